This is an optimization exercise on Yosys and OpenROAD, whose aim is small area, a short achievable clock period and few clock cycles per item, not a production implementation. At most, simulation tests tie the RTL to the original design; equivalence was not proved. The runs stand in the order in which they began. Some may have run side by side, so a run need not build on the results above it, and the first need not be the original design. Some runs may be left out. An edit can pass the tests and still lose a function that they never use. Function not checked in runs 11, 29 and 36: the RTL went through the layout flow alone. The clock port is modelled as an ideal driver; clocking choices that lean on that would not hold on a real chip.

==> config.mk <==
export PLATFORM = sky130hd
export DESIGN_NAME = aesDecryptTop
export DESIGN_NICKNAME = aesDecryptTop
export VERILOG_FILES = /design/flow/design.v
export SDC_FILE = /design/flow/constraint.sdc
export NUM_CORES = 8
export LEC_CHECK = 0
export CAP_MARGIN = 20
export CORE_MARGIN = 2
export CORE_UTILIZATION = 40
export SLEW_MARGIN = 20
==> design.v <==
`timescale 1ns/1ps
module invSbox
(
    input  logic [7:0] inByte,
    output logic [7:0] outByte
);
    logic [7:0] affOut;
    logic [7:0] p2;
    logic [7:0] p3;
    logic [7:0] p6;
    logic [7:0] p12;
    logic [7:0] p15;
    logic [7:0] p30;
    logic [7:0] p60;
    logic [7:0] p120;
    logic [7:0] p240;
    logic [7:0] p252;
    function automatic logic [7:0] gfMul(input logic [7:0] a, input logic [7:0] b);
        logic [7:0] acc;
        logic [7:0] sh;
        acc = '0;
        sh = a;
        for (int i = 0; i < 8; i++)
        begin
            if (b[i])
                acc = acc ^ sh;
            sh = {sh[6:0], 1'b0} ^ (sh[7] ? 8'h1b : 8'h00);
        end
        gfMul = acc;
    endfunction
    assign affOut = {inByte[6:0], inByte[7]} ^ {inByte[4:0], inByte[7:5]}
                  ^ {inByte[1:0], inByte[7:2]} ^ 8'h05;
    assign p2   = gfMul(affOut, affOut);
    assign p3   = gfMul(p2, affOut);
    assign p6   = gfMul(p3, p3);
    assign p12  = gfMul(p6, p6);
    assign p15  = gfMul(p12, p3);
    assign p30  = gfMul(p15, p15);
    assign p60  = gfMul(p30, p30);
    assign p120 = gfMul(p60, p60);
    assign p240 = gfMul(p120, p120);
    assign p252 = gfMul(p240, p12);
    assign outByte = gfMul(p252, p2);
endmodule
`timescale 1ns/1ps
module invMixColumns
(
    input  logic [128-1:0] inBlock,
    output logic [128-1:0] outBlock
);
    function automatic logic [7:0] xtime(input logic [7:0] a);
        xtime = {a[6:0], 1'b0} ^ (a[7] ? 8'h1b : 8'h00);
    endfunction
    function automatic logic [7:0] mul09(input logic [7:0] a);
        mul09 = xtime(xtime(xtime(a))) ^ a;
    endfunction
    function automatic logic [7:0] mul0b(input logic [7:0] a);
        mul0b = xtime(xtime(xtime(a))) ^ xtime(a) ^ a;
    endfunction
    function automatic logic [7:0] mul0d(input logic [7:0] a);
        mul0d = xtime(xtime(xtime(a))) ^ xtime(xtime(a)) ^ a;
    endfunction
    function automatic logic [7:0] mul0e(input logic [7:0] a);
        mul0e = xtime(xtime(xtime(a))) ^ xtime(xtime(a)) ^ xtime(a);
    endfunction
    for (genvar c = 0; c < 4; c++)
    begin : genCol
        logic [31:0] colIn;
        logic [7:0] a0;
        logic [7:0] a1;
        logic [7:0] a2;
        logic [7:0] a3;
        assign colIn = inBlock[127-32*c -: 32];
        assign a0 = colIn[31:24];
        assign a1 = colIn[23:16];
        assign a2 = colIn[15:8];
        assign a3 = colIn[7:0];
        assign outBlock[127-32*c -: 8] = mul0e(a0) ^ mul0b(a1) ^ mul0d(a2) ^ mul09(a3);
        assign outBlock[119-32*c -: 8] = mul09(a0) ^ mul0e(a1) ^ mul0b(a2) ^ mul0d(a3);
        assign outBlock[111-32*c -: 8] = mul0d(a0) ^ mul09(a1) ^ mul0e(a2) ^ mul0b(a3);
        assign outBlock[103-32*c -: 8] = mul0b(a0) ^ mul0d(a1) ^ mul09(a2) ^ mul0e(a3);
    end
endmodule
`timescale 1ns/1ps
module invRoundDatapath
(
    input  logic [128-1:0] roundState,
    input  logic [128-1:0] roundKey,
    input  logic  finalRound,
    output logic [128-1:0] nextState
);
    logic [128-1:0] shifted;
    logic [128-1:0] substituted;
    logic [128-1:0] keyed;
    logic [128-1:0] mixed;
    for (genvar c = 0; c < 4; c++)
    begin : genShiftCol
        for (genvar r = 0; r < 4; r++)
        begin : genShiftRow
            assign shifted[127-32*c-8*r -: 8] =
                roundState[127-32*((c+4-r)%4)-8*r -: 8];
        end
    end
    for (genvar b = 0; b < 16; b++)
    begin : genSbox
        invSbox invSbox_i
        (
            .inByte  (shifted[127-8*b -: 8]),
            .outByte (substituted[127-8*b -: 8])
        );
    end
    assign keyed = substituted ^ roundKey;
    invMixColumns invMixColumns_i
    (
        .inBlock  (keyed),
        .outBlock (mixed)
    );
    assign nextState = finalRound ? keyed : mixed;
endmodule
`timescale 1ns/1ps
module roundKeyStore
(
    input  logic     clk,
    input  logic     rstN,
    input  logic     keyLoad,
    input  logic [1408-1:0]   expandedKey,
    input  logic [3:0] keyRound,
    output logic [128-1:0]    roundKey
);
    logic [31:0]       keyWords [0:44-1];
    logic [5:0] baseIdx;
    logic       loaded;
    always_ff @(posedge clk)
    begin
        if (keyLoad)
        begin
            for (int i = 0; i < 44; i++)
                keyWords[i] <= expandedKey[32*i +: 32];
        end
    end
    always_ff @(posedge clk)
    begin
        if (!rstN)
            loaded <= 1'b0;
        else if (keyLoad)
            loaded <= 1'b1;
    end
    assign baseIdx  = 6'(keyRound) * 6'(4);
    assign roundKey = {keyWords[baseIdx], keyWords[baseIdx + 6'd1],
                       keyWords[baseIdx + 6'd2], keyWords[baseIdx + 6'd3]};
endmodule
`timescale 1ns/1ps
module aesDecryptCtrl
(
    input  logic     clk,
    input  logic     rstN,
    input  logic     inValid,
    input  logic [128-1:0]    cipherText,
    input  logic [128-1:0]    roundKey,
    input  logic [128-1:0]    nextState,
    output logic     keyLoad,
    output logic [3:0] keyRound,
    output logic [128-1:0]    roundState,
    output logic     finalRound,
    output logic     outValid,
    output logic [128-1:0]    plainText
);
    localparam logic [1:0] IDLE   = 2'd0;
    localparam logic [1:0] WHITEN = 2'd1;
    localparam logic [1:0] ROUNDS = 2'd2;
    logic [1:0] curState;
    assign keyLoad    = (curState == IDLE) && inValid;
    assign finalRound = (keyRound == '0);
    always_ff @(posedge clk)
    begin
        if (!rstN)
        begin
            curState  <= IDLE;
            keyRound  <= '0;
            outValid  <= 1'b0;
            plainText <= '0;
        end
        else
        begin
            outValid <= 1'b0;
            case (curState)
                IDLE:
                begin
                    if (inValid)
                    begin
                        keyRound <= 4'(10);
                        curState <= WHITEN;
                    end
                end
                WHITEN:
                begin
                    keyRound <= keyRound - 4'd1;
                    curState <= ROUNDS;
                end
                ROUNDS:
                begin
                    if (finalRound)
                    begin
                        outValid  <= 1'b1;
                        plainText <= nextState;
                        curState  <= IDLE;
                    end
                    else
                        keyRound <= keyRound - 4'd1;
                end
                default:
                    curState <= IDLE;
            endcase
        end
    end
    always_ff @(posedge clk)
    begin
        if (keyLoad)
            roundState <= cipherText;
        else if (curState == WHITEN)
            roundState <= roundState ^ roundKey;
        else if (curState == ROUNDS)
            roundState <= nextState;
    end
endmodule
`timescale 1ns/1ps
module aesDecryptTop
(
    input  logic   clk,
    input  logic   rstN,
    input  logic   inValid,
    input  logic [128-1:0]  cipherText,
    input  logic [1408-1:0] expandedKey,
    output logic   outValid,
    output logic [128-1:0]  plainText
);
    logic     keyLoad;
    logic [3:0] keyRound;
    logic [128-1:0]    roundKey;
    logic [128-1:0]    roundState;
    logic     finalRound;
    logic [128-1:0]    nextState;
    aesDecryptCtrl aesDecryptCtrl_i
    (
        .clk        (clk),
        .rstN       (rstN),
        .inValid    (inValid),
        .cipherText (cipherText),
        .roundKey   (roundKey),
        .nextState  (nextState),
        .keyLoad    (keyLoad),
        .keyRound   (keyRound),
        .roundState (roundState),
        .finalRound (finalRound),
        .outValid   (outValid),
        .plainText  (plainText)
    );
    roundKeyStore roundKeyStore_i
    (
        .clk         (clk),
        .rstN        (rstN),
        .keyLoad     (keyLoad),
        .expandedKey (expandedKey),
        .keyRound    (keyRound),
        .roundKey    (roundKey)
    );
    invRoundDatapath invRoundDatapath_i
    (
        .roundState (roundState),
        .roundKey   (roundKey),
        .finalRound (finalRound),
        .nextState  (nextState)
    );
endmodule
==> run.sh <==
#!/bin/bash
# synth_recipe.tcl (not shown) runs the flow's synth.tcl, then flattens the netlist and writes it again
# the make line also repeats each setting of config.mk as NAME=value (left out here)
make -C /OpenROAD-flow-scripts/flow DESIGN_CONFIG=/design/flow/config.mk WORK_HOME=/design/flow/orfs CLKGATE_MAP_FILE= SYNTH_SCRIPT=/design/flow/synth_recipe.tcl finish
==> constraint.sdc <==
create_clock -name core_clock -period 21.0 [get_ports {clk}]
set_input_delay 4.2000 -clock core_clock [delete_from_list [all_inputs] [get_ports {clk}]]
set_output_delay 4.2000 -clock core_clock [all_outputs]
set_load 0.01 [all_outputs]
==> results of run 1 <==
-- state kept, by name (all words and copies together) (netlist names) --
signal                       count
aesDecryptCtrl_i.plainText     128
aesDecryptCtrl_i.roundState    128
aesDecryptCtrl_i.keyRound        4
roundKeyStore_i.keyWords      1408
aesDecryptCtrl_i.outValid        1
aesDecryptCtrl_i.curState        2
-- per-stage QoR --
step	area (µm²)	util, %	setup WS [ns]
after floorplan	256000	-	-0.314
after global placement	291000	45.5	-0.781
after detailed placement	291000	45.5	-0.622
after CTS	299000	46.8	0.00793
after global routing	305000	47.7	-0.157
final	306000	47.8	0.661
-- logic make-up (layout without fill, tap and decap cells) --
logic type,count (synthesis),after routing,synth area share (%)
compound gates,5599,5599,14.9
simple gates,8990,8990,15.9
flops,1671,1671,19.1
fa+ha+maj,144,144,0.679
buf+inv,2388,4811,4.29
other cells,0,913,0
xor+xnor,9169,9169,41.4
mux,912,912,3.74
-- cell type report --
type	count	area, µm²	share of cell area, %
Multi-Input combinational cell	24800	201000	65.6
Sequential cell	1671	48800	16.0
Timing Repair Buffer	3912	33900	11.1
Tap cell	8436	10600	3.45
Clock buffer	245	5690	1.86
Antenna cell	913	2280	0.747
Clock inverter	159	1960	0.640
Inverter	495	1900	0.621
-- per-layer routing --
metal	GRT usage [%]	wire length, µm
met4	30.0	115000
met5	0	936
met1	47.1	493000
met3	10.5	131000
met2	53.8	538000
-- final timing paths --
path	from	endpoint	slack (ns)	cells after the start
worst min-delay path	aesDecryptCtrl_i.plainText[12]	aesDecryptCtrl_i.plainText[12]	0.46	2
worst min register to register	aesDecryptCtrl_i.plainText[12]	aesDecryptCtrl_i.plainText[12]	0.46	2
worst max-delay path	aesDecryptCtrl_i.roundState[68]	aesDecryptCtrl_i.roundState[124]	0.66	65
worst max register to register	aesDecryptCtrl_i.roundState[68]	aesDecryptCtrl_i.roundState[124]	0.66	65
-- worst max-delay path: cells and delay by family, from the launching register on --
family / cells / cell delay (ns)
AND/OR/NAND/NOR: 8 / 1.67
multiplexers: 3 / 0.50
XOR/XNOR: 30 / 11.02
flip-flops: 1 / 0.56
adder cells (fa/ha/maj): 2 / 0.78
buffers and inverters: 8 / 1.78
AO/OA/AOI/OAI: 14 / 3.65
-- layout by cell type, fill, tap and decap left out, types with 749 or more instances in the layout --
master,instances
buf_4,2204
edfxtp_1,1536
xnor3_1,1234
clkdlybuf4s50_1,1666
xor2_1,1620
mux2i_1,749
nor2_1,3430
o21ai_0,983
a21oi_1,1222
diode_2,913
nand2_1,2415
xnor2_1,5221
-- repair_timing --
item	CTS	global route
setup endpoints to repair	66	134
endpoints found under the hold margin	0	0
pin swaps	1	68
setup buffers	5	162
gates resized for setup	52	493
==> flow_summary.yaml, run 1 <==
run_status:
  status: "complete, no violations"
place:
  gp_congestion: 1.11
  dp.cells: 39200
  numPortBuffers: 1667
  dp_hpwl_um: 1030000
detailed_routing:
  wl_per_cell_um: 31.4
  drc_errors: 0
  firstDrtPassIters: 10
  drtAntennaViolNets: 0
  vias: 239000
  wl_um: 1280000
  viasPerCell: 5.87
  initialDrtViolationCount: 28400
floorplanning:
  core_area_um2: 640000
  die_area_um2: 647000
  ios: 1668
  rows: 294
  start_util_pct: 40.1
  die_x_um: 804
  die_h_um: 804
finish:
  layout.nets: 32800
  instances_no_fill: 40600
  final_layout_size_suffix_gt1_share_pct: 13.2
  fill_cells: 61000
  area_delta_synth_final_pct: 19.4
worst_setup_path:
  cp.required_ns: 21.73
  critPathLaunchType: "flip-flop"
  path_common_cell: "xnor3_1"
  slowest_delay_ns: 0.86
  crit_fanout: 23
  cp_data_arrival_time_ns: 21.07
  crit_path_end_kind: "flip-flop"
  cpMaxStageDelayCell: "xnor3_1"
  critPathKind: "flip-flop to flip-flop"
sta:
  hold_viol: 0
  final.period_utilization_pct: 96.9
  relSlewSlack_pct: 6.13
  finalClockSkew_ns: 0.144
  fmax_ghz: 0.0492
  setup_viol: 0
  whs_ns: 0.463
  fin_crit_ns: 20.34
  tightest_slew_ns: 1.40
  final.setup.tns_ns: 0
  slew_violations: 0
grt:
  overflow: 0
  grt_max_degree: 189
  grt_pass1_wl_um: 1730000
  antenna_found_initial: 499
  grt_use_total_pct: 37.5
  grt_pass1_vias: 215000
clocking:
  cts_buffers: 217
  clock-sinks: 1671
  cts_tree: "done"
  hold_buffers: 0
  clockBufferDepth: 4
  cts.clk_slew.worst_paths_ns: 0.06
  root_buffer: "clkbuf_16"
  clk-insertion-delay-late_ns: 1.09
  htreeDepth: 4
synthesis:
  yosysTopAreaCell: "xnor2_1"
  synth_edf_count: 1536
  synth_most_common_cell: "xnor2_1"
  synth.distinct_cells: 164
  syn_avg_cell_area_um2: 8.88
  synthTopCellsByCount: "5474 x xnor2_1, 3441 x nor2_1, 2421 x nand2_1, 1692 x xor2_1, 1536 x edfxtp_1"
  syn_inst: 28900
  synth_nets: 30500
  netlist_area_um2: 256000
  ys_ff_latch: 1671
  async_flop_share_pct: 0
  synth_flop_cell: "edfxtp_1"
  ys_warn_count: 5
  synth_top_area_share_pct: 18.7
  ys_top_cells_by_area: "xnor2_1 19%, edfxtp_1 18%, xnor3_1 11%, xor2_1 5.8%, nor2_1 5.0%"
  yosysSeqAreaShare_pct: 19.1
worst_hold_path:
  hold_path.class: "flip-flop to flip-flop"
run:
  cap_violations: 0
Testbench counts, summed over its fixed seeds: cycles 6,152, items 512.
Power of run 1 is left out: the tool's default activity adds up to more than one toggle a clock period on the data nets, which glitch-free logic cannot reach.
==> run 2, diff against run 1 <==
==> design.v (replaced) <==
`timescale 1ns/1ps
module invSbox
(
    input  logic [7:0] inByte,
    output logic [7:0] outByte
);
    logic [3:0] ah, al, s, d;
    logic [8:0] p, q, r, fdi;
    assign ah = inByte[7:4];
    assign al = inByte[3:0];
    assign s  = ah ^ al;
    assign p[0] = ah[3] & al[3];
    assign p[1] = ah[2] & al[2];
    assign p[2] = (ah[3] ^ ah[2]) & (al[3] ^ al[2]);
    assign p[3] = ah[1] & al[1];
    assign p[4] = ah[0] & al[0];
    assign p[5] = (ah[1] ^ ah[0]) & (al[1] ^ al[0]);
    assign p[6] = (ah[3] ^ ah[1]) & (al[3] ^ al[1]);
    assign p[7] = (ah[2] ^ ah[0]) & (al[2] ^ al[0]);
    assign p[8] = (ah[3] ^ ah[2] ^ ah[1] ^ ah[0]) & (al[3] ^ al[2] ^ al[1] ^ al[0]);
    assign d[0] = p[0] ^ p[2] ^ p[3] ^ p[4] ^ inByte[0] ^ inByte[1] ^ inByte[2] ^ inByte[4] ^ inByte[6];
    assign d[1] = p[0] ^ p[1] ^ p[4] ^ p[5] ^ inByte[1] ^ inByte[2] ^ inByte[3] ^ inByte[4] ^ inByte[5] ^ inByte[6] ^ inByte[7];
    assign d[2] = p[3] ^ p[4] ^ p[6] ^ p[7] ^ inByte[2] ^ inByte[3] ^ inByte[5];
    assign d[3] = p[4] ^ p[5] ^ p[7] ^ p[8] ^ inByte[3] ^ inByte[4];
    always_comb
    begin
        case (d)
            4'd0: fdi = 9'b000000000;
            4'd1: fdi = 9'b110110000;
            4'd2: fdi = 9'b011011000;
            4'd3: fdi = 9'b101101000;
            4'd4: fdi = 9'b000101101;
            4'd5: fdi = 9'b101000101;
            4'd6: fdi = 9'b110101011;
            4'd7: fdi = 9'b101110011;
            4'd8: fdi = 9'b000110110;
            4'd9: fdi = 9'b110011101;
            4'd10: fdi = 9'b110000110;
            4'd11: fdi = 9'b011110101;
            4'd12: fdi = 9'b000011011;
            4'd13: fdi = 9'b101011110;
            4'd14: fdi = 9'b011101110;
            4'd15: fdi = 9'b011000011;
            default: fdi = 9'b0;
        endcase
    end
    assign q[0] = ah[3] & fdi[0];
    assign r[0] = s[3] & fdi[0];
    assign q[1] = ah[2] & fdi[1];
    assign r[1] = s[2] & fdi[1];
    assign q[2] = (ah[3] ^ ah[2]) & fdi[2];
    assign r[2] = (s[3] ^ s[2]) & fdi[2];
    assign q[3] = ah[1] & fdi[3];
    assign r[3] = s[1] & fdi[3];
    assign q[4] = ah[0] & fdi[4];
    assign r[4] = s[0] & fdi[4];
    assign q[5] = (ah[1] ^ ah[0]) & fdi[5];
    assign r[5] = (s[1] ^ s[0]) & fdi[5];
    assign q[6] = (ah[3] ^ ah[1]) & fdi[6];
    assign r[6] = (s[3] ^ s[1]) & fdi[6];
    assign q[7] = (ah[2] ^ ah[0]) & fdi[7];
    assign r[7] = (s[2] ^ s[0]) & fdi[7];
    assign q[8] = (ah[3] ^ ah[2] ^ ah[1] ^ ah[0]) & fdi[8];
    assign r[8] = (s[3] ^ s[2] ^ s[1] ^ s[0]) & fdi[8];
    assign outByte[0] = q[0] ^ q[1] ^ q[7] ^ q[8] ^ r[1] ^ r[2] ^ r[6] ^ r[8];
    assign outByte[1] = q[0] ^ q[2] ^ q[3] ^ q[4];
    assign outByte[2] = q[0] ^ q[1] ^ q[7] ^ q[8] ^ r[0] ^ r[1] ^ r[3] ^ r[5] ^ r[6] ^ r[7];
    assign outByte[3] = r[0] ^ r[1] ^ r[3] ^ r[5] ^ r[6] ^ r[7];
    assign outByte[4] = q[0] ^ q[1] ^ q[3] ^ q[5] ^ q[6] ^ q[7] ^ r[0] ^ r[1] ^ r[3] ^ r[4] ^ r[6] ^ r[8];
    assign outByte[5] = q[0] ^ q[1] ^ q[7] ^ q[8] ^ r[0] ^ r[1] ^ r[4] ^ r[5];
    assign outByte[6] = q[1] ^ q[2] ^ q[3] ^ q[5] ^ r[3] ^ r[5] ^ r[6] ^ r[8];
    assign outByte[7] = q[0] ^ q[1] ^ q[4] ^ q[5] ^ r[0] ^ r[1] ^ r[4] ^ r[5];
endmodule
`timescale 1ns/1ps
module invMixColumns
(
    input  logic [31:0] inCol,
    input  logic        flip,
    output logic [31:0] outCol
);
    logic l32, l33, l34, l35, l36, l37, l38, l39, l40, l41, l42, l43, l44, l45, l46, l47, l48, l49, l50, l51, l52, l53, l54, l55, l56, l57, l58, l59, l60, l61, l62, l63, l64, l65, l66, l67, l68, l69, l70, l71, l72, l73, l74, l75, l76, l77, l78, l79, l80, l81, l82, l83, l84, l85, l86, l87, l88, l89, l90, l91, l92, l93, l94, l95, l96, l97, l98, l99, l100, l101, l102, l103, l104, l105, l106, l107, l108, l109, l110, l111, l112, l113, l114, l115, l116, l117, l118, l119, l120, l121, l122, l123, l124, l125, l126, l127, l128, l129, l130, l131, l132, l133, l134, l135, l136, l137, l138, l139, l140, l141, l142, l143, l144, l145, l146, l147, l148, l149, l150, l151, l152, l153, l154, l155, l156, l157, l158, l159, l160, l161, l162, l163, l164, l165, l166, l167, l168, l169, l170, l171, l172, l173, l174, l175, l176, l177, l178, l179, l180, l181, l182, l183, l184, l185, l186, l187, l188, l189, l190, l191, l192, l193, l194, l195, l196, l197, l198, l199, l200, l201, l202, l203, l204, l205, l206, l207, l208, l209, l210, l211, l212, l213, l214, l215, l216, l217, l218, l219, l220, l221, l222, l223, l224, l225, l226, l227, l228, l229, l230, l231, l232, l233, l234, l235, l236, l237, l238, l239, l240, l241, l242, l243, l244, l245, l246, l247, l248, l249, l250, l251, l252, l253, l254, l255, l256, l257, l258, l259, l260;
    assign l32 = inCol[2] ^ inCol[10];
    assign l33 = inCol[18] ^ inCol[26];
    assign l34 = inCol[9] ^ inCol[25];
    assign l35 = inCol[13] ^ inCol[21];
    assign l36 = inCol[1] ^ inCol[17];
    assign l37 = inCol[5] ^ inCol[29];
    assign l38 = inCol[7] ^ inCol[15];
    assign l39 = inCol[23] ^ inCol[31];
    assign l40 = inCol[3] ^ inCol[19];
    assign l41 = inCol[14] ^ inCol[30];
    assign l42 = inCol[6] ^ inCol[22];
    assign l43 = inCol[11] ^ inCol[27];
    assign l44 = l32 ^ l38;
    assign l45 = l33 ^ l39;
    assign l46 = inCol[4] ^ inCol[16];
    assign l47 = inCol[8] ^ inCol[28];
    assign l48 = l35 ^ l37;
    assign l49 = inCol[0] ^ inCol[20];
    assign l50 = inCol[12] ^ inCol[24];
    assign l51 = l34 ^ l40;
    assign l52 = l36 ^ l43;
    assign l53 = l33 ^ l42;
    assign l54 = l44 ^ l45;
    assign l55 = inCol[10] ^ inCol[16];
    assign l56 = inCol[26] ^ l41;
    assign l57 = inCol[2] ^ l49;
    assign l58 = l34 ^ l36;
    assign l59 = inCol[18] ^ l46;
    assign l60 = inCol[0] ^ l47;
    assign l61 = inCol[15] ^ inCol[23];
    assign l62 = inCol[0] ^ inCol[2];
    assign l63 = l38 ^ l52;
    assign l64 = inCol[28] ^ l50;
    assign l65 = inCol[8] ^ l37;
    assign l66 = inCol[11] ^ l42;
    assign l67 = inCol[24] ^ l35;
    assign l68 = inCol[7] ^ inCol[31];
    assign l69 = inCol[10] ^ inCol[19];
    assign l70 = l33 ^ l40;
    assign l71 = inCol[17] ^ l51;
    assign l72 = inCol[29] ^ l60;
    assign l73 = l48 ^ l53;
    assign l74 = inCol[3] ^ inCol[20];
    assign l75 = inCol[12] ^ inCol[25];
    assign l76 = inCol[27] ^ l44;
    assign l77 = l48 ^ l74;
    assign l78 = inCol[3] ^ inCol[22];
    assign l79 = inCol[5] ^ l55;
    assign l80 = l56 ^ l58;
    assign l81 = inCol[26] ^ l39;
    assign l82 = inCol[9] ^ l64;
    assign l83 = inCol[13] ^ inCol[14];
    assign l84 = l32 ^ l43;
    assign l85 = l46 ^ l50;
    assign l86 = l53 ^ l84;
    assign l87 = inCol[21] ^ l52;
    assign l88 = l34 ^ l41;
    assign l89 = l45 ^ l48;
    assign l90 = inCol[1] ^ l59;
    assign l91 = l32 ^ l66;
    assign l92 = inCol[16] ^ inCol[18];
    assign l93 = inCol[19] ^ l57;
    assign l94 = l32 ^ l40;
    assign l95 = l49 ^ l50;
    assign l96 = l41 ^ l69;
    assign l97 = inCol[6] ^ inCol[20];
    assign l98 = inCol[21] ^ inCol[27];
    assign l99 = l47 ^ l49;
    assign l100 = inCol[5] ^ inCol[24];
    assign l101 = l41 ^ l46;
    assign l102 = l47 ^ l100;
    assign l103 = l44 ^ l70;
    assign l104 = l101 ^ l102;
    assign l105 = l103 ^ l104;
    assign l106 = l35 ^ l46;
    assign l107 = l106 ^ l54;
    assign l108 = l71 ^ l72;
    assign l109 = l107 ^ l108;
    assign l110 = inCol[9] ^ inCol[24];
    assign l111 = l36 ^ l55;
    assign l112 = l61 ^ l110;
    assign l113 = l111 ^ l112;
    assign l114 = l73 ^ l113;
    assign l115 = l47 ^ l75;
    assign l116 = l56 ^ l115;
    assign l117 = l76 ^ l77;
    assign l118 = l116 ^ l117;
    assign l119 = inCol[4] ^ l36;
    assign l120 = l37 ^ l78;
    assign l121 = l56 ^ l57;
    assign l122 = l119 ^ l120;
    assign l123 = l121 ^ l122;
    assign l124 = inCol[8] ^ inCol[11];
    assign l125 = l35 ^ l50;
    assign l126 = l78 ^ l124;
    assign l127 = l79 ^ l125;
    assign l128 = l126 ^ l80;
    assign l129 = l127 ^ l128;
    assign l130 = inCol[19] ^ l62;
    assign l131 = l81 ^ l130;
    assign l132 = l63 ^ l131;
    assign l133 = inCol[23] ^ l83;
    assign l134 = l70 ^ l79;
    assign l135 = l133 ^ l63;
    assign l136 = l82 ^ l134;
    assign l137 = l135 ^ l136;
    assign l138 = inCol[0] ^ inCol[13];
    assign l139 = l61 ^ l138;
    assign l140 = l85 ^ l139;
    assign l141 = l86 ^ l140;
    assign l142 = inCol[25] ^ l65;
    assign l143 = l85 ^ l54;
    assign l144 = l87 ^ l142;
    assign l145 = l143 ^ l144;
    assign l146 = inCol[17] ^ inCol[24];
    assign l147 = l62 ^ l146;
    assign l148 = l88 ^ l147;
    assign l149 = l89 ^ l148;
    assign l150 = inCol[28] ^ l61;
    assign l151 = l150 ^ l77;
    assign l152 = l90 ^ l91;
    assign l153 = l151 ^ l152;
    assign l154 = inCol[5] ^ inCol[12];
    assign l155 = inCol[13] ^ inCol[30];
    assign l156 = l34 ^ l47;
    assign l157 = l154 ^ l155;
    assign l158 = l156 ^ l157;
    assign l159 = l91 ^ l158;
    assign l160 = inCol[29] ^ inCol[30];
    assign l161 = l92 ^ l160;
    assign l162 = l58 ^ l66;
    assign l163 = l67 ^ l161;
    assign l164 = l93 ^ l162;
    assign l165 = l163 ^ l164;
    assign l166 = inCol[8] ^ l39;
    assign l167 = l51 ^ l166;
    assign l168 = l76 ^ l167;
    assign l169 = inCol[4] ^ inCol[15];
    assign l170 = inCol[22] ^ l43;
    assign l171 = l169 ^ l45;
    assign l172 = l57 ^ l67;
    assign l173 = l170 ^ l71;
    assign l174 = l171 ^ l172;
    assign l175 = l173 ^ l174;
    assign l176 = inCol[8] ^ inCol[21];
    assign l177 = l41 ^ l176;
    assign l178 = l45 ^ l94;
    assign l179 = l95 ^ l177;
    assign l180 = l178 ^ l179;
    assign l181 = inCol[1] ^ inCol[13];
    assign l182 = inCol[16] ^ l37;
    assign l183 = l181 ^ l51;
    assign l184 = l95 ^ l182;
    assign l185 = l54 ^ l183;
    assign l186 = l184 ^ l185;
    assign l187 = inCol[0] ^ inCol[8];
    assign l188 = inCol[25] ^ inCol[26];
    assign l189 = l32 ^ l36;
    assign l190 = l42 ^ l68;
    assign l191 = l187 ^ l188;
    assign l192 = l48 ^ l189;
    assign l193 = l190 ^ l191;
    assign l194 = l192 ^ l193;
    assign l195 = inCol[4] ^ inCol[11];
    assign l196 = l195 ^ l96;
    assign l197 = l82 ^ l89;
    assign l198 = l196 ^ l197;
    assign l199 = l35 ^ l36;
    assign l200 = l97 ^ l59;
    assign l201 = l96 ^ l199;
    assign l202 = l200 ^ l201;
    assign l203 = inCol[6] ^ inCol[24];
    assign l204 = l37 ^ l69;
    assign l205 = l98 ^ l203;
    assign l206 = l60 ^ l204;
    assign l207 = l205 ^ l80;
    assign l208 = l206 ^ l207;
    assign l209 = inCol[3] ^ inCol[18];
    assign l210 = l39 ^ l55;
    assign l211 = l209 ^ l210;
    assign l212 = l63 ^ l211;
    assign l213 = inCol[7] ^ inCol[30];
    assign l214 = l75 ^ l213;
    assign l215 = l81 ^ l94;
    assign l216 = l214 ^ l72;
    assign l217 = l87 ^ l215;
    assign l218 = l216 ^ l217;
    assign l219 = inCol[16] ^ inCol[29];
    assign l220 = l68 ^ l219;
    assign l221 = l99 ^ l220;
    assign l222 = l86 ^ l221;
    assign l223 = inCol[5] ^ inCol[9];
    assign l224 = l223 ^ l52;
    assign l225 = l67 ^ l99;
    assign l226 = l54 ^ l224;
    assign l227 = l225 ^ l226;
    assign l228 = inCol[1] ^ inCol[8];
    assign l229 = l92 ^ l228;
    assign l230 = l44 ^ l48;
    assign l231 = l88 ^ l229;
    assign l232 = l230 ^ l231;
    assign l233 = inCol[4] ^ inCol[12];
    assign l234 = inCol[17] ^ inCol[27];
    assign l235 = l68 ^ l233;
    assign l236 = l234 ^ l235;
    assign l237 = l73 ^ l93;
    assign l238 = l236 ^ l237;
    assign l239 = inCol[14] ^ inCol[29];
    assign l240 = l34 ^ l98;
    assign l241 = l239 ^ l53;
    assign l242 = l64 ^ l240;
    assign l243 = l241 ^ l242;
    assign l244 = inCol[3] ^ inCol[27];
    assign l245 = l42 ^ l62;
    assign l246 = l83 ^ l244;
    assign l247 = l58 ^ l59;
    assign l248 = l65 ^ l245;
    assign l249 = l246 ^ l247;
    assign l250 = l248 ^ l249;
    assign l251 = inCol[11] ^ inCol[24];
    assign l252 = l38 ^ l251;
    assign l253 = l45 ^ l51;
    assign l254 = l252 ^ l253;
    assign l255 = inCol[31] ^ l43;
    assign l256 = l97 ^ l44;
    assign l257 = l51 ^ l65;
    assign l258 = l255 ^ l90;
    assign l259 = l256 ^ l257;
    assign l260 = l258 ^ l259;
    assign outCol[0] = l105;
    assign outCol[1] = ~(l109 ^ flip);
    assign outCol[2] = ~(l114);
    assign outCol[3] = l118;
    assign outCol[4] = l123 ^ flip;
    assign outCol[5] = ~(l129);
    assign outCol[6] = ~(l132);
    assign outCol[7] = l137;
    assign outCol[8] = l141;
    assign outCol[9] = ~(l145 ^ flip);
    assign outCol[10] = ~(l149);
    assign outCol[11] = l153;
    assign outCol[12] = l159 ^ flip;
    assign outCol[13] = ~(l165);
    assign outCol[14] = ~(l168);
    assign outCol[15] = l175;
    assign outCol[16] = l180;
    assign outCol[17] = ~(l186 ^ flip);
    assign outCol[18] = ~(l194);
    assign outCol[19] = l198;
    assign outCol[20] = l202 ^ flip;
    assign outCol[21] = ~(l208);
    assign outCol[22] = ~(l212);
    assign outCol[23] = l218;
    assign outCol[24] = l222;
    assign outCol[25] = ~(l227 ^ flip);
    assign outCol[26] = ~(l232);
    assign outCol[27] = l238;
    assign outCol[28] = l243 ^ flip;
    assign outCol[29] = ~(l250);
    assign outCol[30] = ~(l254);
    assign outCol[31] = l260;
endmodule
module mixColumns
(
    input  logic [31:0] inCol,
    output logic [31:0] outCol
);
    logic m32, m33, m34, m35, m36, m37, m38, m39, m40, m41, m42, m43, m44, m45, m46, m47, m48, m49, m50, m51, m52, m53, m54, m55, m56, m57, m58, m59, m60, m61, m62, m63, m64, m65, m66, m67, m68, m69, m70, m71, m72, m73, m74, m75, m76, m77, m78, m79, m80, m81, m82, m83, m84, m85, m86, m87, m88, m89, m90, m91, m92, m93, m94, m95, m96, m97, m98, m99, m100, m101, m102, m103, m104, m105, m106, m107, m108, m109, m110, m111, m112, m113, m114, m115, m116, m117, m118, m119, m120, m121, m122, m123, m124, m125, m126, m127, m128, m129, m130, m131, m132, m133, m134, m135, m136, m137, m138, m139;
    assign m32 = inCol[7] ^ inCol[31];
    assign m33 = inCol[15] ^ inCol[23];
    assign m34 = inCol[7] ^ inCol[15];
    assign m35 = inCol[23] ^ inCol[31];
    assign m36 = inCol[8] ^ inCol[16];
    assign m37 = inCol[0] ^ inCol[24];
    assign m38 = inCol[9] ^ inCol[17];
    assign m39 = inCol[1] ^ inCol[25];
    assign m40 = inCol[10] ^ inCol[18];
    assign m41 = inCol[2] ^ inCol[26];
    assign m42 = inCol[11] ^ inCol[19];
    assign m43 = inCol[3] ^ inCol[27];
    assign m44 = inCol[12] ^ inCol[20];
    assign m45 = inCol[4] ^ inCol[28];
    assign m46 = inCol[13] ^ inCol[21];
    assign m47 = inCol[5] ^ inCol[29];
    assign m48 = inCol[14] ^ inCol[22];
    assign m49 = inCol[6] ^ inCol[30];
    assign m50 = inCol[24] ^ m32;
    assign m51 = m36 ^ m50;
    assign m52 = inCol[25] ^ m32;
    assign m53 = m37 ^ m38;
    assign m54 = m52 ^ m53;
    assign m55 = inCol[26] ^ m39;
    assign m56 = m40 ^ m55;
    assign m57 = inCol[27] ^ m32;
    assign m58 = m41 ^ m42;
    assign m59 = m57 ^ m58;
    assign m60 = inCol[28] ^ m32;
    assign m61 = m43 ^ m44;
    assign m62 = m60 ^ m61;
    assign m63 = inCol[29] ^ m45;
    assign m64 = m46 ^ m63;
    assign m65 = inCol[30] ^ m47;
    assign m66 = m48 ^ m65;
    assign m67 = inCol[31] ^ m33;
    assign m68 = m49 ^ m67;
    assign m69 = inCol[16] ^ m34;
    assign m70 = m37 ^ m69;
    assign m71 = inCol[0] ^ inCol[8];
    assign m72 = inCol[17] ^ m34;
    assign m73 = m39 ^ m71;
    assign m74 = m72 ^ m73;
    assign m75 = inCol[1] ^ inCol[9];
    assign m76 = inCol[18] ^ m41;
    assign m77 = m75 ^ m76;
    assign m78 = inCol[2] ^ inCol[10];
    assign m79 = inCol[19] ^ m34;
    assign m80 = m43 ^ m78;
    assign m81 = m79 ^ m80;
    assign m82 = inCol[3] ^ inCol[11];
    assign m83 = inCol[20] ^ m34;
    assign m84 = m45 ^ m82;
    assign m85 = m83 ^ m84;
    assign m86 = inCol[4] ^ inCol[12];
    assign m87 = inCol[21] ^ m47;
    assign m88 = m86 ^ m87;
    assign m89 = inCol[5] ^ inCol[13];
    assign m90 = inCol[22] ^ m49;
    assign m91 = m89 ^ m90;
    assign m92 = inCol[6] ^ inCol[14];
    assign m93 = inCol[23] ^ m32;
    assign m94 = m92 ^ m93;
    assign m95 = inCol[8] ^ m33;
    assign m96 = m37 ^ m95;
    assign m97 = inCol[9] ^ m33;
    assign m98 = m36 ^ m39;
    assign m99 = m97 ^ m98;
    assign m100 = inCol[10] ^ m38;
    assign m101 = m41 ^ m100;
    assign m102 = inCol[11] ^ m33;
    assign m103 = m40 ^ m43;
    assign m104 = m102 ^ m103;
    assign m105 = inCol[12] ^ m33;
    assign m106 = m42 ^ m45;
    assign m107 = m105 ^ m106;
    assign m108 = inCol[13] ^ m44;
    assign m109 = m47 ^ m108;
    assign m110 = inCol[14] ^ m46;
    assign m111 = m49 ^ m110;
    assign m112 = inCol[15] ^ m32;
    assign m113 = m48 ^ m112;
    assign m114 = inCol[0] ^ m35;
    assign m115 = m36 ^ m114;
    assign m116 = inCol[1] ^ inCol[16];
    assign m117 = inCol[24] ^ m35;
    assign m118 = m38 ^ m116;
    assign m119 = m117 ^ m118;
    assign m120 = inCol[2] ^ inCol[17];
    assign m121 = inCol[25] ^ m40;
    assign m122 = m120 ^ m121;
    assign m123 = inCol[3] ^ inCol[18];
    assign m124 = inCol[26] ^ m35;
    assign m125 = m42 ^ m123;
    assign m126 = m124 ^ m125;
    assign m127 = inCol[4] ^ inCol[19];
    assign m128 = inCol[27] ^ m35;
    assign m129 = m44 ^ m127;
    assign m130 = m128 ^ m129;
    assign m131 = inCol[5] ^ inCol[20];
    assign m132 = inCol[28] ^ m46;
    assign m133 = m131 ^ m132;
    assign m134 = inCol[6] ^ inCol[21];
    assign m135 = inCol[29] ^ m48;
    assign m136 = m134 ^ m135;
    assign m137 = inCol[7] ^ inCol[22];
    assign m138 = inCol[30] ^ m33;
    assign m139 = m137 ^ m138;
    assign outCol[0] = m51;
    assign outCol[1] = m54;
    assign outCol[2] = m56;
    assign outCol[3] = m59;
    assign outCol[4] = m62;
    assign outCol[5] = m64;
    assign outCol[6] = m66;
    assign outCol[7] = m68;
    assign outCol[8] = m70;
    assign outCol[9] = m74;
    assign outCol[10] = m77;
    assign outCol[11] = m81;
    assign outCol[12] = m85;
    assign outCol[13] = m88;
    assign outCol[14] = m91;
    assign outCol[15] = m94;
    assign outCol[16] = m96;
    assign outCol[17] = m99;
    assign outCol[18] = m101;
    assign outCol[19] = m104;
    assign outCol[20] = m107;
    assign outCol[21] = m109;
    assign outCol[22] = m111;
    assign outCol[23] = m113;
    assign outCol[24] = m115;
    assign outCol[25] = m119;
    assign outCol[26] = m122;
    assign outCol[27] = m126;
    assign outCol[28] = m130;
    assign outCol[29] = m133;
    assign outCol[30] = m136;
    assign outCol[31] = m139;
endmodule
`timescale 1ns/1ps
module invRoundDatapath
(
    input  logic [128-1:0] roundState,
    input  logic [128-1:0] roundKey,
    input  logic  stateFlip,
    output logic [128-1:0] nextState
);
    logic [128-1:0] mixed;
    logic [128-1:0] substituted;
    for (genvar c = 0; c < 4; c++)
    begin : genMixCol
        invMixColumns invMixColumns_i
        (
            .inCol  (roundState[127-32*c -: 32]),
            .flip   (stateFlip),
            .outCol (mixed[127-32*c -: 32])
        );
    end
    for (genvar c = 0; c < 4; c++)
    begin : genSboxCol
        for (genvar r = 0; r < 4; r++)
        begin : genSboxRow
            invSbox invSbox_i
            (
                .inByte  (mixed[127-32*((c+4-r)%4)-8*r -: 8]),
                .outByte (substituted[127-32*c-8*r -: 8])
            );
        end
    end
    assign nextState = substituted ^ roundKey;
endmodule
`timescale 1ns/1ps
module roundKeyStore
(
    input  logic     clk,
    input  logic     busy,
    input  logic     busyN,
    input  logic [1408-1:0]   expandedKey,
    output logic [128-1:0]    roundKey
);
    logic [128-1:0] keySlot [0:10-1];
    function automatic logic [128-1:0] keyOf(input logic [1408-1:0] sched, input int r);
        keyOf = {sched[32*(4*r) +: 32], sched[32*(4*r+1) +: 32],
                 sched[32*(4*r+2) +: 32], sched[32*(4*r+3) +: 32]};
    endfunction
    always_ff @(posedge clk)
    begin
        for (int i = 0; i < 10-1; i++)
            keySlot[i] <= ~(({128{busyN}} | keySlot[i+1]) &
                            ({128{busy}} | keyOf(expandedKey, 10-1-i)));
        keySlot[10-1] <= keyOf(expandedKey, 0);
    end
    assign roundKey = keySlot[0];
endmodule
`timescale 1ns/1ps
module aesDecryptCtrl
(
    input  logic     clk,
    input  logic     rstN,
    input  logic     inValid,
    input  logic [128-1:0]    cipherText,
    input  logic [128-1:0]    whitenKey,
    input  logic [128-1:0]    nextState,
    output logic     busy,
    output logic     busyN,
    output logic [128-1:0]    roundState,
    output logic     stateFlip,
    output logic     outValid
);
    logic [3:0] roundsLeft;
    logic       finalRound;
    logic [128-1:0] whitened;
    logic [128-1:0] whitenedMixed;
    assign finalRound = (roundsLeft == 4'd0);
    assign stateFlip  = roundsLeft[0];
    always_ff @(posedge clk)
    begin
        if (!rstN)
        begin
            busy     <= 1'b0;
            busyN    <= 1'b1;
            outValid <= 1'b0;
        end
        else
        begin
            outValid <= busy && finalRound;
            if (!busy)
            begin
                busy  <= inValid;
                busyN <= !inValid;
            end
            else if (finalRound)
            begin
                busy  <= 1'b0;
                busyN <= 1'b1;
            end
        end
    end
    always_ff @(posedge clk)
    begin
        if (!busy)
            roundsLeft <= 4'(10 - 1);
        else
            roundsLeft <= roundsLeft - 4'd1;
    end
    assign whitened = cipherText ^ whitenKey;
    for (genvar c = 0; c < 4; c++)
    begin : genWhitenCol
        mixColumns mixColumns_i
        (
            .inCol  (whitened[127-32*c -: 32]),
            .outCol (whitenedMixed[127-32*c -: 32])
        );
    end
    always_ff @(posedge clk)
        roundState <= ~(({128{busyN}} | nextState) &
                        ({128{busy}} | whitenedMixed));
endmodule
`timescale 1ns/1ps
module aesDecryptTop
(
    input  logic   clk,
    input  logic   rstN,
    input  logic   inValid,
    input  logic [128-1:0]  cipherText,
    input  logic [1408-1:0] expandedKey,
    output logic   outValid,
    output logic [128-1:0]  plainText
);
    logic     busy;
    logic     busyN;
    logic     stateFlip;
    logic [128-1:0]    roundKey;
    logic [128-1:0]    roundState;
    logic [128-1:0]    nextState;
    aesDecryptCtrl aesDecryptCtrl_i
    (
        .clk        (clk),
        .rstN       (rstN),
        .inValid    (inValid),
        .cipherText (cipherText),
        .whitenKey  ({expandedKey[32*40 +: 32], expandedKey[32*41 +: 32],
                      expandedKey[32*42 +: 32], expandedKey[32*43 +: 32]}),
        .nextState  (nextState),
        .busy       (busy),
        .busyN      (busyN),
        .roundState (roundState),
        .stateFlip  (stateFlip),
        .outValid   (outValid)
    );
    roundKeyStore roundKeyStore_i
    (
        .clk         (clk),
        .busy        (busy),
        .busyN       (busyN),
        .expandedKey (expandedKey),
        .roundKey    (roundKey)
    );
    invRoundDatapath invRoundDatapath_i
    (
        .roundState (roundState),
        .roundKey   (roundKey),
        .stateFlip  (stateFlip),
        .nextState  (nextState)
    );
    assign plainText = roundState;
endmodule
==> flow/run.sh (new file) <==
#!/bin/bash
# The standard layout (standard.sh), with:
#  - synthesis by synth_recipe.tcl, but ABC mapping with an area-oriented script
#    (abc -script replaced; flip-flops are mapped before ABC, so unchanged);
#  - buf_1 port buffers, pins one track apart;
#  - timing repair aiming below the 21 ns period (SETUP_SLACK_MARGIN);
#  - a clock tree of clkbuf_4/clkbuf_8 without dummy loads.
set -uo pipefail
W=$PWD
MARGIN=${MARGIN:-15.5}
cp flow/map.abc $W/map.abc
cat > $W/my_synth.tcl <<EOT
proc abc {args} {
  set i [lsearch -exact \$args -script]
  if {\$i >= 0} { lset args [expr {\$i+1}] $W/map.abc }
  yosys abc {*}\$args
}
source $W/synth_recipe.tcl
EOT
bash standard.sh \
    SYNTH_SCRIPT=$W/my_synth.tcl \
    BUFFER_PORTS_ARGS="-buffer_cell sky130_fd_sc_hd__buf_1" \
    PLACE_PINS_ARGS="-min_distance 1 -min_distance_in_tracks" \
    SETUP_SLACK_MARGIN=$MARGIN \
    CTS_ARGS="-sink_clustering_enable -repair_clock_nets -dont_use_dummy_load -buf_list {sky130_fd_sc_hd__clkbuf_4 sky130_fd_sc_hd__clkbuf_8}" \
    finish > standard_flow.log 2>&1
==> flow/map.abc (new file) <==
&get -n; &st; &dch; &nf -R 1000; &put
==> standard.sh (new file) <==
#!/bin/bash
# synth_recipe.tcl (not shown) runs the flow's synth.tcl, then flattens the netlist and writes it again
# the make line also repeats each setting of config.mk as NAME=value (left out here)
make -C /OpenROAD-flow-scripts/flow DESIGN_CONFIG=/design/flow/config.mk WORK_HOME=/design/flow/orfs CLKGATE_MAP_FILE= SYNTH_SCRIPT=/design/flow/synth_recipe.tcl "${@:-finish}"
--- a/config.mk
+++ b/config.mk
@@ -7,5 +7,5 @@
 export LEC_CHECK = 0
 export CAP_MARGIN = 20
-export CORE_MARGIN = 2
-export CORE_UTILIZATION = 40
+export CORE_AREA = 4 4 446 446
+export DIE_AREA = 0 0 450 450
 export SLEW_MARGIN = 20
removed: run.sh
==> run 2 against run 1 <==
Compared with the run above: synthesized cell count is 77% lower; highest routed layer unchanged; clock skew grew 0.030 ns; critical endpoint is now plainText[37]; sequential share of layout area increased by 14 points.
==> flow_summary.yaml, run 2 <==
detailed_routing:
  wl_per_cell_um: 22.7
  firstDrtPassIters: 5
  vias: 60200
  viasPerCell: 5.04
  wl_um: 271000
  drtAntennaViolNets: 0
  drc_errors: 0
  initialDrtViolationCount: 3826
finish:
  layout.nets: 11000
  largest_register_ffs: 1280
  final_cell_mix: "1697 x xnor2_1, 1538 x buf_1, 1283 x dfxtp_1, 1269 x o22ai_1, 652 x buf_4"
  area_delta_synth_final_pct: 39.8
  fill_cells: 17800
  final_layout_size_suffix_gt1_share_pct: 21.0
  reg_top3: "roundKeyStore_i.keySlot (1280), aesDecryptCtrl_i.roundState (128), aesDecryptCtrl_i.roundsLeft (4)"
  final_common_cell: "xnor2_1"
  top_register: "roundKeyStore_i.keySlot"
  instances_no_fill: 11900
worst_setup_path:
  crit_cells: 1
  timing.critical_path.cells: "buf_6"
  cp_top_family: "flip-flops"
  r2r_start: "aesDecryptCtrl_i.roundState[79]"
  cp_data_arrival_time_ns: 1.56
  crit_fanout: 4
  r2r.worst_path.cells: 26
  critPathKind: "flip-flop to output port"
  crit_path_end_kind: "output port"
  cpMaxStageDelayCell: "dfxtp_4"
  path_buf_inv: 1
  critPathLaunchType: "flip-flop"
  cp.required_ns: 16.80
  slowest_delay_ns: 0.39
  worstSetupStartpoint: "aesDecryptCtrl_i.roundState[37]"
synthesis:
  synth_flop_cell: "dfxtp_1"
  yosysSeqAreaShare_pct: 41.7
  syn_inst: 6667
  synth_top_area_share_pct: 41.7
  synth_most_common_cell: "xnor2_1"
  synth_edf_count: 0
  synth_nets: 8353
  ys_ff_latch: 1415
  ys_warn_count: 4
  syn_avg_cell_area_um2: 10.2
  yosysTopAreaCell: "dfxtp_1"
  netlist_area_um2: 68000
  synthTopCellsByCount: "2144 x xnor2_1, 1415 x dfxtp_1, 1274 x o22ai_1, 634 x xor2_1, 241 x nand2_1"
  ys_top_cells_by_area: "dfxtp_1 42%, xnor2_1 28%, o22ai_1 12%, xor2_1 8.2%, ha_1 2.7%"
  async_flop_share_pct: 0
  synth.distinct_cells: 44
clocking:
  cts.clk_slew.worst_paths_ns: 0.06
  cts_buffers: 231
  root_buffer: "clkbuf_8"
  clk-insertion-delay-late_ns: 1.04
  clock-sinks: 1415
  cts_tree: "done"
  clockBufferDepth: 3
  htreeDepth: 4
floorplanning:
  core_area_um2: 193000
  die_h_um: 450
  start_util_pct: 35.2
  rows: 161
  ios: 1668
  die_x_um: 450
  die_area_um2: 203000
grt:
  grt_pass1_wl_um: 373000
  grt_pass1_vias: 59400
  grt_max_degree: 220
  antenna_found_initial: 122
  grt_use_total_pct: 24.3
  overflow: 0
sta:
  finalClockSkew_ns: 0.174
  slew_violations: 0
  setup_viol: 0
  fmax_ghz: 0.173
  rsz0062_at_grt: "yes"
  relSlewSlack_pct: 10.6
  hold_viol: 0
  final.period_utilization_pct: 27.4
  fin_crit_ns: 5.76
  tightest_slew_ns: 1.34
  final.setup.tns_ns: 0
place:
  numPortBuffers: 1667
  gp_congestion: 0.972
  dp.cells: 10900
  dp_hpwl_um: 201000
run_status:
  status: "complete, no violations"
run:
  cap_violations: 0
worst_hold_path:
  hold_depth: 1
  hold_path.class: "flip-flop to flip-flop"
  min-delay-start: "roundKeyStore_i.keySlot[7][54]"
run 2: cell types whose count changed after synthesis, moves of 626 or more:
cell      previous run  this run
nor2_1            3441       234
xor2_1            1692       634
nand2_1           2421       241
a21oi_1           1251       104
mux2i_1            751        42
edfxtp_1          1536         0
nand3_1            633         7
dfxtp_1            135      1415
xnor3_1           1305         3
xnor2_1           5474      2144
clkbuf_1           995         0
o21ai_0           1022       107
nor3_1             668         9
o22ai_1            267      1274
run 2: cell type report:
cell class	count	area, µm²	share of cell area [%]
sequential	1415	28800	30.3
multi-input combinational	5133	45900	48.3
clock buffer	231	3180	3.35
antenna	128	320	0.337
timing repair buffer	2381	13200	13.9
inverter	119	458	0.482
tap	2526	3160	3.33
run 2: repair_timing:
| item | in CTS | in global routing |
|---|---|---|
| setup buffers | 210 | 463 |
| endpoints found under the setup margin | 257 | 255 |
| gates cloned | 0 | 1 |
| hold endpoints to repair | 0 | 0 |
| pin swaps | 35 | 285 |
| gates resized for setup | 992 | 595 |
| hold buffers | 0 | 0 |
run 2: metrics by stage:
step / cell area, µm² / util [%] / hold WS (ns) / setup slack (ns)
finish: 95000 / 49.1 / 0.351 / 15.24
global route: 94900 / 49.1 / 0.373 / 15.12
CTS: 86800 / 44.9 / 0.344 / 15.04
detailed placement: 77800 / 40.2 / 0.405 / 13.48
global placement: 77800 / 40.2 / 0.400 / 13.60
floorplan: 68000 / - / 0.399 / 13.63
run 2: kinds of logic after synthesis:
logic type	count (synthesis)	synth area share [%]
buf+inv	119	0.657
compound gates	1548	14.0
mux	69	1.40
fa+ha+maj	147	2.71
xor+xnor	2783	36.0
flops	1415	41.7
simple gates	586	3.62
run 2: final timing paths:
check                               endpoint  slack (ns)
max                            plainText[37]       15.24
min           roundKeyStore_i.keySlot[6][54]        0.35
max reg2reg  aesDecryptCtrl_i.roundState[50]       15.31
min reg2reg   roundKeyStore_i.keySlot[6][54]        0.35
run 2: routing by layer:
metal  track usage [%]  part of all wire [%]  vias up
li1                  -                     -    28400
met1              27.4                    38    28400
met2              38.9                    47     2522
met3              6.80                   7.1      868
met4              18.9                   8.2       32
met5                 0                 0.082        -
Testbench counts for the RTL of run 2, summed over its fixed seeds: cycles 5,640, items 512.
Power of run 2 is left out for the same reason.
==> run 3, diff against run 2 <==
--- a/flow/run.sh
+++ b/flow/run.sh
@@ -5,8 +5,11 @@
 #  - buf_1 port buffers, pins one track apart;
 #  - timing repair aiming below the 21 ns period (SETUP_SLACK_MARGIN);
-#  - a clock tree of clkbuf_4/clkbuf_8 without dummy loads.
+#  - a clock tree of small clock buffers without dummy loads.
 set -uo pipefail
 W=$PWD
-MARGIN=${MARGIN:-15.5}
+MARGIN="15.0"
+CTSBUF="sky130_fd_sc_hd__clkbuf_4 sky130_fd_sc_hd__clkbuf_8"
+CTSEXTRA=""
+EXTRA=""
 cp flow/map.abc $W/map.abc
 cat > $W/my_synth.tcl <<EOT
@@ -23,4 +26,5 @@
     PLACE_PINS_ARGS="-min_distance 1 -min_distance_in_tracks" \
     SETUP_SLACK_MARGIN=$MARGIN \
-    CTS_ARGS="-sink_clustering_enable -repair_clock_nets -dont_use_dummy_load -buf_list {sky130_fd_sc_hd__clkbuf_4 sky130_fd_sc_hd__clkbuf_8}" \
+    CTS_ARGS="-sink_clustering_enable -repair_clock_nets -dont_use_dummy_load -buf_list {$CTSBUF} $CTSEXTRA" \
+    $EXTRA \
     finish > standard_flow.log 2>&1
==> run 3 against run 2 <==
Compared with the run above: the layout now fails its checks (antenna violations); critical path depth unchanged; maximum frequency down 3.3%; flip-flop and latch count unchanged; sequential share of layout area up 2.8 points; setup slack worse by 0.20 ns; first-iteration DRC count down 2.8%; largest cell class unchanged; highest routed layer unchanged.
==> flow_summary.yaml, run 3 <==
run_status:
  status: "failed layout checks"
  check-failures: "antenna violations"
floorplanning:
  die_x_um: 450
  die_h_um: 450
  start_util_pct: 35.2
  core_area_um2: 193000
  die_area_um2: 203000
  ios: 1668
  rows: 161
clocking:
  cts_tree: "done"
  cts.clk_slew.worst_paths_ns: 0.06
  cts_buffers: 231
  clock-sinks: 1415
  hold_buffers: 0
  root_buffer: "clkbuf_8"
  htreeDepth: 4
  clk-insertion-delay-late_ns: 1.04
  clockBufferDepth: 3
synthesis:
  synth.distinct_cells: 44
  synth_compound_area_share_pct: 14.0
  ys_ff_latch: 1415
  synth-xor-area-share_pct: 36.0
  synthTopCellsByCount: "2144 x xnor2_1, 1415 x dfxtp_1, 1274 x o22ai_1, 634 x xor2_1, 241 x nand2_1"
  synth_mux_area_share_pct: 1.40
  synth_top_area_share_pct: 41.7
  syn_inst: 6667
  yosysTopAreaCell: "dfxtp_1"
  synth_most_common_cell: "xnor2_1"
  synth_nets: 8353
  syn_avg_cell_area_um2: 10.2
  synthAdderAreaFrac_pct: 2.71
  yosysSeqAreaShare_pct: 41.7
  synth_comb_area_leader: "XOR/XNOR gates"
  synthSimpleGateAreaFrac_pct: 3.62
  netlist_area_um2: 68000
  ys_warn_count: 4
  async_flop_share_pct: 0
  ys_top_cells_by_area: "dfxtp_1 42%, xnor2_1 28%, o22ai_1 12%, xor2_1 8.2%, ha_1 2.7%"
  synth_edf_count: 0
  synth_flop_cell: "dfxtp_1"
grt:
  grt_use_total_pct: 23.9
  met2_usage_pct: 38.4
  overflow: 0
  gr-usage-met1_pct: 27.2
  top_usage_layer: "met2"
  grt_pass1_vias: 58300
  grt_pass1_wl_um: 366000
  gr-usage-met3_pct: 6.47
  grt_max_degree: 220
  antenna_found_initial: 121
finish:
  largest_register_ffs: 1280
  final_cell_area_um2: 86400
  layout.nets: 10400
  top_register: "roundKeyStore_i.keySlot"
  final_cell_mix: "1877 x xnor2_1, 1546 x buf_1, 1292 x dfxtp_1, 1273 x o22ai_1, 554 x xor2_1"
  reg_top3: "roundKeyStore_i.keySlot (1280), aesDecryptCtrl_i.roundState (128), aesDecryptCtrl_i.roundsLeft (4)"
  area_delta_synth_final_pct: 27.1
  final_common_cell: "xnor2_1"
  final_layout_size_suffix_gt1_share_pct: 11.9
detailed_routing:
  drtAntennaViolNets: 1
  initialDrtViolationCount: 3717
  vias: 57200
  wl_per_cell_um: 22.6
  viasPerCell: 5.02
  firstDrtPassIters: 5
  drc_errors: 0
  wl_um: 257000
worst_setup_path:
  r2r.worst_path.cells: 23
  cp_data_arrival_time_ns: 1.76
  critPathKind: "flip-flop to output port"
  crit_path_end_kind: "output port"
  path_buf_inv: 1
  cp_top_family: "flip-flops"
  crit_cells: 1
  crit_fanout: 4
  cpMaxStageDelayCell: "dfxtp_1"
  timing.critical_path.cells: "buf_2"
  cp.required_ns: 16.80
  slowest_delay_ns: 0.53
  critPathLaunchType: "flip-flop"
sta:
  tightest_slew_ns: 1.37
  finalWorstSetupSlack_ns: 15.04
  relSlewSlack_pct: 8.85
  final.period_utilization_pct: 28.4
  hold_viol: 0
  rsz0062_at_grt: "yes"
  whs_ns: 0.341
  slew_violations: 0
  fin_crit_ns: 5.96
  setup_viol: 0
  final.setup.tns_ns: 0
  fmax_ghz: 0.168
  finalClockSkew_ns: 0.186
run:
  cap_violations: 0
place:
  numPortBuffers: 1667
  gp_congestion: 0.972
  place_area_um2: 77800
  place_ws_ns: 13.48
  dp_hpwl_um: 201000
worst_hold_path:
  hold_path.class: "flip-flop to flip-flop"
  hold_depth: 1
run 3: kinds of logic after synthesis:
| family | after synthesis |
|---|---|
| compound gates | 1548 |
| simple gates | 586 |
| xor+xnor | 2783 |
| buf+inv | 119 |
| mux | 69 |
| fa+ha+maj | 147 |
| flops | 1415 |
run 3: path summary, 6_finish.rpt:
path	from	endpoint	slack, ns
worst min-delay path	roundKeyStore_i.keySlot[7][54]	roundKeyStore_i.keySlot[6][54]	0.34
worst min register to register	roundKeyStore_i.keySlot[7][54]	roundKeyStore_i.keySlot[6][54]	0.34
worst max-delay path	aesDecryptCtrl_i.roundState[127]	plainText[127]	15.04
worst max register to register	aesDecryptCtrl_i.roundState[90]	aesDecryptCtrl_i.roundState[50]	15.15
run 3: per-stage QoR:
step                      util (%)  instances
after floorplan                  -       6667
after global placement        40.2      10900
after detailed placement      40.2      10900
after CTS                     43.3      11200
after global routing          44.6      11400
final                         44.7      11400
run 3: layout make-up:
cell class	instances	area, µm²
flip-flops and latches	1415	28600
inverters	119	453
repair buffers	1849	7950
fillers	18800	107000
diodes	119	298
well taps	2526	3160
multi-input cells	5133	42700
clock buffers	231	3180
run 3: metal layers:
layer | part of all wire [%] | wire length [µm]
met4 | 7.7 | 19900
met2 | 47 | 120000
met3 | 6.8 | 17400
met1 | 39 | 100000
met5 | 0.077 | 197
run 3: repair_timing:
item / CTS / global route
pin swaps: 17 / 64
setup buffers: 31 / 111
endpoints found under the setup margin: 255 / 115
resized for setup: 580 / 183
cloned: 0 / 0
Power of run 3 is left out for the same reason.
==> run 4, diff against run 3 <==
--- a/flow/run.sh
+++ b/flow/run.sh
@@ -8,7 +8,7 @@
 set -uo pipefail
 W=$PWD
-MARGIN="15.0"
-CTSBUF="sky130_fd_sc_hd__clkbuf_4 sky130_fd_sc_hd__clkbuf_8"
-CTSEXTRA=""
+MARGIN="15.5"
+CTSBUF="sky130_fd_sc_hd__clkbuf_16"
+CTSEXTRA="-sink_clustering_size 30 -sink_clustering_max_diameter 100"
 EXTRA=""
 cp flow/map.abc $W/map.abc
==> run 4 against run 3 <==
Compared with the run above: the run now finishes clean; first-iteration DRC count is 7.3% higher; hold slack better by 0.0099 ns; cell count is 2.4% higher; core utilization is 3.1 points higher; sequential share of layout area is 1.9 points lower; non-clock buffer count is 429 higher; global-route usage is 0.36 points higher; register-to-register slack better by 0.34 ns; wire length is 3.7% higher; critical path type unchanged.
==> flow_summary.yaml, run 4 <==
worst_setup_path:
  path_common_cell: "buf_6"
  crit_path_end_kind: "output port"
  slowest_delay_ns: 0.37
  crit_fanout: 2
  cpMaxStageDelayCell: "dfxtp_4"
  cp_data_arrival_time_ns: 1.44
  cp.required_ns: 16.80
  critPathLaunchType: "flip-flop"
  critPathKind: "flip-flop to output port"
  timing.critical_path.cells: "buf_6 > buf_6 > buf_6"
detailed_routing:
  firstDrtPassIters: 8
  wl_um: 267000
  vias: 58800
  drtAntennaViolNets: 0
  viasPerCell: 5.04
  drc_errors: 0
  wl_per_cell_um: 22.9
  initialDrtViolationCount: 3987
finish:
  layout.nets: 10700
  final_layout_size_suffix_gt1_share_pct: 18.4
  reg_top3: "roundKeyStore_i.keySlot (1280), aesDecryptCtrl_i.roundState (128), aesDecryptCtrl_i.roundsLeft (4)"
  final_cell_mix: "1701 x xnor2_1, 1538 x buf_1, 1284 x dfxtp_1, 1270 x o22ai_1, 575 x buf_4"
  largest_register_ffs: 1280
  top_register: "roundKeyStore_i.keySlot"
  final_common_cell: "xnor2_1"
  area_delta_synth_final_pct: 35.8
  instances_no_fill: 11700
synthesis:
  async_flop_share_pct: 0
  synth_most_common_cell: "xnor2_1"
  synth_flop_cell: "dfxtp_1"
  synth.distinct_cells: 44
  synth_comb_area_leader: "XOR/XNOR gates"
  ys_top_cells_by_area: "dfxtp_1 42%, xnor2_1 28%, o22ai_1 12%, xor2_1 8.2%, ha_1 2.7%"
  synthSimpleGateAreaFrac_pct: 3.62
  synth_edf_count: 0
  synth_top_area_share_pct: 41.7
  ys_warn_count: 4
  synth_compound_area_share_pct: 14.0
  syn_avg_cell_area_um2: 10.2
  synthTopCellsByCount: "2144 x xnor2_1, 1415 x dfxtp_1, 1274 x o22ai_1, 634 x xor2_1, 241 x nand2_1"
  netlist_area_um2: 68000
  syn_inst: 6667
  yosysTopAreaCell: "dfxtp_1"
  synth_nets: 8353
  yosysSeqAreaShare_pct: 41.7
  synth_mux_area_share_pct: 1.40
  ys_ff_latch: 1415
  synth-xor-area-share_pct: 36.0
  synthAdderAreaFrac_pct: 2.71
sta:
  final.setup.tns_ns: 0
  finalWorstSetupSlack_ns: 15.36
  slew_violations: 0
  hold_viol: 0
  finalClockSkew_ns: 0.112
  rsz0062_at_grt: "yes"
  fmax_ghz: 0.177
  tightest_slew_ns: 1.33
  final.period_utilization_pct: 26.9
  fin_crit_ns: 5.64
  setup_viol: 0
  relSlewSlack_pct: 11.3
clocking:
  htreeDepth: 3
  cts.clk_slew.worst_paths_ns: 0.10
  cts_tree: "done"
  hold_buffers: 0
  cts_buffers: 70
  clk-insertion-delay-late_ns: 0.76
  clock-sinks: 1415
  root_buffer: "clkbuf_16"
  clockBufferDepth: 3
floorplanning:
  die_h_um: 450
  rows: 161
  die_x_um: 450
  ios: 1668
  die_area_um2: 203000
  start_util_pct: 35.2
  core_area_um2: 193000
place:
  gp_congestion: 0.972
  place_ws_ns: 13.48
  numPortBuffers: 1667
  dp.cells: 10900
  dp_hpwl_um: 201000
grt:
  grt_pass1_wl_um: 372000
  grt_max_degree: 220
  antenna_found_initial: 132
  grt_pass1_vias: 58900
  overflow: 0
  grt_use_total_pct: 24.2
run:
  cap_violations: 0
worst_hold_path:
  hold_path.class: "flip-flop to flip-flop"
run_status:
  status: "complete, no violations"
run 4: cells by family (layout without fill, tap and decap cells):
family | after synthesis | in the layout
muxes | 69 | 69
AOI/OAI and AO/OA | 1548 | 1548
xor gates and xnor gates | 2783 | 2783
buffers and inverters | 119 | 2467
and+or+nand+nor | 586 | 586
DFF | 1415 | 1415
other | 0 | 129
adders and majority gates | 147 | 147
run 4: worst paths after layout:
kind / from / end / slack [ns] / cells after the start
worst max-delay path: aesDecryptCtrl_i.roundState[95] / plainText[95] / 15.36 / 3
worst max register to register: aesDecryptCtrl_i.roundState[94] / aesDecryptCtrl_i.roundState[50] / 15.49 / 24
worst min-delay path: roundKeyStore_i.keySlot[7][10] / roundKeyStore_i.keySlot[6][10] / 0.35 / 1
worst min register to register: roundKeyStore_i.keySlot[7][10] / roundKeyStore_i.keySlot[6][10] / 0.35 / 1
run 4: critical path, delay by kind of cell (launching register included):
kind	cells	cell delay (ns)
DFF	1	0.37
buffers and inverters	3	0.35
run 4: repair_timing:
action	in CTS	in global routing
setup buffers	299	272
endpoints found under the setup margin	257	214
gates resized for setup	1081	416
pin swaps	101	223
run 4: cell type report:
type | instances | area, µm²
tap | 2526 | 3160
timing repair buffer | 2278 | 12300
sequential | 1415 | 28800
inverter | 119 | 457
fill | 18100 | 101000
antenna | 129 | 323
clock buffer | 70 | 1750
multi-input combinational | 5133 | 45500
run 4: routing by layer:
metal  track usage [%]  part of all wire (%)  up-vias
li1                  -                     -    27900
met1              27.5                    38    27800
met2              39.6                    47     2287
met3              6.17                   6.9      822
met4              17.6                   8.0       30
met5                 0                 0.082        -
run 4: through the flow:
stage	cell area (µm²)	hold slack (ns)	util, %
floorplan	68000	0.399	-
global placement	77800	0.400	40.2
detailed placement	77800	0.405	40.2
CTS	87000	0.350	45.0
global route	92200	0.367	47.7
finish	92300	0.351	47.7
Power of run 4 is left out for the same reason.
==> run 5, diff against run 4 <==
--- a/design.v
+++ b/design.v
@@ -3,7 +3,8 @@
 (
     input  logic [7:0] inByte,
+    input  logic [7:0] keyByte,
     output logic [7:0] outByte
 );
-    logic [3:0] ah, al, s, d;
+    logic [3:0] ah, al, s, d, lam;
     logic [8:0] p, q, r, fdi;
     assign ah = inByte[7:4];
@@ -18,9 +19,38 @@
     assign p[6] = (ah[3] ^ ah[1]) & (al[3] ^ al[1]);
     assign p[7] = (ah[2] ^ ah[0]) & (al[2] ^ al[0]);
-    assign p[8] = (ah[3] ^ ah[2] ^ ah[1] ^ ah[0]) & (al[3] ^ al[2] ^ al[1] ^ al[0]);
-    assign d[0] = p[0] ^ p[2] ^ p[3] ^ p[4] ^ inByte[0] ^ inByte[1] ^ inByte[2] ^ inByte[4] ^ inByte[6];
-    assign d[1] = p[0] ^ p[1] ^ p[4] ^ p[5] ^ inByte[1] ^ inByte[2] ^ inByte[3] ^ inByte[4] ^ inByte[5] ^ inByte[6] ^ inByte[7];
-    assign d[2] = p[3] ^ p[4] ^ p[6] ^ p[7] ^ inByte[2] ^ inByte[3] ^ inByte[5];
-    assign d[3] = p[4] ^ p[5] ^ p[7] ^ p[8] ^ inByte[3] ^ inByte[4];
+    assign p[8] = ((ah[3] ^ ah[2]) ^ (ah[1] ^ ah[0])) & ((al[3] ^ al[2]) ^ (al[1] ^ al[0]));
+    logic x8, x9, x10, x11, x12, x13, x14, x15, x16;
+    assign x8 = inByte[1] ^ inByte[2];
+    assign x9 = inByte[4] ^ inByte[6];
+    assign x10 = x8 ^ x9;
+    assign x11 = inByte[3] ^ inByte[5];
+    assign x12 = inByte[0] ^ x10;
+    assign x13 = inByte[7] ^ x11;
+    assign x14 = x10 ^ x13;
+    assign x15 = inByte[2] ^ x11;
+    assign x16 = inByte[3] ^ inByte[4];
+    assign lam[0] = x12;
+    assign lam[1] = x14;
+    assign lam[2] = x15;
+    assign lam[3] = x16;
+    logic y13, y14, y15, y16, y17, y18, y19, y20, y21, y22, y23, y24, y25, y26;
+    assign y13 = p[0] ^ p[4];
+    assign y14 = p[4] ^ p[7];
+    assign y15 = p[2] ^ p[3];
+    assign y16 = lam[0] ^ y13;
+    assign y17 = y15 ^ y16;
+    assign y18 = p[1] ^ p[5];
+    assign y19 = lam[1] ^ y13;
+    assign y20 = y18 ^ y19;
+    assign y21 = p[3] ^ p[6];
+    assign y22 = lam[2] ^ y14;
+    assign y23 = y21 ^ y22;
+    assign y24 = p[5] ^ p[8];
+    assign y25 = lam[3] ^ y14;
+    assign y26 = y24 ^ y25;
+    assign d[0] = y17;
+    assign d[1] = y20;
+    assign d[2] = y23;
+    assign d[3] = y26;
     always_comb
     begin
@@ -61,14 +91,57 @@
     assign q[7] = (ah[2] ^ ah[0]) & fdi[7];
     assign r[7] = (s[2] ^ s[0]) & fdi[7];
-    assign q[8] = (ah[3] ^ ah[2] ^ ah[1] ^ ah[0]) & fdi[8];
-    assign r[8] = (s[3] ^ s[2] ^ s[1] ^ s[0]) & fdi[8];
-    assign outByte[0] = q[0] ^ q[1] ^ q[7] ^ q[8] ^ r[1] ^ r[2] ^ r[6] ^ r[8];
-    assign outByte[1] = q[0] ^ q[2] ^ q[3] ^ q[4];
-    assign outByte[2] = q[0] ^ q[1] ^ q[7] ^ q[8] ^ r[0] ^ r[1] ^ r[3] ^ r[5] ^ r[6] ^ r[7];
-    assign outByte[3] = r[0] ^ r[1] ^ r[3] ^ r[5] ^ r[6] ^ r[7];
-    assign outByte[4] = q[0] ^ q[1] ^ q[3] ^ q[5] ^ q[6] ^ q[7] ^ r[0] ^ r[1] ^ r[3] ^ r[4] ^ r[6] ^ r[8];
-    assign outByte[5] = q[0] ^ q[1] ^ q[7] ^ q[8] ^ r[0] ^ r[1] ^ r[4] ^ r[5];
-    assign outByte[6] = q[1] ^ q[2] ^ q[3] ^ q[5] ^ r[3] ^ r[5] ^ r[6] ^ r[8];
-    assign outByte[7] = q[0] ^ q[1] ^ q[4] ^ q[5] ^ r[0] ^ r[1] ^ r[4] ^ r[5];
+    assign q[8] = ((ah[3] ^ ah[2]) ^ (ah[1] ^ ah[0])) & fdi[8];
+    assign r[8] = ((s[3] ^ s[2]) ^ (s[1] ^ s[0])) & fdi[8];
+    logic z26, z27, z28, z29, z30, z31, z32, z33, z34, z35, z36, z37, z38, z39, z40, z41, z42, z43, z44, z45, z46, z47, z48, z49, z50, z51, z52, z53, z54, z55, z56, z57, z58, z59, z60, z61, z62, z63, z64, z65, z66, z67;
+    assign z26 = q[0] ^ q[1];
+    assign z27 = r[1] ^ z26;
+    assign z28 = r[0] ^ r[5];
+    assign z29 = r[3] ^ r[6];
+    assign z30 = q[7] ^ q[8];
+    assign z31 = z27 ^ z30;
+    assign z32 = q[2] ^ q[3];
+    assign z33 = r[7] ^ z28;
+    assign z34 = q[5] ^ r[4];
+    assign z35 = r[8] ^ z29;
+    assign z36 = r[2] ^ r[6];
+    assign z37 = r[8] ^ keyByte[0];
+    assign z38 = z36 ^ z37;
+    assign z39 = z38 ^ z31;
+    assign z40 = q[0] ^ q[4];
+    assign z41 = keyByte[1] ^ z32;
+    assign z42 = z40 ^ z41;
+    assign z43 = keyByte[2] ^ z29;
+    assign z44 = z33 ^ z43;
+    assign z45 = z31 ^ z44;
+    assign z46 = r[1] ^ keyByte[3];
+    assign z47 = z29 ^ z46;
+    assign z48 = z33 ^ z47;
+    assign z49 = q[3] ^ q[6];
+    assign z50 = q[7] ^ r[0];
+    assign z51 = keyByte[4] ^ z34;
+    assign z52 = z49 ^ z50;
+    assign z53 = z27 ^ z35;
+    assign z54 = z51 ^ z52;
+    assign z55 = z53 ^ z54;
+    assign z56 = r[4] ^ keyByte[5];
+    assign z57 = z28 ^ z56;
+    assign z58 = z57 ^ z31;
+    assign z59 = q[1] ^ q[5];
+    assign z60 = r[5] ^ keyByte[6];
+    assign z61 = z32 ^ z59;
+    assign z62 = z60 ^ z35;
+    assign z63 = z61 ^ z62;
+    assign z64 = q[4] ^ keyByte[7];
+    assign z65 = z28 ^ z34;
+    assign z66 = z64 ^ z27;
+    assign z67 = z65 ^ z66;
+    assign outByte[0] = z39;
+    assign outByte[1] = z42;
+    assign outByte[2] = z45;
+    assign outByte[3] = z48;
+    assign outByte[4] = z55;
+    assign outByte[5] = z58;
+    assign outByte[6] = z63;
+    assign outByte[7] = z67;
 endmodule
 `timescale 1ns/1ps
@@ -498,5 +571,4 @@
 );
     logic [128-1:0] mixed;
-    logic [128-1:0] substituted;
     for (genvar c = 0; c < 4; c++)
     begin : genMixCol
@@ -515,9 +587,9 @@
             (
                 .inByte  (mixed[127-32*((c+4-r)%4)-8*r -: 8]),
-                .outByte (substituted[127-32*c-8*r -: 8])
+                .keyByte (roundKey[127-32*c-8*r -: 8]),
+                .outByte (nextState[127-32*c-8*r -: 8])
             );
         end
     end
-    assign nextState = substituted ^ roundKey;
 endmodule
 `timescale 1ns/1ps
--- a/flow/run.sh
+++ b/flow/run.sh
@@ -9,6 +9,6 @@
 W=$PWD
 MARGIN="15.5"
-CTSBUF="sky130_fd_sc_hd__clkbuf_16"
-CTSEXTRA="-sink_clustering_size 30 -sink_clustering_max_diameter 100"
+CTSBUF="sky130_fd_sc_hd__clkbuf_4 sky130_fd_sc_hd__clkbuf_8"
+CTSEXTRA=""
 EXTRA=""
 cp flow/map.abc $W/map.abc
==> run 5 against run 4 <==
Compared with the run above: still clean on timing, DRC and antenna; critical path depth down 2; flip-flop and latch count unchanged; maximum frequency down 1.5%; clock-buffer cell count up 164; largest cell class unchanged.
==> flow_summary.yaml, run 5 <==
run_status:
  status: "complete, no violations"
grt:
  antenna_found_initial: 146
  grt_pass1_vias: 58400
  grt_pass1_wl_um: 371000
  grt_max_degree: 218
  overflow: 0
  grt_use_total_pct: 24.2
worst_setup_path:
  r2r.worst_path.cells: 25
  critPathLaunchType: "flip-flop"
  cpMaxStageDelayCell: "dfxtp_4"
  cp_data_arrival_time_ns: 1.53
  r2r_start: "aesDecryptCtrl_i.roundState[122]"
  crit_path_end_kind: "output port"
  critPathKind: "flip-flop to output port"
  cp.required_ns: 16.80
  timing.critical_path.cells: "buf_6"
  crit_cells: 1
  worstSetupStartpoint: "aesDecryptCtrl_i.roundState[114]"
  cp_top_family: "flip-flops"
  crit_fanout: 3
  ff2ff_setup_slack_ns: 15.48
  slowest_delay_ns: 0.41
  path_buf_inv: 1
sta:
  slew_violations: 0
  finalClockSkew_ns: 0.122
  fmax_ghz: 0.174
  whs_ns: 0.323
  final.setup.tns_ns: 0
  relSlewSlack_pct: 20.5
  final.period_utilization_pct: 27.3
  fin_crit_ns: 5.73
  setup_viol: 0
  hold_viol: 0
  rsz0062_at_grt: "yes"
  tightest_slew_ns: 1.18
synthesis:
  synth_flop_cell: "dfxtp_1"
  ys_warn_count: 4
  synth_edf_count: 0
  ys_top_cells_by_area: "dfxtp_1 42%, xnor2_1 26%, o22ai_1 12%, xor2_1 9.3%, ha_1 3.0%"
  ys_ff_latch: 1415
  netlist_area_um2: 67300
  syn_avg_cell_area_um2: 10.1
  synth_most_common_cell: "xnor2_1"
  syn_inst: 6640
  synth_top_area_share_pct: 42.1
  yosysSeqAreaShare_pct: 42.1
  yosysTopAreaCell: "dfxtp_1"
  synth_nets: 8341
  synth.distinct_cells: 41
  async_flop_share_pct: 0
  synthTopCellsByCount: "2035 x xnor2_1, 1415 x dfxtp_1, 1282 x o22ai_1, 713 x xor2_1, 286 x nand2_1"
worst_hold_path:
  min-delay-start: "roundKeyStore_i.keySlot[7][47]"
  hold_depth: 1
  hold_path.class: "flip-flop to flip-flop"
clocking:
  clock-sinks: 1415
  cts_tree: "done"
  root_buffer: "clkbuf_8"
  clockBufferDepth: 3
  cts.clk_slew.worst_paths_ns: 0.06
  cts_buffers: 234
  clk-insertion-delay-late_ns: 1.00
  htreeDepth: 4
detailed_routing:
  drc_errors: 0
  wl_um: 266000
  firstDrtPassIters: 5
  drtAntennaViolNets: 0
  viasPerCell: 4.99
  initialDrtViolationCount: 3935
  wl_per_cell_um: 22.5
  vias: 59000
floorplanning:
  core_area_um2: 193000
  die_area_um2: 203000
  die_h_um: 450
  ios: 1668
  rows: 161
  start_util_pct: 34.8
  die_x_um: 450
finish:
  multi_input_area_um2: 43700
  largest_register_ffs: 1280
  top_register: "roundKeyStore_i.keySlot"
  reg_top3: "roundKeyStore_i.keySlot (1280), aesDecryptCtrl_i.roundState (128), aesDecryptCtrl_i.roundsLeft (4)"
  layout.nets: 10900
  area_delta_synth_final_pct: 36.8
  final_common_cell: "xnor2_1"
  final_cell_mix: "1680 x xnor2_1, 1538 x buf_1, 1283 x dfxtp_1, 1282 x o22ai_1, 607 x buf_4"
  fill_cells: 18200
  ff_latch_area_um2: 28800
  final_layout_size_suffix_gt1_share_pct: 18.5
place:
  gp_congestion: 0.985
  dp_hpwl_um: 202000
  numPortBuffers: 1667
run:
  cap_violations: 0
run 5: cell types whose count changed after synthesis, sizes merged, moves of 14 or more:
cell    before   now
o21ai      107    93
nand2      241   286
ha         147   162
mux4        20     1
xnor2     2144  2035
clkinv     119   135
nor2       234   213
xor2       634   713
a21oi      104    62
mux2i       42     8
run 5: what timing repair did:
action	4_1_cts	5_1_grt
hold buffers	0	0
setup endpoints to repair	258	259
setup buffers	204	397
pin swaps	24	175
gates resized for setup	904	430
run 5: final cells by class:
cell class | count | share of cell area [%]
inverters | 135 | 0.552
repair buffers | 2305 | 13.5
diodes | 121 | 0.329
flip-flops and latches | 1415 | 31.3
well taps | 2526 | 3.43
multi-input cells | 5090 | 47.4
clock buffers | 234 | 3.50
run 5: metal layers:
layer / vias up / track usage, % / wire [µm]
met5: - / 0 / 411
met4: 58 / 17.3 / 20000
met3: 859 / 8.11 / 21500
met2: 2510 / 38.3 / 123000
met1: 27500 / 27.4 / 102000
li1: 28100 / - / -
run 5: logic make-up (layout without fill, tap and decap cells):
kind of cell             count (synthesis)  count (layout)  share of synthesized area (%)
XOR/XNOR                              2750            2750                           35.8
other                                    0             121                              0
adder cells (fa/ha/maj)                162             162                           3.01
AND/OR/NAND/NOR                        635             635                           4.01
buffers and inverters                  135            2674                          0.753
AO/OA/AOI/OAI                         1531            1531                           14.2
multiplexers                            12              12                          0.203
flip-flops                            1415            1415                           42.1
run 5: path summary, 6_finish.rpt:
check | to
setup reg to reg | aesDecryptCtrl_i.roundState[4]
setup / recovery | plainText[114]
hold / removal | roundKeyStore_i.keySlot[6][47]
hold reg to reg | roundKeyStore_i.keySlot[6][47]
run 5: through the flow:
stage	instances	setup WS (ns)	cell area (µm²)	util (%)
finish	11800	15.27	92100	47.6
global placement	10900	13.73	77100	39.9
detailed placement	10900	13.96	77100	39.9
floorplan	6640	13.62	67300	-
global route	11800	15.18	92000	47.6
CTS	11300	15.10	85500	44.2
run 5: worst reg2reg max path, cell delays in order, from the launching register on:
cell and delay [ns]:
dfxtp_4 0.34, buf_4 0.13, buf_4 0.15, xor2_4 0.28
xor2_4 0.27, buf_4 0.18, xnor2_4 0.09, xnor2_2 0.30
xnor2_1 0.18, xnor2_2 0.30, clkinv_1 0.12, ha_1 0.23
xnor2_1 0.20, xnor2_1 0.13, xnor2_2 0.37, inv_2 0.12
ha_1 0.38, o21ai_1 0.11, nor2_1 0.18, a21oi_2 0.06
nor2b_1 0.28, xnor2_2 0.18, xnor2_1 0.11, xnor2_1 0.27
xnor2_2 0.19, o22ai_1 0.15
Testbench counts for the RTL of run 5, summed over its fixed seeds: cycles 5,640, items 512.
Power of run 5 is left out for the same reason.
==> run 6, diff against run 5 <==
--- a/flow/run.sh
+++ b/flow/run.sh
@@ -5,10 +5,15 @@
 #  - buf_1 port buffers, pins one track apart;
 #  - timing repair aiming below the 21 ns period (SETUP_SLACK_MARGIN);
-#  - a clock tree of small clock buffers without dummy loads.
+#  - a clock tree of clkbuf_16 without dummy loads;
+#  - if the routed layout has antenna violations, placement and routing are
+#    redone once or twice with a slightly different placement density.
+# Each run of standard.sh logs to standard_flow_N.log; ORFS keeps each step's
+# log under orfs/logs/.
 set -uo pipefail
 W=$PWD
-MARGIN="15.5"
-CTSBUF="sky130_fd_sc_hd__clkbuf_4 sky130_fd_sc_hd__clkbuf_8"
-CTSEXTRA=""
+MARGIN="15.0"
+CTSBUF="sky130_fd_sc_hd__clkbuf_16"
+CTSEXTRA="-sink_clustering_size 20 -sink_clustering_max_diameter 100"
+DENSITY="0.60"
 EXTRA=""
 cp flow/map.abc $W/map.abc
@@ -21,5 +26,6 @@
 source $W/synth_recipe.tcl
 EOT
-bash standard.sh \
+run_flow() {
+  bash standard.sh \
     SYNTH_SCRIPT=$W/my_synth.tcl \
     BUFFER_PORTS_ARGS="-buffer_cell sky130_fd_sc_hd__buf_1" \
@@ -27,4 +33,20 @@
     SETUP_SLACK_MARGIN=$MARGIN \
     CTS_ARGS="-sink_clustering_enable -repair_clock_nets -dont_use_dummy_load -buf_list {$CTSBUF} $CTSEXTRA" \
-    $EXTRA \
-    finish > standard_flow.log 2>&1
+    $EXTRA "$@"
+}
+antennas() {
+  local odb=$W/orfs/results/sky130hd/aesDecryptTop/base/6_final.odb
+  [[ -f $odb ]] || { echo 1; return; }
+  printf 'read_db %s\nputs "ANTENNAS [check_antennas]"\n' "$odb" > $W/antennas.tcl
+  openroad -no_init -exit $W/antennas.tcl > $W/antennas_check.log 2>&1
+  grep -o 'ANTENNAS [0-9]*' $W/antennas_check.log | awk '{print $2}' | tail -1
+}
+run_flow PLACE_DENSITY=$DENSITY finish > standard_flow_0.log 2>&1
+for try in 1 2; do
+  n=$(antennas)
+  echo "antenna check after try $((try-1)): ${n:-unknown}" >> flow_retries.log
+  [[ "$n" == "0" ]] && break
+  bash standard.sh clean_place clean_cts clean_route clean_finish > standard_clean_$try.log 2>&1
+  d=$(python3 -c "print(f'{$DENSITY + 0.01*$try:.2f}')")
+  run_flow PLACE_DENSITY=$d finish > standard_flow_$try.log 2>&1
+done
==> run 6 against run 5 <==
Compared with the run above: still clean on timing, DRC and antenna; hold slack better by 0.026 ns; global-route usage down 0.70 points; sequential share of layout area increased by 2.7 points; clock-buffer cell count is 144 lower; synthesized area is the same; cell count decreased by 5.4%; register-to-register slack got worse by 0.26 ns; flip-flop and latch count unchanged; setup slack got worse by 0.26 ns; die area unchanged; critical path depth stayed put; highest routed layer unchanged.
==> flow_summary.yaml, run 6 <==
finish:
  final_common_cell: "xnor2_1"
  final_cell_area_um2: 83600
  final_layout_size_suffix_gt1_share_pct: 7.32
  top_register: "roundKeyStore_i.keySlot"
  layout.nets: 10200
  largest_register_ffs: 1280
  reg_top3: "roundKeyStore_i.keySlot (1280), aesDecryptCtrl_i.roundState (128), aesDecryptCtrl_i.roundsLeft (4)"
  final_util_pct: 43.2
  final_cell_mix: "1812 x xnor2_1, 1666 x buf_1, 1332 x dfxtp_1, 1282 x o22ai_1, 631 x xor2_1"
  area_delta_synth_final_pct: 24.2
clocking:
  cts.clk_slew.worst_paths_ns: 0.09
  clockBufferDepth: 3
  root_buffer: "clkbuf_16"
  clk-insertion-delay-late_ns: 0.78
  htreeDepth: 3
  cts_buffers: 90
  cts_tree: "done"
  clock-sinks: 1415
worst_setup_path:
  crit_path_end_kind: "output port"
  slowest_delay_ns: 0.65
  cpMaxStageDelayCell: "dfxtp_1"
  timing.critical_path.cells: "buf_1"
  critPathKind: "flip-flop to output port"
  critPathLaunchType: "flip-flop"
  cp_data_arrival_time_ns: 1.79
  path_buf_inv: 1
  crit_fanout: 5
  cp.required_ns: 16.80
  cp_top_family: "flip-flops"
sta:
  fin_crit_ns: 5.99
  relSlewSlack_pct: 24.6
  rsz0062_at_grt: "yes"
  final.period_utilization_pct: 28.5
  finalClockSkew_ns: 0.104
  whs_ns: 0.349
  final.setup.tns_ns: 0
  hold_viol: 0
  setup_viol: 0
  tightest_slew_ns: 1.13
  slew_violations: 0
  fmax_ghz: 0.167
place:
  gp_congestion: 0.985
  numPortBuffers: 1667
  place_area_um2: 77100
  dp_hpwl_um: 202000
synthesis:
  syn_avg_cell_area_um2: 10.1
  synth_edf_count: 0
  synth_flop_cell: "dfxtp_1"
  synth_nets: 8341
  async_flop_share_pct: 0
  synthTopCellsByCount: "2035 x xnor2_1, 1415 x dfxtp_1, 1282 x o22ai_1, 713 x xor2_1, 286 x nand2_1"
  synth.distinct_cells: 41
  ys_ff_latch: 1415
  synth_most_common_cell: "xnor2_1"
  netlist_area_um2: 67300
  yosysTopAreaCell: "dfxtp_1"
  syn_inst: 6640
  synth_top_area_share_pct: 42.1
  yosysSeqAreaShare_pct: 42.1
  ys_warn_count: 4
  ys_top_cells_by_area: "dfxtp_1 42%, xnor2_1 26%, o22ai_1 12%, xor2_1 9.3%, ha_1 3.0%"
detailed_routing:
  drtAntennaViolNets: 0
  vias: 55900
  drc_errors: 0
  wl_per_cell_um: 22.7
  initialDrtViolationCount: 3630
  wl_um: 254000
  firstDrtPassIters: 7
  viasPerCell: 5.00
grt:
  grt_pass1_vias: 56100
  grt_max_degree: 218
  met2_usage_pct: 37.2
  overflow: 0
  grt_use_total_pct: 23.5
  top_usage_layer: "met2"
  antenna_found_initial: 155
  gr-usage-met1_pct: 27.1
  grt_pass1_wl_um: 361000
  gr-usage-met3_pct: 7.30
run_status:
  status: "complete, no violations"
floorplanning:
  start_util_pct: 34.8
  die_area_um2: 203000
  ios: 1668
  rows: 161
  core_area_um2: 193000
  die_x_um: 450
  die_h_um: 450
run:
  cap_violations: 0
worst_hold_path:
  hold_path.class: "flip-flop to flip-flop"
-- run 6: cell types whose count changed in the layout (fill, tap and decap cells not counted), moves of 74 or more --
cell,change
buf_1,+128
buf_4,-478
buf_6,-121
clkbuf_16,+90
clkbuf_8,-234
dfxtp_2,+74
dfxtp_4,-123
xnor2_1,+132
xnor2_2,-108
-- run 6: through the flow --
step | std cells | setup slack (ns)
floorplan | 6640 | 13.62
global placement | 10900 | 13.73
detailed placement | 10900 | 13.96
CTS | 11000 | 14.96
global route | 11200 | 14.85
finish | 11200 | 15.01
-- run 6: path summary, 6_finish.rpt --
kind	start	end	slack (ns)	depth (start not counted)
min reg2reg	roundKeyStore_i.keySlot[7][45]	roundKeyStore_i.keySlot[6][45]	0.35	1
min	roundKeyStore_i.keySlot[7][45]	roundKeyStore_i.keySlot[6][45]	0.35	1
max reg2reg	aesDecryptCtrl_i.roundState[114]	aesDecryptCtrl_i.roundState[42]	15.22	20
max	aesDecryptCtrl_i.roundState[51]	plainText[51]	15.01	1
-- run 6: layer usage --
layer,wire [µm],up-vias,share of wire [%]
met5,495,-,0.20
met4,20000,72,7.9
met3,19500,783,7.7
met2,114000,2199,45
met1,99200,25900,39
li1,-,26900,-
-- run 6: cell families (layout without fill, tap and decap cells) --
group                      after synthesis  in the layout  share of synthesized area (%)
and+or+nand+nor                        635            635                           4.01
AOI/OAI and AO/OA                     1531           1531                           14.2
other                                    0            122                              0
DFF                                   1415           1415                           42.1
adders and majority gates              162            162                           3.01
xor gates and xnor gates              2750           2750                           35.8
muxes                                   12             12                          0.203
buffers and inverters                  135           2029                          0.753
-- run 6: what timing repair did --
| item | CTS | global route |
|---|---|---|
| setup buffers | 17 | 83 |
| resized for setup | 256 | 213 |
| endpoints found under the setup margin | 142 | 121 |
| hold buffers | 0 | 0 |
| pin swaps | 11 | 44 |
-- run 6: cell type report --
cell class              count  area [µm²]
flip-flops and latches   1415       28400
repair buffers           1804        7360
diodes                    122         305
inverters                 135         510
fillers                 19100      110000
clock buffers              90        2250
well taps                2526        3160
multi-input cells        5090       41600
Power of run 6 is left out for the same reason.
==> run 7, diff against run 6 <==
--- a/flow/run.sh
+++ b/flow/run.sh
@@ -12,5 +12,5 @@
 set -uo pipefail
 W=$PWD
-MARGIN="15.0"
+MARGIN="15.3"
 CTSBUF="sky130_fd_sc_hd__clkbuf_16"
 CTSEXTRA="-sink_clustering_size 20 -sink_clustering_max_diameter 100"
==> run 7 against run 6 <==
Compared with the run above: still clean; global-route usage grew 0.11 points; sequential share of layout area down 0.56 points; cell area grew 2.5%; flip-flop and latch count stayed put; synthesized cell count is the same; clock skew rose by 0.0036 ns; setup slack improved by 0.29 ns; die area stayed put; core utilization up 1.1 points; synthesized area stayed put; maximum frequency is 5.1% higher; critical path type unchanged; critical endpoint is now plainText[57]; largest cell class unchanged; highest routed layer unchanged.
==> flow_summary.yaml, run 7 <==
sta:
  relSlewSlack_pct: 24.1
  fin_crit_ns: 5.70
  setup_viol: 0
  final.setup.tns_ns: 0
  fmax_ghz: 0.175
  slew_violations: 0
  tightest_slew_ns: 1.13
  hold_viol: 0
  final.period_utilization_pct: 27.2
  rsz0062_at_grt: "yes"
  finalClockSkew_ns: 0.107
grt:
  grt_max_degree: 218
  grt_use_total_pct: 23.6
  overflow: 0
  antenna_found_initial: 154
  grt_pass1_vias: 56400
  grt_pass1_wl_um: 363000
synthesis:
  synth_edf_count: 0
  synth_top_area_share_pct: 42.1
  synth_flop_cell: "dfxtp_1"
  async_flop_share_pct: 0
  ys_top_cells_by_area: "dfxtp_1 42%, xnor2_1 26%, o22ai_1 12%, xor2_1 9.3%, ha_1 3.0%"
  synth_nets: 8341
  yosysTopAreaCell: "dfxtp_1"
  synth.distinct_cells: 41
  synth_most_common_cell: "xnor2_1"
  netlist_area_um2: 67300
  ys_warn_count: 4
  syn_inst: 6640
  yosysSeqAreaShare_pct: 42.1
  synthTopCellsByCount: "2035 x xnor2_1, 1415 x dfxtp_1, 1282 x o22ai_1, 713 x xor2_1, 286 x nand2_1"
  ys_ff_latch: 1415
  syn_avg_cell_area_um2: 10.1
clocking:
  clock-sinks: 1415
  htreeDepth: 3
  cts.clk_slew.worst_paths_ns: 0.09
  clockBufferDepth: 3
  hold_buffers: 0
  clk-insertion-delay-late_ns: 0.78
  cts_tree: "done"
  root_buffer: "clkbuf_16"
  cts_buffers: 90
detailed_routing:
  drc_errors: 0
  viasPerCell: 5.01
  wl_met1_um: 99100
  vias: 56500
  wl_um: 255000
  firstDrtPassIters: 8
  wl_per_cell_um: 22.6
  route.met2.wl_um: 116000
  initialDrtViolationCount: 3962
  maxUsedRoutingLayer: "met5"
  met3_wirelength_um: 19800
  drtAntennaViolNets: 0
floorplanning:
  rows: 161
  ios: 1668
  die_area_um2: 203000
  die_x_um: 450
  start_util_pct: 34.8
  core_area_um2: 193000
  die_h_um: 450
worst_setup_path:
  cp.required_ns: 16.80
  rr_endpoint: "aesDecryptCtrl_i.roundState[4]"
  worstSetupStartpoint: "aesDecryptCtrl_i.roundState[57]"
  r2r.worst_path.cells: 22
  cp_data_arrival_time_ns: 1.50
  crit_end: "plainText[57]"
  path_buf_inv: 1
  cpMaxStageDelayCell: "dfxtp_2"
  slowest_delay_ns: 0.46
  r2r_start: "aesDecryptCtrl_i.roundState[122]"
  ff2ff_setup_slack_ns: 15.54
  critPathKind: "flip-flop to output port"
  crit_cells: 1
  cp_top_family: "flip-flops"
  critPathLaunchType: "flip-flop"
  crit_fanout: 5
  timing.critical_path.cells: "buf_2"
  crit_path_end_kind: "output port"
place:
  dp.cells: 10900
  numPortBuffers: 1667
  gp_congestion: 0.985
  dp_hpwl_um: 202000
  place_area_um2: 77100
finish:
  instances_no_fill: 11300
  final_layout_size_suffix_gt1_share_pct: 11.3
  final_cell_area_um2: 85700
  area_delta_synth_final_pct: 27.3
  final_cell_mix: "1767 x xnor2_1, 1551 x buf_1, 1288 x dfxtp_1, 1282 x o22ai_1, 602 x xor2_1"
  final_common_cell: "xnor2_1"
  top_register: "roundKeyStore_i.keySlot"
  reg_top3: "roundKeyStore_i.keySlot (1280), aesDecryptCtrl_i.roundState (128), aesDecryptCtrl_i.roundsLeft (4)"
  layout.nets: 10300
  largest_register_ffs: 1280
worst_hold_path:
  hold_path.class: "flip-flop to flip-flop"
run_status:
  status: "complete, no violations"
run:
  cap_violations: 0
## run 7: cell types whose count changed in the layout (fill, tap and decap cells not counted), moves of 11 or more
cell     delta
buf_2      +86
xor2_1     -29
dfxtp_4    +73
dfxtp_2    -29
xnor2_4    +11
xnor2_1    -45
buf_4     +128
buf_1     -115
xnor2_2    +34
dfxtp_1    -44
xor2_2     +23
## run 7: per-stage QoR
stage               utilization (%)  worst slack (ns)  hold WS (ns)
floorplan                         -             13.62         0.399
global placement               39.9             13.73         0.401
detailed placement             39.9             13.96         0.405
CTS                            42.8             15.22         0.361
global route                   44.3             15.20         0.373
finish                         44.3             15.30         0.349
## run 7: logic make-up after synthesis
group / Yosys count / synth area share [%]
buf+inv: 135 / 0.753
compound gates: 1531 / 14.2
simple gates: 635 / 4.01
flops: 1415 / 42.1
xor+xnor: 2750 / 35.8
mux: 12 / 0.203
fa+ha+maj: 162 / 3.01
## run 7: worst min path at each step
stage	from	to	slack [ns]	cells past startpoint
after CTS	roundKeyStore_i.keySlot[7][47]	roundKeyStore_i.keySlot[6][47]	0.36	1
after detailed placement	roundKeyStore_i.keySlot[7][42]	roundKeyStore_i.keySlot[6][42]	0.40	1
after global routing	roundKeyStore_i.keySlot[5][42]	roundKeyStore_i.keySlot[4][42]	0.37	1
final	roundKeyStore_i.keySlot[7][102]	roundKeyStore_i.keySlot[6][102]	0.35	1
after floorplan	roundKeyStore_i.keySlot[4][5]	roundKeyStore_i.keySlot[3][5]	0.40	1
after global placement	roundKeyStore_i.keySlot[9][109]	roundKeyStore_i.keySlot[8][109]	0.40	1
## run 7: what timing repair did
item	CTS	global route
endpoints found under the hold margin	0	0
setup endpoints to repair	255	127
pin swaps	37	88
cloned	0	0
gates resized for setup	643	188
setup buffers	56	154
## run 7: layout make-up
cell class,instances,area (µm²)
diodes,121,303
clock buffers,90,2250
fillers,18800,108000
inverters,135,508
multi-input cells,5090,42300
flip-flops and latches,1415,28700
well taps,2526,3160
repair buffers,1914,8490
## run 7: metal layers
layer | vias to the layer above | track usage (%)
met4 | 72 | 16.2
met3 | 799 | 7.27
met5 | - | 0.0473
met2 | 2221 | 37.5
li1 | 27100 | -
met1 | 26400 | 27.2
Power of run 7 is left out for the same reason.
==> run 8, diff against run 7 <==
--- a/flow/run.sh
+++ b/flow/run.sh
@@ -12,5 +12,5 @@
 set -uo pipefail
 W=$PWD
-MARGIN="15.3"
+MARGIN="15.6"
 CTSBUF="sky130_fd_sc_hd__clkbuf_16"
 CTSEXTRA="-sink_clustering_size 20 -sink_clustering_max_diameter 100"
==> run 8 against run 7 <==
Compared with the run above: via count rose by 4.0%; core utilization up 3.6 points; sequential share of layout area shrank 2.3 points; largest cell class unchanged; critical endpoint is now plainText[51]; setup slack improved by 0.13 ns; critical path type unchanged.
==> flow_summary.yaml, run 8 <==
detailed_routing:
  vias: 58800
  wl_per_cell_um: 22.8
  viasPerCell: 5.02
  initialDrtViolationCount: 4036
  wl_um: 266000
  firstDrtPassIters: 8
  drc_errors: 0
  drtAntennaViolNets: 0
synthesis:
  syn_inst: 6640
  netlist_area_um2: 67300
  synth_most_common_cell: "xnor2_1"
  synth_comb_area_leader: "XOR/XNOR gates"
  synth_flop_cell: "dfxtp_1"
  ys_top_cells_by_area: "dfxtp_1 42%, xnor2_1 26%, o22ai_1 12%, xor2_1 9.3%, ha_1 3.0%"
  synth_nets: 8341
  yosysTopAreaCell: "dfxtp_1"
  synth_mux_area_share_pct: 0.203
  synthTopCellsByCount: "2035 x xnor2_1, 1415 x dfxtp_1, 1282 x o22ai_1, 713 x xor2_1, 286 x nand2_1"
  synthAdderAreaFrac_pct: 3.01
  syn_avg_cell_area_um2: 10.1
  ys_warn_count: 4
  synth.distinct_cells: 41
  synthSimpleGateAreaFrac_pct: 4.01
  synth-xor-area-share_pct: 35.8
  synth_edf_count: 0
  async_flop_share_pct: 0
  ys_ff_latch: 1415
  synth_compound_area_share_pct: 14.2
  yosysSeqAreaShare_pct: 42.1
  synth_top_area_share_pct: 42.1
finish:
  top_register: "roundKeyStore_i.keySlot"
  layout.nets: 10800
  final_layout_size_suffix_gt1_share_pct: 18.4
  instances_no_fill: 11700
  largest_register_ffs: 1280
  final_util_pct: 47.9
  final_common_cell: "xnor2_1"
  area_delta_synth_final_pct: 37.6
  reg_top3: "roundKeyStore_i.keySlot (1280), aesDecryptCtrl_i.roundState (128), aesDecryptCtrl_i.roundsLeft (4)"
  final_cell_mix: "1620 x xnor2_1, 1538 x buf_1, 1284 x dfxtp_1, 1281 x o22ai_1, 604 x buf_4"
place:
  numPortBuffers: 1667
  dp.cells: 10900
  dp_hpwl_um: 202000
  gp_congestion: 0.985
grt:
  grt_pass1_vias: 57900
  met2_usage_pct: 38.0
  overflow: 0
  antenna_found_initial: 151
  grt_use_total_pct: 24.1
  top_usage_layer: "met2"
  gr-usage-met1_pct: 27.5
  grt_pass1_wl_um: 370000
  grt_max_degree: 218
  gr-usage-met3_pct: 7.36
sta:
  whs_ns: 0.345
  final.period_utilization_pct: 26.6
  fin_crit_ns: 5.58
  final.setup.tns_ns: 0
  fmax_ghz: 0.179
  slew_violations: 0
  tightest_slew_ns: 1.14
  hold_viol: 0
  relSlewSlack_pct: 23.9
  rsz0062_at_grt: "yes"
  finalClockSkew_ns: 0.113
  setup_viol: 0
worst_setup_path:
  cpMaxStageDelayCell: "dfxtp_4"
  crit_fanout: 5
  timing.critical_path.cells: "buf_6"
  cp_data_arrival_time_ns: 1.38
  cp.required_ns: 16.80
  crit_path_end_kind: "output port"
  slowest_delay_ns: 0.43
  critPathLaunchType: "flip-flop"
  path_buf_inv: 1
  cp_top_family: "flip-flops"
  critPathKind: "flip-flop to output port"
floorplanning:
  die_h_um: 450
  die_area_um2: 203000
  rows: 161
  ios: 1668
  core_area_um2: 193000
  die_x_um: 450
  start_util_pct: 34.8
clocking:
  cts_tree: "done"
  root_buffer: "clkbuf_16"
  cts.clk_slew.worst_paths_ns: 0.09
  clk-insertion-delay-late_ns: 0.79
  clockBufferDepth: 3
  cts_buffers: 90
  clock-sinks: 1415
  htreeDepth: 3
run_status:
  status: "complete, no violations"
run:
  cap_violations: 0
worst_hold_path:
  hold_path.class: "flip-flop to flip-flop"
run 8: cell counts after synthesis:
No cell type changed its count.
run 8: final cells by class:
| type | instances | area (µm²) |
|---|---|---|
| timing repair buffer | 2332 | 13000 |
| multi-input combinational | 5090 | 44600 |
| tap | 2526 | 3160 |
| fill | 18000 | 101000 |
| clock buffer | 90 | 2250 |
| sequential | 1415 | 28800 |
| inverter | 135 | 510 |
| antenna | 120 | 300 |
run 8: kinds of logic after synthesis:
group / Yosys count
and+or+nand+nor: 635
xor gates and xnor gates: 2750
AOI/OAI and AO/OA: 1531
muxes: 12
DFF: 1415
adders and majority gates: 162
buffers and inverters: 135
run 8: per-stage QoR:
step / worst slack (ns) / instance area [µm²]
after global routing: 15.29 / 92600
after global placement: 13.73 / 77100
final: 15.42 / 92600
after detailed placement: 13.96 / 77100
after CTS: 15.37 / 86400
after floorplan: 13.62 / 67300
run 8: routing by layer:
metal,up-vias,routed length (µm)
li1,27900,-
met1,27600,102000
met2,2388,122000
met3,890,20500
met4,70,21900
met5,-,479
run 8: worst paths after layout:
| kind | start | to | slack, ns | depth (start not counted) |
|---|---|---|---|---|
| setup / recovery | aesDecryptCtrl_i.roundState[51] | plainText[51] | 15.42 | 1 |
| hold / removal | roundKeyStore_i.keySlot[7][45] | roundKeyStore_i.keySlot[6][45] | 0.34 | 1 |
| setup reg to reg | aesDecryptCtrl_i.roundState[38] | aesDecryptCtrl_i.roundState[106] | 15.60 | 23 |
| hold reg to reg | roundKeyStore_i.keySlot[7][45] | roundKeyStore_i.keySlot[6][45] | 0.34 | 1 |
run 8: repair_timing:
| action | 4_1_cts | 5_1_grt |
|---|---|---|
| resized for setup | 1028 | 420 |
| pin swaps | 74 | 174 |
| endpoints found under the setup margin | 258 | 259 |
| hold buffers | 0 | 0 |
| setup buffers | 293 | 336 |
| hold endpoints to repair | 0 | 0 |
Power of run 8 is left out for the same reason.
==> run 9, diff against run 8 <==
--- a/flow/run.sh
+++ b/flow/run.sh
@@ -12,5 +12,5 @@
 set -uo pipefail
 W=$PWD
-MARGIN="15.6"
+MARGIN="15.45"
 CTSBUF="sky130_fd_sc_hd__clkbuf_16"
 CTSEXTRA="-sink_clustering_size 20 -sink_clustering_max_diameter 100"
--- a/config.mk
+++ b/config.mk
@@ -7,5 +7,5 @@
 export LEC_CHECK = 0
 export CAP_MARGIN = 20
-export CORE_AREA = 4 4 446 446
-export DIE_AREA = 0 0 450 450
+export CORE_AREA = 4 4 376 376
+export DIE_AREA = 0 0 380 380
 export SLEW_MARGIN = 20
==> run 9 against run 8 <==
Compared with the run above: clock-buffer cell count fell by 6; die area fell by 29%; via count fell by 3.1%; hold slack improved by 0.046 ns; wire length fell by 8.6%; setup slack barely moved.
==> flow_summary.yaml, run 9 <==
run_status:
  status: "complete, no violations"
run:
  cap_violations: 0
sta:
  final.setup.tns_ns: 0
  rsz0062_at_grt: "yes"
  hold_viol: 0
  fin_crit_ns: 5.58
  tightest_slew_ns: 1.08
  finalClockSkew_ns: 0.0882
  fmax_ghz: 0.179
  setup_viol: 0
  final.period_utilization_pct: 26.6
  relSlewSlack_pct: 28.2
  slew_violations: 0
  whs_ns: 0.391
clocking:
  clock-sinks: 1415
  cts_buffers: 84
  htreeDepth: 3
  cts.clk_slew.worst_paths_ns: 0.08
  cts_tree: "done"
  hold_buffers: 0
  root_buffer: "clkbuf_16"
  clk-insertion-delay-late_ns: 0.74
  clockBufferDepth: 3
grt:
  grt_pass1_vias: 56300
  grt_use_total_pct: 31.4
  antenna_found_initial: 80
  overflow: 0
  grt_max_degree: 215
  grt_pass1_wl_um: 349000
detailed_routing:
  wl_per_cell_um: 23.0
  drc_errors: 0
  viasPerCell: 5.38
  firstDrtPassIters: 6
  initialDrtViolationCount: 3926
  drtAntennaViolNets: 0
  wl_um: 243000
  vias: 56900
synthesis:
  synth_top_area_share_pct: 42.1
  synth.distinct_cells: 41
  synth_most_common_cell: "xnor2_1"
  async_flop_share_pct: 0
  synth_flop_cell: "dfxtp_1"
  syn_avg_cell_area_um2: 10.1
  yosysTopAreaCell: "dfxtp_1"
  syn_inst: 6640
  ys_top_cells_by_area: "dfxtp_1 42%, xnor2_1 26%, o22ai_1 12%, xor2_1 9.3%, ha_1 3.0%"
  yosysSeqAreaShare_pct: 42.1
  synth_nets: 8341
  ys_ff_latch: 1415
  synthTopCellsByCount: "2035 x xnor2_1, 1415 x dfxtp_1, 1282 x o22ai_1, 713 x xor2_1, 286 x nand2_1"
  synth_edf_count: 0
  netlist_area_um2: 67300
  ys_warn_count: 4
worst_setup_path:
  critPathLaunchType: "input pin"
  timing.critical_path.cells: "buf_1 > xnor2_1 > xnor2_1 > xnor2_1 > xnor2_1 > o22ai_1"
  cp_data_arrival_time_ns: 6.10
  crit_path_end_kind: "flip-flop"
  cp.required_ns: 21.53
  slowest_delay_ns: 0.75
  critPathKind: "input pin to flip-flop"
  path_common_cell: "xnor2_1"
  crit_fanout: 3
  cpMaxStageDelayCell: "xnor2_1"
finish:
  largest_register_ffs: 1280
  reg_top3: "roundKeyStore_i.keySlot (1280), aesDecryptCtrl_i.roundState (128), aesDecryptCtrl_i.roundsLeft (4)"
  final_layout_size_suffix_gt1_share_pct: 13.1
  top_register: "roundKeyStore_i.keySlot"
  fill_cells: 11900
  multi_input_area_um2: 42900
  layout.nets: 10400
  final_cell_mix: "1737 x xnor2_1, 1549 x buf_1, 1284 x dfxtp_1, 1282 x o22ai_1, 574 x xor2_1"
  ff_latch_area_um2: 28800
  area_delta_synth_final_pct: 27.6
  final_common_cell: "xnor2_1"
floorplanning:
  die_x_um: 380
  die_area_um2: 144000
  die_h_um: 380
  start_util_pct: 49.0
  core_area_um2: 137000
  ios: 1668
  rows: 136
place:
  dp_hpwl_um: 189000
  gp_congestion: 1.00
  numPortBuffers: 1667
worst_hold_path:
  hold_path.class: "flip-flop to flip-flop"
run 9: logic make-up after synthesis:
| group | after synthesis | share of synthesized area [%] |
|---|---|---|
| AOI/OAI and AO/OA | 1531 | 14.2 |
| and+or+nand+nor | 635 | 4.01 |
| adders and majority gates | 162 | 3.01 |
| muxes | 12 | 0.203 |
| xor gates and xnor gates | 2750 | 35.8 |
| DFF | 1415 | 42.1 |
| buffers and inverters | 135 | 0.753 |
run 9: worst max-delay path: cells and delay by family:
family | cells | cell delay [ns]
buffers and inverters | 1 | 0.08
XOR/XNOR | 4 | 1.68
AO/OA/AOI/OAI | 1 | 0.14
run 9: layout make-up:
cell class / instances / share of cell area, %
antenna: 55 / 0.160
clock buffer: 84 / 2.45
inverter: 135 / 0.591
multi-input combinational: 5090 / 49.9
sequential: 1415 / 33.5
tap: 1794 / 2.61
timing repair buffer: 2008 / 10.8
run 9: path summary, 6_finish.rpt:
path                                                         to  cells after the start                            start  slack (ns)
worst max register to register  aesDecryptCtrl_i.roundState[68]                     22  aesDecryptCtrl_i.roundState[48]       15.54
worst min-delay path             roundKeyStore_i.keySlot[2][47]                      1   roundKeyStore_i.keySlot[3][47]        0.39
worst min register to register   roundKeyStore_i.keySlot[2][47]                      1   roundKeyStore_i.keySlot[3][47]        0.39
worst max-delay path             aesDecryptCtrl_i.roundState[3]                      6                expandedKey[1395]       15.42
run 9: what timing repair did:
item	4_1_cts	5_1_grt
resized for setup	734	252
pin swaps	43	113
setup endpoints to repair	256	139
setup buffers	102	200
run 9: stage by stage:
step                      cells  setup WS (ns)  cell area, µm²  util [%]
after floorplan            6640          13.62           67300         -
after global placement    10100          13.67           76200      55.4
after detailed placement  10100          13.91           76200      55.4
after CTS                 10300          15.37           82400      59.9
after global routing      10600          15.29           85900      62.5
final                     10600          15.42           85900      62.5
run 9: metal layers:
layer	up-vias	GRT usage [%]	share of wire (%)
li1	27200	-	-
met1	26800	38.1	40
met2	2282	50.4	46
met3	689	8.64	8.0
met4	46	17.4	6.3
met5	-	0	0.12
Power of run 9 is left out for the same reason.
==> run 10, diff against run 9 <==
--- a/flow/run.sh
+++ b/flow/run.sh
@@ -6,4 +6,6 @@
 #  - timing repair aiming below the 21 ns period (SETUP_SLACK_MARGIN);
 #  - a clock tree of clkbuf_16 without dummy loads;
+#  - larger port buffers on the timing-critical ports (flow/io_size.tcl, run
+#    after global placement);
 #  - if the routed layout has antenna violations, placement and routing are
 #    redone once or twice with a slightly different placement density.
@@ -12,5 +14,5 @@
 set -uo pipefail
 W=$PWD
-MARGIN="15.45"
+MARGIN="15.3"
 CTSBUF="sky130_fd_sc_hd__clkbuf_16"
 CTSEXTRA="-sink_clustering_size 20 -sink_clustering_max_diameter 100"
@@ -32,4 +34,5 @@
     PLACE_PINS_ARGS="-min_distance 1 -min_distance_in_tracks" \
     SETUP_SLACK_MARGIN=$MARGIN \
+    POST_GLOBAL_PLACE_TCL=$W/flow/io_size.tcl \
     CTS_ARGS="-sink_clustering_enable -repair_clock_nets -dont_use_dummy_load -buf_list {$CTSBUF} $CTSEXTRA" \
     $EXTRA "$@"
==> flow/io_size.tcl (new file) <==
# upsize the port buffers of the timing-critical ports: the plainText outputs
# and the cipherText / whitening-key inputs (other inputs drive one gate each).
proc my_port_buffers {pattern cell} {
  set n 0
  foreach bt [[ord::get_db_block] getBTerms] {
    if {![regexp $pattern [$bt getName]]} { continue }
    set net [$bt getNet]
    if {$net eq "NULL"} { continue }
    foreach it [$net getITerms] {
      set inst [$it getInst]
      set m [[$inst getMaster] getName]
      if {[string match "sky130_fd_sc_hd__buf_*" $m] && $m ne $cell} {
        replace_cell [get_cells [$inst getName]] $cell
        incr n
      }
    }
  }
  puts "resized $n port buffers matching $pattern to $cell"
}
my_port_buffers {^plainText} sky130_fd_sc_hd__buf_4
my_port_buffers {^cipherText} sky130_fd_sc_hd__buf_2
my_port_buffers {^expandedKey\[(12[89]\d|13\d\d|140[0-7])\]$} sky130_fd_sc_hd__buf_2
==> run 10 against run 9 <==
Compared with the run above: setup slack worse by 0.12 ns; clock-buffer cell count is the same; critical path depth decreased by 5.
==> flow_summary.yaml, run 10 <==
clocking:
  clockBufferDepth: 3
  htreeDepth: 3
  root_buffer: "clkbuf_16"
  clk-insertion-delay-late_ns: 0.73
  hold_buffers: 0
  cts_buffers: 84
  cts_tree: "done"
  cts.clk_slew.worst_paths_ns: 0.08
  clock-sinks: 1415
synthesis:
  yosysTopAreaCell: "dfxtp_1"
  synth_most_common_cell: "xnor2_1"
  netlist_area_um2: 67300
  ys_ff_latch: 1415
  synthTopCellsByCount: "2035 x xnor2_1, 1415 x dfxtp_1, 1282 x o22ai_1, 713 x xor2_1, 286 x nand2_1"
  synth_flop_cell: "dfxtp_1"
  syn_inst: 6640
  syn_avg_cell_area_um2: 10.1
  synth_edf_count: 0
  ys_warn_count: 4
  ys_top_cells_by_area: "dfxtp_1 42%, xnor2_1 26%, o22ai_1 12%, xor2_1 9.3%, ha_1 3.0%"
  synth_nets: 8341
  async_flop_share_pct: 0
  yosysSeqAreaShare_pct: 42.1
  synth_top_area_share_pct: 42.1
  synth.distinct_cells: 41
worst_setup_path:
  cp.required_ns: 16.80
  crit_path_end_kind: "output port"
  critPathKind: "flip-flop to output port"
  critPathLaunchType: "flip-flop"
  slowest_delay_ns: 0.57
  cp_data_arrival_time_ns: 1.50
  timing.critical_path.cells: "buf_4"
  crit_fanout: 6
  cpMaxStageDelayCell: "dfxtp_1"
  cp_top_family: "flip-flops"
  path_buf_inv: 1
grt:
  antenna_found_initial: 73
  grt_pass1_wl_um: 346000
  overflow: 0
  grt_max_degree: 215
  grt_pass1_vias: 55800
  grt_use_total_pct: 31.1
sta:
  final.setup.tns_ns: 0
  fin_crit_ns: 5.70
  relSlewSlack_pct: 27.8
  slew_violations: 0
  final.period_utilization_pct: 27.1
  setup_viol: 0
  hold_viol: 0
  rsz0062_at_grt: "yes"
  finalClockSkew_ns: 0.0715
  fmax_ghz: 0.175
  tightest_slew_ns: 1.08
finish:
  ff_latch_area_um2: 28600
  multi_input_area_um2: 42400
  top_register: "roundKeyStore_i.keySlot"
  layout.nets: 10300
  reg_top3: "roundKeyStore_i.keySlot (1280), aesDecryptCtrl_i.roundState (128), aesDecryptCtrl_i.roundsLeft (4)"
  final_common_cell: "xnor2_1"
  area_delta_synth_final_pct: 25.8
  fill_cells: 12100
  final_cell_mix: "1772 x xnor2_1, 1297 x dfxtp_1, 1283 x buf_1, 1282 x o22ai_1, 602 x xor2_1"
  largest_register_ffs: 1280
  final_layout_size_suffix_gt1_share_pct: 14.0
floorplanning:
  die_area_um2: 144000
  die_x_um: 380
  ios: 1668
  rows: 136
  start_util_pct: 49.0
  core_area_um2: 137000
  die_h_um: 380
worst_hold_path:
  hold_path.class: "flip-flop to flip-flop"
place:
  numPortBuffers: 1667
  dp_hpwl_um: 190000
run_status:
  status: "complete, no violations"
detailed_routing:
  vias: 56000
  drc_errors: 0
  drtAntennaViolNets: 0
  initialDrtViolationCount: 3713
  wl_um: 241000
  viasPerCell: 5.36
  wl_per_cell_um: 23.0
  firstDrtPassIters: 7
run:
  cap_violations: 0
run 10: logic make-up (layout without fill, tap and decap cells):
family / after synthesis / in the layout / synth area share, %
DFF: 1415 / 1415 / 42.1
other: 0 / 44 / 0
and+or+nand+nor: 635 / 635 / 4.01
muxes: 12 / 12 / 0.203
AOI/OAI and AO/OA: 1531 / 1531 / 14.2
xor gates and xnor gates: 2750 / 2750 / 35.8
adders and majority gates: 162 / 162 / 3.01
buffers and inverters: 135 / 2108 / 0.753
run 10: final timing paths:
path	start	endpoint	slack (ns)	depth (start not counted)
max	aesDecryptCtrl_i.roundState[67]	plainText[67]	15.30	1
max reg2reg	aesDecryptCtrl_i.roundState[50]	aesDecryptCtrl_i.roundState[66]	15.48	21
min reg2reg	roundKeyStore_i.keySlot[6][122]	roundKeyStore_i.keySlot[5][122]	0.39	1
min	roundKeyStore_i.keySlot[6][122]	roundKeyStore_i.keySlot[5][122]	0.39	1
run 10: timing repair:
item                       CTS  global route
setup buffers               29           154
pin swaps                   24            89
resized for setup          375           261
setup endpoints to repair  185           149
run 10: final cells by class:
cell class	instances	share of cell area (%)
multi-input combinational	5090	50.0
inverter	135	0.598
tap	1794	2.65
sequential	1415	33.7
timing repair buffer	1889	10.4
clock buffer	84	2.48
antenna	44	0.130
run 10: through the flow:
| step | std cells | hold slack, ns | instance area [µm²] | setup WS, ns | utilization (%) |
|---|---|---|---|---|---|
| CTS | 10300 | 0.379 | 81800 | 15.21 | 59.5 |
| floorplan | 6640 | 0.399 | 67300 | 13.62 | - |
| global placement | 10100 | 0.400 | 76200 | 13.67 | 55.4 |
| detailed placement | 10100 | 0.405 | 77000 | 13.83 | 56.0 |
| finish | 10500 | 0.392 | 84700 | 15.30 | 61.6 |
| global route | 10400 | 0.398 | 84700 | 15.20 | 61.6 |
run 10: layer usage:
layer  track usage, %  wire [µm]  vias to the layer above
met5                0        350                        -
met4             16.7      14900                       54
met3             8.39      18500                      646
met2             50.0     110000                     2123
met1             38.1      97000                    26300
li1                 -          -                    26900
Power of run 10 is left out for the same reason.
==> run 11, diff against run 10 <==
--- a/design.v
+++ b/design.v
@@ -93,55 +93,54 @@
     assign q[8] = ((ah[3] ^ ah[2]) ^ (ah[1] ^ ah[0])) & fdi[8];
     assign r[8] = ((s[3] ^ s[2]) ^ (s[1] ^ s[0])) & fdi[8];
-    logic z26, z27, z28, z29, z30, z31, z32, z33, z34, z35, z36, z37, z38, z39, z40, z41, z42, z43, z44, z45, z46, z47, z48, z49, z50, z51, z52, z53, z54, z55, z56, z57, z58, z59, z60, z61, z62, z63, z64, z65, z66, z67;
-    assign z26 = q[0] ^ q[1];
-    assign z27 = r[1] ^ z26;
-    assign z28 = r[0] ^ r[5];
-    assign z29 = r[3] ^ r[6];
+    logic z26, z27, z28, z29, z30, z31, z32, z33, z34, z35, z36, z37, z38, z39, z40, z41, z42, z43, z44, z45, z46, z47, z48, z49, z50, z51, z52, z53, z54, z55, z56, z57, z58, z59, z60, z61, z62, z63, z64, z65, z66;
+    assign z26 = r[0] ^ r[1];
+    assign z27 = q[4] ^ q[5];
+    assign z28 = r[3] ^ z27;
+    assign z29 = r[8] ^ z26;
     assign z30 = q[7] ^ q[8];
-    assign z31 = z27 ^ z30;
-    assign z32 = q[2] ^ q[3];
-    assign z33 = r[7] ^ z28;
-    assign z34 = q[5] ^ r[4];
-    assign z35 = r[8] ^ z29;
-    assign z36 = r[2] ^ r[6];
-    assign z37 = r[8] ^ keyByte[0];
-    assign z38 = z36 ^ z37;
-    assign z39 = z38 ^ z31;
-    assign z40 = q[0] ^ q[4];
-    assign z41 = keyByte[1] ^ z32;
-    assign z42 = z40 ^ z41;
-    assign z43 = keyByte[2] ^ z29;
-    assign z44 = z33 ^ z43;
-    assign z45 = z31 ^ z44;
-    assign z46 = r[1] ^ keyByte[3];
-    assign z47 = z29 ^ z46;
-    assign z48 = z33 ^ z47;
-    assign z49 = q[3] ^ q[6];
-    assign z50 = q[7] ^ r[0];
-    assign z51 = keyByte[4] ^ z34;
-    assign z52 = z49 ^ z50;
-    assign z53 = z27 ^ z35;
-    assign z54 = z51 ^ z52;
-    assign z55 = z53 ^ z54;
-    assign z56 = r[4] ^ keyByte[5];
-    assign z57 = z28 ^ z56;
-    assign z58 = z57 ^ z31;
-    assign z59 = q[1] ^ q[5];
-    assign z60 = r[5] ^ keyByte[6];
-    assign z61 = z32 ^ z59;
-    assign z62 = z60 ^ z35;
-    assign z63 = z61 ^ z62;
+    assign z31 = r[5] ^ z28;
+    assign z32 = q[0] ^ q[2];
+    assign z33 = r[4] ^ r[6];
+    assign z34 = q[0] ^ q[1];
+    assign z35 = q[3] ^ r[7];
+    assign z36 = z29 ^ z32;
+    assign z37 = r[1] ^ r[2];
+    assign z38 = keyByte[0] ^ z30;
+    assign z39 = z37 ^ z38;
+    assign z40 = z31 ^ z39;
+    assign z41 = q[6] ^ q[7];
+    assign z42 = keyByte[1] ^ z32;
+    assign z43 = z41 ^ z42;
+    assign z44 = r[3] ^ keyByte[2];
+    assign z45 = z33 ^ z44;
+    assign z46 = z29 ^ z45;
+    assign z47 = keyByte[3] ^ z33;
+    assign z48 = z34 ^ z28;
+    assign z49 = z29 ^ z47;
+    assign z50 = z48 ^ z49;
+    assign z51 = r[6] ^ r[7];
+    assign z52 = keyByte[4] ^ z26;
+    assign z53 = z34 ^ z51;
+    assign z54 = z52 ^ z53;
+    assign z55 = z31 ^ z54;
+    assign z56 = q[5] ^ keyByte[5];
+    assign z57 = z30 ^ z35;
+    assign z58 = z56 ^ z57;
+    assign z59 = z36 ^ z58;
+    assign z60 = r[6] ^ r[8];
+    assign z61 = keyByte[6] ^ z30;
+    assign z62 = z60 ^ z61;
+    assign z63 = z31 ^ z62;
     assign z64 = q[4] ^ keyByte[7];
-    assign z65 = z28 ^ z34;
-    assign z66 = z64 ^ z27;
-    assign z67 = z65 ^ z66;
-    assign outByte[0] = z39;
-    assign outByte[1] = z42;
-    assign outByte[2] = z45;
-    assign outByte[3] = z48;
+    assign z65 = z35 ^ z64;
+    assign z66 = z65 ^ z36;
+    assign outByte[0] = z40;
+    assign outByte[1] = z43;
+    assign outByte[2] = z46;
+    assign outByte[3] = z50;
     assign outByte[4] = z55;
-    assign outByte[5] = z58;
+    assign outByte[5] = z59;
     assign outByte[6] = z63;
-    assign outByte[7] = z67;
+    assign outByte[7] = z66;
 endmodule
 `timescale 1ns/1ps
@@ -152,266 +151,246 @@
     output logic [31:0] outCol
 );
-    logic l32, l33, l34, l35, l36, l37, l38, l39, l40, l41, l42, l43, l44, l45, l46, l47, l48, l49, l50, l51, l52, l53, l54, l55, l56, l57, l58, l59, l60, l61, l62, l63, l64, l65, l66, l67, l68, l69, l70, l71, l72, l73, l74, l75, l76, l77, l78, l79, l80, l81, l82, l83, l84, l85, l86, l87, l88, l89, l90, l91, l92, l93, l94, l95, l96, l97, l98, l99, l100, l101, l102, l103, l104, l105, l106, l107, l108, l109, l110, l111, l112, l113, l114, l115, l116, l117, l118, l119, l120, l121, l122, l123, l124, l125, l126, l127, l128, l129, l130, l131, l132, l133, l134, l135, l136, l137, l138, l139, l140, l141, l142, l143, l144, l145, l146, l147, l148, l149, l150, l151, l152, l153, l154, l155, l156, l157, l158, l159, l160, l161, l162, l163, l164, l165, l166, l167, l168, l169, l170, l171, l172, l173, l174, l175, l176, l177, l178, l179, l180, l181, l182, l183, l184, l185, l186, l187, l188, l189, l190, l191, l192, l193, l194, l195, l196, l197, l198, l199, l200, l201, l202, l203, l204, l205, l206, l207, l208, l209, l210, l211, l212, l213, l214, l215, l216, l217, l218, l219, l220, l221, l222, l223, l224, l225, l226, l227, l228, l229, l230, l231, l232, l233, l234, l235, l236, l237, l238, l239, l240, l241, l242, l243, l244, l245, l246, l247, l248, l249, l250, l251, l252, l253, l254, l255, l256, l257, l258, l259, l260;
-    assign l32 = inCol[2] ^ inCol[10];
-    assign l33 = inCol[18] ^ inCol[26];
-    assign l34 = inCol[9] ^ inCol[25];
-    assign l35 = inCol[13] ^ inCol[21];
-    assign l36 = inCol[1] ^ inCol[17];
-    assign l37 = inCol[5] ^ inCol[29];
-    assign l38 = inCol[7] ^ inCol[15];
-    assign l39 = inCol[23] ^ inCol[31];
-    assign l40 = inCol[3] ^ inCol[19];
-    assign l41 = inCol[14] ^ inCol[30];
-    assign l42 = inCol[6] ^ inCol[22];
-    assign l43 = inCol[11] ^ inCol[27];
-    assign l44 = l32 ^ l38;
-    assign l45 = l33 ^ l39;
-    assign l46 = inCol[4] ^ inCol[16];
-    assign l47 = inCol[8] ^ inCol[28];
-    assign l48 = l35 ^ l37;
-    assign l49 = inCol[0] ^ inCol[20];
-    assign l50 = inCol[12] ^ inCol[24];
-    assign l51 = l34 ^ l40;
-    assign l52 = l36 ^ l43;
-    assign l53 = l33 ^ l42;
-    assign l54 = l44 ^ l45;
-    assign l55 = inCol[10] ^ inCol[16];
-    assign l56 = inCol[26] ^ l41;
-    assign l57 = inCol[2] ^ l49;
-    assign l58 = l34 ^ l36;
-    assign l59 = inCol[18] ^ l46;
-    assign l60 = inCol[0] ^ l47;
-    assign l61 = inCol[15] ^ inCol[23];
-    assign l62 = inCol[0] ^ inCol[2];
-    assign l63 = l38 ^ l52;
-    assign l64 = inCol[28] ^ l50;
-    assign l65 = inCol[8] ^ l37;
-    assign l66 = inCol[11] ^ l42;
-    assign l67 = inCol[24] ^ l35;
-    assign l68 = inCol[7] ^ inCol[31];
-    assign l69 = inCol[10] ^ inCol[19];
-    assign l70 = l33 ^ l40;
-    assign l71 = inCol[17] ^ l51;
-    assign l72 = inCol[29] ^ l60;
-    assign l73 = l48 ^ l53;
-    assign l74 = inCol[3] ^ inCol[20];
-    assign l75 = inCol[12] ^ inCol[25];
-    assign l76 = inCol[27] ^ l44;
-    assign l77 = l48 ^ l74;
-    assign l78 = inCol[3] ^ inCol[22];
-    assign l79 = inCol[5] ^ l55;
-    assign l80 = l56 ^ l58;
-    assign l81 = inCol[26] ^ l39;
-    assign l82 = inCol[9] ^ l64;
-    assign l83 = inCol[13] ^ inCol[14];
-    assign l84 = l32 ^ l43;
-    assign l85 = l46 ^ l50;
-    assign l86 = l53 ^ l84;
-    assign l87 = inCol[21] ^ l52;
-    assign l88 = l34 ^ l41;
-    assign l89 = l45 ^ l48;
-    assign l90 = inCol[1] ^ l59;
-    assign l91 = l32 ^ l66;
-    assign l92 = inCol[16] ^ inCol[18];
-    assign l93 = inCol[19] ^ l57;
-    assign l94 = l32 ^ l40;
-    assign l95 = l49 ^ l50;
-    assign l96 = l41 ^ l69;
-    assign l97 = inCol[6] ^ inCol[20];
-    assign l98 = inCol[21] ^ inCol[27];
-    assign l99 = l47 ^ l49;
-    assign l100 = inCol[5] ^ inCol[24];
-    assign l101 = l41 ^ l46;
-    assign l102 = l47 ^ l100;
-    assign l103 = l44 ^ l70;
-    assign l104 = l101 ^ l102;
-    assign l105 = l103 ^ l104;
-    assign l106 = l35 ^ l46;
-    assign l107 = l106 ^ l54;
-    assign l108 = l71 ^ l72;
-    assign l109 = l107 ^ l108;
-    assign l110 = inCol[9] ^ inCol[24];
-    assign l111 = l36 ^ l55;
-    assign l112 = l61 ^ l110;
-    assign l113 = l111 ^ l112;
-    assign l114 = l73 ^ l113;
-    assign l115 = l47 ^ l75;
-    assign l116 = l56 ^ l115;
-    assign l117 = l76 ^ l77;
-    assign l118 = l116 ^ l117;
-    assign l119 = inCol[4] ^ l36;
-    assign l120 = l37 ^ l78;
-    assign l121 = l56 ^ l57;
-    assign l122 = l119 ^ l120;
-    assign l123 = l121 ^ l122;
-    assign l124 = inCol[8] ^ inCol[11];
-    assign l125 = l35 ^ l50;
-    assign l126 = l78 ^ l124;
-    assign l127 = l79 ^ l125;
-    assign l128 = l126 ^ l80;
-    assign l129 = l127 ^ l128;
-    assign l130 = inCol[19] ^ l62;
-    assign l131 = l81 ^ l130;
-    assign l132 = l63 ^ l131;
-    assign l133 = inCol[23] ^ l83;
-    assign l134 = l70 ^ l79;
-    assign l135 = l133 ^ l63;
-    assign l136 = l82 ^ l134;
-    assign l137 = l135 ^ l136;
-    assign l138 = inCol[0] ^ inCol[13];
-    assign l139 = l61 ^ l138;
-    assign l140 = l85 ^ l139;
-    assign l141 = l86 ^ l140;
-    assign l142 = inCol[25] ^ l65;
-    assign l143 = l85 ^ l54;
-    assign l144 = l87 ^ l142;
-    assign l145 = l143 ^ l144;
-    assign l146 = inCol[17] ^ inCol[24];
-    assign l147 = l62 ^ l146;
-    assign l148 = l88 ^ l147;
-    assign l149 = l89 ^ l148;
-    assign l150 = inCol[28] ^ l61;
-    assign l151 = l150 ^ l77;
-    assign l152 = l90 ^ l91;
-    assign l153 = l151 ^ l152;
-    assign l154 = inCol[5] ^ inCol[12];
-    assign l155 = inCol[13] ^ inCol[30];
-    assign l156 = l34 ^ l47;
-    assign l157 = l154 ^ l155;
+    logic l32, l33, l34, l35, l36, l37, l38, l39, l40, l41, l42, l43, l44, l45, l46, l47, l48, l49, l50, l51, l52, l53, l54, l55, l56, l57, l58, l59, l60, l61, l62, l63, l64, l65, l66, l67, l68, l69, l70, l71, l72, l73, l74, l75, l76, l77, l78, l79, l80, l81, l82, l83, l84, l85, l86, l87, l88, l89, l90, l91, l92, l93, l94, l95, l96, l97, l98, l99, l100, l101, l102, l103, l104, l105, l106, l107, l108, l109, l110, l111, l112, l113, l114, l115, l116, l117, l118, l119, l120, l121, l122, l123, l124, l125, l126, l127, l128, l129, l130, l131, l132, l133, l134, l135, l136, l137, l138, l139, l140, l141, l142, l143, l144, l145, l146, l147, l148, l149, l150, l151, l152, l153, l154, l155, l156, l157, l158, l159, l160, l161, l162, l163, l164, l165, l166, l167, l168, l169, l170, l171, l172, l173, l174, l175, l176, l177, l178, l179, l180, l181, l182, l183, l184, l185, l186, l187, l188, l189, l190, l191, l192, l193, l194, l195, l196, l197, l198, l199, l200, l201, l202, l203, l204, l205, l206, l207, l208, l209, l210, l211, l212, l213, l214, l215, l216, l217, l218, l219, l220, l221, l222, l223, l224, l225, l226, l227, l228, l229, l230, l231, l232, l233, l234, l235, l236, l237, l238, l239, l240;
+    assign l32 = inCol[3] ^ inCol[7];
+    assign l33 = inCol[19] ^ inCol[23];
+    assign l34 = inCol[27] ^ inCol[31];
+    assign l35 = inCol[11] ^ inCol[15];
+    assign l36 = inCol[12] ^ inCol[28];
+    assign l37 = l32 ^ l33;
+    assign l38 = inCol[4] ^ inCol[20];
+    assign l39 = l34 ^ l35;
+    assign l40 = inCol[0] ^ inCol[17];
+    assign l41 = inCol[1] ^ inCol[16];
+    assign l42 = inCol[6] ^ inCol[14];
+    assign l43 = inCol[22] ^ inCol[30];
+    assign l44 = inCol[9] ^ inCol[24];
+    assign l45 = inCol[8] ^ inCol[25];
+    assign l46 = inCol[2] ^ inCol[26];
+    assign l47 = inCol[18] ^ l41;
+    assign l48 = inCol[10] ^ l32;
+    assign l49 = inCol[10] ^ l37;
+    assign l50 = l36 ^ l42;
+    assign l51 = inCol[5] ^ l36;
+    assign l52 = inCol[21] ^ l38;
+    assign l53 = inCol[29] ^ l38;
+    assign l54 = l37 ^ l39;
+    assign l55 = inCol[14] ^ l35;
+    assign l56 = inCol[30] ^ l34;
+    assign l57 = inCol[25] ^ l40;
+    assign l58 = inCol[22] ^ inCol[29];
+    assign l59 = l33 ^ l46;
+    assign l60 = inCol[6] ^ inCol[15];
+    assign l61 = inCol[23] ^ inCol[31];
+    assign l62 = inCol[26] ^ l44;
+    assign l63 = inCol[7] ^ inCol[15];
+    assign l64 = inCol[18] ^ inCol[28];
+    assign l65 = inCol[21] ^ l45;
+    assign l66 = inCol[7] ^ l40;
+    assign l67 = l39 ^ l44;
+    assign l68 = inCol[2] ^ inCol[5];
+    assign l69 = inCol[4] ^ inCol[26];
+    assign l70 = inCol[11] ^ inCol[20];
+    assign l71 = l41 ^ l43;
+    assign l72 = l50 ^ l71;
+    assign l73 = inCol[3] ^ inCol[12];
+    assign l74 = inCol[9] ^ l34;
+    assign l75 = l51 ^ l52;
+    assign l76 = inCol[0] ^ inCol[16];
+    assign l77 = inCol[20] ^ inCol[31];
+    assign l78 = l43 ^ l63;
+    assign l79 = l47 ^ l55;
+    assign l80 = inCol[19] ^ l45;
+    assign l81 = l38 ^ l42;
+    assign l82 = l43 ^ l67;
+    assign l83 = inCol[13] ^ l53;
+    assign l84 = inCol[8] ^ inCol[24];
+    assign l85 = inCol[6] ^ inCol[13];
+    assign l86 = inCol[29] ^ l56;
+    assign l87 = inCol[13] ^ inCol[22];
+    assign l88 = l39 ^ l47;
+    assign l89 = inCol[24] ^ l70;
+    assign l90 = l57 ^ l89;
+    assign l91 = l49 ^ l72;
+    assign l92 = l90 ^ l91;
+    assign l93 = l58 ^ l73;
+    assign l94 = l47 ^ l59;
+    assign l95 = l74 ^ l93;
+    assign l96 = l94 ^ l95;
+    assign l97 = inCol[30] ^ l60;
+    assign l98 = l61 ^ l97;
+    assign l99 = l75 ^ l98;
+    assign l100 = inCol[28] ^ l33;
+    assign l101 = l58 ^ l76;
+    assign l102 = l77 ^ l62;
+    assign l103 = l100 ^ l101;
+    assign l104 = l102 ^ l103;
+    assign l105 = inCol[5] ^ inCol[14];
+    assign l106 = l43 ^ l105;
+    assign l107 = l53 ^ l106;
+    assign l108 = l54 ^ l107;
+    assign l109 = inCol[27] ^ l33;
+    assign l110 = l64 ^ l65;
+    assign l111 = l78 ^ l109;
+    assign l112 = l110 ^ l111;
+    assign l113 = inCol[1] ^ l39;
+    assign l114 = l59 ^ l66;
+    assign l115 = l113 ^ l114;
+    assign l116 = inCol[13] ^ inCol[17];
+    assign l117 = inCol[27] ^ l116;
+    assign l118 = l51 ^ l62;
+    assign l119 = l117 ^ l49;
+    assign l120 = l79 ^ l118;
+    assign l121 = l119 ^ l120;
+    assign l122 = inCol[0] ^ inCol[1];
+    assign l123 = l64 ^ l122;
+    assign l124 = l80 ^ l81;
+    assign l125 = l123 ^ l124;
+    assign l126 = l82 ^ l125;
+    assign l127 = inCol[5] ^ inCol[17];
+    assign l128 = l44 ^ l46;
+    assign l129 = l70 ^ l127;
+    assign l130 = l48 ^ l56;
+    assign l131 = l128 ^ l129;
+    assign l132 = l130 ^ l131;
+    assign l133 = inCol[7] ^ l61;
+    assign l134 = l50 ^ l133;
+    assign l135 = l83 ^ l134;
+    assign l136 = inCol[4] ^ inCol[28];
+    assign l137 = l68 ^ l84;
+    assign l138 = l136 ^ l56;
+    assign l139 = l66 ^ l137;
+    assign l140 = l138 ^ l139;
+    assign l141 = l43 ^ l85;
+    assign l142 = l51 ^ l141;
+    assign l143 = l54 ^ l142;
+    assign l144 = inCol[3] ^ inCol[23];
+    assign l145 = l41 ^ l60;
+    assign l146 = l69 ^ l144;
+    assign l147 = l145 ^ l146;
+    assign l148 = l86 ^ l147;
+    assign l149 = inCol[2] ^ inCol[15];
+    assign l150 = l45 ^ l149;
+    assign l151 = l74 ^ l150;
+    assign l152 = l49 ^ l151;
+    assign l153 = inCol[3] ^ inCol[18];
+    assign l154 = l87 ^ l153;
+    assign l155 = l52 ^ l57;
+    assign l156 = l59 ^ l154;
+    assign l157 = l67 ^ l155;
     assign l158 = l156 ^ l157;
-    assign l159 = l91 ^ l158;
-    assign l160 = inCol[29] ^ inCol[30];
-    assign l161 = l92 ^ l160;
-    assign l162 = l58 ^ l66;
-    assign l163 = l67 ^ l161;
-    assign l164 = l93 ^ l162;
-    assign l165 = l163 ^ l164;
-    assign l166 = inCol[8] ^ l39;
-    assign l167 = l51 ^ l166;
-    assign l168 = l76 ^ l167;
-    assign l169 = inCol[4] ^ inCol[15];
-    assign l170 = inCol[22] ^ l43;
-    assign l171 = l169 ^ l45;
-    assign l172 = l57 ^ l67;
-    assign l173 = l170 ^ l71;
-    assign l174 = l171 ^ l172;
-    assign l175 = l173 ^ l174;
-    assign l176 = inCol[8] ^ inCol[21];
-    assign l177 = l41 ^ l176;
-    assign l178 = l45 ^ l94;
-    assign l179 = l95 ^ l177;
+    assign l159 = inCol[8] ^ inCol[9];
+    assign l160 = inCol[27] ^ l40;
+    assign l161 = l69 ^ l159;
+    assign l162 = l37 ^ l160;
+    assign l163 = l161 ^ l72;
+    assign l164 = l162 ^ l163;
+    assign l165 = inCol[2] ^ inCol[19];
+    assign l166 = l35 ^ l64;
+    assign l167 = l85 ^ l165;
+    assign l168 = l48 ^ l57;
+    assign l169 = l166 ^ l167;
+    assign l170 = l168 ^ l169;
+    assign l171 = inCol[14] ^ inCol[22];
+    assign l172 = inCol[31] ^ l63;
+    assign l173 = l171 ^ l172;
+    assign l174 = l75 ^ l173;
+    assign l175 = inCol[4] ^ inCol[12];
+    assign l176 = inCol[13] ^ l45;
+    assign l177 = l60 ^ l76;
+    assign l178 = l175 ^ l48;
+    assign l179 = l176 ^ l177;
     assign l180 = l178 ^ l179;
-    assign l181 = inCol[1] ^ inCol[13];
-    assign l182 = inCol[16] ^ l37;
-    assign l183 = l181 ^ l51;
-    assign l184 = l95 ^ l182;
-    assign l185 = l54 ^ l183;
-    assign l186 = l184 ^ l185;
-    assign l187 = inCol[0] ^ inCol[8];
-    assign l188 = inCol[25] ^ inCol[26];
-    assign l189 = l32 ^ l36;
-    assign l190 = l42 ^ l68;
-    assign l191 = l187 ^ l188;
-    assign l192 = l48 ^ l189;
-    assign l193 = l190 ^ l191;
-    assign l194 = l192 ^ l193;
-    assign l195 = inCol[4] ^ inCol[11];
-    assign l196 = l195 ^ l96;
-    assign l197 = l82 ^ l89;
-    assign l198 = l196 ^ l197;
-    assign l199 = l35 ^ l36;
-    assign l200 = l97 ^ l59;
-    assign l201 = l96 ^ l199;
-    assign l202 = l200 ^ l201;
-    assign l203 = inCol[6] ^ inCol[24];
-    assign l204 = l37 ^ l69;
-    assign l205 = l98 ^ l203;
-    assign l206 = l60 ^ l204;
-    assign l207 = l205 ^ l80;
-    assign l208 = l206 ^ l207;
-    assign l209 = inCol[3] ^ inCol[18];
-    assign l210 = l39 ^ l55;
-    assign l211 = l209 ^ l210;
-    assign l212 = l63 ^ l211;
-    assign l213 = inCol[7] ^ inCol[30];
-    assign l214 = l75 ^ l213;
-    assign l215 = l81 ^ l94;
-    assign l216 = l214 ^ l72;
-    assign l217 = l87 ^ l215;
-    assign l218 = l216 ^ l217;
-    assign l219 = inCol[16] ^ inCol[29];
-    assign l220 = l68 ^ l219;
-    assign l221 = l99 ^ l220;
-    assign l222 = l86 ^ l221;
-    assign l223 = inCol[5] ^ inCol[9];
-    assign l224 = l223 ^ l52;
-    assign l225 = l67 ^ l99;
-    assign l226 = l54 ^ l224;
-    assign l227 = l225 ^ l226;
-    assign l228 = inCol[1] ^ inCol[8];
-    assign l229 = l92 ^ l228;
-    assign l230 = l44 ^ l48;
-    assign l231 = l88 ^ l229;
-    assign l232 = l230 ^ l231;
-    assign l233 = inCol[4] ^ inCol[12];
-    assign l234 = inCol[17] ^ inCol[27];
-    assign l235 = l68 ^ l233;
-    assign l236 = l234 ^ l235;
-    assign l237 = l73 ^ l93;
-    assign l238 = l236 ^ l237;
-    assign l239 = inCol[14] ^ inCol[29];
-    assign l240 = l34 ^ l98;
-    assign l241 = l239 ^ l53;
-    assign l242 = l64 ^ l240;
-    assign l243 = l241 ^ l242;
-    assign l244 = inCol[3] ^ inCol[27];
-    assign l245 = l42 ^ l62;
-    assign l246 = l83 ^ l244;
-    assign l247 = l58 ^ l59;
-    assign l248 = l65 ^ l245;
-    assign l249 = l246 ^ l247;
-    assign l250 = l248 ^ l249;
-    assign l251 = inCol[11] ^ inCol[24];
-    assign l252 = l38 ^ l251;
-    assign l253 = l45 ^ l51;
-    assign l254 = l252 ^ l253;
-    assign l255 = inCol[31] ^ l43;
-    assign l256 = l97 ^ l44;
-    assign l257 = l51 ^ l65;
-    assign l258 = l255 ^ l90;
-    assign l259 = l256 ^ l257;
-    assign l260 = l258 ^ l259;
-    assign outCol[0] = l105;
-    assign outCol[1] = ~(l109 ^ flip);
-    assign outCol[2] = ~(l114);
-    assign outCol[3] = l118;
-    assign outCol[4] = l123 ^ flip;
-    assign outCol[5] = ~(l129);
-    assign outCol[6] = ~(l132);
-    assign outCol[7] = l137;
-    assign outCol[8] = l141;
-    assign outCol[9] = ~(l145 ^ flip);
-    assign outCol[10] = ~(l149);
-    assign outCol[11] = l153;
-    assign outCol[12] = l159 ^ flip;
-    assign outCol[13] = ~(l165);
-    assign outCol[14] = ~(l168);
-    assign outCol[15] = l175;
-    assign outCol[16] = l180;
-    assign outCol[17] = ~(l186 ^ flip);
-    assign outCol[18] = ~(l194);
-    assign outCol[19] = l198;
-    assign outCol[20] = l202 ^ flip;
-    assign outCol[21] = ~(l208);
-    assign outCol[22] = ~(l212);
-    assign outCol[23] = l218;
-    assign outCol[24] = l222;
-    assign outCol[25] = ~(l227 ^ flip);
-    assign outCol[26] = ~(l232);
-    assign outCol[27] = l238;
-    assign outCol[28] = l243 ^ flip;
-    assign outCol[29] = ~(l250);
-    assign outCol[30] = ~(l254);
-    assign outCol[31] = l260;
+    assign l181 = inCol[13] ^ inCol[30];
+    assign l182 = l42 ^ l181;
+    assign l183 = l52 ^ l182;
+    assign l184 = l54 ^ l183;
+    assign l185 = inCol[11] ^ inCol[12];
+    assign l186 = l32 ^ l42;
+    assign l187 = l44 ^ l61;
+    assign l188 = l68 ^ l185;
+    assign l189 = l186 ^ l187;
+    assign l190 = l188 ^ l189;
+    assign l191 = inCol[17] ^ inCol[23];
+    assign l192 = l191 ^ l48;
+    assign l193 = l88 ^ l192;
+    assign l194 = inCol[1] ^ inCol[11];
+    assign l195 = l36 ^ l40;
+    assign l196 = l46 ^ l194;
+    assign l197 = l65 ^ l195;
+    assign l198 = l196 ^ l49;
+    assign l199 = l86 ^ l197;
+    assign l200 = l198 ^ l199;
+    assign l201 = inCol[2] ^ inCol[16];
+    assign l202 = inCol[17] ^ l45;
+    assign l203 = l73 ^ l201;
+    assign l204 = l81 ^ l202;
+    assign l205 = l203 ^ l204;
+    assign l206 = l82 ^ l205;
+    assign l207 = inCol[1] ^ inCol[10];
+    assign l208 = inCol[18] ^ inCol[27];
+    assign l209 = l33 ^ l69;
+    assign l210 = l207 ^ l208;
+    assign l211 = l55 ^ l65;
+    assign l212 = l209 ^ l210;
+    assign l213 = l211 ^ l212;
+    assign l214 = inCol[23] ^ l36;
+    assign l215 = l78 ^ l214;
+    assign l216 = l83 ^ l215;
+    assign l217 = inCol[12] ^ inCol[20];
+    assign l218 = inCol[21] ^ inCol[23];
+    assign l219 = l84 ^ l217;
+    assign l220 = l218 ^ l219;
+    assign l221 = l79 ^ l220;
+    assign l222 = inCol[21] ^ l58;
+    assign l223 = l50 ^ l222;
+    assign l224 = l54 ^ l223;
+    assign l225 = inCol[10] ^ inCol[19];
+    assign l226 = l77 ^ l87;
+    assign l227 = l225 ^ l55;
+    assign l228 = l66 ^ l226;
+    assign l229 = l227 ^ l228;
+    assign l230 = inCol[18] ^ inCol[25];
+    assign l231 = inCol[31] ^ l35;
+    assign l232 = l230 ^ l37;
+    assign l233 = l62 ^ l231;
+    assign l234 = l232 ^ l233;
+    assign l235 = inCol[6] ^ inCol[9];
+    assign l236 = l68 ^ l235;
+    assign l237 = l48 ^ l53;
+    assign l238 = l80 ^ l236;
+    assign l239 = l88 ^ l237;
+    assign l240 = l238 ^ l239;
+    assign outCol[0] = l92 ^ flip;
+    assign outCol[1] = ~(l96);
+    assign outCol[2] = l99 ^ flip;
+    assign outCol[3] = l104;
+    assign outCol[4] = ~(l108 ^ flip);
+    assign outCol[5] = ~(l112);
+    assign outCol[6] = ~(l115);
+    assign outCol[7] = l121;
+    assign outCol[8] = l126 ^ flip;
+    assign outCol[9] = ~(l132);
+    assign outCol[10] = l135 ^ flip;
+    assign outCol[11] = l140;
+    assign outCol[12] = ~(l143 ^ flip);
+    assign outCol[13] = ~(l148);
+    assign outCol[14] = ~(l152);
+    assign outCol[15] = l158;
+    assign outCol[16] = l164 ^ flip;
+    assign outCol[17] = ~(l170);
+    assign outCol[18] = l174 ^ flip;
+    assign outCol[19] = l180;
+    assign outCol[20] = ~(l184 ^ flip);
+    assign outCol[21] = ~(l190);
+    assign outCol[22] = ~(l193);
+    assign outCol[23] = l200;
+    assign outCol[24] = l206 ^ flip;
+    assign outCol[25] = ~(l213);
+    assign outCol[26] = l216 ^ flip;
+    assign outCol[27] = l221;
+    assign outCol[28] = ~(l224 ^ flip);
+    assign outCol[29] = ~(l229);
+    assign outCol[30] = ~(l234);
+    assign outCol[31] = l240;
 endmodule
 module mixColumns
--- a/flow/run.sh
+++ b/flow/run.sh
@@ -6,6 +6,4 @@
 #  - timing repair aiming below the 21 ns period (SETUP_SLACK_MARGIN);
 #  - a clock tree of clkbuf_16 without dummy loads;
-#  - larger port buffers on the timing-critical ports (flow/io_size.tcl, run
-#    after global placement);
 #  - if the routed layout has antenna violations, placement and routing are
 #    redone once or twice with a slightly different placement density.
@@ -34,5 +32,4 @@
     PLACE_PINS_ARGS="-min_distance 1 -min_distance_in_tracks" \
     SETUP_SLACK_MARGIN=$MARGIN \
-    POST_GLOBAL_PLACE_TCL=$W/flow/io_size.tcl \
     CTS_ARGS="-sink_clustering_enable -repair_clock_nets -dont_use_dummy_load -buf_list {$CTSBUF} $CTSEXTRA" \
     $EXTRA "$@"
removed: flow/io_size.tcl
==> run 11 against run 10 <==
Compared with the run above: critical path depth unchanged; clock-buffer cell count stayed put; critical path type unchanged; wire length up 1.1%; register-to-register slack about the same; core utilization shrank 1.6 points; global-route usage grew 0.67 points; hold slack lost 0.011 ns.
==> flow_summary.yaml, run 11 <==
run_status:
  status: "complete, no violations"
worst_setup_path:
  cpMaxStageDelayCell: "dfxtp_1"
  critPathLaunchType: "flip-flop"
  slowest_delay_ns: 0.64
  crit_path_end_kind: "output port"
  crit_fanout: 4
  cp_top_family: "flip-flops"
  cp_data_arrival_time_ns: 1.52
  cp.required_ns: 16.80
  path_buf_inv: 1
  critPathKind: "flip-flop to output port"
  timing.critical_path.cells: "buf_1"
synthesis:
  ys_warn_count: 4
  synth-xor-area-share_pct: 35.3
  synthTopCellsByCount: "1996 x xnor2_1, 1415 x dfxtp_1, 1286 x o22ai_1, 687 x xor2_1, 289 x nand2_1"
  synthAdderAreaFrac_pct: 2.74
  synth_flop_cell: "dfxtp_1"
  synth_most_common_cell: "xnor2_1"
  ys_top_cells_by_area: "dfxtp_1 43%, xnor2_1 26%, o22ai_1 12%, xor2_1 9.0%, ha_1 2.7%"
  synthSimpleGateAreaFrac_pct: 3.82
  synth_mux_area_share_pct: 0.832
  yosysTopAreaCell: "dfxtp_1"
  synth_nets: 8200
  yosysSeqAreaShare_pct: 42.5
  synth_edf_count: 0
  synth_compound_area_share_pct: 14.1
  ys_ff_latch: 1415
  netlist_area_um2: 66600
  synth_top_area_share_pct: 42.5
  synth_comb_area_leader: "XOR/XNOR gates"
  synth.distinct_cells: 49
  async_flop_share_pct: 0
  syn_inst: 6515
  syn_avg_cell_area_um2: 10.2
floorplanning:
  rows: 136
  core_area_um2: 137000
  ios: 1668
  die_area_um2: 144000
  die_x_um: 380
  die_h_um: 380
  start_util_pct: 48.4
clocking:
  htreeDepth: 3
  clockBufferDepth: 3
  root_buffer: "clkbuf_16"
  hold_buffers: 0
  clk-insertion-delay-late_ns: 0.74
  cts_buffers: 84
  cts_tree: "done"
  clock-sinks: 1415
  cts.clk_slew.worst_paths_ns: 0.08
grt:
  grt_pass1_vias: 55500
  grt_max_degree: 231
  grt_use_total_pct: 31.8
  antenna_found_initial: 117
  overflow: 0
  grt_pass1_wl_um: 352000
finish:
  area_delta_synth_final_pct: 23.8
  reg_top3: "roundKeyStore_i.keySlot (1280), aesDecryptCtrl_i.roundState (128), aesDecryptCtrl_i.roundsLeft (4)"
  final_cell_mix: "1753 x xnor2_1, 1616 x buf_1, 1300 x dfxtp_1, 1286 x o22ai_1, 597 x xor2_1"
  final_cell_area_um2: 82400
  largest_register_ffs: 1280
  instances_no_fill: 10300
  top_register: "roundKeyStore_i.keySlot"
  final_common_cell: "xnor2_1"
  layout.nets: 10100
  fill_cells: 12200
  final_layout_size_suffix_gt1_share_pct: 9.60
sta:
  whs_ns: 0.381
  finalClockSkew_ns: 0.0990
  fmax_ghz: 0.175
  relSlewSlack_pct: 15.0
  fin_crit_ns: 5.72
  final.period_utilization_pct: 27.2
  slew_violations: 0
  rsz0062_at_grt: "yes"
  final.setup.tns_ns: 0
  tightest_slew_ns: 1.27
  setup_viol: 0
  hold_viol: 0
detailed_routing:
  drc_errors: 0
  viasPerCell: 5.37
  initialDrtViolationCount: 3503
  wl_per_cell_um: 23.5
  drtAntennaViolNets: 0
  firstDrtPassIters: 6
  wl_um: 243000
  vias: 55600
place:
  dp_hpwl_um: 192000
  numPortBuffers: 1667
  place_area_um2: 75400
  gp_congestion: 0.993
  dp.cells: 10000
run:
  cap_violations: 0
worst_hold_path:
  hold_path.class: "flip-flop to flip-flop"
run 11: what timing repair did:
action | 4_1_cts | 5_1_grt
setup buffers | 43 | 120
pin swaps | 25 | 64
resized for setup | 410 | 183
setup endpoints to repair | 233 | 140
run 11: logic make-up after synthesis:
kind of cell / after synthesis
compound gates: 1518
xor+xnor: 2684
fa+ha+maj: 146
buf+inv: 112
flops: 1415
mux: 30
simple gates: 610
run 11: area by class of cell:
cell class | instances | area [µm²] | area share (%)
Timing Repair Buffer | 1861 | 7890 | 9.57
Antenna cell | 89 | 223 | 0.270
Multi-Input combinational cell | 4988 | 41000 | 49.8
Inverter | 112 | 423 | 0.513
Clock buffer | 84 | 2100 | 2.55
Tap cell | 1794 | 2240 | 2.72
Sequential cell | 1415 | 28500 | 34.6
run 11: metal layers:
metal | global-route usage [%] | vias up | share of wire (%)
li1 | - | 26600 | -
met1 | 37.7 | 26000 | 40
met2 | 50.9 | 2204 | 45
met3 | 10.0 | 660 | 8.2
met4 | 18.1 | 56 | 6.6
met5 | 0 | - | 0.22
run 11: final timing paths:
check,from,endpoint,slack [ns],depth (start not counted)
hold reg to reg,roundKeyStore_i.keySlot[7][20],roundKeyStore_i.keySlot[6][20],0.38,1
setup / recovery,aesDecryptCtrl_i.roundState[61],plainText[61],15.28,1
hold / removal,roundKeyStore_i.keySlot[7][20],roundKeyStore_i.keySlot[6][20],0.38,1
setup reg to reg,aesDecryptCtrl_i.roundState[119],aesDecryptCtrl_i.roundState[80],15.49,22
run 11: metrics by stage:
step / setup WS [ns] / util (%)
5_1_grt: 15.16 / 59.9
3_5_place_dp: 13.87 / 54.9
4_1_cts: 15.19 / 58.2
2_1_floorplan: 13.65 / -
3_3_place_gp: 13.94 / 54.8
6_report: 15.28 / 60.0
Power of run 11 is left out for the same reason.
==> run 12, diff against run 11 <==
==> design.v: back to that of run 5 <==
==> run 12 against run 11 <==
Compared with the run above: flip-flop and latch count did not move; critical path depth stayed put; core utilization is 0.88 points higher; critical endpoint is now plainText[105]; still clean; first-iteration DRC count grew 13%; global-route usage down 0.70 points.
==> flow_summary.yaml, run 12 <==
run_status:
  status: "complete, no violations"
worst_setup_path:
  crit_path_end_kind: "output port"
  cp_data_arrival_time_ns: 1.55
  slowest_delay_ns: 0.59
  cp.required_ns: 16.80
  critPathLaunchType: "flip-flop"
  r2r_start: "aesDecryptCtrl_i.roundState[50]"
  timing.critical_path.cells: "buf_1"
  r2r.worst_path.cells: 20
  ff2ff_setup_slack_ns: 15.53
  critPathKind: "flip-flop to output port"
  cpMaxStageDelayCell: "dfxtp_1"
  path_buf_inv: 1
  crit_fanout: 5
  rr_endpoint: "aesDecryptCtrl_i.roundState[58]"
  cp_top_family: "flip-flops"
finish:
  top_register: "roundKeyStore_i.keySlot"
  final_common_cell: "xnor2_1"
  final_util_pct: 60.8
  largest_register_ffs: 1280
  reg_top3: "roundKeyStore_i.keySlot (1280), aesDecryptCtrl_i.roundState (128), aesDecryptCtrl_i.roundsLeft (4)"
  layout.nets: 10300
  final_layout_size_suffix_gt1_share_pct: 9.71
  area_delta_synth_final_pct: 24.2
  instances_no_fill: 10400
  final_cell_mix: "1777 x xnor2_1, 1621 x buf_1, 1293 x dfxtp_1, 1282 x o22ai_1, 607 x xor2_1"
grt:
  grt_pass1_vias: 55600
  grt_max_degree: 215
  gr-usage-met3_pct: 8.68
  antenna_found_initial: 80
  overflow: 0
  grt_pass1_wl_um: 346000
  grt_use_total_pct: 31.1
  gr-usage-met1_pct: 37.8
  top_usage_layer: "met2"
  met2_usage_pct: 49.9
synthesis:
  netlist_area_um2: 67300
  ys_top_cells_by_area: "dfxtp_1 42%, xnor2_1 26%, o22ai_1 12%, xor2_1 9.3%, ha_1 3.0%"
  yosysSeqAreaShare_pct: 42.1
  synth_flop_cell: "dfxtp_1"
  ys_warn_count: 4
  syn_avg_cell_area_um2: 10.1
  synth_edf_count: 0
  synth_most_common_cell: "xnor2_1"
  syn_inst: 6640
  synth_nets: 8341
  synth_top_area_share_pct: 42.1
  async_flop_share_pct: 0
  synthTopCellsByCount: "2035 x xnor2_1, 1415 x dfxtp_1, 1282 x o22ai_1, 713 x xor2_1, 286 x nand2_1"
  ys_ff_latch: 1415
  synth.distinct_cells: 41
  yosysTopAreaCell: "dfxtp_1"
clocking:
  cts_buffers: 84
  root_buffer: "clkbuf_16"
  cts_tree: "done"
  clockBufferDepth: 3
  hold_buffers: 0
  htreeDepth: 3
  cts.clk_slew.worst_paths_ns: 0.08
  clk-insertion-delay-late_ns: 0.74
  clock-sinks: 1415
detailed_routing:
  firstDrtPassIters: 5
  drtAntennaViolNets: 0
  wl_um: 239000
  vias: 56000
  drc_errors: 0
  viasPerCell: 5.37
  wl_per_cell_um: 22.9
  initialDrtViolationCount: 3973
sta:
  final.period_utilization_pct: 27.4
  finalClockSkew_ns: 0.0881
  tightest_slew_ns: 1.08
  whs_ns: 0.392
  fin_crit_ns: 5.75
  setup_viol: 0
  final.setup.tns_ns: 0
  fmax_ghz: 0.174
  slew_violations: 0
  relSlewSlack_pct: 27.8
  rsz0062_at_grt: "yes"
  hold_viol: 0
worst_hold_path:
  min-delay-start: "roundKeyStore_i.keySlot[8][79]"
  min_to: "roundKeyStore_i.keySlot[7][79]"
  hold_depth: 1
  hold_path.class: "flip-flop to flip-flop"
floorplanning:
  die_x_um: 380
  core_area_um2: 137000
  ios: 1668
  rows: 136
  start_util_pct: 49.0
  die_h_um: 380
  die_area_um2: 144000
run:
  cap_violations: 0
place:
  dp.cells: 10100
  numPortBuffers: 1667
  gp_congestion: 1.00
  dp_hpwl_um: 189000
## run 12: worst max-delay path by stage
stage,startpoint,to,cells after the start
final,aesDecryptCtrl_i.roundState[105],plainText[105],1
after global routing,aesDecryptCtrl_i.roundState[83],aesDecryptCtrl_i.roundState[98],20
after CTS,aesDecryptCtrl_i.roundState[37],aesDecryptCtrl_i.roundState[108],23
after detailed placement,aesDecryptCtrl_i.roundState[10],aesDecryptCtrl_i.roundState[34],20
after global placement,aesDecryptCtrl_i.roundState[10],aesDecryptCtrl_i.roundState[34],20
after floorplan,aesDecryptCtrl_i.busy,aesDecryptCtrl_i.busyN,3
## run 12: final cells by class
cell class | count | area (µm²)
flip-flops and latches | 1415 | 28600
well taps | 1794 | 2240
inverters | 135 | 507
diodes | 56 | 140
multi-input cells | 5090 | 42200
fillers | 12200 | 53800
repair buffers | 1867 | 7890
clock buffers | 84 | 2100
## run 12: logic make-up after synthesis
logic type	count (synthesis)	share of synthesized area, %
compound gates	1531	14.2
buf+inv	135	0.753
mux	12	0.203
simple gates	635	4.01
flops	1415	42.1
xor+xnor	2750	35.8
fa+ha+maj	162	3.01
## run 12: repair_timing
| item | 4_1_cts | 5_1_grt |
|---|---|---|
| gates resized for setup | 448 | 218 |
| endpoints found under the setup margin | 229 | 144 |
| setup buffers | 38 | 123 |
| pin swaps | 30 | 79 |
## run 12: routing by layer
layer | up-vias | part of all wire [%]
met1 | 26200 | 40
met2 | 2197 | 46
met5 | - | 0.14
met4 | 50 | 6.3
met3 | 678 | 7.9
li1 | 26900 | -
## run 12: per-stage QoR
step	setup WS (ns)	instance area (µm²)
2_1_floorplan	13.62	67300
3_3_place_gp	13.67	76200
3_5_place_dp	13.91	76200
4_1_cts	15.20	81100
5_1_grt	15.17	83600
6_report	15.25	83700
Testbench counts for the RTL of run 12, summed over its fixed seeds: cycles 5,640, items 512.
Power of run 12 is left out for the same reason.
==> run 13, diff against run 12 <==
==> design.v (replaced) <==
`timescale 1ns/1ps
module invSbox
(
    input  logic [7:0] inByte,
    input  logic [7:0] keyByte,
    output logic [7:0] outByte
);
    logic [3:0] ah, al, s, d, lam;
    logic [8:0] p, q, r, fdi;
    assign ah = inByte[7:4];
    assign al = inByte[3:0];
    assign s  = ah ^ al;
    assign p[0] = ah[3] & al[3];
    assign p[1] = ah[2] & al[2];
    assign p[2] = (ah[3] ^ ah[2]) & (al[3] ^ al[2]);
    assign p[3] = ah[1] & al[1];
    assign p[4] = ah[0] & al[0];
    assign p[5] = (ah[1] ^ ah[0]) & (al[1] ^ al[0]);
    assign p[6] = (ah[3] ^ ah[1]) & (al[3] ^ al[1]);
    assign p[7] = (ah[2] ^ ah[0]) & (al[2] ^ al[0]);
    assign p[8] = ((ah[3] ^ ah[2]) ^ (ah[1] ^ ah[0])) & ((al[3] ^ al[2]) ^ (al[1] ^ al[0]));
    logic x8, x9, x10, x11, x12, x13, x14, x15, x16;
    assign x8 = inByte[1] ^ inByte[2];
    assign x9 = inByte[4] ^ inByte[6];
    assign x10 = x8 ^ x9;
    assign x11 = inByte[3] ^ inByte[5];
    assign x12 = inByte[0] ^ x10;
    assign x13 = inByte[7] ^ x11;
    assign x14 = x10 ^ x13;
    assign x15 = inByte[2] ^ x11;
    assign x16 = inByte[3] ^ inByte[4];
    assign lam[0] = x12;
    assign lam[1] = x14;
    assign lam[2] = x15;
    assign lam[3] = x16;
    logic y13, y14, y15, y16, y17, y18, y19, y20, y21, y22, y23, y24, y25, y26;
    assign y13 = p[0] ^ p[4];
    assign y14 = p[4] ^ p[7];
    assign y15 = p[2] ^ p[3];
    assign y16 = lam[0] ^ y13;
    assign y17 = y15 ^ y16;
    assign y18 = p[1] ^ p[5];
    assign y19 = lam[1] ^ y13;
    assign y20 = y18 ^ y19;
    assign y21 = p[3] ^ p[6];
    assign y22 = lam[2] ^ y14;
    assign y23 = y21 ^ y22;
    assign y24 = p[5] ^ p[8];
    assign y25 = lam[3] ^ y14;
    assign y26 = y24 ^ y25;
    assign d[0] = y17;
    assign d[1] = y20;
    assign d[2] = y23;
    assign d[3] = y26;
    always_comb
    begin
        case (d)
            4'd0: fdi = 9'b000000000;
            4'd1: fdi = 9'b110110000;
            4'd2: fdi = 9'b011011000;
            4'd3: fdi = 9'b101101000;
            4'd4: fdi = 9'b000101101;
            4'd5: fdi = 9'b101000101;
            4'd6: fdi = 9'b110101011;
            4'd7: fdi = 9'b101110011;
            4'd8: fdi = 9'b000110110;
            4'd9: fdi = 9'b110011101;
            4'd10: fdi = 9'b110000110;
            4'd11: fdi = 9'b011110101;
            4'd12: fdi = 9'b000011011;
            4'd13: fdi = 9'b101011110;
            4'd14: fdi = 9'b011101110;
            4'd15: fdi = 9'b011000011;
            default: fdi = 9'b0;
        endcase
    end
    assign q[0] = ah[3] & fdi[0];
    assign r[0] = s[3] & fdi[0];
    assign q[1] = ah[2] & fdi[1];
    assign r[1] = s[2] & fdi[1];
    assign q[2] = (ah[3] ^ ah[2]) & fdi[2];
    assign r[2] = (s[3] ^ s[2]) & fdi[2];
    assign q[3] = ah[1] & fdi[3];
    assign r[3] = s[1] & fdi[3];
    assign q[4] = ah[0] & fdi[4];
    assign r[4] = s[0] & fdi[4];
    assign q[5] = (ah[1] ^ ah[0]) & fdi[5];
    assign r[5] = (s[1] ^ s[0]) & fdi[5];
    assign q[6] = (ah[3] ^ ah[1]) & fdi[6];
    assign r[6] = (s[3] ^ s[1]) & fdi[6];
    assign q[7] = (ah[2] ^ ah[0]) & fdi[7];
    assign r[7] = (s[2] ^ s[0]) & fdi[7];
    assign q[8] = ((ah[3] ^ ah[2]) ^ (ah[1] ^ ah[0])) & fdi[8];
    assign r[8] = ((s[3] ^ s[2]) ^ (s[1] ^ s[0])) & fdi[8];
    logic z26, z27, z28, z29, z30, z31, z32, z33, z34, z35, z36, z37, z38, z39, z40, z41, z42, z43, z44, z45, z46, z47, z48, z49, z50, z51, z52, z53, z54, z55, z56, z57, z58, z59, z60, z61, z62, z63, z64, z65, z66;
    assign z26 = r[0] ^ r[1];
    assign z27 = q[4] ^ q[5];
    assign z28 = r[3] ^ z27;
    assign z29 = r[8] ^ z26;
    assign z30 = q[7] ^ q[8];
    assign z31 = r[5] ^ z28;
    assign z32 = q[0] ^ q[2];
    assign z33 = r[4] ^ r[6];
    assign z34 = q[0] ^ q[1];
    assign z35 = q[3] ^ r[7];
    assign z36 = z29 ^ z32;
    assign z37 = r[1] ^ r[2];
    assign z38 = keyByte[0] ^ z30;
    assign z39 = z37 ^ z38;
    assign z40 = z31 ^ z39;
    assign z41 = q[6] ^ q[7];
    assign z42 = keyByte[1] ^ z32;
    assign z43 = z41 ^ z42;
    assign z44 = r[3] ^ keyByte[2];
    assign z45 = z33 ^ z44;
    assign z46 = z29 ^ z45;
    assign z47 = keyByte[3] ^ z33;
    assign z48 = z34 ^ z28;
    assign z49 = z29 ^ z47;
    assign z50 = z48 ^ z49;
    assign z51 = r[6] ^ r[7];
    assign z52 = keyByte[4] ^ z26;
    assign z53 = z34 ^ z51;
    assign z54 = z52 ^ z53;
    assign z55 = z31 ^ z54;
    assign z56 = q[5] ^ keyByte[5];
    assign z57 = z30 ^ z35;
    assign z58 = z56 ^ z57;
    assign z59 = z36 ^ z58;
    assign z60 = r[6] ^ r[8];
    assign z61 = keyByte[6] ^ z30;
    assign z62 = z60 ^ z61;
    assign z63 = z31 ^ z62;
    assign z64 = q[4] ^ keyByte[7];
    assign z65 = z35 ^ z64;
    assign z66 = z65 ^ z36;
    assign outByte[0] = z40;
    assign outByte[1] = z43;
    assign outByte[2] = z46;
    assign outByte[3] = z50;
    assign outByte[4] = z55;
    assign outByte[5] = z59;
    assign outByte[6] = z63;
    assign outByte[7] = z66;
endmodule
`timescale 1ns/1ps
module invMixColumns
(
    input  logic [31:0] inCol,
    input  logic        flip,
    output logic [31:0] outCol
);
    logic l33, l34, l35, l36, l37, l38, l39, l40, l41, l42, l43, l44, l45, l46, l47, l48, l49, l50, l51, l52, l53, l54, l55, l56, l57, l58, l59, l60, l61, l62, l63, l64, l65, l66, l67, l68, l69, l70, l71, l72, l73, l74, l75, l76, l77, l78, l79, l80, l81, l82, l83, l84, l85, l86, l87, l88, l89, l90, l91, l92, l93, l94, l95, l96, l97, l98, l99, l100, l101, l102, l103, l104, l105, l106, l107, l108, l109, l110, l111, l112, l113, l114, l115, l116, l117, l118, l119, l120, l121, l122, l123, l124, l125, l126, l127, l128, l129, l130, l131, l132, l133, l134, l135, l136, l137, l138, l139, l140, l141, l142, l143, l144, l145, l146, l147, l148, l149, l150, l151, l152, l153, l154, l155, l156, l157, l158, l159, l160, l161, l162, l163, l164, l165, l166, l167, l168, l169, l170, l171, l172, l173, l174, l175, l176, l177, l178, l179, l180, l181, l182, l183, l184, l185, l186, l187, l188, l189, l190, l191, l192, l193, l194, l195, l196, l197, l198, l199, l200, l201, l202, l203, l204, l205, l206, l207, l208, l209, l210, l211, l212, l213, l214, l215, l216, l217, l218, l219, l220, l221, l222, l223, l224, l225, l226, l227, l228, l229, l230, l231, l232, l233, l234, l235, l236, l237, l238, l239, l240, l241, l242, l243, l244, l245, l246, l247;
    assign l33 = inCol[3] ^ inCol[7];
    assign l34 = inCol[19] ^ inCol[23];
    assign l35 = inCol[27] ^ inCol[31];
    assign l36 = inCol[11] ^ inCol[15];
    assign l37 = inCol[12] ^ inCol[28];
    assign l38 = l33 ^ l34;
    assign l39 = inCol[4] ^ inCol[20];
    assign l40 = l35 ^ l36;
    assign l41 = inCol[6] ^ flip;
    assign l42 = inCol[0] ^ inCol[17];
    assign l43 = inCol[1] ^ inCol[16];
    assign l44 = inCol[14] ^ inCol[22];
    assign l45 = inCol[9] ^ inCol[24];
    assign l46 = inCol[8] ^ inCol[25];
    assign l47 = l37 ^ l41;
    assign l48 = inCol[2] ^ inCol[26];
    assign l49 = inCol[18] ^ l43;
    assign l50 = inCol[5] ^ inCol[30];
    assign l51 = inCol[10] ^ l33;
    assign l52 = inCol[10] ^ l38;
    assign l53 = inCol[30] ^ l44;
    assign l54 = inCol[22] ^ l34;
    assign l55 = l38 ^ l40;
    assign l56 = l39 ^ l40;
    assign l57 = inCol[25] ^ l42;
    assign l58 = l35 ^ l48;
    assign l59 = inCol[15] ^ inCol[21];
    assign l60 = inCol[23] ^ inCol[31];
    assign l61 = inCol[26] ^ l45;
    assign l62 = inCol[18] ^ inCol[28];
    assign l63 = inCol[7] ^ l42;
    assign l64 = inCol[13] ^ inCol[14];
    assign l65 = inCol[1] ^ l46;
    assign l66 = l45 ^ l56;
    assign l67 = inCol[7] ^ l39;
    assign l68 = inCol[4] ^ inCol[26];
    assign l69 = inCol[29] ^ inCol[30];
    assign l70 = inCol[2] ^ l46;
    assign l71 = inCol[11] ^ inCol[20];
    assign l72 = l43 ^ l47;
    assign l73 = l53 ^ l72;
    assign l74 = inCol[3] ^ inCol[12];
    assign l75 = inCol[9] ^ inCol[29];
    assign l76 = l39 ^ l50;
    assign l77 = l47 ^ l60;
    assign l78 = inCol[0] ^ inCol[16];
    assign l79 = inCol[20] ^ inCol[31];
    assign l80 = inCol[5] ^ l37;
    assign l81 = inCol[27] ^ l36;
    assign l82 = l41 ^ l53;
    assign l83 = inCol[8] ^ inCol[24];
    assign l84 = inCol[13] ^ inCol[22];
    assign l85 = inCol[6] ^ inCol[15];
    assign l86 = inCol[23] ^ l69;
    assign l87 = inCol[18] ^ inCol[21];
    assign l88 = inCol[2] ^ inCol[6];
    assign l89 = inCol[13] ^ inCol[19];
    assign l90 = l36 ^ l89;
    assign l91 = inCol[12] ^ inCol[14];
    assign l92 = l49 ^ l51;
    assign l93 = inCol[24] ^ l71;
    assign l94 = l57 ^ l93;
    assign l95 = l52 ^ l94;
    assign l96 = l73 ^ l95;
    assign l97 = l74 ^ l75;
    assign l98 = l49 ^ l54;
    assign l99 = l58 ^ l97;
    assign l100 = l98 ^ l99;
    assign l101 = l59 ^ l76;
    assign l102 = l77 ^ l101;
    assign l103 = inCol[28] ^ inCol[29];
    assign l104 = l78 ^ l79;
    assign l105 = l103 ^ l54;
    assign l106 = l61 ^ l104;
    assign l107 = l105 ^ l106;
    assign l108 = inCol[29] ^ flip;
    assign l109 = l44 ^ l108;
    assign l110 = l76 ^ l109;
    assign l111 = l55 ^ l110;
    assign l112 = inCol[7] ^ inCol[27];
    assign l113 = inCol[30] ^ l46;
    assign l114 = l59 ^ l62;
    assign l115 = l112 ^ l54;
    assign l116 = l113 ^ l114;
    assign l117 = l115 ^ l116;
    assign l118 = inCol[1] ^ l34;
    assign l119 = l48 ^ l40;
    assign l120 = l63 ^ l118;
    assign l121 = l119 ^ l120;
    assign l122 = inCol[17] ^ l64;
    assign l123 = l49 ^ l61;
    assign l124 = l80 ^ l81;
    assign l125 = l122 ^ l52;
    assign l126 = l123 ^ l124;
    assign l127 = l125 ^ l126;
    assign l128 = inCol[0] ^ inCol[19];
    assign l129 = l62 ^ l128;
    assign l130 = l65 ^ l129;
    assign l131 = l82 ^ l130;
    assign l132 = l66 ^ l131;
    assign l133 = inCol[17] ^ l45;
    assign l134 = l50 ^ l71;
    assign l135 = l51 ^ l58;
    assign l136 = l133 ^ l134;
    assign l137 = l135 ^ l136;
    assign l138 = inCol[29] ^ l64;
    assign l139 = l67 ^ l138;
    assign l140 = l77 ^ l139;
    assign l141 = inCol[2] ^ inCol[4];
    assign l142 = inCol[28] ^ l35;
    assign l143 = l50 ^ l83;
    assign l144 = l141 ^ l63;
    assign l145 = l142 ^ l143;
    assign l146 = l144 ^ l145;
    assign l147 = l50 ^ l84;
    assign l148 = l47 ^ l147;
    assign l149 = l55 ^ l148;
    assign l150 = inCol[3] ^ l35;
    assign l151 = l43 ^ l68;
    assign l152 = l85 ^ l86;
    assign l153 = l150 ^ l151;
    assign l154 = l152 ^ l153;
    assign l155 = inCol[9] ^ inCol[15];
    assign l156 = l35 ^ l155;
    assign l157 = l70 ^ l156;
    assign l158 = l52 ^ l157;
    assign l159 = inCol[3] ^ inCol[13];
    assign l160 = l48 ^ l87;
    assign l161 = l159 ^ l54;
    assign l162 = l57 ^ l160;
    assign l163 = l161 ^ l162;
    assign l164 = l66 ^ l163;
    assign l165 = inCol[8] ^ inCol[9];
    assign l166 = inCol[27] ^ l42;
    assign l167 = l68 ^ l165;
    assign l168 = l38 ^ l166;
    assign l169 = l167 ^ l168;
    assign l170 = l73 ^ l169;
    assign l171 = l62 ^ l88;
    assign l172 = l51 ^ l57;
    assign l173 = l90 ^ l171;
    assign l174 = l172 ^ l173;
    assign l175 = inCol[31] ^ flip;
    assign l176 = l44 ^ l59;
    assign l177 = l175 ^ l67;
    assign l178 = l80 ^ l176;
    assign l179 = l177 ^ l178;
    assign l180 = inCol[4] ^ inCol[12];
    assign l181 = inCol[13] ^ l46;
    assign l182 = l78 ^ l85;
    assign l183 = l180 ^ l51;
    assign l184 = l181 ^ l182;
    assign l185 = l183 ^ l184;
    assign l186 = inCol[21] ^ inCol[30];
    assign l187 = l39 ^ l41;
    assign l188 = l64 ^ l186;
    assign l189 = l187 ^ l188;
    assign l190 = l55 ^ l189;
    assign l191 = inCol[5] ^ inCol[11];
    assign l192 = l33 ^ l45;
    assign l193 = l60 ^ l88;
    assign l194 = l91 ^ l191;
    assign l195 = l192 ^ l193;
    assign l196 = l194 ^ l195;
    assign l197 = inCol[17] ^ inCol[23];
    assign l198 = l197 ^ l40;
    assign l199 = l92 ^ l198;
    assign l200 = inCol[11] ^ inCol[21];
    assign l201 = l37 ^ l42;
    assign l202 = l69 ^ l200;
    assign l203 = l58 ^ l65;
    assign l204 = l201 ^ l202;
    assign l205 = l52 ^ l203;
    assign l206 = l204 ^ l205;
    assign l207 = inCol[16] ^ inCol[17];
    assign l208 = l74 ^ l207;
    assign l209 = l70 ^ l208;
    assign l210 = l82 ^ l209;
    assign l211 = l66 ^ l210;
    assign l212 = inCol[10] ^ inCol[14];
    assign l213 = l34 ^ l68;
    assign l214 = l87 ^ l212;
    assign l215 = l65 ^ l81;
    assign l216 = l213 ^ l214;
    assign l217 = l215 ^ l216;
    assign l218 = inCol[15] ^ flip;
    assign l219 = l37 ^ l84;
    assign l220 = l218 ^ l67;
    assign l221 = l86 ^ l219;
    assign l222 = l220 ^ l221;
    assign l223 = inCol[20] ^ inCol[21];
    assign l224 = inCol[23] ^ l36;
    assign l225 = l83 ^ l91;
    assign l226 = l223 ^ l49;
    assign l227 = l224 ^ l225;
    assign l228 = l226 ^ l227;
    assign l229 = inCol[21] ^ inCol[29];
    assign l230 = l44 ^ l229;
    assign l231 = l47 ^ l230;
    assign l232 = l55 ^ l231;
    assign l233 = inCol[10] ^ l44;
    assign l234 = l79 ^ l63;
    assign l235 = l90 ^ l233;
    assign l236 = l234 ^ l235;
    assign l237 = inCol[18] ^ inCol[25];
    assign l238 = inCol[31] ^ l36;
    assign l239 = l237 ^ l38;
    assign l240 = l61 ^ l238;
    assign l241 = l239 ^ l240;
    assign l242 = inCol[5] ^ inCol[6];
    assign l243 = inCol[19] ^ l75;
    assign l244 = l242 ^ l70;
    assign l245 = l243 ^ l56;
    assign l246 = l92 ^ l244;
    assign l247 = l245 ^ l246;
    assign outCol[0] = l96;
    assign outCol[1] = ~(l100);
    assign outCol[2] = l102;
    assign outCol[3] = l107;
    assign outCol[4] = ~(l111);
    assign outCol[5] = ~(l117);
    assign outCol[6] = ~(l121);
    assign outCol[7] = l127;
    assign outCol[8] = l132;
    assign outCol[9] = ~(l137);
    assign outCol[10] = l140;
    assign outCol[11] = l146;
    assign outCol[12] = ~(l149);
    assign outCol[13] = ~(l154);
    assign outCol[14] = ~(l158);
    assign outCol[15] = l164;
    assign outCol[16] = l170;
    assign outCol[17] = ~(l174);
    assign outCol[18] = l179;
    assign outCol[19] = l185;
    assign outCol[20] = ~(l190);
    assign outCol[21] = ~(l196);
    assign outCol[22] = ~(l199);
    assign outCol[23] = l206;
    assign outCol[24] = l211;
    assign outCol[25] = ~(l217);
    assign outCol[26] = l222;
    assign outCol[27] = l228;
    assign outCol[28] = ~(l232);
    assign outCol[29] = ~(l236);
    assign outCol[30] = ~(l241);
    assign outCol[31] = l247;
endmodule
module mixColumns
(
    input  logic [31:0] inCol,
    output logic [31:0] outCol
);
    logic m33, m34, m35, m36, m37, m38, m39, m40, m41, m42, m43, m44, m45, m46, m47, m48, m49, m50, m51, m52, m53, m54, m55, m56, m57, m58, m59, m60, m61, m62, m63, m64, m65, m66, m67, m68, m69, m70, m71, m72, m73, m74, m75, m76, m77, m78, m79, m80, m81, m82, m83, m84, m85, m86, m87, m88, m89, m90, m91, m92, m93, m94, m95, m96, m97, m98, m99, m100, m101, m102, m103, m104, m105, m106, m107, m108, m109, m110, m111, m112, m113, m114, m115, m116, m117, m118, m119, m120, m121, m122, m123, m124, m125, m126, m127, m128, m129, m130, m131, m132, m133, m134, m135, m136, m137, m138, m139, m140;
    assign m33 = inCol[7] ^ inCol[31];
    assign m34 = inCol[15] ^ inCol[23];
    assign m35 = inCol[7] ^ inCol[15];
    assign m36 = inCol[23] ^ inCol[31];
    assign m37 = inCol[8] ^ inCol[16];
    assign m38 = inCol[0] ^ inCol[24];
    assign m39 = inCol[9] ^ inCol[17];
    assign m40 = inCol[1] ^ inCol[25];
    assign m41 = inCol[10] ^ inCol[18];
    assign m42 = inCol[2] ^ inCol[26];
    assign m43 = inCol[11] ^ inCol[19];
    assign m44 = inCol[3] ^ inCol[27];
    assign m45 = inCol[12] ^ inCol[20];
    assign m46 = inCol[4] ^ inCol[28];
    assign m47 = inCol[13] ^ inCol[21];
    assign m48 = inCol[5] ^ inCol[29];
    assign m49 = inCol[14] ^ inCol[22];
    assign m50 = inCol[6] ^ inCol[30];
    assign m51 = inCol[24] ^ m33;
    assign m52 = m37 ^ m51;
    assign m53 = inCol[25] ^ m33;
    assign m54 = m38 ^ m39;
    assign m55 = m53 ^ m54;
    assign m56 = inCol[26] ^ m40;
    assign m57 = m41 ^ m56;
    assign m58 = inCol[27] ^ m33;
    assign m59 = m42 ^ m43;
    assign m60 = m58 ^ m59;
    assign m61 = inCol[28] ^ m33;
    assign m62 = m44 ^ m45;
    assign m63 = m61 ^ m62;
    assign m64 = inCol[29] ^ m46;
    assign m65 = m47 ^ m64;
    assign m66 = inCol[30] ^ m48;
    assign m67 = m49 ^ m66;
    assign m68 = inCol[31] ^ m34;
    assign m69 = m50 ^ m68;
    assign m70 = inCol[16] ^ m35;
    assign m71 = m38 ^ m70;
    assign m72 = inCol[0] ^ inCol[8];
    assign m73 = inCol[17] ^ m35;
    assign m74 = m40 ^ m72;
    assign m75 = m73 ^ m74;
    assign m76 = inCol[1] ^ inCol[9];
    assign m77 = inCol[18] ^ m42;
    assign m78 = m76 ^ m77;
    assign m79 = inCol[2] ^ inCol[10];
    assign m80 = inCol[19] ^ m35;
    assign m81 = m44 ^ m79;
    assign m82 = m80 ^ m81;
    assign m83 = inCol[3] ^ inCol[11];
    assign m84 = inCol[20] ^ m35;
    assign m85 = m46 ^ m83;
    assign m86 = m84 ^ m85;
    assign m87 = inCol[4] ^ inCol[12];
    assign m88 = inCol[21] ^ m48;
    assign m89 = m87 ^ m88;
    assign m90 = inCol[5] ^ inCol[13];
    assign m91 = inCol[22] ^ m50;
    assign m92 = m90 ^ m91;
    assign m93 = inCol[6] ^ inCol[14];
    assign m94 = inCol[23] ^ m33;
    assign m95 = m93 ^ m94;
    assign m96 = inCol[8] ^ m34;
    assign m97 = m38 ^ m96;
    assign m98 = inCol[9] ^ m34;
    assign m99 = m37 ^ m40;
    assign m100 = m98 ^ m99;
    assign m101 = inCol[10] ^ m39;
    assign m102 = m42 ^ m101;
    assign m103 = inCol[11] ^ m34;
    assign m104 = m41 ^ m44;
    assign m105 = m103 ^ m104;
    assign m106 = inCol[12] ^ m34;
    assign m107 = m43 ^ m46;
    assign m108 = m106 ^ m107;
    assign m109 = inCol[13] ^ m45;
    assign m110 = m48 ^ m109;
    assign m111 = inCol[14] ^ m47;
    assign m112 = m50 ^ m111;
    assign m113 = inCol[15] ^ m33;
    assign m114 = m49 ^ m113;
    assign m115 = inCol[0] ^ m36;
    assign m116 = m37 ^ m115;
    assign m117 = inCol[1] ^ inCol[16];
    assign m118 = inCol[24] ^ m36;
    assign m119 = m39 ^ m117;
    assign m120 = m118 ^ m119;
    assign m121 = inCol[2] ^ inCol[17];
    assign m122 = inCol[25] ^ m41;
    assign m123 = m121 ^ m122;
    assign m124 = inCol[3] ^ inCol[18];
    assign m125 = inCol[26] ^ m36;
    assign m126 = m43 ^ m124;
    assign m127 = m125 ^ m126;
    assign m128 = inCol[4] ^ inCol[19];
    assign m129 = inCol[27] ^ m36;
    assign m130 = m45 ^ m128;
    assign m131 = m129 ^ m130;
    assign m132 = inCol[5] ^ inCol[20];
    assign m133 = inCol[28] ^ m47;
    assign m134 = m132 ^ m133;
    assign m135 = inCol[6] ^ inCol[21];
    assign m136 = inCol[29] ^ m49;
    assign m137 = m135 ^ m136;
    assign m138 = inCol[7] ^ inCol[22];
    assign m139 = inCol[30] ^ m34;
    assign m140 = m138 ^ m139;
    assign outCol[0] = m52;
    assign outCol[1] = m55;
    assign outCol[2] = m57;
    assign outCol[3] = m60;
    assign outCol[4] = m63;
    assign outCol[5] = m65;
    assign outCol[6] = m67;
    assign outCol[7] = m69;
    assign outCol[8] = m71;
    assign outCol[9] = m75;
    assign outCol[10] = m78;
    assign outCol[11] = m82;
    assign outCol[12] = m86;
    assign outCol[13] = m89;
    assign outCol[14] = m92;
    assign outCol[15] = m95;
    assign outCol[16] = m97;
    assign outCol[17] = m100;
    assign outCol[18] = m102;
    assign outCol[19] = m105;
    assign outCol[20] = m108;
    assign outCol[21] = m110;
    assign outCol[22] = m112;
    assign outCol[23] = m114;
    assign outCol[24] = m116;
    assign outCol[25] = m120;
    assign outCol[26] = m123;
    assign outCol[27] = m127;
    assign outCol[28] = m131;
    assign outCol[29] = m134;
    assign outCol[30] = m137;
    assign outCol[31] = m140;
endmodule
`timescale 1ns/1ps
module invRoundDatapath
(
    input  logic [128-1:0] roundState,
    input  logic [128-1:0] roundKey,
    input  logic  stateFlip,
    output logic [128-1:0] nextState
);
    logic [128-1:0] mixed;
    for (genvar c = 0; c < 4; c++)
    begin : genMixCol
        invMixColumns invMixColumns_i
        (
            .inCol  (roundState[127-32*c -: 32]),
            .flip   (stateFlip),
            .outCol (mixed[127-32*c -: 32])
        );
    end
    for (genvar c = 0; c < 4; c++)
    begin : genSboxCol
        for (genvar r = 0; r < 4; r++)
        begin : genSboxRow
            invSbox invSbox_i
            (
                .inByte  (mixed[127-32*((c+4-r)%4)-8*r -: 8]),
                .keyByte (roundKey[127-32*c-8*r -: 8]),
                .outByte (nextState[127-32*c-8*r -: 8])
            );
        end
    end
endmodule
`timescale 1ns/1ps
module roundKeyStore
(
    input  logic     clk,
    input  logic     busy,
    input  logic     busyN,
    input  logic [1408-1:0]   expandedKey,
    output logic [128-1:0]    roundKey
);
    logic [128-1:0] keySlot [0:10-1];
    function automatic logic [128-1:0] keyOf(input logic [1408-1:0] sched, input int r);
        keyOf = {sched[32*(4*r) +: 32], sched[32*(4*r+1) +: 32],
                 sched[32*(4*r+2) +: 32], sched[32*(4*r+3) +: 32]};
    endfunction
    always_ff @(posedge clk)
    begin
        for (int i = 0; i < 10-1; i++)
            keySlot[i] <= ~(({128{busyN}} | keySlot[i+1]) &
                            ({128{busy}} | keyOf(expandedKey, 10-1-i)));
        keySlot[10-1] <= keyOf(expandedKey, 0);
    end
    assign roundKey = keySlot[0];
endmodule
`timescale 1ns/1ps
module aesDecryptCtrl
(
    input  logic     clk,
    input  logic     rstN,
    input  logic     inValid,
    input  logic [128-1:0]    cipherText,
    input  logic [128-1:0]    whitenKey,
    input  logic [128-1:0]    nextState,
    output logic     busy,
    output logic     busyN,
    output logic [128-1:0]    roundState,
    output logic     stateFlip,
    output logic     outValid
);
    logic [3:0] roundsLeft;
    logic       finalRound;
    logic [128-1:0] whitened;
    logic [128-1:0] whitenedMixed;
    assign finalRound = (roundsLeft == 4'd0);
    assign stateFlip  = roundsLeft[0];
    always_ff @(posedge clk)
    begin
        if (!rstN)
        begin
            busy     <= 1'b0;
            busyN    <= 1'b1;
            outValid <= 1'b0;
        end
        else
        begin
            outValid <= busy && finalRound;
            if (!busy)
            begin
                busy  <= inValid;
                busyN <= !inValid;
            end
            else if (finalRound)
            begin
                busy  <= 1'b0;
                busyN <= 1'b1;
            end
        end
    end
    always_ff @(posedge clk)
    begin
        if (!busy)
            roundsLeft <= 4'(10 - 1);
        else
            roundsLeft <= roundsLeft - 4'd1;
    end
    assign whitened = cipherText ^ whitenKey;
    for (genvar c = 0; c < 4; c++)
    begin : genWhitenCol
        mixColumns mixColumns_i
        (
            .inCol  (whitened[127-32*c -: 32]),
            .outCol (whitenedMixed[127-32*c -: 32])
        );
    end
    always_ff @(posedge clk)
        roundState <= ~(({128{busyN}} | nextState) &
                        ({128{busy}} | whitenedMixed));
endmodule
`timescale 1ns/1ps
module aesDecryptTop
(
    input  logic   clk,
    input  logic   rstN,
    input  logic   inValid,
    input  logic [128-1:0]  cipherText,
    input  logic [1408-1:0] expandedKey,
    output logic   outValid,
    output logic [128-1:0]  plainText
);
    logic     busy;
    logic     busyN;
    logic     stateFlip;
    logic [128-1:0]    roundKey;
    logic [128-1:0]    roundState;
    logic [128-1:0]    nextState;
    aesDecryptCtrl aesDecryptCtrl_i
    (
        .clk        (clk),
        .rstN       (rstN),
        .inValid    (inValid),
        .cipherText (cipherText),
        .whitenKey  ({expandedKey[32*40 +: 32], expandedKey[32*41 +: 32],
                      expandedKey[32*42 +: 32], expandedKey[32*43 +: 32]}),
        .nextState  (nextState),
        .busy       (busy),
        .busyN      (busyN),
        .roundState (roundState),
        .stateFlip  (stateFlip),
        .outValid   (outValid)
    );
    roundKeyStore roundKeyStore_i
    (
        .clk         (clk),
        .busy        (busy),
        .busyN       (busyN),
        .expandedKey (expandedKey),
        .roundKey    (roundKey)
    );
    invRoundDatapath invRoundDatapath_i
    (
        .roundState (roundState),
        .roundKey   (roundKey),
        .stateFlip  (stateFlip),
        .nextState  (nextState)
    );
    assign plainText = roundState;
endmodule
==> run 13 against run 12 <==
Compared with the run above: global-route usage shrank 0.43 points; largest cell class unchanged; synthesized cell count fell by 1.1%; via count decreased by 0.92%; flip-flop and latch count unchanged; cell count shrank 0.60%; still clean; first-iteration DRC count decreased by 14%; cell area fell by 1.5%; synthesized area decreased by 1.2%.
==> flow_summary.yaml, run 13 <==
detailed_routing:
  wl_um: 236000
  initialDrtViolationCount: 3419
  drtAntennaViolNets: 0
  drc_errors: 0
  viasPerCell: 5.35
  vias: 55500
  wl_per_cell_um: 22.7
  firstDrtPassIters: 5
grt:
  antenna_found_initial: 140
  grt_pass1_wl_um: 342000
  grt_pass1_vias: 55500
  grt_use_total_pct: 30.7
  grt_max_degree: 241
  overflow: 0
run_status:
  status: "complete, no violations"
worst_setup_path:
  crit_path_end_kind: "flip-flop"
  crit_fanout: 6
  cp_data_arrival_time_ns: 6.23
  cp.required_ns: 21.51
  critPathLaunchType: "input pin"
  critPathKind: "input pin to flip-flop"
finish:
  final_cell_mix: "1753 x xnor2_1, 1607 x buf_1, 1298 x dfxtp_1, 1290 x o22ai_1, 605 x xor2_1"
  top_register: "roundKeyStore_i.keySlot"
  instances_no_fill: 10400
  final_util_pct: 59.9
  reg_top3: "roundKeyStore_i.keySlot (1280), aesDecryptCtrl_i.roundState (128), aesDecryptCtrl_i.roundsLeft (4)"
  area_delta_synth_final_pct: 23.9
  final_cell_area_um2: 82400
  final_common_cell: "xnor2_1"
  largest_register_ffs: 1280
  layout.nets: 10100
  final_layout_size_suffix_gt1_share_pct: 9.05
synthesis:
  yosysTopAreaCell: "dfxtp_1"
  synth_nets: 8220
  ys_warn_count: 4
  synth.distinct_cells: 51
  yosysSeqAreaShare_pct: 42.6
  synth_edf_count: 0
  async_flop_share_pct: 0
  synthTopCellsByCount: "2002 x xnor2_1, 1415 x dfxtp_1, 1290 x o22ai_1, 695 x xor2_1, 293 x nor2_1"
  synth_flop_cell: "dfxtp_1"
  ys_top_cells_by_area: "dfxtp_1 43%, xnor2_1 26%, o22ai_1 12%, xor2_1 9.2%, ha_1 2.2%"
  ys_ff_latch: 1415
  syn_inst: 6566
  synth_top_area_share_pct: 42.6
  synth_most_common_cell: "xnor2_1"
  netlist_area_um2: 66500
  syn_avg_cell_area_um2: 10.1
floorplanning:
  start_util_pct: 48.4
  core_area_um2: 137000
  die_h_um: 380
  ios: 1668
  die_area_um2: 144000
  die_x_um: 380
  rows: 136
clocking:
  cts_buffers: 85
  root_buffer: "clkbuf_16"
  htreeDepth: 3
  cts_tree: "done"
  clockBufferDepth: 3
  clk-insertion-delay-late_ns: 0.74
  cts.clk_slew.worst_paths_ns: 0.08
  clock-sinks: 1415
sta:
  relSlewSlack_pct: 17.6
  finalClockSkew_ns: 0.0842
  slew_violations: 0
  fin_crit_ns: 5.72
  rsz0062_at_grt: "yes"
  tightest_slew_ns: 1.24
  hold_viol: 0
  final.setup.tns_ns: 0
  fmax_ghz: 0.175
  setup_viol: 0
  final.period_utilization_pct: 27.2
place:
  dp_hpwl_um: 186000
  numPortBuffers: 1667
  place_area_um2: 75400
  gp_congestion: 0.952
  dp.cells: 10100
run:
  cap_violations: 0
worst_hold_path:
  hold_path.class: "flip-flop to flip-flop"
## run 13: per-layer routing
metal	GRT usage (%)	vias to the layer above	share of wire, %
li1	-	26700	-
met1	37.6	25900	40
met2	48.3	2210	46
met3	9.74	605	8.6
met4	16.1	64	5.4
met5	0	-	0.17
## run 13: kinds of logic after synthesis
kind of cell             after synthesis  share of synthesized area [%]
buffers and inverters                 79                          0.446
XOR/XNOR                            2700                           35.6
adder cells (fa/ha/maj)              115                           2.16
multiplexers                           7                          0.130
flip-flops                          1415                           42.6
AND/OR/NAND/NOR                      696                           4.48
AO/OA/AOI/OAI                       1554                           14.6
## run 13: layout make-up
| class | count | area, µm² |
|---|---|---|
| inverter | 79 | 300 |
| timing repair buffer | 1821 | 7630 |
| antenna | 112 | 280 |
| tap | 1794 | 2240 |
| clock buffer | 85 | 2130 |
| sequential | 1415 | 28500 |
| fill | 12300 | 55100 |
| multi-input combinational | 5072 | 41300 |
## run 13: final timing paths
| path | cells after the start | slack (ns) | to | startpoint |
|---|---|---|---|---|
| hold reg to reg | 1 | 0.38 | roundKeyStore_i.keySlot[2][45] | roundKeyStore_i.keySlot[3][45] |
| setup / recovery | 6 | 15.28 | aesDecryptCtrl_i.roundState[7] | cipherText[23] |
| hold / removal | 1 | 0.38 | roundKeyStore_i.keySlot[2][45] | roundKeyStore_i.keySlot[3][45] |
| setup reg to reg | 21 | 15.54 | aesDecryptCtrl_i.roundState[104] | aesDecryptCtrl_i.roundState[59] |
## run 13: timing repair
item / in CTS / in global routing
setup endpoints to repair: 229 / 188
gates resized for setup: 425 / 206
pin swaps: 17 / 48
setup buffers: 26 / 87
hold buffers: 0 / 0
## run 13: metrics by stage
stage | worst slack (ns) | hold slack, ns
2_1_floorplan | 13.65 | 0.399
3_3_place_gp | 13.81 | 0.400
3_5_place_dp | 13.89 | 0.405
4_1_cts | 15.23 | 0.381
5_1_grt | 15.18 | 0.383
6_report | 15.28 | 0.378
## run 13: worst max-delay path: stages
cell     delay, ns
buf_1         0.11
xnor2_1       0.69
xnor2_1       0.47
xnor2_1       0.26
xnor2_1       0.37
o22ai_1       0.12
Testbench counts for the RTL of run 13, summed over its fixed seeds: cycles 5,640, items 512.
Power of run 13 is left out for the same reason.
==> run 14, diff against run 13 <==
--- a/flow/run.sh
+++ b/flow/run.sh
@@ -12,5 +12,5 @@
 set -uo pipefail
 W=$PWD
-MARGIN="15.3"
+MARGIN="15.4"
 CTSBUF="sky130_fd_sc_hd__clkbuf_16"
 CTSEXTRA="-sink_clustering_size 20 -sink_clustering_max_diameter 100"
==> run 14 against run 13 <==
Compared with the run above: critical path type unchanged; first-iteration DRC count rose by 0.41%; highest routed layer unchanged; sequential share of layout area fell by 0.30 points; die area did not move; cell count rose by 0.66%; synthesized area did not move; cell area rose by 1.5%; register-to-register slack improved by 0.02 ns; wire length rose by 0.67%; maximum frequency rose by 1.3%.
==> flow_summary.yaml, run 14 <==
sta:
  final.setup.tns_ns: 0
  relSlewSlack_pct: 23.2
  fmax_ghz: 0.177
  fin_crit_ns: 5.64
  rsz0062_at_grt: "yes"
  setup_viol: 0
  hold_viol: 0
  slew_violations: 0
  final.period_utilization_pct: 26.9
  finalClockSkew_ns: 0.0834
  tightest_slew_ns: 1.15
worst_setup_path:
  ff2ff_setup_slack_ns: 15.56
  cp_top_family: "XOR/XNOR gates"
  r2r.worst_path.cells: 20
  r2r_start: "aesDecryptCtrl_i.roundState[35]"
  cp_data_arrival_time_ns: 6.16
  path_buf_inv: 1
  timing.critical_path.cells: "buf_1 > xnor2_1 > xnor2_1 > xor2_1 > xnor2_1 > o22ai_1"
  cpMaxStageDelayCell: "xnor2_1"
  slowest_delay_ns: 0.79
  critPathLaunchType: "input pin"
  cp.required_ns: 21.51
  crit_path_end_kind: "flip-flop"
  crit_fanout: 3
  critPathKind: "input pin to flip-flop"
  rr_endpoint: "aesDecryptCtrl_i.roundState[19]"
  path_common_cell: "xnor2_1"
grt:
  grt_pass1_wl_um: 344000
  grt_use_total_pct: 30.8
  grt_pass1_vias: 55800
  overflow: 0
  antenna_found_initial: 139
  grt_max_degree: 241
floorplanning:
  start_util_pct: 48.4
  die_h_um: 380
  rows: 136
  die_area_um2: 144000
  ios: 1668
  die_x_um: 380
  core_area_um2: 137000
synthesis:
  yosysSeqAreaShare_pct: 42.6
  synth_comb_area_leader: "XOR/XNOR gates"
  synth_mux_area_share_pct: 0.130
  synth.distinct_cells: 51
  ys_top_cells_by_area: "dfxtp_1 43%, xnor2_1 26%, o22ai_1 12%, xor2_1 9.2%, ha_1 2.2%"
  synth_nets: 8220
  async_flop_share_pct: 0
  synth_top_area_share_pct: 42.6
  synthTopCellsByCount: "2002 x xnor2_1, 1415 x dfxtp_1, 1290 x o22ai_1, 695 x xor2_1, 293 x nor2_1"
  ys_ff_latch: 1415
  synth_flop_cell: "dfxtp_1"
  netlist_area_um2: 66500
  synthSimpleGateAreaFrac_pct: 4.48
  synth_edf_count: 0
  synth-xor-area-share_pct: 35.6
  synthAdderAreaFrac_pct: 2.16
  synth_compound_area_share_pct: 14.6
  synth_most_common_cell: "xnor2_1"
  syn_avg_cell_area_um2: 10.1
  syn_inst: 6566
  yosysTopAreaCell: "dfxtp_1"
  ys_warn_count: 4
place:
  gp_congestion: 0.952
  dp_hpwl_um: 186000
  numPortBuffers: 1667
finish:
  final_layout_size_suffix_gt1_share_pct: 10.7
  final_cell_mix: "1735 x xnor2_1, 1571 x buf_1, 1290 x o22ai_1, 1285 x dfxtp_1, 595 x xor2_1"
  fill_cells: 12200
  multi_input_area_um2: 41600
  reg_top3: "roundKeyStore_i.keySlot (1280), aesDecryptCtrl_i.roundState (128), aesDecryptCtrl_i.roundsLeft (4)"
  area_delta_synth_final_pct: 25.7
  final_common_cell: "xnor2_1"
  top_register: "roundKeyStore_i.keySlot"
  ff_latch_area_um2: 28700
  layout.nets: 10200
  largest_register_ffs: 1280
clocking:
  clock-sinks: 1415
  hold_buffers: 0
  clk-insertion-delay-late_ns: 0.74
  cts_buffers: 85
  cts.clk_slew.worst_paths_ns: 0.08
  root_buffer: "clkbuf_16"
  htreeDepth: 3
  clockBufferDepth: 3
  cts_tree: "done"
detailed_routing:
  vias: 55900
  wl_per_cell_um: 22.7
  firstDrtPassIters: 5
  drtAntennaViolNets: 0
  viasPerCell: 5.35
  initialDrtViolationCount: 3433
  wl_um: 237000
  drc_errors: 0
worst_hold_path:
  min_to: "roundKeyStore_i.keySlot[2][45]"
  hold_depth: 1
  hold_path.class: "flip-flop to flip-flop"
  min-delay-start: "roundKeyStore_i.keySlot[3][45]"
run:
  cap_violations: 0
run_status:
  status: "complete, no violations"
run 14: timing repair:
item / in CTS / in global routing
setup buffers: 71 / 112
gates resized for setup: 595 / 215
cloned: 0 / 1
pin swaps: 29 / 58
endpoints found under the setup margin: 255 / 289
run 14: worst max path at each step:
stage                                      from                              end  slack (ns)  cells after the start
4_1_cts        aesDecryptCtrl_i.roundState[115]                   plainText[115]       15.34                      1
3_3_place_gp    aesDecryptCtrl_i.roundState[87]  aesDecryptCtrl_i.roundState[54]       13.81                     19
2_1_floorplan             aesDecryptCtrl_i.busy           aesDecryptCtrl_i.busyN       13.65                      3
3_5_place_dp    aesDecryptCtrl_i.roundState[87]  aesDecryptCtrl_i.roundState[54]       13.89                     19
5_1_grt        aesDecryptCtrl_i.roundState[111]  aesDecryptCtrl_i.roundState[40]       15.31                     22
6_report                      expandedKey[1381]   aesDecryptCtrl_i.roundState[6]       15.36                      6
run 14: per-layer routing:
metal	global-route usage, %	vias up	part of all wire [%]
met3	9.74	613	8.7
met1	37.7	26200	40
met4	16.3	64	5.6
met2	48.6	2208	45
met5	0	-	0.17
li1	-	26800	-
run 14: cell type report:
class | count | area share [%]
Multi-Input combinational cell | 5073 | 49.8
Tap cell | 1794 | 2.69
Clock buffer | 85 | 2.54
Sequential cell | 1415 | 34.3
Inverter | 79 | 0.356
Antenna cell | 109 | 0.326
Timing Repair Buffer | 1891 | 9.99
run 14: stage by stage:
stage                     instances  setup WS [ns]  cell area, µm²  hold WS [ns]  util, %
after CTS                     10200          15.34           80800         0.381     58.8
after global routing          10400          15.31           83600         0.383     60.8
after floorplan                6566          13.65           66500         0.399        -
final                         10400          15.36           83600         0.379     60.8
after detailed placement      10100          13.89           75400         0.405     54.9
after global placement        10100          13.81           75400         0.400     54.8
run 14: cells by family after synthesis:
kind of cell,Yosys count
flops,1415
xor+xnor,2700
compound gates,1554
simple gates,696
mux,7
fa+ha+maj,115
buf+inv,79
Power of run 14 is left out for the same reason.
==> run 15, diff against run 14 <==
--- a/flow/run.sh
+++ b/flow/run.sh
@@ -12,5 +12,5 @@
 set -uo pipefail
 W=$PWD
-MARGIN="15.4"
+MARGIN="15.3"
 CTSBUF="sky130_fd_sc_hd__clkbuf_16"
 CTSEXTRA="-sink_clustering_size 20 -sink_clustering_max_diameter 100"
==> flow/map.abc (replaced) <==
&get -n; &st; &dch; &nf -R 20; &put
==> run 15 against run 14 <==
Compared with the run above: wire length down 1.7%; non-clock buffer count down 106; core utilization down 0.83 points; synthesized cell count down 0.52%; critical path type is now flip-flop to output port; via count down 1.5%; clock-buffer cell count down 1; maximum frequency down 1.6%; critical path depth down 5; largest cell class unchanged.
==> flow_summary.yaml, run 15 <==
run_status:
  status: "complete, no violations"
detailed_routing:
  drc_errors: 0
  viasPerCell: 5.36
  drtAntennaViolNets: 0
  wl_per_cell_um: 22.7
  firstDrtPassIters: 7
  wl_um: 233000
  initialDrtViolationCount: 3423
  vias: 55000
worst_setup_path:
  cp_top_family: "flip-flops"
  crit_end: "plainText[78]"
  slowest_delay_ns: 0.58
  cp.required_ns: 16.80
  r2r.worst_path.cells: 21
  ff2ff_setup_slack_ns: 15.49
  cpMaxStageDelayCell: "dfxtp_1"
  critPathKind: "flip-flop to output port"
  path_buf_inv: 1
  r2r_start: "aesDecryptCtrl_i.roundState[95]"
  timing.critical_path.cells: "buf_2"
  rr_endpoint: "aesDecryptCtrl_i.roundState[99]"
  worstSetupStartpoint: "aesDecryptCtrl_i.roundState[78]"
  crit_fanout: 5
  cp_data_arrival_time_ns: 1.54
  crit_cells: 1
  crit_path_end_kind: "output port"
  critPathLaunchType: "flip-flop"
sta:
  fin_crit_ns: 5.74
  hold_viol: 0
  setup_viol: 0
  final.setup.tns_ns: 0
  finalClockSkew_ns: 0.103
  fmax_ghz: 0.174
  tightest_slew_ns: 1.12
  relSlewSlack_pct: 25.0
  slew_violations: 0
  rsz0062_at_grt: "yes"
  final.period_utilization_pct: 27.3
  finalWorstSetupSlack_ns: 15.26
finish:
  final_util_pct: 60.0
  largest_register_ffs: 1280
  final_layout_size_suffix_gt1_share_pct: 8.49
  reg_top3: "roundKeyStore_i.keySlot (1280), aesDecryptCtrl_i.roundState (128), aesDecryptCtrl_i.roundsLeft (4)"
  layout.nets: 10100
  instances_no_fill: 10300
  area_delta_synth_final_pct: 22.5
  final_common_cell: "xnor2_1"
  top_register: "roundKeyStore_i.keySlot"
  final_cell_mix: "1688 x xnor2_1, 1613 x buf_1, 1293 x dfxtp_1, 1290 x o22ai_1, 582 x xor2_1"
clocking:
  clk-insertion-delay-late_ns: 0.73
  clock-sinks: 1415
  htreeDepth: 3
  clockBufferDepth: 3
  cts_buffers: 84
  cts_tree: "done"
  cts.clk_slew.worst_paths_ns: 0.09
  root_buffer: "clkbuf_16"
worst_hold_path:
  hold_path.class: "flip-flop to flip-flop"
floorplanning:
  die_area_um2: 144000
  die_h_um: 380
  start_util_pct: 49.0
  ios: 1668
  rows: 136
  core_area_um2: 137000
  die_x_um: 380
synthesis:
  syn_avg_cell_area_um2: 10.3
  ys_ff_latch: 1415
  syn_inst: 6532
  async_flop_share_pct: 0
  synth_top_area_share_pct: 42.1
  netlist_area_um2: 67300
  yosysSeqAreaShare_pct: 42.1
  ys_warn_count: 4
  yosysTopAreaCell: "dfxtp_1"
  ys_top_cells_by_area: "dfxtp_1 42%, xnor2_1 25%, o22ai_1 12%, xor2_1 8.5%, xnor3_1 2.2%"
  synth.distinct_cells: 55
  synth_flop_cell: "dfxtp_1"
  synth_nets: 8186
  synth_edf_count: 0
  synthTopCellsByCount: "1924 x xnor2_1, 1415 x dfxtp_1, 1290 x o22ai_1, 652 x xor2_1, 286 x nor2_1"
  synth_most_common_cell: "xnor2_1"
grt:
  grt_use_total_pct: 30.3
  overflow: 0
  grt_pass1_wl_um: 340000
  grt_max_degree: 251
  antenna_found_initial: 101
  grt_pass1_vias: 55300
place:
  place_ws_ns: 14.14
  gp_congestion: 0.967
  dp.cells: 10000
  dp_hpwl_um: 183000
  numPortBuffers: 1667
run:
  cap_violations: 0
==> run 15: per-layer routing <==
| layer | GRT usage [%] | wire [µm] | vias to the layer above |
|---|---|---|---|
| met1 | 36.1 | 92800 | 25800 |
| met2 | 49.0 | 107000 | 2022 |
| met3 | 9.41 | 18600 | 640 |
| li1 | - | - | 26500 |
| met4 | 16.3 | 14200 | 70 |
| met5 | 0 | 473 | - |
==> run 15: timing repair <==
item,in CTS,in global routing
pin swaps,17,49
cloned,0,0
endpoints found under the setup margin,237,143
setup buffers,19,67
resized for setup,400,206
hold buffers,0,0
==> run 15: area by class of cell <==
cell class                 instances  area, µm²
antenna                           63        158
clock buffer                      84       2100
fill                           12300      55000
inverter                          88        330
multi-input combinational       5029      41800
sequential                      1415      28500
tap                             1794       2240
timing repair buffer            1785       7290
==> run 15: per-stage QoR <==
stage / instance area (µm²) / hold WS, ns
after floorplan: 67300 / 0.399
after global placement: 76100 / 0.399
after detailed placement: 76100 / 0.405
after CTS: 80300 / 0.381
after global routing: 82400 / 0.388
final: 82500 / 0.375
==> run 15: how the worst min path moves through the flow <==
stage                                         from                        endpoint  slack [ns]  cells past startpoint
CTS                 roundKeyStore_i.keySlot[3][46]  roundKeyStore_i.keySlot[2][46]        0.38                      1
global placement    roundKeyStore_i.keySlot[7][74]  roundKeyStore_i.keySlot[6][74]        0.40                      1
detailed placement  roundKeyStore_i.keySlot[2][24]  roundKeyStore_i.keySlot[1][24]        0.40                      1
floorplan           roundKeyStore_i.keySlot[1][94]  roundKeyStore_i.keySlot[0][94]        0.40                      1
finish              roundKeyStore_i.keySlot[3][46]  roundKeyStore_i.keySlot[2][46]        0.38                      1
global route        roundKeyStore_i.keySlot[3][46]  roundKeyStore_i.keySlot[2][46]        0.39                      1
==> run 15: cell families after synthesis <==
kind of cell | after synthesis | synth area share, %
flops | 1415 | 42.1
xor+xnor | 2651 | 36.0
fa+ha+maj | 115 | 2.14
simple gates | 715 | 4.68
buf+inv | 88 | 0.491
compound gates | 1532 | 14.3
mux | 16 | 0.284
Power of run 15 is left out for the same reason.
==> run 16, diff against run 15 <==
--- a/flow/run.sh
+++ b/flow/run.sh
@@ -6,4 +6,6 @@
 #  - timing repair aiming below the 21 ns period (SETUP_SLACK_MARGIN);
 #  - a clock tree of clkbuf_16 without dummy loads;
+#  - the state flip-flops and output buffers one size up before the clock
+#    tree (flow/pre_cts.tcl);
 #  - if the routed layout has antenna violations, placement and routing are
 #    redone once or twice with a slightly different placement density.
@@ -32,4 +34,5 @@
     PLACE_PINS_ARGS="-min_distance 1 -min_distance_in_tracks" \
     SETUP_SLACK_MARGIN=$MARGIN \
+    PRE_CTS_TCL=$W/flow/pre_cts.tcl \
     CTS_ARGS="-sink_clustering_enable -repair_clock_nets -dont_use_dummy_load -buf_list {$CTSBUF} $CTSEXTRA" \
     $EXTRA "$@"
==> flow/pre_cts.tcl (new file) <==
# the state register drives the plainText outputs: give its flip-flops and
# the output port buffers one size up before the clock tree is built.
set n 0
foreach inst [[ord::get_db_block] getInsts] {
  set nm [$inst getName]
  set m [[$inst getMaster] getName]
  if {[string match "*roundState*" $nm] && $m eq "sky130_fd_sc_hd__dfxtp_1"} {
    replace_cell [get_cells $nm] sky130_fd_sc_hd__dfxtp_2
    incr n
  }
}
puts "resized $n state flip-flops"
set n 0
foreach bt [[ord::get_db_block] getBTerms] {
  if {![string match "plainText*" [$bt getName]]} { continue }
  foreach it [[$bt getNet] getITerms] {
    set inst [$it getInst]
    if {[[$inst getMaster] getName] eq "sky130_fd_sc_hd__buf_1"} {
      replace_cell [get_cells [$inst getName]] sky130_fd_sc_hd__buf_2
      incr n
    }
  }
}
puts "resized $n output buffers"
==> run 16 against run 15 <==
Compared with the run above: hold slack lost 0.0026 ns; global-route usage is essentially flat; cell area grew 0.13%; clock-buffer cell count is the same; via count is essentially flat; register-to-register slack is essentially flat; flip-flop and latch count is the same; critical path type unchanged.
==> flow_summary.yaml, run 16 <==
run_status:
  status: "complete, no violations"
place:
  numPortBuffers: 1667
  place_ws_ns: 14.14
  dp_hpwl_um: 183000
  dp.cells: 10000
  place_area_um2: 76100
  gp_congestion: 0.967
clocking:
  cts_buffers: 84
  hold_buffers: 0
  clock-sinks: 1415
  clk-insertion-delay-late_ns: 0.73
  cts_tree: "done"
  cts.clk_slew.worst_paths_ns: 0.08
floorplanning:
  die_area_um2: 144000
  rows: 136
  die_h_um: 380
  die_x_um: 380
  ios: 1668
  start_util_pct: 49.0
  core_area_um2: 137000
finish:
  ff_latch_area_um2: 28500
  final_common_cell: "xnor2_1"
  largest_register_ffs: 1280
  area_delta_synth_final_pct: 22.7
  fill_cells: 12300
  layout.nets: 10100
  top_register: "roundKeyStore_i.keySlot"
  multi_input_area_um2: 41800
  reg_top3: "roundKeyStore_i.keySlot (1280), aesDecryptCtrl_i.roundState (128), aesDecryptCtrl_i.roundsLeft (4)"
  instances_no_fill: 10300
  final_cell_mix: "1683 x xnor2_1, 1539 x buf_1, 1290 x o22ai_1, 1284 x dfxtp_1, 584 x xor2_1"
  final_cell_area_um2: 82600
  final_layout_size_suffix_gt1_share_pct: 9.53
synthesis:
  synth_top_area_share_pct: 42.1
  synth_nets: 8186
  syn_avg_cell_area_um2: 10.3
  synth_most_common_cell: "xnor2_1"
  synth_edf_count: 0
  synth_flop_cell: "dfxtp_1"
  yosysSeqAreaShare_pct: 42.1
  ys_warn_count: 4
  yosysTopAreaCell: "dfxtp_1"
  synth.distinct_cells: 55
  ys_top_cells_by_area: "dfxtp_1 42%, xnor2_1 25%, o22ai_1 12%, xor2_1 8.5%, xnor3_1 2.2%"
  async_flop_share_pct: 0
  netlist_area_um2: 67300
  synthTopCellsByCount: "1924 x xnor2_1, 1415 x dfxtp_1, 1290 x o22ai_1, 652 x xor2_1, 286 x nor2_1"
  syn_inst: 6532
  ys_ff_latch: 1415
grt:
  grt_use_total_pct: 30.3
  overflow: 0
  antenna_found_initial: 101
  grt_max_degree: 251
  grt_pass1_vias: 55100
  grt_pass1_wl_um: 339000
sta:
  final.setup.tns_ns: 0
  finalClockSkew_ns: 0.103
  relSlewSlack_pct: 23.0
  tightest_slew_ns: 1.15
  slew_violations: 0
  finalWorstSetupSlack_ns: 15.31
  final.period_utilization_pct: 27.1
  setup_viol: 0
  hold_viol: 0
  fmax_ghz: 0.176
  fin_crit_ns: 5.69
  rsz0062_at_grt: "yes"
detailed_routing:
  initialDrtViolationCount: 3307
  wl_um: 233000
  drtAntennaViolNets: 0
  firstDrtPassIters: 7
  drc_errors: 0
  wl_per_cell_um: 22.7
  viasPerCell: 5.36
  vias: 55000
worst_hold_path:
  min_to: "roundKeyStore_i.keySlot[2][46]"
  hold_depth: 1
  min-delay-start: "roundKeyStore_i.keySlot[3][46]"
  hold_path.class: "flip-flop to flip-flop"
worst_setup_path:
  critPathLaunchType: "flip-flop"
  cp_top_family: "flip-flops"
  r2r_start: "aesDecryptCtrl_i.roundState[87]"
  rr_endpoint: "aesDecryptCtrl_i.roundState[99]"
  crit_path_end_kind: "output port"
  r2r.worst_path.cells: 19
  cp.required_ns: 16.80
  slowest_delay_ns: 0.48
  crit_fanout: 6
  critPathKind: "flip-flop to output port"
  cpMaxStageDelayCell: "dfxtp_2"
  timing.critical_path.cells: "buf_2"
  worstSetupStartpoint: "aesDecryptCtrl_i.roundState[39]"
  ff2ff_setup_slack_ns: 15.50
  cp_data_arrival_time_ns: 1.49
  path_buf_inv: 1
run:
  cap_violations: 0
## run 16: cell counts after synthesis
No cell type changed its count.
## run 16: cell type report
type,count,share of cell area [%]
antenna,61,0.185
timing repair buffer,1786,8.96
clock buffer,84,2.55
multi-input combinational,5029,50.6
tap,1794,2.72
sequential,1415,34.6
inverter,88,0.400
## run 16: worst max-delay path by stage
stage                                            to  slack, ns  depth (start not counted)
CTS                 aesDecryptCtrl_i.roundState[11]      15.18                         19
floorplan                    aesDecryptCtrl_i.busyN      13.65                          3
detailed placement  aesDecryptCtrl_i.roundState[11]      14.14                         19
finish                                plainText[39]      15.31                          1
global placement    aesDecryptCtrl_i.roundState[32]      14.17                         18
global route        aesDecryptCtrl_i.roundState[99]      15.22                         20
## run 16: repair_timing
action                     in CTS  in global routing
setup endpoints to repair     136                123
resized for setup             209                219
pin swaps                       9                 54
setup buffers                   7                 80
## run 16: per-stage QoR
stage	util (%)	hold slack [ns]
after floorplan	-	0.399
after global placement	55.4	0.399
after detailed placement	55.4	0.405
after CTS	58.3	0.381
after global routing	60.0	0.388
final	60.0	0.373
## run 16: logic make-up after synthesis
group	count (synthesis)	synth area share [%]
xor+xnor	2651	36.0
compound gates	1532	14.3
flops	1415	42.1
simple gates	715	4.68
fa+ha+maj	115	2.14
buf+inv	88	0.491
mux	16	0.284
## run 16: routing by layer
metal	part of all wire, %	global-route usage [%]	vias up
met3	7.8	9.31	628
met1	40	36.2	25800
li1	-	-	26500
met4	6.0	16.1	74
met2	46	49.0	2001
met5	0.22	0	-
Power of run 16 is left out for the same reason.
==> run 17, diff against run 16 <==
--- a/flow/run.sh
+++ b/flow/run.sh
@@ -15,4 +15,5 @@
 W=$PWD
 MARGIN="15.3"
+MARGIN2="15.45"
 CTSBUF="sky130_fd_sc_hd__clkbuf_16"
 CTSEXTRA="-sink_clustering_size 20 -sink_clustering_max_diameter 100"
@@ -45,5 +46,6 @@
   grep -o 'ANTENNAS [0-9]*' $W/antennas_check.log | awk '{print $2}' | tail -1
 }
-run_flow PLACE_DENSITY=$DENSITY finish > standard_flow_0.log 2>&1
+run_flow PLACE_DENSITY=$DENSITY cts > standard_flow_0.log 2>&1
+run_flow PLACE_DENSITY=$DENSITY SETUP_SLACK_MARGIN=$MARGIN2 finish > standard_flow_0b.log 2>&1
 for try in 1 2; do
   n=$(antennas)
==> run 17 against run 16 <==
Compared with the run above: sequential share of layout area fell by 0.73 points; non-clock buffer count rose by 184; core utilization rose by 1.8 points; synthesized area did not move; critical path depth did not move; critical path type unchanged; synthesized cell count did not move; still clean on timing, DRC and antenna; maximum frequency rose by 1.7%; clock-buffer cell count did not move; via count rose by 1.5%; flip-flop and latch count did not move; setup slack improved by 0.092 ns.
==> flow_summary.yaml, run 17 <==
worst_setup_path:
  critPathKind: "flip-flop to output port"
  cp_top_family: "flip-flops"
  slowest_delay_ns: 0.49
  critPathLaunchType: "flip-flop"
  timing.critical_path.cells: "buf_2"
  path_buf_inv: 1
  cp.required_ns: 16.80
  cp_data_arrival_time_ns: 1.40
  crit_fanout: 7
  crit_path_end_kind: "output port"
  cpMaxStageDelayCell: "dfxtp_2"
synthesis:
  yosysTopAreaCell: "dfxtp_1"
  synth_flop_cell: "dfxtp_1"
  synth_edf_count: 0
  synthTopCellsByCount: "1924 x xnor2_1, 1415 x dfxtp_1, 1290 x o22ai_1, 652 x xor2_1, 286 x nor2_1"
  yosysSeqAreaShare_pct: 42.1
  ys_top_cells_by_area: "dfxtp_1 42%, xnor2_1 25%, o22ai_1 12%, xor2_1 8.5%, xnor3_1 2.2%"
  synth_most_common_cell: "xnor2_1"
  netlist_area_um2: 67300
  async_flop_share_pct: 0
  synth_top_area_share_pct: 42.1
  ys_warn_count: 4
  synth_nets: 8186
  ys_ff_latch: 1415
  syn_avg_cell_area_um2: 10.3
  synth.distinct_cells: 55
  syn_inst: 6532
run_status:
  status: "complete, no violations"
finish:
  reg_top3: "roundKeyStore_i.keySlot (1280), aesDecryptCtrl_i.roundState (128), aesDecryptCtrl_i.roundsLeft (4)"
  final_layout_size_suffix_gt1_share_pct: 12.1
  final_cell_mix: "1654 x xnor2_1, 1539 x buf_1, 1290 x o22ai_1, 1284 x dfxtp_1, 567 x xor2_1"
  top_register: "roundKeyStore_i.keySlot"
  layout.nets: 10200
  final_common_cell: "xnor2_1"
  area_delta_synth_final_pct: 26.4
  largest_register_ffs: 1280
sta:
  slew_violations: 0
  finalClockSkew_ns: 0.105
  hold_viol: 0
  relSlewSlack_pct: 21.7
  setup_viol: 0
  fmax_ghz: 0.179
  tightest_slew_ns: 1.17
  final.period_utilization_pct: 26.6
  fin_crit_ns: 5.60
  final.setup.tns_ns: 0
  rsz0062_at_grt: "yes"
grt:
  grt_pass1_wl_um: 339000
  grt_max_degree: 251
  overflow: 0
  grt_pass1_vias: 55100
  grt_use_total_pct: 30.3
  antenna_found_initial: 100
detailed_routing:
  drc_errors: 0
  firstDrtPassIters: 5
  viasPerCell: 5.34
  wl_um: 236000
  wl_per_cell_um: 22.6
  vias: 55800
  initialDrtViolationCount: 3377
  drtAntennaViolNets: 0
clocking:
  cts.clk_slew.worst_paths_ns: 0.09
  cts_buffers: 84
  hold_buffers: 0
  cts_tree: "done"
  clk-insertion-delay-late_ns: 0.73
  clock-sinks: 1415
floorplanning:
  rows: 136
  die_h_um: 380
  die_area_um2: 144000
  core_area_um2: 137000
  start_util_pct: 49.0
  die_x_um: 380
  ios: 1668
place:
  dp_hpwl_um: 183000
  gp_congestion: 0.967
  numPortBuffers: 1667
run:
  cap_violations: 0
worst_hold_path:
  hold_path.class: "flip-flop to flip-flop"
[run 17: per-layer routing]
metal  track usage [%]  wire length, µm
met4              16.1            14300
met2              49.0           109000
met1              36.2            94600
met3              9.31            18000
met5                 0              487
[run 17: path summary, 6_finish.rpt]
path | start | to | slack [ns] | cells past startpoint
min | roundKeyStore_i.keySlot[3][46] | roundKeyStore_i.keySlot[2][46] | 0.37 | 1
max reg2reg | aesDecryptCtrl_i.roundState[57] | aesDecryptCtrl_i.roundState[107] | 15.57 | 19
max | aesDecryptCtrl_i.roundState[87] | plainText[87] | 15.40 | 1
min reg2reg | roundKeyStore_i.keySlot[3][46] | roundKeyStore_i.keySlot[2][46] | 0.37 | 1
[run 17: cell type report]
class	count	area (µm²)
inverters	88	330
diodes	62	155
multi-input cells	5029	42400
well taps	1794	2240
repair buffers	1970	9070
clock buffers	84	2100
flip-flops and latches	1415	28800
fillers	12000	52400
[run 17: kinds of logic (layout without fill, tap and decap cells)]
group / count (synthesis) / in the layout / synth area share [%]
XOR/XNOR: 2651 / 2651 / 36.0
flip-flops: 1415 / 1415 / 42.1
adder cells (fa/ha/maj): 115 / 115 / 2.14
AND/OR/NAND/NOR: 715 / 715 / 4.68
AO/OA/AOI/OAI: 1532 / 1532 / 14.3
multiplexers: 16 / 16 / 0.284
other: 0 / 62 / 0
buffers and inverters: 88 / 2142 / 0.491
[run 17: what timing repair did]
item                                    4_1_cts  5_1_grt
pin swaps                                     9       89
setup buffers                                 7      264
endpoints found under the setup margin      136      242
gates resized for setup                     209      479
[run 17: metrics by stage]
stage               setup slack, ns  instances  area [µm²]  utilization (%)  hold WS [ns]
floorplan                     13.65       6532       67300                -         0.399
finish                        15.40      10400       85100             61.9         0.371
global placement              14.17      10000       76100             55.4         0.399
detailed placement            14.14      10000       76100             55.4         0.405
global route                  15.30      10400       85000             61.8         0.388
CTS                           15.18      10100       80200             58.3         0.381
Power of run 17 is left out for the same reason.
==> run 18, diff against run 17 <==
==> design.v (replaced) <==
`timescale 1ns/1ps
module invSbox
(
    input  logic [7:0] inByte,
    input  logic [7:0] keyByte,
    output logic [7:0] outByte
);
    logic [3:0] ah, al, s, d, lam;
    logic [8:0] p, q, r, fdi;
    assign ah = inByte[7:4];
    assign al = inByte[3:0];
    assign s  = ah ^ al;
    assign p[0] = ah[3] & al[3];
    assign p[1] = ah[2] & al[2];
    assign p[2] = (ah[3] ^ ah[2]) & (al[3] ^ al[2]);
    assign p[3] = ah[1] & al[1];
    assign p[4] = ah[0] & al[0];
    assign p[5] = (ah[1] ^ ah[0]) & (al[1] ^ al[0]);
    assign p[6] = (ah[3] ^ ah[1]) & (al[3] ^ al[1]);
    assign p[7] = (ah[2] ^ ah[0]) & (al[2] ^ al[0]);
    assign p[8] = ((ah[3] ^ ah[2]) ^ (ah[1] ^ ah[0])) & ((al[3] ^ al[2]) ^ (al[1] ^ al[0]));
    logic x8, x9, x10, x11, x12, x13, x14, x15, x16;
    assign x8 = inByte[1] ^ inByte[2];
    assign x9 = inByte[4] ^ inByte[6];
    assign x10 = x8 ^ x9;
    assign x11 = inByte[3] ^ inByte[5];
    assign x12 = inByte[0] ^ x10;
    assign x13 = inByte[7] ^ x11;
    assign x14 = x10 ^ x13;
    assign x15 = inByte[2] ^ x11;
    assign x16 = inByte[3] ^ inByte[4];
    assign lam[0] = x12;
    assign lam[1] = x14;
    assign lam[2] = x15;
    assign lam[3] = x16;
    logic y13, y14, y15, y16, y17, y18, y19, y20, y21, y22, y23, y24, y25, y26;
    assign y13 = p[0] ^ p[4];
    assign y14 = p[4] ^ p[7];
    assign y15 = p[2] ^ p[3];
    assign y16 = lam[0] ^ y13;
    assign y17 = y15 ^ y16;
    assign y18 = p[1] ^ p[5];
    assign y19 = lam[1] ^ y13;
    assign y20 = y18 ^ y19;
    assign y21 = p[3] ^ p[6];
    assign y22 = lam[2] ^ y14;
    assign y23 = y21 ^ y22;
    assign y24 = p[5] ^ p[8];
    assign y25 = lam[3] ^ y14;
    assign y26 = y24 ^ y25;
    assign d[0] = y17;
    assign d[1] = y20;
    assign d[2] = y23;
    assign d[3] = y26;
    always_comb
    begin
        case (d)
            4'd0: fdi = 9'b000000000;
            4'd1: fdi = 9'b110110000;
            4'd2: fdi = 9'b011011000;
            4'd3: fdi = 9'b101101000;
            4'd4: fdi = 9'b000101101;
            4'd5: fdi = 9'b101000101;
            4'd6: fdi = 9'b110101011;
            4'd7: fdi = 9'b101110011;
            4'd8: fdi = 9'b000110110;
            4'd9: fdi = 9'b110011101;
            4'd10: fdi = 9'b110000110;
            4'd11: fdi = 9'b011110101;
            4'd12: fdi = 9'b000011011;
            4'd13: fdi = 9'b101011110;
            4'd14: fdi = 9'b011101110;
            4'd15: fdi = 9'b011000011;
            default: fdi = 9'b0;
        endcase
    end
    assign q[0] = ah[3] & fdi[0];
    assign r[0] = s[3] & fdi[0];
    assign q[1] = ah[2] & fdi[1];
    assign r[1] = s[2] & fdi[1];
    assign q[2] = (ah[3] ^ ah[2]) & fdi[2];
    assign r[2] = (s[3] ^ s[2]) & fdi[2];
    assign q[3] = ah[1] & fdi[3];
    assign r[3] = s[1] & fdi[3];
    assign q[4] = ah[0] & fdi[4];
    assign r[4] = s[0] & fdi[4];
    assign q[5] = (ah[1] ^ ah[0]) & fdi[5];
    assign r[5] = (s[1] ^ s[0]) & fdi[5];
    assign q[6] = (ah[3] ^ ah[1]) & fdi[6];
    assign r[6] = (s[3] ^ s[1]) & fdi[6];
    assign q[7] = (ah[2] ^ ah[0]) & fdi[7];
    assign r[7] = (s[2] ^ s[0]) & fdi[7];
    assign q[8] = ((ah[3] ^ ah[2]) ^ (ah[1] ^ ah[0])) & fdi[8];
    assign r[8] = ((s[3] ^ s[2]) ^ (s[1] ^ s[0])) & fdi[8];
    logic z26, z27, z28, z29, z30, z31, z32, z33, z34, z35, z36, z37, z38, z39, z40, z41, z42, z43, z44, z45, z46, z47, z48, z49, z50, z51, z52, z53, z54, z55, z56, z57, z58, z59, z60, z61, z62, z63, z64, z65, z66;
    assign z26 = r[0] ^ r[1];
    assign z27 = q[4] ^ q[5];
    assign z28 = r[3] ^ z27;
    assign z29 = r[8] ^ z26;
    assign z30 = q[7] ^ q[8];
    assign z31 = r[5] ^ z28;
    assign z32 = q[0] ^ q[2];
    assign z33 = r[4] ^ r[6];
    assign z34 = q[0] ^ q[1];
    assign z35 = q[3] ^ r[7];
    assign z36 = z29 ^ z32;
    assign z37 = r[1] ^ r[2];
    assign z38 = keyByte[0] ^ z30;
    assign z39 = z37 ^ z38;
    assign z40 = z31 ^ z39;
    assign z41 = q[6] ^ q[7];
    assign z42 = keyByte[1] ^ z32;
    assign z43 = z41 ^ z42;
    assign z44 = r[3] ^ keyByte[2];
    assign z45 = z33 ^ z44;
    assign z46 = z29 ^ z45;
    assign z47 = keyByte[3] ^ z33;
    assign z48 = z34 ^ z28;
    assign z49 = z29 ^ z47;
    assign z50 = z48 ^ z49;
    assign z51 = r[6] ^ r[7];
    assign z52 = keyByte[4] ^ z26;
    assign z53 = z34 ^ z51;
    assign z54 = z52 ^ z53;
    assign z55 = z31 ^ z54;
    assign z56 = q[5] ^ keyByte[5];
    assign z57 = z30 ^ z35;
    assign z58 = z56 ^ z57;
    assign z59 = z36 ^ z58;
    assign z60 = r[6] ^ r[8];
    assign z61 = keyByte[6] ^ z30;
    assign z62 = z60 ^ z61;
    assign z63 = z31 ^ z62;
    assign z64 = q[4] ^ keyByte[7];
    assign z65 = z35 ^ z64;
    assign z66 = z65 ^ z36;
    assign outByte[0] = z40;
    assign outByte[1] = z43;
    assign outByte[2] = z46;
    assign outByte[3] = z50;
    assign outByte[4] = z55;
    assign outByte[5] = z59;
    assign outByte[6] = z63;
    assign outByte[7] = z66;
endmodule
`timescale 1ns/1ps
module invMixColumns
(
    input  logic [31:0] inCol,
    input  logic        flip,
    output logic [31:0] outCol
);
    logic l33, l34, l35, l36, l37, l38, l39, l40, l41, l42, l43, l44, l45, l46, l47, l48, l49, l50, l51, l52, l53, l54, l55, l56, l57, l58, l59, l60, l61, l62, l63, l64, l65, l66, l67, l68, l69, l70, l71, l72, l73, l74, l75, l76, l77, l78, l79, l80, l81, l82, l83, l84, l85, l86, l87, l88, l89, l90, l91, l92, l93, l94, l95, l96, l97, l98, l99, l100, l101, l102, l103, l104, l105, l106, l107, l108, l109, l110, l111, l112, l113, l114, l115, l116, l117, l118, l119, l120, l121, l122, l123, l124, l125, l126, l127, l128, l129, l130, l131, l132, l133, l134, l135, l136, l137, l138, l139, l140, l141, l142, l143, l144, l145, l146, l147, l148, l149, l150, l151, l152, l153, l154, l155, l156, l157, l158, l159, l160, l161, l162, l163, l164, l165, l166, l167, l168, l169, l170, l171, l172, l173, l174, l175, l176, l177, l178, l179, l180, l181, l182, l183, l184, l185, l186, l187, l188, l189, l190, l191, l192, l193, l194, l195, l196, l197, l198, l199, l200, l201, l202, l203, l204, l205, l206, l207, l208, l209, l210, l211, l212, l213, l214, l215, l216, l217, l218, l219, l220, l221, l222, l223, l224, l225, l226, l227, l228, l229, l230, l231, l232, l233, l234, l235, l236, l237, l238, l239, l240, l241, l242, l243;
    assign l33 = inCol[15] ^ inCol[23];
    assign l34 = inCol[3] ^ inCol[7];
    assign l35 = inCol[27] ^ inCol[31];
    assign l36 = inCol[11] ^ inCol[19];
    assign l37 = inCol[12] ^ inCol[28];
    assign l38 = l34 ^ l36;
    assign l39 = inCol[4] ^ inCol[20];
    assign l40 = inCol[2] ^ l35;
    assign l41 = inCol[6] ^ flip;
    assign l42 = inCol[9] ^ inCol[24];
    assign l43 = inCol[1] ^ inCol[16];
    assign l44 = inCol[0] ^ inCol[17];
    assign l45 = inCol[14] ^ inCol[22];
    assign l46 = inCol[8] ^ inCol[25];
    assign l47 = inCol[18] ^ l33;
    assign l48 = l37 ^ l41;
    assign l49 = inCol[26] ^ l42;
    assign l50 = inCol[5] ^ inCol[30];
    assign l51 = inCol[10] ^ l46;
    assign l52 = l33 ^ l35;
    assign l53 = inCol[15] ^ l45;
    assign l54 = l40 ^ l44;
    assign l55 = inCol[23] ^ inCol[29];
    assign l56 = l38 ^ l52;
    assign l57 = inCol[11] ^ inCol[17];
    assign l58 = inCol[7] ^ inCol[31];
    assign l59 = inCol[13] ^ inCol[22];
    assign l60 = inCol[10] ^ l43;
    assign l61 = l39 ^ l41;
    assign l62 = l47 ^ l49;
    assign l63 = inCol[30] ^ l46;
    assign l64 = inCol[9] ^ inCol[19];
    assign l65 = inCol[13] ^ inCol[14];
    assign l66 = inCol[26] ^ l43;
    assign l67 = inCol[6] ^ inCol[15];
    assign l68 = inCol[21] ^ l39;
    assign l69 = inCol[1] ^ inCol[26];
    assign l70 = inCol[13] ^ l44;
    assign l71 = l38 ^ l60;
    assign l72 = inCol[4] ^ inCol[30];
    assign l73 = inCol[0] ^ inCol[16];
    assign l74 = l51 ^ l67;
    assign l75 = l42 ^ l61;
    assign l76 = inCol[14] ^ inCol[21];
    assign l77 = inCol[7] ^ inCol[28];
    assign l78 = inCol[23] ^ l48;
    assign l79 = l66 ^ l72;
    assign l80 = l34 ^ l64;
    assign l81 = inCol[12] ^ l34;
    assign l82 = inCol[29] ^ flip;
    assign l83 = l36 ^ l53;
    assign l84 = l45 ^ l78;
    assign l85 = l63 ^ l75;
    assign l86 = inCol[21] ^ inCol[30];
    assign l87 = inCol[3] ^ inCol[12];
    assign l88 = inCol[8] ^ inCol[24];
    assign l89 = inCol[19] ^ inCol[22];
    assign l90 = inCol[18] ^ inCol[28];
    assign l91 = inCol[7] ^ l33;
    assign l92 = inCol[10] ^ inCol[20];
    assign l93 = l34 ^ l57;
    assign l94 = l36 ^ l69;
    assign l95 = inCol[5] ^ l37;
    assign l96 = l39 ^ l82;
    assign l97 = inCol[20] ^ inCol[24];
    assign l98 = inCol[25] ^ inCol[30];
    assign l99 = l44 ^ l97;
    assign l100 = l98 ^ l99;
    assign l101 = l71 ^ l100;
    assign l102 = l84 ^ l101;
    assign l103 = inCol[18] ^ inCol[22];
    assign l104 = l55 ^ l64;
    assign l105 = l87 ^ l103;
    assign l106 = l40 ^ l66;
    assign l107 = l104 ^ l105;
    assign l108 = l106 ^ l107;
    assign l109 = inCol[31] ^ l33;
    assign l110 = l50 ^ l48;
    assign l111 = l68 ^ l109;
    assign l112 = l110 ^ l111;
    assign l113 = inCol[20] ^ inCol[28];
    assign l114 = inCol[31] ^ l55;
    assign l115 = l73 ^ l89;
    assign l116 = l113 ^ l49;
    assign l117 = l114 ^ l115;
    assign l118 = l116 ^ l117;
    assign l119 = l45 ^ l50;
    assign l120 = l96 ^ l119;
    assign l121 = l56 ^ l120;
    assign l122 = inCol[21] ^ inCol[27];
    assign l123 = l77 ^ l89;
    assign l124 = l122 ^ l47;
    assign l125 = l63 ^ l123;
    assign l126 = l124 ^ l125;
    assign l127 = l91 ^ l94;
    assign l128 = l54 ^ l127;
    assign l129 = inCol[17] ^ inCol[27];
    assign l130 = l65 ^ l129;
    assign l131 = l95 ^ l130;
    assign l132 = l62 ^ l71;
    assign l133 = l131 ^ l132;
    assign l134 = inCol[0] ^ inCol[1];
    assign l135 = l35 ^ l90;
    assign l136 = l134 ^ l135;
    assign l137 = l83 ^ l136;
    assign l138 = l85 ^ l137;
    assign l139 = l50 ^ l92;
    assign l140 = l40 ^ l49;
    assign l141 = l93 ^ l139;
    assign l142 = l140 ^ l141;
    assign l143 = l39 ^ l55;
    assign l144 = l58 ^ l65;
    assign l145 = l48 ^ l143;
    assign l146 = l144 ^ l145;
    assign l147 = inCol[4] ^ l50;
    assign l148 = l77 ^ l88;
    assign l149 = l147 ^ l148;
    assign l150 = l54 ^ l149;
    assign l151 = l50 ^ l59;
    assign l152 = l48 ^ l151;
    assign l153 = l56 ^ l152;
    assign l154 = inCol[3] ^ inCol[6];
    assign l155 = inCol[29] ^ l154;
    assign l156 = l52 ^ l155;
    assign l157 = l79 ^ l156;
    assign l158 = l33 ^ l40;
    assign l159 = l51 ^ l80;
    assign l160 = l158 ^ l159;
    assign l161 = inCol[3] ^ inCol[25];
    assign l162 = l36 ^ l59;
    assign l163 = l161 ^ l68;
    assign l164 = l162 ^ l54;
    assign l165 = l62 ^ l163;
    assign l166 = l164 ^ l165;
    assign l167 = inCol[8] ^ inCol[27];
    assign l168 = l44 ^ l167;
    assign l169 = l80 ^ l168;
    assign l170 = l79 ^ l169;
    assign l171 = l84 ^ l170;
    assign l172 = inCol[2] ^ inCol[10];
    assign l173 = inCol[25] ^ l67;
    assign l174 = l90 ^ l172;
    assign l175 = l38 ^ l70;
    assign l176 = l173 ^ l174;
    assign l177 = l175 ^ l176;
    assign l178 = flip ^ l58;
    assign l179 = l53 ^ l68;
    assign l180 = l95 ^ l178;
    assign l181 = l179 ^ l180;
    assign l182 = inCol[4] ^ inCol[13];
    assign l183 = l73 ^ l182;
    assign l184 = l81 ^ l183;
    assign l185 = l74 ^ l184;
    assign l186 = l65 ^ l86;
    assign l187 = l61 ^ l186;
    assign l188 = l56 ^ l187;
    assign l189 = inCol[2] ^ inCol[5];
    assign l190 = inCol[6] ^ inCol[11];
    assign l191 = inCol[14] ^ inCol[23];
    assign l192 = inCol[31] ^ l42;
    assign l193 = l189 ^ l190;
    assign l194 = l191 ^ l81;
    assign l195 = l192 ^ l193;
    assign l196 = l194 ^ l195;
    assign l197 = l35 ^ l47;
    assign l198 = l60 ^ l93;
    assign l199 = l197 ^ l198;
    assign l200 = l37 ^ l55;
    assign l201 = l69 ^ l86;
    assign l202 = l38 ^ l51;
    assign l203 = l200 ^ l201;
    assign l204 = l54 ^ l202;
    assign l205 = l203 ^ l204;
    assign l206 = inCol[16] ^ l57;
    assign l207 = l87 ^ l40;
    assign l208 = l53 ^ l206;
    assign l209 = l207 ^ l208;
    assign l210 = l85 ^ l209;
    assign l211 = inCol[4] ^ inCol[27];
    assign l212 = l76 ^ l211;
    assign l213 = l47 ^ l51;
    assign l214 = l94 ^ l212;
    assign l215 = l213 ^ l214;
    assign l216 = inCol[30] ^ l37;
    assign l217 = l59 ^ l91;
    assign l218 = l96 ^ l216;
    assign l219 = l217 ^ l218;
    assign l220 = inCol[11] ^ inCol[12];
    assign l221 = inCol[20] ^ l43;
    assign l222 = l76 ^ l88;
    assign l223 = l220 ^ l47;
    assign l224 = l221 ^ l222;
    assign l225 = l223 ^ l224;
    assign l226 = inCol[21] ^ inCol[29];
    assign l227 = l45 ^ l226;
    assign l228 = l48 ^ l227;
    assign l229 = l56 ^ l228;
    assign l230 = l58 ^ l92;
    assign l231 = l70 ^ l230;
    assign l232 = l83 ^ l231;
    assign l233 = inCol[25] ^ inCol[31];
    assign l234 = l233 ^ l38;
    assign l235 = l62 ^ l234;
    assign l236 = inCol[5] ^ inCol[9];
    assign l237 = inCol[18] ^ inCol[29];
    assign l238 = l39 ^ l43;
    assign l239 = l236 ^ l237;
    assign l240 = l38 ^ l40;
    assign l241 = l238 ^ l239;
    assign l242 = l74 ^ l240;
    assign l243 = l241 ^ l242;
    assign outCol[0] = l102;
    assign outCol[1] = ~(l108);
    assign outCol[2] = l112;
    assign outCol[3] = l118;
    assign outCol[4] = ~(l121);
    assign outCol[5] = ~(l126);
    assign outCol[6] = ~(l128);
    assign outCol[7] = l133;
    assign outCol[8] = l138;
    assign outCol[9] = ~(l142);
    assign outCol[10] = l146;
    assign outCol[11] = l150;
    assign outCol[12] = ~(l153);
    assign outCol[13] = ~(l157);
    assign outCol[14] = ~(l160);
    assign outCol[15] = l166;
    assign outCol[16] = l171;
    assign outCol[17] = ~(l177);
    assign outCol[18] = l181;
    assign outCol[19] = l185;
    assign outCol[20] = ~(l188);
    assign outCol[21] = ~(l196);
    assign outCol[22] = ~(l199);
    assign outCol[23] = l205;
    assign outCol[24] = l210;
    assign outCol[25] = ~(l215);
    assign outCol[26] = l219;
    assign outCol[27] = l225;
    assign outCol[28] = ~(l229);
    assign outCol[29] = ~(l232);
    assign outCol[30] = ~(l235);
    assign outCol[31] = l243;
endmodule
module mixColumns
(
    input  logic [31:0] inCol,
    output logic [31:0] outCol
);
    logic m33, m34, m35, m36, m37, m38, m39, m40, m41, m42, m43, m44, m45, m46, m47, m48, m49, m50, m51, m52, m53, m54, m55, m56, m57, m58, m59, m60, m61, m62, m63, m64, m65, m66, m67, m68, m69, m70, m71, m72, m73, m74, m75, m76, m77, m78, m79, m80, m81, m82, m83, m84, m85, m86, m87, m88, m89, m90, m91, m92, m93, m94, m95, m96, m97, m98, m99, m100, m101, m102, m103, m104, m105, m106, m107, m108, m109, m110, m111, m112, m113, m114, m115, m116, m117, m118, m119, m120, m121, m122, m123, m124, m125, m126, m127, m128, m129, m130, m131, m132, m133, m134, m135, m136, m137, m138;
    assign m33 = inCol[15] ^ inCol[23];
    assign m34 = inCol[7] ^ inCol[15];
    assign m35 = inCol[7] ^ inCol[31];
    assign m36 = inCol[3] ^ inCol[11];
    assign m37 = inCol[9] ^ inCol[17];
    assign m38 = inCol[6] ^ inCol[30];
    assign m39 = inCol[14] ^ inCol[22];
    assign m40 = inCol[5] ^ inCol[13];
    assign m41 = inCol[8] ^ inCol[16];
    assign m42 = inCol[23] ^ inCol[31];
    assign m43 = inCol[1] ^ inCol[18];
    assign m44 = inCol[0] ^ m34;
    assign m45 = inCol[4] ^ inCol[28];
    assign m46 = inCol[20] ^ m40;
    assign m47 = inCol[27] ^ m35;
    assign m48 = inCol[12] ^ inCol[29];
    assign m49 = inCol[11] ^ inCol[19];
    assign m50 = inCol[2] ^ inCol[10];
    assign m51 = inCol[29] ^ m39;
    assign m52 = inCol[1] ^ inCol[25];
    assign m53 = inCol[16] ^ inCol[24];
    assign m54 = inCol[19] ^ m42;
    assign m55 = inCol[0] ^ inCol[24];
    assign m56 = inCol[12] ^ inCol[20];
    assign m57 = inCol[13] ^ inCol[21];
    assign m58 = inCol[26] ^ m43;
    assign m59 = inCol[24] ^ m35;
    assign m60 = m41 ^ m59;
    assign m61 = inCol[25] ^ m35;
    assign m62 = m37 ^ m55;
    assign m63 = m61 ^ m62;
    assign m64 = inCol[10] ^ inCol[25];
    assign m65 = m64 ^ m58;
    assign m66 = inCol[2] ^ inCol[26];
    assign m67 = m49 ^ m66;
    assign m68 = m47 ^ m67;
    assign m69 = inCol[3] ^ inCol[28];
    assign m70 = m56 ^ m69;
    assign m71 = m47 ^ m70;
    assign m72 = inCol[29] ^ m45;
    assign m73 = m57 ^ m72;
    assign m74 = inCol[5] ^ inCol[30];
    assign m75 = m74 ^ m51;
    assign m76 = inCol[31] ^ m33;
    assign m77 = m38 ^ m76;
    assign m78 = m53 ^ m44;
    assign m79 = inCol[8] ^ inCol[17];
    assign m80 = m52 ^ m79;
    assign m81 = m44 ^ m80;
    assign m82 = inCol[2] ^ inCol[9];
    assign m83 = m82 ^ m58;
    assign m84 = inCol[3] ^ inCol[19];
    assign m85 = inCol[27] ^ m34;
    assign m86 = m50 ^ m84;
    assign m87 = m85 ^ m86;
    assign m88 = inCol[20] ^ m34;
    assign m89 = m36 ^ m45;
    assign m90 = m88 ^ m89;
    assign m91 = inCol[4] ^ inCol[5];
    assign m92 = inCol[21] ^ m48;
    assign m93 = m91 ^ m92;
    assign m94 = inCol[22] ^ m38;
    assign m95 = m40 ^ m94;
    assign m96 = inCol[6] ^ inCol[14];
    assign m97 = inCol[23] ^ m35;
    assign m98 = m96 ^ m97;
    assign m99 = inCol[8] ^ m33;
    assign m100 = m55 ^ m99;
    assign m101 = inCol[9] ^ m33;
    assign m102 = m41 ^ m52;
    assign m103 = m101 ^ m102;
    assign m104 = inCol[26] ^ m37;
    assign m105 = m50 ^ m104;
    assign m106 = inCol[10] ^ inCol[18];
    assign m107 = inCol[27] ^ m33;
    assign m108 = m36 ^ m106;
    assign m109 = m107 ^ m108;
    assign m110 = inCol[12] ^ m33;
    assign m111 = m45 ^ m49;
    assign m112 = m110 ^ m111;
    assign m113 = m48 ^ m46;
    assign m114 = inCol[14] ^ m38;
    assign m115 = m57 ^ m114;
    assign m116 = inCol[31] ^ m34;
    assign m117 = m39 ^ m116;
    assign m118 = inCol[0] ^ m41;
    assign m119 = m42 ^ m118;
    assign m120 = inCol[1] ^ m37;
    assign m121 = m42 ^ m53;
    assign m122 = m120 ^ m121;
    assign m123 = inCol[17] ^ inCol[18];
    assign m124 = inCol[25] ^ m50;
    assign m125 = m123 ^ m124;
    assign m126 = inCol[18] ^ inCol[26];
    assign m127 = m36 ^ m126;
    assign m128 = m54 ^ m127;
    assign m129 = inCol[4] ^ inCol[27];
    assign m130 = m56 ^ m129;
    assign m131 = m54 ^ m130;
    assign m132 = inCol[21] ^ inCol[28];
    assign m133 = m132 ^ m46;
    assign m134 = inCol[6] ^ inCol[21];
    assign m135 = m134 ^ m51;
    assign m136 = inCol[7] ^ inCol[22];
    assign m137 = inCol[30] ^ m33;
    assign m138 = m136 ^ m137;
    assign outCol[0] = m60;
    assign outCol[1] = m63;
    assign outCol[2] = m65;
    assign outCol[3] = m68;
    assign outCol[4] = m71;
    assign outCol[5] = m73;
    assign outCol[6] = m75;
    assign outCol[7] = m77;
    assign outCol[8] = m78;
    assign outCol[9] = m81;
    assign outCol[10] = m83;
    assign outCol[11] = m87;
    assign outCol[12] = m90;
    assign outCol[13] = m93;
    assign outCol[14] = m95;
    assign outCol[15] = m98;
    assign outCol[16] = m100;
    assign outCol[17] = m103;
    assign outCol[18] = m105;
    assign outCol[19] = m109;
    assign outCol[20] = m112;
    assign outCol[21] = m113;
    assign outCol[22] = m115;
    assign outCol[23] = m117;
    assign outCol[24] = m119;
    assign outCol[25] = m122;
    assign outCol[26] = m125;
    assign outCol[27] = m128;
    assign outCol[28] = m131;
    assign outCol[29] = m133;
    assign outCol[30] = m135;
    assign outCol[31] = m138;
endmodule
`timescale 1ns/1ps
module invRoundDatapath
(
    input  logic [128-1:0] roundState,
    input  logic [128-1:0] roundKey,
    input  logic  stateFlip,
    output logic [128-1:0] nextState
);
    logic [128-1:0] mixed;
    for (genvar c = 0; c < 4; c++)
    begin : genMixCol
        invMixColumns invMixColumns_i
        (
            .inCol  (roundState[127-32*c -: 32]),
            .flip   (stateFlip),
            .outCol (mixed[127-32*c -: 32])
        );
    end
    for (genvar c = 0; c < 4; c++)
    begin : genSboxCol
        for (genvar r = 0; r < 4; r++)
        begin : genSboxRow
            invSbox invSbox_i
            (
                .inByte  (mixed[127-32*((c+4-r)%4)-8*r -: 8]),
                .keyByte (roundKey[127-32*c-8*r -: 8]),
                .outByte (nextState[127-32*c-8*r -: 8])
            );
        end
    end
endmodule
`timescale 1ns/1ps
module roundKeyStore
(
    input  logic     clk,
    input  logic     busy,
    input  logic     busyN,
    input  logic [1408-1:0]   expandedKey,
    output logic [128-1:0]    roundKey
);
    logic [128-1:0] keySlot [0:10-1];
    function automatic logic [128-1:0] keyOf(input logic [1408-1:0] sched, input int r);
        keyOf = {sched[32*(4*r) +: 32], sched[32*(4*r+1) +: 32],
                 sched[32*(4*r+2) +: 32], sched[32*(4*r+3) +: 32]};
    endfunction
    always_ff @(posedge clk)
    begin
        for (int i = 0; i < 10-1; i++)
            keySlot[i] <= ~(({128{busyN}} | keySlot[i+1]) &
                            ({128{busy}} | keyOf(expandedKey, 10-1-i)));
        keySlot[10-1] <= keyOf(expandedKey, 0);
    end
    assign roundKey = keySlot[0];
endmodule
`timescale 1ns/1ps
module aesDecryptCtrl
(
    input  logic     clk,
    input  logic     rstN,
    input  logic     inValid,
    input  logic [128-1:0]    cipherText,
    input  logic [128-1:0]    whitenKey,
    input  logic [128-1:0]    nextState,
    output logic     busy,
    output logic     busyN,
    output logic [128-1:0]    roundState,
    output logic     stateFlip,
    output logic     outValid
);
    logic [3:0] roundsLeft;
    logic       finalRound;
    logic [128-1:0] whitened;
    logic [128-1:0] whitenedMixed;
    assign finalRound = (roundsLeft == 4'd0);
    assign stateFlip  = roundsLeft[0];
    always_ff @(posedge clk)
    begin
        if (!rstN)
        begin
            busy     <= 1'b0;
            busyN    <= 1'b1;
            outValid <= 1'b0;
        end
        else
        begin
            outValid <= busy && finalRound;
            if (!busy)
            begin
                busy  <= inValid;
                busyN <= !inValid;
            end
            else if (finalRound)
            begin
                busy  <= 1'b0;
                busyN <= 1'b1;
            end
        end
    end
    always_ff @(posedge clk)
    begin
        if (!busy)
            roundsLeft <= 4'(10 - 1);
        else
            roundsLeft <= roundsLeft - 4'd1;
    end
    assign whitened = cipherText ^ whitenKey;
    for (genvar c = 0; c < 4; c++)
    begin : genWhitenCol
        mixColumns mixColumns_i
        (
            .inCol  (whitened[127-32*c -: 32]),
            .outCol (whitenedMixed[127-32*c -: 32])
        );
    end
    always_ff @(posedge clk)
        roundState <= ~(({128{busyN}} | nextState) &
                        ({128{busy}} | whitenedMixed));
endmodule
`timescale 1ns/1ps
module aesDecryptTop
(
    input  logic   clk,
    input  logic   rstN,
    input  logic   inValid,
    input  logic [128-1:0]  cipherText,
    input  logic [1408-1:0] expandedKey,
    output logic   outValid,
    output logic [128-1:0]  plainText
);
    logic     busy;
    logic     busyN;
    logic     stateFlip;
    logic [128-1:0]    roundKey;
    logic [128-1:0]    roundState;
    logic [128-1:0]    nextState;
    aesDecryptCtrl aesDecryptCtrl_i
    (
        .clk        (clk),
        .rstN       (rstN),
        .inValid    (inValid),
        .cipherText (cipherText),
        .whitenKey  ({expandedKey[32*40 +: 32], expandedKey[32*41 +: 32],
                      expandedKey[32*42 +: 32], expandedKey[32*43 +: 32]}),
        .nextState  (nextState),
        .busy       (busy),
        .busyN      (busyN),
        .roundState (roundState),
        .stateFlip  (stateFlip),
        .outValid   (outValid)
    );
    roundKeyStore roundKeyStore_i
    (
        .clk         (clk),
        .busy        (busy),
        .busyN       (busyN),
        .expandedKey (expandedKey),
        .roundKey    (roundKey)
    );
    invRoundDatapath invRoundDatapath_i
    (
        .roundState (roundState),
        .roundKey   (roundKey),
        .stateFlip  (stateFlip),
        .nextState  (nextState)
    );
    assign plainText = roundState;
endmodule
--- a/flow/run.sh
+++ b/flow/run.sh
@@ -15,5 +15,4 @@
 W=$PWD
 MARGIN="15.3"
-MARGIN2="15.45"
 CTSBUF="sky130_fd_sc_hd__clkbuf_16"
 CTSEXTRA="-sink_clustering_size 20 -sink_clustering_max_diameter 100"
@@ -46,6 +45,5 @@
   grep -o 'ANTENNAS [0-9]*' $W/antennas_check.log | awk '{print $2}' | tail -1
 }
-run_flow PLACE_DENSITY=$DENSITY cts > standard_flow_0.log 2>&1
-run_flow PLACE_DENSITY=$DENSITY SETUP_SLACK_MARGIN=$MARGIN2 finish > standard_flow_0b.log 2>&1
+run_flow PLACE_DENSITY=$DENSITY finish > standard_flow_0.log 2>&1
 for try in 1 2; do
   n=$(antennas)
==> run 18 against run 17 <==
Compared with the run above: still clean on timing, DRC and antenna; clock-buffer cell count unchanged; synthesized cell count shrank 0.24%; global-route usage increased by 0.65 points; wire length up 0.61%; first-iteration DRC count up 1.8%; register-to-register slack worse by 0.18 ns; cell area down 3.3%; critical endpoint is now plainText[20]; largest cell class unchanged; highest routed layer unchanged.
==> flow_summary.yaml, run 18 <==
worst_setup_path:
  ff2ff_setup_slack_ns: 15.39
  slowest_delay_ns: 0.53
  path_buf_inv: 1
  cp_top_family: "flip-flops"
  cp_data_arrival_time_ns: 1.49
  crit_fanout: 7
  cp.required_ns: 16.80
  rr_endpoint: "aesDecryptCtrl_i.roundState[3]"
  critPathKind: "flip-flop to output port"
  crit_path_end_kind: "output port"
  critPathLaunchType: "flip-flop"
  r2r_start: "aesDecryptCtrl_i.roundState[97]"
  r2r.worst_path.cells: 20
  timing.critical_path.cells: "buf_2"
  cpMaxStageDelayCell: "dfxtp_2"
synthesis:
  synth_nets: 8170
  synth_edf_count: 0
  yosysSeqAreaShare_pct: 42.3
  syn_avg_cell_area_um2: 10.3
  synth.distinct_cells: 53
  yosysTopAreaCell: "dfxtp_1"
  syn_inst: 6516
  synth_top_area_share_pct: 42.3
  synth_most_common_cell: "xnor2_1"
  synthTopCellsByCount: "1868 x xnor2_1, 1415 x dfxtp_1, 1284 x o22ai_1, 711 x xor2_1, 289 x nor2_1"
  ys_ff_latch: 1415
  ys_top_cells_by_area: "dfxtp_1 42%, xnor2_1 24%, o22ai_1 12%, xor2_1 9.3%, ha_1 2.2%"
  async_flop_share_pct: 0
  netlist_area_um2: 66900
  ys_warn_count: 4
  synth_flop_cell: "dfxtp_1"
clocking:
  clk-insertion-delay-late_ns: 0.71
  clock-sinks: 1415
  cts.clk_slew.worst_paths_ns: 0.08
  cts_tree: "done"
  cts_buffers: 84
run:
  cap_violations: 0
floorplanning:
  die_area_um2: 144000
  die_h_um: 380
  ios: 1668
  die_x_um: 380
  rows: 136
  core_area_um2: 137000
  start_util_pct: 48.7
grt:
  gr-usage-met3_pct: 9.22
  overflow: 0
  grt_pass1_wl_um: 343000
  grt_pass1_vias: 54800
  grt_max_degree: 238
  met2_usage_pct: 49.9
  antenna_found_initial: 119
  grt_use_total_pct: 30.9
  top_usage_layer: "met2"
  gr-usage-met1_pct: 36.3
place:
  gp_congestion: 0.978
  dp_hpwl_um: 186000
  numPortBuffers: 1667
  dp.cells: 10000
finish:
  final_layout_size_suffix_gt1_share_pct: 9.72
  instances_no_fill: 10300
  layout.nets: 10100
  top_register: "roundKeyStore_i.keySlot"
  final_common_cell: "xnor2_1"
  fill_cells: 12300
  final_cell_mix: "1646 x xnor2_1, 1538 x buf_1, 1284 x o22ai_1, 1284 x dfxtp_1, 628 x xor2_1"
  reg_top3: "roundKeyStore_i.keySlot (1280), aesDecryptCtrl_i.roundState (128), aesDecryptCtrl_i.roundsLeft (4)"
  area_delta_synth_final_pct: 23.0
  largest_register_ffs: 1280
worst_hold_path:
  min-delay-start: "roundKeyStore_i.keySlot[8][4]"
  hold_path.class: "flip-flop to flip-flop"
  min_to: "roundKeyStore_i.keySlot[7][4]"
  hold_depth: 1
detailed_routing:
  firstDrtPassIters: 5
  vias: 55200
  drc_errors: 0
  wl_um: 237000
  drtAntennaViolNets: 0
  wl_per_cell_um: 23.0
  viasPerCell: 5.36
  initialDrtViolationCount: 3437
sta:
  fin_crit_ns: 5.69
  final.period_utilization_pct: 27.1
  rsz0062_at_grt: "yes"
  fmax_ghz: 0.176
  tightest_slew_ns: 1.11
  finalClockSkew_ns: 0.0864
  final.setup.tns_ns: 0
  slew_violations: 0
  setup_viol: 0
  hold_viol: 0
  relSlewSlack_pct: 26.1
run_status:
  status: "complete, no violations"
run 18: final cells by class:
type / instances / area [µm²] / share of cell area, %
well taps: 1794 / 2240 / 2.73
diodes: 102 / 255 / 0.310
flip-flops and latches: 1415 / 28500 / 34.7
repair buffers: 1809 / 7600 / 9.24
multi-input cells: 5020 / 41300 / 50.1
clock buffers: 84 / 2100 / 2.55
inverters: 81 / 308 / 0.374
run 18: per-stage QoR:
stage	setup WS [ns]	util (%)	hold WS (ns)	instance area [µm²]
floorplan	12.91	-	0.399	66900
global placement	14.13	55.1	0.400	75700
detailed placement	14.13	55.1	0.405	75700
CTS	15.19	58.0	0.369	79700
global route	15.14	59.8	0.395	82200
finish	15.31	59.8	0.382	82300
run 18: logic make-up after synthesis:
kind of cell,after synthesis,share of synthesized area [%]
adder cells (fa/ha/maj),115,2.15
buffers and inverters,81,0.454
AO/OA/AOI/OAI,1542,14.4
XOR/XNOR,2639,35.8
flip-flops,1415,42.3
AND/OR/NAND/NOR,707,4.56
multiplexers,17,0.320
run 18: worst register-to-register path, cell delays in order (launching register included):
cell and delay (ns):
dfxtp_2 0.39, xnor2_1 0.44, xor2_1 0.38, xnor2_1 0.27, xor2_4 0.31, xor2_1 0.33
xnor2_1 0.23, xnor2_1 0.15, xor2_1 0.18, xnor2_2 0.39, clkinv_1 0.26, ha_1 0.29
nor2_1 0.21, a21oi_1 0.07, mux2_1 0.37, nor2_2 0.23, xor2_1 0.27, xnor2_1 0.17
xnor2_1 0.09, xnor2_1 0.27, o22ai_1 0.14
run 18: how the worst max path moves through the flow:
| stage | from | endpoint | cells past startpoint |
|---|---|---|---|
| detailed placement | aesDecryptCtrl_i.roundsLeft[0] | aesDecryptCtrl_i.roundState[43] | 17 |
| global placement | aesDecryptCtrl_i.roundState[127] | aesDecryptCtrl_i.roundState[43] | 19 |
| global route | aesDecryptCtrl_i.roundState[27] | aesDecryptCtrl_i.roundState[30] | 21 |
| finish | aesDecryptCtrl_i.roundState[20] | plainText[20] | 1 |
| floorplan | aesDecryptCtrl_i.busyN | aesDecryptCtrl_i.roundState[13] | 2 |
| CTS | aesDecryptCtrl_i.roundState[23] | aesDecryptCtrl_i.roundState[30] | 20 |
run 18: layer usage:
metal	vias to the layer above	part of all wire (%)
met4	50	6.4
met2	2082	46
met3	668	7.6
met1	25900	39
met5	-	0.14
li1	26600	-
run 18: repair_timing:
item,in CTS,in global routing
setup endpoints to repair,135,120
resized for setup,201,191
pin swaps,7,53
setup buffers,5,105
hold buffers,0,0
Testbench counts for the RTL of run 18, summed over its fixed seeds: cycles 5,640, items 512.
Power of run 18 is left out for the same reason.
==> run 19, diff against run 18 <==
--- a/flow/run.sh
+++ b/flow/run.sh
@@ -17,5 +17,5 @@
 CTSBUF="sky130_fd_sc_hd__clkbuf_16"
 CTSEXTRA="-sink_clustering_size 20 -sink_clustering_max_diameter 100"
-DENSITY="0.60"
+DENSITY="0.50"
 EXTRA=""
 cp flow/map.abc $W/map.abc
==> run 19 against run 18 <==
Compared with the run above: clock skew grew 0.0057 ns; hold slack lost 0.011 ns; first-iteration DRC count shrank 1.2%; cell count shrank 0.19%; synthesized cell count is the same; sequential share of layout area grew 0.099 points; die area is the same; critical endpoint is now plainText[127].
==> flow_summary.yaml, run 19 <==
run_status:
  status: "complete, no violations"
synthesis:
  synth_comb_area_leader: "XOR/XNOR gates"
  syn_inst: 6516
  ys_top_cells_by_area: "dfxtp_1 42%, xnor2_1 24%, o22ai_1 12%, xor2_1 9.3%, ha_1 2.2%"
  ys_ff_latch: 1415
  synthSimpleGateAreaFrac_pct: 4.56
  synth-xor-area-share_pct: 35.8
  async_flop_share_pct: 0
  synth_top_area_share_pct: 42.3
  synth.distinct_cells: 53
  synth_nets: 8170
  synthAdderAreaFrac_pct: 2.15
  synth_most_common_cell: "xnor2_1"
  syn_avg_cell_area_um2: 10.3
  synth_mux_area_share_pct: 0.320
  yosysSeqAreaShare_pct: 42.3
  synth_edf_count: 0
  synth_flop_cell: "dfxtp_1"
  ys_warn_count: 4
  netlist_area_um2: 66900
  synthTopCellsByCount: "1868 x xnor2_1, 1415 x dfxtp_1, 1284 x o22ai_1, 711 x xor2_1, 289 x nor2_1"
  yosysTopAreaCell: "dfxtp_1"
  synth_compound_area_share_pct: 14.4
detailed_routing:
  vias: 54800
  drtAntennaViolNets: 0
  viasPerCell: 5.33
  firstDrtPassIters: 6
  wl_um: 227000
  wl_per_cell_um: 22.1
  drc_errors: 0
  initialDrtViolationCount: 3396
worst_setup_path:
  crit_end: "plainText[127]"
  timing.critical_path.cells: "buf_2"
  critPathLaunchType: "flip-flop"
  cpMaxStageDelayCell: "dfxtp_2"
  cp.required_ns: 16.80
  r2r.worst_path.cells: 19
  slowest_delay_ns: 0.52
  rr_endpoint: "aesDecryptCtrl_i.roundState[28]"
  ff2ff_setup_slack_ns: 15.42
  crit_cells: 1
  cp_data_arrival_time_ns: 1.51
  path_buf_inv: 1
  crit_path_end_kind: "output port"
  cp_top_family: "flip-flops"
  r2r_start: "aesDecryptCtrl_i.roundState[30]"
  worstSetupStartpoint: "aesDecryptCtrl_i.roundState[127]"
  critPathKind: "flip-flop to output port"
  crit_fanout: 8
clocking:
  cts_buffers: 85
  cts_tree: "done"
  cts.clk_slew.worst_paths_ns: 0.08
  clock-sinks: 1415
  hold_buffers: 0
  clk-insertion-delay-late_ns: 0.73
sta:
  finalClockSkew_ns: 0.0921
  final.setup.tns_ns: 0
  setup_viol: 0
  relSlewSlack_pct: 12.7
  rsz0062_at_grt: "yes"
  fmax_ghz: 0.175
  slew_violations: 0
  hold_viol: 0
  tightest_slew_ns: 1.31
  fin_crit_ns: 5.71
  final.period_utilization_pct: 27.2
floorplanning:
  start_util_pct: 48.7
  die_x_um: 380
  ios: 1668
  die_area_um2: 144000
  core_area_um2: 137000
  rows: 136
  die_h_um: 380
grt:
  antenna_found_initial: 93
  grt_pass1_vias: 54500
  grt_pass1_wl_um: 331000
  grt_max_degree: 208
  overflow: 0
  grt_use_total_pct: 29.5
finish:
  area_delta_synth_final_pct: 22.6
  instances_no_fill: 10300
  largest_register_ffs: 1280
  final_common_cell: "xnor2_1"
  final_cell_mix: "1656 x xnor2_1, 1539 x buf_1, 1284 x dfxtp_1, 1283 x o22ai_1, 630 x xor2_1"
  top_register: "roundKeyStore_i.keySlot"
  final_layout_size_suffix_gt1_share_pct: 9.62
  layout.nets: 10100
  reg_top3: "roundKeyStore_i.keySlot (1280), aesDecryptCtrl_i.roundState (128), aesDecryptCtrl_i.roundsLeft (4)"
place:
  dp.cells: 10000
  numPortBuffers: 1667
  dp_hpwl_um: 177000
  gp_congestion: 0.964
worst_hold_path:
  hold_path.class: "flip-flop to flip-flop"
  hold_depth: 1
run:
  cap_violations: 0
[run 19: logic make-up after synthesis]
logic type | Yosys count
buffers and inverters | 81
and+or+nand+nor | 707
adders and majority gates | 115
AOI/OAI and AO/OA | 1542
DFF | 1415
xor gates and xnor gates | 2639
muxes | 17
[run 19: worst min path at each step]
stage / to / slack (ns) / start
3_3_place_gp: roundKeyStore_i.keySlot[6][109] / 0.40 / roundKeyStore_i.keySlot[7][109]
4_1_cts: roundKeyStore_i.keySlot[5][101] / 0.36 / roundKeyStore_i.keySlot[6][101]
5_1_grt: roundKeyStore_i.keySlot[4][31] / 0.38 / roundKeyStore_i.keySlot[5][31]
3_5_place_dp: roundKeyStore_i.keySlot[7][7] / 0.40 / roundKeyStore_i.keySlot[8][7]
2_1_floorplan: roundKeyStore_i.keySlot[0][0] / 0.40 / roundKeyStore_i.keySlot[1][0]
6_report: roundKeyStore_i.keySlot[4][100] / 0.37 / roundKeyStore_i.keySlot[5][100]
[run 19: metal layers]
layer | track usage (%) | share of wire [%] | vias up
met5 | 0 | 0.10 | -
met4 | 14.1 | 5.1 | 40
met3 | 7.76 | 7.6 | 538
met2 | 48.1 | 47 | 1922
met1 | 36.3 | 41 | 25700
li1 | - | - | 26500
[run 19: timing repair]
item	CTS	global route
pin swaps	12	54
setup buffers	9	91
setup endpoints to repair	128	122
gates resized for setup	195	179
endpoints found under the hold margin	0	0
[run 19: worst register-to-register path, cell delays in order, from the launching register on]
cell      delay, ns
dfxtp_2        0.54
xnor3_1        0.57
xnor2_2        0.30
xnor2_2        0.19
buf_4          0.18
xnor2_2        0.31
clkinv_1       0.13
ha_1           0.24
xnor2_1        0.52
xnor2_1        0.28
xor2_2         0.47
o21ai_0        0.19
a21oi_1        0.15
a21oi_1        0.07
and2_0         0.20
xor2_1         0.18
xnor2_1        0.36
xor2_2         0.32
xnor2_1        0.16
o22ai_1        0.09
[run 19: cell type report]
cell class	instances	area, µm²
flip-flops and latches	1415	28500
well taps	1794	2240
diodes	80	200
fillers	12500	55500
repair buffers	1810	7530
inverters	81	308
clock buffers	85	2130
multi-input cells	5020	41100
[run 19: stage by stage]
step           utilization, %  area, µm²  setup WS [ns]  hold slack, ns
2_1_floorplan               -      66900          12.91           0.399
3_3_place_gp             55.1      75800          14.00           0.399
3_5_place_dp             55.1      75800          13.96           0.405
4_1_cts                  58.0      79800          15.15           0.363
5_1_grt                  59.6      82000          15.10           0.382
6_report                 59.7      82000          15.29           0.371
Power of run 19 is left out for the same reason.
==> run 20, diff against run 19 <==
--- a/flow/run.sh
+++ b/flow/run.sh
@@ -17,6 +17,6 @@
 CTSBUF="sky130_fd_sc_hd__clkbuf_16"
 CTSEXTRA="-sink_clustering_size 20 -sink_clustering_max_diameter 100"
-DENSITY="0.50"
-EXTRA=""
+DENSITY="0.60"
+EXTRA="GPL_ROUTABILITY_DRIVEN=0"
 cp flow/map.abc $W/map.abc
 cat > $W/my_synth.tcl <<EOT
==> run 20 against run 19 <==
Compared with the run above: wire length increased by 2.8%; register-to-register slack improved by 0.02 ns; core utilization is 0.051 points higher; cell area barely moved; non-clock buffer count up 1; clock skew fell by 0.0097 ns.
==> flow_summary.yaml, run 20 <==
floorplanning:
  ios: 1668
  start_util_pct: 48.7
  rows: 136
  core_area_um2: 137000
  die_area_um2: 144000
  die_h_um: 380
  die_x_um: 380
run:
  cap_violations: 0
clocking:
  cts_tree: "done"
  clk-insertion-delay-late_ns: 0.73
  cts.clk_slew.worst_paths_ns: 0.09
  cts_buffers: 84
  clock-sinks: 1415
sta:
  hold_viol: 0
  fmax_ghz: 0.176
  rsz0062_at_grt: "yes"
  slew_violations: 0
  finalWorstSetupSlack_ns: 15.33
  fin_crit_ns: 5.67
  final.setup.tns_ns: 0
  final.period_utilization_pct: 27.0
  setup_viol: 0
  relSlewSlack_pct: 23.3
  tightest_slew_ns: 1.15
  finalClockSkew_ns: 0.0824
detailed_routing:
  drc_errors: 0
  viasPerCell: 5.38
  wl_per_cell_um: 22.6
  vias: 55500
  wl_um: 233000
  initialDrtViolationCount: 3628
  firstDrtPassIters: 5
  drtAntennaViolNets: 0
synthesis:
  ys_top_cells_by_area: "dfxtp_1 42%, xnor2_1 24%, o22ai_1 12%, xor2_1 9.3%, ha_1 2.2%"
  synth_top_area_share_pct: 42.3
  synthTopCellsByCount: "1868 x xnor2_1, 1415 x dfxtp_1, 1284 x o22ai_1, 711 x xor2_1, 289 x nor2_1"
  synth.distinct_cells: 53
  yosysSeqAreaShare_pct: 42.3
  syn_inst: 6516
  syn_avg_cell_area_um2: 10.3
  async_flop_share_pct: 0
  synth_flop_cell: "dfxtp_1"
  synth_most_common_cell: "xnor2_1"
  netlist_area_um2: 66900
  synth_nets: 8170
  ys_warn_count: 4
  yosysTopAreaCell: "dfxtp_1"
  ys_ff_latch: 1415
  synth_edf_count: 0
run_status:
  status: "complete, no violations"
worst_setup_path:
  cp_top_family: "flip-flops"
  slowest_delay_ns: 0.53
  crit_path_end_kind: "output port"
  ff2ff_setup_slack_ns: 15.44
  crit_fanout: 6
  cpMaxStageDelayCell: "dfxtp_2"
  cp.required_ns: 16.80
  timing.critical_path.cells: "buf_2"
  critPathLaunchType: "flip-flop"
  path_buf_inv: 1
  cp_data_arrival_time_ns: 1.47
  critPathKind: "flip-flop to output port"
finish:
  top_register: "roundKeyStore_i.keySlot"
  final_layout_size_suffix_gt1_share_pct: 9.81
  reg_top3: "roundKeyStore_i.keySlot (1280), aesDecryptCtrl_i.roundState (128), aesDecryptCtrl_i.roundsLeft (4)"
  final_common_cell: "xnor2_1"
  largest_register_ffs: 1280
  area_delta_synth_final_pct: 22.7
  final_cell_mix: "1644 x xnor2_1, 1539 x buf_1, 1284 x o22ai_1, 1284 x dfxtp_1, 628 x xor2_1"
  layout.nets: 10100
grt:
  grt_use_total_pct: 30.2
  grt_max_degree: 235
  overflow: 0
  grt_pass1_wl_um: 337000
  antenna_found_initial: 129
  grt_pass1_vias: 55100
place:
  numPortBuffers: 1667
  place_ws_ns: 14.02
  dp_hpwl_um: 180000
worst_hold_path:
  hold_path.class: "flip-flop to flip-flop"
[run 20: area by class of cell]
class | count | area, µm²
fillers | 12200 | 55400
multi-input cells | 5020 | 41100
flip-flops and latches | 1415 | 28500
diodes | 106 | 265
repair buffers | 1811 | 7590
inverters | 81 | 308
clock buffers | 84 | 2100
well taps | 1794 | 2240
[run 20: cell families (layout without fill, tap and decap cells)]
kind of cell	Yosys count	count (layout)	share of synthesized area [%]
xor gates and xnor gates	2639	2639	35.8
AOI/OAI and AO/OA	1542	1542	14.4
other	0	106	0
muxes	17	17	0.320
buffers and inverters	81	1976	0.454
adders and majority gates	115	115	2.15
DFF	1415	1415	42.3
and+or+nand+nor	707	707	4.56
[run 20: per-stage QoR]
stage	cells	instance area (µm²)	util, %	hold WS, ns
CTS	10100	79600	57.9	0.395
global route	10300	82100	59.7	0.418
detailed placement	10000	75700	55.1	0.405
finish	10300	82100	59.7	0.401
global placement	10000	75700	55.0	0.399
floorplan	6516	66900	-	0.399
[run 20: final timing paths]
path | from | endpoint | cells past startpoint
worst max-delay path | aesDecryptCtrl_i.roundState[78] | plainText[78] | 1
worst min register to register | roundKeyStore_i.keySlot[6][126] | roundKeyStore_i.keySlot[5][126] | 1
worst max register to register | aesDecryptCtrl_i.roundState[51] | aesDecryptCtrl_i.roundState[17] | 18
worst min-delay path | roundKeyStore_i.keySlot[6][126] | roundKeyStore_i.keySlot[5][126] | 1
[run 20: worst register-to-register path: stages, from the launching register on]
cell      delay, ns
dfxtp_2        0.38
xnor2_1        0.44
xor2_2         0.24
xnor3_1        0.51
xor2_4         0.20
ha_1           0.25
xnor2_2        0.22
xnor3_2        0.50
xnor2_4        0.24
clkinv_1       0.21
ha_1           0.38
nor2_1         0.12
nor2_1         0.06
a22oi_1        0.24
nand2b_1       0.17
xnor2_1        0.52
xnor2_1        0.20
xnor2_2        0.37
o22ai_1        0.15
[run 20: timing repair]
| action | CTS | global route |
|---|---|---|
| pin swaps | 7 | 57 |
| setup endpoints to repair | 219 | 210 |
| hold endpoints to repair | 0 | 0 |
| cloned | 0 | 0 |
| gates resized for setup | 186 | 201 |
| setup buffers | 8 | 107 |
| hold buffers | 0 | 0 |
[run 20: routing by layer]
metal	up-vias	share of wire [%]	GRT usage, %
met3	730	8.3	9.25
met2	2199	46	48.2
met4	56	7.4	20.1
met1	25900	38	35.2
met5	-	0.15	0.0661
li1	26600	-	-
Power of run 20 is left out for the same reason.
==> run 21, diff against run 20 <==
--- a/flow/run.sh
+++ b/flow/run.sh
@@ -16,6 +16,6 @@
 MARGIN="15.3"
 CTSBUF="sky130_fd_sc_hd__clkbuf_16"
-CTSEXTRA="-sink_clustering_size 20 -sink_clustering_max_diameter 100"
-DENSITY="0.60"
+CTSEXTRA="-sink_clustering_size 25 -sink_clustering_max_diameter 80"
+DENSITY="0.50"
 EXTRA="GPL_ROUTABILITY_DRIVEN=0"
 cp flow/map.abc $W/map.abc
==> run 21 against run 20 <==
Compared with the run above: synthesized cell count did not move; highest routed layer unchanged; clock-buffer cell count decreased by 6; cell area hardly changed; critical path type unchanged; global-route usage fell by 1.1 points; core utilization decreased by 0.054 points; die area did not move; non-clock buffer count decreased by 4; first-iteration DRC count rose by 1.6%; register-to-register slack improved by 0.08 ns; clock skew grew 0.015 ns; via count down 1.5%; sequential share of layout area about the same.
==> flow_summary.yaml, run 21 <==
finish:
  top_register: "roundKeyStore_i.keySlot"
  instances_no_fill: 10300
  final_common_cell: "xnor2_1"
  reg_top3: "roundKeyStore_i.keySlot (1280), aesDecryptCtrl_i.roundState (128), aesDecryptCtrl_i.roundsLeft (4)"
  fill_cells: 12300
  largest_register_ffs: 1280
  final_layout_size_suffix_gt1_share_pct: 9.57
  area_delta_synth_final_pct: 22.6
  ff_latch_area_um2: 28500
  multi_input_area_um2: 41200
  layout.nets: 10100
  final_cell_mix: "1647 x xnor2_1, 1539 x buf_1, 1284 x o22ai_1, 1284 x dfxtp_1, 626 x xor2_1"
synthesis:
  yosysTopAreaCell: "dfxtp_1"
  synth_nets: 8170
  netlist_area_um2: 66900
  syn_avg_cell_area_um2: 10.3
  synth.distinct_cells: 53
  async_flop_share_pct: 0
  yosysSeqAreaShare_pct: 42.3
  ys_ff_latch: 1415
  ys_top_cells_by_area: "dfxtp_1 42%, xnor2_1 24%, o22ai_1 12%, xor2_1 9.3%, ha_1 2.2%"
  synthTopCellsByCount: "1868 x xnor2_1, 1415 x dfxtp_1, 1284 x o22ai_1, 711 x xor2_1, 289 x nor2_1"
  ys_warn_count: 4
  synth_flop_cell: "dfxtp_1"
  synth_most_common_cell: "xnor2_1"
  syn_inst: 6516
  synth_edf_count: 0
  synth_top_area_share_pct: 42.3
sta:
  final.setup.tns_ns: 0
  final.period_utilization_pct: 27.0
  relSlewSlack_pct: 26.1
  finalWorstSetupSlack_ns: 15.33
  whs_ns: 0.364
  fmax_ghz: 0.176
  finalClockSkew_ns: 0.0975
  fin_crit_ns: 5.67
  rsz0062_at_grt: "yes"
  slew_violations: 0
  hold_viol: 0
  tightest_slew_ns: 1.11
  setup_viol: 0
detailed_routing:
  wl_per_cell_um: 21.9
  drc_errors: 0
  firstDrtPassIters: 7
  viasPerCell: 5.31
  vias: 54600
  drtAntennaViolNets: 0
  initialDrtViolationCount: 3686
  wl_um: 225000
clocking:
  cts_tree: "done"
  cts_buffers: 78
  hold_buffers: 0
  clk-insertion-delay-late_ns: 0.73
  clock-sinks: 1415
  cts.clk_slew.worst_paths_ns: 0.10
run:
  cap_violations: 0
floorplanning:
  rows: 136
  core_area_um2: 137000
  ios: 1668
  die_x_um: 380
  start_util_pct: 48.7
  die_h_um: 380
  die_area_um2: 144000
grt:
  grt_pass1_vias: 54200
  grt_use_total_pct: 29.2
  grt_max_degree: 247
  antenna_found_initial: 130
  overflow: 0
  grt_pass1_wl_um: 327000
place:
  place_ws_ns: 14.05
  dp_hpwl_um: 175000
  dp.cells: 10000
  numPortBuffers: 1667
worst_setup_path:
  timing.critical_path.cells: "buf_2"
  slowest_delay_ns: 0.49
  cp_data_arrival_time_ns: 1.47
  crit_path_end_kind: "output port"
  cp_top_family: "flip-flops"
  cpMaxStageDelayCell: "dfxtp_2"
  cp.required_ns: 16.80
  critPathKind: "flip-flop to output port"
  critPathLaunchType: "flip-flop"
  crit_fanout: 6
  ff2ff_setup_slack_ns: 15.52
  path_buf_inv: 1
worst_hold_path:
  hold_path.class: "flip-flop to flip-flop"
run_status:
  status: "complete, no violations"
==> run 21: cell count changes in the layout (fill, tap and decap cells not counted), sizes merged <==
cell and change:
diode -9, clkbuf -6, buf -4, clkinv +2, inv -2
==> run 21: cells by family after synthesis <==
| group | synth area share [%] |
|---|---|
| flops | 42.3 |
| buf+inv | 0.454 |
| fa+ha+maj | 2.15 |
| simple gates | 4.56 |
| compound gates | 14.4 |
| mux | 0.320 |
| xor+xnor | 35.8 |
==> run 21: path summary, 6_finish.rpt <==
| path | start | endpoint | depth (start not counted) |
|---|---|---|---|
| max | aesDecryptCtrl_i.roundState[119] | plainText[119] | 1 |
| min | roundKeyStore_i.keySlot[2][63] | roundKeyStore_i.keySlot[1][63] | 1 |
| max reg2reg | aesDecryptCtrl_i.roundState[59] | aesDecryptCtrl_i.roundState[59] | 21 |
| min reg2reg | roundKeyStore_i.keySlot[2][63] | roundKeyStore_i.keySlot[1][63] | 1 |
==> run 21: per-stage QoR <==
step | cell area (µm²) | util, %
2_1_floorplan | 66900 | -
5_1_grt | 82000 | 59.6
3_3_place_gp | 75700 | 55.0
3_5_place_dp | 75700 | 55.1
6_report | 82000 | 59.7
4_1_cts | 79500 | 57.8
==> run 21: layout make-up <==
| class | instances | share of cell area, % |
|---|---|---|
| antenna | 97 | 0.296 |
| clock buffer | 78 | 2.38 |
| inverter | 81 | 0.375 |
| multi-input combinational | 5020 | 50.3 |
| sequential | 1415 | 34.7 |
| tap | 1794 | 2.74 |
| timing repair buffer | 1807 | 9.21 |
==> run 21: layer usage <==
metal  wire (µm)  up-vias  track usage (%)  part of all wire, %
met3       18600      597             8.52                  8.3
li1            -    26500                -                    -
met4       12700       62             15.4                  5.6
met1       90600    25400             35.9                   40
met2      103000     2028             46.3                   46
met5         414        -                0                 0.18
==> run 21: timing repair <==
action / in CTS / in global routing
cloned: 0 / 0
pin swaps: 10 / 57
setup buffers: 7 / 104
resized for setup: 190 / 189
setup endpoints to repair: 128 / 120
Power of run 21 is left out for the same reason.
==> run 22, diff against run 21 <==
--- a/flow/run.sh
+++ b/flow/run.sh
@@ -16,5 +16,5 @@
 MARGIN="15.3"
 CTSBUF="sky130_fd_sc_hd__clkbuf_16"
-CTSEXTRA="-sink_clustering_size 25 -sink_clustering_max_diameter 80"
+CTSEXTRA="-sink_clustering_size 20 -sink_clustering_max_diameter 100"
 DENSITY="0.50"
 EXTRA="GPL_ROUTABILITY_DRIVEN=0"
==> run 22 against run 21 <==
Compared with the run above: critical path type unchanged; via count rose by 0.27%; still clean; wire length barely moved; hold slack improved by 0.0015 ns; first-iteration DRC count fell by 1.2%; cell area rose by 0.20%; flip-flop and latch count did not move; setup slack improved by 0.0071 ns; maximum frequency rose by 0.12%; core utilization rose by 0.12 points; global-route usage fell by 0.060 points; sequential share of layout area fell by 0.059 points.
==> flow_summary.yaml, run 22 <==
synthesis:
  netlist_area_um2: 66900
  ys_ff_latch: 1415
  ys_top_cells_by_area: "dfxtp_1 42%, xnor2_1 24%, o22ai_1 12%, xor2_1 9.3%, ha_1 2.2%"
  synth.distinct_cells: 53
  synth_nets: 8170
  async_flop_share_pct: 0
  synthTopCellsByCount: "1868 x xnor2_1, 1415 x dfxtp_1, 1284 x o22ai_1, 711 x xor2_1, 289 x nor2_1"
  ys_warn_count: 4
  syn_inst: 6516
  syn_avg_cell_area_um2: 10.3
  synth_top_area_share_pct: 42.3
  synth_most_common_cell: "xnor2_1"
  synth_edf_count: 0
  yosysTopAreaCell: "dfxtp_1"
  synth_flop_cell: "dfxtp_1"
  yosysSeqAreaShare_pct: 42.3
detailed_routing:
  initialDrtViolationCount: 3642
  viasPerCell: 5.32
  drtAntennaViolNets: 0
  vias: 54800
  drc_errors: 0
  firstDrtPassIters: 7
  wl_um: 225000
  wl_per_cell_um: 21.8
floorplanning:
  core_area_um2: 137000
  start_util_pct: 48.7
  die_x_um: 380
  ios: 1668
  rows: 136
  die_area_um2: 144000
  die_h_um: 380
grt:
  top_usage_layer: "met2"
  overflow: 0
  met2_usage_pct: 46.3
  antenna_found_initial: 130
  grt_use_total_pct: 29.1
  gr-usage-met3_pct: 8.81
  grt_max_degree: 247
  gr-usage-met1_pct: 35.6
  grt_pass1_vias: 54300
  grt_pass1_wl_um: 327000
worst_setup_path:
  cpMaxStageDelayCell: "dfxtp_2"
  ff2ff_setup_slack_ns: 15.52
  cp_top_family: "flip-flops"
  cp_data_arrival_time_ns: 1.46
  crit_fanout: 5
  timing.critical_path.cells: "buf_2"
  worstSetupStartpoint: "aesDecryptCtrl_i.roundState[111]"
  critPathLaunchType: "flip-flop"
  cp.required_ns: 16.80
  r2r_start: "aesDecryptCtrl_i.roundState[114]"
  path_buf_inv: 1
  crit_path_end_kind: "output port"
  slowest_delay_ns: 0.50
  critPathKind: "flip-flop to output port"
finish:
  ff_latch_area_um2: 28500
  reg_top3: "roundKeyStore_i.keySlot (1280), aesDecryptCtrl_i.roundState (128), aesDecryptCtrl_i.roundsLeft (4)"
  largest_register_ffs: 1280
  final_cell_mix: "1642 x xnor2_1, 1539 x buf_1, 1284 x o22ai_1, 1284 x dfxtp_1, 623 x xor2_1"
  final_util_pct: 59.8
  area_delta_synth_final_pct: 22.8
  layout.nets: 10100
  final_layout_size_suffix_gt1_share_pct: 9.76
  multi_input_area_um2: 41300
  fill_cells: 12300
  top_register: "roundKeyStore_i.keySlot"
  final_common_cell: "xnor2_1"
run:
  cap_violations: 0
sta:
  final.setup.tns_ns: 0
  final.period_utilization_pct: 27.0
  finalClockSkew_ns: 0.0878
  tightest_slew_ns: 1.21
  whs_ns: 0.366
  rsz0062_at_grt: "yes"
  hold_viol: 0
  setup_viol: 0
  slew_violations: 0
  fin_crit_ns: 5.66
  relSlewSlack_pct: 19.6
  fmax_ghz: 0.177
clocking:
  clock-sinks: 1415
  cts.clk_slew.worst_paths_ns: 0.08
  clk-insertion-delay-late_ns: 0.72
  cts_buffers: 83
  hold_buffers: 0
  cts_tree: "done"
run_status:
  status: "complete, no violations"
worst_hold_path:
  min-delay-start: "roundKeyStore_i.keySlot[1][4]"
  hold_path.class: "flip-flop to flip-flop"
place:
  numPortBuffers: 1667
  dp_hpwl_um: 175000
run 22: cell type report:
type	instances	area share, %
well taps	1794	2.73
multi-input cells	5020	50.2
repair buffers	1803	9.17
diodes	96	0.292
inverters	81	0.375
clock buffers	83	2.53
flip-flops and latches	1415	34.7
run 22: worst paths after layout:
path	cells after the start	to
worst max-delay path	1	plainText[111]
worst min-delay path	1	roundKeyStore_i.keySlot[0][4]
worst max register to register	19	aesDecryptCtrl_i.roundState[120]
worst min register to register	1	roundKeyStore_i.keySlot[0][4]
run 22: cell families (layout without fill, tap and decap cells):
kind of cell	Yosys count	in the layout	synth area share, %
xor+xnor	2639	2639	35.8
simple gates	707	707	4.56
buf+inv	81	1967	0.454
other cells	0	96	0
fa+ha+maj	115	115	2.15
flops	1415	1415	42.3
compound gates	1542	1542	14.4
mux	17	17	0.320
run 22: through the flow:
step | worst slack, ns | std cells | instance area (µm²)
final | 15.34 | 10300 | 82200
after global routing | 15.20 | 10300 | 82200
after CTS | 15.18 | 10100 | 79500
after detailed placement | 14.05 | 10000 | 75700
after global placement | 14.13 | 10000 | 75700
after floorplan | 12.91 | 6516 | 66900
run 22: metal layers:
metal  vias to the layer above  wire [µm]
li1                      26500          -
met1                     25500      89700
met2                      2105     103000
met3                       585      19200
met4                        62      12900
met5                         -        391
run 22: repair_timing:
item	4_1_cts	5_1_grt
cloned	0	0
setup buffers	8	99
resized for setup	174	220
setup endpoints to repair	128	122
pin swaps	8	62
Power of run 22 is left out for the same reason.
==> run 23, diff against run 22 <==
==> flow/map.abc (replaced) <==
&get -n; &st; &dch; &nf -R 5; &put
==> run 23 against run 22 <==
Compared with the run above: still clean on timing, DRC and antenna; synthesized area rose by 4.8%; wire length rose by 4.2%; core utilization rose by 1.7 points; synthesized cell count fell by 2.2%; register-to-register slack got worse by 0.08 ns; global-route usage rose by 1.4 points; via count rose by 1.5%; critical endpoint is now plainText[92].
==> flow_summary.yaml, run 23 <==
run_status:
  status: "complete, no violations"
sta:
  rsz0062_at_grt: "yes"
  fmax_ghz: 0.177
  fin_crit_ns: 5.67
  final.setup.tns_ns: 0
  slew_violations: 0
  relSlewSlack_pct: 26.1
  setup_viol: 0
  finalClockSkew_ns: 0.0923
  whs_ns: 0.383
  tightest_slew_ns: 1.11
  final.period_utilization_pct: 27.0
  hold_viol: 0
worst_setup_path:
  cp.required_ns: 16.80
  crit_path_end_kind: "output port"
  critPathLaunchType: "flip-flop"
  critPathKind: "flip-flop to output port"
  cp_top_family: "flip-flops"
  cp_data_arrival_time_ns: 1.47
  timing.critical_path.cells: "buf_2"
  rr_endpoint: "aesDecryptCtrl_i.roundState[65]"
  slowest_delay_ns: 0.51
  r2r.worst_path.cells: 15
  ff2ff_setup_slack_ns: 15.44
  cpMaxStageDelayCell: "dfxtp_2"
  r2r_start: "aesDecryptCtrl_i.roundState[62]"
  path_buf_inv: 1
  crit_fanout: 6
grt:
  antenna_found_initial: 147
  grt_max_degree: 237
  grt_use_total_pct: 30.5
  grt_pass1_vias: 54800
  overflow: 0
  grt_pass1_wl_um: 339000
finish:
  final_cell_mix: "1539 x buf_1, 1437 x xnor2_1, 1285 x dfxtp_1, 1284 x o22ai_1, 508 x xor2_1"
  largest_register_ffs: 1280
  reg_top3: "roundKeyStore_i.keySlot (1280), aesDecryptCtrl_i.roundState (128), aesDecryptCtrl_i.roundsLeft (4)"
  final_util_pct: 61.5
  final_layout_size_suffix_gt1_share_pct: 9.09
  layout.nets: 9883
  area_delta_synth_final_pct: 20.7
  top_register: "roundKeyStore_i.keySlot"
  final_common_cell: "buf_1"
detailed_routing:
  wl_per_cell_um: 23.2
  wl_um: 234000
  initialDrtViolationCount: 3892
  viasPerCell: 5.50
  drtAntennaViolNets: 0
  vias: 55600
  drc_errors: 0
  firstDrtPassIters: 7
floorplanning:
  die_area_um2: 144000
  start_util_pct: 51.0
  die_x_um: 380
  core_area_um2: 137000
  die_h_um: 380
  ios: 1668
  rows: 136
synthesis:
  synth_most_common_cell: "xnor2_1"
  synth_top_area_share_pct: 40.4
  netlist_area_um2: 70100
  synth_flop_cell: "dfxtp_1"
  synth_nets: 8028
  ys_warn_count: 4
  ys_ff_latch: 1415
  yosysTopAreaCell: "dfxtp_1"
  async_flop_share_pct: 0
  yosysSeqAreaShare_pct: 40.4
  synthTopCellsByCount: "1578 x xnor2_1, 1415 x dfxtp_1, 1284 x o22ai_1, 594 x xor2_1, 279 x xnor3_1"
  syn_avg_cell_area_um2: 11.0
  synth_edf_count: 0
  ys_top_cells_by_area: "dfxtp_1 40%, xnor2_1 20%, o22ai_1 11%, xnor3_1 9.0%, xor2_1 7.4%"
  syn_inst: 6374
  synth.distinct_cells: 59
worst_hold_path:
  min-delay-start: "roundKeyStore_i.keySlot[3][111]"
  hold_depth: 1
  min_to: "roundKeyStore_i.keySlot[2][111]"
  hold_path.class: "flip-flop to flip-flop"
run:
  cap_violations: 0
clocking:
  cts.clk_slew.worst_paths_ns: 0.08
  cts_buffers: 84
  clk-insertion-delay-late_ns: 0.73
  cts_tree: "done"
  clock-sinks: 1415
place:
  numPortBuffers: 1667
  dp_hpwl_um: 183000
==> run 23: cell count changes in the layout (fill, tap and decap cells not counted), moves of 28 or more <==
cell,previous run,this run
nand2_1,252,169
xnor3_2,16,44
xnor2_2,197,105
xnor3_1,38,235
xor2_1,623,508
xnor2_1,1642,1437
buf_4,128,96
nor2_1,286,206
mux2i_1,9,75
==> run 23: through the flow <==
| step | setup WS [ns] | cells | area, µm² |
|---|---|---|---|
| 2_1_floorplan | 12.41 | 6374 | 70100 |
| 3_3_place_gp | 14.01 | 9867 | 78900 |
| 3_5_place_dp | 13.98 | 9867 | 78900 |
| 4_1_cts | 15.20 | 9968 | 82700 |
| 5_1_grt | 15.23 | 10100 | 84500 |
| 6_report | 15.33 | 10100 | 84600 |
==> run 23: logic make-up (layout without fill, tap and decap cells) <==
logic type      after synthesis  in the layout  share of synthesized area (%)
xor+xnor                   2484           2484                           37.2
other cells                   0             91                              0
compound gates             1597           1597                           14.5
fa+ha+maj                   115            115                           2.05
mux                         109            109                           1.66
buf+inv                      97           1950                          0.519
flops                      1415           1415                           40.4
simple gates                557            557                           3.63
==> run 23: routing by layer <==
layer  GRT usage, %  wire length [µm]
met1           37.2             93200
met2           48.4            107000
met3           10.3             21100
met4           15.4             12700
met5              0               636
==> run 23: cell type report <==
type	instances	area, µm²
Antenna cell	91	228
Clock buffer	84	2100
Fill cell	11900	52900
Inverter	97	365
Multi-Input combinational cell	4862	43900
Sequential cell	1415	28500
Tap cell	1794	2240
Timing Repair Buffer	1769	7250
==> run 23: repair_timing <==
action | in CTS | in global routing
setup buffers | 17 | 53
setup endpoints to repair | 131 | 114
resized for setup | 185 | 192
pin swaps | 17 | 33
hold buffers | 0 | 0
==> run 23: how the worst max path moves through the flow <==
stage	to	cells after the start	from
after CTS	aesDecryptCtrl_i.roundState[115]	16	aesDecryptCtrl_i.roundState[23]
after detailed placement	aesDecryptCtrl_i.roundState[115]	14	aesDecryptCtrl_i.roundState[31]
after global routing	aesDecryptCtrl_i.roundState[115]	17	aesDecryptCtrl_i.roundsLeft[0]
final	plainText[92]	1	aesDecryptCtrl_i.roundState[92]
after floorplan	aesDecryptCtrl_i.roundState[105]	2	aesDecryptCtrl_i.busyN
after global placement	aesDecryptCtrl_i.roundState[115]	14	aesDecryptCtrl_i.roundState[31]
Power of run 23 is left out for the same reason.
==> run 24, diff against run 23 <==
--- a/design.v
+++ b/design.v
@@ -6,9 +6,8 @@
     output logic [7:0] outByte
 );
-    logic [3:0] ah, al, s, d, lam;
+    logic [3:0] ah, al, d, lam;
     logic [8:0] p, q, r, fdi;
     assign ah = inByte[7:4];
     assign al = inByte[3:0];
-    assign s  = ah ^ al;
     assign p[0] = ah[3] & al[3];
     assign p[1] = ah[2] & al[2];
@@ -76,71 +75,74 @@
     end
     assign q[0] = ah[3] & fdi[0];
-    assign r[0] = s[3] & fdi[0];
+    assign r[0] = al[3] & fdi[0];
     assign q[1] = ah[2] & fdi[1];
-    assign r[1] = s[2] & fdi[1];
+    assign r[1] = al[2] & fdi[1];
     assign q[2] = (ah[3] ^ ah[2]) & fdi[2];
-    assign r[2] = (s[3] ^ s[2]) & fdi[2];
+    assign r[2] = (al[3] ^ al[2]) & fdi[2];
     assign q[3] = ah[1] & fdi[3];
-    assign r[3] = s[1] & fdi[3];
+    assign r[3] = al[1] & fdi[3];
     assign q[4] = ah[0] & fdi[4];
-    assign r[4] = s[0] & fdi[4];
+    assign r[4] = al[0] & fdi[4];
     assign q[5] = (ah[1] ^ ah[0]) & fdi[5];
-    assign r[5] = (s[1] ^ s[0]) & fdi[5];
+    assign r[5] = (al[1] ^ al[0]) & fdi[5];
     assign q[6] = (ah[3] ^ ah[1]) & fdi[6];
-    assign r[6] = (s[3] ^ s[1]) & fdi[6];
+    assign r[6] = (al[3] ^ al[1]) & fdi[6];
     assign q[7] = (ah[2] ^ ah[0]) & fdi[7];
-    assign r[7] = (s[2] ^ s[0]) & fdi[7];
+    assign r[7] = (al[2] ^ al[0]) & fdi[7];
     assign q[8] = ((ah[3] ^ ah[2]) ^ (ah[1] ^ ah[0])) & fdi[8];
-    assign r[8] = ((s[3] ^ s[2]) ^ (s[1] ^ s[0])) & fdi[8];
-    logic z26, z27, z28, z29, z30, z31, z32, z33, z34, z35, z36, z37, z38, z39, z40, z41, z42, z43, z44, z45, z46, z47, z48, z49, z50, z51, z52, z53, z54, z55, z56, z57, z58, z59, z60, z61, z62, z63, z64, z65, z66;
-    assign z26 = r[0] ^ r[1];
-    assign z27 = q[4] ^ q[5];
-    assign z28 = r[3] ^ z27;
-    assign z29 = r[8] ^ z26;
-    assign z30 = q[7] ^ q[8];
-    assign z31 = r[5] ^ z28;
-    assign z32 = q[0] ^ q[2];
-    assign z33 = r[4] ^ r[6];
-    assign z34 = q[0] ^ q[1];
-    assign z35 = q[3] ^ r[7];
-    assign z36 = z29 ^ z32;
-    assign z37 = r[1] ^ r[2];
-    assign z38 = keyByte[0] ^ z30;
-    assign z39 = z37 ^ z38;
-    assign z40 = z31 ^ z39;
-    assign z41 = q[6] ^ q[7];
-    assign z42 = keyByte[1] ^ z32;
-    assign z43 = z41 ^ z42;
-    assign z44 = r[3] ^ keyByte[2];
-    assign z45 = z33 ^ z44;
-    assign z46 = z29 ^ z45;
-    assign z47 = keyByte[3] ^ z33;
-    assign z48 = z34 ^ z28;
-    assign z49 = z29 ^ z47;
-    assign z50 = z48 ^ z49;
-    assign z51 = r[6] ^ r[7];
-    assign z52 = keyByte[4] ^ z26;
-    assign z53 = z34 ^ z51;
-    assign z54 = z52 ^ z53;
-    assign z55 = z31 ^ z54;
-    assign z56 = q[5] ^ keyByte[5];
-    assign z57 = z30 ^ z35;
-    assign z58 = z56 ^ z57;
-    assign z59 = z36 ^ z58;
-    assign z60 = r[6] ^ r[8];
-    assign z61 = keyByte[6] ^ z30;
-    assign z62 = z60 ^ z61;
-    assign z63 = z31 ^ z62;
-    assign z64 = q[4] ^ keyByte[7];
-    assign z65 = z35 ^ z64;
-    assign z66 = z65 ^ z36;
-    assign outByte[0] = z40;
-    assign outByte[1] = z43;
-    assign outByte[2] = z46;
-    assign outByte[3] = z50;
-    assign outByte[4] = z55;
-    assign outByte[5] = z59;
-    assign outByte[6] = z63;
-    assign outByte[7] = z66;
+    assign r[8] = ((al[3] ^ al[2]) ^ (al[1] ^ al[0])) & fdi[8];
+    logic z26, z27, z28, z29, z30, z31, z32, z33, z34, z35, z36, z37, z38, z39, z40, z41, z42, z43, z44, z45, z46, z47, z48, z49, z50, z51, z52, z53, z54, z55, z56, z57, z58, z59, z60, z61, z62, z63, z64, z65, z66, z67, z68, z69;
+    assign z26 = q[3] ^ r[1];
+    assign z27 = r[0] ^ z26;
+    assign z28 = q[4] ^ q[7];
+    assign z29 = q[6] ^ r[3];
+    assign z30 = r[6] ^ z29;
+    assign z31 = q[1] ^ q[2];
+    assign z32 = r[5] ^ z28;
+    assign z33 = q[8] ^ r[8];
+    assign z34 = z27 ^ z30;
+    assign z35 = r[4] ^ z33;
+    assign z36 = r[7] ^ z27;
+    assign z37 = q[8] ^ r[2];
+    assign z38 = r[3] ^ keyByte[0];
+    assign z39 = z26 ^ z31;
+    assign z40 = z37 ^ z38;
+    assign z41 = z32 ^ z39;
+    assign z42 = z40 ^ z41;
+    assign z43 = q[0] ^ q[2];
+    assign z44 = q[6] ^ q[7];
+    assign z45 = keyByte[1] ^ z43;
+    assign z46 = z44 ^ z45;
+    assign z47 = q[0] ^ q[1];
+    assign z48 = q[4] ^ keyByte[2];
+    assign z49 = z47 ^ z48;
+    assign z50 = z35 ^ z49;
+    assign z51 = z34 ^ z50;
+    assign z52 = q[5] ^ keyByte[3];
+    assign z53 = z52 ^ z35;
+    assign z54 = z34 ^ z53;
+    assign z55 = r[7] ^ keyByte[4];
+    assign z56 = z55 ^ z32;
+    assign z57 = z34 ^ z56;
+    assign z58 = q[5] ^ r[8];
+    assign z59 = keyByte[5] ^ z31;
+    assign z60 = z58 ^ z59;
+    assign z61 = z36 ^ z60;
+    assign z62 = q[3] ^ r[8];
+    assign z63 = keyByte[6] ^ z62;
+    assign z64 = z30 ^ z32;
+    assign z65 = z63 ^ z64;
+    assign z66 = keyByte[7] ^ z28;
+    assign z67 = z31 ^ z33;
+    assign z68 = z66 ^ z67;
+    assign z69 = z36 ^ z68;
+    assign outByte[0] = z42;
+    assign outByte[1] = z46;
+    assign outByte[2] = z51;
+    assign outByte[3] = z54;
+    assign outByte[4] = z57;
+    assign outByte[5] = z61;
+    assign outByte[6] = z65;
+    assign outByte[7] = z69;
 endmodule
 `timescale 1ns/1ps
==> flow/map.abc (replaced) <==
&get -n; &st; &dch; &nf -R 20; &put
==> run 24 against run 23 <==
Compared with the run above: first-iteration DRC count is 1.3% higher; core utilization is 3.1 points lower; cell area is 5.0% lower; synthesized cell count is 1.2% lower; global-route usage is 1.3 points lower; clock-buffer cell count is 1 higher; die area stayed put; setup slack worse by 0.031 ns; sequential share of layout area is 1.8 points higher.
==> flow_summary.yaml, run 24 <==
clocking:
  hold_buffers: 0
  clk-insertion-delay-late_ns: 0.75
  clock-sinks: 1415
  cts.clk_slew.worst_paths_ns: 0.10
  cts_buffers: 85
  cts_tree: "done"
synthesis:
  synth_most_common_cell: "xnor2_1"
  async_flop_share_pct: 0
  yosysTopAreaCell: "dfxtp_1"
  synth_top_area_share_pct: 42.9
  syn_avg_cell_area_um2: 10.5
  ys_ff_latch: 1415
  syn_inst: 6296
  ys_top_cells_by_area: "dfxtp_1 43%, xnor2_1 23%, o22ai_1 12%, xor2_1 8.1%, xnor3_1 4.3%"
  synth_flop_cell: "dfxtp_1"
  ys_warn_count: 4
  netlist_area_um2: 66000
  synth.distinct_cells: 46
  yosysSeqAreaShare_pct: 42.9
  synthTopCellsByCount: "1770 x xnor2_1, 1415 x dfxtp_1, 1297 x o22ai_1, 611 x xor2_1, 300 x nor2_1"
  synth_nets: 7888
  synth_edf_count: 0
grt:
  antenna_found_initial: 121
  grt_max_degree: 221
  overflow: 0
  grt_use_total_pct: 29.2
  grt_pass1_vias: 53600
  grt_pass1_wl_um: 326000
worst_setup_path:
  cp.required_ns: 16.80
  cpMaxStageDelayCell: "dfxtp_2"
  path_buf_inv: 1
  critPathLaunchType: "flip-flop"
  critPathKind: "flip-flop to output port"
  cp_top_family: "flip-flops"
  cp_data_arrival_time_ns: 1.50
  rr_endpoint: "aesDecryptCtrl_i.roundState[7]"
  r2r.worst_path.cells: 19
  r2r_start: "aesDecryptCtrl_i.roundState[127]"
  timing.critical_path.cells: "buf_2"
  ff2ff_setup_slack_ns: 15.38
  slowest_delay_ns: 0.56
  crit_fanout: 8
  crit_path_end_kind: "output port"
sta:
  fin_crit_ns: 5.70
  final.setup.tns_ns: 0
  slew_violations: 0
  whs_ns: 0.394
  hold_viol: 0
  tightest_slew_ns: 1.10
  fmax_ghz: 0.176
  final.period_utilization_pct: 27.1
  relSlewSlack_pct: 26.4
  finalClockSkew_ns: 0.0984
  rsz0062_at_grt: "yes"
  setup_viol: 0
detailed_routing:
  drc_errors: 0
  viasPerCell: 5.34
  drtAntennaViolNets: 0
  vias: 53500
  wl_per_cell_um: 22.4
  wl_um: 224000
  firstDrtPassIters: 6
  initialDrtViolationCount: 3944
floorplanning:
  die_h_um: 380
  core_area_um2: 137000
  ios: 1668
  die_x_um: 380
  start_util_pct: 48.0
  rows: 136
  die_area_um2: 144000
finish:
  final_common_cell: "xnor2_1"
  top_register: "roundKeyStore_i.keySlot"
  final_cell_mix: "1580 x xnor2_1, 1539 x buf_1, 1297 x o22ai_1, 1284 x dfxtp_1, 565 x xor2_1"
  layout.nets: 9738
  final_cell_area_um2: 80300
  area_delta_synth_final_pct: 21.6
  final_layout_size_suffix_gt1_share_pct: 8.95
  reg_top3: "roundKeyStore_i.keySlot (1280), aesDecryptCtrl_i.roundState (128), aesDecryptCtrl_i.roundsLeft (4)"
  largest_register_ffs: 1280
  instances_no_fill: 10000
run_status:
  status: "complete, no violations"
run:
  cap_violations: 0
place:
  place_area_um2: 74800
  dp.cells: 9785
  numPortBuffers: 1667
  dp_hpwl_um: 174000
worst_hold_path:
  min-delay-start: "roundKeyStore_i.keySlot[1][27]"
  hold_path.class: "flip-flop to flip-flop"
  hold_depth: 1
  min_to: "roundKeyStore_i.keySlot[0][27]"
run 24: cell count changes in the layout (fill, tap and decap cells not counted), sizes merged, moves of 22 or more:
| cell | change |
|---|---|
| mux2i | -66 |
| ha | -62 |
| mux2 | -28 |
| o221ai | -22 |
| nand2b | +23 |
| xnor3 | -154 |
| nor2 | +93 |
| xnor2 | +192 |
run 24: kinds of logic after synthesis:
kind of cell | after synthesis | synth area share (%)
AO/OA/AOI/OAI | 1537 | 14.4
XOR/XNOR | 2520 | 36.3
adder cells (fa/ha/maj) | 53 | 1.00
buffers and inverters | 75 | 0.426
flip-flops | 1415 | 42.9
multiplexers | 16 | 0.322
AND/OR/NAND/NOR | 680 | 4.58
run 24: metrics by stage:
step | util [%] | setup slack, ns
floorplan | - | 13.13
global placement | 54.4 | 14.02
detailed placement | 54.4 | 13.97
CTS | 57.1 | 15.21
global route | 58.4 | 15.11
finish | 58.4 | 15.30
run 24: how the worst max path moves through the flow:
stage                                          startpoint                                to  slack [ns]  cells past startpoint
after floorplan                    aesDecryptCtrl_i.busyN   aesDecryptCtrl_i.roundState[53]       13.13                      2
final                     aesDecryptCtrl_i.roundState[63]                     plainText[63]       15.30                      1
after detailed placement  aesDecryptCtrl_i.roundState[75]  aesDecryptCtrl_i.roundState[102]       13.97                     19
after global placement    aesDecryptCtrl_i.roundState[75]  aesDecryptCtrl_i.roundState[102]       14.02                     19
after CTS                  aesDecryptCtrl_i.roundsLeft[0]   aesDecryptCtrl_i.roundState[48]       15.21                     17
after global routing      aesDecryptCtrl_i.roundState[96]  aesDecryptCtrl_i.roundState[124]       15.11                     20
run 24: final cells by class:
cell class	count	area, µm²
inverters	75	289
flip-flops and latches	1415	28500
fillers	12500	57100
diodes	91	228
multi-input cells	4806	39700
clock buffers	85	2130
well taps	1794	2240
repair buffers	1763	7200
run 24: routing by layer:
layer | vias up | routed length, µm | track usage, %
met3 | 587 | 18800 | 8.80
li1 | 25900 | - | -
met1 | 24900 | 88500 | 35.1
met5 | - | 434 | 0
met4 | 66 | 13900 | 16.9
met2 | 2070 | 103000 | 46.5
run 24: timing repair:
item                                    CTS  global route
pin swaps                                13            41
gates resized for setup                 164           176
endpoints found under the setup margin  137           119
setup buffers                            11            57
Testbench counts for the RTL of run 24, summed over its fixed seeds: cycles 5,640, items 512.
Power of run 24 is left out for the same reason.
==> run 25, diff against run 24 <==
--- a/design.v
+++ b/design.v
@@ -6,5 +6,5 @@
     output logic [7:0] outByte
 );
-    logic [3:0] ah, al, d, lam;
+    logic [3:0] ah, al, d, lam, di;
     logic [8:0] p, q, r, fdi;
     assign ah = inByte[7:4];
@@ -55,23 +55,32 @@
     begin
         case (d)
-            4'd0: fdi = 9'b000000000;
-            4'd1: fdi = 9'b110110000;
-            4'd2: fdi = 9'b011011000;
-            4'd3: fdi = 9'b101101000;
-            4'd4: fdi = 9'b000101101;
-            4'd5: fdi = 9'b101000101;
-            4'd6: fdi = 9'b110101011;
-            4'd7: fdi = 9'b101110011;
-            4'd8: fdi = 9'b000110110;
-            4'd9: fdi = 9'b110011101;
-            4'd10: fdi = 9'b110000110;
-            4'd11: fdi = 9'b011110101;
-            4'd12: fdi = 9'b000011011;
-            4'd13: fdi = 9'b101011110;
-            4'd14: fdi = 9'b011101110;
-            4'd15: fdi = 9'b011000011;
-            default: fdi = 9'b0;
+            4'd0: di = 4'd0;
+            4'd1: di = 4'd1;
+            4'd2: di = 4'd3;
+            4'd3: di = 4'd2;
+            4'd4: di = 4'd10;
+            4'd5: di = 4'd8;
+            4'd6: di = 4'd14;
+            4'd7: di = 4'd13;
+            4'd8: di = 4'd5;
+            4'd9: di = 4'd11;
+            4'd10: di = 4'd4;
+            4'd11: di = 4'd9;
+            4'd12: di = 4'd15;
+            4'd13: di = 4'd7;
+            4'd14: di = 4'd6;
+            4'd15: di = 4'd12;
+            default: di = 4'd0;
         endcase
     end
+    assign fdi[0] = di[3];
+    assign fdi[1] = di[2];
+    assign fdi[2] = (di[3] ^ di[2]);
+    assign fdi[3] = di[1];
+    assign fdi[4] = di[0];
+    assign fdi[5] = (di[1] ^ di[0]);
+    assign fdi[6] = (di[3] ^ di[1]);
+    assign fdi[7] = (di[2] ^ di[0]);
+    assign fdi[8] = ((di[3] ^ di[2]) ^ (di[1] ^ di[0]));
     assign q[0] = ah[3] & fdi[0];
     assign r[0] = al[3] & fdi[0];
==> run 25 against run 24 <==
Compared with the run above: cell area is 1.0% lower; cell count is 3.1% lower; via count shrank 4.1%; maximum frequency up 0.24%; synthesized cell count down 4.8%; clock-buffer cell count is 1 lower; clock skew fell by 0.0081 ns; critical endpoint is now plainText[4]; flip-flop and latch count stayed put; critical path depth unchanged; global-route usage fell by 0.78 points; core utilization shrank 0.60 points; synthesized area shrank 1.5%.
==> flow_summary.yaml, run 25 <==
sta:
  tightest_slew_ns: 1.08
  slew_violations: 0
  final.setup.tns_ns: 0
  finalClockSkew_ns: 0.0902
  fin_crit_ns: 5.68
  relSlewSlack_pct: 28.0
  rsz0062_at_grt: "yes"
  setup_viol: 0
  hold_viol: 0
  final.period_utilization_pct: 27.1
  fmax_ghz: 0.176
finish:
  final_cell_area_um2: 79500
  final_layout_size_suffix_gt1_share_pct: 9.50
  fill_cells: 12400
  final_util_pct: 57.8
  reg_top3: "roundKeyStore_i.keySlot (1280), aesDecryptCtrl_i.roundState (128), aesDecryptCtrl_i.roundsLeft (4)"
  top_register: "roundKeyStore_i.keySlot"
  final_common_cell: "xnor2_1"
  final_cell_mix: "1559 x xnor2_1, 1539 x buf_1, 1284 x dfxtp_1, 1277 x o22ai_1, 586 x xor2_1"
  largest_register_ffs: 1280
  layout.nets: 9370
  area_delta_synth_final_pct: 22.3
grt:
  grt_pass1_wl_um: 317000
  overflow: 0
  grt_max_degree: 232
  grt_use_total_pct: 28.4
  antenna_found_initial: 138
  grt_pass1_vias: 51600
floorplanning:
  core_area_um2: 137000
  ios: 1668
  rows: 136
  start_util_pct: 47.3
  die_area_um2: 144000
  die_h_um: 380
  die_x_um: 380
clocking:
  clk-insertion-delay-late_ns: 0.74
  cts_buffers: 84
  cts_tree: "done"
  clock-sinks: 1415
  cts.clk_slew.worst_paths_ns: 0.09
  hold_buffers: 0
detailed_routing:
  initialDrtViolationCount: 3408
  viasPerCell: 5.28
  firstDrtPassIters: 6
  drc_errors: 0
  wl_um: 220000
  wl_per_cell_um: 22.6
  vias: 51400
  drtAntennaViolNets: 0
synthesis:
  synth_top_area_share_pct: 43.6
  synth_most_common_cell: "xnor2_1"
  ys_top_cells_by_area: "dfxtp_1 44%, xnor2_1 24%, o22ai_1 12%, xor2_1 8.6%, xnor3_1 5.8%"
  synth_flop_cell: "dfxtp_1"
  async_flop_share_pct: 0
  ys_ff_latch: 1415
  synth_edf_count: 0
  yosysTopAreaCell: "dfxtp_1"
  synth.distinct_cells: 42
  syn_inst: 5991
  yosysSeqAreaShare_pct: 43.6
  syn_avg_cell_area_um2: 10.9
  synthTopCellsByCount: "1752 x xnor2_1, 1415 x dfxtp_1, 1280 x o22ai_1, 635 x xor2_1, 291 x nor2_1"
  netlist_area_um2: 65000
  ys_warn_count: 4
  synth_nets: 7534
worst_setup_path:
  crit_fanout: 7
  timing.critical_path.cells: "buf_2"
  slowest_delay_ns: 0.52
  cpMaxStageDelayCell: "dfxtp_2"
  crit_path_end_kind: "output port"
  cp.required_ns: 16.80
  critPathLaunchType: "flip-flop"
  path_buf_inv: 1
  critPathKind: "flip-flop to output port"
  cp_data_arrival_time_ns: 1.48
  cp_top_family: "flip-flops"
place:
  numPortBuffers: 1667
  place_area_um2: 73800
  dp_hpwl_um: 170000
run:
  cap_violations: 0
run_status:
  status: "complete, no violations"
worst_hold_path:
  hold_path.class: "flip-flop to flip-flop"
==> run 25: cell types whose count changed after synthesis, moves of 17 or more <==
| cell | previous run | this run |
|---|---|---|
| nand2_1 | 183 | 135 |
| ha_1 | 53 | 4 |
| o21ai_0 | 87 | 24 |
| nand2b_1 | 71 | 53 |
| clkinv_1 | 75 | 21 |
| and2_0 | 34 | 16 |
| a21oi_1 | 74 | 26 |
| xnor2_1 | 1770 | 1752 |
| o22ai_1 | 1297 | 1280 |
| xor2_1 | 611 | 635 |
| xnor3_1 | 125 | 168 |
==> run 25: path summary, 6_finish.rpt <==
| kind | endpoint | from | slack (ns) | cells past startpoint |
|---|---|---|---|---|
| worst max register to register | aesDecryptCtrl_i.roundState[71] | aesDecryptCtrl_i.roundState[55] | 15.36 | 21 |
| worst min register to register | roundKeyStore_i.keySlot[7][14] | roundKeyStore_i.keySlot[8][14] | 0.36 | 1 |
| worst max-delay path | plainText[4] | aesDecryptCtrl_i.roundState[4] | 15.32 | 1 |
| worst min-delay path | roundKeyStore_i.keySlot[7][14] | roundKeyStore_i.keySlot[8][14] | 0.36 | 1 |
==> run 25: what timing repair did <==
| item | CTS | global route |
|---|---|---|
| setup buffers | 4 | 58 |
| setup endpoints to repair | 128 | 109 |
| pin swaps | 4 | 44 |
| endpoints found under the hold margin | 0 | 0 |
| resized for setup | 137 | 241 |
==> run 25: routing by layer <==
layer | up-vias | share of wire [%] | track usage (%)
met3 | 574 | 8.2 | 8.65
met1 | 24000 | 40 | 34.6
li1 | 24800 | - | -
met2 | 1964 | 45 | 44.8
met5 | - | 0.23 | 0
met4 | 72 | 6.4 | 16.3
==> run 25: kinds of logic (layout without fill, tap and decap cells) <==
group | Yosys count | in the layout | share of synthesized area [%]
xor gates and xnor gates | 2578 | 2578 | 38.8
DFF | 1415 | 1415 | 43.6
AOI/OAI and AO/OA | 1370 | 1370 | 13.2
and+or+nand+nor | 587 | 587 | 4.00
buffers and inverters | 21 | 1855 | 0.121
muxes | 15 | 15 | 0.237
adders and majority gates | 5 | 5 | 0.0924
other | 0 | 104 | 0
==> run 25: stage by stage <==
stage               hold WS (ns)  instances  worst slack [ns]
floorplan                  0.399       5991             13.60
global placement           0.400       9473             14.37
detailed placement         0.405       9473             14.28
CTS                        0.364       9561             15.20
global route               0.376       9692             15.18
finish                     0.361       9723             15.32
==> run 25: cell type report <==
cell class	instances	area (µm²)	area share (%)
well taps	1794	2240	2.82
repair buffers	1750	7170	9.02
clock buffers	84	2100	2.64
inverters	21	78.8	0.0991
diodes	104	260	0.327
multi-input cells	4555	39100	49.2
flip-flops and latches	1415	28500	35.9
==> run 25: worst reg2reg max path, cell delays in order (launching register included) <==
cell     delay [ns]
dfxtp_4        0.47
xnor3_2        0.56
xor2_4         0.28
buf_4          0.17
xor2_1         0.22
xnor2_2        0.21
xor2_1         0.35
xnor2_1        0.15
nor2_1         0.21
xor2_1         0.28
xnor2_2        0.19
buf_4          0.18
a31oi_1        0.07
o21a_1         0.19
xnor2_1        0.33
xnor2_1        0.12
or2_0          0.32
xnor2_2        0.29
xor2_1         0.20
xnor2_1        0.14
xnor2_2        0.28
o22ai_1        0.19
Testbench counts for the RTL of run 25, summed over its fixed seeds: cycles 5,640, items 512.
Power of run 25 is left out for the same reason.
==> run 26, diff against run 25 <==
--- a/design.v
+++ b/design.v
@@ -6,5 +6,5 @@
     output logic [7:0] outByte
 );
-    logic [3:0] ah, al, d, lam, di;
+    logic [3:0] ah, al, d, lam;
     logic [8:0] p, q, r, fdi;
     assign ah = inByte[7:4];
@@ -55,32 +55,23 @@
     begin
         case (d)
-            4'd0: di = 4'd0;
-            4'd1: di = 4'd1;
-            4'd2: di = 4'd3;
-            4'd3: di = 4'd2;
-            4'd4: di = 4'd10;
-            4'd5: di = 4'd8;
-            4'd6: di = 4'd14;
-            4'd7: di = 4'd13;
-            4'd8: di = 4'd5;
-            4'd9: di = 4'd11;
-            4'd10: di = 4'd4;
-            4'd11: di = 4'd9;
-            4'd12: di = 4'd15;
-            4'd13: di = 4'd7;
-            4'd14: di = 4'd6;
-            4'd15: di = 4'd12;
-            default: di = 4'd0;
+            4'd0: fdi = 9'b000000000;
+            4'd1: fdi = 9'b110110000;
+            4'd2: fdi = 9'b011011000;
+            4'd3: fdi = 9'b101101000;
+            4'd4: fdi = 9'b000101101;
+            4'd5: fdi = 9'b101000101;
+            4'd6: fdi = 9'b110101011;
+            4'd7: fdi = 9'b101110011;
+            4'd8: fdi = 9'b000110110;
+            4'd9: fdi = 9'b110011101;
+            4'd10: fdi = 9'b110000110;
+            4'd11: fdi = 9'b011110101;
+            4'd12: fdi = 9'b000011011;
+            4'd13: fdi = 9'b101011110;
+            4'd14: fdi = 9'b011101110;
+            4'd15: fdi = 9'b011000011;
+            default: fdi = 9'b0;
         endcase
     end
-    assign fdi[0] = di[3];
-    assign fdi[1] = di[2];
-    assign fdi[2] = (di[3] ^ di[2]);
-    assign fdi[3] = di[1];
-    assign fdi[4] = di[0];
-    assign fdi[5] = (di[1] ^ di[0]);
-    assign fdi[6] = (di[3] ^ di[1]);
-    assign fdi[7] = (di[2] ^ di[0]);
-    assign fdi[8] = ((di[3] ^ di[2]) ^ (di[1] ^ di[0]));
     assign q[0] = ah[3] & fdi[0];
     assign r[0] = al[3] & fdi[0];
--- a/flow/run.sh
+++ b/flow/run.sh
@@ -2,5 +2,6 @@
 # The standard layout (standard.sh), with:
 #  - synthesis by synth_recipe.tcl, but ABC mapping with an area-oriented script
-#    (abc -script replaced; flip-flops are mapped before ABC, so unchanged);
+#    (abc -script replaced; flip-flops are mapped before ABC, so unchanged),
+#    without the three-input XOR cells;
 #  - buf_1 port buffers, pins one track apart;
 #  - timing repair aiming below the 21 ns period (SETUP_SLACK_MARGIN);
@@ -24,4 +25,5 @@
   set i [lsearch -exact \$args -script]
   if {\$i >= 0} { lset args [expr {\$i+1}] $W/map.abc }
+  foreach c {xor3_1 xor3_2 xor3_4 xnor3_1 xnor3_2 xnor3_4} { lappend args -dont_use sky130_fd_sc_hd__\$c }
   yosys abc {*}\$args
 }
--- a/config.mk
+++ b/config.mk
@@ -7,5 +7,5 @@
 export LEC_CHECK = 0
 export CAP_MARGIN = 20
-export CORE_AREA = 4 4 376 376
-export DIE_AREA = 0 0 380 380
+export CORE_AREA = 4 4 396 396
+export DIE_AREA = 0 0 400 400
 export SLEW_MARGIN = 20
==> run 26 against run 25 <==
Compared with the run above: clock-buffer cell count unchanged; non-clock buffer count is 57 higher; cell count rose by 7.2%; core utilization decreased by 4.9 points; synthesized area fell by 0.13%; sequential share of layout area fell by 0.53 points; setup slack improved by 0.0019 ns; synthesized cell count is 6.9% higher; first-iteration DRC count increased by 6.4%; cell area up 1.4%; flip-flop and latch count unchanged; highest routed layer unchanged.
==> flow_summary.yaml, run 26 <==
run_status:
  status: "complete, no violations"
synthesis:
  yosysSeqAreaShare_pct: 43.6
  ys_warn_count: 4
  synthTopCellsByCount: "2017 x xnor2_1, 1415 x dfxtp_1, 1290 x o22ai_1, 598 x xor2_1, 279 x nor2_1"
  synth_top_area_share_pct: 43.6
  syn_inst: 6402
  synth_nets: 7994
  syn_avg_cell_area_um2: 10.1
  ys_top_cells_by_area: "dfxtp_1 44%, xnor2_1 27%, o22ai_1 12%, xor2_1 8.1%, nor2_1 1.6%"
  synth_most_common_cell: "xnor2_1"
  synth_flop_cell: "dfxtp_1"
  ys_ff_latch: 1415
  synth_edf_count: 0
  synth.distinct_cells: 46
  yosysTopAreaCell: "dfxtp_1"
  async_flop_share_pct: 0
  netlist_area_um2: 64900
worst_setup_path:
  critPathKind: "flip-flop to output port"
  cp_top_family: "flip-flops"
  r2r_start: "aesDecryptCtrl_i.roundState[80]"
  slowest_delay_ns: 0.57
  critPathLaunchType: "flip-flop"
  timing.critical_path.cells: "buf_2"
  path_buf_inv: 1
  cp_data_arrival_time_ns: 1.48
  worstSetupStartpoint: "aesDecryptCtrl_i.roundState[50]"
  crit_fanout: 6
  cpMaxStageDelayCell: "dfxtp_2"
  crit_path_end_kind: "output port"
  cp.required_ns: 16.80
detailed_routing:
  initialDrtViolationCount: 3625
  firstDrtPassIters: 7
  wl_per_cell_um: 22.5
  drc_errors: 0
  vias: 54100
  wl_um: 234000
  drtAntennaViolNets: 0
  viasPerCell: 5.19
sta:
  setup_viol: 0
  finalClockSkew_ns: 0.0768
  rsz0062_at_grt: "yes"
  tightest_slew_ns: 1.12
  hold_viol: 0
  final.setup.tns_ns: 0
  relSlewSlack_pct: 24.9
  slew_violations: 0
  fin_crit_ns: 5.68
  fmax_ghz: 0.176
  final.period_utilization_pct: 27.1
finish:
  largest_register_ffs: 1280
  area_delta_synth_final_pct: 24.2
  final_common_cell: "xnor2_1"
  ff_latch_area_um2: 28500
  final_cell_mix: "1733 x xnor2_1, 1539 x buf_1, 1290 x o22ai_1, 1285 x dfxtp_1, 556 x xor2_1"
  layout.nets: 9887
  final_layout_size_suffix_gt1_share_pct: 9.84
  multi_input_area_um2: 39400
  reg_top3: "roundKeyStore_i.keySlot (1280), aesDecryptCtrl_i.roundState (128), aesDecryptCtrl_i.roundsLeft (4)"
  fill_cells: 14500
  top_register: "roundKeyStore_i.keySlot"
grt:
  grt_use_total_pct: 27.1
  grt_max_degree: 208
  antenna_found_initial: 124
  grt_pass1_vias: 53300
  overflow: 0
  grt_pass1_wl_um: 332000
clocking:
  cts_tree: "done"
  cts.clk_slew.worst_paths_ns: 0.09
  cts_buffers: 84
  clock-sinks: 1415
  clk-insertion-delay-late_ns: 0.73
  hold_buffers: 0
floorplanning:
  core_area_um2: 152000
  die_h_um: 400
  ios: 1668
  start_util_pct: 42.6
  rows: 143
  die_x_um: 400
  die_area_um2: 160000
run:
  cap_violations: 0
place:
  numPortBuffers: 1667
  dp_hpwl_um: 183000
worst_hold_path:
  hold_path.class: "flip-flop to flip-flop"
  min-delay-start: "roundKeyStore_i.keySlot[6][115]"
[run 26: kinds of logic after synthesis]
group / count (synthesis) / synth area share [%]
and+or+nand+nor: 689 / 4.70
AOI/OAI and AO/OA: 1544 / 14.7
buffers and inverters: 75 / 0.434
adders and majority gates: 53 / 1.02
xor gates and xnor gates: 2615 / 35.3
muxes: 11 / 0.229
DFF: 1415 / 43.6
[run 26: worst reg2reg max path: stages (launching register included)]
cell      delay, ns
dfxtp_2        0.38
xnor2_2        0.37
xnor2_1        0.28
xnor2_2        0.20
xnor2_2        0.29
xnor2_2        0.15
buf_4          0.17
xor2_1         0.29
nand2b_1       0.15
xnor2_1        0.18
xnor2_2        0.32
clkinv_1       0.20
ha_1           0.35
nand2_1        0.10
o21ai_0        0.12
a22oi_1        0.26
nand2b_1       0.21
xnor2_2        0.22
xnor2_2        0.31
xnor2_1        0.17
xnor2_2        0.42
o22ai_1        0.17
[run 26: cell type report]
type,instances,area share [%]
sequential,1415,35.3
clock buffer,84,2.61
inverter,75,0.354
multi-input combinational,4912,48.8
antenna,103,0.319
timing repair buffer,1807,9.40
tap,2030,3.15
[run 26: per-stage QoR]
step	setup WS [ns]	util [%]	hold WS [ns]	instances	area, µm²
global placement	13.80	48.6	0.400	10100	74000
global route	15.22	52.9	0.395	10400	80600
finish	15.32	53.0	0.377	10400	80700
floorplan	13.60	-	0.399	6402	64900
CTS	15.24	51.4	0.379	10200	78200
detailed placement	13.78	48.6	0.405	10100	74000
[run 26: per-layer routing]
layer | track usage, % | vias to the layer above | share of wire [%]
li1 | - | 26200 | -
met1 | 32.8 | 25200 | 40
met2 | 43.4 | 2072 | 46
met3 | 7.66 | 666 | 7.8
met4 | 15.1 | 44 | 6.4
met5 | 0 | - | 0.13
[run 26: path summary, 6_finish.rpt]
path,endpoint,cells past startpoint,slack (ns)
min,roundKeyStore_i.keySlot[5][115],1,0.38
max reg2reg,aesDecryptCtrl_i.roundState[54],21,15.52
max,plainText[50],1,15.32
min reg2reg,roundKeyStore_i.keySlot[5][115],1,0.38
[run 26: repair_timing]
item,CTS,global route
setup endpoints to repair,126,115
resized for setup,214,176
pin swaps,12,47
setup buffers,11,91
gates cloned,0,0
Testbench counts for the RTL of run 26, summed over its fixed seeds: cycles 5,640, items 512.
Power of run 26 is left out for the same reason.
==> run 27, diff against run 26 <==
--- a/config.mk
+++ b/config.mk
@@ -7,5 +7,5 @@
 export LEC_CHECK = 0
 export CAP_MARGIN = 20
-export CORE_AREA = 4 4 396 396
-export DIE_AREA = 0 0 400 400
+export CORE_AREA = 4 4 376 376
+export DIE_AREA = 0 0 380 380
 export SLEW_MARGIN = 20
==> run 27 against run 26 <==
Compared with the run above: still clean on timing, DRC and antenna; clock skew increased by 0.0011 ns; core utilization grew 5.2 points; register-to-register slack worse by 0.04 ns; non-clock buffer count fell by 27; first-iteration DRC count decreased by 5.0%; critical path type unchanged; critical endpoint is now plainText[95].
==> flow_summary.yaml, run 27 <==
run_status:
  status: "complete, no violations"
worst_setup_path:
  cp.required_ns: 16.80
  cpMaxStageDelayCell: "dfxtp_2"
  cp_top_family: "flip-flops"
  crit_path_end_kind: "output port"
  critPathLaunchType: "flip-flop"
  crit_cells: 1
  timing.critical_path.cells: "buf_2"
  r2r.worst_path.cells: 20
  cp_data_arrival_time_ns: 1.48
  slowest_delay_ns: 0.54
  path_buf_inv: 1
  crit_fanout: 7
  critPathKind: "flip-flop to output port"
worst_hold_path:
  hold_path.class: "flip-flop to flip-flop"
  hold_depth: 1
sta:
  relSlewSlack_pct: 25.2
  tightest_slew_ns: 1.12
  slew_violations: 0
  final.period_utilization_pct: 27.0
  rsz0062_at_grt: "yes"
  finalClockSkew_ns: 0.0779
  fmax_ghz: 0.176
  setup_viol: 0
  fin_crit_ns: 5.68
  final.setup.tns_ns: 0
  hold_viol: 0
floorplanning:
  start_util_pct: 47.2
  rows: 136
  die_h_um: 380
  die_x_um: 380
  core_area_um2: 137000
  ios: 1668
  die_area_um2: 144000
synthesis:
  syn_inst: 6402
  ys_top_cells_by_area: "dfxtp_1 44%, xnor2_1 27%, o22ai_1 12%, xor2_1 8.1%, nor2_1 1.6%"
  yosysTopAreaCell: "dfxtp_1"
  yosysSeqAreaShare_pct: 43.6
  synth_flop_cell: "dfxtp_1"
  synth_edf_count: 0
  ys_warn_count: 4
  synth.distinct_cells: 46
  synth_nets: 7994
  synth_most_common_cell: "xnor2_1"
  ys_ff_latch: 1415
  synth_top_area_share_pct: 43.6
  async_flop_share_pct: 0
  netlist_area_um2: 64900
  syn_avg_cell_area_um2: 10.1
  synthTopCellsByCount: "2017 x xnor2_1, 1415 x dfxtp_1, 1290 x o22ai_1, 598 x xor2_1, 279 x nor2_1"
grt:
  grt_use_total_pct: 29.1
  grt_pass1_wl_um: 325000
  grt_max_degree: 218
  antenna_found_initial: 118
  grt_pass1_vias: 53300
  overflow: 0
place:
  dp_hpwl_um: 174000
  numPortBuffers: 1667
finish:
  layout.nets: 9862
  final_common_cell: "xnor2_1"
  final_util_pct: 58.1
  largest_register_ffs: 1280
  final_cell_mix: "1754 x xnor2_1, 1539 x buf_1, 1290 x o22ai_1, 1284 x dfxtp_1, 557 x xor2_1"
  fill_cells: 12500
  area_delta_synth_final_pct: 23.1
  final_layout_size_suffix_gt1_share_pct: 9.30
  top_register: "roundKeyStore_i.keySlot"
  reg_top3: "roundKeyStore_i.keySlot (1280), aesDecryptCtrl_i.roundState (128), aesDecryptCtrl_i.roundsLeft (4)"
clocking:
  clock-sinks: 1415
  cts_tree: "done"
  clk-insertion-delay-late_ns: 0.73
  cts.clk_slew.worst_paths_ns: 0.08
  cts_buffers: 85
detailed_routing:
  wl_um: 225000
  firstDrtPassIters: 6
  initialDrtViolationCount: 3443
  drtAntennaViolNets: 0
  drc_errors: 0
  vias: 53900
  viasPerCell: 5.31
  wl_per_cell_um: 22.2
run:
  cap_violations: 0
run 27: layout make-up:
type / instances / area (µm²) / share of cell area (%)
Sequential cell: 1415 / 28500 / 35.7
Clock buffer: 85 / 2130 / 2.66
Timing Repair Buffer: 1780 / 7390 / 9.24
Antenna cell: 89 / 223 / 0.279
Tap cell: 1794 / 2240 / 2.81
Multi-Input combinational cell: 4913 / 39200 / 49.0
Inverter: 75 / 282 / 0.352
run 27: routing by layer:
layer  GRT usage [%]  vias to the layer above  routed length, µm
met5          0.0331                        -                414
met4            15.3                       64              12900
met3            9.26                      603              18800
met2            46.2                     2047             102000
met1            35.5                    25100              91500
li1                -                    26100                  -
run 27: cells by family after synthesis:
| kind of cell | count (synthesis) | synth area share, % |
|---|---|---|
| mux | 11 | 0.229 |
| flops | 1415 | 43.6 |
| xor+xnor | 2615 | 35.3 |
| compound gates | 1544 | 14.7 |
| simple gates | 689 | 4.70 |
| fa+ha+maj | 53 | 1.02 |
| buf+inv | 75 | 0.434 |
run 27: metrics by stage:
| step | area (µm²) | cells | setup WS (ns) | hold slack (ns) |
|---|---|---|---|---|
| final | 79900 | 10200 | 15.32 | 0.392 |
| after global routing | 79800 | 10100 | 15.24 | 0.399 |
| after CTS | 77600 | 9983 | 15.26 | 0.392 |
| after detailed placement | 73700 | 9889 | 13.87 | 0.405 |
| after global placement | 73700 | 9889 | 13.90 | 0.400 |
| after floorplan | 64900 | 6402 | 13.60 | 0.399 |
run 27: final timing paths:
| check | start | endpoint | slack, ns |
|---|---|---|---|
| max | aesDecryptCtrl_i.roundState[95] | plainText[95] | 15.32 |
| min | roundKeyStore_i.keySlot[2][77] | roundKeyStore_i.keySlot[1][77] | 0.39 |
| max reg2reg | aesDecryptCtrl_i.roundState[36] | aesDecryptCtrl_i.roundState[71] | 15.48 |
| min reg2reg | roundKeyStore_i.keySlot[2][77] | roundKeyStore_i.keySlot[1][77] | 0.39 |
run 27: timing repair:
item / in CTS / in global routing
pin swaps: 6 / 39
setup buffers: 9 / 78
hold buffers: 0 / 0
setup endpoints to repair: 130 / 117
gates cloned: 0 / 1
resized for setup: 185 / 179
Power of run 27 is left out for the same reason.
==> run 28, diff against run 27 <==
--- a/flow/run.sh
+++ b/flow/run.sh
@@ -16,5 +16,5 @@
 W=$PWD
 MARGIN="15.3"
-CTSBUF="sky130_fd_sc_hd__clkbuf_16"
+CTSBUF="sky130_fd_sc_hd__clkbuf_8 sky130_fd_sc_hd__clkbuf_16"
 CTSEXTRA="-sink_clustering_size 20 -sink_clustering_max_diameter 100"
 DENSITY="0.50"
==> run 28 against run 27 <==
Compared with the run above: highest routed layer unchanged; register-to-register slack about the same; sequential share of layout area unchanged; hold slack unchanged; still clean; clock-buffer cell count did not move.
==> flow_summary.yaml, run 28 <==
floorplanning:
  die_area_um2: 144000
  start_util_pct: 47.2
  die_x_um: 380
  ios: 1668
  core_area_um2: 137000
  rows: 136
  die_h_um: 380
worst_setup_path:
  ff2ff_setup_slack_ns: 15.48
  crit_path_end_kind: "output port"
  cp_data_arrival_time_ns: 1.48
  rr_endpoint: "aesDecryptCtrl_i.roundState[71]"
  cp_top_family: "flip-flops"
  crit_fanout: 7
  critPathKind: "flip-flop to output port"
  cp.required_ns: 16.80
  path_buf_inv: 1
  r2r_start: "aesDecryptCtrl_i.roundState[36]"
  slowest_delay_ns: 0.54
  timing.critical_path.cells: "buf_2"
  r2r.worst_path.cells: 20
  cpMaxStageDelayCell: "dfxtp_2"
  critPathLaunchType: "flip-flop"
synthesis:
  synth_edf_count: 0
  synth_nets: 7994
  synth_mux_area_share_pct: 0.229
  synth_comb_area_leader: "XOR/XNOR gates"
  netlist_area_um2: 64900
  synth-xor-area-share_pct: 35.3
  async_flop_share_pct: 0
  synth.distinct_cells: 46
  synthSimpleGateAreaFrac_pct: 4.70
  ys_warn_count: 4
  synthTopCellsByCount: "2017 x xnor2_1, 1415 x dfxtp_1, 1290 x o22ai_1, 598 x xor2_1, 279 x nor2_1"
  synth_compound_area_share_pct: 14.7
  ys_top_cells_by_area: "dfxtp_1 44%, xnor2_1 27%, o22ai_1 12%, xor2_1 8.1%, nor2_1 1.6%"
  synth_flop_cell: "dfxtp_1"
  ys_ff_latch: 1415
  synthAdderAreaFrac_pct: 1.02
  yosysTopAreaCell: "dfxtp_1"
  yosysSeqAreaShare_pct: 43.6
  syn_avg_cell_area_um2: 10.1
  syn_inst: 6402
  synth_top_area_share_pct: 43.6
  synth_most_common_cell: "xnor2_1"
finish:
  top_register: "roundKeyStore_i.keySlot"
  largest_register_ffs: 1280
  area_delta_synth_final_pct: 23.1
  final_common_cell: "xnor2_1"
  final_cell_mix: "1754 x xnor2_1, 1539 x buf_1, 1290 x o22ai_1, 1284 x dfxtp_1, 557 x xor2_1"
  reg_top3: "roundKeyStore_i.keySlot (1280), aesDecryptCtrl_i.roundState (128), aesDecryptCtrl_i.roundsLeft (4)"
  final_layout_size_suffix_gt1_share_pct: 9.30
  layout.nets: 9862
run:
  cap_violations: 0
sta:
  final.setup.tns_ns: 0
  tightest_slew_ns: 1.12
  setup_viol: 0
  relSlewSlack_pct: 25.2
  fin_crit_ns: 5.68
  finalClockSkew_ns: 0.0779
  rsz0062_at_grt: "yes"
  slew_violations: 0
  final.period_utilization_pct: 27.0
  hold_viol: 0
  fmax_ghz: 0.176
worst_hold_path:
  min_to: "roundKeyStore_i.keySlot[1][77]"
  hold_path.class: "flip-flop to flip-flop"
  hold_depth: 1
  min-delay-start: "roundKeyStore_i.keySlot[2][77]"
detailed_routing:
  wl_um: 225000
  vias: 53900
  drc_errors: 0
  wl_per_cell_um: 22.2
  initialDrtViolationCount: 3443
  viasPerCell: 5.31
  firstDrtPassIters: 6
  drtAntennaViolNets: 0
place:
  numPortBuffers: 1667
  dp_hpwl_um: 174000
grt:
  met2_usage_pct: 46.2
  grt_pass1_wl_um: 325000
  grt_use_total_pct: 29.1
  grt_max_degree: 218
  antenna_found_initial: 118
  top_usage_layer: "met2"
  gr-usage-met3_pct: 9.26
  overflow: 0
  gr-usage-met1_pct: 35.5
  grt_pass1_vias: 53300
clocking:
  clock-sinks: 1415
  cts_buffers: 85
  cts.clk_slew.worst_paths_ns: 0.08
  cts_tree: "done"
  hold_buffers: 0
  clk-insertion-delay-late_ns: 0.73
run_status:
  status: "complete, no violations"
-- run 28: cell counts in the layout (fill, tap and decap cells not counted) --
Identical to the previous run, type by type.
-- run 28: how the worst max path moves through the flow --
stage                                           startpoint  slack [ns]                               end  depth (start not counted)
after floorplan                      aesDecryptCtrl_i.busy       13.60  aesDecryptCtrl_i.roundState[117]                          2
after global placement     aesDecryptCtrl_i.roundState[71]       13.90   aesDecryptCtrl_i.roundState[48]                         20
after detailed placement   aesDecryptCtrl_i.roundState[71]       13.87   aesDecryptCtrl_i.roundState[48]                         20
after CTS                 aesDecryptCtrl_i.roundState[123]       15.26                    plainText[123]                          1
after global routing       aesDecryptCtrl_i.roundState[46]       15.24   aesDecryptCtrl_i.roundState[60]                         21
final                      aesDecryptCtrl_i.roundState[95]       15.32                     plainText[95]                          1
-- run 28: logic make-up (layout without fill, tap and decap cells) --
family / count (synthesis) / count (layout)
simple gates: 689 / 689
fa+ha+maj: 53 / 53
xor+xnor: 2615 / 2616
mux: 11 / 11
buf+inv: 75 / 1940
flops: 1415 / 1415
compound gates: 1544 / 1544
other cells: 0 / 89
-- run 28: cell type report --
cell class                      instances  area, µm²
Fill cell                           12500      57500
Multi-Input combinational cell       4913      39200
Inverter                               75        282
Timing Repair Buffer                 1780       7390
Sequential cell                      1415      28500
Clock buffer                           85       2130
Tap cell                             1794       2240
Antenna cell                           89        223
-- run 28: per-stage QoR --
step	hold WS, ns	instances	area [µm²]	setup WS [ns]	util, %
global placement	0.400	9889	73700	13.90	53.6
detailed placement	0.405	9889	73700	13.87	53.6
finish	0.392	10200	79900	15.32	58.1
global route	0.399	10100	79800	15.24	58.1
floorplan	0.399	6402	64900	13.60	-
CTS	0.392	9983	77600	15.26	56.5
-- run 28: metal layers --
metal,wire (µm),up-vias,part of all wire (%)
met4,12900,64,5.7
met5,414,-,0.18
met1,91500,25100,41
met2,102000,2047,45
li1,-,26100,-
met3,18800,603,8.3
-- run 28: repair_timing --
action,4_1_cts,5_1_grt
setup endpoints to repair,130,117
resized for setup,185,179
pin swaps,6,39
setup buffers,9,78
cloned,0,1
Power of run 28 is left out for the same reason.
==> run 29, diff against run 28 <==
--- a/design.v
+++ b/design.v
@@ -6,31 +6,39 @@
     output logic [7:0] outByte
 );
-    logic [3:0] ah, al, d, lam;
-    logic [8:0] p, q, r, fdi;
+    logic [3:0] ah, al, d, lam, di;
+    logic [8:0] fh, fl, p, q, r, fdi;
     assign ah = inByte[7:4];
     assign al = inByte[3:0];
-    assign p[0] = ah[3] & al[3];
-    assign p[1] = ah[2] & al[2];
-    assign p[2] = (ah[3] ^ ah[2]) & (al[3] ^ al[2]);
-    assign p[3] = ah[1] & al[1];
-    assign p[4] = ah[0] & al[0];
-    assign p[5] = (ah[1] ^ ah[0]) & (al[1] ^ al[0]);
-    assign p[6] = (ah[3] ^ ah[1]) & (al[3] ^ al[1]);
-    assign p[7] = (ah[2] ^ ah[0]) & (al[2] ^ al[0]);
-    assign p[8] = ((ah[3] ^ ah[2]) ^ (ah[1] ^ ah[0])) & ((al[3] ^ al[2]) ^ (al[1] ^ al[0]));
-    logic x8, x9, x10, x11, x12, x13, x14, x15, x16;
-    assign x8 = inByte[1] ^ inByte[2];
-    assign x9 = inByte[4] ^ inByte[6];
-    assign x10 = x8 ^ x9;
-    assign x11 = inByte[3] ^ inByte[5];
-    assign x12 = inByte[0] ^ x10;
-    assign x13 = inByte[7] ^ x11;
-    assign x14 = x10 ^ x13;
-    assign x15 = inByte[2] ^ x11;
-    assign x16 = inByte[3] ^ inByte[4];
-    assign lam[0] = x12;
-    assign lam[1] = x14;
-    assign lam[2] = x15;
-    assign lam[3] = x16;
+    assign fh[0] = ah[3];
+    assign fl[0] = al[3];
+    assign fh[1] = ah[2];
+    assign fl[1] = al[2];
+    assign fh[2] = (ah[3] ^ ah[2]);
+    assign fl[2] = (al[3] ^ al[2]);
+    assign fh[3] = ah[1];
+    assign fl[3] = al[1];
+    assign fh[4] = ah[0];
+    assign fl[4] = al[0];
+    assign fh[5] = (ah[1] ^ ah[0]);
+    assign fl[5] = (al[1] ^ al[0]);
+    assign fh[6] = (ah[3] ^ ah[1]);
+    assign fl[6] = (al[3] ^ al[1]);
+    assign fh[7] = (ah[2] ^ ah[0]);
+    assign fl[7] = (al[2] ^ al[0]);
+    assign fh[8] = ((ah[3] ^ ah[2]) ^ (ah[1] ^ ah[0]));
+    assign fl[8] = ((al[3] ^ al[2]) ^ (al[1] ^ al[0]));
+    assign p[0] = fh[0] & fl[0];
+    assign p[1] = fh[1] & fl[1];
+    assign p[2] = fh[2] & fl[2];
+    assign p[3] = fh[3] & fl[3];
+    assign p[4] = fh[4] & fl[4];
+    assign p[5] = fh[5] & fl[5];
+    assign p[6] = fh[6] & fl[6];
+    assign p[7] = fh[7] & fl[7];
+    assign p[8] = fh[8] & fl[8];
+    assign lam[0] = (fl[7] ^ (inByte[1] ^ fh[7]));
+    assign lam[1] = (fl[8] ^ (inByte[0] ^ fh[8]));
+    assign lam[2] = (inByte[5] ^ fl[2]);
+    assign lam[3] = (inByte[3] ^ inByte[4]);
     logic y13, y14, y15, y16, y17, y18, y19, y20, y21, y22, y23, y24, y25, y26;
     assign y13 = p[0] ^ p[4];
@@ -55,41 +63,50 @@
     begin
         case (d)
-            4'd0: fdi = 9'b000000000;
-            4'd1: fdi = 9'b110110000;
-            4'd2: fdi = 9'b011011000;
-            4'd3: fdi = 9'b101101000;
-            4'd4: fdi = 9'b000101101;
-            4'd5: fdi = 9'b101000101;
-            4'd6: fdi = 9'b110101011;
-            4'd7: fdi = 9'b101110011;
-            4'd8: fdi = 9'b000110110;
-            4'd9: fdi = 9'b110011101;
-            4'd10: fdi = 9'b110000110;
-            4'd11: fdi = 9'b011110101;
-            4'd12: fdi = 9'b000011011;
-            4'd13: fdi = 9'b101011110;
-            4'd14: fdi = 9'b011101110;
-            4'd15: fdi = 9'b011000011;
-            default: fdi = 9'b0;
+            4'd0: di = 4'd0;
+            4'd1: di = 4'd1;
+            4'd2: di = 4'd3;
+            4'd3: di = 4'd2;
+            4'd4: di = 4'd10;
+            4'd5: di = 4'd8;
+            4'd6: di = 4'd14;
+            4'd7: di = 4'd13;
+            4'd8: di = 4'd5;
+            4'd9: di = 4'd11;
+            4'd10: di = 4'd4;
+            4'd11: di = 4'd9;
+            4'd12: di = 4'd15;
+            4'd13: di = 4'd7;
+            4'd14: di = 4'd6;
+            4'd15: di = 4'd12;
+            default: di = 4'd0;
         endcase
     end
-    assign q[0] = ah[3] & fdi[0];
-    assign r[0] = al[3] & fdi[0];
-    assign q[1] = ah[2] & fdi[1];
-    assign r[1] = al[2] & fdi[1];
-    assign q[2] = (ah[3] ^ ah[2]) & fdi[2];
-    assign r[2] = (al[3] ^ al[2]) & fdi[2];
-    assign q[3] = ah[1] & fdi[3];
-    assign r[3] = al[1] & fdi[3];
-    assign q[4] = ah[0] & fdi[4];
-    assign r[4] = al[0] & fdi[4];
-    assign q[5] = (ah[1] ^ ah[0]) & fdi[5];
-    assign r[5] = (al[1] ^ al[0]) & fdi[5];
-    assign q[6] = (ah[3] ^ ah[1]) & fdi[6];
-    assign r[6] = (al[3] ^ al[1]) & fdi[6];
-    assign q[7] = (ah[2] ^ ah[0]) & fdi[7];
-    assign r[7] = (al[2] ^ al[0]) & fdi[7];
-    assign q[8] = ((ah[3] ^ ah[2]) ^ (ah[1] ^ ah[0])) & fdi[8];
-    assign r[8] = ((al[3] ^ al[2]) ^ (al[1] ^ al[0])) & fdi[8];
+    assign fdi[0] = di[3];
+    assign fdi[1] = di[2];
+    assign fdi[2] = (di[3] ^ di[2]);
+    assign fdi[3] = di[1];
+    assign fdi[4] = di[0];
+    assign fdi[5] = (di[1] ^ di[0]);
+    assign fdi[6] = (di[3] ^ di[1]);
+    assign fdi[7] = (di[2] ^ di[0]);
+    assign fdi[8] = ((di[3] ^ di[2]) ^ (di[1] ^ di[0]));
+    assign q[0] = fh[0] & fdi[0];
+    assign r[0] = fl[0] & fdi[0];
+    assign q[1] = fh[1] & fdi[1];
+    assign r[1] = fl[1] & fdi[1];
+    assign q[2] = fh[2] & fdi[2];
+    assign r[2] = fl[2] & fdi[2];
+    assign q[3] = fh[3] & fdi[3];
+    assign r[3] = fl[3] & fdi[3];
+    assign q[4] = fh[4] & fdi[4];
+    assign r[4] = fl[4] & fdi[4];
+    assign q[5] = fh[5] & fdi[5];
+    assign r[5] = fl[5] & fdi[5];
+    assign q[6] = fh[6] & fdi[6];
+    assign r[6] = fl[6] & fdi[6];
+    assign q[7] = fh[7] & fdi[7];
+    assign r[7] = fl[7] & fdi[7];
+    assign q[8] = fh[8] & fdi[8];
+    assign r[8] = fl[8] & fdi[8];
     logic z26, z27, z28, z29, z30, z31, z32, z33, z34, z35, z36, z37, z38, z39, z40, z41, z42, z43, z44, z45, z46, z47, z48, z49, z50, z51, z52, z53, z54, z55, z56, z57, z58, z59, z60, z61, z62, z63, z64, z65, z66, z67, z68, z69;
     assign z26 = q[3] ^ r[1];
--- a/flow/run.sh
+++ b/flow/run.sh
@@ -6,9 +6,11 @@
 #  - buf_1 port buffers, pins one track apart;
 #  - timing repair aiming below the 21 ns period (SETUP_SLACK_MARGIN);
-#  - a clock tree of clkbuf_16 without dummy loads;
+#  - a clock tree of clkbuf_16 without dummy loads, and without a wider
+#    spacing rule on its root net (which clashed with neighbouring pins);
 #  - the state flip-flops and output buffers one size up before the clock
 #    tree (flow/pre_cts.tcl);
-#  - if the routed layout has antenna violations, placement and routing are
-#    redone once or twice with a slightly different placement density.
+#  - if the routed layout has antenna or routing violations, placement and
+#    routing are redone once or twice with a slightly different placement
+#    density.
 # Each run of standard.sh logs to standard_flow_N.log; ORFS keeps each step's
 # log under orfs/logs/.
@@ -16,5 +18,5 @@
 W=$PWD
 MARGIN="15.3"
-CTSBUF="sky130_fd_sc_hd__clkbuf_8 sky130_fd_sc_hd__clkbuf_16"
+CTSBUF="sky130_fd_sc_hd__clkbuf_16"
 CTSEXTRA="-sink_clustering_size 20 -sink_clustering_max_diameter 100"
 DENSITY="0.50"
@@ -37,19 +39,25 @@
     SETUP_SLACK_MARGIN=$MARGIN \
     PRE_CTS_TCL=$W/flow/pre_cts.tcl \
-    CTS_ARGS="-sink_clustering_enable -repair_clock_nets -dont_use_dummy_load -buf_list {$CTSBUF} $CTSEXTRA" \
+    CTS_ARGS="-sink_clustering_enable -repair_clock_nets -dont_use_dummy_load -apply_ndr none -buf_list {$CTSBUF} $CTSEXTRA" \
     $EXTRA "$@"
 }
-antennas() {
+# a layout is retried if it is missing, has antenna violations or the
+# detailed router left violations.
+layout_ok() {
   local odb=$W/orfs/results/sky130hd/aesDecryptTop/base/6_final.odb
-  [[ -f $odb ]] || { echo 1; return; }
+  local drc=$W/orfs/reports/sky130hd/aesDecryptTop/base/5_route_drc.rpt
+  [[ -f $odb ]] || { echo "no final layout"; return; }
+  [[ -s $drc ]] && { echo "routing violations"; return; }
   printf 'read_db %s\nputs "ANTENNAS [check_antennas]"\n' "$odb" > $W/antennas.tcl
   openroad -no_init -exit $W/antennas.tcl > $W/antennas_check.log 2>&1
-  grep -o 'ANTENNAS [0-9]*' $W/antennas_check.log | awk '{print $2}' | tail -1
+  local n=$(grep -o 'ANTENNAS [0-9]*' $W/antennas_check.log | awk '{print $2}' | tail -1)
+  [[ "$n" == "0" ]] && { echo ok; return; }
+  echo "antenna violations: ${n:-unknown}"
 }
 run_flow PLACE_DENSITY=$DENSITY finish > standard_flow_0.log 2>&1
 for try in 1 2; do
-  n=$(antennas)
-  echo "antenna check after try $((try-1)): ${n:-unknown}" >> flow_retries.log
-  [[ "$n" == "0" ]] && break
+  st=$(layout_ok)
+  echo "layout check after try $((try-1)): $st" >> flow_retries.log
+  [[ "$st" == "ok" ]] && break
   bash standard.sh clean_place clean_cts clean_route clean_finish > standard_clean_$try.log 2>&1
   d=$(python3 -c "print(f'{$DENSITY + 0.01*$try:.2f}')")
--- a/config.mk
+++ b/config.mk
@@ -8,4 +8,5 @@
 export CAP_MARGIN = 20
 export CORE_AREA = 4 4 376 376
+export DETAILED_ROUTE_END_ITERATION = 24
 export DIE_AREA = 0 0 380 380
 export SLEW_MARGIN = 20
==> run 29 against run 28 <==
Compared with the run above: highest routed layer unchanged; still clean on timing, DRC and antenna; largest cell class unchanged; synthesized area shrank 3.0%; global-route usage shrank 0.42 points; synthesized cell count shrank 5.0%.
==> flow_summary.yaml, run 29 <==
place:
  numPortBuffers: 1667
  dp_hpwl_um: 174000
  place_area_um2: 71800
  dp.cells: 9582
synthesis:
  synth.distinct_cells: 39
  synth_nets: 7628
  async_flop_share_pct: 0
  synth_most_common_cell: "xnor2_1"
  netlist_area_um2: 63000
  syn_avg_cell_area_um2: 10.3
  synth_edf_count: 0
  synthTopCellsByCount: "1986 x xnor2_1, 1415 x dfxtp_1, 1272 x o22ai_1, 641 x xor2_1, 227 x nor2_1"
  synth_top_area_share_pct: 45.0
  syn_inst: 6085
  ys_ff_latch: 1415
  synth_flop_cell: "dfxtp_1"
  ys_top_cells_by_area: "dfxtp_1 45%, xnor2_1 28%, o22ai_1 13%, xor2_1 8.9%, nor2_1 1.4%"
  yosysTopAreaCell: "dfxtp_1"
  ys_warn_count: 4
  yosysSeqAreaShare_pct: 45.0
worst_setup_path:
  critPathKind: "flip-flop to output port"
  r2r_start: "aesDecryptCtrl_i.roundState[44]"
  critPathLaunchType: "flip-flop"
  cp_data_arrival_time_ns: 1.49
  cpMaxStageDelayCell: "dfxtp_2"
  ff2ff_setup_slack_ns: 15.43
  path_buf_inv: 1
  cp.required_ns: 16.80
  cp_top_family: "flip-flops"
  crit_fanout: 6
  timing.critical_path.cells: "buf_2"
  slowest_delay_ns: 0.52
  rr_endpoint: "aesDecryptCtrl_i.roundState[104]"
  r2r.worst_path.cells: 21
  crit_path_end_kind: "output port"
worst_hold_path:
  min_to: "roundKeyStore_i.keySlot[7][127]"
  min-delay-start: "roundKeyStore_i.keySlot[8][127]"
  hold_path.class: "flip-flop to flip-flop"
  hold_depth: 1
grt:
  grt_use_total_pct: 28.7
  met2_usage_pct: 45.2
  gr-usage-met1_pct: 35.2
  overflow: 0
  grt_max_degree: 241
  grt_pass1_vias: 51400
  antenna_found_initial: 139
  top_usage_layer: "met2"
  grt_pass1_wl_um: 321000
  gr-usage-met3_pct: 10.1
finish:
  instances_no_fill: 9855
  area_delta_synth_final_pct: 25.3
  largest_register_ffs: 1280
  final_layout_size_suffix_gt1_share_pct: 11.1
  final_cell_area_um2: 78900
  fill_cells: 12600
  reg_top3: "roundKeyStore_i.keySlot (1280), aesDecryptCtrl_i.roundState (128), aesDecryptCtrl_i.roundsLeft (4)"
  layout.nets: 9523
  final_cell_mix: "1680 x xnor2_1, 1539 x buf_1, 1284 x dfxtp_1, 1270 x o22ai_1, 583 x xor2_1"
  final_common_cell: "xnor2_1"
  top_register: "roundKeyStore_i.keySlot"
clocking:
  clk-insertion-delay-late_ns: 0.70
  cts.clk_slew.worst_paths_ns: 0.09
  cts_buffers: 85
  hold_buffers: 0
  clock-sinks: 1415
  cts_tree: "done"
floorplanning:
  rows: 136
  start_util_pct: 45.8
  ios: 1668
  die_area_um2: 144000
  die_x_um: 380
  core_area_um2: 137000
  die_h_um: 380
detailed_routing:
  viasPerCell: 5.25
  initialDrtViolationCount: 3165
  drc_errors: 0
  firstDrtPassIters: 6
  drtAntennaViolNets: 0
  vias: 51800
  wl_um: 225000
  wl_per_cell_um: 22.8
run_status:
  status: "complete, no violations"
sta:
  finalClockSkew_ns: 0.0701
  fin_crit_ns: 5.69
  rsz0062_at_grt: "yes"
  hold_viol: 0
  setup_viol: 0
  whs_ns: 0.364
  slew_violations: 0
  fmax_ghz: 0.176
  relSlewSlack_pct: 25.4
  final.period_utilization_pct: 27.1
  final.setup.tns_ns: 0
  tightest_slew_ns: 1.11
run:
  cap_violations: 0
-- run 29: layout make-up --
type	count	area [µm²]	area share [%]
timing repair buffer	1808	7560	9.58
multi-input combinational	4613	38000	48.2
clock buffer	85	2130	2.70
antenna	83	208	0.263
tap	1794	2240	2.84
inverter	57	215	0.273
sequential	1415	28500	36.2
-- run 29: what timing repair did --
action                     in CTS  in global routing
setup endpoints to repair     124                190
pin swaps                      19                 58
setup buffers                  22                 83
gates resized for setup       185                303
-- run 29: metrics by stage --
stage | util [%] | setup slack (ns)
6_report | 57.4 | 15.31
5_1_grt | 57.3 | 15.20
4_1_cts | 55.1 | 15.23
2_1_floorplan | - | 11.55
3_5_place_dp | 52.2 | 13.84
3_3_place_gp | 52.2 | 13.82
-- run 29: how the worst max path moves through the flow --
stage / start / cells after the start / end / slack (ns)
CTS: aesDecryptCtrl_i.roundState[55] / 20 / aesDecryptCtrl_i.roundState[108] / 15.23
global route: aesDecryptCtrl_i.roundState[79] / 22 / aesDecryptCtrl_i.roundState[98] / 15.20
finish: aesDecryptCtrl_i.roundState[84] / 1 / plainText[84] / 15.31
global placement: aesDecryptCtrl_i.roundState[63] / 20 / aesDecryptCtrl_i.roundState[104] / 13.82
floorplan: aesDecryptCtrl_i.busy / 3 / aesDecryptCtrl_i.roundState[67] / 11.55
detailed placement: aesDecryptCtrl_i.roundState[63] / 20 / aesDecryptCtrl_i.roundState[104] / 13.84
-- run 29: routing by layer --
layer,vias up,wire (µm)
li1,25000,-
met1,24100,89400
met5,-,653
met2,1997,99600
met3,605,22000
met4,98,13300
-- run 29: cell families (layout without fill, tap and decap cells) --
| logic type | Yosys count | count (layout) | share of synthesized area, % |
|---|---|---|---|
| multiplexers | 11 | 11 | 0.177 |
| adder cells (fa/ha/maj) | 6 | 6 | 0.111 |
| AO/OA/AOI/OAI | 1397 | 1397 | 13.8 |
| flip-flops | 1415 | 1415 | 45.0 |
| buffers and inverters | 57 | 1950 | 0.340 |
| AND/OR/NAND/NOR | 572 | 572 | 4.04 |
| XOR/XNOR | 2627 | 2627 | 36.5 |
| other | 0 | 83 | 0 |
Power of run 29 is left out for the same reason.
==> run 30, diff against run 29 <==
==> design.v: back to that of run 25 <==
==> run 30 against run 29 <==
Compared with the run above: cell area shrank 0.54%; non-clock buffer count shrank 35; register-to-register slack gained 0.05 ns; flip-flop and latch count is the same; clock-buffer cell count is the same; wire length grew 2.4%; clock skew grew 0.0021 ns; setup slack gained 0.0077 ns; synthesized cell count grew 0.43%; core utilization shrank 0.31 points; maximum frequency grew 0.14%; sequential share of layout area grew 0.18 points; largest cell class unchanged.
==> flow_summary.yaml, run 30 <==
finish:
  layout.nets: 9514
  final_common_cell: "xnor2_1"
  reg_top3: "roundKeyStore_i.keySlot (1280), aesDecryptCtrl_i.roundState (128), aesDecryptCtrl_i.roundsLeft (4)"
  final_cell_mix: "1777 x xnor2_1, 1539 x buf_1, 1284 x dfxtp_1, 1274 x o22ai_1, 587 x xor2_1"
  largest_register_ffs: 1280
  final_layout_size_suffix_gt1_share_pct: 9.96
  area_delta_synth_final_pct: 24.0
  fill_cells: 12600
  top_register: "roundKeyStore_i.keySlot"
worst_setup_path:
  cp_data_arrival_time_ns: 1.48
  path_buf_inv: 1
  ff2ff_setup_slack_ns: 15.48
  cp.required_ns: 16.80
  slowest_delay_ns: 0.52
  crit_path_end_kind: "output port"
  cp_top_family: "flip-flops"
  critPathKind: "flip-flop to output port"
  timing.critical_path.cells: "buf_2"
  critPathLaunchType: "flip-flop"
  cpMaxStageDelayCell: "dfxtp_2"
  crit_fanout: 5
floorplanning:
  die_area_um2: 144000
  core_area_um2: 137000
  start_util_pct: 46.0
  die_x_um: 380
  die_h_um: 380
  ios: 1668
  rows: 136
sta:
  final.setup.tns_ns: 0
  setup_viol: 0
  rsz0062_at_grt: "yes"
  slew_violations: 0
  fmax_ghz: 0.176
  relSlewSlack_pct: 20.4
  hold_viol: 0
  final.period_utilization_pct: 27.0
  tightest_slew_ns: 1.19
  fin_crit_ns: 5.68
  finalClockSkew_ns: 0.0722
clocking:
  clock-sinks: 1415
  cts_buffers: 85
  cts_tree: "done"
  hold_buffers: 0
  clk-insertion-delay-late_ns: 0.74
  cts.clk_slew.worst_paths_ns: 0.09
synthesis:
  synthTopCellsByCount: "2061 x xnor2_1, 1415 x dfxtp_1, 1274 x o22ai_1, 621 x xor2_1, 277 x nor2_1"
  syn_avg_cell_area_um2: 10.4
  yosysSeqAreaShare_pct: 44.8
  syn_inst: 6111
  synth_nets: 7654
  async_flop_share_pct: 0
  netlist_area_um2: 63300
  ys_top_cells_by_area: "dfxtp_1 45%, xnor2_1 29%, o22ai_1 13%, xor2_1 8.6%, nor2_1 1.6%"
  yosysTopAreaCell: "dfxtp_1"
  synth_top_area_share_pct: 44.8
  ys_ff_latch: 1415
  synth_most_common_cell: "xnor2_1"
  synth_edf_count: 0
  synth_flop_cell: "dfxtp_1"
  synth.distinct_cells: 35
  ys_warn_count: 4
run:
  cap_violations: 0
place:
  dp_hpwl_um: 180000
  numPortBuffers: 1667
worst_hold_path:
  hold_path.class: "flip-flop to flip-flop"
detailed_routing:
  initialDrtViolationCount: 3293
  wl_um: 230000
  firstDrtPassIters: 6
  viasPerCell: 5.26
  drtAntennaViolNets: 0
  drc_errors: 0
  wl_per_cell_um: 23.4
  vias: 51700
grt:
  gr-usage-met3_pct: 10.4
  grt_pass1_wl_um: 329000
  grt_pass1_vias: 51600
  grt_max_degree: 246
  top_usage_layer: "met2"
  antenna_found_initial: 136
  met2_usage_pct: 46.8
  gr-usage-met1_pct: 36.7
  overflow: 0
  grt_use_total_pct: 29.5
run_status:
  status: "complete, no violations"
run 30: changes by cell type in the layout (fill, tap and decap cells not counted), sizes merged, moves of 16 or more:
cell | before | now
nand2 | 183 | 161
buf | 1808 | 1773
nor2 | 227 | 277
nor2b | 60 | 40
xnor2 | 1986 | 2061
xor2 | 641 | 621
nand2b | 46 | 62
clkinv | 57 | 24
run 30: cells by family after synthesis:
| logic type | Yosys count | synth area share, % |
|---|---|---|
| compound gates | 1390 | 13.7 |
| xor+xnor | 2682 | 37.1 |
| fa+ha+maj | 4 | 0.0791 |
| buf+inv | 24 | 0.142 |
| flops | 1415 | 44.8 |
| mux | 8 | 0.127 |
| simple gates | 588 | 4.06 |
run 30: final timing paths:
path / endpoint / start / cells past startpoint
setup / recovery: plainText[78] / aesDecryptCtrl_i.roundState[78] / 1
setup reg to reg: aesDecryptCtrl_i.roundState[11] / aesDecryptCtrl_i.roundsLeft[0] / 20
hold / removal: roundKeyStore_i.keySlot[1][42] / roundKeyStore_i.keySlot[2][42] / 1
hold reg to reg: roundKeyStore_i.keySlot[1][42] / roundKeyStore_i.keySlot[2][42] / 1
run 30: cell type report:
class                   count  area (µm²)  share of cell area [%]
repair buffers           1773        7360                    9.38
clock buffers              85        2130                    2.71
diodes                     68         170                   0.217
inverters                  24        91.3                   0.116
multi-input cells        4672       38000                    48.4
well taps                1794        2240                    2.86
flip-flops and latches   1415       28500                    36.3
run 30: what timing repair did:
item,CTS,global route
setup endpoints to repair,119,120
gates resized for setup,181,240
pin swaps,8,47
setup buffers,13,67
hold endpoints to repair,0,0
run 30: through the flow:
step           util [%]  worst slack [ns]  cells  area (µm²)  hold WS [ns]
3_5_place_dp       52.4             13.88   9598       72000         0.405
6_report           57.1             15.32   9831       78500         0.393
5_1_grt            57.0             15.15   9793       78400         0.403
4_1_cts            55.3             15.20   9696       76000         0.393
3_3_place_gp       52.4             13.88   9598       72000         0.400
2_1_floorplan         -             13.60   6111       63300         0.399
run 30: routing by layer:
layer	vias up	wire, µm
li1	25000	-
met1	24100	93500
met2	1974	102000
met3	590	21900
met4	124	11700
met5	-	829
Testbench counts for the RTL of run 30, summed over its fixed seeds: cycles 5,640, items 512.
Power of run 30 is left out for the same reason.
==> run 31, diff against run 30 <==
--- a/flow/run.sh
+++ b/flow/run.sh
@@ -17,5 +17,5 @@
 set -uo pipefail
 W=$PWD
-MARGIN="15.3"
+MARGIN="15.4"
 CTSBUF="sky130_fd_sc_hd__clkbuf_16"
 CTSEXTRA="-sink_clustering_size 20 -sink_clustering_max_diameter 100"
==> run 31 against run 30 <==
Compared with the run above: still clean on timing, DRC and antenna; global-route usage is 0.090 points higher; maximum frequency is 0.71% higher; wire length is 0.41% higher; critical endpoint is now aesDecryptCtrl_i.roundState[111]; largest cell class unchanged.
==> flow_summary.yaml, run 31 <==
clocking:
  cts_tree: "done"
  cts_buffers: 85
  cts.clk_slew.worst_paths_ns: 0.08
  clock-sinks: 1415
  hold_buffers: 0
  clk-insertion-delay-late_ns: 0.74
floorplanning:
  ios: 1668
  die_h_um: 380
  die_x_um: 380
  die_area_um2: 144000
  rows: 136
  start_util_pct: 46.0
  core_area_um2: 137000
sta:
  hold_viol: 0
  relSlewSlack_pct: 16.5
  setup_viol: 0
  finalClockSkew_ns: 0.0755
  final.period_utilization_pct: 26.8
  fin_crit_ns: 5.64
  tightest_slew_ns: 1.25
  fmax_ghz: 0.177
  final.setup.tns_ns: 0
  slew_violations: 0
  rsz0062_at_grt: "yes"
synthesis:
  ys_top_cells_by_area: "dfxtp_1 45%, xnor2_1 29%, o22ai_1 13%, xor2_1 8.6%, nor2_1 1.6%"
  ys_warn_count: 4
  synth_flop_cell: "dfxtp_1"
  synth_most_common_cell: "xnor2_1"
  synth_nets: 7654
  netlist_area_um2: 63300
  ys_ff_latch: 1415
  yosysSeqAreaShare_pct: 44.8
  synth.distinct_cells: 35
  synth_edf_count: 0
  syn_inst: 6111
  syn_avg_cell_area_um2: 10.4
  synthTopCellsByCount: "2061 x xnor2_1, 1415 x dfxtp_1, 1274 x o22ai_1, 621 x xor2_1, 277 x nor2_1"
  synth_top_area_share_pct: 44.8
  async_flop_share_pct: 0
  yosysTopAreaCell: "dfxtp_1"
place:
  place_area_um2: 72000
  numPortBuffers: 1667
  dp_hpwl_um: 180000
run:
  cap_violations: 0
finish:
  layout.nets: 9559
  fill_cells: 12500
  final_cell_area_um2: 79400
  final_common_cell: "xnor2_1"
  area_delta_synth_final_pct: 25.4
  final_cell_mix: "1747 x xnor2_1, 1539 x buf_1, 1284 x dfxtp_1, 1273 x o22ai_1, 577 x xor2_1"
  top_register: "roundKeyStore_i.keySlot"
  reg_top3: "roundKeyStore_i.keySlot (1280), aesDecryptCtrl_i.roundState (128), aesDecryptCtrl_i.roundsLeft (4)"
  final_layout_size_suffix_gt1_share_pct: 11.0
  largest_register_ffs: 1280
worst_setup_path:
  cp.required_ns: 21.53
  crit_fanout: 6
  cpMaxStageDelayCell: "dfxtp_4"
  critPathLaunchType: "flip-flop"
  slowest_delay_ns: 0.41
  path_buf_inv: 5
  cp_top_family: "XOR/XNOR gates"
  cp_data_arrival_time_ns: 6.17
  critPathKind: "flip-flop to flip-flop"
  crit_path_end_kind: "flip-flop"
grt:
  grt_use_total_pct: 29.6
  grt_pass1_wl_um: 330000
  grt_pass1_vias: 51700
  antenna_found_initial: 136
  grt_max_degree: 246
  overflow: 0
detailed_routing:
  drc_errors: 0
  wl_um: 231000
  drtAntennaViolNets: 0
  firstDrtPassIters: 5
  viasPerCell: 5.28
  initialDrtViolationCount: 3308
  vias: 52100
  wl_per_cell_um: 23.4
run_status:
  status: "complete, no violations"
worst_hold_path:
  hold_path.class: "flip-flop to flip-flop"
## run 31: routing by layer
layer | global-route usage (%) | part of all wire [%] | vias to the layer above
met1 | 36.7 | 41 | 24300
met3 | 10.6 | 9.5 | 596
met5 | 0 | 0.36 | -
met2 | 46.9 | 44 | 1991
met4 | 12.0 | 5.0 | 124
li1 | - | - | 25100
## run 31: logic make-up (layout without fill, tap and decap cells)
family | count (synthesis) | count (layout) | share of synthesized area [%]
buffers and inverters | 24 | 1927 | 0.142
AND/OR/NAND/NOR | 588 | 588 | 4.06
other | 0 | 67 | 0
adder cells (fa/ha/maj) | 4 | 4 | 0.0791
AO/OA/AOI/OAI | 1390 | 1390 | 13.7
multiplexers | 8 | 8 | 0.127
flip-flops | 1415 | 1415 | 44.8
XOR/XNOR | 2682 | 2682 | 37.1
## run 31: through the flow
step | std cells | util (%) | hold slack, ns | setup slack, ns
2_1_floorplan | 6111 | - | 0.399 | 13.60
3_3_place_gp | 9598 | 52.4 | 0.400 | 13.88
3_5_place_dp | 9598 | 52.4 | 0.405 | 13.88
4_1_cts | 9712 | 55.6 | 0.393 | 15.33
5_1_grt | 9838 | 57.7 | 0.403 | 15.19
6_report | 9875 | 57.7 | 0.394 | 15.36
## run 31: area by class of cell
class	instances	area, µm²	area share (%)
Timing Repair Buffer	1818	7700	9.70
Inverter	24	91.3	0.115
Antenna cell	67	168	0.211
Sequential cell	1415	28700	36.1
Tap cell	1794	2240	2.83
Multi-Input combinational cell	4672	38400	48.3
Clock buffer	85	2130	2.68
## run 31: worst reg2reg max path, cell delays in order, from the launching register on
cell and delay (ns):
dfxtp_4 0.41, buf_4 0.21, xnor2_2 0.31, xnor2_2 0.09, buf_4 0.18, xnor2_2 0.15, xnor2_2 0.15, buf_4 0.18
xnor2_4 0.24, buf_4 0.18, xor2_2 0.19, nor2_1 0.11, xnor2_1 0.41, xnor2_2 0.19, xnor2_1 0.29, o22ai_1 0.18
mux2i_2 0.33, xor2_2 0.22, xnor2_1 0.12, nor2_1 0.22, xor2_1 0.33, buf_4 0.17, xor2_1 0.17, xnor2_1 0.10
xnor2_1 0.24, o22ai_1 0.11
## run 31: path summary, 6_finish.rpt
kind / startpoint / to / slack, ns / cells after the start
setup reg to reg: aesDecryptCtrl_i.roundsLeft[0] / aesDecryptCtrl_i.roundState[111] / 15.36 / 25
hold / removal: roundKeyStore_i.keySlot[2][42] / roundKeyStore_i.keySlot[1][42] / 0.39 / 1
setup / recovery: aesDecryptCtrl_i.roundsLeft[0] / aesDecryptCtrl_i.roundState[111] / 15.36 / 25
hold reg to reg: roundKeyStore_i.keySlot[2][42] / roundKeyStore_i.keySlot[1][42] / 0.39 / 1
## run 31: timing repair
item                       CTS  global route
setup endpoints to repair  176           129
setup buffers               29            96
pin swaps                   16            69
gates resized for setup    268           268
Power of run 31 is left out for the same reason.
==> run 32, diff against run 31 <==
--- a/flow/run.sh
+++ b/flow/run.sh
@@ -17,5 +17,5 @@
 set -uo pipefail
 W=$PWD
-MARGIN="15.4"
+MARGIN="15.3"
 CTSBUF="sky130_fd_sc_hd__clkbuf_16"
 CTSEXTRA="-sink_clustering_size 20 -sink_clustering_max_diameter 100"
==> flow/map.abc (replaced) <==
&get -n; &st; &dch; &nf -R 1000; &put
==> run 32 against run 31 <==
Compared with the run above: synthesized area about the same; hold slack worse by 0.024 ns; clock-buffer cell count is 2 lower; flip-flop and latch count did not move; via count fell by 0.93%; cell count about the same; critical endpoint is now plainText[52]; maximum frequency is 0.48% lower; non-clock buffer count fell by 49.
==> flow_summary.yaml, run 32 <==
run_status:
  status: "complete, no violations"
finish:
  reg_top3: "roundKeyStore_i.keySlot (1280), aesDecryptCtrl_i.roundState (128), aesDecryptCtrl_i.roundsLeft (4)"
  final_layout_size_suffix_gt1_share_pct: 9.78
  area_delta_synth_final_pct: 24.2
  layout.nets: 9504
  top_register: "roundKeyStore_i.keySlot"
  final_cell_mix: "1807 x xnor2_1, 1539 x buf_1, 1284 x dfxtp_1, 1275 x o22ai_1, 563 x xor2_1"
  final_common_cell: "xnor2_1"
  largest_register_ffs: 1280
synthesis:
  yosysSeqAreaShare_pct: 44.8
  synthTopCellsByCount: "2084 x xnor2_1, 1415 x dfxtp_1, 1276 x o22ai_1, 598 x xor2_1, 281 x nor2_1"
  synth_mux_area_share_pct: 0.115
  synth_top_area_share_pct: 44.8
  netlist_area_um2: 63200
  synth_edf_count: 0
  synth-xor-area-share_pct: 37.2
  ys_top_cells_by_area: "dfxtp_1 45%, xnor2_1 29%, o22ai_1 13%, xor2_1 8.3%, nor2_1 1.7%"
  synth_nets: 7650
  synth_flop_cell: "dfxtp_1"
  synthAdderAreaFrac_pct: 0.0792
  ys_warn_count: 4
  synth_compound_area_share_pct: 13.7
  synth_comb_area_leader: "XOR/XNOR gates"
  synthSimpleGateAreaFrac_pct: 3.99
  yosysTopAreaCell: "dfxtp_1"
  synth.distinct_cells: 36
  syn_inst: 6107
  synth_most_common_cell: "xnor2_1"
  async_flop_share_pct: 0
  syn_avg_cell_area_um2: 10.4
  ys_ff_latch: 1415
sta:
  setup_viol: 0
  rsz0062_at_grt: "yes"
  finalClockSkew_ns: 0.0897
  hold_viol: 0
  final.setup.tns_ns: 0
  fin_crit_ns: 5.66
  fmax_ghz: 0.177
  slew_violations: 0
  relSlewSlack_pct: 25.1
  final.period_utilization_pct: 27.0
  tightest_slew_ns: 1.12
worst_setup_path:
  critPathKind: "flip-flop to output port"
  critPathLaunchType: "flip-flop"
  cp.required_ns: 16.80
  crit_path_end_kind: "output port"
  path_buf_inv: 1
  slowest_delay_ns: 0.53
  cp_top_family: "flip-flops"
  timing.critical_path.cells: "buf_2"
  cpMaxStageDelayCell: "dfxtp_2"
  cp_data_arrival_time_ns: 1.46
  crit_fanout: 6
  ff2ff_setup_slack_ns: 15.55
clocking:
  clock-sinks: 1415
  cts_tree: "done"
  hold_buffers: 0
  clk-insertion-delay-late_ns: 0.73
  cts.clk_slew.worst_paths_ns: 0.08
  cts_buffers: 83
floorplanning:
  start_util_pct: 46.0
  die_area_um2: 144000
  die_x_um: 380
  die_h_um: 380
  core_area_um2: 137000
  rows: 136
  ios: 1668
detailed_routing:
  wl_um: 225000
  drc_errors: 0
  initialDrtViolationCount: 3214
  viasPerCell: 5.23
  firstDrtPassIters: 5
  drtAntennaViolNets: 0
  wl_per_cell_um: 22.8
  vias: 51600
place:
  numPortBuffers: 1667
  dp_hpwl_um: 175000
grt:
  grt_pass1_wl_um: 323000
  antenna_found_initial: 164
  grt_max_degree: 253
  grt_use_total_pct: 28.7
  overflow: 0
  grt_pass1_vias: 51500
run:
  cap_violations: 0
worst_hold_path:
  hold_path.class: "flip-flop to flip-flop"
==> run 32: changes by cell type in the layout (fill, tap and decap cells not counted), moves of 5 or more <==
cell,delta
diode_2,+48
nor2_1,+7
xnor2_1,+60
a21oi_1,+5
dfxtp_4,-53
xor2_2,-10
xor2_1,-14
buf_4,-53
dfxtp_2,+53
xnor2_2,-36
==> run 32: cell families (layout without fill, tap and decap cells) <==
group,after synthesis,in the layout
compound gates,1391,1391
xor+xnor,2682,2682
mux,7,7
buf+inv,26,1878
flops,1415,1415
simple gates,582,582
other cells,0,115
fa+ha+maj,4,4
==> run 32: path summary, 6_finish.rpt <==
| kind | depth (start not counted) | from | end |
|---|---|---|---|
| max reg2reg | 21 | aesDecryptCtrl_i.roundsLeft[0] | aesDecryptCtrl_i.roundState[10] |
| min | 1 | roundKeyStore_i.keySlot[5][65] | roundKeyStore_i.keySlot[4][65] |
| min reg2reg | 1 | roundKeyStore_i.keySlot[5][65] | roundKeyStore_i.keySlot[4][65] |
| max | 1 | aesDecryptCtrl_i.roundState[52] | plainText[52] |
==> run 32: worst reg2reg max path, cell delays in order (launching register included) <==
cell and delay [ns]:
dfxtp_4 0.53, xnor2_2 0.16, xnor2_2 0.27, xor2_2 0.25, xnor2_1 0.16, xnor2_2 0.34, xor2_1 0.31, xnor2_1 0.21
xor2_1 0.20, xnor2_1 0.19, xnor2_2 0.15, buf_4 0.17, o21ba_1 0.16, o21ai_0 0.44, xor2_1 0.31, xnor2_1 0.13
nand2b_1 0.21, xnor2_1 0.27, xnor2_1 0.22, xnor2_1 0.17, xnor2_2 0.33, o22ai_1 0.13
==> run 32: area by class of cell <==
class	count	area, µm²
Multi-Input combinational cell	4666	37900
Tap cell	1794	2240
Clock buffer	83	2080
Fill cell	12700	58900
Antenna cell	115	288
Timing Repair Buffer	1769	7370
Sequential cell	1415	28500
Inverter	26	98.8
==> run 32: routing by layer <==
layer	track usage [%]	wire, µm	up-vias
li1	-	-	25000
met1	35.4	91300	23900
met2	45.0	100000	1986
met3	9.69	20500	608
met4	14.3	12300	96
met5	0	628	-
==> run 32: stage by stage <==
step                      cell area (µm²)  worst slack, ns  hold WS (ns)  utilization, %  cells
final                               78500            15.34         0.370            57.1   9868
after global routing                78500            15.19         0.389            57.1   9844
after CTS                           75700            15.22         0.370            55.1   9679
after detailed placement            72000            14.20         0.405            52.3   9591
after global placement              72000            14.25         0.400            52.3   9591
after floorplan                     63200            13.60         0.399               -   6107
==> run 32: timing repair <==
action / 4_1_cts / 5_1_grt
endpoints found under the setup margin: 128 / 115
pin swaps: 5 / 57
resized for setup: 177 / 243
setup buffers: 5 / 73
Power of run 32 is left out for the same reason.
==> run 33, diff against run 32 <==
==> flow/map.abc (replaced) <==
&get -n; &st; &dch; &nf -R 20; &put
--- a/flow/pre_cts.tcl
+++ b/flow/pre_cts.tcl
@@ -6,5 +6,5 @@
   set m [[$inst getMaster] getName]
   if {[string match "*roundState*" $nm] && $m eq "sky130_fd_sc_hd__dfxtp_1"} {
-    replace_cell [get_cells $nm] sky130_fd_sc_hd__dfxtp_2
+    replace_cell [get_cells $nm] sky130_fd_sc_hd__dfxtp_4
     incr n
   }
@@ -17,5 +17,5 @@
     set inst [$it getInst]
     if {[[$inst getMaster] getName] eq "sky130_fd_sc_hd__buf_1"} {
-      replace_cell [get_cells [$inst getName]] sky130_fd_sc_hd__buf_2
+      replace_cell [get_cells [$inst getName]] sky130_fd_sc_hd__buf_4
       incr n
     }
==> run 33 against run 32 <==
Compared with the run above: cell count shrank 0.33%; clock skew fell by 0.015 ns; global-route usage increased by 0.86 points; wire length grew 2.3%; die area unchanged; core utilization up 0.34 points; critical path type unchanged; register-to-register slack worse by 0.05 ns; sequential share of layout area increased by 0.15 points; first-iteration DRC count rose by 0.62%; highest routed layer unchanged; non-clock buffer count up 6; via count increased by 0.23%; maximum frequency rose by 1.5%.
==> flow_summary.yaml, run 33 <==
run_status:
  status: "complete, no violations"
floorplanning:
  die_area_um2: 144000
  start_util_pct: 46.0
  core_area_um2: 137000
  die_h_um: 380
  die_x_um: 380
  rows: 136
  ios: 1668
sta:
  relSlewSlack_pct: 19.8
  setup_viol: 0
  fmax_ghz: 0.179
  slew_violations: 0
  hold_viol: 0
  finalClockSkew_ns: 0.0745
  tightest_slew_ns: 1.20
  final.period_utilization_pct: 26.6
  final.setup.tns_ns: 0
  rsz0062_at_grt: "yes"
  fin_crit_ns: 5.58
synthesis:
  synth_nets: 7654
  synthTopCellsByCount: "2061 x xnor2_1, 1415 x dfxtp_1, 1274 x o22ai_1, 621 x xor2_1, 277 x nor2_1"
  synth_most_common_cell: "xnor2_1"
  syn_avg_cell_area_um2: 10.4
  synth_edf_count: 0
  yosysTopAreaCell: "dfxtp_1"
  netlist_area_um2: 63300
  ys_top_cells_by_area: "dfxtp_1 45%, xnor2_1 29%, o22ai_1 13%, xor2_1 8.6%, nor2_1 1.6%"
  async_flop_share_pct: 0
  ys_warn_count: 4
  yosysSeqAreaShare_pct: 44.8
  syn_inst: 6111
  synth_top_area_share_pct: 44.8
  synth_flop_cell: "dfxtp_1"
  ys_ff_latch: 1415
  synth.distinct_cells: 35
clocking:
  cts_buffers: 85
  clock-sinks: 1415
  hold_buffers: 0
  clk-insertion-delay-late_ns: 0.74
  cts.clk_slew.worst_paths_ns: 0.09
  cts_tree: "done"
detailed_routing:
  drtAntennaViolNets: 0
  drc_errors: 0
  viasPerCell: 5.26
  wl_per_cell_um: 23.4
  vias: 51800
  initialDrtViolationCount: 3234
  firstDrtPassIters: 7
  wl_um: 230000
worst_setup_path:
  cpMaxStageDelayCell: "dfxtp_4"
  worstSetupStartpoint: "aesDecryptCtrl_i.roundState[127]"
  cp.required_ns: 16.80
  slowest_delay_ns: 0.50
  cp_data_arrival_time_ns: 1.38
  timing.critical_path.cells: "buf_4"
  crit_path_end_kind: "output port"
  r2r_start: "aesDecryptCtrl_i.roundState[95]"
  critPathKind: "flip-flop to output port"
  critPathLaunchType: "flip-flop"
  path_buf_inv: 1
  cp_top_family: "flip-flops"
  crit_fanout: 7
grt:
  grt_max_degree: 246
  grt_pass1_vias: 51700
  grt_use_total_pct: 29.6
  overflow: 0
  grt_pass1_wl_um: 330000
  antenna_found_initial: 136
run:
  cap_violations: 0
finish:
  final_cell_mix: "1782 x xnor2_1, 1539 x buf_1, 1284 x dfxtp_1, 1273 x o22ai_1, 589 x xor2_1"
  final_layout_size_suffix_gt1_share_pct: 9.87
  top_register: "roundKeyStore_i.keySlot"
  largest_register_ffs: 1280
  final_common_cell: "xnor2_1"
  reg_top3: "roundKeyStore_i.keySlot (1280), aesDecryptCtrl_i.roundState (128), aesDecryptCtrl_i.roundsLeft (4)"
  layout.nets: 9516
  instances_no_fill: 9835
  area_delta_synth_final_pct: 24.9
place:
  dp_hpwl_um: 180000
  numPortBuffers: 1667
  dp.cells: 9598
worst_hold_path:
  hold_path.class: "flip-flop to flip-flop"
  min-delay-start: "roundKeyStore_i.keySlot[2][42]"
run 33: area by class of cell:
class / count / area, µm²
Antenna cell: 70 / 175
Clock buffer: 85 / 2130
Fill cell: 12600 / 58500
Inverter: 24 / 91.3
Multi-Input combinational cell: 4672 / 37900
Sequential cell: 1415 / 28800
Tap cell: 1794 / 2240
Timing Repair Buffer: 1775 / 7650
run 33: logic make-up after synthesis:
logic type / share of synthesized area, %
adders and majority gates: 0.0791
and+or+nand+nor: 4.06
AOI/OAI and AO/OA: 13.7
DFF: 44.8
xor gates and xnor gates: 37.1
muxes: 0.127
buffers and inverters: 0.142
run 33: path summary, 6_finish.rpt:
kind | to | slack (ns) | cells past startpoint
setup reg to reg | aesDecryptCtrl_i.roundState[11] | 15.50 | 23
hold / removal | roundKeyStore_i.keySlot[1][42] | 0.39 | 1
hold reg to reg | roundKeyStore_i.keySlot[1][42] | 0.39 | 1
setup / recovery | plainText[127] | 15.42 | 1
run 33: routing by layer:
layer	part of all wire, %	GRT usage (%)	wire [µm]
met2	44	46.8	102000
met1	41	36.8	93900
met5	0.36	0	821
met4	5.1	12.2	11900
met3	9.5	10.5	21800
run 33: repair_timing:
action	CTS	global route
endpoints found under the setup margin	119	111
hold endpoints to repair	0	0
pin swaps	9	41
resized for setup	176	225
cloned	0	0
setup buffers	14	68
run 33: per-stage QoR:
stage                     hold WS [ns]  utilization [%]  worst slack, ns  area, µm²
final                            0.386             57.5            15.42      79000
after global placement           0.400             52.4            13.88      72000
after CTS                        0.393             55.7            15.30      76600
after detailed placement         0.405             52.4            13.88      72000
after floorplan                  0.399                -            13.60      63300
after global routing             0.403             57.4            15.21      78900
Power of run 33 is left out for the same reason.
==> run 34, diff against run 33 <==
--- a/flow/pre_cts.tcl
+++ b/flow/pre_cts.tcl
@@ -6,5 +6,5 @@
   set m [[$inst getMaster] getName]
   if {[string match "*roundState*" $nm] && $m eq "sky130_fd_sc_hd__dfxtp_1"} {
-    replace_cell [get_cells $nm] sky130_fd_sc_hd__dfxtp_4
+    replace_cell [get_cells $nm] sky130_fd_sc_hd__dfxtp_2
     incr n
   }
@@ -17,5 +17,5 @@
     set inst [$it getInst]
     if {[[$inst getMaster] getName] eq "sky130_fd_sc_hd__buf_1"} {
-      replace_cell [get_cells [$inst getName]] sky130_fd_sc_hd__buf_4
+      replace_cell [get_cells [$inst getName]] sky130_fd_sc_hd__buf_2
       incr n
     }
--- a/config.mk
+++ b/config.mk
@@ -7,6 +7,6 @@
 export LEC_CHECK = 0
 export CAP_MARGIN = 20
-export CORE_AREA = 4 4 376 376
+export CORE_AREA = 4 4 386 386
 export DETAILED_ROUTE_END_ITERATION = 24
-export DIE_AREA = 0 0 380 380
+export DIE_AREA = 0 0 390 390
 export SLEW_MARGIN = 20
==> run 34 against run 33 <==
Compared with the run above: highest routed layer unchanged; still clean on timing, DRC and antenna; critical path depth did not move; non-clock buffer count rose by 22; synthesized cell count did not move.
==> flow_summary.yaml, run 34 <==
run_status:
  status: "complete, no violations"
sta:
  finalClockSkew_ns: 0.0995
  rsz0062_at_grt: "yes"
  final.setup.tns_ns: 0
  tightest_slew_ns: 1.20
  final.period_utilization_pct: 27.2
  relSlewSlack_pct: 19.4
  hold_viol: 0
  setup_viol: 0
  fin_crit_ns: 5.70
  slew_violations: 0
  fmax_ghz: 0.175
synthesis:
  synth.distinct_cells: 35
  synth_nets: 7654
  syn_inst: 6111
  synth_most_common_cell: "xnor2_1"
  syn_avg_cell_area_um2: 10.4
  synthTopCellsByCount: "2061 x xnor2_1, 1415 x dfxtp_1, 1274 x o22ai_1, 621 x xor2_1, 277 x nor2_1"
  yosysTopAreaCell: "dfxtp_1"
  ys_top_cells_by_area: "dfxtp_1 45%, xnor2_1 29%, o22ai_1 13%, xor2_1 8.6%, nor2_1 1.6%"
  ys_warn_count: 4
  yosysSeqAreaShare_pct: 44.8
  synth_edf_count: 0
  ys_ff_latch: 1415
  synth_top_area_share_pct: 44.8
  netlist_area_um2: 63300
  async_flop_share_pct: 0
  synth_flop_cell: "dfxtp_1"
grt:
  grt_max_degree: 110
  antenna_found_initial: 135
  overflow: 0
  grt_use_total_pct: 28.4
  grt_pass1_wl_um: 331000
  grt_pass1_vias: 51300
worst_setup_path:
  critPathLaunchType: "flip-flop"
  cp_data_arrival_time_ns: 1.50
  slowest_delay_ns: 0.54
  cpMaxStageDelayCell: "dfxtp_2"
  timing.critical_path.cells: "buf_2"
  worstSetupStartpoint: "aesDecryptCtrl_i.roundState[126]"
  crit_fanout: 6
  crit_path_end_kind: "output port"
  cp.required_ns: 16.80
  path_buf_inv: 1
  r2r_start: "aesDecryptCtrl_i.roundState[46]"
  critPathKind: "flip-flop to output port"
  cp_top_family: "flip-flops"
worst_hold_path:
  hold_path.class: "flip-flop to flip-flop"
  min-delay-start: "roundKeyStore_i.keySlot[3][3]"
place:
  dp_hpwl_um: 185000
  numPortBuffers: 1667
clocking:
  clk-insertion-delay-late_ns: 0.74
  clock-sinks: 1415
  cts_buffers: 86
  cts_tree: "done"
  cts.clk_slew.worst_paths_ns: 0.09
  hold_buffers: 0
detailed_routing:
  vias: 52000
  viasPerCell: 5.21
  wl_per_cell_um: 23.6
  drc_errors: 0
  firstDrtPassIters: 5
  initialDrtViolationCount: 3131
  wl_um: 235000
  drtAntennaViolNets: 0
floorplanning:
  rows: 139
  die_h_um: 390
  ios: 1668
  die_x_um: 390
  core_area_um2: 144000
  die_area_um2: 152000
  start_util_pct: 43.8
finish:
  final_cell_mix: "1795 x xnor2_1, 1539 x buf_1, 1284 x dfxtp_1, 1274 x o22ai_1, 589 x xor2_1"
  area_delta_synth_final_pct: 24.3
  ff_latch_area_um2: 28500
  fill_cells: 13300
  layout.nets: 9539
  multi_input_area_um2: 37900
  reg_top3: "roundKeyStore_i.keySlot (1280), aesDecryptCtrl_i.roundState (128), aesDecryptCtrl_i.roundsLeft (4)"
  largest_register_ffs: 1280
  final_layout_size_suffix_gt1_share_pct: 9.88
  final_common_cell: "xnor2_1"
  top_register: "roundKeyStore_i.keySlot"
run:
  cap_violations: 0
run 34: cell counts after synthesis:
Identical to the previous run, type by type.
run 34: cell type report:
class | instances | area share [%]
clock buffer | 86 | 2.74
multi-input combinational | 4672 | 48.1
sequential | 1415 | 36.3
tap | 1903 | 3.03
inverter | 24 | 0.119
timing repair buffer | 1797 | 9.48
antenna | 79 | 0.251
run 34: final timing paths:
check                                                        end  slack, ns  depth (start not counted)
worst max-delay path                              plainText[126]      15.30                          1
worst min-delay path               roundKeyStore_i.keySlot[2][3]       0.38                          1
worst max register to register  aesDecryptCtrl_i.roundState[107]      15.46                         21
worst min register to register     roundKeyStore_i.keySlot[2][3]       0.38                          1
run 34: metal layers:
metal  GRT usage (%)  vias up  share of wire (%)
met5               0        -               0.33
met4            11.5      116                5.0
met3            9.35      588                9.2
met2            46.0     1978                 46
met1            34.8    24300                 40
li1                -    25000                  -
run 34: metrics by stage:
stage / utilization [%] / instances / setup slack [ns] / hold WS (ns) / cell area (µm²)
2_1_floorplan: - / 6111 / 13.60 / 0.399 / 63300
3_3_place_gp: 50.0 / 9716 / 14.10 / 0.401 / 72200
3_5_place_dp: 50.0 / 9716 / 14.09 / 0.405 / 72200
4_1_cts: 52.6 / 9808 / 15.22 / 0.383 / 75900
5_1_grt: 54.5 / 9947 / 15.19 / 0.392 / 78600
6_report: 54.5 / 9976 / 15.30 / 0.379 / 78700
run 34: what timing repair did:
action	CTS	global route
pin swaps	7	58
resized for setup	160	237
setup buffers	6	89
setup endpoints to repair	130	114
run 34: kinds of logic after synthesis:
| family | count (synthesis) | synth area share [%] |
|---|---|---|
| adder cells (fa/ha/maj) | 4 | 0.0791 |
| buffers and inverters | 24 | 0.142 |
| flip-flops | 1415 | 44.8 |
| AND/OR/NAND/NOR | 588 | 4.06 |
| XOR/XNOR | 2682 | 37.1 |
| AO/OA/AOI/OAI | 1390 | 13.7 |
| multiplexers | 8 | 0.127 |
Power of run 34 is left out for the same reason.
==> run 35, diff against run 34 <==
--- a/flow/run.sh
+++ b/flow/run.sh
@@ -21,5 +21,5 @@
 CTSEXTRA="-sink_clustering_size 20 -sink_clustering_max_diameter 100"
 DENSITY="0.50"
-EXTRA="GPL_ROUTABILITY_DRIVEN=0"
+EXTRA="GPL_ROUTABILITY_DRIVEN=0 RECOVER_POWER=100"
 cp flow/map.abc $W/map.abc
 cat > $W/my_synth.tcl <<EOT
--- a/config.mk
+++ b/config.mk
@@ -7,6 +7,6 @@
 export LEC_CHECK = 0
 export CAP_MARGIN = 20
-export CORE_AREA = 4 4 386 386
+export CORE_AREA = 4 4 376 376
 export DETAILED_ROUTE_END_ITERATION = 24
-export DIE_AREA = 0 0 390 390
+export DIE_AREA = 0 0 380 380
 export SLEW_MARGIN = 20
==> run 35 against run 34 <==
Compared with the run above: now fails the layout checks on max-capacitance violations, max-slew violations; register-to-register slack got worse by 5.9 ns; cell count decreased by 1.5%; cell area decreased by 1.4%; critical endpoint is now roundKeyStore_i.keySlot[0][93].
==> flow_summary.yaml, run 35 <==
worst_setup_path:
  crit_path_end_kind: "flip-flop"
  critPathKind: "flip-flop to flip-flop"
  critPathLaunchType: "flip-flop"
  cp.required_ns: 21.03
  timing.critical_path.cells: "clkbuf_1 > o22ai_1"
  crit_fanout: 245
  cp_top_family: "buffers and inverters"
  slowest_delay_ns: 7.47
  cpMaxStageDelayCell: "clkbuf_1"
  cp_data_arrival_time_ns: 11.50
  path_buf_inv: 1
grt:
  overflow: 0
  grt_max_degree: 246
  grt_pass1_wl_um: 329000
  antenna_found_initial: 137
  grt_pass1_vias: 51600
  grt_use_total_pct: 29.5
finish:
  final_cell_mix: "1829 x xnor2_1, 1534 x buf_1, 1401 x dfxtp_1, 1274 x o22ai_1, 596 x xor2_1"
  fill_cells: 12800
  reg_top3: "roundKeyStore_i.keySlot (1280), aesDecryptCtrl_i.roundState (128), aesDecryptCtrl_i.roundsLeft (4)"
  final_common_cell: "xnor2_1"
  final_layout_size_suffix_gt1_share_pct: 7.30
  top_register: "roundKeyStore_i.keySlot"
  layout.nets: 9514
  largest_register_ffs: 1280
  area_delta_synth_final_pct: 22.6
sta:
  setup_viol: 0
  tightest_slew_ns: 10.56
  relSlewSlack_pct: -604
  finalClockSkew_ns: 0.0778
  final.setup.tns_ns: 0
  final.period_utilization_pct: 54.7
  rsz0062_at_grt: "yes"
  finalWorstSetupSlack_ns: 9.52
  fmax_ghz: 0.0871
  fin_crit_ns: 11.48
  slew_violations: 818
  hold_viol: 0
  whs_ns: 0.395
synthesis:
  async_flop_share_pct: 0
  yosysTopAreaCell: "dfxtp_1"
  netlist_area_um2: 63300
  synth_top_area_share_pct: 44.8
  yosysSeqAreaShare_pct: 44.8
  synth_edf_count: 0
  ys_warn_count: 4
  synth.distinct_cells: 35
  ys_ff_latch: 1415
  ys_top_cells_by_area: "dfxtp_1 45%, xnor2_1 29%, o22ai_1 13%, xor2_1 8.6%, nor2_1 1.6%"
  synth_nets: 7654
  syn_inst: 6111
  synth_most_common_cell: "xnor2_1"
  synthTopCellsByCount: "2061 x xnor2_1, 1415 x dfxtp_1, 1274 x o22ai_1, 621 x xor2_1, 277 x nor2_1"
  syn_avg_cell_area_um2: 10.4
  synth_flop_cell: "dfxtp_1"
clocking:
  cts.clk_slew.worst_paths_ns: 0.08
  cts_buffers: 85
  clock-sinks: 1415
  hold_buffers: 0
  cts_tree: "done"
  clk-insertion-delay-late_ns: 0.74
detailed_routing:
  firstDrtPassIters: 5
  drc_errors: 0
  viasPerCell: 5.28
  drtAntennaViolNets: 0
  vias: 51900
  wl_per_cell_um: 23.4
  initialDrtViolationCount: 3269
  wl_um: 230000
floorplanning:
  start_util_pct: 46.0
  die_h_um: 380
  die_area_um2: 144000
  die_x_um: 380
  core_area_um2: 137000
  rows: 136
  ios: 1668
place:
  numPortBuffers: 1667
  dp_hpwl_um: 180000
  place_ws_ns: 13.88
run:
  cap_violations: 8
worst_hold_path:
  hold_path.class: "flip-flop to flip-flop"
run_status:
  check-failures: "max-capacitance violations, max-slew violations"
  status: "failed layout checks"
[run 35: changes by cell type in the layout (fill, tap and decap cells not counted), moves of 15 or more]
cell      previous run  this run
clkbuf_1             0        32
buf_4              125        85
xnor2_4             51        36
dfxtp_1           1284      1401
xnor2_2            215       196
xnor2_1           1795      1829
dfxtp_2            118        10
buf_2              128       113
[run 35: per-layer routing]
layer	up-vias	track usage (%)	part of all wire (%)
li1	25000	-	-
met1	24200	36.7	41
met2	1984	46.8	44
met3	595	10.4	9.4
met4	128	11.9	5.1
met5	-	0	0.37
[run 35: worst reg2reg max path, stage by stage, from the launching register on]
cell and delay (ns):
dfxtp_1 2.10, clkbuf_1 7.48, o22ai_1 1.23
[run 35: cells by family after synthesis]
group / synth area share, %
adder cells (fa/ha/maj): 0.0791
AND/OR/NAND/NOR: 4.06
flip-flops: 44.8
buffers and inverters: 0.142
multiplexers: 0.127
XOR/XNOR: 37.1
AO/OA/AOI/OAI: 13.7
[run 35: final cells by class]
class,count,area (µm²),share of cell area [%]
Multi-Input combinational cell,4672,37300,48.1
Sequential cell,1415,28400,36.5
Timing Repair Buffer,1773,7260,9.36
Tap cell,1794,2240,2.89
Clock buffer,85,2130,2.74
Antenna cell,68,170,0.219
Inverter,24,91.3,0.118
[run 35: worst paths after layout]
path	from	end	slack, ns	depth (start not counted)
max	aesDecryptCtrl_i.busy	roundKeyStore_i.keySlot[0][93]	9.52	2
min	roundKeyStore_i.keySlot[2][42]	roundKeyStore_i.keySlot[1][42]	0.39	1
max reg2reg	aesDecryptCtrl_i.busy	roundKeyStore_i.keySlot[0][93]	9.52	2
min reg2reg	roundKeyStore_i.keySlot[2][42]	roundKeyStore_i.keySlot[1][42]	0.39	1
[run 35: through the flow]
stage / area, µm² / std cells / utilization, %
after CTS: 76000 / 9696 / 55.3
after detailed placement: 72000 / 9598 / 52.4
after global routing: 77500 / 9793 / 56.4
final: 77600 / 9831 / 56.4
after global placement: 72000 / 9598 / 52.4
after floorplan: 63300 / 6111 / -
[run 35: timing repair]
action | 4_1_cts | 5_1_grt
pin swaps | 8 | 47
setup buffers | 13 | 67
gates resized for setup | 181 | 240
setup endpoints to repair | 119 | 120
Power of run 35 is left out for the same reason.
==> run 36, diff against run 35 <==
==> design.v: back to that of run 29 <==
--- a/flow/run.sh
+++ b/flow/run.sh
@@ -21,5 +21,5 @@
 CTSEXTRA="-sink_clustering_size 20 -sink_clustering_max_diameter 100"
 DENSITY="0.50"
-EXTRA="GPL_ROUTABILITY_DRIVEN=0 RECOVER_POWER=100"
+EXTRA="GPL_ROUTABILITY_DRIVEN=0"
 cp flow/map.abc $W/map.abc
 cat > $W/my_synth.tcl <<EOT
==> flow/map.abc (replaced) <==
&get -n; &st; &dch; &nf -R 1000; &put
==> run 36 against run 35 <==
Compared with the run above: the run now finishes clean; via count decreased by 0.39%; non-clock buffer count is 10 higher; clock skew rose by 0.018 ns; critical endpoint is now plainText[35]; largest cell class unchanged.
==> flow_summary.yaml, run 36 <==
worst_setup_path:
  critPathKind: "flip-flop to output port"
  crit_fanout: 5
  crit_path_end_kind: "output port"
  timing.critical_path.cells: "buf_2"
  cp_top_family: "flip-flops"
  r2r.worst_path.cells: 23
  path_buf_inv: 1
  cpMaxStageDelayCell: "dfxtp_2"
  cp.required_ns: 16.80
  slowest_delay_ns: 0.52
  cp_data_arrival_time_ns: 1.45
  critPathLaunchType: "flip-flop"
  crit_cells: 1
sta:
  relSlewSlack_pct: 27.2
  hold_viol: 0
  finalClockSkew_ns: 0.0958
  tightest_slew_ns: 1.09
  fin_crit_ns: 5.65
  finalWorstSetupSlack_ns: 15.35
  fmax_ghz: 0.177
  slew_violations: 0
  final.period_utilization_pct: 26.9
  rsz0062_at_grt: "yes"
  final.setup.tns_ns: 0
  setup_viol: 0
synthesis:
  yosysSeqAreaShare_pct: 45.0
  syn_inst: 6099
  synthTopCellsByCount: "1999 x xnor2_1, 1415 x dfxtp_1, 1272 x o22ai_1, 624 x xor2_1, 251 x nor2_1"
  synth_most_common_cell: "xnor2_1"
  syn_avg_cell_area_um2: 10.3
  synth_top_area_share_pct: 45.0
  yosysTopAreaCell: "dfxtp_1"
  ys_ff_latch: 1415
  synth_flop_cell: "dfxtp_1"
  synth_nets: 7642
  async_flop_share_pct: 0
  synth.distinct_cells: 35
  netlist_area_um2: 62900
  ys_warn_count: 4
  ys_top_cells_by_area: "dfxtp_1 45%, xnor2_1 28%, o22ai_1 13%, xor2_1 8.7%, nor2_1 1.5%"
  synth_edf_count: 0
finish:
  ff_latch_area_um2: 28500
  multi_input_area_um2: 37900
  reg_top3: "roundKeyStore_i.keySlot (1280), aesDecryptCtrl_i.roundState (128), aesDecryptCtrl_i.roundsLeft (4)"
  final_common_cell: "xnor2_1"
  layout.nets: 9511
  final_layout_size_suffix_gt1_share_pct: 10.5
  top_register: "roundKeyStore_i.keySlot"
  instances_no_fill: 9844
  final_cell_mix: "1712 x xnor2_1, 1539 x buf_1, 1285 x dfxtp_1, 1271 x o22ai_1, 565 x xor2_1"
  largest_register_ffs: 1280
  area_delta_synth_final_pct: 24.8
  fill_cells: 12600
  final_cell_area_um2: 78600
place:
  dp.cells: 9589
  place_area_um2: 71700
  numPortBuffers: 1667
  place_ws_ns: 14.10
  dp_hpwl_um: 172000
detailed_routing:
  wl_met1_um: 89600
  maxUsedRoutingLayer: "met5"
  vias: 51700
  viasPerCell: 5.25
  drc_errors: 0
  met3_wirelength_um: 18500
  initialDrtViolationCount: 2939
  drtAntennaViolNets: 0
  wl_um: 222000
  firstDrtPassIters: 5
  route.met2.wl_um: 101000
  wl_per_cell_um: 22.5
floorplanning:
  start_util_pct: 45.8
  die_area_um2: 144000
  die_h_um: 380
  die_x_um: 380
  core_area_um2: 137000
  ios: 1668
  rows: 136
worst_hold_path:
  hold_depth: 1
  hold_path.class: "flip-flop to flip-flop"
run:
  cap_violations: 0
clocking:
  clock-sinks: 1415
  cts_tree: "done"
  cts_buffers: 84
  cts.clk_slew.worst_paths_ns: 0.09
  hold_buffers: 0
  clk-insertion-delay-late_ns: 0.72
run_status:
  status: "complete, no violations"
grt:
  overflow: 0
  antenna_found_initial: 122
  grt_use_total_pct: 28.3
  grt_max_degree: 205
  grt_pass1_vias: 51500
  grt_pass1_wl_um: 318000
-- run 36: area by class of cell --
class                      count  share of cell area [%]
tap                         1794                    2.86
timing repair buffer        1783                    9.39
clock buffer                  84                    2.67
sequential                  1415                    36.3
inverter                      58                   0.279
multi-input combinational   4626                    48.2
antenna                       84                   0.267
-- run 36: stage by stage --
stage	util, %	hold slack [ns]
5_1_grt	57.1	0.403
3_5_place_dp	52.1	0.405
4_1_cts	54.9	0.373
2_1_floorplan	-	0.399
6_report	57.2	0.374
3_3_place_gp	52.1	0.401
-- run 36: cell families after synthesis --
family	share of synthesized area [%]
buf+inv	0.346
simple gates	4.13
fa+ha+maj	0.111
compound gates	13.7
mux	0.177
xor+xnor	36.5
flops	45.0
-- run 36: final timing paths --
path / start / slack (ns) / to
max: aesDecryptCtrl_i.roundState[35] / 15.35 / plainText[35]
min: roundKeyStore_i.keySlot[5][96] / 0.37 / roundKeyStore_i.keySlot[4][96]
max reg2reg: aesDecryptCtrl_i.roundState[20] / 15.44 / aesDecryptCtrl_i.roundState[74]
min reg2reg: roundKeyStore_i.keySlot[5][96] / 0.37 / roundKeyStore_i.keySlot[4][96]
-- run 36: timing repair --
item / CTS / global route
endpoints found under the hold margin: 0 / 0
setup buffers: 9 / 78
setup endpoints to repair: 122 / 118
gates resized for setup: 171 / 305
pin swaps: 6 / 57
-- run 36: routing by layer --
| layer | up-vias | global-route usage (%) |
|---|---|---|
| met1 | 24100 | 34.9 |
| met5 | - | 0 |
| li1 | 25000 | - |
| met4 | 76 | 14.6 |
| met3 | 587 | 8.32 |
| met2 | 1960 | 45.0 |
-- run 36: worst reg2reg max path: stages, from the launching register on --
cell and delay [ns]:
dfxtp_2 0.50, xor2_4 0.31, xnor2_2 0.17, xnor2_1 0.27
xnor2_2 0.11, buf_4 0.17, buf_4 0.16, xnor2_4 0.28
xnor2_1 0.22, nand2_1 0.16, xor2_2 0.30, xnor2_2 0.13
xnor2_2 0.28, clkinv_1 0.19, a221oi_2 0.29, nor2_4 0.11
xor2_2 0.21, xor2_1 0.19, nor2_2 0.20, xor2_1 0.29
xor2_1 0.29, xnor2_1 0.15, xnor2_1 0.29, o22ai_1 0.14
Power of run 36 is left out for the same reason.
==> run 37, diff against run 36 <==
==> design.v: back to that of run 25 <==
--- a/flow/run.sh
+++ b/flow/run.sh
@@ -19,5 +19,5 @@
 MARGIN="15.3"
 CTSBUF="sky130_fd_sc_hd__clkbuf_16"
-CTSEXTRA="-sink_clustering_size 20 -sink_clustering_max_diameter 100"
+CTSEXTRA="-sink_clustering_size 25 -sink_clustering_max_diameter 80"
 DENSITY="0.50"
 EXTRA="GPL_ROUTABILITY_DRIVEN=0"
==> flow/map.abc (replaced) <==
&get -n; &st; &dch; &nf -R 20; &put
==> run 37 against run 36 <==
Compared with the run above: global-route usage rose by 1.2 points; still clean on timing, DRC and antenna; critical endpoint is now plainText[55]; maximum frequency fell by 0.43%; flip-flop and latch count did not move; cell count fell by 0.21%; clock skew rose by 0.0034 ns; largest cell class unchanged; synthesized area rose by 0.52%; via count barely moved.
==> flow_summary.yaml, run 37 <==
sta:
  final.setup.tns_ns: 0
  setup_viol: 0
  rsz0062_at_grt: "yes"
  fin_crit_ns: 5.67
  relSlewSlack_pct: 22.0
  hold_viol: 0
  final.period_utilization_pct: 27.0
  tightest_slew_ns: 1.17
  finalClockSkew_ns: 0.0992
  fmax_ghz: 0.176
  slew_violations: 0
run:
  cap_violations: 0
worst_setup_path:
  cp.required_ns: 16.80
  cp_top_family: "flip-flops"
  path_buf_inv: 1
  cpMaxStageDelayCell: "dfxtp_2"
  critPathKind: "flip-flop to output port"
  cp_data_arrival_time_ns: 1.47
  slowest_delay_ns: 0.58
  crit_path_end_kind: "output port"
  crit_fanout: 6
  timing.critical_path.cells: "buf_2"
  critPathLaunchType: "flip-flop"
finish:
  top_register: "roundKeyStore_i.keySlot"
  reg_top3: "roundKeyStore_i.keySlot (1280), aesDecryptCtrl_i.roundState (128), aesDecryptCtrl_i.roundsLeft (4)"
  final_common_cell: "xnor2_1"
  largest_register_ffs: 1280
  area_delta_synth_final_pct: 23.9
  layout.nets: 9509
  final_cell_mix: "1771 x xnor2_1, 1539 x buf_1, 1284 x dfxtp_1, 1274 x o22ai_1, 589 x xor2_1"
  final_layout_size_suffix_gt1_share_pct: 9.93
  fill_cells: 12600
floorplanning:
  die_h_um: 380
  die_x_um: 380
  start_util_pct: 46.0
  core_area_um2: 137000
  die_area_um2: 144000
  ios: 1668
  rows: 136
synthesis:
  synth_comb_area_leader: "XOR/XNOR gates"
  netlist_area_um2: 63300
  synthAdderAreaFrac_pct: 0.0791
  syn_avg_cell_area_um2: 10.4
  yosysSeqAreaShare_pct: 44.8
  synth_mux_area_share_pct: 0.127
  synth-xor-area-share_pct: 37.1
  synthTopCellsByCount: "2061 x xnor2_1, 1415 x dfxtp_1, 1274 x o22ai_1, 621 x xor2_1, 277 x nor2_1"
  synth_edf_count: 0
  ys_ff_latch: 1415
  synth_flop_cell: "dfxtp_1"
  synth_compound_area_share_pct: 13.7
  ys_top_cells_by_area: "dfxtp_1 45%, xnor2_1 29%, o22ai_1 13%, xor2_1 8.6%, nor2_1 1.6%"
  syn_inst: 6111
  synth_nets: 7654
  synth_most_common_cell: "xnor2_1"
  synth.distinct_cells: 35
  async_flop_share_pct: 0
  ys_warn_count: 4
  yosysTopAreaCell: "dfxtp_1"
  synth_top_area_share_pct: 44.8
  synthSimpleGateAreaFrac_pct: 4.06
grt:
  grt_max_degree: 246
  overflow: 0
  grt_pass1_wl_um: 329000
  grt_use_total_pct: 29.5
  antenna_found_initial: 136
  grt_pass1_vias: 51400
detailed_routing:
  initialDrtViolationCount: 3263
  drc_errors: 0
  viasPerCell: 5.26
  firstDrtPassIters: 8
  drtAntennaViolNets: 0
  vias: 51700
  wl_um: 230000
  wl_per_cell_um: 23.4
clocking:
  cts.clk_slew.worst_paths_ns: 0.10
  cts_tree: "done"
  clock-sinks: 1415
  cts_buffers: 82
  clk-insertion-delay-late_ns: 0.74
place:
  dp_hpwl_um: 180000
  numPortBuffers: 1667
worst_hold_path:
  hold_path.class: "flip-flop to flip-flop"
run_status:
  status: "complete, no violations"
[run 37: cells by family (layout without fill, tap and decap cells)]
family                     Yosys count  count (layout)
xor gates and xnor gates          2682            2682
DFF                               1415            1415
AOI/OAI and AO/OA                 1390            1390
and+or+nand+nor                    588             588
buffers and inverters               24            1877
muxes                                8               8
adders and majority gates            4               4
other                                0              65
[run 37: cell type report]
class | instances | area, µm² | share of cell area [%]
antenna | 65 | 163 | 0.207
clock buffer | 82 | 2050 | 2.62
inverter | 24 | 91.3 | 0.117
multi-input combinational | 4672 | 38000 | 48.5
sequential | 1415 | 28500 | 36.4
tap | 1794 | 2240 | 2.86
timing repair buffer | 1771 | 7310 | 9.33
[run 37: repair_timing]
item,4_1_cts,5_1_grt
pin swaps,10,44
endpoints found under the hold margin,0,0
resized for setup,184,238
setup endpoints to repair,121,114
hold buffers,0,0
setup buffers,17,61
[run 37: worst paths after layout]
path / end / depth (start not counted) / slack [ns] / start
setup / recovery: plainText[55] / 1 / 15.33 / aesDecryptCtrl_i.roundState[55]
hold reg to reg: roundKeyStore_i.keySlot[1][21] / 1 / 0.35 / roundKeyStore_i.keySlot[2][21]
hold / removal: roundKeyStore_i.keySlot[1][21] / 1 / 0.35 / roundKeyStore_i.keySlot[2][21]
setup reg to reg: aesDecryptCtrl_i.roundState[104] / 22 / 15.46 / aesDecryptCtrl_i.roundsLeft[0]
[run 37: metal layers]
metal | up-vias | track usage [%] | share of wire (%)
met1 | 24000 | 36.8 | 41
met3 | 596 | 10.5 | 9.6
met2 | 1980 | 46.7 | 44
li1 | 25000 | - | -
met4 | 132 | 11.9 | 5.1
met5 | - | 0 | 0.37
[run 37: per-stage QoR]
| stage | setup slack (ns) | std cells | area, µm² | hold WS, ns | util (%) |
|---|---|---|---|---|---|
| after global routing | 15.14 | 9787 | 78300 | 0.343 | 56.9 |
| after detailed placement | 13.88 | 9598 | 72000 | 0.405 | 52.4 |
| final | 15.33 | 9823 | 78400 | 0.351 | 57.0 |
| after global placement | 13.88 | 9598 | 72000 | 0.400 | 52.4 |
| after CTS | 15.22 | 9697 | 76000 | 0.351 | 55.2 |
| after floorplan | 13.60 | 6111 | 63300 | 0.399 | - |
Testbench counts for the RTL of run 37, summed over its fixed seeds: cycles 5,640, items 512.
Power of run 37 is left out for the same reason.
==> run 38, diff against run 37 <==
--- a/flow/run.sh
+++ b/flow/run.sh
@@ -17,7 +17,7 @@
 set -uo pipefail
 W=$PWD
-MARGIN="15.3"
+MARGIN="15.2"
 CTSBUF="sky130_fd_sc_hd__clkbuf_16"
-CTSEXTRA="-sink_clustering_size 25 -sink_clustering_max_diameter 80"
+CTSEXTRA="-sink_clustering_size 20 -sink_clustering_max_diameter 100"
 DENSITY="0.50"
 EXTRA="GPL_ROUTABILITY_DRIVEN=0"
==> run 38 against run 37 <==
Compared with the run above: core utilization fell by 0.36 points; maximum frequency fell by 0.67%; flip-flop and latch count did not move; cell count fell by 0.19%.
==> flow_summary.yaml, run 38 <==
run_status:
  status: "complete, no violations"
synthesis:
  synth_nets: 7654
  synth_most_common_cell: "xnor2_1"
  yosysSeqAreaShare_pct: 44.8
  ys_top_cells_by_area: "dfxtp_1 45%, xnor2_1 29%, o22ai_1 13%, xor2_1 8.6%, nor2_1 1.6%"
  syn_inst: 6111
  async_flop_share_pct: 0
  synth.distinct_cells: 35
  ys_warn_count: 4
  netlist_area_um2: 63300
  synth_flop_cell: "dfxtp_1"
  syn_avg_cell_area_um2: 10.4
  ys_ff_latch: 1415
  synth_top_area_share_pct: 44.8
  yosysTopAreaCell: "dfxtp_1"
  synthTopCellsByCount: "2061 x xnor2_1, 1415 x dfxtp_1, 1274 x o22ai_1, 621 x xor2_1, 277 x nor2_1"
  synth_edf_count: 0
detailed_routing:
  drtAntennaViolNets: 0
  initialDrtViolationCount: 3213
  drc_errors: 0
  viasPerCell: 5.26
  wl_per_cell_um: 23.4
  firstDrtPassIters: 7
  wl_um: 229000
  vias: 51600
sta:
  fmax_ghz: 0.175
  hold_viol: 0
  tightest_slew_ns: 1.28
  final.setup.tns_ns: 0
  relSlewSlack_pct: 14.6
  setup_viol: 0
  final.period_utilization_pct: 27.2
  rsz0062_at_grt: "yes"
  fin_crit_ns: 5.71
  finalClockSkew_ns: 0.0738
  slew_violations: 0
  whs_ns: 0.389
finish:
  fill_cells: 12700
  final_cell_area_um2: 77900
  reg_top3: "roundKeyStore_i.keySlot (1280), aesDecryptCtrl_i.roundState (128), aesDecryptCtrl_i.roundsLeft (4)"
  area_delta_synth_final_pct: 23.1
  largest_register_ffs: 1280
  final_common_cell: "xnor2_1"
  ff_latch_area_um2: 28500
  layout.nets: 9482
  final_util_pct: 56.7
  multi_input_area_um2: 37600
  top_register: "roundKeyStore_i.keySlot"
  final_layout_size_suffix_gt1_share_pct: 9.07
  final_cell_mix: "1806 x xnor2_1, 1539 x buf_1, 1284 x dfxtp_1, 1273 x o22ai_1, 593 x xor2_1"
worst_setup_path:
  critPathKind: "flip-flop to output port"
  cp.required_ns: 16.80
  slowest_delay_ns: 0.57
  cp_data_arrival_time_ns: 1.51
  critPathLaunchType: "flip-flop"
  timing.critical_path.cells: "buf_2"
  cp_top_family: "flip-flops"
  crit_path_end_kind: "output port"
  crit_fanout: 6
  cpMaxStageDelayCell: "dfxtp_2"
  path_buf_inv: 1
floorplanning:
  die_area_um2: 144000
  ios: 1668
  rows: 136
  die_h_um: 380
  die_x_um: 380
  start_util_pct: 46.0
  core_area_um2: 137000
clocking:
  cts.clk_slew.worst_paths_ns: 0.08
  clock-sinks: 1415
  cts_tree: "done"
  hold_buffers: 0
  clk-insertion-delay-late_ns: 0.74
  cts_buffers: 85
run:
  cap_violations: 0
grt:
  antenna_found_initial: 136
  grt_pass1_wl_um: 329000
  overflow: 0
  grt_pass1_vias: 51500
  grt_use_total_pct: 29.5
  grt_max_degree: 246
worst_hold_path:
  hold_path.class: "flip-flop to flip-flop"
place:
  numPortBuffers: 1667
  dp_hpwl_um: 180000
  place_area_um2: 72000
-- run 38: changes by cell type in the layout (fill, tap and decap cells not counted), sizes merged --
cell / change
buf: -30
diode: +8
clkbuf: +3
-- run 38: cell families (layout without fill, tap and decap cells) --
logic type,after synthesis,in the layout,share of synthesized area (%)
other cells,0,73,0
flops,1415,1415,44.8
buf+inv,24,1850,0.142
xor+xnor,2682,2682,37.1
compound gates,1390,1390,13.7
mux,8,8,0.127
fa+ha+maj,4,4,0.0791
simple gates,588,588,4.06
-- run 38: final timing paths --
| kind | depth (start not counted) | end | from | slack (ns) |
|---|---|---|---|---|
| worst max-delay path | 1 | plainText[55] | aesDecryptCtrl_i.roundState[55] | 15.29 |
| worst min-delay path | 1 | roundKeyStore_i.keySlot[1][42] | roundKeyStore_i.keySlot[2][42] | 0.39 |
| worst max register to register | 20 | aesDecryptCtrl_i.roundState[51] | aesDecryptCtrl_i.roundState[65] | 15.44 |
| worst min register to register | 1 | roundKeyStore_i.keySlot[1][42] | roundKeyStore_i.keySlot[2][42] | 0.39 |
-- run 38: final cells by class --
cell class,instances,area share [%]
antenna,73,0.235
clock buffer,85,2.73
inverter,24,0.117
multi-input combinational,4672,48.3
sequential,1415,36.6
tap,1794,2.88
timing repair buffer,1741,9.14
-- run 38: per-stage QoR --
| stage | setup WS (ns) | instances |
|---|---|---|
| finish | 15.29 | 9804 |
| global route | 15.13 | 9761 |
| CTS | 15.16 | 9693 |
| detailed placement | 13.88 | 9598 |
| global placement | 13.88 | 9598 |
| floorplan | 13.60 | 6111 |
-- run 38: layer usage --
metal | vias up | global-route usage [%] | wire length [µm]
met4 | 120 | 12.0 | 11400
met3 | 566 | 10.5 | 21600
met2 | 1958 | 46.7 | 102000
li1 | 25000 | - | -
met5 | - | 0 | 801
met1 | 24000 | 36.6 | 93700
-- run 38: what timing repair did --
item / CTS / global route
pin swaps: 6 / 32
resized for setup: 138 / 227
setup buffers: 10 / 38
cloned: 0 / 0
setup endpoints to repair: 114 / 112
Power of run 38 is left out for the same reason.
==> run 39, diff against run 38 <==
--- a/flow/run.sh
+++ b/flow/run.sh
@@ -17,5 +17,5 @@
 set -uo pipefail
 W=$PWD
-MARGIN="15.2"
+MARGIN="13.5"
 CTSBUF="sky130_fd_sc_hd__clkbuf_16"
 CTSEXTRA="-sink_clustering_size 20 -sink_clustering_max_diameter 100"
==> run 39 against run 38 <==
Compared with the run above: global-route usage decreased by 0.59 points; synthesized area unchanged; maximum frequency decreased by 16%; flip-flop and latch count unchanged; still clean on timing, DRC and antenna; die area unchanged; critical path depth increased by 19; cell area decreased by 3.9%; first-iteration DRC count increased by 8.5%; core utilization decreased by 2.2 points.
==> flow_summary.yaml, run 39 <==
run_status:
  status: "complete, no violations"
grt:
  grt_pass1_vias: 51000
  grt_pass1_wl_um: 322000
  gr-usage-met1_pct: 35.8
  grt_max_degree: 235
  overflow: 0
  met2_usage_pct: 46.1
  gr-usage-met3_pct: 8.05
  grt_use_total_pct: 28.9
  antenna_found_initial: 149
  top_usage_layer: "met2"
worst_setup_path:
  timing.critical_path.cells: "xor2_1 > xor2_1 > xnor2_1 > xnor2_1 > xnor2_1 > xnor2_1 > xor2_1 > xnor2_1 > xnor2_1 > xor2_1 > o22ai_1 > mux2i_1 > xor2_1 > xor2_1 > nor2_1 > xor2_1 > xnor2_1 > xnor2_1 > xnor2_1 > o22ai_1"
  critPathKind: "flip-flop to flip-flop"
  crit_fanout: 7
  cp.required_ns: 21.50
  slowest_delay_ns: 0.79
  path_common_cell: "xnor2_1"
  critPathLaunchType: "flip-flop"
  cp_data_arrival_time_ns: 7.33
  cpMaxStageDelayCell: "xnor2_1"
  path_buf_inv: 0
  crit_path_end_kind: "flip-flop"
  cp_top_family: "XOR/XNOR gates"
synthesis:
  yosysTopAreaCell: "dfxtp_1"
  synth_edf_count: 0
  ys_ff_latch: 1415
  ys_warn_count: 4
  async_flop_share_pct: 0
  synth_flop_cell: "dfxtp_1"
  yosysSeqAreaShare_pct: 44.8
  netlist_area_um2: 63300
  syn_avg_cell_area_um2: 10.4
  synth.distinct_cells: 35
  syn_inst: 6111
  synth_most_common_cell: "xnor2_1"
  synth_nets: 7654
  synth_top_area_share_pct: 44.8
  ys_top_cells_by_area: "dfxtp_1 45%, xnor2_1 29%, o22ai_1 13%, xor2_1 8.6%, nor2_1 1.6%"
  synthTopCellsByCount: "2061 x xnor2_1, 1415 x dfxtp_1, 1274 x o22ai_1, 621 x xor2_1, 277 x nor2_1"
clocking:
  hold_buffers: 0
  postCtsSetupBuffers: 0
  clock-sinks: 1415
  cts_resized: 0
  clk-insertion-delay-late_ns: 0.73
  cts.clk_slew.worst_paths_ns: 0.09
  cts_tree: "done"
  cts_buffers: 85
place:
  dp_hpwl_um: 177000
  numPortBuffers: 1667
  dp.cells: 9603
  place_area_um2: 72100
floorplanning:
  die_area_um2: 144000
  ios: 1668
  core_area_um2: 137000
  start_util_pct: 46.0
  die_h_um: 380
  die_x_um: 380
  rows: 136
sta:
  slew_violations: 0
  fmax_ghz: 0.146
  final.setup.tns_ns: 0
  hold_viol: 0
  finalClockSkew_ns: 0.105
  setup_viol: 0
  final.period_utilization_pct: 32.5
  relSlewSlack_pct: 17.9
  tightest_slew_ns: 1.22
  rsz0062_at_grt: "no"
  fin_crit_ns: 6.83
finish:
  final_layout_size_suffix_gt1_share_pct: 4.80
  largest_register_ffs: 1280
  final_cell_area_um2: 74800
  final_util_pct: 54.4
  fill_cells: 13100
  reg_top3: "roundKeyStore_i.keySlot (1280), aesDecryptCtrl_i.roundState (128), aesDecryptCtrl_i.roundsLeft (4)"
  instances_no_fill: 9805
  area_delta_synth_final_pct: 18.3
  top_register: "roundKeyStore_i.keySlot"
  final_cell_mix: "2059 x xnor2_1, 1539 x buf_1, 1285 x dfxtp_1, 1274 x o22ai_1, 621 x xor2_1"
  final_common_cell: "xnor2_1"
  layout.nets: 9442
detailed_routing:
  viasPerCell: 5.22
  drc_errors: 0
  wl_um: 223000
  initialDrtViolationCount: 3487
  drtAntennaViolNets: 0
  firstDrtPassIters: 5
  wl_per_cell_um: 22.8
  vias: 51200
run:
  cap_violations: 0
worst_hold_path:
  hold_path.class: "flip-flop to flip-flop"
[run 39: cell counts after synthesis]
Identical to the previous run, type by type.
[run 39: cell families after synthesis]
family	share of synthesized area (%)
xor+xnor	37.1
flops	44.8
compound gates	13.7
mux	0.127
simple gates	4.06
buf+inv	0.142
fa+ha+maj	0.0791
[run 39: area by class of cell]
| type | instances | area (µm²) | area share (%) |
|---|---|---|---|
| inverter | 24 | 90.1 | 0.120 |
| timing repair buffer | 1701 | 6720 | 8.98 |
| tap | 1794 | 2240 | 3.00 |
| antenna | 114 | 285 | 0.381 |
| multi-input combinational | 4672 | 34900 | 46.6 |
| clock buffer | 85 | 2130 | 2.84 |
| sequential | 1415 | 28500 | 38.1 |
[run 39: per-layer routing]
| metal | wire length (µm) | share of wire (%) | vias up |
|---|---|---|---|
| met5 | 434 | 0.19 | - |
| met4 | 12400 | 5.6 | 64 |
| met3 | 18100 | 8.1 | 517 |
| met2 | 101000 | 45 | 1940 |
| met1 | 91200 | 41 | 23800 |
| li1 | - | - | 24900 |
[run 39: stage by stage]
stage	hold slack (ns)	worst slack (ns)
after floorplan	0.399	13.61
after global placement	0.401	14.26
after detailed placement	0.405	14.02
after CTS	0.369	14.20
after global routing	0.393	13.61
final	0.383	14.17
[run 39: worst paths after layout]
path | from | to | slack (ns) | cells past startpoint
worst max-delay path | aesDecryptCtrl_i.roundState[11] | aesDecryptCtrl_i.roundState[115] | 14.17 | 20
worst min-delay path | roundKeyStore_i.keySlot[1][36] | roundKeyStore_i.keySlot[0][36] | 0.38 | 1
worst max register to register | aesDecryptCtrl_i.roundState[11] | aesDecryptCtrl_i.roundState[115] | 14.17 | 20
worst min register to register | roundKeyStore_i.keySlot[1][36] | roundKeyStore_i.keySlot[0][36] | 0.38 | 1
Power of run 39 is left out for the same reason.

[re-timing with driven ports]
No port has a modelled driver above. Below, the same layouts with a new extraction and two added sets of constraints. Step 1 assumes that a clkbuf_16 drives the clock port and a buf_2 every other input. Step 2 times the ports against the registers' clock, not the clock port: input delays grow and output delays shrink by t, the midpoint of the rising clock arrivals with the driver on. Slacks: no drivers / after step 1 / after step 2; pairs: no drivers / after step 1.
run	shift t [ns]	setup WS [ns]	clock arrival spread, ns	pins driven straight from the clock port
run 1	1.159	0.661 / 0.661 / 0.661	0.145 / 0.144	1
run 2	1.033	15.236 / 15.150 / 14.545	0.180 / 0.180	1
run 3	1.034	15.040 / 14.947 / 14.548	0.192 / 0.192	1
run 4	0.771	15.357 / 15.276 / 14.714	0.142 / 0.143	1
run 5	1.020	15.269 / 15.189 / 14.552	0.133 / 0.133	1
run 6	0.814	15.007 / 14.924 / 14.556	0.103 / 0.104	1
run 7	0.811	15.296 / 15.213 / 14.554	0.108 / 0.107	1
run 8	0.815	15.424 / 15.342 / 14.789	0.113 / 0.113	1
run 9	0.777	15.424 / 15.350 / 14.708	0.098 / 0.098	1
run 10	0.773	15.300 / 15.217 / 14.608	0.090 / 0.090	1
run 11	0.761	15.279 / 15.195 / 14.590	0.136 / 0.136	1
run 12	0.767	15.247 / 15.167 / 14.669	0.098 / 0.098	1
run 13	0.777	15.283 / 15.219 / 14.560	0.089 / 0.089	1
run 14	0.776	15.356 / 15.309 / 14.633	0.089 / 0.089	1
run 15	0.766	15.262 / 15.176 / 14.703	0.118 / 0.117	1
run 16	0.769	15.312 / 15.227 / 14.672	0.117 / 0.117	1
run 17	0.766	15.404 / 15.320 / 14.753	0.117 / 0.117	1
run 18	0.759	15.314 / 15.227 / 14.692	0.096 / 0.096	1
run 19	0.768	15.291 / 15.207 / 14.660	0.099 / 0.099	1
run 20	0.777	15.334 / 15.245 / 14.708	0.082 / 0.082	1
run 21	0.758	15.329 / 15.250 / 14.687	0.099 / 0.100	1
run 22	0.756	15.336 / 15.256 / 14.653	0.089 / 0.089	1
run 23	0.777	15.335 / 15.245 / 14.679	0.099 / 0.099	1
run 24	0.780	15.303 / 15.223 / 14.730	0.108 / 0.108	1
run 25	0.779	15.317 / 15.233 / 14.824	0.091 / 0.091	1
run 26	0.783	15.319 / 15.230 / 14.785	0.077 / 0.078	1
run 27	0.777	15.322 / 15.236 / 14.725	0.080 / 0.079	1
run 28	0.777	15.322 / 15.236 / 14.725	0.080 / 0.079	1
run 29	0.769	15.315 / 15.232 / 14.652	0.109 / 0.108	1
run 30	0.789	15.323 / 15.233 / 14.671	0.077 / 0.078	1
run 31	0.793	15.363 / 15.292 / 14.663	0.077 / 0.078	1
run 32	0.769	15.335 / 15.254 / 14.811	0.092 / 0.092	1
run 33	0.785	15.417 / 15.329 / 14.699	0.079 / 0.079	1
run 34	0.779	15.298 / 15.213 / 14.706	0.101 / 0.100	1
run 35	0.788	9.522 / 9.522 / 9.522	0.080 / 0.080	1
run 36	0.758	15.350 / 15.268 / 14.832	0.101 / 0.101	1
run 37	0.768	15.326 / 15.240 / 14.680	0.124 / 0.124	1
run 38	0.786	15.287 / 15.201 / 14.718	0.074 / 0.074	1
run 39	0.764	14.170 / 14.170 / 14.170	0.106 / 0.106	1
For run 7, which loses most, drivers alone change the setup slack by -0.083 ns; drivers and shift together by -0.742 ns.
